What follows belongs to an exercise in optimizing a design on an open flow for small area and a short achievable clock period; a production flow would make more cautious choices.
Where RTL was checked, it was by simulation tests only, not by an equivalence proof against the original.
The runs stand in the order in which they began. Some may have run side by side, so a run need not build on the results above it, and the first need not be the original design.
The series may have gaps, and a smaller design here may also do less where the tests do not look.
For runs 1 to 5, 7, 9, 10, 13, 14, 19 and 27 to 31, only the layout was checked, not whether the RTL still works.
Power is estimated from default activity; no workload was simulated.

[run.sh]
#!/bin/bash
# synth_recipe.tcl (not shown) runs the flow's synth.tcl, then flattens the netlist and writes it again
# the make line also repeats each setting of config.mk as NAME=value (left out here)
make -C /OpenROAD-flow-scripts/flow DESIGN_CONFIG=/design/flow/config.mk WORK_HOME=/design/flow/orfs CLKGATE_MAP_FILE= SYNTH_SCRIPT=/design/flow/synth_recipe.tcl finish
[design.v]
`timescale 1ns/1ps
module fc_layer (
    input  logic        clk,
    input  logic        rstn,
    input  logic        r_valid,
    input  logic [31:0] in_data,
    output logic        t_valid,
    output logic [31:0] out_data
);
    logic [3:0] cnt;
    logic       w_first, w_second, w_weight, w_bias;
    assign w_first  = r_valid && (cnt == 4'd2 || cnt == 4'd4 || cnt == 4'd6 || cnt == 4'd8);
    assign w_second = r_valid && (cnt == 4'd3 || cnt == 4'd5 || cnt == 4'd7 || cnt == 4'd9);
    assign w_weight = w_first || w_second;
    assign w_bias   = r_valid && (cnt == 4'd10);
    logic       start0;   
    logic       fin0;     
    logic       sb0;      
    logic [1:0] nid0;     
    always_ff @(posedge clk or negedge rstn) begin
        if (!rstn) begin
            cnt    <= '0;
            start0 <= 1'b0;
            fin0   <= 1'b0;
            sb0    <= 1'b0;
            nid0   <= '0;
        end else begin
            if (r_valid) cnt <= (cnt == 4'd10) ? 4'd0 : cnt + 4'd1;
            start0 <= w_first;
            fin0   <= w_second && (cnt != 4'd9);
            sb0    <= w_bias;
            nid0   <= cnt[2:1] - 2'd1;
        end
    end
    logic [31:0] feat_p, feat_q;
    always_ff @(posedge clk) begin
        if (r_valid && (cnt == 4'd0 || cnt >= 4'd3))
            feat_p <= (cnt == 4'd0) ? in_data : (cnt == 4'd10) ? 32'h0100_0000 : feat_q;
        if (r_valid && (cnt == 4'd1 || (cnt >= 4'd3 && cnt <= 4'd9)))
            feat_q <= (cnt == 4'd1) ? in_data : feat_p;
    end
    logic [3:0] neg0, one0, two0, neg1, one1, two1, neg2, one2, two2, neg3, one3, two3;
    for (genvar k = 0; k < 4; k++) begin : g_enc
        logic [8:0] wx;
        logic [3:0] ng, on, tw;
        logic [3:0] ng_q, on_q, tw_q;
        assign wx = {in_data[8*k +: 8], 1'b0};
        for (genvar m = 0; m < 4; m++) begin : g_dig
            assign ng[m] = wx[2*m+2];
            assign on[m] = wx[2*m+1] ^ wx[2*m];
            assign tw[m] = (wx[2*m+2] & ~wx[2*m+1] & ~wx[2*m]) | (~wx[2*m+2] & wx[2*m+1] & wx[2*m]);
        end
        always_ff @(posedge clk) begin
            ng_q <= ng & {4{r_valid}};
            on_q <= on & {4{r_valid}};
            tw_q <= tw & {4{r_valid}};
        end
    end
    assign {neg0, one0, two0} = {g_enc[0].ng_q, g_enc[0].on_q, g_enc[0].tw_q};
    assign {neg1, one1, two1} = {g_enc[1].ng_q, g_enc[1].on_q, g_enc[1].tw_q};
    assign {neg2, one2, two2} = {g_enc[2].ng_q, g_enc[2].on_q, g_enc[2].tw_q};
    assign {neg3, one3, two3} = {g_enc[3].ng_q, g_enc[3].on_q, g_enc[3].tw_q};
    logic [7:0] bias_b [3];
    assign bias_b[0] = {neg0[3], one0[3] ^ neg0[2], neg0[2], one0[2] ^ neg0[1], neg0[1], one0[1] ^ neg0[0], neg0[0], one0[0]};
    assign bias_b[1] = {neg1[3], one1[3] ^ neg1[2], neg1[2], one1[2] ^ neg1[1], neg1[1], one1[1] ^ neg1[0], neg1[0], one1[0]};
    assign bias_b[2] = {neg2[3], one2[3] ^ neg2[2], neg2[2], one2[2] ^ neg2[1], neg2[1], one2[1] ^ neg2[0], neg2[0], one2[0]};
    logic [7:0] xf0, xf1, xf2, xf3;
    assign {xf3, xf2, xf1, xf0} = feat_p;
    logic [18:0] acc_s, acc_c, acc_sk, acc_ck;
    logic        keep1;
    assign acc_sk = acc_s & {19{keep1}};
    assign acc_ck = acc_c & {19{keep1}};
    wire r0 = ((one0[0] & xf0[0])) ^ neg0[0];
    wire r1 = ((one0[0] & xf0[1]) | (two0[0] & xf0[0])) ^ neg0[0];
    wire r2 = ((one0[0] & xf0[2]) | (two0[0] & xf0[1])) ^ neg0[0];
    wire r3 = ((one0[0] & xf0[3]) | (two0[0] & xf0[2])) ^ neg0[0];
    wire r4 = ((one0[0] & xf0[4]) | (two0[0] & xf0[3])) ^ neg0[0];
    wire r5 = ((one0[0] & xf0[5]) | (two0[0] & xf0[4])) ^ neg0[0];
    wire r6 = ((one0[0] & xf0[6]) | (two0[0] & xf0[5])) ^ neg0[0];
    wire r7 = ((one0[0] & xf0[7]) | (two0[0] & xf0[6])) ^ neg0[0];
    wire r8 = ((one0[0] & xf0[7]) | (two0[0] & xf0[7])) ^ neg0[0];
    wire r9 = ~(((one0[0] & xf0[7]) | (two0[0] & xf0[7])) ^ neg0[0]);
    wire r10 = ((one0[1] & xf0[0])) ^ neg0[1];
    wire r11 = ((one0[1] & xf0[1]) | (two0[1] & xf0[0])) ^ neg0[1];
    wire r12 = ((one0[1] & xf0[2]) | (two0[1] & xf0[1])) ^ neg0[1];
    wire r13 = ((one0[1] & xf0[3]) | (two0[1] & xf0[2])) ^ neg0[1];
    wire r14 = ((one0[1] & xf0[4]) | (two0[1] & xf0[3])) ^ neg0[1];
    wire r15 = ((one0[1] & xf0[5]) | (two0[1] & xf0[4])) ^ neg0[1];
    wire r16 = ((one0[1] & xf0[6]) | (two0[1] & xf0[5])) ^ neg0[1];
    wire r17 = ((one0[1] & xf0[7]) | (two0[1] & xf0[6])) ^ neg0[1];
    wire r18 = ((one0[1] & xf0[7]) | (two0[1] & xf0[7])) ^ neg0[1];
    wire r19 = ~(((one0[1] & xf0[7]) | (two0[1] & xf0[7])) ^ neg0[1]);
    wire r20 = ((one0[2] & xf0[0])) ^ neg0[2];
    wire r21 = ((one0[2] & xf0[1]) | (two0[2] & xf0[0])) ^ neg0[2];
    wire r22 = ((one0[2] & xf0[2]) | (two0[2] & xf0[1])) ^ neg0[2];
    wire r23 = ((one0[2] & xf0[3]) | (two0[2] & xf0[2])) ^ neg0[2];
    wire r24 = ((one0[2] & xf0[4]) | (two0[2] & xf0[3])) ^ neg0[2];
    wire r25 = ((one0[2] & xf0[5]) | (two0[2] & xf0[4])) ^ neg0[2];
    wire r26 = ((one0[2] & xf0[6]) | (two0[2] & xf0[5])) ^ neg0[2];
    wire r27 = ((one0[2] & xf0[7]) | (two0[2] & xf0[6])) ^ neg0[2];
    wire r28 = ((one0[2] & xf0[7]) | (two0[2] & xf0[7])) ^ neg0[2];
    wire r29 = ~(((one0[2] & xf0[7]) | (two0[2] & xf0[7])) ^ neg0[2]);
    wire r30 = ((one0[3] & xf0[0])) ^ neg0[3];
    wire r31 = ((one0[3] & xf0[1]) | (two0[3] & xf0[0])) ^ neg0[3];
    wire r32 = ((one0[3] & xf0[2]) | (two0[3] & xf0[1])) ^ neg0[3];
    wire r33 = ((one0[3] & xf0[3]) | (two0[3] & xf0[2])) ^ neg0[3];
    wire r34 = ((one0[3] & xf0[4]) | (two0[3] & xf0[3])) ^ neg0[3];
    wire r35 = ((one0[3] & xf0[5]) | (two0[3] & xf0[4])) ^ neg0[3];
    wire r36 = ((one0[3] & xf0[6]) | (two0[3] & xf0[5])) ^ neg0[3];
    wire r37 = ((one0[3] & xf0[7]) | (two0[3] & xf0[6])) ^ neg0[3];
    wire r38 = ((one0[3] & xf0[7]) | (two0[3] & xf0[7])) ^ neg0[3];
    wire r39 = ~(((one0[3] & xf0[7]) | (two0[3] & xf0[7])) ^ neg0[3]);
    wire r40 = ((one1[0] & xf1[0])) ^ neg1[0];
    wire r41 = ((one1[0] & xf1[1]) | (two1[0] & xf1[0])) ^ neg1[0];
    wire r42 = ((one1[0] & xf1[2]) | (two1[0] & xf1[1])) ^ neg1[0];
    wire r43 = ((one1[0] & xf1[3]) | (two1[0] & xf1[2])) ^ neg1[0];
    wire r44 = ((one1[0] & xf1[4]) | (two1[0] & xf1[3])) ^ neg1[0];
    wire r45 = ((one1[0] & xf1[5]) | (two1[0] & xf1[4])) ^ neg1[0];
    wire r46 = ((one1[0] & xf1[6]) | (two1[0] & xf1[5])) ^ neg1[0];
    wire r47 = ((one1[0] & xf1[7]) | (two1[0] & xf1[6])) ^ neg1[0];
    wire r48 = ((one1[0] & xf1[7]) | (two1[0] & xf1[7])) ^ neg1[0];
    wire r49 = ~(((one1[0] & xf1[7]) | (two1[0] & xf1[7])) ^ neg1[0]);
    wire r50 = ((one1[1] & xf1[0])) ^ neg1[1];
    wire r51 = ((one1[1] & xf1[1]) | (two1[1] & xf1[0])) ^ neg1[1];
    wire r52 = ((one1[1] & xf1[2]) | (two1[1] & xf1[1])) ^ neg1[1];
    wire r53 = ((one1[1] & xf1[3]) | (two1[1] & xf1[2])) ^ neg1[1];
    wire r54 = ((one1[1] & xf1[4]) | (two1[1] & xf1[3])) ^ neg1[1];
    wire r55 = ((one1[1] & xf1[5]) | (two1[1] & xf1[4])) ^ neg1[1];
    wire r56 = ((one1[1] & xf1[6]) | (two1[1] & xf1[5])) ^ neg1[1];
    wire r57 = ((one1[1] & xf1[7]) | (two1[1] & xf1[6])) ^ neg1[1];
    wire r58 = ((one1[1] & xf1[7]) | (two1[1] & xf1[7])) ^ neg1[1];
    wire r59 = ~(((one1[1] & xf1[7]) | (two1[1] & xf1[7])) ^ neg1[1]);
    wire r60 = ((one1[2] & xf1[0])) ^ neg1[2];
    wire r61 = ((one1[2] & xf1[1]) | (two1[2] & xf1[0])) ^ neg1[2];
    wire r62 = ((one1[2] & xf1[2]) | (two1[2] & xf1[1])) ^ neg1[2];
    wire r63 = ((one1[2] & xf1[3]) | (two1[2] & xf1[2])) ^ neg1[2];
    wire r64 = ((one1[2] & xf1[4]) | (two1[2] & xf1[3])) ^ neg1[2];
    wire r65 = ((one1[2] & xf1[5]) | (two1[2] & xf1[4])) ^ neg1[2];
    wire r66 = ((one1[2] & xf1[6]) | (two1[2] & xf1[5])) ^ neg1[2];
    wire r67 = ((one1[2] & xf1[7]) | (two1[2] & xf1[6])) ^ neg1[2];
    wire r68 = ((one1[2] & xf1[7]) | (two1[2] & xf1[7])) ^ neg1[2];
    wire r69 = ~(((one1[2] & xf1[7]) | (two1[2] & xf1[7])) ^ neg1[2]);
    wire r70 = ((one1[3] & xf1[0])) ^ neg1[3];
    wire r71 = ((one1[3] & xf1[1]) | (two1[3] & xf1[0])) ^ neg1[3];
    wire r72 = ((one1[3] & xf1[2]) | (two1[3] & xf1[1])) ^ neg1[3];
    wire r73 = ((one1[3] & xf1[3]) | (two1[3] & xf1[2])) ^ neg1[3];
    wire r74 = ((one1[3] & xf1[4]) | (two1[3] & xf1[3])) ^ neg1[3];
    wire r75 = ((one1[3] & xf1[5]) | (two1[3] & xf1[4])) ^ neg1[3];
    wire r76 = ((one1[3] & xf1[6]) | (two1[3] & xf1[5])) ^ neg1[3];
    wire r77 = ((one1[3] & xf1[7]) | (two1[3] & xf1[6])) ^ neg1[3];
    wire r78 = ((one1[3] & xf1[7]) | (two1[3] & xf1[7])) ^ neg1[3];
    wire r79 = ~(((one1[3] & xf1[7]) | (two1[3] & xf1[7])) ^ neg1[3]);
    wire r80 = ((one2[0] & xf2[0])) ^ neg2[0];
    wire r81 = ((one2[0] & xf2[1]) | (two2[0] & xf2[0])) ^ neg2[0];
    wire r82 = ((one2[0] & xf2[2]) | (two2[0] & xf2[1])) ^ neg2[0];
    wire r83 = ((one2[0] & xf2[3]) | (two2[0] & xf2[2])) ^ neg2[0];
    wire r84 = ((one2[0] & xf2[4]) | (two2[0] & xf2[3])) ^ neg2[0];
    wire r85 = ((one2[0] & xf2[5]) | (two2[0] & xf2[4])) ^ neg2[0];
    wire r86 = ((one2[0] & xf2[6]) | (two2[0] & xf2[5])) ^ neg2[0];
    wire r87 = ((one2[0] & xf2[7]) | (two2[0] & xf2[6])) ^ neg2[0];
    wire r88 = ((one2[0] & xf2[7]) | (two2[0] & xf2[7])) ^ neg2[0];
    wire r89 = ~(((one2[0] & xf2[7]) | (two2[0] & xf2[7])) ^ neg2[0]);
    wire r90 = ((one2[1] & xf2[0])) ^ neg2[1];
    wire r91 = ((one2[1] & xf2[1]) | (two2[1] & xf2[0])) ^ neg2[1];
    wire r92 = ((one2[1] & xf2[2]) | (two2[1] & xf2[1])) ^ neg2[1];
    wire r93 = ((one2[1] & xf2[3]) | (two2[1] & xf2[2])) ^ neg2[1];
    wire r94 = ((one2[1] & xf2[4]) | (two2[1] & xf2[3])) ^ neg2[1];
    wire r95 = ((one2[1] & xf2[5]) | (two2[1] & xf2[4])) ^ neg2[1];
    wire r96 = ((one2[1] & xf2[6]) | (two2[1] & xf2[5])) ^ neg2[1];
    wire r97 = ((one2[1] & xf2[7]) | (two2[1] & xf2[6])) ^ neg2[1];
    wire r98 = ((one2[1] & xf2[7]) | (two2[1] & xf2[7])) ^ neg2[1];
    wire r99 = ~(((one2[1] & xf2[7]) | (two2[1] & xf2[7])) ^ neg2[1]);
    wire r100 = ((one2[2] & xf2[0])) ^ neg2[2];
    wire r101 = ((one2[2] & xf2[1]) | (two2[2] & xf2[0])) ^ neg2[2];
    wire r102 = ((one2[2] & xf2[2]) | (two2[2] & xf2[1])) ^ neg2[2];
    wire r103 = ((one2[2] & xf2[3]) | (two2[2] & xf2[2])) ^ neg2[2];
    wire r104 = ((one2[2] & xf2[4]) | (two2[2] & xf2[3])) ^ neg2[2];
    wire r105 = ((one2[2] & xf2[5]) | (two2[2] & xf2[4])) ^ neg2[2];
    wire r106 = ((one2[2] & xf2[6]) | (two2[2] & xf2[5])) ^ neg2[2];
    wire r107 = ((one2[2] & xf2[7]) | (two2[2] & xf2[6])) ^ neg2[2];
    wire r108 = ((one2[2] & xf2[7]) | (two2[2] & xf2[7])) ^ neg2[2];
    wire r109 = ~(((one2[2] & xf2[7]) | (two2[2] & xf2[7])) ^ neg2[2]);
    wire r110 = ((one2[3] & xf2[0])) ^ neg2[3];
    wire r111 = ((one2[3] & xf2[1]) | (two2[3] & xf2[0])) ^ neg2[3];
    wire r112 = ((one2[3] & xf2[2]) | (two2[3] & xf2[1])) ^ neg2[3];
    wire r113 = ((one2[3] & xf2[3]) | (two2[3] & xf2[2])) ^ neg2[3];
    wire r114 = ((one2[3] & xf2[4]) | (two2[3] & xf2[3])) ^ neg2[3];
    wire r115 = ((one2[3] & xf2[5]) | (two2[3] & xf2[4])) ^ neg2[3];
    wire r116 = ((one2[3] & xf2[6]) | (two2[3] & xf2[5])) ^ neg2[3];
    wire r117 = ((one2[3] & xf2[7]) | (two2[3] & xf2[6])) ^ neg2[3];
    wire r118 = ((one2[3] & xf2[7]) | (two2[3] & xf2[7])) ^ neg2[3];
    wire r119 = ~(((one2[3] & xf2[7]) | (two2[3] & xf2[7])) ^ neg2[3]);
    wire r120 = ((one3[0] & xf3[0])) ^ neg3[0];
    wire r121 = ((one3[0] & xf3[1]) | (two3[0] & xf3[0])) ^ neg3[0];
    wire r122 = ((one3[0] & xf3[2]) | (two3[0] & xf3[1])) ^ neg3[0];
    wire r123 = ((one3[0] & xf3[3]) | (two3[0] & xf3[2])) ^ neg3[0];
    wire r124 = ((one3[0] & xf3[4]) | (two3[0] & xf3[3])) ^ neg3[0];
    wire r125 = ((one3[0] & xf3[5]) | (two3[0] & xf3[4])) ^ neg3[0];
    wire r126 = ((one3[0] & xf3[6]) | (two3[0] & xf3[5])) ^ neg3[0];
    wire r127 = ((one3[0] & xf3[7]) | (two3[0] & xf3[6])) ^ neg3[0];
    wire r128 = ((one3[0] & xf3[7]) | (two3[0] & xf3[7])) ^ neg3[0];
    wire r129 = ~(((one3[0] & xf3[7]) | (two3[0] & xf3[7])) ^ neg3[0]);
    wire r130 = ((one3[1] & xf3[0])) ^ neg3[1];
    wire r131 = ((one3[1] & xf3[1]) | (two3[1] & xf3[0])) ^ neg3[1];
    wire r132 = ((one3[1] & xf3[2]) | (two3[1] & xf3[1])) ^ neg3[1];
    wire r133 = ((one3[1] & xf3[3]) | (two3[1] & xf3[2])) ^ neg3[1];
    wire r134 = ((one3[1] & xf3[4]) | (two3[1] & xf3[3])) ^ neg3[1];
    wire r135 = ((one3[1] & xf3[5]) | (two3[1] & xf3[4])) ^ neg3[1];
    wire r136 = ((one3[1] & xf3[6]) | (two3[1] & xf3[5])) ^ neg3[1];
    wire r137 = ((one3[1] & xf3[7]) | (two3[1] & xf3[6])) ^ neg3[1];
    wire r138 = ((one3[1] & xf3[7]) | (two3[1] & xf3[7])) ^ neg3[1];
    wire r139 = ~(((one3[1] & xf3[7]) | (two3[1] & xf3[7])) ^ neg3[1]);
    wire r140 = ((one3[2] & xf3[0])) ^ neg3[2];
    wire r141 = ((one3[2] & xf3[1]) | (two3[2] & xf3[0])) ^ neg3[2];
    wire r142 = ((one3[2] & xf3[2]) | (two3[2] & xf3[1])) ^ neg3[2];
    wire r143 = ((one3[2] & xf3[3]) | (two3[2] & xf3[2])) ^ neg3[2];
    wire r144 = ((one3[2] & xf3[4]) | (two3[2] & xf3[3])) ^ neg3[2];
    wire r145 = ((one3[2] & xf3[5]) | (two3[2] & xf3[4])) ^ neg3[2];
    wire r146 = ((one3[2] & xf3[6]) | (two3[2] & xf3[5])) ^ neg3[2];
    wire r147 = ((one3[2] & xf3[7]) | (two3[2] & xf3[6])) ^ neg3[2];
    wire r148 = ((one3[2] & xf3[7]) | (two3[2] & xf3[7])) ^ neg3[2];
    wire r149 = ~(((one3[2] & xf3[7]) | (two3[2] & xf3[7])) ^ neg3[2]);
    wire r150 = ((one3[3] & xf3[0])) ^ neg3[3];
    wire r151 = ((one3[3] & xf3[1]) | (two3[3] & xf3[0])) ^ neg3[3];
    wire r152 = ((one3[3] & xf3[2]) | (two3[3] & xf3[1])) ^ neg3[3];
    wire r153 = ((one3[3] & xf3[3]) | (two3[3] & xf3[2])) ^ neg3[3];
    wire r154 = ((one3[3] & xf3[4]) | (two3[3] & xf3[3])) ^ neg3[3];
    wire r155 = ((one3[3] & xf3[5]) | (two3[3] & xf3[4])) ^ neg3[3];
    wire r156 = ((one3[3] & xf3[6]) | (two3[3] & xf3[5])) ^ neg3[3];
    wire r157 = ((one3[3] & xf3[7]) | (two3[3] & xf3[6])) ^ neg3[3];
    wire r158 = ((one3[3] & xf3[7]) | (two3[3] & xf3[7])) ^ neg3[3];
    wire r159 = ~(((one3[3] & xf3[7]) | (two3[3] & xf3[7])) ^ neg3[3]);
    wire x160 = neg0[0] ^ neg1[0];
    wire s161 = x160 ^ neg2[0];
    wire c162 = (neg0[0] & neg1[0]) | (neg2[0] & x160);
    wire x163 = neg0[1] ^ neg1[1];
    wire s164 = x163 ^ neg2[1];
    wire c165 = (neg0[1] & neg1[1]) | (neg2[1] & x163);
    wire x166 = neg3[1] ^ r2;
    wire s167 = x166 ^ r10;
    wire c168 = (neg3[1] & r2) | (r10 & x166);
    wire x169 = r42 ^ r50;
    wire s170 = x169 ^ r82;
    wire c171 = (r42 & r50) | (r82 & x169);
    wire x172 = c165 ^ r3;
    wire s173 = x172 ^ r11;
    wire c174 = (c165 & r3) | (r11 & x172);
    wire x175 = r43 ^ r51;
    wire s176 = x175 ^ r83;
    wire c177 = (r43 & r51) | (r83 & x175);
    wire s178 = r91 ^ r123;
    wire c179 = r91 & r123;
    wire x180 = neg0[2] ^ neg1[2];
    wire s181 = x180 ^ neg2[2];
    wire c182 = (neg0[2] & neg1[2]) | (neg2[2] & x180);
    wire x183 = neg3[2] ^ r4;
    wire s184 = x183 ^ r12;
    wire c185 = (neg3[2] & r4) | (r12 & x183);
    wire x186 = r20 ^ r44;
    wire s187 = x186 ^ r52;
    wire c188 = (r20 & r44) | (r52 & x186);
    wire x189 = r60 ^ r84;
    wire s190 = x189 ^ r92;
    wire c191 = (r60 & r84) | (r92 & x189);
    wire x192 = r100 ^ r124;
    wire s193 = x192 ^ r132;
    wire c194 = (r100 & r124) | (r132 & x192);
    wire x195 = r140 ^ s181;
    wire s196 = x195 ^ c179;
    wire c197 = (r140 & s181) | (c179 & x195);
    wire s198 = c174 ^ c177;
    wire c199 = c174 & c177;
    wire x200 = c182 ^ r5;
    wire s201 = x200 ^ r13;
    wire c202 = (c182 & r5) | (r13 & x200);
    wire x203 = r21 ^ r45;
    wire s204 = x203 ^ r53;
    wire c205 = (r21 & r45) | (r53 & x203);
    wire x206 = r61 ^ r85;
    wire s207 = x206 ^ r93;
    wire c208 = (r61 & r85) | (r93 & x206);
    wire x209 = r101 ^ r125;
    wire s210 = x209 ^ r133;
    wire c211 = (r101 & r125) | (r133 & x209);
    wire x212 = r141 ^ c185;
    wire s213 = x212 ^ c188;
    wire c214 = (r141 & c185) | (c188 & x212);
    wire x215 = c191 ^ c194;
    wire s216 = x215 ^ s201;
    wire c217 = (c191 & c194) | (s201 & x215);
    wire s218 = s204 ^ s207;
    wire c219 = s204 & s207;
    wire x220 = neg0[3] ^ neg1[3];
    wire s221 = x220 ^ neg2[3];
    wire c222 = (neg0[3] & neg1[3]) | (neg2[3] & x220);
    wire x223 = neg3[3] ^ r6;
    wire s224 = x223 ^ r14;
    wire c225 = (neg3[3] & r6) | (r14 & x223);
    wire x226 = r22 ^ r30;
    wire s227 = x226 ^ r46;
    wire c228 = (r22 & r30) | (r46 & x226);
    wire x229 = r54 ^ r62;
    wire s230 = x229 ^ r70;
    wire c231 = (r54 & r62) | (r70 & x229);
    wire x232 = r86 ^ r94;
    wire s233 = x232 ^ r102;
    wire c234 = (r86 & r94) | (r102 & x232);
    wire x235 = r110 ^ r126;
    wire s236 = x235 ^ r134;
    wire c237 = (r110 & r126) | (r134 & x235);
    wire x238 = r142 ^ r150;
    wire s239 = x238 ^ s221;
    wire c240 = (r142 & r150) | (s221 & x238);
    wire x241 = c202 ^ c205;
    wire s242 = x241 ^ c208;
    wire c243 = (c202 & c205) | (c208 & x241);
    wire x244 = c211 ^ s224;
    wire s245 = x244 ^ s227;
    wire c246 = (c211 & s224) | (s227 & x244);
    wire x247 = s230 ^ s233;
    wire s248 = x247 ^ s236;
    wire c249 = (s230 & s233) | (s236 & x247);
    wire s250 = s239 ^ c219;
    wire c251 = s239 & c219;
    wire x252 = c222 ^ r7;
    wire s253 = x252 ^ r15;
    wire c254 = (c222 & r7) | (r15 & x252);
    wire x255 = r23 ^ r31;
    wire s256 = x255 ^ r47;
    wire c257 = (r23 & r31) | (r47 & x255);
    wire x258 = r55 ^ r63;
    wire s259 = x258 ^ r71;
    wire c260 = (r55 & r63) | (r71 & x258);
    wire x261 = r87 ^ r95;
    wire s262 = x261 ^ r103;
    wire c263 = (r87 & r95) | (r103 & x261);
    wire x264 = r111 ^ r127;
    wire s265 = x264 ^ r135;
    wire c266 = (r111 & r127) | (r135 & x264);
    wire x267 = r143 ^ r151;
    wire s268 = x267 ^ c225;
    wire c269 = (r143 & r151) | (c225 & x267);
    wire x270 = c228 ^ c231;
    wire s271 = x270 ^ c234;
    wire c272 = (c228 & c231) | (c234 & x270);
    wire x273 = c237 ^ c240;
    wire s274 = x273 ^ s253;
    wire c275 = (c237 & c240) | (s253 & x273);
    wire x276 = s256 ^ s259;
    wire s277 = x276 ^ s262;
    wire c278 = (s256 & s259) | (s262 & x276);
    wire x279 = s265 ^ c243;
    wire s280 = x279 ^ c246;
    wire c281 = (s265 & c243) | (c246 & x279);
    wire s282 = c249 ^ s268;
    wire c283 = c249 & s268;
    wire x284 = r8 ^ r16;
    wire s285 = x284 ^ r24;
    wire c286 = (r8 & r16) | (r24 & x284);
    wire x287 = r32 ^ r48;
    wire s288 = x287 ^ r56;
    wire c289 = (r32 & r48) | (r56 & x287);
    wire x290 = r64 ^ r72;
    wire s291 = x290 ^ r88;
    wire c292 = (r64 & r72) | (r88 & x290);
    wire x293 = r96 ^ r104;
    wire s294 = x293 ^ r112;
    wire c295 = (r96 & r104) | (r112 & x293);
    wire x296 = r128 ^ r136;
    wire s297 = x296 ^ r144;
    wire c298 = (r128 & r136) | (r144 & x296);
    wire x299 = r152 ^ c254;
    wire s300 = x299 ^ c257;
    wire c301 = (r152 & c254) | (c257 & x299);
    wire x302 = c260 ^ c263;
    wire s303 = x302 ^ c266;
    wire c304 = (c260 & c263) | (c266 & x302);
    wire x305 = s285 ^ s288;
    wire s306 = x305 ^ s291;
    wire c307 = (s285 & s288) | (s291 & x305);
    wire x308 = s294 ^ s297;
    wire s309 = x308 ^ c269;
    wire c310 = (s294 & s297) | (c269 & x308);
    wire x311 = c272 ^ c275;
    wire s312 = x311 ^ c278;
    wire c313 = (c272 & c275) | (c278 & x311);
    wire s314 = s300 ^ s303;
    wire c315 = s300 & s303;
    wire x316 = r9 ^ r17;
    wire s317 = x316 ^ r25;
    wire c318 = (r9 & r17) | (r25 & x316);
    wire x319 = r33 ^ r49;
    wire s320 = x319 ^ r57;
    wire c321 = (r33 & r49) | (r57 & x319);
    wire x322 = r65 ^ r73;
    wire s323 = x322 ^ r89;
    wire c324 = (r65 & r73) | (r89 & x322);
    wire x325 = r97 ^ r105;
    wire s326 = x325 ^ r113;
    wire c327 = (r97 & r105) | (r113 & x325);
    wire x328 = r129 ^ r137;
    wire s329 = x328 ^ r145;
    wire c330 = (r129 & r137) | (r145 & x328);
    wire x331 = r153 ^ c286;
    wire s332 = x331 ^ c289;
    wire c333 = (r153 & c286) | (c289 & x331);
    wire x334 = c292 ^ c295;
    wire s335 = x334 ^ c298;
    wire c336 = (c292 & c295) | (c298 & x334);
    wire x337 = s317 ^ s320;
    wire s338 = x337 ^ s323;
    wire c339 = (s317 & s320) | (s323 & x337);
    wire x340 = s326 ^ s329;
    wire s341 = x340 ^ c301;
    wire c342 = (s326 & s329) | (c301 & x340);
    wire x343 = c304 ^ c307;
    wire s344 = x343 ^ s332;
    wire c345 = (c304 & c307) | (s332 & x343);
    wire s346 = s335 ^ s338;
    wire c347 = s335 & s338;
    wire x348 = r18 ^ r26;
    wire s349 = x348 ^ r34;
    wire c350 = (r18 & r26) | (r34 & x348);
    wire x351 = r58 ^ r66;
    wire s352 = x351 ^ r74;
    wire c353 = (r58 & r66) | (r74 & x351);
    wire x354 = r98 ^ r106;
    wire s355 = x354 ^ r114;
    wire c356 = (r98 & r106) | (r114 & x354);
    wire x357 = r138 ^ r146;
    wire s358 = x357 ^ r154;
    wire c359 = (r138 & r146) | (r154 & x357);
    wire x360 = c318 ^ c321;
    wire s361 = x360 ^ c324;
    wire c362 = (c318 & c321) | (c324 & x360);
    wire x363 = c327 ^ c330;
    wire s364 = x363 ^ s349;
    wire c365 = (c327 & c330) | (s349 & x363);
    wire x366 = s352 ^ s355;
    wire s367 = x366 ^ s358;
    wire c368 = (s352 & s355) | (s358 & x366);
    wire x369 = c333 ^ c336;
    wire s370 = x369 ^ c339;
    wire c371 = (c333 & c336) | (c339 & x369);
    wire s372 = s361 ^ s364;
    wire c373 = s361 & s364;
    wire x374 = 1'b1 ^ r19;
    wire s375 = x374 ^ r27;
    wire c376 = (1'b1 & r19) | (r27 & x374);
    wire x377 = r35 ^ r59;
    wire s378 = x377 ^ r67;
    wire c379 = (r35 & r59) | (r67 & x377);
    wire x380 = r75 ^ r99;
    wire s381 = x380 ^ r107;
    wire c382 = (r75 & r99) | (r107 & x380);
    wire x383 = r115 ^ r139;
    wire s384 = x383 ^ r147;
    wire c385 = (r115 & r139) | (r147 & x383);
    wire x386 = r155 ^ c350;
    wire s387 = x386 ^ c353;
    wire c388 = (r155 & c350) | (c353 & x386);
    wire x389 = c356 ^ c359;
    wire s390 = x389 ^ s375;
    wire c391 = (c356 & c359) | (s375 & x389);
    wire x392 = s378 ^ s381;
    wire s393 = x392 ^ s384;
    wire c394 = (s378 & s381) | (s384 & x392);
    wire x395 = c362 ^ c365;
    wire s396 = x395 ^ c368;
    wire c397 = (c362 & c365) | (c368 & x395);
    wire x398 = 1'b1 ^ r28;
    wire s399 = x398 ^ r36;
    wire c400 = (1'b1 & r28) | (r36 & x398);
    wire x401 = r68 ^ r76;
    wire s402 = x401 ^ r108;
    wire c403 = (r68 & r76) | (r108 & x401);
    wire x404 = r116 ^ r148;
    wire s405 = x404 ^ r156;
    wire c406 = (r116 & r148) | (r156 & x404);
    wire x407 = c376 ^ c379;
    wire s408 = x407 ^ c382;
    wire c409 = (c376 & c379) | (c382 & x407);
    wire x410 = c385 ^ s399;
    wire s411 = x410 ^ s402;
    wire c412 = (c385 & s399) | (s402 & x410);
    wire s413 = s405 ^ c388;
    wire c414 = s405 & c388;
    wire x415 = r29 ^ r37;
    wire s416 = x415 ^ r69;
    wire c417 = (r29 & r37) | (r69 & x415);
    wire x418 = r77 ^ r109;
    wire s419 = x418 ^ r117;
    wire c420 = (r77 & r109) | (r117 & x418);
    wire x421 = r149 ^ r157;
    wire s422 = x421 ^ c400;
    wire c423 = (r149 & r157) | (c400 & x421);
    wire x424 = c403 ^ c406;
    wire s425 = x424 ^ s416;
    wire c426 = (c403 & c406) | (s416 & x424);
    wire x427 = 1'b1 ^ r38;
    wire s428 = x427 ^ r78;
    wire c429 = (1'b1 & r38) | (r78 & x427);
    wire s430 = r118 ^ r158;
    wire c431 = r118 & r158;
    logic pa0_0, pa0_1, pa0_2, pa0_3, pa0_4, pa0_5, pa1_0, pa1_1, pa1_2, pa1_3, pa1_4, pa2_0, pa2_1, pa2_2, pa2_3, pa2_4, pa2_5, pa3_0, pa3_1, pa3_2, pa3_3, pa3_4, pa3_5, pa4_0, pa4_1, pa4_2, pa4_3, pa4_4, pa4_5, pa5_0, pa5_1, pa5_2, pa5_3, pa5_4, pa5_5, pa6_0, pa6_1, pa6_2, pa6_3, pa6_4, pa6_5, pa7_0, pa7_1, pa7_2, pa7_3, pa7_4, pa7_5, pa8_0, pa8_1, pa8_2, pa8_3, pa8_4, pa8_5, pa9_0, pa9_1, pa9_2, pa9_3, pa9_4, pa9_5, pa10_0, pa10_1, pa10_2, pa10_3, pa10_4, pa10_5, pa11_0, pa11_1, pa11_2, pa11_3, pa11_4, pa11_5, pa12_0, pa12_1, pa12_2, pa12_3, pa12_4, pa12_5, pa13_0, pa13_1, pa13_2, pa13_3, pa13_4, pa13_5, pa14_0, pa14_1, pa14_2, pa14_3, pa14_4, pa14_5, pa15_0, pa15_1, pa15_2, pa15_3, pa15_4, pa15_5;
    always_ff @(posedge clk) begin
        pa0_0 <= neg3[0];
        pa0_1 <= r0;
        pa0_2 <= r40;
        pa0_3 <= r80;
        pa0_4 <= r120;
        pa0_5 <= s161;
        pa1_0 <= r1;
        pa1_1 <= r41;
        pa1_2 <= r81;
        pa1_3 <= r121;
        pa1_4 <= c162;
        pa2_0 <= r90;
        pa2_1 <= r122;
        pa2_2 <= r130;
        pa2_3 <= s164;
        pa2_4 <= s167;
        pa2_5 <= s170;
        pa3_0 <= r131;
        pa3_1 <= c168;
        pa3_2 <= c171;
        pa3_3 <= s173;
        pa3_4 <= s176;
        pa3_5 <= s178;
        pa4_0 <= s184;
        pa4_1 <= s187;
        pa4_2 <= s190;
        pa4_3 <= s193;
        pa4_4 <= s196;
        pa4_5 <= s198;
        pa5_0 <= s210;
        pa5_1 <= c197;
        pa5_2 <= c199;
        pa5_3 <= s213;
        pa5_4 <= s216;
        pa5_5 <= s218;
        pa6_0 <= c214;
        pa6_1 <= c217;
        pa6_2 <= s242;
        pa6_3 <= s245;
        pa6_4 <= s248;
        pa6_5 <= s250;
        pa7_0 <= s271;
        pa7_1 <= c251;
        pa7_2 <= s274;
        pa7_3 <= s277;
        pa7_4 <= s280;
        pa7_5 <= s282;
        pa8_0 <= s306;
        pa8_1 <= c283;
        pa8_2 <= c281;
        pa8_3 <= s309;
        pa8_4 <= s312;
        pa8_5 <= s314;
        pa9_0 <= c315;
        pa9_1 <= c310;
        pa9_2 <= c313;
        pa9_3 <= s341;
        pa9_4 <= s344;
        pa9_5 <= s346;
        pa10_0 <= s367;
        pa10_1 <= c347;
        pa10_2 <= c342;
        pa10_3 <= c345;
        pa10_4 <= s370;
        pa10_5 <= s372;
        pa11_0 <= s387;
        pa11_1 <= s390;
        pa11_2 <= s393;
        pa11_3 <= c373;
        pa11_4 <= c371;
        pa11_5 <= s396;
        pa12_0 <= c391;
        pa12_1 <= c394;
        pa12_2 <= s408;
        pa12_3 <= s411;
        pa12_4 <= c397;
        pa12_5 <= s413;
        pa13_0 <= s419;
        pa13_1 <= c409;
        pa13_2 <= c412;
        pa13_3 <= s422;
        pa13_4 <= c414;
        pa13_5 <= s425;
        pa14_0 <= c417;
        pa14_1 <= c420;
        pa14_2 <= s428;
        pa14_3 <= c423;
        pa14_4 <= c426;
        pa14_5 <= s430;
        pa15_0 <= r39;
        pa15_1 <= r79;
        pa15_2 <= r119;
        pa15_3 <= r159;
        pa15_4 <= c429;
        pa15_5 <= c431;
    end
    wire x432 = pa0_0 ^ pa0_1;
    wire s433 = x432 ^ pa0_2;
    wire c434 = (pa0_0 & pa0_1) | (pa0_2 & x432);
    wire x435 = pa0_3 ^ pa0_4;
    wire s436 = x435 ^ pa0_5;
    wire c437 = (pa0_3 & pa0_4) | (pa0_5 & x435);
    wire x438 = acc_sk[0] ^ acc_ck[0];
    wire s439 = x438 ^ s433;
    wire c440 = (acc_sk[0] & acc_ck[0]) | (s433 & x438);
    wire x441 = pa1_0 ^ pa1_1;
    wire s442 = x441 ^ pa1_2;
    wire c443 = (pa1_0 & pa1_1) | (pa1_2 & x441);
    wire x444 = pa1_3 ^ pa1_4;
    wire s445 = x444 ^ acc_sk[1];
    wire c446 = (pa1_3 & pa1_4) | (acc_sk[1] & x444);
    wire x447 = acc_ck[1] ^ c434;
    wire s448 = x447 ^ c437;
    wire c449 = (acc_ck[1] & c434) | (c437 & x447);
    wire x450 = s442 ^ s445;
    wire s451 = x450 ^ c440;
    wire c452 = (s442 & s445) | (c440 & x450);
    wire x453 = pa2_0 ^ pa2_1;
    wire s454 = x453 ^ pa2_2;
    wire c455 = (pa2_0 & pa2_1) | (pa2_2 & x453);
    wire x456 = pa2_3 ^ pa2_4;
    wire s457 = x456 ^ pa2_5;
    wire c458 = (pa2_3 & pa2_4) | (pa2_5 & x456);
    wire x459 = acc_sk[2] ^ acc_ck[2];
    wire s460 = x459 ^ c443;
    wire c461 = (acc_sk[2] & acc_ck[2]) | (c443 & x459);
    wire x462 = s454 ^ s457;
    wire s463 = x462 ^ c446;
    wire c464 = (s454 & s457) | (c446 & x462);
    wire x465 = c449 ^ s460;
    wire s466 = x465 ^ s463;
    wire c467 = (c449 & s460) | (s463 & x465);
    wire x468 = pa3_0 ^ pa3_1;
    wire s469 = x468 ^ pa3_2;
    wire c470 = (pa3_0 & pa3_1) | (pa3_2 & x468);
    wire x471 = pa3_3 ^ pa3_4;
    wire s472 = x471 ^ pa3_5;
    wire c473 = (pa3_3 & pa3_4) | (pa3_5 & x471);
    wire x474 = acc_sk[3] ^ acc_ck[3];
    wire s475 = x474 ^ c455;
    wire c476 = (acc_sk[3] & acc_ck[3]) | (c455 & x474);
    wire x477 = c458 ^ s469;
    wire s478 = x477 ^ s472;
    wire c479 = (c458 & s469) | (s472 & x477);
    wire x480 = c461 ^ s475;
    wire s481 = x480 ^ s478;
    wire c482 = (c461 & s475) | (s478 & x480);
    wire s483 = c464 ^ s481;
    wire c484 = c464 & s481;
    wire x485 = pa4_0 ^ pa4_1;
    wire s486 = x485 ^ pa4_2;
    wire c487 = (pa4_0 & pa4_1) | (pa4_2 & x485);
    wire x488 = pa4_3 ^ pa4_4;
    wire s489 = x488 ^ pa4_5;
    wire c490 = (pa4_3 & pa4_4) | (pa4_5 & x488);
    wire x491 = acc_sk[4] ^ acc_ck[4];
    wire s492 = x491 ^ c470;
    wire c493 = (acc_sk[4] & acc_ck[4]) | (c470 & x491);
    wire x494 = c473 ^ s486;
    wire s495 = x494 ^ s489;
    wire c496 = (c473 & s486) | (s489 & x494);
    wire x497 = c476 ^ c479;
    wire s498 = x497 ^ s492;
    wire c499 = (c476 & c479) | (s492 & x497);
    wire x500 = s495 ^ c482;
    wire s501 = x500 ^ s498;
    wire c502 = (s495 & c482) | (s498 & x500);
    wire x503 = pa5_0 ^ pa5_1;
    wire s504 = x503 ^ pa5_2;
    wire c505 = (pa5_0 & pa5_1) | (pa5_2 & x503);
    wire x506 = pa5_3 ^ pa5_4;
    wire s507 = x506 ^ pa5_5;
    wire c508 = (pa5_3 & pa5_4) | (pa5_5 & x506);
    wire x509 = acc_sk[5] ^ acc_ck[5];
    wire s510 = x509 ^ c487;
    wire c511 = (acc_sk[5] & acc_ck[5]) | (c487 & x509);
    wire x512 = c490 ^ s504;
    wire s513 = x512 ^ s507;
    wire c514 = (c490 & s504) | (s507 & x512);
    wire x515 = c493 ^ c496;
    wire s516 = x515 ^ s510;
    wire c517 = (c493 & c496) | (s510 & x515);
    wire x518 = s513 ^ c499;
    wire s519 = x518 ^ s516;
    wire c520 = (s513 & c499) | (s516 & x518);
    wire x521 = pa6_0 ^ pa6_1;
    wire s522 = x521 ^ pa6_2;
    wire c523 = (pa6_0 & pa6_1) | (pa6_2 & x521);
    wire x524 = pa6_3 ^ pa6_4;
    wire s525 = x524 ^ pa6_5;
    wire c526 = (pa6_3 & pa6_4) | (pa6_5 & x524);
    wire x527 = acc_sk[6] ^ acc_ck[6];
    wire s528 = x527 ^ c505;
    wire c529 = (acc_sk[6] & acc_ck[6]) | (c505 & x527);
    wire x530 = c508 ^ s522;
    wire s531 = x530 ^ s525;
    wire c532 = (c508 & s522) | (s525 & x530);
    wire x533 = c511 ^ c514;
    wire s534 = x533 ^ s528;
    wire c535 = (c511 & c514) | (s528 & x533);
    wire x536 = s531 ^ c517;
    wire s537 = x536 ^ s534;
    wire c538 = (s531 & c517) | (s534 & x536);
    wire x539 = pa7_0 ^ pa7_1;
    wire s540 = x539 ^ pa7_2;
    wire c541 = (pa7_0 & pa7_1) | (pa7_2 & x539);
    wire x542 = pa7_3 ^ pa7_4;
    wire s543 = x542 ^ pa7_5;
    wire c544 = (pa7_3 & pa7_4) | (pa7_5 & x542);
    wire x545 = acc_sk[7] ^ acc_ck[7];
    wire s546 = x545 ^ c523;
    wire c547 = (acc_sk[7] & acc_ck[7]) | (c523 & x545);
    wire x548 = c526 ^ s540;
    wire s549 = x548 ^ s543;
    wire c550 = (c526 & s540) | (s543 & x548);
    wire x551 = c529 ^ c532;
    wire s552 = x551 ^ s546;
    wire c553 = (c529 & c532) | (s546 & x551);
    wire x554 = s549 ^ c535;
    wire s555 = x554 ^ s552;
    wire c556 = (s549 & c535) | (s552 & x554);
    wire x557 = pa8_0 ^ pa8_1;
    wire s558 = x557 ^ pa8_2;
    wire c559 = (pa8_0 & pa8_1) | (pa8_2 & x557);
    wire x560 = pa8_3 ^ pa8_4;
    wire s561 = x560 ^ pa8_5;
    wire c562 = (pa8_3 & pa8_4) | (pa8_5 & x560);
    wire x563 = acc_sk[8] ^ acc_ck[8];
    wire s564 = x563 ^ c541;
    wire c565 = (acc_sk[8] & acc_ck[8]) | (c541 & x563);
    wire x566 = c544 ^ s558;
    wire s567 = x566 ^ s561;
    wire c568 = (c544 & s558) | (s561 & x566);
    wire x569 = c547 ^ c550;
    wire s570 = x569 ^ s564;
    wire c571 = (c547 & c550) | (s564 & x569);
    wire x572 = s567 ^ c553;
    wire s573 = x572 ^ s570;
    wire c574 = (s567 & c553) | (s570 & x572);
    wire x575 = pa9_0 ^ pa9_1;
    wire s576 = x575 ^ pa9_2;
    wire c577 = (pa9_0 & pa9_1) | (pa9_2 & x575);
    wire x578 = pa9_3 ^ pa9_4;
    wire s579 = x578 ^ pa9_5;
    wire c580 = (pa9_3 & pa9_4) | (pa9_5 & x578);
    wire x581 = acc_sk[9] ^ acc_ck[9];
    wire s582 = x581 ^ c559;
    wire c583 = (acc_sk[9] & acc_ck[9]) | (c559 & x581);
    wire x584 = c562 ^ s576;
    wire s585 = x584 ^ s579;
    wire c586 = (c562 & s576) | (s579 & x584);
    wire x587 = c565 ^ c568;
    wire s588 = x587 ^ s582;
    wire c589 = (c565 & c568) | (s582 & x587);
    wire x590 = s585 ^ c571;
    wire s591 = x590 ^ s588;
    wire c592 = (s585 & c571) | (s588 & x590);
    wire x593 = pa10_0 ^ pa10_1;
    wire s594 = x593 ^ pa10_2;
    wire c595 = (pa10_0 & pa10_1) | (pa10_2 & x593);
    wire x596 = pa10_3 ^ pa10_4;
    wire s597 = x596 ^ pa10_5;
    wire c598 = (pa10_3 & pa10_4) | (pa10_5 & x596);
    wire x599 = acc_sk[10] ^ acc_ck[10];
    wire s600 = x599 ^ c577;
    wire c601 = (acc_sk[10] & acc_ck[10]) | (c577 & x599);
    wire x602 = c580 ^ s594;
    wire s603 = x602 ^ s597;
    wire c604 = (c580 & s594) | (s597 & x602);
    wire x605 = c583 ^ c586;
    wire s606 = x605 ^ s600;
    wire c607 = (c583 & c586) | (s600 & x605);
    wire x608 = s603 ^ c589;
    wire s609 = x608 ^ s606;
    wire c610 = (s603 & c589) | (s606 & x608);
    wire x611 = pa11_0 ^ pa11_1;
    wire s612 = x611 ^ pa11_2;
    wire c613 = (pa11_0 & pa11_1) | (pa11_2 & x611);
    wire x614 = pa11_3 ^ pa11_4;
    wire s615 = x614 ^ pa11_5;
    wire c616 = (pa11_3 & pa11_4) | (pa11_5 & x614);
    wire x617 = acc_sk[11] ^ acc_ck[11];
    wire s618 = x617 ^ c595;
    wire c619 = (acc_sk[11] & acc_ck[11]) | (c595 & x617);
    wire x620 = c598 ^ s612;
    wire s621 = x620 ^ s615;
    wire c622 = (c598 & s612) | (s615 & x620);
    wire x623 = c601 ^ c604;
    wire s624 = x623 ^ s618;
    wire c625 = (c601 & c604) | (s618 & x623);
    wire x626 = s621 ^ c607;
    wire s627 = x626 ^ s624;
    wire c628 = (s621 & c607) | (s624 & x626);
    wire x629 = pa12_0 ^ pa12_1;
    wire s630 = x629 ^ pa12_2;
    wire c631 = (pa12_0 & pa12_1) | (pa12_2 & x629);
    wire x632 = pa12_3 ^ pa12_4;
    wire s633 = x632 ^ pa12_5;
    wire c634 = (pa12_3 & pa12_4) | (pa12_5 & x632);
    wire x635 = acc_sk[12] ^ acc_ck[12];
    wire s636 = x635 ^ c613;
    wire c637 = (acc_sk[12] & acc_ck[12]) | (c613 & x635);
    wire x638 = c616 ^ s630;
    wire s639 = x638 ^ s633;
    wire c640 = (c616 & s630) | (s633 & x638);
    wire x641 = c619 ^ c622;
    wire s642 = x641 ^ s636;
    wire c643 = (c619 & c622) | (s636 & x641);
    wire x644 = s639 ^ c625;
    wire s645 = x644 ^ s642;
    wire c646 = (s639 & c625) | (s642 & x644);
    wire x647 = pa13_0 ^ pa13_1;
    wire s648 = x647 ^ pa13_2;
    wire c649 = (pa13_0 & pa13_1) | (pa13_2 & x647);
    wire x650 = pa13_3 ^ pa13_4;
    wire s651 = x650 ^ pa13_5;
    wire c652 = (pa13_3 & pa13_4) | (pa13_5 & x650);
    wire x653 = acc_sk[13] ^ acc_ck[13];
    wire s654 = x653 ^ c631;
    wire c655 = (acc_sk[13] & acc_ck[13]) | (c631 & x653);
    wire x656 = c634 ^ s648;
    wire s657 = x656 ^ s651;
    wire c658 = (c634 & s648) | (s651 & x656);
    wire x659 = c637 ^ c640;
    wire s660 = x659 ^ s654;
    wire c661 = (c637 & c640) | (s654 & x659);
    wire x662 = s657 ^ c643;
    wire s663 = x662 ^ s660;
    wire c664 = (s657 & c643) | (s660 & x662);
    wire x665 = pa14_0 ^ pa14_1;
    wire s666 = x665 ^ pa14_2;
    wire c667 = (pa14_0 & pa14_1) | (pa14_2 & x665);
    wire x668 = pa14_3 ^ pa14_4;
    wire s669 = x668 ^ pa14_5;
    wire c670 = (pa14_3 & pa14_4) | (pa14_5 & x668);
    wire x671 = acc_sk[14] ^ acc_ck[14];
    wire s672 = x671 ^ c649;
    wire c673 = (acc_sk[14] & acc_ck[14]) | (c649 & x671);
    wire x674 = c652 ^ s666;
    wire s675 = x674 ^ s669;
    wire c676 = (c652 & s666) | (s669 & x674);
    wire x677 = c655 ^ c658;
    wire s678 = x677 ^ s672;
    wire c679 = (c655 & c658) | (s672 & x677);
    wire x680 = s675 ^ c661;
    wire s681 = x680 ^ s678;
    wire c682 = (s675 & c661) | (s678 & x680);
    wire x683 = pa15_0 ^ pa15_1;
    wire s684 = x683 ^ pa15_2;
    wire c685 = (pa15_0 & pa15_1) | (pa15_2 & x683);
    wire x686 = pa15_3 ^ pa15_4;
    wire s687 = x686 ^ pa15_5;
    wire c688 = (pa15_3 & pa15_4) | (pa15_5 & x686);
    wire x689 = acc_sk[15] ^ acc_ck[15];
    wire s690 = x689 ^ c667;
    wire c691 = (acc_sk[15] & acc_ck[15]) | (c667 & x689);
    wire x692 = c670 ^ s684;
    wire s693 = x692 ^ s687;
    wire c694 = (c670 & s684) | (s687 & x692);
    wire x695 = c673 ^ c676;
    wire s696 = x695 ^ s690;
    wire c697 = (c673 & c676) | (s690 & x695);
    wire x698 = s693 ^ c679;
    wire s699 = x698 ^ s696;
    wire c700 = (s693 & c679) | (s696 & x698);
    wire x701 = 1'b1 ^ acc_sk[16];
    wire s702 = x701 ^ acc_ck[16];
    wire c703 = (1'b1 & acc_sk[16]) | (acc_ck[16] & x701);
    wire x704 = c685 ^ c688;
    wire s705 = x704 ^ s702;
    wire c706 = (c685 & c688) | (s702 & x704);
    wire x707 = c691 ^ c694;
    wire s708 = x707 ^ s705;
    wire c709 = (c691 & c694) | (s705 & x707);
    wire s710 = c697 ^ s708;
    wire c711 = c697 & s708;
    wire x712 = acc_sk[17] ^ acc_ck[17];
    wire s713 = x712 ^ c703;
    wire c714 = (acc_sk[17] & acc_ck[17]) | (c703 & x712);
    wire x715 = c706 ^ s713;
    wire s716 = x715 ^ c709;
    wire c717 = (c706 & s713) | (c709 & x715);
    wire x718 = 1'b1 ^ acc_sk[18];
    wire s719 = x718 ^ acc_ck[18];
    wire s720 = s719 ^ c714;
    always_ff @(posedge clk) begin
        acc_s <= {c717, c711, c700, c682, c664, c646, c628, c610, c592, c574, c556, c538, c520, c502, c484, c467, c452, s448, s436};
        acc_c <= {s720, s716, s710, s699, s681, s663, s645, s627, s609, s591, s573, s555, s537, s519, s501, s483, s466, s451, s439};
    end
    logic       fin1, sb1, fin2, sb2;
    logic [1:0] nid1, nid2;
    always_ff @(posedge clk or negedge rstn) begin
        if (!rstn) begin
            keep1   <= 1'b0;
            fin1    <= 1'b0;
            sb1     <= 1'b0;
            nid1    <= '0;
            fin2    <= 1'b0;
            sb2     <= 1'b0;
            nid2    <= '0;
            t_valid <= 1'b0;
        end else begin
            keep1   <= !start0;
            fin1    <= fin0;
            sb1     <= sb0;
            nid1    <= nid0;
            fin2    <= fin1;
            sb2     <= sb1;
            nid2    <= nid1;
            t_valid <= sb2;
        end
    end
    logic [18:0] tot;
    assign tot = acc_s + acc_c;
    logic signed [10:0] tot_hi;
    logic signed [8:0]  tot_hc;
    assign tot_hi = tot[18:8];
    assign tot_hc = (tot_hi > 11'sd128) ? 9'sd128 : (tot_hi < -11'sd129) ? -9'sd129 : tot_hi[8:0];
    logic signed [8:0] held_h [3];
    logic [7:0]        held_l [3];
    always_ff @(posedge clk) begin
        for (int j = 0; j < 3; j++) begin
            if (fin2 && nid2 == 2'(j)) begin
                held_h[j] <= tot_hc;
                held_l[j] <= tot[7:0];
            end
        end
    end
    function automatic logic [7:0] sat(input logic signed [9:0] z);
        if (z > 10'sd127) sat = 8'h7f;
        else if (z < -10'sd128) sat = 8'h80;
        else sat = z[7:0];
    endfunction
    logic [7:0] cand_dn [3];
    logic [7:0] cand_eq [3];
    logic [7:0] cand_up [3];
    logic [2:0] bias_co;
    for (genvar j = 0; j < 3; j++) begin : g_fin
        logic [8:0] lo_sum;
        assign cand_dn[j] = sat($signed({held_h[j][8], held_h[j]}) - 10'sd1);
        assign cand_eq[j] = sat($signed({held_h[j][8], held_h[j]}));
        assign cand_up[j] = sat($signed({held_h[j][8], held_h[j]}) + 10'sd1);
        assign lo_sum     = {1'b0, held_l[j]} + {1'b0, bias_b[j]};
        assign bias_co[j] = lo_sum[8];
    end
    always_ff @(posedge clk) begin
        if (sb0) begin
            for (int j = 0; j < 3; j++)
                out_data[31-8*j -: 8] <= (bias_co[j] == bias_b[j][7]) ? cand_eq[j] :
                                         bias_co[j] ? cand_up[j] : cand_dn[j];
        end
        out_data[7:0] <= (tot_hi > 11'sd127) ? 8'h7f : (tot_hi < -11'sd128) ? 8'h80 : tot_hi[7:0];
    end
endmodule
[constraint.sdc]
create_clock -name core_clock -period 8.0 [get_ports {clk}]
set_input_delay 1.6000 -clock core_clock [delete_from_list [all_inputs] [get_ports {clk}]]
set_output_delay 1.6000 -clock core_clock [all_outputs]
set_load 0.01 [all_outputs]
[config.mk]
export PLATFORM = sky130hd
export DESIGN_NAME = fc_layer
export DESIGN_NICKNAME = fc_layer
export VERILOG_FILES = /design/flow/design.v
export SDC_FILE = /design/flow/constraint.sdc
export NUM_CORES = 4
export LEC_CHECK = 0
export ABC_CLOCK_PERIOD_IN_PS = 2500
export CAP_MARGIN = 20
export CORE_MARGIN = 2
export CORE_UTILIZATION = 40
export SETUP_SLACK_MARGIN = 5
export SLEW_MARGIN = 20
==> impl_metrics.toml, run 1 <==
[final_layout]
final_nets = 2229
area_growth_pct = 12.99
drive_gt1_share_pct = 10.12
diodes = 0
fin_area_sq_um = 23740
final_common_cell = "dfxtp_1"
layout_common_cells = "dfxtp_1 (179), inv_1 (178), fa_1 (174), nand2_1 (143), edfxtp_1 (139)"
fillers = 4728

[yosys]
syn-num-nets = 2247
avgSynthCellArea_sq_um = 10.65
synth_edf_count = 139
synth_flop_cell = "dfxtp_1"
syn_inst = 1972
ys_ff_latch = 347
postSynth.asyncResetShare_pct = 5.476
synthDistinctLibCells = 72
netlist_area_sq_um = 21010
ys_warn_count = 7
ys_seq_area_share_pct = 40.14

[floorplanning]
io_pins = 68
core_sq_um = 51610
std_cell_rows = 83
die_x_microns = 233.2
fp.dieH_microns = 233.2
initial_core_util_pct = 40.70
dieArea_sq_um = 54370

[grt]
antenna_found_initial = 0
grt_pass1_vias = 14310
track_usage_pct = 19.37
grt_max_degree = 55
grt_pass1_wl_microns = 81150
grt_overflow_total = 0

[power]
p_clk_share_pct = 16.5
switching_share_pct = 42.14
p_seq_share_pct = 29.9
irDropWorstVdd_mv = 0.2290
power.density_nw_per_um2 = 475.7
combinationalPowerShare_pct = 53.5
intPower_mw = 6.533
leakage_nw = 9.375
total_power_mw = 11.29
p_switching_mw = 4.758

[routing]
wl_per_cell_microns = 19.25
drcViolationCount = 0
wirelength_microns = 51330
antenna_left = 0
vias_per_cell = 5.303
drt_pass1_iterations = 6
drt_iter0_drc = 1044
via_count = 14140

[worst_setup_path]
path_class = "flop to flop"
path_cells = "ha_1 > a21oi_1 > o2111a_2 > a2111oi_2 > a311oi_2 > nand4_1 > or4b_4 > a22oi_2"
critical_path_buf_inv_count = 0
cp_top_family = "compound AO/OA/AOI/OAI gates"
arrival_ps = 3390
critPathMaxFanout = 4
max_stage_delay_ps = 560
slowest_stage = "or4b_4"
start_kind = "flop"
critical_path.endpoint_type = "flop"
cp_data_required_time_ps = 8380

[clock_network]
cts_buffer_depth = 3
clk_pin_slew_worst_paths_ps = 60
hold_buffers = 0
insertion_delay_ps = 580
cts_made_buffers = 41
cts_sinks = 347
cts_tree = "done"
h-tree-depth = 2
cts-root-buf = "clkbuf_16"

[placed_design]
dp_hpwl_microns = 38320
detailed_place.area_sq_um = 22060
routabilityCongestion = 0.9623
port_buffers = 67

[worst_hold_path]
hp-class = "flop to flop"

[timing]
fmax_ghz = 0.3319
rsz0062_at_grt = "yes"
period_share_pct = 37.66
finalSetupViolations = 0
hold_viol_final = 0
setup_tns_ps = 0
slew-limit-headroom_pct = 41.33
worstMarginPinSlew_ps = 880.0
period_needed_ps = 3013
skew_ps = 24.77
slew_viol_final = 0

[job]
max_cap_viol_count = 0

[run_status]
outcome = "finished clean"
## final cells by class
class	count	area, sq um	share of cell area [%]
multi-input cells	1288	11550	48.67
clock buffers	53	1176	4.955
repair buffers	95	843.3	3.553
well taps	680	850.8	3.584
clock inverters	23	188.9	0.7960
flip-flops and latches	347	8446	35.58
inverters	181	679.4	2.862
## state kept, by name, summed over array words and instances (netlist names), 2 cells and up
signal,count
acc_c,19
acc_s,19
cnt,4
feat_p,32
feat_q,32
g_enc.ng_q,16
g_enc.on_q,16
g_enc.tw_q,16
held_h,27
held_l,24
nid0,2
nid1,2
nid2,2
out_data,32
## synthesized netlist by cell type (31+ instances only)
library cell | number | area [sq um]
fa_1 | 175 | 3503
o211ai_1 | 31 | 232.7
clkbuf_1 | 141 | 529.3
ha_1 | 65 | 813.3
a22o_1 | 31 | 271.5
nand2_1 | 144 | 540.5
o21ai_0 | 111 | 555.5
inv_1 | 179 | 671.9
dfxtp_1 | 189 | 3784
a21oi_1 | 50 | 250.2
edfxtp_1 | 139 | 4174
xnor2_1 | 139 | 1217
a22oi_1 | 112 | 840.8
nor2_1 | 65 | 244.0
nand3_1 | 38 | 190.2
xor2_1 | 70 | 613.1
mux2_2 | 32 | 360.4
and2_1 | 52 | 325.3
## timing repair
| action | 4_1_cts | 5_1_grt |
|---|---|---|
| pin swaps | 11 | 11 |
| setup buffers | 7 | 8 |
| resized for setup | 60 | 40 |
| setup endpoints to repair | 130 | 48 |
## logic make-up (layout without fill, tap and decap cells)
group | Yosys count | after routing | share of synthesized area, %
AO/OA/AOI/OAI | 415 | 415 | 13.58
AND/OR/NAND/NOR | 383 | 383 | 8.815
flip-flops | 347 | 347 | 40.14
buffers and inverters | 337 | 352 | 6.057
adder cells (fa/ha/maj) | 241 | 241 | 20.60
XOR/XNOR | 209 | 209 | 8.714
multiplexers | 40 | 40 | 2.097
## through the flow
| step | utilization [%] | hold WS (ps) | cells | worst slack (ps) |
|---|---|---|---|---|
| global placement | 42.74 | 335.6 | 2576 | 4367 |
| detailed placement | 42.74 | 334.7 | 2576 | 4349 |
| finish | 45.99 | 343.7 | 2667 | 4987 |
| floorplan | - | 329.0 | 1972 | 5076 |
| CTS | 45.64 | 345.4 | 2659 | 4981 |
| global route | 45.99 | 355.3 | 2667 | 4880 |
## path summary, 6_finish.rpt
path / start / endpoint / slack, ps / depth (start not counted)
hold reg to reg: nid1[1]$_DFF_PN0_ / nid2[1]$_DFF_PN0_ / 340 / 0
setup reg to reg: acc_s[1]$_DFF_P_ / held_h[1][5]$_DFFE_PP_ / 4990 / 8
max in group asynchronous: rstn / nid2[0]$_DFF_PN0_ / 5950 / 1
setup / recovery: acc_s[1]$_DFF_P_ / held_h[1][5]$_DFFE_PP_ / 4990 / 8
hold / removal: nid1[1]$_DFF_PN0_ / nid2[1]$_DFF_PN0_ / 340 / 0
min in group asynchronous: rstn / cnt[1]$_DFFE_PN0P_ / 1510 / 1
## metal layers
layer	global-route usage, %	part of all wire [%]	wire [microns]
met3	2.783	5.1	2622
met4	9.096	4.5	2325
met1	25.07	43	22140
met5	0	0	0
met2	31.99	47	24240
## power by group through the flow
| stage | clock network [mW] | registers (mW) | logic, mW |
|---|---|---|---|
| 2_1_floorplan | 0 | 3.04 | 4.21 |
| 3_3_place_gp | 0 | 3.39 | 5.38 |
| 3_5_place_dp | 0 | 3.41 | 5.62 |
| 4_1_cts | 1.92 | 3.37 | 5.86 |
| 5_1_grt | 1.98 | 3.45 | 6.95 |
| 6_report | 1.87 | 3.38 | 6.04 |
==> run 2: changes to the inputs <==
--- a/design.v
+++ b/design.v
@@ -919,22 +919,20 @@
     logic [18:0] tot;
     assign tot = acc_s + acc_c;
     logic signed [10:0] tot_hi;
-    logic signed [8:0]  tot_hc;
     assign tot_hi = tot[18:8];
-    assign tot_hc = (tot_hi > 11'sd128) ? 9'sd128 : (tot_hi < -11'sd129) ? -9'sd129 : tot_hi[8:0];
-    logic signed [8:0] held_h [3];
-    logic [7:0]        held_l [3];
+    logic signed [10:0] held_h [3];
+    logic [7:0]         held_l [3];
     always_ff @(posedge clk) begin
         for (int j = 0; j < 3; j++) begin
             if (fin2 && nid2 == 2'(j)) begin
-                held_h[j] <= tot_hc;
+                held_h[j] <= tot_hi;
                 held_l[j] <= tot[7:0];
             end
         end
     end
-    function automatic logic [7:0] sat(input logic signed [9:0] z);
-        if (z > 10'sd127) sat = 8'h7f;
-        else if (z < -10'sd128) sat = 8'h80;
+    function automatic logic [7:0] sat(input logic signed [11:0] z);
+        if (z > 12'sd127) sat = 8'h7f;
+        else if (z < -12'sd128) sat = 8'h80;
         else sat = z[7:0];
     endfunction
     logic [7:0] cand_dn [3];
@@ -943,9 +941,9 @@
     logic [2:0] bias_co;
     for (genvar j = 0; j < 3; j++) begin : g_fin
         logic [8:0] lo_sum;
-        assign cand_dn[j] = sat($signed({held_h[j][8], held_h[j]}) - 10'sd1);
-        assign cand_eq[j] = sat($signed({held_h[j][8], held_h[j]}));
-        assign cand_up[j] = sat($signed({held_h[j][8], held_h[j]}) + 10'sd1);
+        assign cand_dn[j] = sat($signed({held_h[j][10], held_h[j]}) - 12'sd1);
+        assign cand_eq[j] = sat($signed({held_h[j][10], held_h[j]}));
+        assign cand_up[j] = sat($signed({held_h[j][10], held_h[j]}) + 12'sd1);
         assign lo_sum     = {1'b0, held_l[j]} + {1'b0, bias_b[j]};
         assign bias_co[j] = lo_sum[8];
     end
==> flow/run.sh (new file) <==
#!/bin/bash
# Standard layout, with strong buffers on the ports and sizing free to change
# a cell's footprint. The make output goes to flow_make.log here; each ORFS
# step keeps its own log under orfs/logs.
set -euo pipefail
bash standard.sh \
    BUFFER_PORTS_ARGS="-buffer_cell sky130_fd_sc_hd__buf_4" \
    MATCH_CELL_FOOTPRINT=0 \
    finish > flow_make.log 2>&1
==> standard.sh (new file) <==
#!/bin/bash
# synth_recipe.tcl (not shown) runs the flow's synth.tcl, then flattens the netlist and writes it again
# the make line also repeats each setting of config.mk as NAME=value (left out here)
make -C /OpenROAD-flow-scripts/flow DESIGN_CONFIG=/design/flow/config.mk WORK_HOME=/design/flow/orfs CLKGATE_MAP_FILE= SYNTH_SCRIPT=/design/flow/synth_recipe.tcl "${@:-finish}"
removed: run.sh
==> run 2 against run 1 <==
Maximum frequency up 2.4%. Sequential power about the same. Clock power about the same. Die area down 0.91%. Final cell count down 3.0%. Register-to-register slack better by 70 ps. Count of clock-buffer cells in the layout up 3. Via count down 5.0%. First-iteration DRC count down 14%. Total power down 6.5%.
==> impl_metrics.toml, run 2 <==
[run_status]
outcome = "finished clean"

[placed_design]
dp_hpwl_microns = 39320
place_inst = 2505
routabilityCongestion = 0.9306
port_buffers = 67

[yosys]
ys_seq_area_share_pct = 41.39
synthDistinctLibCells = 81
postSynth.asyncResetShare_pct = 5.382
yosys-top-cells-count = "dfxtp_1 (189), inv_1 (178), fa_1 (175)"
netlist_area_sq_um = 20810
synth_flop_cell = "dfxtp_1"
avgSynthCellArea_sq_um = 10.99
yosysMostFrequentCell = "dfxtp_1"
synth_top_cell_by_area = "edfxtp_1"
syn_inst = 1894
yosys.area.top_type_share_pct = 20.92
syn-num-nets = 2166
ys_ff_latch = 353
synth_edf_count = 145
ys_warn_count = 7
synth.area.top_cells = "edfxtp_1 (21%), dfxtp_1 (18%), fa_1 (17%)"

[timing]
finalSetupViolations = 0
setup_tns_ps = 0
slew_viol_final = 0
fmax_ghz = 0.3398
skew_ps = 12.03
hold_viol_final = 0
period_needed_ps = 2943
period_share_pct = 36.79
worstMarginPinSlew_ps = 936.1
hold_ws_ps = 347.6
slew-limit-headroom_pct = 37.59
rsz0062_at_grt = "yes"

[worst_setup_path]
arrival_ps = 3240
cp_data_required_time_ps = 8300
critPathMaxFanout = 10
path_class = "flop to flop"
critical_path.endpoint_type = "flop"
start_kind = "flop"

[floorplanning]
die_x_microns = 232.1
dieArea_sq_um = 53870
fp.dieH_microns = 232.1
core_sq_um = 51410
initial_core_util_pct = 40.49
std_cell_rows = 83
io_pins = 68

[final_layout]
area_growth_pct = 11.40
final_nets = 2147
drive_gt1_share_pct = 12.28
utilization_pct = 45.10
largest_register_ffs = 33
diodes = 0
fin_cells = 2586
layout_common_cells = "inv_1 (178), dfxtp_1 (178), fa_1 (175), edfxtp_1 (145), xnor2_1 (144)"
top_register = "held_h"

[grt]
grt_max_degree = 55
antenna_found_initial = 0
met3_usage_pct = 2.861
top_usage_layer = "met2"
grt_overflow_total = 0
grt_pass1_vias = 13720
track_usage_pct = 19.26
gr-usage-met1_pct = 25.58
grt_pass1_wl_microns = 79680
groute.layer.met2.usage_pct = 31.96

[clock_network]
cts_made_buffers = 41
cts_sinks = 353
h-tree-depth = 2
cts_buffer_depth = 3
cts_tree = "done"
insertion_delay_ps = 570
clk_pin_slew_worst_paths_ps = 60
cts-root-buf = "clkbuf_16"

[routing]
antenna_left = 0
wirelength_microns = 50970
via_count = 13440
wl_per_cell_microns = 19.71
drcViolationCount = 0
vias_per_cell = 5.197
drt_iter0_drc = 893
drt_pass1_iterations = 5

[power]
p_switching_mw = 4.417
p_seq_share_pct = 32.2
intPower_mw = 6.144
p_clk_share_pct = 17.6
leakage_nw = 9.229
combinationalPowerShare_pct = 50.2
power.density_nw_per_um2 = 455.5
irDropWorstVdd_mv = 0.1929
switching_share_pct = 41.82

[job]
max_cap_viol_count = 0

[worst_hold_path]
hp-class = "flop to flop"
[run 2: cell type report]
| cell class | instances | area (sq um) |
|---|---|---|
| clock buffers | 56 | 1166 |
| repair buffers | 79 | 593.1 |
| flip-flops and latches | 353 | 8635 |
| inverters | 180 | 675.6 |
| clock inverters | 18 | 171.4 |
| well taps | 680 | 850.8 |
| multi-input cells | 1220 | 11090 |
| fillers | 4815 | 28220 |
[run 2: cell families (layout without fill, tap and decap cells)]
family | after synthesis | in the layout | share of synthesized area, %
compound gates | 380 | 380 | 12.54
xor+xnor | 223 | 223 | 9.493
fa+ha+maj | 237 | 237 | 20.56
buf+inv | 321 | 333 | 5.874
flops | 353 | 353 | 41.39
mux | 38 | 38 | 2.032
simple gates | 342 | 342 | 8.116
[run 2: metal layers]
metal | routed length, microns | part of all wire [%] | vias up
met5 | 0 | 0 | -
met4 | 1878 | 3.7 | 0
met3 | 2246 | 4.4 | 103
met2 | 24160 | 47 | 375
met1 | 22680 | 45 | 6634
li1 | - | - | 6327
[run 2: per-stage QoR]
stage	instance area, sq um	setup WS (ps)	power, mW
4_1_cts	23060	4924	10.59
5_1_grt	23180	4931	11.58
6_report	23180	5057	10.56
3_3_place_gp	21680	4806	8.502
3_5_place_dp	21680	4784	8.664
2_1_floorplan	20820	5076	6.925
[run 2: path summary, 6_finish.rpt]
check	start	to	slack (ps)	cells past startpoint
max in group asynchronous	rstn	sb0$_DFF_PN0_	6880	1
min in group asynchronous	rstn	cnt[2]$_DFFE_PN0P_	900	1
max reg2reg	g_enc[1].on_q[2]$_DFF_P_	out_data[17]$_DFFE_PP_	5060	10
max	g_enc[1].on_q[2]$_DFF_P_	out_data[17]$_DFFE_PP_	5060	10
min reg2reg	fin1$_DFF_PN0_	fin2$_DFF_PN0_	350	0
min	fin1$_DFF_PN0_	fin2$_DFF_PN0_	350	0
[run 2: power groups by stage]
stage	sequential [mW]	combinational (mW)	clock, mW
6_report	3.40	5.30	1.86
2_1_floorplan	3.05	3.87	0
3_5_place_dp	3.43	5.24	0
5_1_grt	3.47	6.13	1.98
3_3_place_gp	3.41	5.09	0
4_1_cts	3.39	5.30	1.91
[run 2: repair_timing]
| action | CTS | global route |
|---|---|---|
| setup buffers | 2 | 5 |
| hold buffers | 0 | 0 |
| endpoints found under the setup margin | 37 | 36 |
| pin swaps | 0 | 4 |
| endpoints found under the hold margin | 0 | 0 |
| resized for setup | 8 | 26 |
[run 2: worst max-delay path: stages (launching register included)]
cell	delay, ps
dfxtp_2	430
xor2_1	180
ha_1	270
a21o_1	190
a2111oi_1	370
o21ai_0	200
o21ai_2	240
nand2_2	190
and2_1	200
a2111oi_2	340
a21oi_1	70
==> run 3: changes to the inputs <==
==> run.sh (new file) <==
#!/bin/bash
# synth_recipe.tcl (not shown) runs the flow's synth.tcl, then flattens the netlist and writes it again
# the make line also repeats each setting of config.mk as NAME=value (left out here)
make -C /OpenROAD-flow-scripts/flow DESIGN_CONFIG=/design/flow/config.mk WORK_HOME=/design/flow/orfs CLKGATE_MAP_FILE= SYNTH_SCRIPT=/design/flow/synth_recipe.tcl finish
removed: flow/run.sh
removed: standard.sh
==> run 3 against run 2 <==
Routed wire length shrank 0.60%. Critical path depth decreased by 3. Total power decreased by 0.16%. Synthesized area unchanged. Largest cell class unchanged. Combinational power about the same. Worst hold slack worse by 1.3 ps. Non-clock buffer count grew 8. Final cell count grew 0.39%. Critical path type unchanged. Synthesized cell count stayed put. Via count is 0.88% higher. Sequential cell count did not move. Highest routed layer unchanged.
==> impl_metrics.toml, run 3 <==
[final_layout]
final_nets = 2155
largest_register_ffs = 33
top_register = "held_h"
fin_area_sq_um = 23390
diodes = 0
fin_cells = 2596
area_growth_pct = 12.41
final_common_cell = "dfxtp_1"
drive_gt1_share_pct = 9.342
fillers = 4747
layout_common_cells = "dfxtp_1 (179), inv_1 (178), fa_1 (174), edfxtp_1 (145), xnor2_1 (144)"
utilization_pct = 45.51

[floorplanning]
io_pins = 68
std_cell_rows = 83
core_sq_um = 51410
fp.dieH_microns = 232.1
die_x_microns = 232.1
dieArea_sq_um = 53870
initial_core_util_pct = 40.49

[timing]
hold_viol_final = 0
hold_ws_ps = 346.2
rsz0062_at_grt = "no"
finalSetupViolations = 0
setup_tns_ps = 0
period_share_pct = 36.86
slew_viol_final = 0
fmax_ghz = 0.3391
worstMarginPinSlew_ps = 956.9
slew-limit-headroom_pct = 36.20
period_needed_ps = 2949
final.setup.worst_slack_ps = 5051
skew_ps = 19.88

[grt]
grt_max_degree = 55
antenna_found_initial = 1
grt_pass1_wl_microns = 80070
grt_pass1_vias = 14150
grt_overflow_total = 0
track_usage_pct = 19.32

[clock_network]
cts_tree = "done"
cts_made_buffers = 41
cts_sinks = 353
clk_pin_slew_worst_paths_ps = 60
cts_buffer_depth = 3
insertion_delay_ps = 580
h-tree-depth = 2
hold_buffers = 0
cts-root-buf = "clkbuf_16"

[power]
leakage_nw = 9.281
combinationalPowerShare_pct = 50.2
switching_share_pct = 41.75
total_power_mw = 10.54
p_clk_share_pct = 17.6
intPower_mw = 6.142
p_seq_share_pct = 32.2
irDropWorstVdd_mv = 0.2103
power.density_nw_per_um2 = 450.7
p_switching_mw = 4.402

[yosys]
postSynth.asyncResetShare_pct = 5.382
synth.area.mux_share_pct = 2.032
syn-num-nets = 2166
synth_top_cell_by_area = "edfxtp_1"
synth-adder-area-share_pct = 20.56
synthDistinctLibCells = 81
synth.area.top_cells = "edfxtp_1 (21%), dfxtp_1 (18%), fa_1 (17%)"
synth_flop_cell = "dfxtp_1"
ys_ff_latch = 353
synth-xor-area-share_pct = 9.493
synth-simple-area-share_pct = 8.116
yosysMostFrequentCell = "dfxtp_1"
synth_compound_area_share_pct = 12.54
ys_seq_area_share_pct = 41.39
yosys-top-cells-count = "dfxtp_1 (189), inv_1 (178), fa_1 (175)"
synth_edf_count = 145
netlist_area_sq_um = 20810
synth_comb_area_leader = "adder cells"
ys_warn_count = 7
syn_inst = 1894
avgSynthCellArea_sq_um = 10.99
yosys.area.top_type_share_pct = 20.92

[placed_design]
port_buffers = 67
detailed_place.area_sq_um = 21870
place_inst = 2509
dp_hpwl_microns = 38800
routabilityCongestion = 0.9555
pre_cts_ws_ps = 4341

[worst_setup_path]
crit_top_cell = "fa_1"
cp_data_required_time_ps = 8460
rr_worst_depth = 7
slowest_stage = "dfxtp_1"
path_cells = "o21ai_0 > xnor2_1 > inv_1 > fa_1 > fa_1 > inv_1 > fa_1"
critPathMaxFanout = 10
start_kind = "flop"
crit_cells = 7
max_stage_delay_ps = 580
critical_path.endpoint_type = "flop"
arrival_ps = 3410
cp_top_family = "adder cells"
path_class = "flop to flop"
critical_path_buf_inv_count = 2

[routing]
drt_iter0_drc = 856
wl_per_cell_microns = 19.52
drt_pass1_iterations = 7
drcViolationCount = 0
vias_per_cell = 5.222
wirelength_microns = 50660
via_count = 13560
antenna_left = 0

[worst_hold_path]
hold_depth = 0
hp-class = "flop to flop"

[job]
max_cap_viol_count = 0

[run_status]
outcome = "finished clean"
## run 3: worst paths after layout
check,startpoint,endpoint,slack (ps)
worst max-delay path,g_enc[0].on_q[1]$_DFF_P_,pa11_5$_DFF_P_,5050
worst min-delay path,fin0$_DFF_PN0_,fin1$_DFF_PN0_,350
worst max register to register,g_enc[0].on_q[1]$_DFF_P_,pa11_5$_DFF_P_,5050
worst min register to register,fin0$_DFF_PN0_,fin1$_DFF_PN0_,350
max in group asynchronous,rstn,sb0$_DFF_PN0_,5930
min in group asynchronous,rstn,start0$_DFF_PN0_,1500
## run 3: layout make-up
class | instances | area [sq um] | area share [%]
multi-input combinational | 1220 | 11100 | 47.44
sequential | 353 | 8632 | 36.90
clock buffer | 57 | 1219 | 5.209
tap | 680 | 850.8 | 3.637
timing repair buffer | 87 | 779.5 | 3.332
inverter | 180 | 675.6 | 2.888
clock inverter | 19 | 138.9 | 0.5936
## run 3: kinds of logic after synthesis
kind of cell,Yosys count
buf+inv,321
flops,353
fa+ha+maj,237
mux,38
compound gates,380
simple gates,342
xor+xnor,223
## run 3: power groups by stage
stage / clock [mW] / sequential (mW) / combinational (mW)
6_report: 1.86 / 3.39 / 5.30
5_1_grt: 1.97 / 3.47 / 6.15
3_5_place_dp: 0 / 3.42 / 5.24
2_1_floorplan: 0 / 3.05 / 3.87
4_1_cts: 1.91 / 3.39 / 5.29
3_3_place_gp: 0 / 3.41 / 5.03
## run 3: what timing repair did
item | in CTS | in global routing
resized for setup | 44 | 23
setup buffers | 1 | 10
pin swaps | 0 | 3
endpoints found under the setup margin | 127 | 36
## run 3: per-layer routing
layer	GRT usage, %	up-vias	part of all wire (%)	wire length, microns
met2	32.70	372	48	24490
met5	0	-	0	0
li1	-	6339	-	-
met1	24.78	6741	43	21680
met3	2.579	105	4.6	2343
met4	8.373	0	4.2	2148
==> run 4: changes to the inputs <==
--- a/design.v
+++ b/design.v
@@ -60,10 +60,8 @@
     assign {neg1, one1, two1} = {g_enc[1].ng_q, g_enc[1].on_q, g_enc[1].tw_q};
     assign {neg2, one2, two2} = {g_enc[2].ng_q, g_enc[2].on_q, g_enc[2].tw_q};
     assign {neg3, one3, two3} = {g_enc[3].ng_q, g_enc[3].on_q, g_enc[3].tw_q};
-    logic [7:0] bias_b [3];
-    assign bias_b[0] = {neg0[3], one0[3] ^ neg0[2], neg0[2], one0[2] ^ neg0[1], neg0[1], one0[1] ^ neg0[0], neg0[0], one0[0]};
-    assign bias_b[1] = {neg1[3], one1[3] ^ neg1[2], neg1[2], one1[2] ^ neg1[1], neg1[1], one1[1] ^ neg1[0], neg1[0], one1[0]};
-    assign bias_b[2] = {neg2[3], one2[3] ^ neg2[2], neg2[2], one2[2] ^ neg2[1], neg2[1], one2[1] ^ neg2[0], neg2[0], one2[0]};
+    logic [2:0] neg_top;
+    assign neg_top = {neg2[3], neg1[3], neg0[3]};
     logic [7:0] xf0, xf1, xf2, xf3;
     assign {xf3, xf2, xf1, xf0} = feat_p;
     logic [18:0] acc_s, acc_c, acc_sk, acc_ck;
@@ -893,7 +891,7 @@
         acc_s <= {c717, c711, c700, c682, c664, c646, c628, c610, c592, c574, c556, c538, c520, c502, c484, c467, c452, s448, s436};
         acc_c <= {s720, s716, s710, s699, s681, s663, s645, s627, s609, s591, s573, s555, s537, s519, s501, s483, s466, s451, s439};
     end
-    logic       fin1, sb1, fin2, sb2;
+    logic       fin1, sb1, fin2, sb2, sb3;
     logic [1:0] nid1, nid2;
     always_ff @(posedge clk or negedge rstn) begin
         if (!rstn) begin
@@ -903,6 +901,7 @@
             nid1    <= '0;
             fin2    <= 1'b0;
             sb2     <= 1'b0;
+            sb3     <= 1'b0;
             nid2    <= '0;
             t_valid <= 1'b0;
         end else begin
@@ -912,8 +911,9 @@
             nid1    <= nid0;
             fin2    <= fin1;
             sb2     <= sb1;
+            sb3     <= sb2;
             nid2    <= nid1;
-            t_valid <= sb2;
+            t_valid <= sb3;
         end
     end
     logic [18:0] tot;
@@ -924,10 +924,10 @@
     logic [7:0]         held_l [3];
     always_ff @(posedge clk) begin
         for (int j = 0; j < 3; j++) begin
-            if (fin2 && nid2 == 2'(j)) begin
+            if ((fin2 && nid2 == 2'(j)) || (j == 0 && sb2))
                 held_h[j] <= tot_hi;
+            if (fin2 && nid2 == 2'(j))
                 held_l[j] <= tot[7:0];
-            end
         end
     end
     function automatic logic [7:0] sat(input logic signed [11:0] z);
@@ -939,20 +939,22 @@
     logic [7:0] cand_eq [3];
     logic [7:0] cand_up [3];
     logic [2:0] bias_co;
+    logic [7:0] low2;
+    assign low2 = (fin2 && nid2 == 2'd2) ? tot[7:0] : held_l[2];
     for (genvar j = 0; j < 3; j++) begin : g_fin
         logic [8:0] lo_sum;
-        assign cand_dn[j] = sat($signed({held_h[j][10], held_h[j]}) - 12'sd1);
-        assign cand_eq[j] = sat($signed({held_h[j][10], held_h[j]}));
-        assign cand_up[j] = sat($signed({held_h[j][10], held_h[j]}) + 12'sd1);
-        assign lo_sum     = {1'b0, held_l[j]} + {1'b0, bias_b[j]};
-        assign bias_co[j] = lo_sum[8];
+        assign cand_dn[j] = sat({held_h[j][10], held_h[j]} - 12'd1);
+        assign cand_eq[j] = sat({held_h[j][10], held_h[j]});
+        assign cand_up[j] = sat({held_h[j][10], held_h[j]} + 12'd1);
+        assign lo_sum     = {1'b0, (j == 2) ? low2 : held_l[j]} + {1'b0, in_data[8*j +: 8]};
+        always_ff @(posedge clk) bias_co[j] <= lo_sum[8];
     end
     always_ff @(posedge clk) begin
         if (sb0) begin
             for (int j = 0; j < 3; j++)
-                out_data[31-8*j -: 8] <= (bias_co[j] == bias_b[j][7]) ? cand_eq[j] :
-                                         bias_co[j] ? cand_up[j] : cand_dn[j];
+                out_data[31-8*j -: 8] <= bias_co[j] ? (neg_top[j] ? cand_eq[j] : cand_up[j])
+                                                    : (neg_top[j] ? cand_dn[j] : cand_eq[j]);
         end
-        out_data[7:0] <= (tot_hi > 11'sd127) ? 8'h7f : (tot_hi < -11'sd128) ? 8'h80 : tot_hi[7:0];
+        out_data[7:0] <= cand_eq[0];
     end
 endmodule
==> flow/run.sh (new file) <==
#!/bin/bash
# Standard layout, with strong buffers on the ports, sizing free to change a
# cell's footprint, and timing repair aiming 5.4 ns past the 8 ns clock. The
# make output goes to flow_make.log here; each ORFS step keeps its own log
# under orfs/logs.
set -euo pipefail
bash standard.sh \
    BUFFER_PORTS_ARGS="-buffer_cell sky130_fd_sc_hd__buf_4" \
    MATCH_CELL_FOOTPRINT=0 \
    SETUP_SLACK_MARGIN=5.4 \
    finish > flow_make.log 2>&1
==> standard.sh (new file) <==
#!/bin/bash
# synth_recipe.tcl (not shown) runs the flow's synth.tcl, then flattens the netlist and writes it again
# the make line also repeats each setting of config.mk as NAME=value (left out here)
make -C /OpenROAD-flow-scripts/flow DESIGN_CONFIG=/design/flow/config.mk WORK_HOME=/design/flow/orfs CLKGATE_MAP_FILE= SYNTH_SCRIPT=/design/flow/synth_recipe.tcl "${@:-finish}"
--- a/config.mk
+++ b/config.mk
@@ -9,5 +9,4 @@
 export CAP_MARGIN = 20
 export CORE_MARGIN = 2
 export CORE_UTILIZATION = 40
-export SETUP_SLACK_MARGIN = 5
 export SLEW_MARGIN = 20
removed: run.sh
==> run 4 against run 3 <==
Still clean. Worst setup slack better by 17 ps. Count of clock-buffer cells in the layout rose by 2. First-iteration DRC count increased by 59%. Maximum frequency is 0.58% higher. Total power grew 3.9%. Sequential power shrank 2%. Clock power is 9% higher. Critical path type unchanged. Largest power group unchanged.
==> impl_metrics.toml, run 4 <==
[worst_setup_path]
rr_worst_depth = 13
cp_top_family = "compound AO/OA/AOI/OAI gates"
path_cells = "ha_4 > buf_4 > buf_4 > a211oi_2 > o21ai_2 > a21o_1 > a21oi_1 > xnor2_1 > mux2_2 > ha_1 > a2111o_1 > o22ai_1 > a21oi_1"
cp_data_required_time_ps = 8450
critPathMaxFanout = 3
max_stage_delay_ps = 370
start_kind = "flop"
crit_cells = 13
slowest_stage = "mux2_2"
critical_path.endpoint_type = "flop"
path_class = "flop to flop"
arrival_ps = 3390
critical_path_buf_inv_count = 2

[timing]
fmax_ghz = 0.3411
slew_viol_final = 0
setup_tns_ps = 0
period_needed_ps = 2932
finalSetupViolations = 0
worstMarginPinSlew_ps = 1046
slew-limit-headroom_pct = 30.24
rsz0062_at_grt = "yes"
skew_ps = 16.55
final.setup.worst_slack_ps = 5068
hold_viol_final = 0
period_share_pct = 36.64

[routing]
dr_wl_met2_microns = 25490
drt_iter0_drc = 1357
met1_length_microns = 23480
highest_layer = "met4"
wirelength_microns = 54180
drt_pass1_iterations = 9
antenna_left = 0
via_count = 14390
vias_per_cell = 5.306
routed-wl-met3_microns = 3111
wl_per_cell_microns = 19.98
drcViolationCount = 0

[final_layout]
drive_gt1_share_pct = 18.58
diodes = 0
top_register = "held_h"
area_growth_pct = 16.05
final_nets = 2263
fin_cells = 2712
layout_common_cells = "inv_1 (172), fa_1 (172), dfxtp_1 (165), edfxtp_1 (137), xnor2_1 (136)"
largest_register_ffs = 33

[yosys]
ys_warn_count = 6
syn-num-nets = 2217
netlist_area_sq_um = 21120
avgSynthCellArea_sq_um = 10.86
ys_ff_latch = 357
yosys-top-cells-count = "dfxtp_1 (200), fa_1 (175), inv_1 (175)"
synth_edf_count = 137
syn_inst = 1945
yosysMostFrequentCell = "dfxtp_1"
synth_flop_cell = "dfxtp_1"
yosys.area.top_type_share_pct = 19.48
ys_seq_area_share_pct = 40.81
synth_top_cell_by_area = "edfxtp_1"
postSynth.asyncResetShare_pct = 5.602
synthDistinctLibCells = 86
synth.area.top_cells = "edfxtp_1 (19%), dfxtp_1 (19%), fa_1 (17%)"

[placed_design]
pre_cts_ws_ps = 4907
place_inst = 2557
port_buffers = 67
routabilityCongestion = 0.9304
dp_hpwl_microns = 40610

[floorplanning]
std_cell_rows = 84
initial_core_util_pct = 40.34
dieArea_sq_um = 54650
die_x_microns = 233.8
fp.dieH_microns = 233.8
io_pins = 68
core_sq_um = 52340

[grt]
grt_max_degree = 55
track_usage_pct = 20.01
grt_overflow_total = 0
grt_pass1_vias = 14310
antenna_found_initial = 2
grt_pass1_wl_microns = 83330

[power]
intPower_mw = 6.514
irDropWorstVdd_mv = 0.2431
total_power_mw = 10.96
switching_share_pct = 40.55
p_seq_share_pct = 30.3
p_clk_share_pct = 18.5
leakage_nw = 9.860
combinationalPowerShare_pct = 51.2
power.density_nw_per_um2 = 447.1
p_switching_mw = 4.443

[job]
max_cap_viol_count = 0

[clock_network]
clk_pin_slew_worst_paths_ps = 60
cts_buffer_depth = 3
h-tree-depth = 2
cts_tree = "done"
cts-root-buf = "clkbuf_16"
cts_sinks = 357
cts_made_buffers = 41
insertion_delay_ps = 570

[worst_hold_path]
hold_depth = 0
hp-class = "flop to flop"

[run_status]
outcome = "finished clean"
-- run 4: cell types whose count changed in the layout (fill, tap and decap cells not counted), moves of 23 or more --
cell / before / now
buf_4: 20 / 106
buf_6: 0 / 41
clkdlybuf4s50_1: 34 / 0
dlygate4sd2_1: 33 / 0
dfxtp_2: 8 / 33
xor2_1: 74 / 51
-- run 4: cell families (layout without fill, tap and decap cells) --
family | Yosys count | in the layout | synth area share, %
AO/OA/AOI/OAI | 383 | 383 | 12.75
XOR/XNOR | 199 | 199 | 8.254
adder cells (fa/ha/maj) | 237 | 237 | 20.26
buffers and inverters | 328 | 407 | 6.127
flip-flops | 357 | 357 | 40.81
multiplexers | 43 | 43 | 2.275
AND/OR/NAND/NOR | 398 | 398 | 9.522
-- run 4: area by class of cell --
class | instances | area, sq um
clock inverters | 17 | 270.3
fillers | 4813 | 27830
clock buffers | 59 | 1196
well taps | 688 | 860.8
repair buffers | 153 | 1303
flip-flops and latches | 357 | 8668
multi-input cells | 1260 | 11530
inverters | 178 | 675.6
-- run 4: layer usage --
metal	global-route usage [%]	vias up
met5	0	-
met4	7.813	0
met3	3.076	114
met2	32.60	483
met1	26.85	7102
li1	-	6690
-- run 4: worst paths after layout --
| path | startpoint | to | slack [ps] |
|---|---|---|---|
| max in group asynchronous | rstn | sb0$_DFF_PN0_ | 6820 |
| setup / recovery | acc_s[0]$_DFF_P_ | bias_co[2]$_DFF_P_ | 5070 |
| hold reg to reg | sb1$_DFF_PN0_ | sb2$_DFF_PN0_ | 350 |
| setup reg to reg | acc_s[0]$_DFF_P_ | bias_co[2]$_DFF_P_ | 5070 |
| min in group asynchronous | rstn | nid1[1]$_DFF_PN0_ | 920 |
| hold / removal | sb1$_DFF_PN0_ | sb2$_DFF_PN0_ | 350 |
-- run 4: worst register-to-register path: cells and delay by family, from the launching register on --
family | cells | cell delay [ps]
AO/OA/AOI/OAI | 7 | 1290
multiplexers | 1 | 370
adder cells (fa/ha/maj) | 2 | 350
flip-flops | 1 | 330
buffers and inverters | 2 | 250
XOR/XNOR | 1 | 240
-- run 4: what timing repair did --
item | 4_1_cts | 5_1_grt
gates resized for setup | 62 | 76
pin swaps | 7 | 19
endpoints found under the setup margin | 78 | 66
setup buffers | 27 | 52
hold buffers | 0 | 0
-- run 4: metrics by stage --
stage | instance area [sq um] | hold WS (ps) | utilization [%]
2_1_floorplan | 21160 | 329.0 | -
3_3_place_gp | 21960 | 333.5 | 41.96
3_5_place_dp | 21960 | 335.8 | 41.96
4_1_cts | 23830 | 349.5 | 45.53
5_1_grt | 24510 | 350.3 | 46.82
6_report | 24510 | 346.6 | 46.82
-- run 4: power groups by stage --
stage / combinational, mW / clock [mW] / sequential (mW)
floorplan: 3.76 / 0 / 3.02
finish: 5.61 / 2.02 / 3.32
CTS: 5.39 / 2.06 / 3.35
global placement: 4.94 / 0 / 3.39
detailed placement: 5.12 / 0 / 3.40
global route: 6.49 / 2.14 / 3.38
==> run 5: changes to the inputs <==
--- a/config.mk
+++ b/config.mk
@@ -9,4 +9,6 @@
 export CAP_MARGIN = 20
 export CORE_MARGIN = 2
 export CORE_UTILIZATION = 40
+export CTS_CLUSTER_DIAMETER = 100
+export CTS_CLUSTER_SIZE = 30
 export SLEW_MARGIN = 20
==> run 5 against run 4 <==
Worst hold slack worse by 19 ps. Maximum frequency increased by 3.3%. Count of clock-buffer cells in the layout down 35. First-iteration DRC count fell by 6.9%.
==> impl_metrics.toml, run 5 <==
[run_status]
outcome = "finished clean"

[floorplanning]
die_x_microns = 233.8
initial_core_util_pct = 40.34
dieArea_sq_um = 54650
io_pins = 68
core_sq_um = 52340
fp.dieH_microns = 233.8
std_cell_rows = 84

[power]
p_seq_share_pct = 32.9
p_clk_share_pct = 10.6
power.density_nw_per_um2 = 424.4
leakage_nw = 9.481
total_power_mw = 10.09
combinationalPowerShare_pct = 56.5
p_switching_mw = 4.340
intPower_mw = 5.755
switching_share_pct = 42.99
irDropWorstVdd_mv = 0.1850

[clock_network]
cts-root-buf = "clkbuf_16"
insertion_delay_ps = 580
cts_tree = "done"
hold_buffers = 0
clk_pin_slew_worst_paths_ps = 110
cts_buffer_depth = 3
cts_made_buffers = 17
h-tree-depth = 1
cts_sinks = 357

[timing]
rsz0062_at_grt = "yes"
hold_viol_final = 0
period_share_pct = 35.48
fmax_ghz = 0.3524
slew-limit-headroom_pct = 28.19
setup_tns_ps = 0
finalSetupViolations = 0
period_needed_ps = 2838
worstMarginPinSlew_ps = 1077
hold_ws_ps = 327.8
skew_ps = 68.66
slew_viol_final = 0

[routing]
wl_per_cell_microns = 20.15
drt_iter0_drc = 1264
vias_per_cell = 5.348
drt_pass1_iterations = 6
antenna_left = 0
wirelength_microns = 53900
via_count = 14310
drcViolationCount = 0

[final_layout]
largest_register_ffs = 33
top_register = "held_h"
fin_cells = 2675
diodes = 0
utilization_pct = 45.44
area_growth_pct = 12.63
layout_common_cells = "inv_1 (167), fa_1 (166), dfxtp_1 (161), edfxtp_1 (137), xnor2_1 (132)"
final_common_cell = "inv_1"
fillers = 4854
drive_gt1_share_pct = 18.82
final_nets = 2248

[yosys]
ys_warn_count = 6
synth.area.top_cells = "edfxtp_1 (19%), dfxtp_1 (19%), fa_1 (17%)"
avgSynthCellArea_sq_um = 10.86
ys_seq_area_share_pct = 40.81
yosys.area.top_type_share_pct = 19.48
syn-num-nets = 2217
synth_edf_count = 137
synthDistinctLibCells = 86
synth_top_cell_by_area = "edfxtp_1"
netlist_area_sq_um = 21120
yosys-top-cells-count = "dfxtp_1 (200), fa_1 (175), inv_1 (175)"
postSynth.asyncResetShare_pct = 5.602
yosysMostFrequentCell = "dfxtp_1"
syn_inst = 1945
ys_ff_latch = 357
synth_flop_cell = "dfxtp_1"

[worst_hold_path]
hold_depth = 0
hp-class = "flop to flop"

[grt]
grt_overflow_total = 0
grt_pass1_vias = 14140
grt_pass1_wl_microns = 81900
track_usage_pct = 19.54
grt_max_degree = 55
antenna_found_initial = 2

[placed_design]
routabilityCongestion = 0.9304
port_buffers = 67
place_inst = 2557
dp_hpwl_microns = 40610

[worst_setup_path]
critPathMaxFanout = 3
critical_path.endpoint_type = "flop"
arrival_ps = 3310
rr_worst_depth = 14
r2r_setup_slack_ps = 5160
start_kind = "flop"
cp_data_required_time_ps = 8470
path_class = "flop to flop"

[job]
max_cap_viol_count = 0
## run 5: cell counts after synthesis
Identical to the previous run, type by type.
## run 5: critical path, cell delays in order, from the launching register on
cell and delay [ps]:
dfxtp_2 370, ha_4 140, inv_2 30, fa_2 370
nor2b_4 150, o31ai_4 80, a21boi_2 200, nor2_2 90
xnor2_2 150, buf_6 140, mux2_4 280, ha_4 220
a2111o_1 380, nor2_1 100, a21oi_1 80
## run 5: final timing paths
path	startpoint	end
worst min-delay path	nid1[1]$_DFF_PN0_	nid2[1]$_DFF_PN0_
min in group asynchronous	rstn	fin2$_DFF_PN0_
worst min register to register	nid1[1]$_DFF_PN0_	nid2[1]$_DFF_PN0_
max in group asynchronous	rstn	sb0$_DFF_PN0_
worst max-delay path	acc_c[0]$_DFF_P_	bias_co[2]$_DFF_P_
worst max register to register	acc_c[0]$_DFF_P_	bias_co[2]$_DFF_P_
## run 5: repair_timing
item                       4_1_cts  5_1_grt
setup endpoints to repair       80       66
pin swaps                        6       24
setup buffers                   26       61
cloned                           0        1
hold endpoints to repair         0        0
resized for setup               73       94
## run 5: layer usage
metal | vias to the layer above | global-route usage [%] | share of wire, %
li1 | 6623 | - | -
met1 | 7127 | 26.89 | 44
met2 | 459 | 32.03 | 47
met3 | 97 | 2.237 | 4.9
met4 | 0 | 6.804 | 3.9
met5 | - | 0 | 0
## run 5: logic make-up after synthesis
| group | share of synthesized area (%) |
|---|---|
| compound gates | 12.75 |
| xor+xnor | 8.254 |
| fa+ha+maj | 20.26 |
| buf+inv | 6.127 |
| flops | 40.81 |
| mux | 2.275 |
| simple gates | 9.522 |
## run 5: cell type report
cell class / count / area (sq um) / share of cell area (%)
clock buffer: 24 / 451.7 / 1.899
clock inverter: 6 / 98.84 / 0.4156
inverter: 178 / 675.6 / 2.841
multi-input combinational: 1260 / 11650 / 48.98
sequential: 357 / 8677 / 36.48
tap: 688 / 860.8 / 3.619
timing repair buffer: 162 / 1370 / 5.760
## run 5: power by group through the flow
| stage | combinational, mW | sequential [mW] | clock, mW |
|---|---|---|---|
| after floorplan | 3.76 | 3.02 | 0 |
| after global placement | 4.94 | 3.39 | 0 |
| after detailed placement | 5.12 | 3.40 | 0 |
| after CTS | 5.39 | 3.35 | 1.11 |
| after global routing | 6.57 | 3.39 | 1.16 |
| final | 5.70 | 3.32 | 1.07 |
## run 5: per-stage QoR
stage / worst slack (ps) / area (sq um)
CTS: 5189 / 22960
global placement: 4977 / 21960
global route: 5081 / 23780
finish: 5162 / 23780
floorplan: 5405 / 21160
detailed placement: 4907 / 21960
==> run 6: changes to the inputs <==
--- a/design.v
+++ b/design.v
@@ -60,8 +60,10 @@
     assign {neg1, one1, two1} = {g_enc[1].ng_q, g_enc[1].on_q, g_enc[1].tw_q};
     assign {neg2, one2, two2} = {g_enc[2].ng_q, g_enc[2].on_q, g_enc[2].tw_q};
     assign {neg3, one3, two3} = {g_enc[3].ng_q, g_enc[3].on_q, g_enc[3].tw_q};
-    logic [2:0] neg_top;
-    assign neg_top = {neg2[3], neg1[3], neg0[3]};
+    logic [7:0] bias_b [3];
+    assign bias_b[0] = {neg0[3], one0[3] ^ neg0[2], neg0[2], one0[2] ^ neg0[1], neg0[1], one0[1] ^ neg0[0], neg0[0], one0[0]};
+    assign bias_b[1] = {neg1[3], one1[3] ^ neg1[2], neg1[2], one1[2] ^ neg1[1], neg1[1], one1[1] ^ neg1[0], neg1[0], one1[0]};
+    assign bias_b[2] = {neg2[3], one2[3] ^ neg2[2], neg2[2], one2[2] ^ neg2[1], neg2[1], one2[1] ^ neg2[0], neg2[0], one2[0]};
     logic [7:0] xf0, xf1, xf2, xf3;
     assign {xf3, xf2, xf1, xf0} = feat_p;
     logic [18:0] acc_s, acc_c, acc_sk, acc_ck;
@@ -938,22 +940,23 @@
     logic [7:0] cand_dn [3];
     logic [7:0] cand_eq [3];
     logic [7:0] cand_up [3];
-    logic [2:0] bias_co;
-    logic [7:0] low2;
-    assign low2 = (fin2 && nid2 == 2'd2) ? tot[7:0] : held_l[2];
+    logic [2:0] bias_co, bias_neg;
     for (genvar j = 0; j < 3; j++) begin : g_fin
         logic [8:0] lo_sum;
         assign cand_dn[j] = sat({held_h[j][10], held_h[j]} - 12'd1);
         assign cand_eq[j] = sat({held_h[j][10], held_h[j]});
         assign cand_up[j] = sat({held_h[j][10], held_h[j]} + 12'd1);
-        assign lo_sum     = {1'b0, (j == 2) ? low2 : held_l[j]} + {1'b0, in_data[8*j +: 8]};
-        always_ff @(posedge clk) bias_co[j] <= lo_sum[8];
+        assign lo_sum     = {1'b0, held_l[j]} + {1'b0, bias_b[j]};
+        always_ff @(posedge clk) begin
+            bias_co[j]  <= lo_sum[8];
+            bias_neg[j] <= bias_b[j][7];
+        end
     end
     always_ff @(posedge clk) begin
-        if (sb0) begin
+        if (sb1) begin
             for (int j = 0; j < 3; j++)
-                out_data[31-8*j -: 8] <= bias_co[j] ? (neg_top[j] ? cand_eq[j] : cand_up[j])
-                                                    : (neg_top[j] ? cand_dn[j] : cand_eq[j]);
+                out_data[31-8*j -: 8] <= bias_co[j] ? (bias_neg[j] ? cand_eq[j] : cand_up[j])
+                                                    : (bias_neg[j] ? cand_dn[j] : cand_eq[j]);
         end
         out_data[7:0] <= cand_eq[0];
     end
--- a/config.mk
+++ b/config.mk
@@ -5,10 +5,10 @@
 export SDC_FILE = /design/flow/constraint.sdc
 export NUM_CORES = 4
 export LEC_CHECK = 0
-export ABC_CLOCK_PERIOD_IN_PS = 2500
+export ABC_CLOCK_PERIOD_IN_PS = 1800
 export CAP_MARGIN = 20
 export CORE_MARGIN = 2
 export CORE_UTILIZATION = 40
 export CTS_CLUSTER_DIAMETER = 100
-export CTS_CLUSTER_SIZE = 30
+export CTS_CLUSTER_SIZE = 20
 export SLEW_MARGIN = 20
==> run 6 against run 5 <==
Routed wire length decreased by 3.7%. First-iteration DRC count decreased by 23%. Cell area decreased by 1.7%. Global-route usage decreased by 0.32 points. Die area decreased by 0.94%. Critical endpoint is now out_data[9].
==> impl_metrics.toml, run 6 <==
[worst_setup_path]
slowest_stage = "edfxtp_1"
worstReg2RegStart = "feat_p[6]$_DFFE_PP_"
path_class = "flop to primary output"
rr_endpoint = "pa8_4$_DFF_P_"
critical_path_buf_inv_count = 1
max_stage_delay_ps = 410
critPathMaxFanout = 1
crit_start = "out_data[9]$_DFFE_PP_"
start_kind = "flop"
cp_data_required_time_ps = 6400
path_cells = "buf_6"
critical_path.endpoint_type = "primary output"
r2r_setup_slack_ps = 5410
cp_top_family = "flip-flops"
rr_worst_depth = 6
arrival_ps = 1100

[clock_network]
insertion_delay_ps = 580
hold_buffers = 0
cts_tree = "done"
cts_made_buffers = 22
cts-root-buf = "clkbuf_16"
cts_sinks = 360
h-tree-depth = 1
clk_pin_slew_worst_paths_ps = 90
cts_buffer_depth = 3

[timing]
setup_tns_ps = 0
period_needed_ps = 2700
slew-limit-headroom_pct = 29.86
period_share_pct = 33.75
rsz0062_at_grt = "yes"
hold_viol_final = 0
worstMarginPinSlew_ps = 1052
fmax_ghz = 0.3703
skew_ps = 32.31
slew_viol_final = 0
finalSetupViolations = 0

[routing]
antenna_left = 0
met1_length_microns = 23350
dr_wl_met2_microns = 24750
vias_per_cell = 5.198
drt_pass1_iterations = 5
wirelength_microns = 51890
wl_per_cell_microns = 19.83
routed-wl-met3_microns = 2247
via_count = 13600
drcViolationCount = 0
highest_layer = "met4"
drt_iter0_drc = 976

[worst_hold_path]
holdPathEnd = "nid1[0]$_DFF_PN0_"
hp-class = "flop to flop"
hold_depth = 0
hold_start = "nid0[0]$_DFF_PN0_"

[yosys]
yosys.area.top_type_share_pct = 20.82
postSynth.asyncResetShare_pct = 5.556
yosysMostFrequentCell = "dfxtp_1"
synth_top_cell_by_area = "edfxtp_1"
synthDistinctLibCells = 75
syn-num-nets = 2166
synth_edf_count = 145
ys_seq_area_share_pct = 41.88
ys_warn_count = 7
netlist_area_sq_um = 20910
syn_inst = 1894
synth_flop_cell = "dfxtp_1"
avgSynthCellArea_sq_um = 11.04
ys_ff_latch = 360
synth.area.top_cells = "edfxtp_1 (21%), dfxtp_1 (19%), fa_1 (17%)"
yosys-top-cells-count = "dfxtp_1 (195), fa_1 (175), inv_1 (172)"

[grt]
track_usage_pct = 19.22
grt_pass1_vias = 13670
antenna_found_initial = 3
grt_max_degree = 55
grt_overflow_total = 0
grt_pass1_wl_microns = 80340

[floorplanning]
dieArea_sq_um = 54130
initial_core_util_pct = 40.60
die_x_microns = 232.7
fp.dieH_microns = 232.7
std_cell_rows = 83
io_pins = 68
core_sq_um = 51510

[final_layout]
top_register = "held_h"
layout.area.seq_sq_um = 8817
area_growth_pct = 11.84
drive_gt1_share_pct = 15.81
multiInputGateArea_sq_um = 11130
layout_common_cells = "inv_1 (173), fa_1 (168), dfxtp_1 (161), edfxtp_1 (145), xnor2_1 (136)"
fillers = 4802
fin_cells = 2617
final_common_cell = "inv_1"
final_nets = 2192
largest_register_ffs = 33

[placed_design]
routabilityCongestion = 0.9195
port_buffers = 67
place_inst = 2505
dp_hpwl_microns = 39670

[power]
power.density_nw_per_um2 = 413.6
irDropWorstVdd_mv = 0.2013
total_power_mw = 9.673
leakage_nw = 9.368

[run_status]
outcome = "finished clean"

[job]
max_cap_viol_count = 0
run 6: cell types whose count changed in the layout (fill, tap and decap cells not counted), sizes merged, moves of 6 or more:
cell / delta
nor2: -29
a21oi: +25
xor2: +16
a21o: +12
buf: -12
nand3: -11
nor3: +11
o211a: -9
o211ai: -9
clkbuf: +8
edfxtp: +8
and3: -7
nand2: -7
mux2: -6
run 6: kinds of logic after synthesis:
family / count (synthesis) / synth area share [%]
XOR/XNOR: 217 / 9.088
adder cells (fa/ha/maj): 237 / 20.46
flip-flops: 360 / 41.88
AND/OR/NAND/NOR: 333 / 7.909
buffers and inverters: 320 / 5.947
multiplexers: 40 / 2.136
AO/OA/AOI/OAI: 387 / 12.58
run 6: layout make-up:
type / instances / area share (%)
multi-input cells: 1214 / 47.60
well taps: 680 / 3.638
repair buffers: 146 / 5.264
inverters: 176 / 2.840
clock inverters: 4 / 0.1444
flip-flops and latches: 360 / 37.70
clock buffers: 36 / 2.803
diodes: 1 / 0.01070
run 6: worst max path at each step:
| stage | endpoint | slack, ps | cells after the start |
|---|---|---|---|
| final | out_data[9] | 5300 | 1 |
| after global routing | out_data[14] | 5250 | 1 |
| after detailed placement | feat_p[28]$_DFFE_PP_ | 5070 | 2 |
| after CTS | out_data[14] | 5240 | 1 |
| after global placement | feat_p[28]$_DFFE_PP_ | 5090 | 2 |
| after floorplan | pa9_4$_DFF_P_ | 5410 | 6 |
run 6: worst register-to-register path: stages, from the launching register on:
cell,delay [ps]
edfxtp_1,560
buf_4,210
a22oi_2,190
xnor2_2,160
fa_1,480
fa_1,410
fa_1,460
run 6: per-stage QoR:
| step | area (sq um) | setup slack [ps] | hold slack, ps | utilization [%] |
|---|---|---|---|---|
| after floorplan | 20930 | 5408 | 329.0 | - |
| after global placement | 21770 | 5086 | 334.6 | 42.26 |
| after detailed placement | 21770 | 5067 | 340.2 | 42.26 |
| after CTS | 22720 | 5242 | 355.4 | 44.10 |
| after global routing | 23390 | 5255 | 363.5 | 45.40 |
| final | 23390 | 5300 | 350.7 | 45.41 |
run 6: power by group:
| group | internal (mW) | leakage (nW) | switching, mW |
|---|---|---|---|
| Combinational | 2.23 | 5.80 | 2.86 |
| Clock | 0.570 | 0.336 | 0.643 |
| Sequential | 2.85 | 3.23 | 0.513 |
| Total | 5.65 | 9.37 | 4.02 |
run 6: metal layers:
layer / global-route usage [%] / vias up
li1: - / 6426
met1: 26.25 / 6685
met2: 32.16 / 416
met3: 2.267 / 77
met4: 5.533 / 0
met5: 0 / -
run 6: repair_timing:
action,CTS,global route
pin swaps,4,12
setup buffers,16,55
hold endpoints to repair,0,0
resized for setup,48,76
endpoints found under the setup margin,57,79
==> run 7: changes to the inputs <==
--- a/design.v
+++ b/design.v
@@ -19,19 +19,18 @@
     logic [1:0] nid0;     
     always_ff @(posedge clk or negedge rstn) begin
         if (!rstn) begin
-            cnt    <= '0;
-            start0 <= 1'b0;
-            fin0   <= 1'b0;
-            sb0    <= 1'b0;
-            nid0   <= '0;
+            cnt <= '0;
+            sb0 <= 1'b0;
         end else begin
             if (r_valid) cnt <= (cnt == 4'd10) ? 4'd0 : cnt + 4'd1;
-            start0 <= w_first;
-            fin0   <= w_second && (cnt != 4'd9);
-            sb0    <= w_bias;
-            nid0   <= cnt[2:1] - 2'd1;
+            sb0 <= w_bias;
         end
     end
+    always_ff @(posedge clk) begin
+        start0 <= w_first;
+        fin0   <= w_second && (cnt != 4'd9);
+        nid0   <= cnt[2:1] - 2'd1;
+    end
     logic [31:0] feat_p, feat_q;
     always_ff @(posedge clk) begin
         if (r_valid && (cnt == 4'd0 || cnt >= 4'd3))
@@ -893,31 +892,26 @@
         acc_s <= {c717, c711, c700, c682, c664, c646, c628, c610, c592, c574, c556, c538, c520, c502, c484, c467, c452, s448, s436};
         acc_c <= {s720, s716, s710, s699, s681, s663, s645, s627, s609, s591, s573, s555, s537, s519, s501, s483, s466, s451, s439};
     end
-    logic       fin1, sb1, fin2, sb2, sb3;
+    logic       fin1, sb1, fin2, sb2;
     logic [1:0] nid1, nid2;
     always_ff @(posedge clk or negedge rstn) begin
         if (!rstn) begin
-            keep1   <= 1'b0;
-            fin1    <= 1'b0;
             sb1     <= 1'b0;
-            nid1    <= '0;
-            fin2    <= 1'b0;
             sb2     <= 1'b0;
-            sb3     <= 1'b0;
-            nid2    <= '0;
             t_valid <= 1'b0;
         end else begin
-            keep1   <= !start0;
-            fin1    <= fin0;
             sb1     <= sb0;
-            nid1    <= nid0;
-            fin2    <= fin1;
             sb2     <= sb1;
-            sb3     <= sb2;
-            nid2    <= nid1;
-            t_valid <= sb3;
+            t_valid <= sb2;
         end
     end
+    always_ff @(posedge clk) begin
+        keep1 <= !start0;
+        fin1  <= fin0;
+        nid1  <= nid0;
+        fin2  <= fin1;
+        nid2  <= nid1;
+    end
     logic [18:0] tot;
     assign tot = acc_s + acc_c;
     logic signed [10:0] tot_hi;
@@ -926,10 +920,10 @@
     logic [7:0]         held_l [3];
     always_ff @(posedge clk) begin
         for (int j = 0; j < 3; j++) begin
-            if ((fin2 && nid2 == 2'(j)) || (j == 0 && sb2))
+            if (fin2 && nid2 == 2'(j)) begin
                 held_h[j] <= tot_hi;
-            if (fin2 && nid2 == 2'(j))
                 held_l[j] <= tot[7:0];
+            end
         end
     end
     function automatic logic [7:0] sat(input logic signed [11:0] z);
@@ -948,16 +942,16 @@
         assign cand_up[j] = sat({held_h[j][10], held_h[j]} + 12'd1);
         assign lo_sum     = {1'b0, held_l[j]} + {1'b0, bias_b[j]};
         always_ff @(posedge clk) begin
-            bias_co[j]  <= lo_sum[8];
-            bias_neg[j] <= bias_b[j][7];
+            if (sb0) begin
+                bias_co[j]  <= lo_sum[8];
+                bias_neg[j] <= bias_b[j][7];
+            end
         end
     end
     always_ff @(posedge clk) begin
-        if (sb1) begin
-            for (int j = 0; j < 3; j++)
-                out_data[31-8*j -: 8] <= bias_co[j] ? (bias_neg[j] ? cand_eq[j] : cand_up[j])
-                                                    : (bias_neg[j] ? cand_dn[j] : cand_eq[j]);
-        end
-        out_data[7:0] <= cand_eq[0];
+        for (int j = 0; j < 3; j++)
+            out_data[31-8*j -: 8] <= bias_co[j] ? (bias_neg[j] ? cand_eq[j] : cand_up[j])
+                                                : (bias_neg[j] ? cand_dn[j] : cand_eq[j]);
+        out_data[7:0] <= (tot_hi > 11'sd127) ? 8'h7f : (tot_hi < -11'sd128) ? 8'h80 : tot_hi[7:0];
     end
 endmodule
--- a/config.mk
+++ b/config.mk
@@ -5,7 +5,7 @@
 export SDC_FILE = /design/flow/constraint.sdc
 export NUM_CORES = 4
 export LEC_CHECK = 0
-export ABC_CLOCK_PERIOD_IN_PS = 1800
+export ABC_CLOCK_PERIOD_IN_PS = 2500
 export CAP_MARGIN = 20
 export CORE_MARGIN = 2
 export CORE_UTILIZATION = 40
==> run 7 against run 6 <==
Sequential power is essentially flat. Clock power is essentially flat. First-iteration DRC count grew 14%. Via count grew 0.72%.
==> impl_metrics.toml, run 7 <==
[run_status]
outcome = "finished clean"

[floorplanning]
die_x_microns = 232.1
fp.dieH_microns = 232.1
core_sq_um = 51410
io_pins = 68
std_cell_rows = 83
dieArea_sq_um = 53850
initial_core_util_pct = 40.47

[yosys]
yosysMostFrequentCell = "dfxtp_1"
synth_flop_cell = "dfxtp_1"
ys_ff_latch = 359
syn-num-nets = 2188
ys_warn_count = 7
avgSynthCellArea_sq_um = 10.86
synth_top_cell_by_area = "dfxtp_1"
synth_edf_count = 127
ys_seq_area_share_pct = 40.85
postSynth.asyncResetShare_pct = 2.228
synthDistinctLibCells = 85
netlist_area_sq_um = 20800
yosys.area.top_type_share_pct = 21.55
yosys-top-cells-count = "dfxtp_1 (224), inv_1 (180), fa_1 (175)"
syn_inst = 1916
synth.area.top_cells = "dfxtp_1 (22%), edfxtp_1 (18%), fa_1 (17%)"

[worst_setup_path]
cp_data_required_time_ps = 6400
arrival_ps = 1070
critPathMaxFanout = 1
max_stage_delay_ps = 390
cp_top_family = "flip-flops"
critical_path.endpoint_type = "primary output"
critical_path_buf_inv_count = 1
path_cells = "buf_6"
slowest_stage = "dfrtp_1"
start_kind = "flop"
path_class = "flop to primary output"

[final_layout]
multiInputGateArea_sq_um = 11440
fillers = 4757
area_growth_pct = 12.21
layout.area.seq_sq_um = 8596
final_nets = 2200
final_common_cell = "inv_1"
drive_gt1_share_pct = 15.95
layout_common_cells = "inv_1 (173), fa_1 (163), dfxtp_1 (160), nand2_1 (133), xnor2_1 (133)"
diodes = 0
top_register = "held_h"
largest_register_ffs = 33

[grt]
track_usage_pct = 19.09
antenna_found_initial = 1
grt_max_degree = 55
grt_overflow_total = 0
grt_pass1_vias = 13770
grt_pass1_wl_microns = 79970

[timing]
hold_viol_final = 0
finalSetupViolations = 0
rsz0062_at_grt = "yes"
period_needed_ps = 2673
hold_ws_ps = 324.8
period_share_pct = 33.42
slew_viol_final = 0
worstMarginPinSlew_ps = 1014
fmax_ghz = 0.3741
slew-limit-headroom_pct = 32.37
skew_ps = 38.91
setup_tns_ps = 0

[clock_network]
cts_made_buffers = 23
cts_buffer_depth = 3
cts_tree = "done"
h-tree-depth = 1
hold_buffers = 0
cts-root-buf = "clkbuf_16"
insertion_delay_ps = 580
cts_sinks = 359
clk_pin_slew_worst_paths_ps = 80

[power]
irDropWorstVdd_mv = 0.1870
total_power_mw = 10.36
leakage_nw = 9.355
power.density_nw_per_um2 = 443.6

[routing]
vias_per_cell = 5.222
wl_per_cell_microns = 19.65
via_count = 13700
drcViolationCount = 0
wirelength_microns = 51560
drt_iter0_drc = 1110
antenna_left = 0
drt_pass1_iterations = 5

[placed_design]
routabilityCongestion = 0.8892
dp_hpwl_microns = 38950
port_buffers = 67

[worst_hold_path]
hp-class = "flop to flop"

[job]
max_cap_viol_count = 0
[run 7: cell types whose count changed in the layout (fill, tap and decap cells not counted), sizes merged, moves of 11 or more]
cell    delta
dfrtp     -12
dfxtp     +29
nor3      -11
buf       -20
inv       +13
nand2     +11
edfxtp    -18
a21oi     -11
[run 7: cell type report]
type / count / area share (%)
multi-input cells: 1233 / 49.01
flip-flops and latches: 359 / 36.82
repair buffers: 127 / 4.647
well taps: 680 / 3.644
inverters: 184 / 2.958
clock buffers: 36 / 2.674
clock inverters: 5 / 0.2519
[run 7: per-layer routing]
metal / share of wire [%] / vias up / track usage (%)
met4: 3.1 / 0 / 5.990
met5: 0 / - / 0
met1: 45 / 6788 / 26.27
met3: 4.6 / 76 / 2.272
met2: 47 / 386 / 31.44
li1: - / 6452 / -
[run 7: repair_timing]
action,4_1_cts,5_1_grt
endpoints found under the setup margin,101,81
resized for setup,104,74
endpoints found under the hold margin,0,0
setup buffers,32,24
pin swaps,10,37
[run 7: final timing paths]
| kind | slack (ps) | endpoint | cells after the start | startpoint |
|---|---|---|---|---|
| max in group asynchronous | 7050 | cnt[2]$_DFFE_PN0P_ | 1 | rstn |
| setup / recovery | 5330 | t_valid | 1 | t_valid$_DFF_PN0_ |
| hold / removal | 320 | nid2[1]$_DFF_P_ | 0 | nid1[1]$_DFF_P_ |
| setup reg to reg | 5420 | pa11_5$_DFF_P_ | 6 | feat_p[3]$_DFFE_PP_ |
| hold reg to reg | 320 | nid2[1]$_DFF_P_ | 0 | nid1[1]$_DFF_P_ |
| min in group asynchronous | 830 | t_valid$_DFF_PN0_ | 1 | rstn |
[run 7: power breakdown]
group          leakage (nW)  switching (mW)  internal [mW]
clock network         0.327           0.653          0.554
registers              3.17           0.536           2.85
logic                  5.86            3.24           2.52
[run 7: cell families after synthesis]
family,synth area share (%)
buffers and inverters,5.984
muxes,1.924
xor gates and xnor gates,9.081
adders and majority gates,20.57
AOI/OAI and AO/OA,12.97
and+or+nand+nor,8.624
DFF,40.85
[run 7: metrics by stage]
| step | instance area [sq um] | worst slack [ps] | utilization (%) | instances |
|---|---|---|---|---|
| after floorplan | 20820 | 5408 | - | 1916 |
| after global placement | 21660 | 4917 | 42.14 | 2527 |
| after detailed placement | 21670 | 4888 | 42.15 | 2527 |
| after CTS | 22870 | 5296 | 44.50 | 2600 |
| after global routing | 23350 | 5300 | 45.42 | 2624 |
| final | 23350 | 5327 | 45.42 | 2624 |
==> run 8: changes to the inputs <==
==> design.v: back to that of run 6 <==
==> run 8 against run 7 <==
Largest power group unchanged. Utilization about the same. Critical path depth unchanged. Still clean on timing, DRC and antenna. Synthesized cell count down 1.1%. Highest routed layer unchanged. Worst hold slack better by 26 ps.
==> impl_metrics.toml, run 8 <==
[yosys]
netlist_area_sq_um = 20910
synth.area.top_cells = "edfxtp_1 (21%), dfxtp_1 (19%), fa_1 (17%)"
synth_flop_cell = "dfxtp_1"
syn-num-nets = 2166
synth-xor-area-share_pct = 9.088
synthDistinctLibCells = 75
postSynth.asyncResetShare_pct = 5.556
ys_ff_latch = 360
ys_warn_count = 7
synth-adder-area-share_pct = 20.46
syn_inst = 1894
synth-simple-area-share_pct = 7.909
ys_seq_area_share_pct = 41.88
synth.area.mux_share_pct = 2.136
avgSynthCellArea_sq_um = 11.04
yosysMostFrequentCell = "dfxtp_1"
synth_top_cell_by_area = "edfxtp_1"
synth_edf_count = 145
synth_compound_area_share_pct = 12.58
yosys.area.top_type_share_pct = 20.82
yosys-top-cells-count = "dfxtp_1 (195), fa_1 (175), inv_1 (172)"
synth_comb_area_leader = "adder cells"

[clock_network]
insertion_delay_ps = 580
cts_tree = "done"
cts-root-buf = "clkbuf_16"
cts_buffer_depth = 3
cts_sinks = 360
cts_made_buffers = 22
h-tree-depth = 1
hold_buffers = 0
clk_pin_slew_worst_paths_ps = 90

[worst_setup_path]
path_class = "flop to primary output"
crit_start = "out_data[9]$_DFFE_PP_"
start_kind = "flop"
critical_path.endpoint_type = "primary output"
worstReg2RegStart = "feat_p[6]$_DFFE_PP_"
cp_top_family = "flip-flops"
r2r_setup_slack_ps = 5410
path_cells = "buf_6"
slowest_stage = "edfxtp_1"
critPathMaxFanout = 1
max_stage_delay_ps = 410
critical_path_buf_inv_count = 1
arrival_ps = 1100
cp_data_required_time_ps = 6400

[grt]
grt_max_degree = 55
met3_usage_pct = 2.267
top_usage_layer = "met2"
grt_pass1_wl_microns = 80340
groute.layer.met2.usage_pct = 32.16
track_usage_pct = 19.22
grt_pass1_vias = 13670
grt_overflow_total = 0
antenna_found_initial = 3
gr-usage-met1_pct = 26.25

[placed_design]
pre_cts_ws_ps = 5067
routabilityCongestion = 0.9195
port_buffers = 67
detailed_place.area_sq_um = 21770
dp_hpwl_microns = 39670

[run_status]
outcome = "finished clean"

[final_layout]
utilization_pct = 45.41
largest_register_ffs = 33
drive_gt1_share_pct = 15.81
final_common_cell = "inv_1"
layout_common_cells = "inv_1 (173), fa_1 (168), dfxtp_1 (161), edfxtp_1 (145), xnor2_1 (136)"
fin_area_sq_um = 23390
area_growth_pct = 11.84
top_register = "held_h"
final_nets = 2192

[floorplanning]
initial_core_util_pct = 40.60
fp.dieH_microns = 232.7
dieArea_sq_um = 54130
die_x_microns = 232.7
std_cell_rows = 83
io_pins = 68
core_sq_um = 51510

[routing]
drcViolationCount = 0
via_count = 13600
drt_iter0_drc = 976
antenna_left = 0
vias_per_cell = 5.198
drt_pass1_iterations = 5
wl_per_cell_microns = 19.83
wirelength_microns = 51890

[timing]
skew_ps = 32.31
finalSetupViolations = 0
rsz0062_at_grt = "yes"
hold_viol_final = 0
final.setup.worst_slack_ps = 5300
period_share_pct = 33.75
hold_ws_ps = 350.7
slew_viol_final = 0
period_needed_ps = 2700
fmax_ghz = 0.3703
setup_tns_ps = 0
slew-limit-headroom_pct = 29.86
worstMarginPinSlew_ps = 1052

[job]
max_cap_viol_count = 0

[power]
power.density_nw_per_um2 = 413.6
leakage_nw = 9.368
irDropWorstVdd_mv = 0.2013

[worst_hold_path]
hold_start = "nid0[0]$_DFF_PN0_"
hp-class = "flop to flop"
run 8: what timing repair did:
action / CTS / global route
setup buffers: 16 / 55
pin swaps: 4 / 12
setup endpoints to repair: 57 / 79
resized for setup: 48 / 76
run 8: final timing paths:
check,endpoint,depth (start not counted)
setup / recovery,out_data[9],1
min in group asynchronous,cnt[0]$_DFFE_PN0P_,1
hold reg to reg,nid1[0]$_DFF_PN0_,0
setup reg to reg,pa8_4$_DFF_P_,6
max in group asynchronous,sb1$_DFF_PN0_,1
hold / removal,nid1[0]$_DFF_PN0_,0
run 8: where the power goes:
group          internal, mW  total (mW)  switching [mW]
clock                 0.570        1.21           0.643
combinational          2.23        5.09            2.86
sequential             2.85        3.37           0.513
total                  5.65        9.67            4.02
run 8: kinds of logic (layout without fill, tap and decap cells):
logic type,Yosys count,in the layout
other,0,1
and+or+nand+nor,333,333
adders and majority gates,237,237
muxes,40,40
buffers and inverters,320,362
xor gates and xnor gates,217,217
DFF,360,360
AOI/OAI and AO/OA,387,387
run 8: per-layer routing:
layer / vias to the layer above / routed length, microns
met5: - / 0
li1: 6426 / -
met2: 416 / 24750
met4: 0 / 1549
met1: 6685 / 23350
met3: 77 / 2247
run 8: worst register-to-register path, delay by kind of cell, from the launching register on:
| kind | cells | cell delay [ps] |
|---|---|---|
| XOR/XNOR | 1 | 160 |
| AO/OA/AOI/OAI | 1 | 190 |
| flip-flops | 1 | 560 |
| adder cells (fa/ha/maj) | 3 | 1350 |
| buffers and inverters | 1 | 210 |
run 8: cell type report:
class / instances / area (sq um)
Timing Repair Buffer: 146 / 1231
Multi-Input combinational cell: 1214 / 11130
Sequential cell: 360 / 8817
Inverter: 176 / 664.4
Clock inverter: 4 / 33.78
Fill cell: 4802 / 28120
Clock buffer: 36 / 655.6
Tap cell: 680 / 850.8
Antenna cell: 1 / 2.502
run 8: through the flow:
stage | instances | power, mW
after CTS | 2561 | 9.632
final | 2617 | 9.673
after floorplan | 1894 | 6.720
after global placement | 2505 | 8.182
after global routing | 2616 | 10.61
after detailed placement | 2505 | 8.344
==> run 9: changes to the inputs <==
--- a/design.v
+++ b/design.v
@@ -19,25 +19,23 @@
     logic [1:0] nid0;     
     always_ff @(posedge clk or negedge rstn) begin
         if (!rstn) begin
-            cnt    <= '0;
-            start0 <= 1'b0;
-            fin0   <= 1'b0;
-            sb0    <= 1'b0;
-            nid0   <= '0;
+            cnt <= '0;
+            sb0 <= 1'b0;
         end else begin
             if (r_valid) cnt <= (cnt == 4'd10) ? 4'd0 : cnt + 4'd1;
-            start0 <= w_first;
-            fin0   <= w_second && (cnt != 4'd9);
-            sb0    <= w_bias;
-            nid0   <= cnt[2:1] - 2'd1;
+            sb0 <= w_bias;
         end
     end
-    logic [31:0] feat_p, feat_q;
     always_ff @(posedge clk) begin
-        if (r_valid && (cnt == 4'd0 || cnt >= 4'd3))
-            feat_p <= (cnt == 4'd0) ? in_data : (cnt == 4'd10) ? 32'h0100_0000 : feat_q;
-        if (r_valid && (cnt == 4'd1 || (cnt >= 4'd3 && cnt <= 4'd9)))
-            feat_q <= (cnt == 4'd1) ? in_data : feat_p;
+        start0 <= w_first;
+        fin0   <= w_second && (cnt != 4'd9);
+        nid0   <= cnt[2:1] - 2'd1;
+    end
+    logic [31:0] feat_a, feat_b, feat_p;
+    always_ff @(posedge clk) begin
+        if (r_valid && cnt == 4'd0) feat_a <= in_data;
+        if (r_valid && cnt == 4'd1) feat_b <= in_data;
+        feat_p <= (cnt == 4'd10) ? 32'h0100_0000 : cnt[0] ? feat_b : feat_a;
     end
     logic [3:0] neg0, one0, two0, neg1, one1, two1, neg2, one2, two2, neg3, one3, two3;
     for (genvar k = 0; k < 4; k++) begin : g_enc
@@ -893,31 +891,26 @@
         acc_s <= {c717, c711, c700, c682, c664, c646, c628, c610, c592, c574, c556, c538, c520, c502, c484, c467, c452, s448, s436};
         acc_c <= {s720, s716, s710, s699, s681, s663, s645, s627, s609, s591, s573, s555, s537, s519, s501, s483, s466, s451, s439};
     end
-    logic       fin1, sb1, fin2, sb2, sb3;
+    logic       fin1, sb1, fin2, sb2;
     logic [1:0] nid1, nid2;
     always_ff @(posedge clk or negedge rstn) begin
         if (!rstn) begin
-            keep1   <= 1'b0;
-            fin1    <= 1'b0;
             sb1     <= 1'b0;
-            nid1    <= '0;
-            fin2    <= 1'b0;
             sb2     <= 1'b0;
-            sb3     <= 1'b0;
-            nid2    <= '0;
             t_valid <= 1'b0;
         end else begin
-            keep1   <= !start0;
-            fin1    <= fin0;
             sb1     <= sb0;
-            nid1    <= nid0;
-            fin2    <= fin1;
             sb2     <= sb1;
-            sb3     <= sb2;
-            nid2    <= nid1;
-            t_valid <= sb3;
+            t_valid <= sb2;
         end
     end
+    always_ff @(posedge clk) begin
+        keep1 <= !start0;
+        fin1  <= fin0;
+        nid1  <= nid0;
+        fin2  <= fin1;
+        nid2  <= nid1;
+    end
     logic [18:0] tot;
     assign tot = acc_s + acc_c;
     logic signed [10:0] tot_hi;
@@ -926,10 +919,10 @@
     logic [7:0]         held_l [3];
     always_ff @(posedge clk) begin
         for (int j = 0; j < 3; j++) begin
-            if ((fin2 && nid2 == 2'(j)) || (j == 0 && sb2))
+            if (fin2 && nid2 == 2'(j)) begin
                 held_h[j] <= tot_hi;
-            if (fin2 && nid2 == 2'(j))
                 held_l[j] <= tot[7:0];
+            end
         end
     end
     function automatic logic [7:0] sat(input logic signed [11:0] z);
@@ -948,16 +941,16 @@
         assign cand_up[j] = sat({held_h[j][10], held_h[j]} + 12'd1);
         assign lo_sum     = {1'b0, held_l[j]} + {1'b0, bias_b[j]};
         always_ff @(posedge clk) begin
-            bias_co[j]  <= lo_sum[8];
-            bias_neg[j] <= bias_b[j][7];
+            if (sb0) begin
+                bias_co[j]  <= lo_sum[8];
+                bias_neg[j] <= bias_b[j][7];
+            end
         end
     end
     always_ff @(posedge clk) begin
-        if (sb1) begin
-            for (int j = 0; j < 3; j++)
-                out_data[31-8*j -: 8] <= bias_co[j] ? (bias_neg[j] ? cand_eq[j] : cand_up[j])
-                                                    : (bias_neg[j] ? cand_dn[j] : cand_eq[j]);
-        end
-        out_data[7:0] <= cand_eq[0];
+        for (int j = 0; j < 3; j++)
+            out_data[31-8*j -: 8] <= bias_co[j] ? (bias_neg[j] ? cand_eq[j] : cand_up[j])
+                                                : (bias_neg[j] ? cand_dn[j] : cand_eq[j]);
+        out_data[7:0] <= (tot_hi > 11'sd127) ? 8'h7f : (tot_hi < -11'sd128) ? 8'h80 : tot_hi[7:0];
     end
 endmodule
==> run 9 against run 8 <==
Sequential cell count rose by 31. Worst hold slack got worse by 21 ps. Critical path depth unchanged. Critical path type unchanged. Still clean. Register-to-register slack hardly changed. Total power rose by 7.0%. Synthesized area is 2.2% higher. Cell area grew 1.4%. Via count rose by 1.2%. Clock power up 8%. Non-clock buffer count down 46.
==> impl_metrics.toml, run 9 <==
[run_status]
outcome = "finished clean"

[timing]
finalSetupViolations = 0
worstMarginPinSlew_ps = 1036
rsz0062_at_grt = "yes"
period_share_pct = 33.59
period_needed_ps = 2687
fmax_ghz = 0.3722
setup_tns_ps = 0
slew-limit-headroom_pct = 30.94
hold_viol_final = 0
slew_viol_final = 0
skew_ps = 38.87

[worst_setup_path]
slowest_stage = "dfrtp_1"
cp_top_family = "flip-flops"
critical_path.endpoint_type = "primary output"
path_class = "flop to primary output"
critPathMaxFanout = 1
critical_path_buf_inv_count = 1
max_stage_delay_ps = 380
arrival_ps = 1090
path_cells = "buf_6"
cp_data_required_time_ps = 6400
start_kind = "flop"

[power]
switching_share_pct = 42.63
intPower_mw = 5.937
p_seq_share_pct = 34.3
leakage_nw = 9.481
power.density_nw_per_um2 = 436.3
combinationalPowerShare_pct = 53.1
total_power_mw = 10.35
irDropWorstVdd_mv = 0.2132
p_switching_mw = 4.411
p_clk_share_pct = 12.7

[job]
max_cap_viol_count = 0

[grt]
grt_pass1_vias = 14030
grt_max_degree = 53
grt_overflow_total = 0
track_usage_pct = 18.14
antenna_found_initial = 1
grt_pass1_wl_microns = 79730

[final_layout]
fillers = 4878
drive_gt1_share_pct = 13.28
multiInputGateArea_sq_um = 11170
final_nets = 2234
fin_area_sq_um = 23720
layout.area.seq_sq_um = 9249
top_register = "held_h"
largest_register_ffs = 33
final_common_cell = "inv_1"
utilization_pct = 45.04
layout_common_cells = "inv_1 (188), dfxtp_1 (185), fa_1 (174), xnor2_1 (142), nand2_1 (129)"
fin_cells = 2668
diodes = 0
area_growth_pct = 10.95

[yosys]
syn-num-nets = 2239
synth.area.top_cells = "dfxtp_1 (24%), edfxtp_1 (18%), fa_1 (16%)"
syn_inst = 1967
synthDistinctLibCells = 83
yosysMostFrequentCell = "dfxtp_1"
yosys.area.top_type_share_pct = 23.98
ys_seq_area_share_pct = 42.75
avgSynthCellArea_sq_um = 10.87
synth_edf_count = 127
yosys-top-cells-count = "dfxtp_1 (256), inv_1 (190), fa_1 (175)"
ys_ff_latch = 391
netlist_area_sq_um = 21380
synth_flop_cell = "dfxtp_1"
synth_top_cell_by_area = "dfxtp_1"
postSynth.asyncResetShare_pct = 2.046
ys_warn_count = 7

[placed_design]
port_buffers = 67
dp_hpwl_microns = 38580
routabilityCongestion = 0.8732
place_inst = 2595
detailed_place.area_sq_um = 22260

[clock_network]
cts_sinks = 391
clk_pin_slew_worst_paths_ps = 80
h-tree-depth = 1
cts_buffer_depth = 3
cts_made_buffers = 25
insertion_delay_ps = 600
cts-root-buf = "clkbuf_16"
cts_tree = "done"

[routing]
vias_per_cell = 5.159
via_count = 13760
drt_pass1_iterations = 5
antenna_left = 0
drcViolationCount = 0
wl_per_cell_microns = 18.98
drt_iter0_drc = 1164
wirelength_microns = 50650

[floorplanning]
initial_core_util_pct = 40.60
fp.dieH_microns = 235.2
dieArea_sq_um = 55300
io_pins = 68
core_sq_um = 52660
die_x_microns = 235.2
std_cell_rows = 84

[worst_hold_path]
hp-class = "flop to flop"
## run 9: routing by layer
layer,routed length [microns],global-route usage [%],vias up
li1,-,-,6540
met1,22080,24.15,6759
met2,24180,30.40,386
met3,2644,2.650,78
met4,1746,5.946,0
met5,0,0,-
## run 9: cell families after synthesis
group	synth area share [%]
DFF	42.75
adders and majority gates	20.02
buffers and inverters	6.064
and+or+nand+nor	9.231
xor gates and xnor gates	8.727
AOI/OAI and AO/OA	11.43
muxes	1.779
## run 9: area by class of cell
class	instances	share of cell area, %
sequential	391	39.00
multi-input combinational	1252	47.09
tap	688	3.630
clock inverter	5	0.3060
inverter	192	3.039
timing repair buffer	100	4.020
clock buffer	40	2.918
## run 9: final timing paths
path / from / end / slack [ps] / cells past startpoint
max: t_valid$_DFF_PN0_ / t_valid / 5310 / 1
min reg2reg: fin0$_DFF_P_ / fin1$_DFF_P_ / 330 / 0
max in group asynchronous: rstn / cnt[0]$_DFFE_PN0P_ / 7050 / 1
min in group asynchronous: rstn / cnt[2]$_DFFE_PN0P_ / 810 / 1
min: fin0$_DFF_P_ / fin1$_DFF_P_ / 330 / 0
max reg2reg: acc_s[0]$_DFF_P_ / out_data[2]$_SDFF_PN1_ / 5420 / 11
## run 9: power groups by stage
stage	clock [mW]	sequential (mW)	combinational (mW)
3_5_place_dp	0	3.56	5.30
5_1_grt	1.43	3.62	6.36
3_3_place_gp	0	3.55	5.11
2_1_floorplan	0	3.23	3.91
6_report	1.31	3.54	5.49
4_1_cts	1.36	3.54	5.51
## run 9: through the flow
stage / hold WS, ps / setup WS [ps]
finish: 329.8 / 5313
global route: 337.5 / 5270
CTS: 330.8 / 5274
detailed placement: 312.1 / 4401
global placement: 312.4 / 4459
floorplan: 309.6 / 4919
## run 9: repair_timing
item / CTS / global route
hold buffers: 0 / 0
cloned: 1 / 1
gates resized for setup: 103 / 50
endpoints found under the setup margin: 150 / 76
pin swaps: 14 / 15
setup buffers: 10 / 16
## run 9: worst reg2reg max path, cell delays in order, from the launching register on
cell and delay, ps:
dfxtp_2 360, ha_4 140, inv_2 30, fa_2 330, nand2b_4 160, a2111oi_4 280
buf_4 210, o21ai_4 90, mux2i_1 140, and4_4 210, o31ai_4 370, a21oi_1 130
==> run 10: changes to the inputs <==
--- a/design.v
+++ b/design.v
@@ -31,11 +31,12 @@
         fin0   <= w_second && (cnt != 4'd9);
         nid0   <= cnt[2:1] - 2'd1;
     end
-    logic [31:0] feat_a, feat_b, feat_p;
+    logic [31:0] feat_p, feat_q;
     always_ff @(posedge clk) begin
-        if (r_valid && cnt == 4'd0) feat_a <= in_data;
-        if (r_valid && cnt == 4'd1) feat_b <= in_data;
-        feat_p <= (cnt == 4'd10) ? 32'h0100_0000 : cnt[0] ? feat_b : feat_a;
+        if (r_valid && (cnt == 4'd0 || cnt >= 4'd3))
+            feat_p <= (cnt == 4'd0) ? in_data : (cnt == 4'd10) ? 32'h0100_0000 : feat_q;
+        if (r_valid && (cnt == 4'd1 || (cnt >= 4'd3 && cnt <= 4'd9)))
+            feat_q <= (cnt == 4'd1) ? in_data : feat_p;
     end
     logic [3:0] neg0, one0, two0, neg1, one1, two1, neg2, one2, two2, neg3, one3, two3;
     for (genvar k = 0; k < 4; k++) begin : g_enc
@@ -897,14 +898,13 @@
         if (!rstn) begin
             sb1     <= 1'b0;
             sb2     <= 1'b0;
-            t_valid <= 1'b0;
         end else begin
             sb1     <= sb0;
             sb2     <= sb1;
-            t_valid <= sb2;
         end
     end
     always_ff @(posedge clk) begin
+        t_valid <= sb2;
         keep1 <= !start0;
         fin1  <= fin0;
         nid1  <= nid0;
==> run 10 against run 9 <==
Still clean. Combinational power increased by 5.6%. Non-clock buffer count increased by 38. Largest cell class unchanged. Final cell count is 1.3% lower. Largest power group unchanged.
==> impl_metrics.toml, run 10 <==
[final_layout]
fin_cells = 2633
final_nets = 2210
fillers = 4832
diodes = 0
layout_common_cells = "inv_1 (177), fa_1 (167), dfxtp_1 (157), xnor2_1 (134), nand2_1 (133)"
utilization_pct = 45.54
drive_gt1_share_pct = 16.49
final_common_cell = "inv_1"
fin_area_sq_um = 23410
largest_register_ffs = 33
area_growth_pct = 12.54
top_register = "held_h"

[worst_setup_path]
worstReg2RegStart = "feat_p[3]$_DFFE_PP_"
arrival_ps = 3070
critPathMaxFanout = 7
r2r_setup_slack_ps = 5370
rr_endpoint = "pa8_4$_DFF_P_"
cp_data_required_time_ps = 8440
critical_path.endpoint_type = "flop"
path_class = "flop to flop"
start_kind = "flop"
rr_worst_depth = 6

[floorplanning]
std_cell_rows = 83
core_sq_um = 51410
dieArea_sq_um = 53840
die_x_microns = 232.0
io_pins = 68
fp.dieH_microns = 232.0
initial_core_util_pct = 40.46

[placed_design]
detailed_place.area_sq_um = 21650
dp_hpwl_microns = 39520
port_buffers = 67
routabilityCongestion = 0.8931
place_inst = 2526
pre_cts_ws_ps = 4891

[timing]
period_share_pct = 32.86
slew_viol_final = 0
hold_viol_final = 0
skew_ps = 26.43
hold_ws_ps = 323.7
worstMarginPinSlew_ps = 1014
setup_tns_ps = 0
period_needed_ps = 2629
rsz0062_at_grt = "yes"
slew-limit-headroom_pct = 32.37
finalSetupViolations = 0
fmax_ghz = 0.3804
final.setup.worst_slack_ps = 5371

[yosys]
ys_warn_count = 7
synth_edf_count = 127
ys_ff_latch = 359
syn-num-nets = 2188
synth_flop_cell = "dfxtp_1"
syn_inst = 1916
postSynth.asyncResetShare_pct = 1.950
synthDistinctLibCells = 85
yosysMostFrequentCell = "dfxtp_1"
netlist_area_sq_um = 20800
avgSynthCellArea_sq_um = 10.86
yosys.area.top_type_share_pct = 21.66
synth_top_cell_by_area = "dfxtp_1"
synth.area.top_cells = "dfxtp_1 (22%), edfxtp_1 (18%), fa_1 (17%)"
ys_seq_area_share_pct = 40.83
yosys-top-cells-count = "dfxtp_1 (225), inv_1 (180), fa_1 (175)"

[clock_network]
h-tree-depth = 1
clk_pin_slew_worst_paths_ps = 90
cts_sinks = 359
cts_tree = "done"
cts_made_buffers = 22
hold_buffers = 0
cts-root-buf = "clkbuf_16"
insertion_delay_ps = 570
cts_buffer_depth = 3

[grt]
grt_pass1_vias = 13800
track_usage_pct = 19.21
grt_pass1_wl_microns = 80470
antenna_found_initial = 0
grt_overflow_total = 0
grt_max_degree = 55

[routing]
drt_pass1_iterations = 5
vias_per_cell = 5.255
wl_per_cell_microns = 19.82
via_count = 13840
drt_iter0_drc = 1107
drcViolationCount = 0
wirelength_microns = 52190
antenna_left = 0

[worst_hold_path]
holdPathEnd = "nid1[0]$_DFF_P_"
hold_depth = 0
hold_start = "nid0[0]$_DFF_P_"
hp-class = "flop to flop"

[power]
leakage_nw = 9.402
total_power_mw = 10.39
power.density_nw_per_um2 = 443.9
irDropWorstVdd_mv = 0.2073

[run_status]
outcome = "finished clean"

[job]
max_cap_viol_count = 0
run 10: worst max-delay path, stage by stage (launching register included):
cell and delay, ps:
edfxtp_1 560, buf_4 210, a22oi_2 150, xnor2_1 120
fa_1 550, fa_2 450, fa_1 460
run 10: final cells by class:
cell class / count / area [sq um] / area share, %
Timing Repair Buffer: 138 / 1167 / 4.987
Multi-Input combinational cell: 1233 / 11440 / 48.86
Clock buffer: 37 / 649.4 / 2.774
Clock inverter: 2 / 20.02 / 0.08552
Tap cell: 680 / 850.8 / 3.635
Sequential cell: 359 / 8593 / 36.71
Inverter: 184 / 690.7 / 2.950
run 10: worst max-delay path by stage:
stage | start | endpoint | slack, ps | cells after the start
after global placement | keep1$_DFF_P_ | acc_c[17]$_DFF_P_ | 4910 | 8
after global routing | acc_s[10]$_DFF_P_ | out_data[3]$_SDFF_PN1_ | 5330 | 9
final | feat_p[3]$_DFFE_PP_ | pa8_4$_DFF_P_ | 5370 | 6
after CTS | out_data[4]$_SDFF_PN1_ | out_data[4] | 5360 | 1
after floorplan | g_enc[1].ng_q[0]$_DFF_P_ | pa9_4$_DFF_P_ | 5410 | 6
after detailed placement | keep1$_DFF_P_ | acc_c[17]$_DFF_P_ | 4890 | 8
run 10: per-layer routing:
metal	up-vias	share of wire (%)	GRT usage [%]
li1	6471	-	-
met1	6862	44	26.28
met2	409	47	31.68
met3	94	4.7	2.259
met4	0	3.7	6.370
met5	-	0	0
run 10: kinds of logic after synthesis:
group	count (synthesis)	synth area share, %
mux	36	1.925
buf+inv	324	5.985
flops	359	40.83
simple gates	359	8.626
fa+ha+maj	237	20.57
compound gates	387	12.98
xor+xnor	214	9.083
run 10: what timing repair did:
action | 4_1_cts | 5_1_grt
resized for setup | 96 | 83
endpoints found under the setup margin | 100 | 85
setup buffers | 32 | 36
pin swaps | 19 | 20
run 10: power by group:
part,internal [mW],switching (mW),leakage [nW]
sequential,2.85,0.544,3.17
clock,0.562,0.633,0.322
combinational,2.53,3.27,5.91
==> run 11: changes to the inputs <==
--- a/design.v
+++ b/design.v
@@ -31,12 +31,11 @@
         fin0   <= w_second && (cnt != 4'd9);
         nid0   <= cnt[2:1] - 2'd1;
     end
-    logic [31:0] feat_p, feat_q;
+    logic [31:0] feat_a, feat_b, feat_p;
     always_ff @(posedge clk) begin
-        if (r_valid && (cnt == 4'd0 || cnt >= 4'd3))
-            feat_p <= (cnt == 4'd0) ? in_data : (cnt == 4'd10) ? 32'h0100_0000 : feat_q;
-        if (r_valid && (cnt == 4'd1 || (cnt >= 4'd3 && cnt <= 4'd9)))
-            feat_q <= (cnt == 4'd1) ? in_data : feat_p;
+        if (r_valid && cnt == 4'd0) feat_a <= in_data;
+        if (r_valid && cnt == 4'd1) feat_b <= in_data;
+        feat_p <= (cnt == 4'd10) ? 32'h0100_0000 : cnt[0] ? feat_b : feat_a;
     end
     logic [3:0] neg0, one0, two0, neg1, one1, two1, neg2, one2, two2, neg3, one3, two3;
     for (genvar k = 0; k < 4; k++) begin : g_enc
==> run 11 against run 10 <==
Via count barely moved. Sequential cell count rose by 32. Synthesized cell count rose by 1.3%. Routed wire length rose by 2.2%. Clock skew rose by 13 ps. Non-clock buffer count fell by 40. Global-route usage rose by 0.44 points. Critical path depth fell by 5. Clock power rose by 18%. Largest power group unchanged. Highest routed layer unchanged.
==> impl_metrics.toml, run 11 <==
[job]
max_cap_viol_count = 0

[yosys]
synth_edf_count = 127
ys_warn_count = 7
postSynth.asyncResetShare_pct = 1.790
synthDistinctLibCells = 76
ys_ff_latch = 391
avgSynthCellArea_sq_um = 10.88
yosys-top-cells-count = "dfxtp_1 (257), inv_1 (191), fa_1 (175)"
syn_inst = 1940
yosysMostFrequentCell = "dfxtp_1"
synth_top_cell_by_area = "dfxtp_1"
yosys.area.top_type_share_pct = 24.39
ys_seq_area_share_pct = 43.29
synth_flop_cell = "dfxtp_1"
synth.area.top_cells = "dfxtp_1 (24%), edfxtp_1 (18%), fa_1 (17%)"
syn-num-nets = 2212
netlist_area_sq_um = 21100

[worst_setup_path]
path_class = "flop to primary output"
start_kind = "flop"
cp_data_required_time_ps = 6400
critPathMaxFanout = 1
critical_path_buf_inv_count = 1
max_stage_delay_ps = 360
rr_worst_depth = 11
arrival_ps = 1030
slowest_stage = "dfxtp_2"
crit_cells = 1
path_cells = "buf_6"
cp_top_family = "flip-flops"
critical_path.endpoint_type = "primary output"

[final_layout]
drive_gt1_share_pct = 13.71
largest_register_ffs = 33
final_nets = 2223
fin_area_sq_um = 23530
final_common_cell = "inv_1"
area_growth_pct = 11.51
top_register = "held_h"
fin_cells = 2658
multiInputGateArea_sq_um = 10930
layout.area.seq_sq_um = 9248
layout_common_cells = "inv_1 (189), dfxtp_1 (180), fa_1 (174), xnor2_1 (150), edfxtp_1 (127)"
fillers = 4919

[timing]
fmax_ghz = 0.3801
slew-limit-headroom_pct = 33.77
hold_ws_ps = 328.3
skew_ps = 39.67
hold_viol_final = 0
final.setup.worst_slack_ps = 5369
setup_tns_ps = 0
slew_viol_final = 0
finalSetupViolations = 0
rsz0062_at_grt = "yes"
period_needed_ps = 2631
worstMarginPinSlew_ps = 993.4
period_share_pct = 32.89

[floorplanning]
die_x_microns = 233.7
core_sq_um = 52340
dieArea_sq_um = 54600
io_pins = 68
std_cell_rows = 84
initial_core_util_pct = 40.31
fp.dieH_microns = 233.7

[clock_network]
clk_pin_slew_worst_paths_ps = 90
insertion_delay_ps = 590
cts_buffer_depth = 3
cts_sinks = 391
cts_made_buffers = 26
hold_buffers = 0
cts-root-buf = "clkbuf_16"
cts_tree = "done"
h-tree-depth = 1

[placed_design]
dp_hpwl_microns = 40470
routabilityCongestion = 0.9322
pre_cts_ws_ps = 4396
port_buffers = 67
place_inst = 2581
detailed_place.area_sq_um = 22050

[worst_hold_path]
hp-class = "flop to flop"
hold_depth = 0

[routing]
drt_pass1_iterations = 5
drt_iter0_drc = 838
drcViolationCount = 0
vias_per_cell = 5.210
antenna_left = 0
wirelength_microns = 53360
via_count = 13850
wl_per_cell_microns = 20.07

[grt]
grt_max_degree = 39
grt_overflow_total = 0
grt_pass1_vias = 14100
track_usage_pct = 19.66
antenna_found_initial = 0
grt_pass1_wl_microns = 82570

[run_status]
outcome = "finished clean"

[power]
leakage_nw = 9.388
power.density_nw_per_um2 = 428.8
irDropWorstVdd_mv = 0.2392
run 11: cell families (layout without fill, tap and decap cells):
kind of cell	count (synthesis)	count (layout)	synth area share [%]
XOR/XNOR	207	207	8.593
multiplexers	4	4	0.1898
other	0	1	0
flip-flops	391	391	43.29
adder cells (fa/ha/maj)	237	237	20.28
AO/OA/AOI/OAI	410	410	13.34
AND/OR/NAND/NOR	377	381	8.558
buffers and inverters	314	339	5.741
run 11: metal layers:
layer	vias up	track usage (%)	share of wire, %
met2	369	34.27	50
met4	0	5.498	3.4
met3	82	2.283	4.1
met1	6838	25.72	43
li1	6558	-	-
met5	-	0	0
run 11: what timing repair did:
action,in CTS,in global routing
gates resized for setup,93,57
pin swaps,11,11
endpoints found under the hold margin,0,0
setup endpoints to repair,129,103
gates cloned,3,3
setup buffers,6,18
run 11: worst paths after layout:
kind                                               end                   start  slack (ps)
worst max-delay path                       out_data[3]  out_data[3]$_SDFF_PN1_        5370
worst min-delay path                      fin2$_DFF_P_            fin1$_DFF_P_         330
worst max register to register  out_data[2]$_SDFF_PN1_        acc_c[0]$_DFF_P_        5370
worst min register to register            fin2$_DFF_P_            fin1$_DFF_P_         330
max in group asynchronous           cnt[0]$_DFFE_PN0P_                    rstn        7070
min in group asynchronous                sb1$_DFF_PN0_                    rstn         810
run 11: area by class of cell:
cell class                 instances  share of cell area [%]
timing repair inverter             1                 0.02127
sequential                       391                   39.31
clock inverter                     7                  0.5212
clock buffer                      39                   3.063
inverter                         194                   3.127
timing repair buffer              98                   3.813
tap                              688                   3.659
multi-input combinational       1239                   46.48
antenna                            1                 0.01064
run 11: report_power, final:
group	switching [mW]	total, mW	internal (mW)
logic	3.01	5.24	2.23
clock network	0.719	1.40	0.679
registers	0.535	3.45	2.91
total	4.27	10.1	5.82
run 11: through the flow:
stage / total power, mW / utilization, %
floorplan: 6.787 / -
global placement: 8.358 / 42.13
detailed placement: 8.587 / 42.13
CTS: 10.15 / 44.34
global route: 11.06 / 44.94
finish: 10.09 / 44.95
==> run 12: changes to the inputs <==
--- a/config.mk
+++ b/config.mk
@@ -5,10 +5,9 @@
 export SDC_FILE = /design/flow/constraint.sdc
 export NUM_CORES = 4
 export LEC_CHECK = 0
-export ABC_CLOCK_PERIOD_IN_PS = 2500
 export CAP_MARGIN = 20
 export CORE_MARGIN = 2
-export CORE_UTILIZATION = 40
+export CORE_UTILIZATION = 80
 export CTS_CLUSTER_DIAMETER = 100
 export CTS_CLUSTER_SIZE = 20
 export SLEW_MARGIN = 20
==> run 12 against run 11 <==
Still clean. Worst setup slack worse by 100 ps. Sequential power about the same. Global-route usage grew 23 points. Worst hold slack got worse by 2.1 ps. Non-clock buffer count fell by 5. First-iteration DRC count rose to 2.6 times the previous value. Count of clock-buffer cells in the layout did not move. Maximum frequency down 3.8%. Die area is 49% lower. Final cell count is 14% lower. Critical path type is now flop to flop. Critical endpoint is now out_data[2]$_SDFF_PN1_. Largest power group unchanged. Highest routed layer is now met5.
==> impl_metrics.toml, run 12 <==
[clock_network]
insertion_delay_ps = 560
cts_buffer_depth = 3
cts-root-buf = "clkbuf_16"
cts_sinks = 391
clk_pin_slew_worst_paths_ps = 90
cts_made_buffers = 23
cts_tree = "done"
h-tree-depth = 1

[yosys]
synth_edf_count = 127
yosys.area.top_type_share_pct = 24.39
synthDistinctLibCells = 76
syn_inst = 1940
ys_warn_count = 7
ys_seq_area_share_pct = 43.29
postSynth.asyncResetShare_pct = 1.790
avgSynthCellArea_sq_um = 10.88
ys_ff_latch = 391
yosys-top-cells-count = "dfxtp_1 (257), inv_1 (191), fa_1 (175)"
syn-num-nets = 2212
synth_flop_cell = "dfxtp_1"
synth_top_cell_by_area = "dfxtp_1"
netlist_area_sq_um = 21100
synth.area.top_cells = "dfxtp_1 (24%), edfxtp_1 (18%), fa_1 (17%)"
yosysMostFrequentCell = "dfxtp_1"

[grt]
grt_max_degree = 38
grt_pass1_vias = 16490
grt_overflow_total = 0
grt_pass1_wl_microns = 90850
antenna_found_initial = 1
track_usage_pct = 42.75

[worst_setup_path]
worstReg2RegStart = "acc_c[0]$_DFF_P_"
start_kind = "flop"
rr_worst_depth = 12
path_class = "flop to flop"
r2r_setup_slack_ps = 5270
cp_top_family = "compound AO/OA/AOI/OAI gates"
slowest_stage = "o31a_1"
critical_path_buf_inv_count = 3
rr_endpoint = "out_data[2]$_SDFF_PN1_"
arrival_ps = 3200
critPathMaxFanout = 7
max_stage_delay_ps = 390
path_cells = "ha_4 > inv_2 > fa_2 > nand2b_4 > a211oi_4 > buf_6 > o22ai_4 > o31a_1 > o32ai_2 > o311ai_2 > buf_4 > a32oi_1"
cp_data_required_time_ps = 8470
critical_path.endpoint_type = "flop"

[power]
irDropWorstVdd_mv = 0.3407
leakage_nw = 9.263
total_power_mw = 10.60
power.density_nw_per_um2 = 463.9

[placed_design]
pre_cts_ws_ps = 4453
port_buffers = 67
detailed_place.area_sq_um = 21610
routabilityCongestion = 0.9889
dp_hpwl_microns = 40800

[floorplanning]
io_pins = 68
core_sq_um = 25980
std_cell_rows = 59
dieArea_sq_um = 27690
die_x_microns = 166.4
fp.dieH_microns = 166.4
initial_core_util_pct = 81.19

[worst_hold_path]
hp-class = "flop to flop"
holdPathEnd = "nid1[1]$_DFF_P_"
hold_start = "nid0[1]$_DFF_P_"
hold_depth = 0

[final_layout]
multiInputGateArea_sq_um = 10950
top_register = "held_h"
final_common_cell = "inv_1"
fillers = 1104
final_nets = 2213
drive_gt1_share_pct = 12.93
layout.area.seq_sq_um = 9235
area_growth_pct = 8.332
diodes = 0
largest_register_ffs = 33
fin_area_sq_um = 22860
layout_common_cells = "inv_1 (190), dfxtp_1 (188), fa_1 (174), xnor2_1 (151), edfxtp_1 (127)"

[timing]
setup_tns_ps = 0
slew-limit-headroom_pct = 26.55
hold_viol_final = 0
period_needed_ps = 2734
final.setup.worst_slack_ps = 5266
period_share_pct = 34.18
worstMarginPinSlew_ps = 1102
slew_viol_final = 0
finalSetupViolations = 0
fmax_ghz = 0.3657
skew_ps = 16.62
rsz0062_at_grt = "yes"

[routing]
drcViolationCount = 0
drt_pass1_iterations = 8
via_count = 15810
antenna_left = 0
wl_per_cell_microns = 25.83
wirelength_microns = 59210
drt_iter0_drc = 2189
vias_per_cell = 6.898

[run_status]
outcome = "finished clean"

[job]
max_cap_viol_count = 0
## run 12: how the worst max path moves through the flow
| stage | start | endpoint | slack (ps) | cells past startpoint |
|---|---|---|---|---|
| 2_1_floorplan | r_valid | feat_b[0]$_DFFE_PP_ | 5400 | 3 |
| 3_3_place_gp | r_valid | feat_b[30]$_DFFE_PP_ | 4570 | 4 |
| 3_5_place_dp | r_valid | feat_b[30]$_DFFE_PP_ | 4450 | 4 |
| 4_1_cts | acc_c[0]$_DFF_P_ | out_data[3]$_SDFF_PN1_ | 5390 | 10 |
| 5_1_grt | acc_s[0]$_DFF_P_ | out_data[3]$_SDFF_PN1_ | 5260 | 12 |
| 6_report | acc_c[0]$_DFF_P_ | out_data[2]$_SDFF_PN1_ | 5270 | 12 |
## run 12: report_power, final
part | switching [mW] | leakage [nW] | internal (mW) | total, mW
Combinational | 3.52 | 5.54 | 2.39 | 5.91
Clock | 0.662 | 0.317 | 0.556 | 1.22
Sequential | 0.572 | 3.40 | 2.91 | 3.48
## run 12: through the flow
stage          util, %  cells  hold slack (ps)
3_5_place_dp     83.15   2228            316.4
6_report         87.96   2292            326.2
5_1_grt          87.96   2292            343.5
3_3_place_gp     83.15   2228            312.8
4_1_cts          86.65   2283            329.4
2_1_floorplan        -   1940            309.6
## run 12: logic make-up (layout without fill, tap and decap cells)
group	after synthesis	in the layout	synth area share (%)
compound gates	410	410	13.34
flops	391	391	43.29
simple gates	377	379	8.558
buf+inv	314	329	5.741
fa+ha+maj	237	237	20.28
xor+xnor	207	207	8.593
mux	4	4	0.1898
## run 12: cell type report
cell class	instances	area share (%)
Multi-Input combinational cell	1237	47.91
Sequential cell	391	40.41
Timing Repair Buffer	93	3.728
Inverter	194	3.202
Clock buffer	39	2.825
Tap cell	335	1.834
Clock inverter	2	0.07664
Timing Repair inverter	1	0.02190
## run 12: per-layer routing
layer / vias up / track usage (%) / wire [microns]
met5: - / 0 / 13
met1: 7576 / 49.56 / 19430
met3: 408 / 7.197 / 5468
met2: 1291 / 71.18 / 28230
li1: 6534 / - / -
met4: 2 / 33.36 / 6067
## run 12: repair_timing
action | 4_1_cts | 5_1_grt
resized for setup | 55 | 94
hold endpoints to repair | 0 | 0
hold buffers | 0 | 0
gates cloned | 3 | 1
pin swaps | 15 | 10
setup buffers | 11 | 8
setup endpoints to repair | 111 | 89
## run 12: worst reg2reg max path, delay by kind of cell, from the launching register on
kind / cells / cell delay, ps
buffers and inverters: 3 / 400
and+or+nand+nor: 1 / 180
adders and majority gates: 2 / 510
AOI/OAI and AO/OA: 6 / 1180
DFF: 1 / 370
==> run 13: changes to the inputs <==
--- a/design.v
+++ b/design.v
@@ -891,19 +891,21 @@
         acc_s <= {c717, c711, c700, c682, c664, c646, c628, c610, c592, c574, c556, c538, c520, c502, c484, c467, c452, s448, s436};
         acc_c <= {s720, s716, s710, s699, s681, s663, s645, s627, s609, s591, s573, s555, s537, s519, s501, s483, s466, s451, s439};
     end
-    logic       fin1, sb1, fin2, sb2;
+    logic       fin1, sb1, fin2, sb2, sb3;
     logic [1:0] nid1, nid2;
     always_ff @(posedge clk or negedge rstn) begin
         if (!rstn) begin
             sb1     <= 1'b0;
             sb2     <= 1'b0;
+            sb3     <= 1'b0;
         end else begin
             sb1     <= sb0;
             sb2     <= sb1;
+            sb3     <= sb2;
         end
     end
     always_ff @(posedge clk) begin
-        t_valid <= sb2;
+        t_valid <= sb3;
         keep1 <= !start0;
         fin1  <= fin0;
         nid1  <= nid0;
@@ -946,10 +948,12 @@
             end
         end
     end
+    logic signed [10:0] tot_hq;
+    always_ff @(posedge clk) tot_hq <= tot_hi;
     always_ff @(posedge clk) begin
         for (int j = 0; j < 3; j++)
             out_data[31-8*j -: 8] <= bias_co[j] ? (bias_neg[j] ? cand_eq[j] : cand_up[j])
                                                 : (bias_neg[j] ? cand_dn[j] : cand_eq[j]);
-        out_data[7:0] <= (tot_hi > 11'sd127) ? 8'h7f : (tot_hi < -11'sd128) ? 8'h80 : tot_hi[7:0];
+        out_data[7:0] <= (tot_hq > 11'sd127) ? 8'h7f : (tot_hq < -11'sd128) ? 8'h80 : tot_hq[7:0];
     end
 endmodule
--- a/config.mk
+++ b/config.mk
@@ -7,7 +7,7 @@
 export LEC_CHECK = 0
 export CAP_MARGIN = 20
 export CORE_MARGIN = 2
-export CORE_UTILIZATION = 80
+export CORE_UTILIZATION = 65
 export CTS_CLUSTER_DIAMETER = 100
 export CTS_CLUSTER_SIZE = 20
 export SLEW_MARGIN = 20
==> run 13 against run 12 <==
Global-route usage decreased by 14 points. Sequential cell count rose by 12. Still clean on timing, DRC and antenna. Synthesized cell count grew 2.2%. Highest routed layer is now met4. Combinational power fell by 11%. Via count fell by 8.3%. Non-clock buffer count up 13. Routed wire length shrank 16%.
==> impl_metrics.toml, run 13 <==
[yosys]
synth_edf_count = 127
yosys-top-cells-count = "dfxtp_1 (268), inv_1 (184), fa_1 (175)"
ys_ff_latch = 403
syn-num-nets = 2255
synthDistinctLibCells = 84
avgSynthCellArea_sq_um = 11.00
syn_inst = 1983
yosys.area.top_type_share_pct = 24.59
synth_flop_cell = "dfxtp_1"
ys_warn_count = 7
ys_seq_area_share_pct = 42.99
postSynth.asyncResetShare_pct = 1.985
synth.area.top_cells = "dfxtp_1 (25%), edfxtp_1 (17%), fa_1 (16%)"
yosysMostFrequentCell = "dfxtp_1"
netlist_area_sq_um = 21810
synth_top_cell_by_area = "dfxtp_1"

[final_layout]
layout_common_cells = "dfxtp_1 (204), inv_1 (184), fa_1 (174), xnor2_1 (137), edfxtp_1 (127)"
utilization_pct = 71.41
largest_register_ffs = 33
fin_cells = 2442
drive_gt1_share_pct = 13.14
final_nets = 2250
top_register = "held_h"
diodes = 0
fin_area_sq_um = 23770
area_growth_pct = 8.947
final_common_cell = "dfxtp_1"

[grt]
antenna_found_initial = 0
grt_pass1_wl_microns = 79130
grt_overflow_total = 0
grt_pass1_vias = 14530
track_usage_pct = 28.71
grt_max_degree = 53

[worst_setup_path]
arrival_ps = 1000
path_cells = "buf_6"
slowest_stage = "dfxtp_2"
path_class = "flop to primary output"
start_kind = "flop"
cp_data_required_time_ps = 6400
critical_path.endpoint_type = "primary output"
max_stage_delay_ps = 330
cp_top_family = "flip-flops"
critPathMaxFanout = 1
critical_path_buf_inv_count = 1

[timing]
skew_ps = 18.00
finalSetupViolations = 0
slew_viol_final = 0
slew-limit-headroom_pct = 32.73
rsz0062_at_grt = "yes"
hold_viol_final = 0
fmax_ghz = 0.3844
worstMarginPinSlew_ps = 1009
period_needed_ps = 2601
period_share_pct = 32.52
setup_tns_ps = 0
hold_ws_ps = 331.8

[floorplanning]
dieArea_sq_um = 35040
io_pins = 68
die_x_microns = 187.2
initial_core_util_pct = 65.55
core_sq_um = 33280
fp.dieH_microns = 187.2
std_cell_rows = 67

[clock_network]
clk_pin_slew_worst_paths_ps = 90
hold_buffers = 0
cts_made_buffers = 24
cts-root-buf = "clkbuf_16"
cts_sinks = 403
cts_tree = "done"
insertion_delay_ps = 550
h-tree-depth = 1
cts_buffer_depth = 3

[routing]
drcViolationCount = 0
drt_pass1_iterations = 6
via_count = 14500
vias_per_cell = 5.939
antenna_left = 0
drt_iter0_drc = 1206
wl_per_cell_microns = 20.46
wirelength_microns = 49950

[job]
max_cap_viol_count = 0

[power]
leakage_nw = 9.514
irDropWorstVdd_mv = 0.2451
power.density_nw_per_um2 = 425.4

[placed_design]
routabilityCongestion = 0.9436
port_buffers = 67
place_inst = 2367
dp_hpwl_microns = 37490
detailed_place.area_sq_um = 22380

[worst_hold_path]
hp-class = "flop to flop"

[run_status]
outcome = "finished clean"
==> run 13: cell types whose count changed after synthesis, sizes merged, moves of 9 or more <==
cell / previous run / this run
o21ai: 86 / 72
nand2b: 15 / 6
nor3: 17 / 26
a21oi: 81 / 53
a22o: 34 / 3
nor2: 111 / 80
and2: 26 / 45
xor2: 54 / 64
dfxtp: 257 / 268
nand2: 119 / 96
mux2i: 4 / 35
nand3: 24 / 37
clkbuf: 103 / 121
xnor2: 153 / 141
==> run 13: final cells by class <==
type	instances	area (sq um)
Tap cell	448	560.5
Clock buffer	40	681.9
Multi-Input combinational cell	1256	11340
Clock inverter	2	21.27
Timing Repair Buffer	106	969.7
Fill cell	2446	9514
Inverter	187	701.9
Sequential cell	403	9488
==> run 13: layer usage <==
metal / global-route usage (%) / wire length, microns / vias to the layer above
li1: - / - / 6746
met1: 38.03 / 20180 / 7124
met2: 49.08 / 24840 / 520
met3: 2.233 / 2524 / 114
met4: 12.36 / 2410 / 0
met5: 0 / 0 / -
==> run 13: where the power goes <==
group          switching, mW  leakage [nW]  internal, mW
sequential             0.565          3.51          3.06
combinational           3.00          5.67          2.24
clock                  0.664         0.337         0.588
==> run 13: kinds of logic after synthesis <==
logic type / share of synthesized area, %
buf+inv: 5.862
flops: 42.99
simple gates: 9.578
xor+xnor: 8.231
compound gates: 12.11
mux: 1.606
fa+ha+maj: 19.62
==> run 13: worst paths after layout <==
kind                                       from                 end  slack [ps]  cells past startpoint
setup / recovery           out_data[18]$_DFF_P_        out_data[18]        5400                      1
hold / removal                  nid1[0]$_DFF_P_     nid2[0]$_DFF_P_         330                      0
setup reg to reg           feat_p[8]$_SDFF_PP0_       pa9_4$_DFF_P_        5450                      5
hold reg to reg                 nid1[0]$_DFF_P_     nid2[0]$_DFF_P_         330                      0
max in group asynchronous                  rstn  cnt[0]$_DFFE_PN0P_        6990                      1
min in group asynchronous                  rstn       sb0$_DFF_PN0_         850                      1
==> run 13: timing repair <==
item / CTS / global route
endpoints found under the setup margin: 113 / 155
pin swaps: 1 / 12
setup buffers: 5 / 27
cloned: 0 / 1
gates resized for setup: 77 / 67
hold endpoints to repair: 0 / 0
==> run 13: through the flow <==
stage          setup slack [ps]  total power [mW]
6_report                   5399             10.11
5_1_grt                    5372             11.03
4_1_cts                    5319             10.04
3_5_place_dp               4745             8.662
3_3_place_gp               4787             8.362
2_1_floorplan              4919             7.005
==> run 14: changes to the inputs <==
--- a/design.v
+++ b/design.v
@@ -891,21 +891,19 @@
         acc_s <= {c717, c711, c700, c682, c664, c646, c628, c610, c592, c574, c556, c538, c520, c502, c484, c467, c452, s448, s436};
         acc_c <= {s720, s716, s710, s699, s681, s663, s645, s627, s609, s591, s573, s555, s537, s519, s501, s483, s466, s451, s439};
     end
-    logic       fin1, sb1, fin2, sb2, sb3;
+    logic       fin1, sb1, fin2, sb2;
     logic [1:0] nid1, nid2;
     always_ff @(posedge clk or negedge rstn) begin
         if (!rstn) begin
             sb1     <= 1'b0;
             sb2     <= 1'b0;
-            sb3     <= 1'b0;
         end else begin
             sb1     <= sb0;
             sb2     <= sb1;
-            sb3     <= sb2;
         end
     end
     always_ff @(posedge clk) begin
-        t_valid <= sb3;
+        t_valid <= sb2;
         keep1 <= !start0;
         fin1  <= fin0;
         nid1  <= nid0;
@@ -931,29 +929,24 @@
         else if (z < -12'sd128) sat = 8'h80;
         else sat = z[7:0];
     endfunction
-    logic [7:0] cand_dn [3];
-    logic [7:0] cand_eq [3];
-    logic [7:0] cand_up [3];
     logic [2:0] bias_co, bias_neg;
+    logic [7:0] res [3];
     for (genvar j = 0; j < 3; j++) begin : g_fin
-        logic [8:0] lo_sum;
-        assign cand_dn[j] = sat({held_h[j][10], held_h[j]} - 12'd1);
-        assign cand_eq[j] = sat({held_h[j][10], held_h[j]});
-        assign cand_up[j] = sat({held_h[j][10], held_h[j]} + 12'd1);
-        assign lo_sum     = {1'b0, held_l[j]} + {1'b0, bias_b[j]};
+        logic [8:0]  lo_sum;
+        logic [11:0] z;
+        assign lo_sum = {1'b0, held_l[j]} + {1'b0, bias_b[j]};
         always_ff @(posedge clk) begin
             if (sb0) begin
                 bias_co[j]  <= lo_sum[8];
                 bias_neg[j] <= bias_b[j][7];
             end
         end
+        assign z      = {held_h[j][10], held_h[j]} + {{11{bias_neg[j] & ~bias_co[j]}}, bias_neg[j] ^ bias_co[j]};
+        assign res[j] = sat(z);
     end
-    logic signed [10:0] tot_hq;
-    always_ff @(posedge clk) tot_hq <= tot_hi;
     always_ff @(posedge clk) begin
         for (int j = 0; j < 3; j++)
-            out_data[31-8*j -: 8] <= bias_co[j] ? (bias_neg[j] ? cand_eq[j] : cand_up[j])
-                                                : (bias_neg[j] ? cand_dn[j] : cand_eq[j]);
-        out_data[7:0] <= (tot_hq > 11'sd127) ? 8'h7f : (tot_hq < -11'sd128) ? 8'h80 : tot_hq[7:0];
+            out_data[31-8*j -: 8] <= res[j];
+        out_data[7:0] <= sat({tot_hi[10], tot_hi});
     end
 endmodule
==> run 14 against run 13 <==
Still clean. Final cell count down 4.9%. Synthesized cell count down 5.3%. Register-to-register slack worse by 450 ps. Utilization up 3.2 points. Highest routed layer unchanged.
==> impl_metrics.toml, run 14 <==
[clock_network]
cts-root-buf = "clkbuf_16"
cts_made_buffers = 23
hold_buffers = 0
cts_sinks = 391
cts_buffer_depth = 3
h-tree-depth = 1
cts_tree = "done"
insertion_delay_ps = 550
clk_pin_slew_worst_paths_ps = 90

[grt]
grt_max_degree = 52
grt_overflow_total = 0
grt_pass1_wl_microns = 73370
grt_pass1_vias = 13610
track_usage_pct = 28.27
antenna_found_initial = 0

[floorplanning]
dieArea_sq_um = 33690
initial_core_util_pct = 66.23
die_x_microns = 183.5
io_pins = 68
fp.dieH_microns = 183.5
core_sq_um = 31640
std_cell_rows = 65

[timing]
skew_ps = 14.42
period_needed_ps = 3000
worstMarginPinSlew_ps = 1063
finalSetupViolations = 0
rsz0062_at_grt = "yes"
slew_viol_final = 0
period_share_pct = 37.50
fmax_ghz = 0.3333
setup_tns_ps = 0
slew-limit-headroom_pct = 29.17
final.setup.worst_slack_ps = 5000
hold_viol_final = 0
hold_ws_ps = 329.2

[worst_setup_path]
arrival_ps = 3430
critPathMaxFanout = 7
path_class = "flop to flop"
critical_path.endpoint_type = "flop"
cp_data_required_time_ps = 8430
worstReg2RegStart = "bias_neg[2]$_DFFE_PP_"
crit_start = "bias_neg[2]$_DFFE_PP_"
endpoint = "out_data[10]$_SDFF_PN1_"
rr_worst_depth = 13
r2r_setup_slack_ps = 5000
start_kind = "flop"
rr_endpoint = "out_data[10]$_SDFF_PN1_"

[yosys]
yosys-top-cells-count = "dfxtp_1 (257), inv_1 (195), fa_1 (175)"
synth_top_cell_by_area = "dfxtp_1"
yosys.area.top_type_share_pct = 24.55
synthDistinctLibCells = 75
ys_seq_area_share_pct = 43.59
synth_edf_count = 127
postSynth.asyncResetShare_pct = 1.790
netlist_area_sq_um = 20950
synth_flop_cell = "dfxtp_1"
synth.area.top_cells = "dfxtp_1 (25%), edfxtp_1 (18%), fa_1 (17%)"
avgSynthCellArea_sq_um = 11.16
ys_warn_count = 5
yosysMostFrequentCell = "dfxtp_1"
ys_ff_latch = 391
syn-num-nets = 2158
syn_inst = 1877

[power]
p_seq_share_pct = 33.8
switching_share_pct = 42.32
intPower_mw = 6.105
p_switching_mw = 4.480
combinationalPowerShare_pct = 55.2
irDropWorstVdd_mv = 0.4532
leakage_nw = 9.492
p_clk_share_pct = 11.0
power.density_nw_per_um2 = 448.2

[job]
max_cap_viol_count = 0

[placed_design]
pre_cts_ws_ps = 4650
port_buffers = 67
dp_hpwl_microns = 34710
routabilityCongestion = 0.9459
place_inst = 2231

[final_layout]
drive_gt1_share_pct = 17.65
top_register = "held_h"
final_nets = 2188
final_common_cell = "dfxtp_1"
area_growth_pct = 12.70
diodes = 0
fin_cells = 2323
layout_common_cells = "dfxtp_1 (194), inv_1 (185), fa_1 (174), xnor2_1 (139), edfxtp_1 (127)"
largest_register_ffs = 33

[routing]
drcViolationCount = 0
wirelength_microns = 46700
antenna_left = 0
vias_per_cell = 5.803
via_count = 13480
drt_iter0_drc = 905
drt_pass1_iterations = 6
wl_per_cell_microns = 20.10

[run_status]
outcome = "finished clean"

[worst_hold_path]
hp-class = "flop to flop"
run 14: cell count changes after synthesis, moves of 11 or more:
cell,change
nand2_1,+14
a22o_1,+29
clkbuf_1,-12
inv_1,+11
mux2i_1,-32
nor2_1,-28
nand3_1,-25
dfxtp_1,-11
run 14: stage by stage:
step | util (%) | total power, mW | instance area [sq um]
final | 74.65 | 10.58 | 23620
after global routing | 74.65 | 11.57 | 23620
after CTS | 72.91 | 10.36 | 23070
after detailed placement | 68.55 | 8.807 | 21690
after global placement | 68.55 | 8.519 | 21690
after floorplan | - | 7.059 | 21160
run 14: layout make-up:
cell class / instances / area, sq um
Clock buffer: 37 / 628.1
Clock inverter: 2 / 20.02
Fill cell: 2141 / 8021
Inverter: 197 / 743.2
Multi-Input combinational cell: 1170 / 11390
Sequential cell: 391 / 9230
Tap cell: 402 / 503.0
Timing Repair Buffer: 124 / 1105
run 14: power groups by stage:
stage	sequential, mW	combinational, mW	clock [mW]
2_1_floorplan	3.25	3.81	0
3_3_place_gp	3.56	4.96	0
3_5_place_dp	3.58	5.23	0
4_1_cts	3.55	5.61	1.20
5_1_grt	3.64	6.67	1.26
6_report	3.57	5.84	1.17
run 14: repair_timing:
action | in CTS | in global routing
cloned | 2 | 0
resized for setup | 123 | 111
pin swaps | 36 | 43
setup buffers | 29 | 22
setup endpoints to repair | 188 | 101
run 14: worst min-delay path by stage:
stage               slack (ps)              end       startpoint  cells past startpoint
CTS                        330     fin2$_DFF_P_     fin1$_DFF_P_                      0
global route               340     fin2$_DFF_P_     fin1$_DFF_P_                      0
finish                     330     fin2$_DFF_P_     fin1$_DFF_P_                      0
detailed placement         310  nid1[1]$_DFF_P_  nid0[1]$_DFF_P_                      0
global placement           310  nid2[0]$_DFF_P_  nid1[0]$_DFF_P_                      0
floorplan                  310     fin1$_DFF_P_     fin0$_DFF_P_                      0
run 14: metal layers:
metal / vias up / track usage (%) / part of all wire [%]
li1: 6344 / - / -
met1: 6612 / 37.26 / 41
met2: 421 / 48.63 / 49
met3: 103 / 3.071 / 5.1
met4: 0 / 10.56 / 4.3
met5: - / 0 / 0
run 14: logic make-up after synthesis:
logic type | count (synthesis) | synth area share (%)
AOI/OAI and AO/OA | 384 | 12.74
muxes | 5 | 0.2508
DFF | 391 | 43.59
buffers and inverters | 318 | 5.738
xor gates and xnor gates | 220 | 9.232
and+or+nand+nor | 313 | 7.488
adders and majority gates | 246 | 20.96
run 14: worst max-delay path: stages, from the launching register on:
cell and delay (ps):
edfxtp_1 420, ha_1 300, inv_2 70, ha_4 150, ha_4 130, or3b_1 340, a21bo_1 200, a41oi_2 210
o22ai_2 90, a221oi_2 350, xnor2_2 170, o41ai_4 220, buf_4 190, o21ai_1 70
==> run 15: changes to the inputs <==
--- a/design.v
+++ b/design.v
@@ -929,24 +929,27 @@
         else if (z < -12'sd128) sat = 8'h80;
         else sat = z[7:0];
     endfunction
+    logic [7:0] cand_dn [3];
+    logic [7:0] cand_eq [3];
+    logic [7:0] cand_up [3];
     logic [2:0] bias_co, bias_neg;
-    logic [7:0] res [3];
     for (genvar j = 0; j < 3; j++) begin : g_fin
-        logic [8:0]  lo_sum;
-        logic [11:0] z;
-        assign lo_sum = {1'b0, held_l[j]} + {1'b0, bias_b[j]};
+        logic [8:0] lo_sum;
+        assign cand_dn[j] = sat({held_h[j][10], held_h[j]} - 12'd1);
+        assign cand_eq[j] = sat({held_h[j][10], held_h[j]});
+        assign cand_up[j] = sat({held_h[j][10], held_h[j]} + 12'd1);
+        assign lo_sum     = {1'b0, held_l[j]} + {1'b0, bias_b[j]};
         always_ff @(posedge clk) begin
             if (sb0) begin
                 bias_co[j]  <= lo_sum[8];
                 bias_neg[j] <= bias_b[j][7];
             end
         end
-        assign z      = {held_h[j][10], held_h[j]} + {{11{bias_neg[j] & ~bias_co[j]}}, bias_neg[j] ^ bias_co[j]};
-        assign res[j] = sat(z);
     end
     always_ff @(posedge clk) begin
         for (int j = 0; j < 3; j++)
-            out_data[31-8*j -: 8] <= res[j];
-        out_data[7:0] <= sat({tot_hi[10], tot_hi});
+            out_data[31-8*j -: 8] <= bias_co[j] ? (bias_neg[j] ? cand_eq[j] : cand_up[j])
+                                                : (bias_neg[j] ? cand_dn[j] : cand_eq[j]);
+        out_data[7:0] <= (tot_hi > 11'sd127) ? 8'h7f : (tot_hi < -11'sd128) ? 8'h80 : tot_hi[7:0];
     end
 endmodule
==> run 15 against run 14 <==
Still clean. First-iteration DRC count grew 16%. Largest cell class unchanged. Final cell count grew 2.9%. Synthesized cell count grew 3.4%. Worst setup slack gained 400 ps. Sequential power shrank 4%. Critical path depth shrank 12. Largest power group unchanged.
==> impl_metrics.toml, run 15 <==
[run_status]
outcome = "finished clean"

[worst_setup_path]
critPathMaxFanout = 1
critical_path.endpoint_type = "primary output"
start_kind = "flop"
path_class = "flop to primary output"
rr_endpoint = "out_data[3]$_SDFF_PN1_"
slowest_stage = "dfxtp_2"
path_cells = "buf_6"
crit_start = "out_data[16]$_DFF_P_"
arrival_ps = 1000
critical_path_buf_inv_count = 1
max_stage_delay_ps = 330
cp_data_required_time_ps = 6400
worstReg2RegStart = "acc_c[0]$_DFF_P_"
rr_worst_depth = 11
cp_top_family = "flip-flops"
r2r_setup_slack_ps = 5410

[clock_network]
cts_buffer_depth = 3
cts-root-buf = "clkbuf_16"
h-tree-depth = 1
insertion_delay_ps = 560
clk_pin_slew_worst_paths_ps = 100
hold_buffers = 0
cts_tree = "done"
cts_made_buffers = 23
cts_sinks = 391

[timing]
slew_viol_final = 0
fmax_ghz = 0.3848
skew_ps = 28.95
period_needed_ps = 2599
rsz0062_at_grt = "yes"
worstMarginPinSlew_ps = 1042
hold_ws_ps = 330.2
hold_viol_final = 0
period_share_pct = 32.48
slew-limit-headroom_pct = 30.53
setup_tns_ps = 0
finalSetupViolations = 0

[floorplanning]
io_pins = 68
std_cell_rows = 65
die_x_microns = 184.2
dieArea_sq_um = 33910
initial_core_util_pct = 66.35
fp.dieH_microns = 184.2
core_sq_um = 31800

[yosys]
synth_edf_count = 127
synthDistinctLibCells = 76
ys_seq_area_share_pct = 43.29
avgSynthCellArea_sq_um = 10.88
yosys.area.top_type_share_pct = 24.39
netlist_area_sq_um = 21100
syn-num-nets = 2212
yosys-top-cells-count = "dfxtp_1 (257), inv_1 (191), fa_1 (175)"
yosysMostFrequentCell = "dfxtp_1"
syn_inst = 1940
synth_flop_cell = "dfxtp_1"
ys_ff_latch = 391
ys_warn_count = 7
postSynth.asyncResetShare_pct = 1.790
synth_top_cell_by_area = "dfxtp_1"
synth.area.top_cells = "dfxtp_1 (24%), edfxtp_1 (18%), fa_1 (17%)"

[routing]
wirelength_microns = 49140
drcViolationCount = 0
via_count = 14110
vias_per_cell = 5.901
antenna_left = 0
drt_iter0_drc = 1054
drt_pass1_iterations = 6
wl_per_cell_microns = 20.55

[power]
leakage_nw = 9.257
power.density_nw_per_um2 = 433.9
total_power_mw = 9.958
irDropWorstVdd_mv = 0.2953

[worst_hold_path]
holdPathEnd = "nid1[0]$_DFF_P_"
hold_start = "nid0[0]$_DFF_P_"
hold_depth = 0
hp-class = "flop to flop"

[placed_design]
dp_hpwl_microns = 36580
detailed_place.area_sq_um = 21720
port_buffers = 67
routabilityCongestion = 0.9799

[final_layout]
utilization_pct = 72.17
drive_gt1_share_pct = 12.68
final_common_cell = "inv_1"
area_growth_pct = 8.777
layout_common_cells = "inv_1 (190), dfxtp_1 (188), fa_1 (174), xnor2_1 (152), edfxtp_1 (127)"
largest_register_ffs = 33
diodes = 0
final_nets = 2213
top_register = "held_h"
fin_area_sq_um = 22950

[grt]
grt_overflow_total = 0
grt_pass1_wl_microns = 77700
antenna_found_initial = 0
track_usage_pct = 29.76
grt_max_degree = 39
grt_pass1_vias = 14260

[job]
max_cap_viol_count = 0
-- run 15: cell types whose count changed in the layout (fill, tap and decap cells not counted), moves of 8 or more --
| cell | previous run | this run |
|---|---|---|
| o21ai_1 | 22 | 8 |
| nor2_1 | 48 | 106 |
| o21ai_0 | 59 | 72 |
| ha_4 | 12 | 1 |
| xor2_1 | 66 | 53 |
| inv_2 | 11 | 3 |
| a21oi_1 | 43 | 76 |
| xnor2_1 | 139 | 152 |
| and2_1 | 45 | 25 |
| nand3_1 | 12 | 24 |
| xnor2_2 | 11 | 1 |
| nand2_1 | 106 | 119 |
| buf_4 | 83 | 56 |
-- run 15: per-layer routing --
layer  GRT usage, %  up-vias  part of all wire, %
met1          38.14     6901                   39
met2          52.68      561                   50
met5              0        -                    0
met3          2.569      123                  5.3
met4          11.71        0                  4.8
li1               -     6524                    -
-- run 15: worst max path at each step --
| stage | slack, ps | cells after the start | end |
|---|---|---|---|
| 3_5_place_dp | 4430 | 4 | feat_b[31]$_DFFE_PP_ |
| 4_1_cts | 5370 | 10 | out_data[3]$_SDFF_PN1_ |
| 6_report | 5400 | 1 | out_data[16] |
| 2_1_floorplan | 5400 | 3 | feat_b[0]$_DFFE_PP_ |
| 5_1_grt | 5320 | 11 | out_data[3]$_SDFF_PN1_ |
| 3_3_place_gp | 4510 | 4 | feat_b[31]$_DFFE_PP_ |
-- run 15: metrics by stage --
| stage | std cells | setup WS (ps) |
|---|---|---|
| after global placement | 2327 | 4511 |
| after CTS | 2380 | 5374 |
| after floorplan | 1940 | 5397 |
| final | 2391 | 5401 |
| after global routing | 2391 | 5315 |
| after detailed placement | 2327 | 4434 |
-- run 15: repair_timing --
item,in CTS,in global routing
setup buffers,10,8
pin swaps,16,8
resized for setup,82,63
endpoints found under the hold margin,0,0
endpoints found under the setup margin,133,90
gates cloned,3,3
-- run 15: area by class of cell --
type / count / area [sq um]
Timing Repair Buffer: 91 / 837.1
Inverter: 194 / 732.0
Clock buffer: 37 / 628.1
Clock inverter: 3 / 22.52
Fill cell: 2328 / 8850
Sequential cell: 391 / 9238
Tap cell: 435 / 544.3
Timing Repair inverter: 1 / 5.005
Multi-Input combinational cell: 1239 / 10940
-- run 15: power by group --
group	total (mW)	internal (mW)	switching (mW)
sequential	3.43	2.91	0.523
clock	1.18	0.544	0.635
combinational	5.35	2.27	3.08
total	9.96	5.72	4.24
-- run 15: logic make-up (layout without fill, tap and decap cells) --
family	Yosys count	after routing	synth area share, %
AO/OA/AOI/OAI	410	410	13.34
flip-flops	391	391	43.29
AND/OR/NAND/NOR	377	381	8.558
buffers and inverters	314	326	5.741
adder cells (fa/ha/maj)	237	237	20.28
XOR/XNOR	207	207	8.593
multiplexers	4	4	0.1898
==> run 16: changes to the inputs <==
--- a/config.mk
+++ b/config.mk
@@ -8,6 +8,6 @@
 export CAP_MARGIN = 20
 export CORE_MARGIN = 2
 export CORE_UTILIZATION = 65
-export CTS_CLUSTER_DIAMETER = 100
-export CTS_CLUSTER_SIZE = 20
+export CTS_CLUSTER_DIAMETER = 60
+export CTS_CLUSTER_SIZE = 30
 export SLEW_MARGIN = 20
==> run 16 against run 15 <==
Sequential share of layout area down 0.62 points. Sequential power about the same. First-iteration DRC count fell by 6.8%. Critical path type unchanged. Sequential cell count unchanged. Worst setup slack worse by 14 ps. Total power is 3.8% higher. Global-route usage rose by 0.17 points.
==> impl_metrics.toml, run 16 <==
[worst_setup_path]
max_stage_delay_ps = 320
slowest_stage = "dfxtp_2"
rr_worst_depth = 11
worstReg2RegStart = "acc_c[0]$_DFF_P_"
path_cells = "buf_6"
cp_data_required_time_ps = 6400
critPathMaxFanout = 1
arrival_ps = 1010
crit_start = "out_data[15]$_DFF_P_"
start_kind = "flop"
rr_endpoint = "out_data[3]$_SDFF_PN1_"
critical_path.endpoint_type = "primary output"
cp_top_family = "flip-flops"
path_class = "flop to primary output"
r2r_setup_slack_ps = 5430
critical_path_buf_inv_count = 1

[yosys]
synth_compound_area_share_pct = 13.34
synth.area.mux_share_pct = 0.1898
postSynth.asyncResetShare_pct = 1.790
yosys-top-cells-count = "dfxtp_1 (257), inv_1 (191), fa_1 (175)"
ys_warn_count = 7
synth_top_cell_by_area = "dfxtp_1"
synth-adder-area-share_pct = 20.28
syn-num-nets = 2212
syn_inst = 1940
ys_ff_latch = 391
synth_edf_count = 127
yosys.area.top_type_share_pct = 24.39
ys_seq_area_share_pct = 43.29
yosysMostFrequentCell = "dfxtp_1"
synth-xor-area-share_pct = 8.593
synth-simple-area-share_pct = 8.558
synthDistinctLibCells = 76
synth_comb_area_leader = "adder cells"
netlist_area_sq_um = 21100
avgSynthCellArea_sq_um = 10.88
synth_flop_cell = "dfxtp_1"
synth.area.top_cells = "dfxtp_1 (24%), edfxtp_1 (18%), fa_1 (17%)"

[timing]
finalSetupViolations = 0
fmax_ghz = 0.3827
skew_ps = 16.39
period_needed_ps = 2613
slew-limit-headroom_pct = 30.27
rsz0062_at_grt = "yes"
slew_viol_final = 0
period_share_pct = 32.66
setup_tns_ps = 0
hold_viol_final = 0
worstMarginPinSlew_ps = 1046

[floorplanning]
initial_core_util_pct = 66.35
std_cell_rows = 65
die_x_microns = 184.2
fp.dieH_microns = 184.2
io_pins = 68
core_sq_um = 31800
dieArea_sq_um = 33910

[routing]
vias_per_cell = 5.852
wl_per_cell_microns = 20.42
antenna_left = 0
drcViolationCount = 0
wirelength_microns = 49030
via_count = 14050
drt_iter0_drc = 982
drt_pass1_iterations = 5

[run_status]
outcome = "finished clean"

[job]
max_cap_viol_count = 0

[clock_network]
insertion_delay_ps = 580
cts_made_buffers = 28
cts_sinks = 391
h-tree-depth = 1
cts_tree = "done"
clk_pin_slew_worst_paths_ps = 90
cts-root-buf = "clkbuf_16"
cts_buffer_depth = 3

[final_layout]
final_common_cell = "inv_1"
largest_register_ffs = 33
final_nets = 2216
area_growth_pct = 10.54
layout.area.seq_sq_um = 9243
diodes = 0
multiInputGateArea_sq_um = 10940
top_register = "held_h"
fillers = 2250
utilization_pct = 73.34
drive_gt1_share_pct = 13.89
layout_common_cells = "inv_1 (190), dfxtp_1 (188), fa_1 (174), xnor2_1 (152), edfxtp_1 (127)"

[power]
irDropWorstVdd_mv = 0.3667
power.density_nw_per_um2 = 443.4
leakage_nw = 9.434
total_power_mw = 10.34

[grt]
track_usage_pct = 29.93
grt_max_degree = 39
grt_pass1_vias = 14360
grt_pass1_wl_microns = 77760
grt_overflow_total = 0
antenna_found_initial = 0

[worst_hold_path]
hold_depth = 0
hold_start = "nid0[0]$_DFF_P_"
holdPathEnd = "nid1[0]$_DFF_P_"
hp-class = "flop to flop"

[placed_design]
port_buffers = 67
dp_hpwl_microns = 36580
routabilityCongestion = 0.9799
run 16: timing repair:
| item | CTS | global route |
|---|---|---|
| setup buffers | 9 | 9 |
| endpoints found under the setup margin | 139 | 77 |
| hold buffers | 0 | 0 |
| pin swaps | 17 | 5 |
| resized for setup | 89 | 58 |
| cloned | 3 | 1 |
run 16: worst max-delay path by stage:
stage / slack (ps) / cells past startpoint / to
CTS: 5360 / 1 / out_data[4]
global route: 5350 / 9 / out_data[3]$_SDFF_PN1_
floorplan: 5400 / 3 / feat_b[0]$_DFFE_PP_
global placement: 4510 / 4 / feat_b[31]$_DFFE_PP_
finish: 5390 / 1 / out_data[15]
detailed placement: 4430 / 4 / feat_b[31]$_DFFE_PP_
run 16: cells by family (layout without fill, tap and decap cells):
kind of cell	Yosys count	count (layout)
AOI/OAI and AO/OA	410	410
DFF	391	391
and+or+nand+nor	377	379
buffers and inverters	314	338
adders and majority gates	237	237
xor gates and xnor gates	207	207
muxes	4	4
run 16: power breakdown:
group	switching, mW	total, mW	internal (mW)
sequential	0.521	3.43	2.91
combinational	3.09	5.36	2.27
clock	0.813	1.56	0.743
run 16: layer usage:
layer  vias to the layer above  routed length, microns  GRT usage (%)
met5                         -                       0              0
met4                         0                    2795          15.33
met3                       137                    2591          3.596
met2                       507                   24220          51.76
met1                      6861                   19420          37.26
li1                       6546                       -              -
run 16: layout make-up:
class | instances | area share, %
inverter | 194 | 3.139
clock inverter | 24 | 1.390
timing repair buffer | 91 | 3.589
clock buffer | 28 | 3.004
multi-input combinational | 1237 | 46.89
tap | 435 | 2.334
timing repair inverter | 1 | 0.02146
sequential | 391 | 39.63
run 16: per-stage QoR:
step	setup slack, ps	instance area [sq um]	instances	hold slack, ps
after floorplan	5397	21120	1940	309.6
after global placement	4511	21720	2327	312.7
after detailed placement	4434	21720	2327	314.6
after CTS	5362	23090	2391	337.0
after global routing	5346	23320	2401	352.9
final	5387	23320	2401	336.9
==> run 17: changes to the inputs <==
--- a/config.mk
+++ b/config.mk
@@ -7,7 +7,7 @@
 export LEC_CHECK = 0
 export CAP_MARGIN = 20
 export CORE_MARGIN = 2
-export CORE_UTILIZATION = 65
-export CTS_CLUSTER_DIAMETER = 60
-export CTS_CLUSTER_SIZE = 30
+export CORE_UTILIZATION = 55
+export CTS_CLUSTER_DIAMETER = 100
+export CTS_CLUSTER_SIZE = 20
 export SLEW_MARGIN = 20
==> run 17 against run 16 <==
Sequential share of layout area is 0.33 points higher. Highest routed layer unchanged. Global-route usage is 3.8 points lower. Clock power is 24% lower. Maximum frequency is 0.47% higher. Combinational power is 4.7% lower. Worst setup slack better by 12 ps.
==> impl_metrics.toml, run 17 <==
[timing]
slew-limit-headroom_pct = 32.02
worstMarginPinSlew_ps = 1020
fmax_ghz = 0.3845
slew_viol_final = 0
hold_viol_final = 0
finalSetupViolations = 0
setup_tns_ps = 0
period_share_pct = 32.51
period_needed_ps = 2601
skew_ps = 14.33
rsz0062_at_grt = "yes"
final.setup.worst_slack_ps = 5399
hold_ws_ps = 329.7

[final_layout]
final_nets = 2218
layout.area.seq_sq_um = 9220
diodes = 0
utilization_pct = 61.11
fin_cells = 2472
top_register = "held_h"
area_growth_pct = 9.358
drive_gt1_share_pct = 12.80
layout_common_cells = "dfxtp_1 (192), inv_1 (188), fa_1 (174), xnor2_1 (149), edfxtp_1 (127)"
final_common_cell = "dfxtp_1"
multiInputGateArea_sq_um = 10960
fin_area_sq_um = 23070
fillers = 3138
largest_register_ffs = 33

[worst_setup_path]
cp_data_required_time_ps = 6400
path_cells = "buf_6"
path_class = "flop to primary output"
max_stage_delay_ps = 330
slowest_stage = "dfxtp_2"
start_kind = "flop"
arrival_ps = 1000
cp_top_family = "flip-flops"
critPathMaxFanout = 1
r2r_setup_slack_ps = 5430
critical_path.endpoint_type = "primary output"
critical_path_buf_inv_count = 1

[yosys]
ys_seq_area_share_pct = 43.29
synth_top_cell_by_area = "dfxtp_1"
yosys.area.top_type_share_pct = 24.39
netlist_area_sq_um = 21100
postSynth.asyncResetShare_pct = 1.790
avgSynthCellArea_sq_um = 10.88
yosys-top-cells-count = "dfxtp_1 (257), inv_1 (191), fa_1 (175)"
syn_inst = 1940
synth_edf_count = 127
ys_ff_latch = 391
syn-num-nets = 2212
synthDistinctLibCells = 76
yosysMostFrequentCell = "dfxtp_1"
synth_flop_cell = "dfxtp_1"
ys_warn_count = 7
synth.area.top_cells = "dfxtp_1 (24%), edfxtp_1 (18%), fa_1 (17%)"

[placed_design]
port_buffers = 67
routabilityCongestion = 0.9373
detailed_place.area_sq_um = 21830
place_inst = 2404
dp_hpwl_microns = 38340
pre_cts_ws_ps = 4431

[clock_network]
clk_pin_slew_worst_paths_ps = 90
cts_made_buffers = 23
cts_sinks = 391
cts-root-buf = "clkbuf_16"
h-tree-depth = 1
insertion_delay_ps = 560
cts_buffer_depth = 3
hold_buffers = 0
cts_tree = "done"

[routing]
met1_length_microns = 21240
antenna_left = 0
vias_per_cell = 5.551
routed-wl-met3_microns = 2040
highest_layer = "met4"
wirelength_microns = 50250
drcViolationCount = 0
via_count = 13720
wl_per_cell_microns = 20.33
dr_wl_met2_microns = 25300
drt_pass1_iterations = 5
drt_iter0_drc = 781

[floorplanning]
initial_core_util_pct = 55.88
dieArea_sq_um = 39940
die_x_microns = 199.9
io_pins = 68
std_cell_rows = 71
fp.dieH_microns = 199.9
core_sq_um = 37760

[grt]
antenna_found_initial = 0
grt_overflow_total = 0
grt_max_degree = 38
track_usage_pct = 26.17
grt_pass1_wl_microns = 79230
grt_pass1_vias = 13970

[job]
max_cap_viol_count = 0

[power]
power.density_nw_per_um2 = 421.8
leakage_nw = 9.282
total_power_mw = 9.731
irDropWorstVdd_mv = 0.2227

[worst_hold_path]
hp-class = "flop to flop"

[run_status]
outcome = "finished clean"
==> run 17: cell counts after synthesis <==
Identical to the previous run, type by type.
==> run 17: routing by layer <==
metal / GRT usage, % / up-vias
li1: - / 6533
met4: 8.230 / 0
met1: 34.10 / 6724
met2: 46.35 / 387
met3: 2.453 / 77
met5: 0 / -
==> run 17: worst paths after layout <==
path | startpoint | depth (start not counted) | endpoint
min in group asynchronous | rstn | 1 | sb1$_DFF_PN0_
worst min-delay path | fin1$_DFF_P_ | 0 | fin2$_DFF_P_
worst min register to register | fin1$_DFF_P_ | 0 | fin2$_DFF_P_
max in group asynchronous | rstn | 1 | cnt[0]$_DFFE_PN0P_
worst max-delay path | out_data[4]$_SDFF_PN1_ | 1 | out_data[4]
worst max register to register | acc_s[0]$_DFF_P_ | 10 | out_data[0]$_SDFF_PN1_
==> run 17: cell type report <==
class / count / area share (%)
clock buffer: 38 / 2.739
sequential: 391 / 39.96
timing repair inverter: 1 / 0.02169
multi-input combinational: 1239 / 47.48
inverter: 194 / 3.189
tap: 511 / 2.771
timing repair buffer: 96 / 3.747
clock inverter: 2 / 0.08677
==> run 17: cell families after synthesis <==
group           synth area share (%)
flops                          43.29
simple gates                   8.558
buf+inv                        5.741
xor+xnor                       8.593
mux                           0.1898
fa+ha+maj                      20.28
compound gates                 13.34
==> run 17: timing repair <==
item	CTS	global route
pin swaps	15	13
gates resized for setup	93	45
endpoints found under the setup margin	138	91
gates cloned	3	2
setup buffers	10	13
==> run 17: where the power goes <==
group          total [mW]  switching [mW]  internal, mW
clock network        1.19           0.648         0.546
registers            3.43           0.521          2.90
logic                5.11            2.95          2.16
==> run 18: changes to the inputs <==
--- a/config.mk
+++ b/config.mk
@@ -7,7 +7,7 @@
 export LEC_CHECK = 0
 export CAP_MARGIN = 20
 export CORE_MARGIN = 2
-export CORE_UTILIZATION = 55
+export CORE_UTILIZATION = 72
 export CTS_CLUSTER_DIAMETER = 100
 export CTS_CLUSTER_SIZE = 20
 export SLEW_MARGIN = 20
==> run 18 against run 17 <==
Via count is 4.6% higher. Cell area is 1.1% lower. Non-clock buffer count is 6 lower. Total power is 1.3% higher. Clock skew is 3.6 ps higher. Critical path type is now flop to flop. Critical endpoint is now out_data[1]$_SDFF_PN1_.
==> impl_metrics.toml, run 18 <==
[yosys]
synth_flop_cell = "dfxtp_1"
synth_top_cell_by_area = "dfxtp_1"
synth_compound_area_share_pct = 13.34
syn_inst = 1940
synth.area.mux_share_pct = 0.1898
yosys.area.top_type_share_pct = 24.39
synth-simple-area-share_pct = 8.558
yosys-top-cells-count = "dfxtp_1 (257), inv_1 (191), fa_1 (175)"
ys_ff_latch = 391
ys_warn_count = 7
synthDistinctLibCells = 76
syn-num-nets = 2212
synth-adder-area-share_pct = 20.28
yosysMostFrequentCell = "dfxtp_1"
synth_edf_count = 127
avgSynthCellArea_sq_um = 10.88
synth.area.top_cells = "dfxtp_1 (24%), edfxtp_1 (18%), fa_1 (17%)"
synth_comb_area_leader = "adder cells"
ys_seq_area_share_pct = 43.29
synth-xor-area-share_pct = 8.593
netlist_area_sq_um = 21100
postSynth.asyncResetShare_pct = 1.790

[worst_setup_path]
start_kind = "flop"
slowest_stage = "a211oi_4"
critical_path.endpoint_type = "flop"
critPathMaxFanout = 7
cp_data_required_time_ps = 8460
path_class = "flop to flop"
max_stage_delay_ps = 370
arrival_ps = 3120
path_cells = "ha_4 > inv_2 > fa_2 > nand2b_4 > a211oi_4 > o22ai_2 > o31a_1 > nor2_4 > o211ai_1 > a32oi_1"

[floorplanning]
fp.dieH_microns = 175.2
io_pins = 68
dieArea_sq_um = 30690
std_cell_rows = 62
die_x_microns = 175.2
core_sq_um = 28780
initial_core_util_pct = 73.31

[clock_network]
cts_made_buffers = 23
cts-root-buf = "clkbuf_16"
cts_buffer_depth = 3
hold_buffers = 0
h-tree-depth = 1
cts_sinks = 391
clk_pin_slew_worst_paths_ps = 90
cts_tree = "done"
insertion_delay_ps = 550

[final_layout]
fin_cells = 2338
layout_common_cells = "dfxtp_1 (203), inv_1 (190), fa_1 (174), xnor2_1 (151), edfxtp_1 (127)"
largest_register_ffs = 33
final_common_cell = "dfxtp_1"
fillers = 1785
final_nets = 2211
drive_gt1_share_pct = 11.67
diodes = 0
top_register = "held_h"
area_growth_pct = 8.107

[grt]
antenna_found_initial = 1
groute.layer.met2.usage_pct = 57.68
grt_max_degree = 38
track_usage_pct = 33.26
gr-usage-met1_pct = 40.63
grt_pass1_vias = 14900
grt_pass1_wl_microns = 79160
met3_usage_pct = 3.808
top_usage_layer = "met2"
grt_overflow_total = 0

[placed_design]
place_inst = 2276
routabilityCongestion = 0.9618
dp_hpwl_microns = 36920
pre_cts_ws_ps = 4473
port_buffers = 67

[routing]
drcViolationCount = 0
wirelength_microns = 49720
drt_iter0_drc = 1236
wl_per_cell_microns = 21.26
drt_pass1_iterations = 6
via_count = 14350
antenna_left = 0
vias_per_cell = 6.136

[timing]
finalSetupViolations = 0
skew_ps = 17.94
rsz0062_at_grt = "yes"
hold_viol_final = 0
final.setup.worst_slack_ps = 5333
slew_viol_final = 0
slew-limit-headroom_pct = 28.96
worstMarginPinSlew_ps = 1066
setup_tns_ps = 0
period_needed_ps = 2667
period_share_pct = 33.34
fmax_ghz = 0.3750

[run_status]
outcome = "finished clean"

[worst_hold_path]
hp-class = "flop to flop"

[job]
max_cap_viol_count = 0

[power]
irDropWorstVdd_mv = 0.3344
leakage_nw = 9.243
power.density_nw_per_um2 = 432.4
run 18: cell count changes in the layout (fill, tap and decap cells not counted), moves of 2 or more:
| cell | change |
|---|---|
| buf_4 | +6 |
| inv_1 | +2 |
| xnor2_1 | +2 |
| clkbuf_16 | +2 |
| dfxtp_4 | +6 |
| buf_6 | -12 |
| dfxtp_2 | -17 |
| xnor2_2 | -2 |
| dfxtp_1 | +11 |
run 18: layout make-up:
class                      instances  area, sq um  area share, %
timing repair inverter             1        5.005        0.02194
clock buffer                      38        653.1          2.864
timing repair buffer              90        784.5          3.440
inverter                         194        732.0          3.209
multi-input combinational       1238        10920          47.86
tap                              384        480.5          2.107
sequential                       391         9221          40.43
clock inverter                     2        15.01        0.06583
run 18: repair_timing:
action                     in CTS  in global routing
gates cloned                    3                  2
gates resized for setup        50                 62
setup endpoints to repair     113                102
pin swaps                      17                  9
setup buffers                  10                  7
run 18: kinds of logic (layout without fill, tap and decap cells):
kind of cell | count (synthesis) | in the layout
xor gates and xnor gates | 207 | 207
AOI/OAI and AO/OA | 410 | 410
muxes | 4 | 4
DFF | 391 | 391
buffers and inverters | 314 | 325
and+or+nand+nor | 377 | 380
adders and majority gates | 237 | 237
run 18: per-stage QoR:
stage | utilization (%) | instance area [sq um] | hold WS, ps | power (mW)
after CTS | 78.38 | 22560 | 327.2 | 9.755
after global placement | 75.26 | 21660 | 314.0 | 8.072
after global routing | 79.25 | 22810 | 344.2 | 10.69
final | 79.25 | 22810 | 325.1 | 9.862
after floorplan | - | 21120 | 309.6 | 6.787
after detailed placement | 75.26 | 21660 | 314.3 | 8.406
run 18: worst max-delay path: cells and delay by family, from the launching register on:
kind | cells | cell delay (ps)
compound gates | 5 | 1370
flops | 1 | 360
fa+ha+maj | 2 | 500
buf+inv | 1 | 40
simple gates | 2 | 300
run 18: worst paths after layout:
| kind | to | cells past startpoint | slack, ps | from |
|---|---|---|---|---|
| max in group asynchronous | cnt[1]$_DFFE_PN0P_ | 1 | 7030 | rstn |
| hold reg to reg | fin1$_DFF_P_ | 0 | 330 | fin0$_DFF_P_ |
| setup reg to reg | out_data[1]$_SDFF_PN1_ | 10 | 5330 | acc_c[0]$_DFF_P_ |
| hold / removal | fin1$_DFF_P_ | 0 | 330 | fin0$_DFF_P_ |
| min in group asynchronous | cnt[3]$_DFFE_PN0P_ | 1 | 850 | rstn |
| setup / recovery | out_data[1]$_SDFF_PN1_ | 10 | 5330 | acc_c[0]$_DFF_P_ |
run 18: layer usage:
layer,share of wire [%],routed length [microns]
met1,37,18240
met2,50,24760
met5,0.022,11
met3,6.8,3396
met4,6.6,3301
run 18: power breakdown:
group	switching (mW)	leakage (nW)	internal [mW]	total (mW)
clock	0.628	0.321	0.563	1.19
combinational	3.03	5.52	2.21	5.24
sequential	0.527	3.40	2.90	3.43
total	4.19	9.24	5.67	9.86
==> run 19: changes to the inputs <==
--- a/design.v
+++ b/design.v
@@ -31,11 +31,12 @@
         fin0   <= w_second && (cnt != 4'd9);
         nid0   <= cnt[2:1] - 2'd1;
     end
-    logic [31:0] feat_a, feat_b, feat_p;
+    logic [31:0] feat_p, feat_q;
     always_ff @(posedge clk) begin
-        if (r_valid && cnt == 4'd0) feat_a <= in_data;
-        if (r_valid && cnt == 4'd1) feat_b <= in_data;
-        feat_p <= (cnt == 4'd10) ? 32'h0100_0000 : cnt[0] ? feat_b : feat_a;
+        if (r_valid && (cnt == 4'd0 || cnt >= 4'd3))
+            feat_p <= (cnt == 4'd0) ? in_data : (cnt == 4'd10) ? 32'h0100_0000 : feat_q;
+        if (r_valid && (cnt == 4'd1 || (cnt >= 4'd3 && cnt <= 4'd9)))
+            feat_q <= (cnt == 4'd1) ? in_data : feat_p;
     end
     logic [3:0] neg0, one0, two0, neg1, one1, two1, neg2, one2, two2, neg3, one3, two3;
     for (genvar k = 0; k < 4; k++) begin : g_enc
--- a/config.mk
+++ b/config.mk
@@ -7,7 +7,7 @@
 export LEC_CHECK = 0
 export CAP_MARGIN = 20
 export CORE_MARGIN = 2
-export CORE_UTILIZATION = 72
+export CORE_UTILIZATION = 65
 export CTS_CLUSTER_DIAMETER = 100
 export CTS_CLUSTER_SIZE = 20
 export SLEW_MARGIN = 20
==> run 19 against run 18 <==
Register-to-register slack hardly changed. Sequential cell count down 32. Synthesized cell count is 1.2% lower. Sequential power is 1% lower. Via count down 2.1%. Count of clock-buffer cells in the layout down 2. Clock skew grew 4.9 ps. Critical path type unchanged. Largest cell class unchanged. Cell area grew 0.31%.
==> impl_metrics.toml, run 19 <==
[timing]
finalSetupViolations = 0
fmax_ghz = 0.3765
period_share_pct = 33.20
period_needed_ps = 2656
hold_viol_final = 0
slew_viol_final = 0
setup_tns_ps = 0
skew_ps = 22.85
slew-limit-headroom_pct = 34.87
rsz0062_at_grt = "yes"
final.setup.worst_slack_ps = 5344
worstMarginPinSlew_ps = 977.0

[yosys]
yosysMostFrequentCell = "dfxtp_1"
synth.area.top_cells = "dfxtp_1 (22%), edfxtp_1 (18%), fa_1 (17%)"
synth_edf_count = 127
ys_ff_latch = 359
netlist_area_sq_um = 20800
synthDistinctLibCells = 85
avgSynthCellArea_sq_um = 10.86
yosys-top-cells-count = "dfxtp_1 (225), inv_1 (180), fa_1 (175)"
yosys.area.top_type_share_pct = 21.66
ys_warn_count = 7
ys_seq_area_share_pct = 40.83
synth_flop_cell = "dfxtp_1"
postSynth.asyncResetShare_pct = 1.950
synth_top_cell_by_area = "dfxtp_1"
syn_inst = 1916
syn-num-nets = 2188

[worst_setup_path]
slowest_stage = "edfxtp_1"
crit_top_cell = "fa_1"
cp_data_required_time_ps = 8400
path_class = "flop to flop"
cp_top_family = "adder cells"
critPathMaxFanout = 7
rr_worst_depth = 6
path_cells = "buf_6 > a22oi_1 > xnor2_2 > fa_1 > fa_1 > fa_1"
rr_endpoint = "pa9_2$_DFF_P_"
critical_path_buf_inv_count = 1
r2r_setup_slack_ps = 5340
critical_path.endpoint_type = "flop"
max_stage_delay_ps = 550
worstReg2RegStart = "feat_p[6]$_DFFE_PP_"
arrival_ps = 3060
start_kind = "flop"

[job]
max_cap_viol_count = 0

[clock_network]
cts_sinks = 359
cts_made_buffers = 21
cts_buffer_depth = 3
insertion_delay_ps = 550
cts-root-buf = "clkbuf_16"
hold_buffers = 0
h-tree-depth = 1
clk_pin_slew_worst_paths_ps = 90
cts_tree = "done"

[final_layout]
diodes = 0
utilization_pct = 72.51
largest_register_ffs = 33
area_growth_pct = 9.997
final_nets = 2206
top_register = "held_h"
fin_area_sq_um = 22880
final_common_cell = "inv_1"
drive_gt1_share_pct = 14.89
fin_cells = 2350
layout_common_cells = "inv_1 (176), dfxtp_1 (174), fa_1 (170), xnor2_1 (134), nand2_1 (133)"

[routing]
antenna_left = 0
via_count = 14040
wl_per_cell_microns = 20.79
drcViolationCount = 0
drt_pass1_iterations = 6
vias_per_cell = 5.975
drt_iter0_drc = 991
wirelength_microns = 48860

[grt]
grt_pass1_wl_microns = 76450
antenna_found_initial = 0
track_usage_pct = 29.56
grt_pass1_vias = 13860
grt_overflow_total = 0
grt_max_degree = 55

[worst_hold_path]
hold_depth = 0
hp-class = "flop to flop"
holdPathEnd = "nid1[1]$_DFF_P_"
hold_start = "nid0[1]$_DFF_P_"

[placed_design]
port_buffers = 67
routabilityCongestion = 0.9245
detailed_place.area_sq_um = 21310
place_inst = 2249
dp_hpwl_microns = 36780
pre_cts_ws_ps = 4847

[floorplanning]
dieArea_sq_um = 33450
die_x_microns = 182.9
core_sq_um = 31560
fp.dieH_microns = 182.9
initial_core_util_pct = 65.92
io_pins = 68
std_cell_rows = 65

[run_status]
outcome = "finished clean"

[power]
combinationalPowerShare_pct = 56.3
switching_share_pct = 42.93
intPower_mw = 5.866
power.density_nw_per_um2 = 449.2
p_switching_mw = 4.412
p_clk_share_pct = 10.7
leakage_nw = 9.337
irDropWorstVdd_mv = 0.2868
p_seq_share_pct = 33.0
-- run 19: power groups by stage --
stage               registers, mW  clock network, mW  logic, mW
CTS                          3.41               1.13       5.55
floorplan                    3.08                  0       3.91
finish                       3.39               1.10       5.79
global route                 3.45               1.19       6.55
global placement             3.42                  0       4.90
detailed placement           3.44                  0       5.30
-- run 19: per-stage QoR --
stage               hold slack [ps]  total power [mW]
global placement              314.5             8.319
detailed placement            321.2             8.740
finish                        339.2             10.28
CTS                           341.1             10.08
floorplan                     309.6             6.985
global route                  347.5             11.19
-- run 19: how the worst max path moves through the flow --
stage | start | to | slack [ps] | cells after the start
global route | acc_s[1]$_DFF_P_ | out_data[5]$_SDFF_PN1_ | 5310 | 9
finish | feat_p[6]$_DFFE_PP_ | pa9_2$_DFF_P_ | 5340 | 6
CTS | feat_p[6]$_DFFE_PP_ | pa7_4$_DFF_P_ | 5390 | 6
global placement | keep1$_DFF_P_ | acc_c[17]$_DFF_P_ | 4970 | 8
floorplan | g_enc[1].ng_q[0]$_DFF_P_ | pa9_4$_DFF_P_ | 5410 | 6
detailed placement | keep1$_DFF_P_ | acc_c[17]$_DFF_P_ | 4850 | 8
-- run 19: repair_timing --
action | 4_1_cts | 5_1_grt
pin swaps | 18 | 17
setup buffers | 20 | 44
endpoints found under the setup margin | 82 | 84
gates resized for setup | 59 | 84
-- run 19: final cells by class --
cell class              count  area (sq um)
multi-input cells        1233         11410
fillers                  2303          8676
flip-flops and latches    359          8567
repair buffers            135          1114
inverters                 184         690.7
clock buffers              36         581.8
well taps                 402         503.0
clock inverters             1         8.758
-- run 19: routing by layer --
metal,global-route usage [%],part of all wire (%),vias up
met4,10.08,3.7,0
li1,-,-,6463
met2,51.01,50,576
met5,0,0,-
met1,39.47,40,6885
met3,2.979,6.4,117
-- run 19: kinds of logic after synthesis --
kind of cell,share of synthesized area [%]
xor gates and xnor gates,9.083
DFF,40.83
adders and majority gates,20.57
AOI/OAI and AO/OA,12.98
and+or+nand+nor,8.626
muxes,1.925
buffers and inverters,5.985
==> run 20: changes to the inputs <==
--- a/design.v
+++ b/design.v
@@ -31,12 +31,11 @@
         fin0   <= w_second && (cnt != 4'd9);
         nid0   <= cnt[2:1] - 2'd1;
     end
-    logic [31:0] feat_p, feat_q;
+    logic [31:0] feat_a, feat_b, feat_p;
     always_ff @(posedge clk) begin
-        if (r_valid && (cnt == 4'd0 || cnt >= 4'd3))
-            feat_p <= (cnt == 4'd0) ? in_data : (cnt == 4'd10) ? 32'h0100_0000 : feat_q;
-        if (r_valid && (cnt == 4'd1 || (cnt >= 4'd3 && cnt <= 4'd9)))
-            feat_q <= (cnt == 4'd1) ? in_data : feat_p;
+        if (r_valid && cnt == 4'd0) feat_a <= in_data;
+        if (r_valid && cnt == 4'd1) feat_b <= in_data;
+        feat_p <= (cnt == 4'd10) ? 32'h0100_0000 : cnt[0] ? feat_b : feat_a;
     end
     logic [3:0] neg0, one0, two0, neg1, one1, two1, neg2, one2, two2, neg3, one3, two3;
     for (genvar k = 0; k < 4; k++) begin : g_enc
==> flow/run.sh (replaced) <==
#!/bin/bash
# Standard layout, with strong buffers on the ports, sizing free to change a
# cell's footprint, and timing repair aiming 5.45 ns past the 8 ns clock. The
# make output goes to flow_make.log here; each ORFS step keeps its own log
# under orfs/logs.
set -euo pipefail
bash standard.sh \
    BUFFER_PORTS_ARGS="-buffer_cell sky130_fd_sc_hd__buf_4" \
    MATCH_CELL_FOOTPRINT=0 \
    SETUP_SLACK_MARGIN=5.45 \
    finish > flow_make.log 2>&1
--- a/config.mk
+++ b/config.mk
@@ -7,7 +7,7 @@
 export LEC_CHECK = 0
 export CAP_MARGIN = 20
 export CORE_MARGIN = 2
-export CORE_UTILIZATION = 65
+export CORE_UTILIZATION = 60
 export CTS_CLUSTER_DIAMETER = 100
 export CTS_CLUSTER_SIZE = 20
 export SLEW_MARGIN = 20
==> run 20 against run 19 <==
Still clean. Total power decreased by 3.7%. Critical path depth decreased by 5. Worst hold slack got worse by 6.2 ps. First-iteration DRC count decreased by 11%. Synthesized cell count increased by 1.3%. Final cell count increased by 4.0%. Clock skew increased by 14 ps. Global-route usage decreased by 1.4 points. Critical path type is now flop to primary output. Largest cell class unchanged. Largest power group unchanged. Highest routed layer unchanged.
==> impl_metrics.toml, run 20 <==
[floorplanning]
io_pins = 68
fp.dieH_microns = 191.5
std_cell_rows = 68
initial_core_util_pct = 61.08
dieArea_sq_um = 36680
die_x_microns = 191.5
core_sq_um = 34540

[routing]
wirelength_microns = 50360
via_count = 14080
drt_iter0_drc = 881
vias_per_cell = 5.761
wl_per_cell_microns = 20.61
drt_pass1_iterations = 7
antenna_left = 0
drcViolationCount = 0

[worst_setup_path]
critical_path_buf_inv_count = 1
endpoint = "out_data[17]"
critPathMaxFanout = 1
path_cells = "buf_6"
worstReg2RegStart = "acc_s[0]$_DFF_P_"
r2r_setup_slack_ps = 5410
cp_data_required_time_ps = 6400
cp_top_family = "flip-flops"
slowest_stage = "dfxtp_2"
start_kind = "flop"
rr_worst_depth = 12
max_stage_delay_ps = 330
path_class = "flop to primary output"
crit_cells = 1
rr_endpoint = "out_data[1]$_SDFF_PN1_"
arrival_ps = 1020
critical_path.endpoint_type = "primary output"
crit_start = "out_data[17]$_DFF_P_"

[yosys]
synth.area.top_cells = "dfxtp_1 (24%), edfxtp_1 (18%), fa_1 (17%)"
yosys.area.top_type_share_pct = 24.39
yosysMostFrequentCell = "dfxtp_1"
ys_seq_area_share_pct = 43.29
avgSynthCellArea_sq_um = 10.88
yosys-top-cells-count = "dfxtp_1 (257), inv_1 (191), fa_1 (175)"
synth_top_cell_by_area = "dfxtp_1"
synth_flop_cell = "dfxtp_1"
syn_inst = 1940
syn-num-nets = 2212
postSynth.asyncResetShare_pct = 1.790
ys_warn_count = 7
synthDistinctLibCells = 76
netlist_area_sq_um = 21100
synth_edf_count = 127
ys_ff_latch = 391

[final_layout]
final_common_cell = "inv_1"
largest_register_ffs = 33
layout_common_cells = "inv_1 (188), fa_1 (173), dfxtp_1 (172), xnor2_1 (151), edfxtp_1 (127)"
fin_area_sq_um = 23310
drive_gt1_share_pct = 15.13
layout.area.seq_sq_um = 9285
area_growth_pct = 10.49
fillers = 2733
multiInputGateArea_sq_um = 11000
top_register = "held_h"
final_nets = 2245
diodes = 0

[grt]
grt_pass1_wl_microns = 79150
grt_max_degree = 41
grt_overflow_total = 0
antenna_found_initial = 0
grt_pass1_vias = 14270
track_usage_pct = 28.11

[timing]
period_needed_ps = 2617
slew-limit-headroom_pct = 29.88
rsz0062_at_grt = "yes"
fmax_ghz = 0.3821
finalSetupViolations = 0
hold_viol_final = 0
worstMarginPinSlew_ps = 1052
period_share_pct = 32.71
skew_ps = 36.66
slew_viol_final = 0
setup_tns_ps = 0

[placed_design]
detailed_place.area_sq_um = 21740
routabilityCongestion = 0.9425
dp_hpwl_microns = 37270
port_buffers = 67

[clock_network]
h-tree-depth = 1
cts_made_buffers = 23
cts_sinks = 391
clk_pin_slew_worst_paths_ps = 90
cts_tree = "done"
insertion_delay_ps = 570
cts_buffer_depth = 3
cts-root-buf = "clkbuf_16"
hold_buffers = 0

[run_status]
outcome = "finished clean"

[worst_hold_path]
hp-class = "flop to flop"

[power]
power.density_nw_per_um2 = 424.8
leakage_nw = 9.418
total_power_mw = 9.902
irDropWorstVdd_mv = 0.2318

[job]
max_cap_viol_count = 0
==> run 20: metrics by stage <==
step | hold WS, ps | instances | setup slack (ps) | util, %
after global routing | 352.9 | 2444 | 5345 | 67.48
final | 333.0 | 2444 | 5383 | 67.48
after detailed placement | 315.7 | 2346 | 4413 | 62.94
after global placement | 313.0 | 2346 | 4502 | 62.94
after floorplan | 309.6 | 1940 | 5397 | -
after CTS | 332.4 | 2406 | 5364 | 66.07
==> run 20: worst min-delay path by stage <==
| stage | startpoint | slack (ps) | end | depth (start not counted) |
|---|---|---|---|---|
| final | nid1[0]$_DFF_P_ | 330 | nid2[0]$_DFF_P_ | 0 |
| after global routing | fin1$_DFF_P_ | 350 | fin2$_DFF_P_ | 0 |
| after CTS | nid1[0]$_DFF_P_ | 330 | nid2[0]$_DFF_P_ | 0 |
| after detailed placement | nid1[0]$_DFF_P_ | 320 | nid2[0]$_DFF_P_ | 0 |
| after global placement | nid0[1]$_DFF_P_ | 310 | nid1[1]$_DFF_P_ | 0 |
| after floorplan | fin0$_DFF_P_ | 310 | fin1$_DFF_P_ | 0 |
==> run 20: report_power, final <==
part	leakage, nW	internal [mW]	switching, mW
Combinational	5.70	2.25	3.02
Clock	0.313	0.548	0.654
Sequential	3.41	2.91	0.519
Total	9.42	5.71	4.19
==> run 20: cell families after synthesis <==
family	count (synthesis)	share of synthesized area, %
AO/OA/AOI/OAI	410	13.34
XOR/XNOR	207	8.593
adder cells (fa/ha/maj)	237	20.28
buffers and inverters	314	5.741
flip-flops	391	43.29
multiplexers	4	0.1898
AND/OR/NAND/NOR	377	8.558
==> run 20: layer usage <==
metal | wire [microns] | vias to the layer above | GRT usage, %
li1 | - | 6612 | -
met1 | 20650 | 6879 | 35.75
met2 | 25140 | 483 | 49.43
met3 | 2473 | 106 | 3.066
met4 | 2092 | 0 | 10.71
met5 | 0 | - | 0
==> run 20: area by class of cell <==
type                    count  area share, %
well taps                 455          2.442
clock inverters             2        0.08588
repair buffers            120          4.563
clock buffers              39          2.727
inverters                 194          3.140
flip-flops and latches    391          39.83
repair inverters            1        0.02147
multi-input cells        1242          47.19
==> run 20: timing repair <==
action,CTS,global route
gates resized for setup,104,80
hold endpoints to repair,0,0
cloned,7,2
setup buffers,12,36
endpoints found under the setup margin,143,145
pin swaps,19,17
==> run 21: changes to the inputs <==
==> flow/run.sh (replaced) <==
#!/bin/bash
# Standard layout, with strong buffers on the ports, sizing free to change a
# cell's footprint, and timing repair aiming 5.4 ns past the 8 ns clock. The
# make output goes to flow_make.log here; each ORFS step keeps its own log
# under orfs/logs.
set -euo pipefail
bash standard.sh \
    BUFFER_PORTS_ARGS="-buffer_cell sky130_fd_sc_hd__buf_4" \
    MATCH_CELL_FOOTPRINT=0 \
    SETUP_SLACK_MARGIN=5.4 \
    finish > flow_make.log 2>&1
--- a/config.mk
+++ b/config.mk
@@ -7,7 +7,7 @@
 export LEC_CHECK = 0
 export CAP_MARGIN = 20
 export CORE_MARGIN = 2
-export CORE_UTILIZATION = 60
-export CTS_CLUSTER_DIAMETER = 100
-export CTS_CLUSTER_SIZE = 20
+export CORE_UTILIZATION = 65
+export CTS_CLUSTER_DIAMETER = 80
+export CTS_CLUSTER_SIZE = 25
 export SLEW_MARGIN = 20
==> run 21 against run 20 <==
Via count about the same. Global-route usage increased by 1.6 points. Synthesized cell count unchanged. Sequential power barely moved. Register-to-register slack worse by 20 ps. Worst hold slack better by 1.0 ps. Critical path depth up 10. Clock power decreased by 3%. Worst setup slack improved by 8.9 ps. Largest cell class unchanged. Sequential cell count unchanged. Routed wire length decreased by 2.7%. Die area decreased by 7.5%.
==> impl_metrics.toml, run 21 <==
[worst_setup_path]
r2r_setup_slack_ps = 5390
cp_top_family = "compound AO/OA/AOI/OAI gates"
arrival_ps = 3060
critical_path.endpoint_type = "flop"
start_kind = "flop"
rr_endpoint = "out_data[3]$_SDFF_PN1_"
critPathMaxFanout = 4
worstReg2RegStart = "acc_s[0]$_DFF_P_"
max_stage_delay_ps = 380
critical_path_buf_inv_count = 2
path_class = "flop to flop"
cp_data_required_time_ps = 8450
path_cells = "ha_4 > inv_2 > fa_2 > nand2b_4 > a211oi_4 > o22ai_2 > o31a_1 > o32ai_2 > o311ai_2 > buf_4 > a32oi_1"
rr_worst_depth = 11
slowest_stage = "a211oi_4"

[yosys]
synth_flop_cell = "dfxtp_1"
ys_ff_latch = 391
ys_warn_count = 7
ys_seq_area_share_pct = 43.29
synth.area.top_cells = "dfxtp_1 (24%), edfxtp_1 (18%), fa_1 (17%)"
avgSynthCellArea_sq_um = 10.88
syn-num-nets = 2212
yosysMostFrequentCell = "dfxtp_1"
syn_inst = 1940
synth_top_cell_by_area = "dfxtp_1"
synthDistinctLibCells = 76
synth_edf_count = 127
postSynth.asyncResetShare_pct = 1.790
yosys-top-cells-count = "dfxtp_1 (257), inv_1 (191), fa_1 (175)"
netlist_area_sq_um = 21100
yosys.area.top_type_share_pct = 24.39

[final_layout]
fin_area_sq_um = 22850
area_growth_pct = 8.321
final_common_cell = "dfxtp_1"
largest_register_ffs = 33
diodes = 0
top_register = "held_h"
drive_gt1_share_pct = 12.06
final_nets = 2207
layout_common_cells = "dfxtp_1 (198), inv_1 (190), fa_1 (174), xnor2_1 (152), edfxtp_1 (127)"

[timing]
final.setup.worst_slack_ps = 5392
finalSetupViolations = 0
setup_tns_ps = 0
period_share_pct = 32.60
period_needed_ps = 2608
hold_viol_final = 0
rsz0062_at_grt = "yes"
skew_ps = 23.30
fmax_ghz = 0.3834
worstMarginPinSlew_ps = 1051
slew_viol_final = 0
slew-limit-headroom_pct = 29.93

[grt]
grt_max_degree = 39
antenna_found_initial = 0
track_usage_pct = 29.70
grt_pass1_wl_microns = 77380
grt_pass1_vias = 14230
grt_overflow_total = 0

[routing]
vias_per_cell = 5.900
drt_iter0_drc = 1099
drt_pass1_iterations = 6
antenna_left = 0
drcViolationCount = 0
wl_per_cell_microns = 20.55
via_count = 14070
wirelength_microns = 48990

[clock_network]
insertion_delay_ps = 540
cts_made_buffers = 21
h-tree-depth = 1
hold_buffers = 0
cts_sinks = 391
cts_tree = "done"
cts-root-buf = "clkbuf_16"
clk_pin_slew_worst_paths_ps = 100
cts_buffer_depth = 3

[placed_design]
detailed_place.area_sq_um = 21720
routabilityCongestion = 0.9799
dp_hpwl_microns = 36580
pre_cts_ws_ps = 4434
port_buffers = 67

[power]
power.density_nw_per_um2 = 433.4
irDropWorstVdd_mv = 0.3644
total_power_mw = 9.904
leakage_nw = 9.217

[worst_hold_path]
hp-class = "flop to flop"
hold_depth = 0
holdPathEnd = "nid1[0]$_DFF_P_"
hold_start = "nid0[0]$_DFF_P_"

[floorplanning]
initial_core_util_pct = 66.35
die_x_microns = 184.2
io_pins = 68
std_cell_rows = 65
dieArea_sq_um = 33910
core_sq_um = 31800
fp.dieH_microns = 184.2

[run_status]
outcome = "finished clean"

[job]
max_cap_viol_count = 0
run 21: cell counts after synthesis:
Identical to the previous run, type by type.
run 21: power breakdown:
part	total, mW	internal (mW)	switching [mW]
combinational	5.32	2.24	3.08
clock	1.16	0.511	0.652
sequential	3.42	2.90	0.514
total	9.90	5.66	4.25
run 21: worst max path at each step:
stage / startpoint / end / slack (ps) / cells past startpoint
final: acc_s[0]$_DFF_P_ / out_data[3]$_SDFF_PN1_ / 5390 / 11
after global placement: r_valid / feat_b[31]$_DFFE_PP_ / 4510 / 4
after floorplan: r_valid / feat_b[0]$_DFFE_PP_ / 5400 / 3
after global routing: acc_s[0]$_DFF_P_ / out_data[3]$_SDFF_PN1_ / 5310 / 11
after CTS: acc_s[0]$_DFF_P_ / out_data[3]$_SDFF_PN1_ / 5390 / 11
after detailed placement: r_valid / feat_b[31]$_DFFE_PP_ / 4430 / 4
run 21: layout make-up:
cell class / instances / area [sq um]
Clock inverter: 6 / 72.57
Sequential cell: 391 / 9228
Timing Repair inverter: 1 / 5.005
Clock buffer: 31 / 563.0
Timing Repair Buffer: 89 / 784.5
Inverter: 194 / 732.0
Multi-Input combinational cell: 1237 / 10920
Tap cell: 435 / 544.3
Fill cell: 2311 / 8946
run 21: logic make-up (layout without fill, tap and decap cells):
kind of cell	after synthesis	in the layout	synth area share, %
DFF	391	391	43.29
and+or+nand+nor	377	379	8.558
xor gates and xnor gates	207	207	8.593
AOI/OAI and AO/OA	410	410	13.34
muxes	4	4	0.1898
buffers and inverters	314	321	5.741
adders and majority gates	237	237	20.28
run 21: per-layer routing:
layer	wire, microns	vias up	track usage [%]
met5	0	-	0
met2	24580	591	52.33
met1	19290	6856	37.88
met4	2436	0	12.86
li1	-	6502	-
met3	2686	117	2.411
run 21: repair_timing:
action	CTS	global route
endpoints found under the setup margin	108	65
gates resized for setup	49	76
pin swaps	12	8
cloned	3	1
setup buffers	10	6
run 21: per-stage QoR:
step / utilization, % / std cells / hold slack, ps
floorplan: - / 1940 / 309.6
global placement: 68.32 / 2327 / 312.7
detailed placement: 68.32 / 2327 / 314.6
CTS: 70.98 / 2377 / 330.6
global route: 71.87 / 2384 / 353.7
finish: 71.87 / 2384 / 334.0
==> run 22: changes to the inputs <==
--- a/config.mk
+++ b/config.mk
@@ -8,6 +8,7 @@
 export CAP_MARGIN = 20
 export CORE_MARGIN = 2
 export CORE_UTILIZATION = 65
-export CTS_CLUSTER_DIAMETER = 80
-export CTS_CLUSTER_SIZE = 25
+export CTS_CLUSTER_DIAMETER = 100
+export CTS_CLUSTER_SIZE = 20
+export GPL_ROUTABILITY_DRIVEN = 0
 export SLEW_MARGIN = 20
==> run 22 against run 21 <==
Still clean. Utilization is 0.23 points higher. Register-to-register slack better by 60 ps. Maximum frequency is 0.38% lower. Synthesized area stayed put. Worst hold slack worse by 4.6 ps. Critical path depth is 7 lower. Die area stayed put. Clock skew is 0.51 ps lower. Clock power hardly changed. Global-route usage is 0.54 points lower. Via count is 0.39% lower. Largest cell class unchanged. Highest routed layer unchanged.
==> impl_metrics.toml, run 22 <==
[yosys]
netlist_area_sq_um = 21100
synth_edf_count = 127
ys_ff_latch = 391
yosys.area.top_type_share_pct = 24.39
synth.area.top_cells = "dfxtp_1 (24%), edfxtp_1 (18%), fa_1 (17%)"
synthDistinctLibCells = 76
synth_flop_cell = "dfxtp_1"
syn_inst = 1940
avgSynthCellArea_sq_um = 10.88
yosys-top-cells-count = "dfxtp_1 (257), inv_1 (191), fa_1 (175)"
synth_top_cell_by_area = "dfxtp_1"
ys_warn_count = 7
postSynth.asyncResetShare_pct = 1.790
syn-num-nets = 2212
yosysMostFrequentCell = "dfxtp_1"
ys_seq_area_share_pct = 43.29

[routing]
via_count = 14010
antenna_left = 0
wirelength_microns = 48480
drt_iter0_drc = 1020
wl_per_cell_microns = 20.28
drcViolationCount = 0
vias_per_cell = 5.860
drt_pass1_iterations = 7

[worst_setup_path]
critPathMaxFanout = 28
cp_data_required_time_ps = 8230
start_kind = "input port"
path_class = "input port to flop"
arrival_ps = 2850
critical_path.endpoint_type = "flop"
rr_worst_depth = 6

[timing]
hold_viol_final = 0
slew-limit-headroom_pct = 30.06
finalSetupViolations = 0
setup_tns_ps = 0
slew_viol_final = 0
period_needed_ps = 2618
skew_ps = 22.79
fmax_ghz = 0.3819
worstMarginPinSlew_ps = 1049
period_share_pct = 32.73
rsz0062_at_grt = "yes"

[clock_network]
cts_tree = "done"
h-tree-depth = 1
cts_sinks = 391
cts_made_buffers = 23
cts_buffer_depth = 3
clk_pin_slew_worst_paths_ps = 80
hold_buffers = 0
cts-root-buf = "clkbuf_16"
insertion_delay_ps = 550

[placed_design]
dp_hpwl_microns = 36440
place_inst = 2326
port_buffers = 67

[grt]
grt_max_degree = 39
grt_overflow_total = 0
antenna_found_initial = 0
grt_pass1_wl_microns = 75910
track_usage_pct = 29.16
grt_pass1_vias = 14010

[worst_hold_path]
hp-class = "flop to flop"
hold_depth = 0

[final_layout]
area_growth_pct = 8.664
top_register = "held_h"
largest_register_ffs = 33
layout_common_cells = "dfxtp_1 (197), inv_1 (189), fa_1 (173), xnor2_1 (151), edfxtp_1 (127)"
drive_gt1_share_pct = 12.33
final_nets = 2211
final_common_cell = "dfxtp_1"
fin_cells = 2391

[floorplanning]
fp.dieH_microns = 184.2
core_sq_um = 31800
dieArea_sq_um = 33910
die_x_microns = 184.2
io_pins = 68
initial_core_util_pct = 66.35
std_cell_rows = 65

[power]
total_power_mw = 9.749
irDropWorstVdd_mv = 0.2307
power.density_nw_per_um2 = 425.3
leakage_nw = 9.234

[run_status]
outcome = "finished clean"

[job]
max_cap_viol_count = 0
[run 22: cell count changes in the layout (fill, tap and decap cells not counted), moves of 2 or more]
cell,change
and3_2,+2
dfxtp_4,-2
and3_4,+2
clkbuf_1,+6
buf_4,-9
dfxtp_2,+3
clkinv_8,-2
buf_6,+8
[run 22: area by class of cell]
cell class / instances / area [sq um]
timing repair inverter: 1 / 5.005
clock inverter: 2 / 17.52
inverter: 194 / 732.0
multi-input combinational: 1241 / 10980
sequential: 391 / 9225
clock buffer: 39 / 635.6
timing repair buffer: 87 / 782.0
antenna: 1 / 2.502
tap: 435 / 544.3
fill: 2305 / 8874
[run 22: cells by family after synthesis]
family / Yosys count / share of synthesized area, %
adder cells (fa/ha/maj): 237 / 20.28
buffers and inverters: 314 / 5.741
AO/OA/AOI/OAI: 410 / 13.34
flip-flops: 391 / 43.29
XOR/XNOR: 207 / 8.593
multiplexers: 4 / 0.1898
AND/OR/NAND/NOR: 377 / 8.558
[run 22: worst paths after layout]
| check | slack (ps) | to | startpoint |
|---|---|---|---|
| setup / recovery | 5380 | feat_a[20]$_DFFE_PP_ | r_valid |
| hold / removal | 330 | fin2$_DFF_P_ | fin1$_DFF_P_ |
| setup reg to reg | 5450 | pa9_4$_DFF_P_ | g_enc[0].tw_q[2]$_DFF_P_ |
| hold reg to reg | 330 | fin2$_DFF_P_ | fin1$_DFF_P_ |
| max in group asynchronous | 7000 | cnt[0]$_DFFE_PN0P_ | rstn |
| min in group asynchronous | 850 | cnt[1]$_DFFE_PN0P_ | rstn |
[run 22: worst max-delay path, stage by stage]
cell and delay [ps]:
buf_4 260, clkinvlp_4 260, nor2_4 320, and3_2 390
[run 22: through the flow]
stage / hold WS, ps / area, sq um / util [%] / worst slack, ps
after floorplan: 309.6 / 21120 / - / 5397
after global placement: 312.4 / 21720 / 68.29 / 4523
after detailed placement: 312.1 / 21720 / 68.30 / 4464
after CTS: 329.8 / 22650 / 71.22 / 5394
after global routing: 339.9 / 22920 / 72.09 / 5331
final: 329.5 / 22930 / 72.10 / 5382
[run 22: what timing repair did]
item / in CTS / in global routing
resized for setup: 71 / 68
cloned: 3 / 4
setup buffers: 8 / 8
setup endpoints to repair: 118 / 133
pin swaps: 10 / 17
[run 22: routing by layer]
| layer | global-route usage (%) | wire length [microns] |
|---|---|---|
| met5 | 0 | 0 |
| met4 | 13.63 | 2624 |
| met3 | 3.754 | 2633 |
| met2 | 50.07 | 23730 |
| met1 | 36.97 | 19490 |
[run 22: power by group]
part	leakage, nW	internal (mW)	switching (mW)	total [mW]
Clock	0.311	0.546	0.627	1.17
Combinational	5.52	2.18	2.95	5.13
Sequential	3.40	2.90	0.542	3.45
==> run 23: changes to the inputs <==
--- a/flow/run.sh
+++ b/flow/run.sh
@@ -5,7 +5,7 @@
 # under orfs/logs.
 set -euo pipefail
 bash standard.sh \
-    BUFFER_PORTS_ARGS="-buffer_cell sky130_fd_sc_hd__buf_4" \
+    BUFFER_PORTS_ARGS="-buffer_cell sky130_fd_sc_hd__buf_2" \
     MATCH_CELL_FOOTPRINT=0 \
     SETUP_SLACK_MARGIN=5.4 \
     finish > flow_make.log 2>&1
--- a/config.mk
+++ b/config.mk
@@ -10,5 +10,4 @@
 export CORE_UTILIZATION = 65
 export CTS_CLUSTER_DIAMETER = 100
 export CTS_CLUSTER_SIZE = 20
-export GPL_ROUTABILITY_DRIVEN = 0
 export SLEW_MARGIN = 20
==> run 23 against run 22 <==
Maximum frequency is 1.0% higher. Sequential cell count stayed put. Register-to-register slack worse by 40 ps. Worst setup slack better by 26 ps. Largest cell class unchanged. Sequential share of layout area is 0.15 points higher. First-iteration DRC count is 16% lower. Via count hardly changed. Sequential power hardly changed.
==> impl_metrics.toml, run 23 <==
[worst_setup_path]
start_kind = "flop"
critPathMaxFanout = 7
r2r_setup_slack_ps = 5410
worstReg2RegStart = "acc_c[0]$_DFF_P_"
cp_data_required_time_ps = 8450
max_stage_delay_ps = 360
rr_worst_depth = 11
slowest_stage = "dfxtp_2"
arrival_ps = 3040
path_class = "flop to flop"
path_cells = "ha_4 > inv_2 > fa_2 > nand2b_4 > a211oi_4 > buf_6 > o22ai_4 > o31a_1 > nor2_4 > o211ai_1 > a32oi_1"
cp_top_family = "compound AO/OA/AOI/OAI gates"
rr_endpoint = "out_data[4]$_SDFF_PN1_"
critical_path.endpoint_type = "flop"
critical_path_buf_inv_count = 2

[routing]
drt_pass1_iterations = 6
antenna_left = 0
drcViolationCount = 0
drt_iter0_drc = 860
vias_per_cell = 5.843
wirelength_microns = 49330
via_count = 14010
wl_per_cell_microns = 20.58

[final_layout]
final_common_cell = "dfxtp_1"
top_register = "held_h"
layout_common_cells = "dfxtp_1 (203), inv_1 (189), fa_1 (173), xnor2_1 (151), edfxtp_1 (127)"
area_growth_pct = 8.273
utilization_pct = 71.84
final_nets = 2218
drive_gt1_share_pct = 12.39
fin_cells = 2397
fillers = 2319
largest_register_ffs = 33
diodes = 0

[placed_design]
dp_hpwl_microns = 36760
port_buffers = 67
place_inst = 2326
routabilityCongestion = 0.9247

[timing]
fmax_ghz = 0.3858
period_needed_ps = 2592
rsz0062_at_grt = "yes"
worstMarginPinSlew_ps = 1025
skew_ps = 26.01
period_share_pct = 32.40
slew-limit-headroom_pct = 31.65
slew_viol_final = 0
finalSetupViolations = 0
setup_tns_ps = 0
hold_viol_final = 0

[power]
p_switching_mw = 4.187
switching_share_pct = 42.47
leakage_nw = 9.217
total_power_mw = 9.858
p_seq_share_pct = 34.7
combinationalPowerShare_pct = 53.1
power.density_nw_per_um2 = 431.5
p_clk_share_pct = 12.2
irDropWorstVdd_mv = 0.2956
intPower_mw = 5.671

[floorplanning]
fp.dieH_microns = 184.2
core_sq_um = 31800
io_pins = 68
std_cell_rows = 65
initial_core_util_pct = 66.35
die_x_microns = 184.2
dieArea_sq_um = 33910

[yosys]
ys_seq_area_share_pct = 43.29
postSynth.asyncResetShare_pct = 1.790
ys_warn_count = 7
synth.area.top_cells = "dfxtp_1 (24%), edfxtp_1 (18%), fa_1 (17%)"
syn-num-nets = 2212
synth_edf_count = 127
synth_flop_cell = "dfxtp_1"
netlist_area_sq_um = 21100
synth_top_cell_by_area = "dfxtp_1"
syn_inst = 1940
yosys-top-cells-count = "dfxtp_1 (257), inv_1 (191), fa_1 (175)"
yosysMostFrequentCell = "dfxtp_1"
avgSynthCellArea_sq_um = 10.88
yosys.area.top_type_share_pct = 24.39
synthDistinctLibCells = 76
ys_ff_latch = 391

[clock_network]
hold_buffers = 0
cts-root-buf = "clkbuf_16"
cts_buffer_depth = 3
cts_made_buffers = 23
insertion_delay_ps = 550
clk_pin_slew_worst_paths_ps = 90
cts_tree = "done"
cts_sinks = 391
h-tree-depth = 1

[grt]
grt_max_degree = 38
grt_pass1_wl_microns = 76790
grt_overflow_total = 0
track_usage_pct = 29.38
antenna_found_initial = 0
grt_pass1_vias = 14410

[job]
max_cap_viol_count = 0

[worst_hold_path]
hold_start = "fin1$_DFF_P_"
holdPathEnd = "fin2$_DFF_P_"
hp-class = "flop to flop"
hold_depth = 0

[run_status]
outcome = "finished clean"
run 23: power groups by stage:
| stage | registers [mW] | clock network, mW | logic (mW) |
|---|---|---|---|
| 5_1_grt | 3.49 | 1.30 | 5.97 |
| 6_report | 3.42 | 1.20 | 5.24 |
| 3_3_place_gp | 3.41 | 0 | 4.71 |
| 4_1_cts | 3.40 | 1.22 | 5.08 |
| 2_1_floorplan | 3.15 | 0 | 3.64 |
| 3_5_place_dp | 3.44 | 0 | 4.94 |
run 23: timing repair:
item / 4_1_cts / 5_1_grt
setup buffers: 6 / 16
pin swaps: 9 / 13
resized for setup: 51 / 75
cloned: 3 / 5
setup endpoints to repair: 112 / 137
run 23: per-layer routing:
metal	vias to the layer above	part of all wire (%)	wire, microns	global-route usage (%)
met5	-	0	0	0
met4	0	4.2	2053	11.65
met3	100	5.3	2611	3.122
met2	475	51	24930	51.71
met1	6882	40	19730	37.44
li1	6549	-	-	-
run 23: worst max-delay path by stage:
stage / start / end / cells past startpoint
after detailed placement: r_valid / feat_b[30]$_DFFE_PP_ / 4
after CTS: out_data[16]$_DFF_P_ / out_data[16] / 1
after global placement: r_valid / feat_b[29]$_DFFE_PP_ / 4
after global routing: acc_c[0]$_DFF_P_ / out_data[4]$_SDFF_PN1_ / 11
final: acc_c[0]$_DFF_P_ / out_data[4]$_SDFF_PN1_ / 11
after floorplan: r_valid / feat_b[0]$_DFFE_PP_ / 3
run 23: kinds of logic after synthesis:
| group | synth area share [%] |
|---|---|
| buf+inv | 5.741 |
| xor+xnor | 8.593 |
| flops | 43.29 |
| mux | 0.1898 |
| fa+ha+maj | 20.28 |
| compound gates | 13.34 |
| simple gates | 8.558 |
run 23: cell type report:
type	count	area (sq um)	share of cell area [%]
multi-input cells	1241	11010	48.22
flip-flops and latches	391	9226	40.39
inverters	194	732.0	3.204
clock buffers	39	656.9	2.876
repair buffers	94	649.4	2.843
well taps	435	544.3	2.383
clock inverters	2	15.01	0.06573
repair inverters	1	5.005	0.02191
run 23: worst reg2reg max path, cell delays in order, from the launching register on:
cell and delay (ps):
dfxtp_2 360, ha_4 140, inv_2 40, fa_2 350
nand2b_4 170, a211oi_4 200, buf_6 170, o22ai_4 90
o31a_1 320, nor2_4 130, o211ai_1 240, a32oi_1 290
run 23: through the flow:
stage / area, sq um / setup WS (ps) / hold WS (ps)
after floorplan: 21120 / 5397 / 309.6
after global placement: 21550 / 4321 / 313.2
after detailed placement: 21550 / 4242 / 313.5
after CTS: 22430 / 5392 / 330.8
after global routing: 22840 / 5275 / 333.6
final: 22840 / 5408 / 330.8
==> run 24: changes to the inputs <==
--- a/design.v
+++ b/design.v
@@ -929,27 +929,28 @@
         else if (z < -12'sd128) sat = 8'h80;
         else sat = z[7:0];
     endfunction
-    logic [7:0] cand_dn [3];
-    logic [7:0] cand_eq [3];
-    logic [7:0] cand_up [3];
+    logic [7:0] res [3];
     logic [2:0] bias_co, bias_neg;
     for (genvar j = 0; j < 3; j++) begin : g_fin
         logic [8:0] lo_sum;
-        assign cand_dn[j] = sat({held_h[j][10], held_h[j]} - 12'd1);
-        assign cand_eq[j] = sat({held_h[j][10], held_h[j]});
-        assign cand_up[j] = sat({held_h[j][10], held_h[j]} + 12'd1);
-        assign lo_sum     = {1'b0, held_l[j]} + {1'b0, bias_b[j]};
+        logic [7:0] u;
+        logic       at_top, at_bot;
+        assign u      = sat({held_h[j][10], held_h[j]});
+        assign at_top = (held_h[j] > 11'sd126) || (held_h[j] < -11'sd128);
+        assign at_bot = (held_h[j] > 11'sd127) || (held_h[j] < -11'sd127);
+        assign lo_sum = {1'b0, held_l[j]} + {1'b0, bias_b[j]};
         always_ff @(posedge clk) begin
             if (sb0) begin
                 bias_co[j]  <= lo_sum[8];
                 bias_neg[j] <= bias_b[j][7];
             end
         end
+        assign res[j] = (bias_co[j] && !bias_neg[j] && !at_top) ? u + 8'd1 :
+                        (!bias_co[j] && bias_neg[j] && !at_bot) ? u - 8'd1 : u;
     end
     always_ff @(posedge clk) begin
         for (int j = 0; j < 3; j++)
-            out_data[31-8*j -: 8] <= bias_co[j] ? (bias_neg[j] ? cand_eq[j] : cand_up[j])
-                                                : (bias_neg[j] ? cand_dn[j] : cand_eq[j]);
+            out_data[31-8*j -: 8] <= res[j];
         out_data[7:0] <= (tot_hi > 11'sd127) ? 8'h7f : (tot_hi < -11'sd128) ? 8'h80 : tot_hi[7:0];
     end
 endmodule
--- a/flow/run.sh
+++ b/flow/run.sh
@@ -5,7 +5,7 @@
 # under orfs/logs.
 set -euo pipefail
 bash standard.sh \
-    BUFFER_PORTS_ARGS="-buffer_cell sky130_fd_sc_hd__buf_2" \
+    BUFFER_PORTS_ARGS="-buffer_cell sky130_fd_sc_hd__buf_4" \
     MATCH_CELL_FOOTPRINT=0 \
     SETUP_SLACK_MARGIN=5.4 \
     finish > flow_make.log 2>&1
==> run 24 against run 23 <==
Maximum frequency grew 0.16%. Highest routed layer unchanged. Global-route usage down 1.5 points. Still clean on timing, DRC and antenna. Via count fell by 9.9%. Worst setup slack improved by 4.2 ps.
==> impl_metrics.toml, run 24 <==
[yosys]
ys_ff_latch = 391
netlist_area_sq_um = 20230
synth_comb_area_leader = "adder cells"
syn_inst = 1790
ys_warn_count = 5
synth_edf_count = 127
avgSynthCellArea_sq_um = 11.30
synth-simple-area-share_pct = 8.336
synth_flop_cell = "dfxtp_1"
synth-adder-area-share_pct = 21.15
synth.area.mux_share_pct = 1.731
synth_compound_area_share_pct = 9.715
ys_seq_area_share_pct = 45.14
synth_top_cell_by_area = "dfxtp_1"
yosys.area.top_type_share_pct = 25.43
postSynth.asyncResetShare_pct = 1.790
synth.area.top_cells = "dfxtp_1 (25%), edfxtp_1 (19%), fa_1 (17%)"
yosys-top-cells-count = "dfxtp_1 (257), fa_1 (175), inv_1 (174)"
yosysMostFrequentCell = "dfxtp_1"
synthDistinctLibCells = 74
syn-num-nets = 2062
synth-xor-area-share_pct = 8.478

[floorplanning]
core_sq_um = 30590
io_pins = 68
initial_core_util_pct = 66.14
dieArea_sq_um = 32560
std_cell_rows = 64
fp.dieH_microns = 180.4
die_x_microns = 180.4

[timing]
period_needed_ps = 2588
rsz0062_at_grt = "yes"
period_share_pct = 32.35
hold_viol_final = 0
finalSetupViolations = 0
slew_viol_final = 0
skew_ps = 23.42
setup_tns_ps = 0
slew-limit-headroom_pct = 31.45
worstMarginPinSlew_ps = 1028
fmax_ghz = 0.3864

[worst_setup_path]
arrival_ps = 990
path_class = "flop to primary output"
max_stage_delay_ps = 330
worstReg2RegStart = "g_enc[0].tw_q[2]$_DFF_P_"
path_cells = "buf_6"
slowest_stage = "dfxtp_2"
rr_endpoint = "pa11_5$_DFF_P_"
start_kind = "flop"
cp_data_required_time_ps = 6400
critPathMaxFanout = 1
cp_top_family = "flip-flops"
critical_path.endpoint_type = "primary output"
r2r_setup_slack_ps = 5440
rr_worst_depth = 6
critical_path_buf_inv_count = 1

[final_layout]
area_growth_pct = 9.418
fin_cells = 2201
diodes = 0
fin_area_sq_um = 22140
utilization_pct = 72.37
top_register = "held_h"
final_common_cell = "dfxtp_1"
layout_common_cells = "dfxtp_1 (192), fa_1 (174), inv_1 (173), xnor2_1 (136), edfxtp_1 (127)"
drive_gt1_share_pct = 12.63
largest_register_ffs = 33
final_nets = 2065
fillers = 2174

[clock_network]
insertion_delay_ps = 550
h-tree-depth = 1
cts_made_buffers = 23
clk_pin_slew_worst_paths_ps = 90
cts-root-buf = "clkbuf_16"
hold_buffers = 0
cts_buffer_depth = 3
cts_tree = "done"
cts_sinks = 391

[placed_design]
routabilityCongestion = 0.9649
port_buffers = 67
dp_hpwl_microns = 34470
detailed_place.area_sq_um = 20890
place_inst = 2149

[grt]
track_usage_pct = 27.84
met3_usage_pct = 5.073
antenna_found_initial = 0
grt_overflow_total = 0
grt_max_degree = 43
top_usage_layer = "met2"
grt_pass1_wl_microns = 70080
grt_pass1_vias = 12680
groute.layer.met2.usage_pct = 44.95
gr-usage-met1_pct = 37.87

[worst_hold_path]
holdPathEnd = "nid1[1]$_DFF_P_"
hold_depth = 0
hp-class = "flop to flop"
hold_start = "nid0[1]$_DFF_P_"

[routing]
wl_per_cell_microns = 20.44
antenna_left = 0
wirelength_microns = 44980
drcViolationCount = 0
vias_per_cell = 5.732
drt_pass1_iterations = 5
via_count = 12620
drt_iter0_drc = 987

[power]
leakage_nw = 8.957
power.density_nw_per_um2 = 480.5
irDropWorstVdd_mv = 0.3926

[run_status]
outcome = "finished clean"

[job]
max_cap_viol_count = 0
run 24: how the worst max path moves through the flow:
stage	start	endpoint	slack, ps	depth (start not counted)
6_report	out_data[24]$_DFF_P_	out_data[24]	5410	1
5_1_grt	held_h[2][9]$_DFFE_PP_	out_data[14]$_DFF_P_	5340	11
4_1_cts	acc_s[1]$_DFF_P_	out_data[2]$_SDFF_PN1_	5370	9
3_5_place_dp	r_valid	feat_a[31]$_DFFE_PP_	4490	4
3_3_place_gp	r_valid	feat_a[28]$_DFFE_PP_	4550	4
2_1_floorplan	r_valid	feat_a[0]$_DFFE_PP_	5060	2
run 24: through the flow:
step           power [mW]  setup slack [ps]  hold WS [ps]
2_1_floorplan       7.146              5056         309.6
5_1_grt             11.57              5343         336.1
3_5_place_dp        8.964              4492         312.1
3_3_place_gp        8.682              4549         312.8
4_1_cts             10.50              5365         321.4
6_report            10.64              5412         321.1
run 24: what timing repair did:
action / CTS / global route
cloned: 1 / 2
pin swaps: 4 / 11
gates resized for setup: 76 / 70
setup buffers: 9 / 3
setup endpoints to repair: 112 / 113
run 24: layer usage:
layer | up-vias | part of all wire (%)
met3 | 93 | 6.8
met1 | 6144 | 42
met2 | 445 | 47
li1 | 5935 | -
met4 | 0 | 4.1
met5 | - | 0
run 24: final cells by class:
type,instances,area [sq um],area share (%)
Multi-Input combinational cell,1112,10220,46.15
Sequential cell,391,9231,41.70
Timing Repair Buffer,87,877.1,3.962
Inverter,177,671.9,3.035
Clock buffer,35,620.6,2.803
Tap cell,396,495.5,2.238
Clock inverter,2,20.02,0.09043
Timing Repair inverter,1,5.005,0.02261
run 24: power breakdown:
part | switching [mW] | total (mW) | internal (mW)
sequential | 0.518 | 3.50 | 2.98
clock | 0.630 | 1.17 | 0.540
combinational | 3.42 | 5.97 | 2.54
run 24: logic make-up (layout without fill, tap and decap cells):
| group | after synthesis | in the layout |
|---|---|---|
| xor gates and xnor gates | 195 | 195 |
| muxes | 35 | 35 |
| DFF | 391 | 391 |
| AOI/OAI and AO/OA | 300 | 300 |
| buffers and inverters | 288 | 302 |
| adders and majority gates | 237 | 237 |
| and+or+nand+nor | 344 | 345 |
==> run 25: changes to the inputs <==
--- a/config.mk
+++ b/config.mk
@@ -7,7 +7,7 @@
 export LEC_CHECK = 0
 export CAP_MARGIN = 20
 export CORE_MARGIN = 2
-export CORE_UTILIZATION = 65
+export CORE_UTILIZATION = 58
 export CTS_CLUSTER_DIAMETER = 100
 export CTS_CLUSTER_SIZE = 20
 export SLEW_MARGIN = 20
==> run 25 against run 24 <==
Final cell count increased by 2.5%. Clock power about the same. Count of clock-buffer cells in the layout unchanged. Largest power group unchanged. Routed wire length increased by 2.5%. Global-route usage decreased by 1.6 points. Die area increased by 12%. Maximum frequency decreased by 0.34%. Worst hold slack improved by 10 ps. Critical path type unchanged. Via count decreased by 1.1%. First-iteration DRC count decreased by 12%. Sequential cell count unchanged. Sequential power about the same.
==> impl_metrics.toml, run 25 <==
[grt]
track_usage_pct = 26.27
grt_max_degree = 43
grt_overflow_total = 0
antenna_found_initial = 0
grt_pass1_wl_microns = 72170
grt_pass1_vias = 12450

[final_layout]
final_nets = 2062
layout_common_cells = "dfxtp_1 (188), inv_1 (174), fa_1 (174), xnor2_1 (135), edfxtp_1 (127)"
top_register = "held_h"
largest_register_ffs = 33
fin_area_sq_um = 22190
drive_gt1_share_pct = 12.99
fin_cells = 2257
final_common_cell = "dfxtp_1"
area_growth_pct = 9.671
utilization_pct = 64.40
diodes = 0

[clock_network]
cts_tree = "done"
cts_buffer_depth = 3
cts_sinks = 391
cts-root-buf = "clkbuf_16"
cts_made_buffers = 23
hold_buffers = 0
clk_pin_slew_worst_paths_ps = 90
insertion_delay_ps = 540
h-tree-depth = 1

[yosys]
netlist_area_sq_um = 20230
synth_flop_cell = "dfxtp_1"
ys_warn_count = 5
yosysMostFrequentCell = "dfxtp_1"
ys_seq_area_share_pct = 45.14
postSynth.asyncResetShare_pct = 1.790
syn_inst = 1790
synthDistinctLibCells = 74
yosys-top-cells-count = "dfxtp_1 (257), fa_1 (175), inv_1 (174)"
ys_ff_latch = 391
yosys.area.top_type_share_pct = 25.43
synth.area.top_cells = "dfxtp_1 (25%), edfxtp_1 (19%), fa_1 (17%)"
synth_edf_count = 127
syn-num-nets = 2062
avgSynthCellArea_sq_um = 11.30
synth_top_cell_by_area = "dfxtp_1"

[placed_design]
detailed_place.area_sq_um = 20950
pre_cts_ws_ps = 4451
routabilityCongestion = 0.9359
dp_hpwl_microns = 35570
place_inst = 2206
port_buffers = 67

[worst_setup_path]
max_stage_delay_ps = 340
critical_path_buf_inv_count = 1
path_cells = "buf_6"
rr_worst_depth = 5
cp_top_family = "flip-flops"
path_class = "flop to primary output"
critical_path.endpoint_type = "primary output"
start_kind = "flop"
cp_data_required_time_ps = 6400
slowest_stage = "dfxtp_2"
critPathMaxFanout = 1
arrival_ps = 1000
crit_cells = 1

[floorplanning]
io_pins = 68
dieArea_sq_um = 36400
fp.dieH_microns = 190.8
core_sq_um = 34460
initial_core_util_pct = 58.72
std_cell_rows = 68
die_x_microns = 190.8

[timing]
hold_ws_ps = 331.5
rsz0062_at_grt = "yes"
fmax_ghz = 0.3851
slew_viol_final = 0
period_share_pct = 32.46
worstMarginPinSlew_ps = 1004
setup_tns_ps = 0
finalSetupViolations = 0
slew-limit-headroom_pct = 33.06
period_needed_ps = 2597
final.setup.worst_slack_ps = 5403
skew_ps = 13.87
hold_viol_final = 0

[power]
power.density_nw_per_um2 = 476.8
leakage_nw = 8.944
total_power_mw = 10.58
irDropWorstVdd_mv = 0.6545

[routing]
wirelength_microns = 46100
drt_pass1_iterations = 6
drcViolationCount = 0
antenna_left = 0
drt_iter0_drc = 864
vias_per_cell = 5.530
wl_per_cell_microns = 20.42
via_count = 12480

[worst_hold_path]
hold_depth = 0
hp-class = "flop to flop"

[run_status]
outcome = "finished clean"

[job]
max_cap_viol_count = 0
==> run 25: cell counts after synthesis <==
Identical to the previous run, type by type.
==> run 25: logic make-up after synthesis <==
| group | count (synthesis) | synth area share, % |
|---|---|---|
| AOI/OAI and AO/OA | 300 | 9.715 |
| DFF | 391 | 45.14 |
| adders and majority gates | 237 | 21.15 |
| and+or+nand+nor | 344 | 8.336 |
| muxes | 35 | 1.732 |
| xor gates and xnor gates | 195 | 8.478 |
| buffers and inverters | 288 | 5.448 |
==> run 25: layout make-up <==
type / instances / area (sq um)
Fill cell: 2761 / 12270
Multi-Input combinational cell: 1112 / 10220
Sequential cell: 391 / 9239
Timing Repair Buffer: 84 / 850.8
Inverter: 177 / 668.1
Clock buffer: 35 / 620.6
Tap cell: 455 / 569.3
Clock inverter: 2 / 20.02
Timing Repair inverter: 1 / 5.005
==> run 25: final timing paths <==
path	from	end	slack, ps
worst max-delay path	out_data[14]$_DFF_P_	out_data[14]	5400
worst min-delay path	nid1[1]$_DFF_P_	nid2[1]$_DFF_P_	330
worst max register to register	feat_p[13]$_SDFF_PP0_	pa10_3$_DFF_P_	5480
worst min register to register	nid1[1]$_DFF_P_	nid2[1]$_DFF_P_	330
max in group asynchronous	rstn	cnt[0]$_DFFE_PN0P_	7020
min in group asynchronous	rstn	cnt[3]$_DFFE_PN0P_	850
==> run 25: power breakdown <==
part           total, mW  switching [mW]  internal [mW]
sequential          3.51           0.529           2.98
clock               1.17           0.629          0.541
combinational       5.90            3.39           2.52
==> run 25: what timing repair did <==
item                       CTS  global route
setup buffers                8             3
setup endpoints to repair  111           131
cloned                       1             2
resized for setup           80            68
pin swaps                    4             9
==> run 25: metal layers <==
layer | part of all wire, % | up-vias | GRT usage (%)
met5 | 0 | - | 0
met4 | 3.4 | 0 | 8.497
met3 | 4.6 | 81 | 3.000
met2 | 48 | 378 | 43.05
met1 | 44 | 6089 | 36.73
li1 | - | 5934 | -
==> run 26: changes to the inputs <==
==> flow/run.sh (replaced) <==
#!/bin/bash
# Standard layout, with strong buffers on the ports, sizing free to change a
# cell's footprint, and timing repair aiming 5.35 ns past the 8 ns clock. The
# make output goes to flow_make.log here; each ORFS step keeps its own log
# under orfs/logs.
set -euo pipefail
bash standard.sh \
    BUFFER_PORTS_ARGS="-buffer_cell sky130_fd_sc_hd__buf_4" \
    MATCH_CELL_FOOTPRINT=0 \
    SETUP_SLACK_MARGIN=5.35 \
    finish > flow_make.log 2>&1
--- a/config.mk
+++ b/config.mk
@@ -7,7 +7,7 @@
 export LEC_CHECK = 0
 export CAP_MARGIN = 20
 export CORE_MARGIN = 2
-export CORE_UTILIZATION = 58
+export CORE_UTILIZATION = 65
 export CTS_CLUSTER_DIAMETER = 100
 export CTS_CLUSTER_SIZE = 20
 export SLEW_MARGIN = 20
==> run 26 against run 25 <==
Sequential cell count unchanged. Total power down 0.19%. Via count up 2.2%. Utilization up 7.0 points. Count of clock-buffer cells in the layout up 1. Routed wire length shrank 2.3%. Worst hold slack gained 1.1 ps. Worst setup slack got worse by 34 ps. Synthesized area unchanged. Sequential share of layout area increased by 0.37 points. First-iteration DRC count is 20% higher. Global-route usage rose by 1.9 points.
==> impl_metrics.toml, run 26 <==
[power]
irDropWorstVdd_mv = 0.3722
p_clk_share_pct = 11.1
power.density_nw_per_um2 = 483.5
intPower_mw = 6.007
combinationalPowerShare_pct = 56.1
p_switching_mw = 4.554
leakage_nw = 8.871
switching_share_pct = 43.12
total_power_mw = 10.56
p_seq_share_pct = 32.8

[timing]
setup_tns_ps = 0
period_share_pct = 32.89
finalSetupViolations = 0
skew_ps = 19.11
worstMarginPinSlew_ps = 1001
slew_viol_final = 0
rsz0062_at_grt = "no"
slew-limit-headroom_pct = 33.27
hold_ws_ps = 332.6
hold_viol_final = 0
period_needed_ps = 2631
fmax_ghz = 0.3801

[yosys]
synthDistinctLibCells = 74
synth_edf_count = 127
synth.area.top_cells = "dfxtp_1 (25%), edfxtp_1 (19%), fa_1 (17%)"
netlist_area_sq_um = 20230
avgSynthCellArea_sq_um = 11.30
syn-num-nets = 2062
yosys-top-cells-count = "dfxtp_1 (257), fa_1 (175), inv_1 (174)"
synth_top_cell_by_area = "dfxtp_1"
ys_ff_latch = 391
postSynth.asyncResetShare_pct = 1.790
ys_seq_area_share_pct = 45.14
ys_warn_count = 5
yosysMostFrequentCell = "dfxtp_1"
syn_inst = 1790
yosys.area.top_type_share_pct = 25.43
synth_flop_cell = "dfxtp_1"

[routing]
antenna_left = 0
drt_iter0_drc = 1035
wl_per_cell_microns = 20.51
vias_per_cell = 5.808
via_count = 12750
drt_pass1_iterations = 5
drcViolationCount = 0
wirelength_microns = 45040

[worst_setup_path]
start_kind = "flop"
worstReg2RegStart = "acc_s[1]$_DFF_P_"
r2r_setup_slack_ps = 5370
crit_start = "acc_s[1]$_DFF_P_"
arrival_ps = 3070
critPathMaxFanout = 15
path_class = "flop to flop"
critical_path.endpoint_type = "flop"
cp_data_required_time_ps = 8440

[final_layout]
drive_gt1_share_pct = 10.06
area_growth_pct = 7.953
largest_register_ffs = 33
fillers = 2198
layout_common_cells = "dfxtp_1 (229), fa_1 (175), inv_1 (174), xnor2_1 (136), edfxtp_1 (127)"
final_nets = 2059
diodes = 0
final_common_cell = "dfxtp_1"
top_register = "held_h"

[floorplanning]
die_x_microns = 180.4
fp.dieH_microns = 180.4
core_sq_um = 30590
dieArea_sq_um = 32560
std_cell_rows = 64
initial_core_util_pct = 66.14
io_pins = 68

[run_status]
outcome = "finished clean"

[clock_network]
hold_buffers = 0
clk_pin_slew_worst_paths_ps = 80
cts_buffer_depth = 3
cts_tree = "done"
insertion_delay_ps = 550
h-tree-depth = 1
cts_made_buffers = 23
cts-root-buf = "clkbuf_16"
cts_sinks = 391

[grt]
met3_usage_pct = 3.537
groute.layer.met2.usage_pct = 46.11
top_usage_layer = "met2"
grt_overflow_total = 0
gr-usage-met1_pct = 39.07
antenna_found_initial = 0
grt_pass1_vias = 12810
track_usage_pct = 28.13
grt_max_degree = 43
grt_pass1_wl_microns = 71100

[job]
max_cap_viol_count = 0

[placed_design]
port_buffers = 67
routabilityCongestion = 0.9694
dp_hpwl_microns = 34400

[worst_hold_path]
hp-class = "flop to flop"
hold_start = "nid0[1]$_DFF_P_"
==> run 26: cell counts after synthesis <==
Identical to the previous run, type by type.
==> run 26: critical path, stage by stage, from the launching register on <==
cell and delay [ps]:
dfxtp_1 330, ha_1 320, a211oi_2 300, o211ai_1 130
buf_4 170, a31oi_1 350, o221ai_2 210, xor2_4 190
buf_12 160, o31ai_1 260, a21oi_1 110
==> run 26: area by class of cell <==
class	instances	area (sq um)	share of cell area (%)
Clock buffer	36	624.3	2.858
Clock inverter	2	20.02	0.09165
Inverter	177	668.1	3.059
Multi-Input combinational cell	1112	10170	46.57
Sequential cell	391	9175	42.01
Tap cell	396	495.5	2.268
Timing Repair Buffer	81	683.2	3.128
Timing Repair inverter	1	5.005	0.02291
==> run 26: through the flow <==
stage / utilization (%) / instance area [sq um] / std cells / setup WS, ps
after floorplan: - / 20280 / 1790 / 5056
after global routing: 71.40 / 21840 / 2196 / 5319
after CTS: 70.90 / 21690 / 2192 / 5354
after global placement: 68.26 / 20880 / 2148 / 4548
after detailed placement: 68.26 / 20880 / 2148 / 4496
final: 71.40 / 21840 / 2196 / 5369
==> run 26: logic make-up after synthesis <==
logic type / Yosys count / share of synthesized area [%]
AOI/OAI and AO/OA: 300 / 9.715
xor gates and xnor gates: 195 / 8.478
adders and majority gates: 237 / 21.15
buffers and inverters: 288 / 5.448
DFF: 391 / 45.14
muxes: 35 / 1.732
and+or+nand+nor: 344 / 8.336
==> run 26: per-layer routing <==
layer | vias to the layer above | share of wire (%)
li1 | 5935 | -
met1 | 6272 | 42
met2 | 461 | 48
met3 | 86 | 6.4
met4 | 0 | 3.9
met5 | - | 0
==> run 26: timing repair <==
item | in CTS | in global routing
resized for setup | 25 | 33
setup endpoints to repair | 76 | 70
setup buffers | 5 | 3
cloned | 1 | 1
pin swaps | 2 | 4
==> run 26: path summary, 6_finish.rpt <==
check	to	depth (start not counted)
max in group asynchronous	cnt[0]$_DFFE_PN0P_	1
worst max register to register	out_data[2]$_SDFF_PN1_	10
worst max-delay path	out_data[2]$_SDFF_PN1_	10
worst min register to register	nid1[1]$_DFF_P_	0
min in group asynchronous	sb1$_DFF_PN0_	1
worst min-delay path	nid1[1]$_DFF_P_	0
==> run 26: power by group through the flow <==
stage	registers (mW)	clock network [mW]	logic, mW
after floorplan	3.24	0	3.91
after global placement	3.48	0	5.22
after detailed placement	3.50	0	5.55
after CTS	3.45	1.20	5.79
after global routing	3.54	1.28	6.70
final	3.46	1.18	5.92
==> run 27: changes to the inputs <==
--- a/design.v
+++ b/design.v
@@ -500,396 +500,378 @@
     wire c429 = (1'b1 & r38) | (r78 & x427);
     wire s430 = r118 ^ r158;
     wire c431 = r118 & r158;
-    logic pa0_0, pa0_1, pa0_2, pa0_3, pa0_4, pa0_5, pa1_0, pa1_1, pa1_2, pa1_3, pa1_4, pa2_0, pa2_1, pa2_2, pa2_3, pa2_4, pa2_5, pa3_0, pa3_1, pa3_2, pa3_3, pa3_4, pa3_5, pa4_0, pa4_1, pa4_2, pa4_3, pa4_4, pa4_5, pa5_0, pa5_1, pa5_2, pa5_3, pa5_4, pa5_5, pa6_0, pa6_1, pa6_2, pa6_3, pa6_4, pa6_5, pa7_0, pa7_1, pa7_2, pa7_3, pa7_4, pa7_5, pa8_0, pa8_1, pa8_2, pa8_3, pa8_4, pa8_5, pa9_0, pa9_1, pa9_2, pa9_3, pa9_4, pa9_5, pa10_0, pa10_1, pa10_2, pa10_3, pa10_4, pa10_5, pa11_0, pa11_1, pa11_2, pa11_3, pa11_4, pa11_5, pa12_0, pa12_1, pa12_2, pa12_3, pa12_4, pa12_5, pa13_0, pa13_1, pa13_2, pa13_3, pa13_4, pa13_5, pa14_0, pa14_1, pa14_2, pa14_3, pa14_4, pa14_5, pa15_0, pa15_1, pa15_2, pa15_3, pa15_4, pa15_5;
+    wire x432 = neg3[0] ^ r0;
+    wire s433 = x432 ^ r40;
+    wire c434 = (neg3[0] & r0) | (r40 & x432);
+    wire x435 = r80 ^ r120;
+    wire s436 = x435 ^ s161;
+    wire c437 = (r80 & r120) | (s161 & x435);
+    wire x438 = c162 ^ r1;
+    wire s439 = x438 ^ r41;
+    wire c440 = (c162 & r1) | (r41 & x438);
+    wire x441 = r81 ^ r121;
+    wire s442 = x441 ^ c434;
+    wire c443 = (r81 & r121) | (c434 & x441);
+    wire s444 = c437 ^ s439;
+    wire c445 = c437 & s439;
+    wire x446 = r90 ^ r122;
+    wire s447 = x446 ^ r130;
+    wire c448 = (r90 & r122) | (r130 & x446);
+    wire x449 = s164 ^ c440;
+    wire s450 = x449 ^ s167;
+    wire c451 = (s164 & c440) | (s167 & x449);
+    wire x452 = s170 ^ s447;
+    wire s453 = x452 ^ c445;
+    wire c454 = (s170 & s447) | (c445 & x452);
+    wire x455 = r131 ^ s178;
+    wire s456 = x455 ^ c168;
+    wire c457 = (r131 & s178) | (c168 & x455);
+    wire x458 = c171 ^ c448;
+    wire s459 = x458 ^ s173;
+    wire c460 = (c171 & c448) | (s173 & x458);
+    wire x461 = s176 ^ c451;
+    wire s462 = x461 ^ s456;
+    wire c463 = (s176 & c451) | (s456 & x461);
+    wire x464 = s184 ^ s187;
+    wire s465 = x464 ^ s190;
+    wire c466 = (s184 & s187) | (s190 & x464);
+    wire x467 = s193 ^ s198;
+    wire s468 = x467 ^ s196;
+    wire c469 = (s193 & s198) | (s196 & x467);
+    wire x470 = s210 ^ c197;
+    wire s471 = x470 ^ c199;
+    wire c472 = (s210 & c197) | (c199 & x470);
+    wire x473 = s218 ^ s213;
+    wire s474 = x473 ^ c466;
+    wire c475 = (s218 & s213) | (c466 & x473);
+    wire x476 = c214 ^ c217;
+    wire s477 = x476 ^ s242;
+    wire c478 = (c214 & c217) | (s242 & x476);
+    wire x479 = c391 ^ c394;
+    wire s480 = x479 ^ s408;
+    wire c481 = (c391 & c394) | (s408 & x479);
+    wire x482 = s419 ^ c409;
+    wire s483 = x482 ^ c412;
+    wire c484 = (s419 & c409) | (c412 & x482);
+    wire x485 = s430 ^ c417;
+    wire s486 = x485 ^ c420;
+    wire c487 = (s430 & c417) | (c420 & x485);
+    wire x488 = s428 ^ c423;
+    wire s489 = x488 ^ c426;
+    wire c490 = (s428 & c423) | (c426 & x488);
+    wire x491 = r39 ^ r79;
+    wire s492 = x491 ^ r119;
+    wire c493 = (r39 & r79) | (r119 & x491);
+    wire x494 = r159 ^ c431;
+    wire s495 = x494 ^ c429;
+    wire c496 = (r159 & c431) | (c429 & x494);
+    wire x497 = s492 ^ c487;
+    wire s498 = x497 ^ s495;
+    wire c499 = (s492 & c487) | (s495 & x497);
+    wire x500 = 1'b1 ^ c493;
+    wire s501 = x500 ^ c496;
+    wire c502 = (1'b1 & c493) | (c496 & x500);
+    logic pa0_0, pa0_1, pa1_0, pa1_1, pa2_0, pa2_1, pa2_2, pa3_0, pa3_1, pa3_2, pa4_0, pa4_1, pa4_2, pa4_3, pa4_4, pa5_0, pa5_1, pa5_2, pa5_3, pa6_0, pa6_1, pa6_2, pa6_3, pa6_4, pa6_5, pa7_0, pa7_1, pa7_2, pa7_3, pa7_4, pa7_5, pa7_6, pa8_0, pa8_1, pa8_2, pa8_3, pa8_4, pa8_5, pa9_0, pa9_1, pa9_2, pa9_3, pa9_4, pa9_5, pa10_0, pa10_1, pa10_2, pa10_3, pa10_4, pa10_5, pa11_0, pa11_1, pa11_2, pa11_3, pa11_4, pa11_5, pa12_0, pa12_1, pa12_2, pa12_3, pa13_0, pa13_1, pa13_2, pa13_3, pa13_4, pa14_0, pa14_1, pa14_2, pa15_0, pa15_1, pa16_0, pa16_1, pa17_0;
     always_ff @(posedge clk) begin
-        pa0_0 <= neg3[0];
-        pa0_1 <= r0;
-        pa0_2 <= r40;
-        pa0_3 <= r80;
-        pa0_4 <= r120;
-        pa0_5 <= s161;
-        pa1_0 <= r1;
-        pa1_1 <= r41;
-        pa1_2 <= r81;
-        pa1_3 <= r121;
-        pa1_4 <= c162;
-        pa2_0 <= r90;
-        pa2_1 <= r122;
-        pa2_2 <= r130;
-        pa2_3 <= s164;
-        pa2_4 <= s167;
-        pa2_5 <= s170;
-        pa3_0 <= r131;
-        pa3_1 <= c168;
-        pa3_2 <= c171;
-        pa3_3 <= s173;
-        pa3_4 <= s176;
-        pa3_5 <= s178;
-        pa4_0 <= s184;
-        pa4_1 <= s187;
-        pa4_2 <= s190;
-        pa4_3 <= s193;
-        pa4_4 <= s196;
-        pa4_5 <= s198;
-        pa5_0 <= s210;
-        pa5_1 <= c197;
-        pa5_2 <= c199;
-        pa5_3 <= s213;
-        pa5_4 <= s216;
-        pa5_5 <= s218;
-        pa6_0 <= c214;
-        pa6_1 <= c217;
-        pa6_2 <= s242;
-        pa6_3 <= s245;
-        pa6_4 <= s248;
-        pa6_5 <= s250;
+        pa0_0 <= s433;
+        pa0_1 <= s436;
+        pa1_0 <= s442;
+        pa1_1 <= s444;
+        pa2_0 <= c443;
+        pa2_1 <= s450;
+        pa2_2 <= s453;
+        pa3_0 <= s459;
+        pa3_1 <= c454;
+        pa3_2 <= s462;
+        pa4_0 <= c457;
+        pa4_1 <= c460;
+        pa4_2 <= s465;
+        pa4_3 <= s468;
+        pa4_4 <= c463;
+        pa5_0 <= s216;
+        pa5_1 <= c469;
+        pa5_2 <= s471;
+        pa5_3 <= s474;
+        pa6_0 <= s245;
+        pa6_1 <= s248;
+        pa6_2 <= s250;
+        pa6_3 <= c472;
+        pa6_4 <= c475;
+        pa6_5 <= s477;
         pa7_0 <= s271;
         pa7_1 <= c251;
         pa7_2 <= s274;
         pa7_3 <= s277;
-        pa7_4 <= s280;
-        pa7_5 <= s282;
+        pa7_4 <= s282;
+        pa7_5 <= c478;
+        pa7_6 <= s280;
         pa8_0 <= s306;
         pa8_1 <= c283;
-        pa8_2 <= c281;
-        pa8_3 <= s309;
-        pa8_4 <= s312;
-        pa8_5 <= s314;
+        pa8_2 <= s314;
+        pa8_3 <= c281;
+        pa8_4 <= s309;
+        pa8_5 <= s312;
         pa9_0 <= c315;
         pa9_1 <= c310;
-        pa9_2 <= c313;
-        pa9_3 <= s341;
-        pa9_4 <= s344;
-        pa9_5 <= s346;
+        pa9_2 <= s346;
+        pa9_3 <= c313;
+        pa9_4 <= s341;
+        pa9_5 <= s344;
         pa10_0 <= s367;
         pa10_1 <= c347;
         pa10_2 <= c342;
-        pa10_3 <= c345;
-        pa10_4 <= s370;
-        pa10_5 <= s372;
+        pa10_3 <= s372;
+        pa10_4 <= c345;
+        pa10_5 <= s370;
         pa11_0 <= s387;
         pa11_1 <= s390;
         pa11_2 <= s393;
         pa11_3 <= c373;
         pa11_4 <= c371;
         pa11_5 <= s396;
-        pa12_0 <= c391;
-        pa12_1 <= c394;
-        pa12_2 <= s408;
-        pa12_3 <= s411;
-        pa12_4 <= c397;
-        pa12_5 <= s413;
-        pa13_0 <= s419;
-        pa13_1 <= c409;
-        pa13_2 <= c412;
-        pa13_3 <= s422;
-        pa13_4 <= c414;
-        pa13_5 <= s425;
-        pa14_0 <= c417;
-        pa14_1 <= c420;
-        pa14_2 <= s428;
-        pa14_3 <= c423;
-        pa14_4 <= c426;
-        pa14_5 <= s430;
-        pa15_0 <= r39;
-        pa15_1 <= r79;
-        pa15_2 <= r119;
-        pa15_3 <= r159;
-        pa15_4 <= c429;
-        pa15_5 <= c431;
+        pa12_0 <= s411;
+        pa12_1 <= s413;
+        pa12_2 <= c397;
+        pa12_3 <= s480;
+        pa13_0 <= s422;
+        pa13_1 <= s425;
+        pa13_2 <= c414;
+        pa13_3 <= c481;
+        pa13_4 <= s483;
+        pa14_0 <= s486;
+        pa14_1 <= c484;
+        pa14_2 <= s489;
+        pa15_0 <= c490;
+        pa15_1 <= s498;
+        pa16_0 <= c499;
+        pa16_1 <= s501;
+        pa17_0 <= c502;
     end
-    wire x432 = pa0_0 ^ pa0_1;
-    wire s433 = x432 ^ pa0_2;
-    wire c434 = (pa0_0 & pa0_1) | (pa0_2 & x432);
-    wire x435 = pa0_3 ^ pa0_4;
-    wire s436 = x435 ^ pa0_5;
-    wire c437 = (pa0_3 & pa0_4) | (pa0_5 & x435);
-    wire x438 = acc_sk[0] ^ acc_ck[0];
-    wire s439 = x438 ^ s433;
-    wire c440 = (acc_sk[0] & acc_ck[0]) | (s433 & x438);
-    wire x441 = pa1_0 ^ pa1_1;
-    wire s442 = x441 ^ pa1_2;
-    wire c443 = (pa1_0 & pa1_1) | (pa1_2 & x441);
-    wire x444 = pa1_3 ^ pa1_4;
-    wire s445 = x444 ^ acc_sk[1];
-    wire c446 = (pa1_3 & pa1_4) | (acc_sk[1] & x444);
-    wire x447 = acc_ck[1] ^ c434;
-    wire s448 = x447 ^ c437;
-    wire c449 = (acc_ck[1] & c434) | (c437 & x447);
-    wire x450 = s442 ^ s445;
-    wire s451 = x450 ^ c440;
-    wire c452 = (s442 & s445) | (c440 & x450);
-    wire x453 = pa2_0 ^ pa2_1;
-    wire s454 = x453 ^ pa2_2;
-    wire c455 = (pa2_0 & pa2_1) | (pa2_2 & x453);
-    wire x456 = pa2_3 ^ pa2_4;
-    wire s457 = x456 ^ pa2_5;
-    wire c458 = (pa2_3 & pa2_4) | (pa2_5 & x456);
-    wire x459 = acc_sk[2] ^ acc_ck[2];
-    wire s460 = x459 ^ c443;
-    wire c461 = (acc_sk[2] & acc_ck[2]) | (c443 & x459);
-    wire x462 = s454 ^ s457;
-    wire s463 = x462 ^ c446;
-    wire c464 = (s454 & s457) | (c446 & x462);
-    wire x465 = c449 ^ s460;
-    wire s466 = x465 ^ s463;
-    wire c467 = (c449 & s460) | (s463 & x465);
-    wire x468 = pa3_0 ^ pa3_1;
-    wire s469 = x468 ^ pa3_2;
-    wire c470 = (pa3_0 & pa3_1) | (pa3_2 & x468);
-    wire x471 = pa3_3 ^ pa3_4;
-    wire s472 = x471 ^ pa3_5;
-    wire c473 = (pa3_3 & pa3_4) | (pa3_5 & x471);
-    wire x474 = acc_sk[3] ^ acc_ck[3];
-    wire s475 = x474 ^ c455;
-    wire c476 = (acc_sk[3] & acc_ck[3]) | (c455 & x474);
-    wire x477 = c458 ^ s469;
-    wire s478 = x477 ^ s472;
-    wire c479 = (c458 & s469) | (s472 & x477);
-    wire x480 = c461 ^ s475;
-    wire s481 = x480 ^ s478;
-    wire c482 = (c461 & s475) | (s478 & x480);
-    wire s483 = c464 ^ s481;
-    wire c484 = c464 & s481;
-    wire x485 = pa4_0 ^ pa4_1;
-    wire s486 = x485 ^ pa4_2;
-    wire c487 = (pa4_0 & pa4_1) | (pa4_2 & x485);
-    wire x488 = pa4_3 ^ pa4_4;
-    wire s489 = x488 ^ pa4_5;
-    wire c490 = (pa4_3 & pa4_4) | (pa4_5 & x488);
-    wire x491 = acc_sk[4] ^ acc_ck[4];
-    wire s492 = x491 ^ c470;
-    wire c493 = (acc_sk[4] & acc_ck[4]) | (c470 & x491);
-    wire x494 = c473 ^ s486;
-    wire s495 = x494 ^ s489;
-    wire c496 = (c473 & s486) | (s489 & x494);
-    wire x497 = c476 ^ c479;
-    wire s498 = x497 ^ s492;
-    wire c499 = (c476 & c479) | (s492 & x497);
-    wire x500 = s495 ^ c482;
-    wire s501 = x500 ^ s498;
-    wire c502 = (s495 & c482) | (s498 & x500);
-    wire x503 = pa5_0 ^ pa5_1;
-    wire s504 = x503 ^ pa5_2;
-    wire c505 = (pa5_0 & pa5_1) | (pa5_2 & x503);
-    wire x506 = pa5_3 ^ pa5_4;
-    wire s507 = x506 ^ pa5_5;
-    wire c508 = (pa5_3 & pa5_4) | (pa5_5 & x506);
-    wire x509 = acc_sk[5] ^ acc_ck[5];
-    wire s510 = x509 ^ c487;
-    wire c511 = (acc_sk[5] & acc_ck[5]) | (c487 & x509);
-    wire x512 = c490 ^ s504;
-    wire s513 = x512 ^ s507;
-    wire c514 = (c490 & s504) | (s507 & x512);
-    wire x515 = c493 ^ c496;
-    wire s516 = x515 ^ s510;
-    wire c517 = (c493 & c496) | (s510 & x515);
-    wire x518 = s513 ^ c499;
-    wire s519 = x518 ^ s516;
-    wire c520 = (s513 & c499) | (s516 & x518);
-    wire x521 = pa6_0 ^ pa6_1;
-    wire s522 = x521 ^ pa6_2;
-    wire c523 = (pa6_0 & pa6_1) | (pa6_2 & x521);
-    wire x524 = pa6_3 ^ pa6_4;
-    wire s525 = x524 ^ pa6_5;
-    wire c526 = (pa6_3 & pa6_4) | (pa6_5 & x524);
-    wire x527 = acc_sk[6] ^ acc_ck[6];
-    wire s528 = x527 ^ c505;
-    wire c529 = (acc_sk[6] & acc_ck[6]) | (c505 & x527);
-    wire x530 = c508 ^ s522;
-    wire s531 = x530 ^ s525;
-    wire c532 = (c508 & s522) | (s525 & x530);
-    wire x533 = c511 ^ c514;
-    wire s534 = x533 ^ s528;
-    wire c535 = (c511 & c514) | (s528 & x533);
-    wire x536 = s531 ^ c517;
-    wire s537 = x536 ^ s534;
-    wire c538 = (s531 & c517) | (s534 & x536);
-    wire x539 = pa7_0 ^ pa7_1;
-    wire s540 = x539 ^ pa7_2;
-    wire c541 = (pa7_0 & pa7_1) | (pa7_2 & x539);
-    wire x542 = pa7_3 ^ pa7_4;
-    wire s543 = x542 ^ pa7_5;
-    wire c544 = (pa7_3 & pa7_4) | (pa7_5 & x542);
-    wire x545 = acc_sk[7] ^ acc_ck[7];
-    wire s546 = x545 ^ c523;
-    wire c547 = (acc_sk[7] & acc_ck[7]) | (c523 & x545);
-    wire x548 = c526 ^ s540;
-    wire s549 = x548 ^ s543;
-    wire c550 = (c526 & s540) | (s543 & x548);
-    wire x551 = c529 ^ c532;
-    wire s552 = x551 ^ s546;
-    wire c553 = (c529 & c532) | (s546 & x551);
-    wire x554 = s549 ^ c535;
-    wire s555 = x554 ^ s552;
-    wire c556 = (s549 & c535) | (s552 & x554);
-    wire x557 = pa8_0 ^ pa8_1;
-    wire s558 = x557 ^ pa8_2;
-    wire c559 = (pa8_0 & pa8_1) | (pa8_2 & x557);
-    wire x560 = pa8_3 ^ pa8_4;
-    wire s561 = x560 ^ pa8_5;
-    wire c562 = (pa8_3 & pa8_4) | (pa8_5 & x560);
-    wire x563 = acc_sk[8] ^ acc_ck[8];
-    wire s564 = x563 ^ c541;
-    wire c565 = (acc_sk[8] & acc_ck[8]) | (c541 & x563);
-    wire x566 = c544 ^ s558;
-    wire s567 = x566 ^ s561;
-    wire c568 = (c544 & s558) | (s561 & x566);
-    wire x569 = c547 ^ c550;
-    wire s570 = x569 ^ s564;
-    wire c571 = (c547 & c550) | (s564 & x569);
-    wire x572 = s567 ^ c553;
-    wire s573 = x572 ^ s570;
-    wire c574 = (s567 & c553) | (s570 & x572);
-    wire x575 = pa9_0 ^ pa9_1;
-    wire s576 = x575 ^ pa9_2;
-    wire c577 = (pa9_0 & pa9_1) | (pa9_2 & x575);
-    wire x578 = pa9_3 ^ pa9_4;
-    wire s579 = x578 ^ pa9_5;
-    wire c580 = (pa9_3 & pa9_4) | (pa9_5 & x578);
-    wire x581 = acc_sk[9] ^ acc_ck[9];
-    wire s582 = x581 ^ c559;
-    wire c583 = (acc_sk[9] & acc_ck[9]) | (c559 & x581);
-    wire x584 = c562 ^ s576;
-    wire s585 = x584 ^ s579;
-    wire c586 = (c562 & s576) | (s579 & x584);
-    wire x587 = c565 ^ c568;
-    wire s588 = x587 ^ s582;
-    wire c589 = (c565 & c568) | (s582 & x587);
-    wire x590 = s585 ^ c571;
-    wire s591 = x590 ^ s588;
-    wire c592 = (s585 & c571) | (s588 & x590);
-    wire x593 = pa10_0 ^ pa10_1;
-    wire s594 = x593 ^ pa10_2;
-    wire c595 = (pa10_0 & pa10_1) | (pa10_2 & x593);
-    wire x596 = pa10_3 ^ pa10_4;
-    wire s597 = x596 ^ pa10_5;
-    wire c598 = (pa10_3 & pa10_4) | (pa10_5 & x596);
-    wire x599 = acc_sk[10] ^ acc_ck[10];
-    wire s600 = x599 ^ c577;
-    wire c601 = (acc_sk[10] & acc_ck[10]) | (c577 & x599);
-    wire x602 = c580 ^ s594;
-    wire s603 = x602 ^ s597;
-    wire c604 = (c580 & s594) | (s597 & x602);
-    wire x605 = c583 ^ c586;
-    wire s606 = x605 ^ s600;
-    wire c607 = (c583 & c586) | (s600 & x605);
-    wire x608 = s603 ^ c589;
-    wire s609 = x608 ^ s606;
-    wire c610 = (s603 & c589) | (s606 & x608);
-    wire x611 = pa11_0 ^ pa11_1;
-    wire s612 = x611 ^ pa11_2;
-    wire c613 = (pa11_0 & pa11_1) | (pa11_2 & x611);
-    wire x614 = pa11_3 ^ pa11_4;
-    wire s615 = x614 ^ pa11_5;
-    wire c616 = (pa11_3 & pa11_4) | (pa11_5 & x614);
-    wire x617 = acc_sk[11] ^ acc_ck[11];
-    wire s618 = x617 ^ c595;
-    wire c619 = (acc_sk[11] & acc_ck[11]) | (c595 & x617);
-    wire x620 = c598 ^ s612;
-    wire s621 = x620 ^ s615;
-    wire c622 = (c598 & s612) | (s615 & x620);
-    wire x623 = c601 ^ c604;
-    wire s624 = x623 ^ s618;
-    wire c625 = (c601 & c604) | (s618 & x623);
-    wire x626 = s621 ^ c607;
-    wire s627 = x626 ^ s624;
-    wire c628 = (s621 & c607) | (s624 & x626);
-    wire x629 = pa12_0 ^ pa12_1;
-    wire s630 = x629 ^ pa12_2;
-    wire c631 = (pa12_0 & pa12_1) | (pa12_2 & x629);
-    wire x632 = pa12_3 ^ pa12_4;
-    wire s633 = x632 ^ pa12_5;
-    wire c634 = (pa12_3 & pa12_4) | (pa12_5 & x632);
-    wire x635 = acc_sk[12] ^ acc_ck[12];
-    wire s636 = x635 ^ c613;
-    wire c637 = (acc_sk[12] & acc_ck[12]) | (c613 & x635);
-    wire x638 = c616 ^ s630;
-    wire s639 = x638 ^ s633;
-    wire c640 = (c616 & s630) | (s633 & x638);
-    wire x641 = c619 ^ c622;
-    wire s642 = x641 ^ s636;
-    wire c643 = (c619 & c622) | (s636 & x641);
-    wire x644 = s639 ^ c625;
-    wire s645 = x644 ^ s642;
-    wire c646 = (s639 & c625) | (s642 & x644);
-    wire x647 = pa13_0 ^ pa13_1;
-    wire s648 = x647 ^ pa13_2;
-    wire c649 = (pa13_0 & pa13_1) | (pa13_2 & x647);
-    wire x650 = pa13_3 ^ pa13_4;
-    wire s651 = x650 ^ pa13_5;
-    wire c652 = (pa13_3 & pa13_4) | (pa13_5 & x650);
-    wire x653 = acc_sk[13] ^ acc_ck[13];
-    wire s654 = x653 ^ c631;
-    wire c655 = (acc_sk[13] & acc_ck[13]) | (c631 & x653);
-    wire x656 = c634 ^ s648;
-    wire s657 = x656 ^ s651;
-    wire c658 = (c634 & s648) | (s651 & x656);
-    wire x659 = c637 ^ c640;
-    wire s660 = x659 ^ s654;
-    wire c661 = (c637 & c640) | (s654 & x659);
-    wire x662 = s657 ^ c643;
-    wire s663 = x662 ^ s660;
-    wire c664 = (s657 & c643) | (s660 & x662);
-    wire x665 = pa14_0 ^ pa14_1;
-    wire s666 = x665 ^ pa14_2;
-    wire c667 = (pa14_0 & pa14_1) | (pa14_2 & x665);
-    wire x668 = pa14_3 ^ pa14_4;
-    wire s669 = x668 ^ pa14_5;
-    wire c670 = (pa14_3 & pa14_4) | (pa14_5 & x668);
-    wire x671 = acc_sk[14] ^ acc_ck[14];
-    wire s672 = x671 ^ c649;
-    wire c673 = (acc_sk[14] & acc_ck[14]) | (c649 & x671);
-    wire x674 = c652 ^ s666;
-    wire s675 = x674 ^ s669;
-    wire c676 = (c652 & s666) | (s669 & x674);
-    wire x677 = c655 ^ c658;
-    wire s678 = x677 ^ s672;
-    wire c679 = (c655 & c658) | (s672 & x677);
-    wire x680 = s675 ^ c661;
-    wire s681 = x680 ^ s678;
-    wire c682 = (s675 & c661) | (s678 & x680);
-    wire x683 = pa15_0 ^ pa15_1;
-    wire s684 = x683 ^ pa15_2;
-    wire c685 = (pa15_0 & pa15_1) | (pa15_2 & x683);
-    wire x686 = pa15_3 ^ pa15_4;
-    wire s687 = x686 ^ pa15_5;
-    wire c688 = (pa15_3 & pa15_4) | (pa15_5 & x686);
-    wire x689 = acc_sk[15] ^ acc_ck[15];
-    wire s690 = x689 ^ c667;
-    wire c691 = (acc_sk[15] & acc_ck[15]) | (c667 & x689);
-    wire x692 = c670 ^ s684;
-    wire s693 = x692 ^ s687;
-    wire c694 = (c670 & s684) | (s687 & x692);
-    wire x695 = c673 ^ c676;
-    wire s696 = x695 ^ s690;
-    wire c697 = (c673 & c676) | (s690 & x695);
-    wire x698 = s693 ^ c679;
-    wire s699 = x698 ^ s696;
-    wire c700 = (s693 & c679) | (s696 & x698);
-    wire x701 = 1'b1 ^ acc_sk[16];
-    wire s702 = x701 ^ acc_ck[16];
-    wire c703 = (1'b1 & acc_sk[16]) | (acc_ck[16] & x701);
-    wire x704 = c685 ^ c688;
-    wire s705 = x704 ^ s702;
-    wire c706 = (c685 & c688) | (s702 & x704);
-    wire x707 = c691 ^ c694;
-    wire s708 = x707 ^ s705;
-    wire c709 = (c691 & c694) | (s705 & x707);
-    wire s710 = c697 ^ s708;
-    wire c711 = c697 & s708;
-    wire x712 = acc_sk[17] ^ acc_ck[17];
-    wire s713 = x712 ^ c703;
-    wire c714 = (acc_sk[17] & acc_ck[17]) | (c703 & x712);
-    wire x715 = c706 ^ s713;
-    wire s716 = x715 ^ c709;
-    wire c717 = (c706 & s713) | (c709 & x715);
-    wire x718 = 1'b1 ^ acc_sk[18];
-    wire s719 = x718 ^ acc_ck[18];
-    wire s720 = s719 ^ c714;
+    wire x503 = pa0_0 ^ pa0_1;
+    wire s504 = x503 ^ acc_sk[0];
+    wire c505 = (pa0_0 & pa0_1) | (acc_sk[0] & x503);
+    wire x506 = pa1_0 ^ pa1_1;
+    wire s507 = x506 ^ acc_sk[1];
+    wire c508 = (pa1_0 & pa1_1) | (acc_sk[1] & x506);
+    wire s509 = acc_ck[1] ^ c505;
+    wire c510 = acc_ck[1] & c505;
+    wire x511 = pa2_0 ^ pa2_1;
+    wire s512 = x511 ^ pa2_2;
+    wire c513 = (pa2_0 & pa2_1) | (pa2_2 & x511);
+    wire x514 = acc_sk[2] ^ acc_ck[2];
+    wire s515 = x514 ^ s512;
+    wire c516 = (acc_sk[2] & acc_ck[2]) | (s512 & x514);
+    wire s517 = c508 ^ c510;
+    wire c518 = c508 & c510;
+    wire x519 = pa3_0 ^ pa3_1;
+    wire s520 = x519 ^ pa3_2;
+    wire c521 = (pa3_0 & pa3_1) | (pa3_2 & x519);
+    wire x522 = acc_sk[3] ^ acc_ck[3];
+    wire s523 = x522 ^ c513;
+    wire c524 = (acc_sk[3] & acc_ck[3]) | (c513 & x522);
+    wire x525 = s520 ^ c516;
+    wire s526 = x525 ^ s523;
+    wire c527 = (s520 & c516) | (s523 & x525);
+    wire x528 = pa4_0 ^ pa4_1;
+    wire s529 = x528 ^ pa4_2;
+    wire c530 = (pa4_0 & pa4_1) | (pa4_2 & x528);
+    wire x531 = pa4_3 ^ pa4_4;
+    wire s532 = x531 ^ acc_sk[4];
+    wire c533 = (pa4_3 & pa4_4) | (acc_sk[4] & x531);
+    wire x534 = acc_ck[4] ^ c521;
+    wire s535 = x534 ^ s529;
+    wire c536 = (acc_ck[4] & c521) | (s529 & x534);
+    wire x537 = s532 ^ c524;
+    wire s538 = x537 ^ s535;
+    wire c539 = (s532 & c524) | (s535 & x537);
+    wire x540 = pa5_0 ^ pa5_1;
+    wire s541 = x540 ^ pa5_2;
+    wire c542 = (pa5_0 & pa5_1) | (pa5_2 & x540);
+    wire x543 = pa5_3 ^ acc_sk[5];
+    wire s544 = x543 ^ acc_ck[5];
+    wire c545 = (pa5_3 & acc_sk[5]) | (acc_ck[5] & x543);
+    wire x546 = c530 ^ s541;
+    wire s547 = x546 ^ c533;
+    wire c548 = (c530 & s541) | (c533 & x546);
+    wire x549 = s544 ^ c536;
+    wire s550 = x549 ^ s547;
+    wire c551 = (s544 & c536) | (s547 & x549);
+    wire x552 = pa6_0 ^ pa6_1;
+    wire s553 = x552 ^ pa6_2;
+    wire c554 = (pa6_0 & pa6_1) | (pa6_2 & x552);
+    wire x555 = pa6_3 ^ pa6_4;
+    wire s556 = x555 ^ pa6_5;
+    wire c557 = (pa6_3 & pa6_4) | (pa6_5 & x555);
+    wire x558 = acc_sk[6] ^ acc_ck[6];
+    wire s559 = x558 ^ c542;
+    wire c560 = (acc_sk[6] & acc_ck[6]) | (c542 & x558);
+    wire x561 = s553 ^ s556;
+    wire s562 = x561 ^ c545;
+    wire c563 = (s553 & s556) | (c545 & x561);
+    wire x564 = s559 ^ c548;
+    wire s565 = x564 ^ s562;
+    wire c566 = (s559 & c548) | (s562 & x564);
+    wire x567 = pa7_0 ^ pa7_1;
+    wire s568 = x567 ^ pa7_2;
+    wire c569 = (pa7_0 & pa7_1) | (pa7_2 & x567);
+    wire x570 = pa7_3 ^ pa7_4;
+    wire s571 = x570 ^ pa7_5;
+    wire c572 = (pa7_3 & pa7_4) | (pa7_5 & x570);
+    wire x573 = pa7_6 ^ acc_sk[7];
+    wire s574 = x573 ^ acc_ck[7];
+    wire c575 = (pa7_6 & acc_sk[7]) | (acc_ck[7] & x573);
+    wire x576 = c554 ^ c557;
+    wire s577 = x576 ^ s568;
+    wire c578 = (c554 & c557) | (s568 & x576);
+    wire x579 = s571 ^ s574;
+    wire s580 = x579 ^ c560;
+    wire c581 = (s571 & s574) | (c560 & x579);
+    wire x582 = s577 ^ c563;
+    wire s583 = x582 ^ s580;
+    wire c584 = (s577 & c563) | (s580 & x582);
+    wire x585 = pa8_0 ^ pa8_1;
+    wire s586 = x585 ^ pa8_2;
+    wire c587 = (pa8_0 & pa8_1) | (pa8_2 & x585);
+    wire x588 = pa8_3 ^ pa8_4;
+    wire s589 = x588 ^ pa8_5;
+    wire c590 = (pa8_3 & pa8_4) | (pa8_5 & x588);
+    wire x591 = acc_sk[8] ^ acc_ck[8];
+    wire s592 = x591 ^ c569;
+    wire c593 = (acc_sk[8] & acc_ck[8]) | (c569 & x591);
+    wire x594 = c572 ^ s586;
+    wire s595 = x594 ^ s589;
+    wire c596 = (c572 & s586) | (s589 & x594);
+    wire x597 = c575 ^ c578;
+    wire s598 = x597 ^ s592;
+    wire c599 = (c575 & c578) | (s592 & x597);
+    wire x600 = s595 ^ c581;
+    wire s601 = x600 ^ s598;
+    wire c602 = (s595 & c581) | (s598 & x600);
+    wire x603 = pa9_0 ^ pa9_1;
+    wire s604 = x603 ^ pa9_2;
+    wire c605 = (pa9_0 & pa9_1) | (pa9_2 & x603);
+    wire x606 = pa9_3 ^ pa9_4;
+    wire s607 = x606 ^ pa9_5;
+    wire c608 = (pa9_3 & pa9_4) | (pa9_5 & x606);
+    wire x609 = acc_sk[9] ^ acc_ck[9];
+    wire s610 = x609 ^ c587;
+    wire c611 = (acc_sk[9] & acc_ck[9]) | (c587 & x609);
+    wire x612 = c590 ^ s604;
+    wire s613 = x612 ^ s607;
+    wire c614 = (c590 & s604) | (s607 & x612);
+    wire x615 = c593 ^ c596;
+    wire s616 = x615 ^ s610;
+    wire c617 = (c593 & c596) | (s610 & x615);
+    wire x618 = s613 ^ c599;
+    wire s619 = x618 ^ s616;
+    wire c620 = (s613 & c599) | (s616 & x618);
+    wire x621 = pa10_0 ^ pa10_1;
+    wire s622 = x621 ^ pa10_2;
+    wire c623 = (pa10_0 & pa10_1) | (pa10_2 & x621);
+    wire x624 = pa10_3 ^ pa10_4;
+    wire s625 = x624 ^ pa10_5;
+    wire c626 = (pa10_3 & pa10_4) | (pa10_5 & x624);
+    wire x627 = acc_sk[10] ^ acc_ck[10];
+    wire s628 = x627 ^ c605;
+    wire c629 = (acc_sk[10] & acc_ck[10]) | (c605 & x627);
+    wire x630 = c608 ^ s622;
+    wire s631 = x630 ^ s625;
+    wire c632 = (c608 & s622) | (s625 & x630);
+    wire x633 = c611 ^ c614;
+    wire s634 = x633 ^ s628;
+    wire c635 = (c611 & c614) | (s628 & x633);
+    wire x636 = s631 ^ c617;
+    wire s637 = x636 ^ s634;
+    wire c638 = (s631 & c617) | (s634 & x636);
+    wire x639 = pa11_0 ^ pa11_1;
+    wire s640 = x639 ^ pa11_2;
+    wire c641 = (pa11_0 & pa11_1) | (pa11_2 & x639);
+    wire x642 = pa11_3 ^ pa11_4;
+    wire s643 = x642 ^ pa11_5;
+    wire c644 = (pa11_3 & pa11_4) | (pa11_5 & x642);
+    wire x645 = acc_sk[11] ^ acc_ck[11];
+    wire s646 = x645 ^ c623;
+    wire c647 = (acc_sk[11] & acc_ck[11]) | (c623 & x645);
+    wire x648 = c626 ^ s640;
+    wire s649 = x648 ^ s643;
+    wire c650 = (c626 & s640) | (s643 & x648);
+    wire x651 = c629 ^ c632;
+    wire s652 = x651 ^ s646;
+    wire c653 = (c629 & c632) | (s646 & x651);
+    wire x654 = s649 ^ c635;
+    wire s655 = x654 ^ s652;
+    wire c656 = (s649 & c635) | (s652 & x654);
+    wire x657 = pa12_0 ^ pa12_1;
+    wire s658 = x657 ^ pa12_2;
+    wire c659 = (pa12_0 & pa12_1) | (pa12_2 & x657);
+    wire x660 = pa12_3 ^ acc_sk[12];
+    wire s661 = x660 ^ acc_ck[12];
+    wire c662 = (pa12_3 & acc_sk[12]) | (acc_ck[12] & x660);
+    wire x663 = c641 ^ c644;
+    wire s664 = x663 ^ s658;
+    wire c665 = (c641 & c644) | (s658 & x663);
+    wire x666 = s661 ^ c647;
+    wire s667 = x666 ^ c650;
+    wire c668 = (s661 & c647) | (c650 & x666);
+    wire x669 = s664 ^ c653;
+    wire s670 = x669 ^ s667;
+    wire c671 = (s664 & c653) | (s667 & x669);
+    wire x672 = pa13_0 ^ pa13_1;
+    wire s673 = x672 ^ pa13_2;
+    wire c674 = (pa13_0 & pa13_1) | (pa13_2 & x672);
+    wire x675 = pa13_3 ^ pa13_4;
+    wire s676 = x675 ^ acc_sk[13];
+    wire c677 = (pa13_3 & pa13_4) | (acc_sk[13] & x675);
+    wire x678 = acc_ck[13] ^ c659;
+    wire s679 = x678 ^ s673;
+    wire c680 = (acc_ck[13] & c659) | (s673 & x678);
+    wire x681 = c662 ^ s676;
+    wire s682 = x681 ^ c665;
+    wire c683 = (c662 & s676) | (c665 & x681);
+    wire x684 = s679 ^ c668;
+    wire s685 = x684 ^ s682;
+    wire c686 = (s679 & c668) | (s682 & x684);
+    wire x687 = pa14_0 ^ pa14_1;
+    wire s688 = x687 ^ pa14_2;
+    wire c689 = (pa14_0 & pa14_1) | (pa14_2 & x687);
+    wire x690 = acc_sk[14] ^ acc_ck[14];
+    wire s691 = x690 ^ c674;
+    wire c692 = (acc_sk[14] & acc_ck[14]) | (c674 & x690);
+    wire x693 = s688 ^ c677;
+    wire s694 = x693 ^ c680;
+    wire c695 = (s688 & c677) | (c680 & x693);
+    wire x696 = s691 ^ c683;
+    wire s697 = x696 ^ s694;
+    wire c698 = (s691 & c683) | (s694 & x696);
+    wire x699 = pa15_0 ^ pa15_1;
+    wire s700 = x699 ^ acc_sk[15];
+    wire c701 = (pa15_0 & pa15_1) | (acc_sk[15] & x699);
+    wire x702 = acc_ck[15] ^ c689;
+    wire s703 = x702 ^ s700;
+    wire c704 = (acc_ck[15] & c689) | (s700 & x702);
+    wire x705 = c692 ^ s703;
+    wire s706 = x705 ^ c695;
+    wire c707 = (c692 & s703) | (c695 & x705);
+    wire x708 = pa16_0 ^ pa16_1;
+    wire s709 = x708 ^ acc_sk[16];
+    wire c710 = (pa16_0 & pa16_1) | (acc_sk[16] & x708);
+    wire x711 = acc_ck[16] ^ c701;
+    wire s712 = x711 ^ s709;
+    wire c713 = (acc_ck[16] & c701) | (s709 & x711);
+    wire s714 = c704 ^ s712;
+    wire c715 = c704 & s712;
+    wire x716 = pa17_0 ^ acc_sk[17];
+    wire s717 = x716 ^ acc_ck[17];
+    wire c718 = (pa17_0 & acc_sk[17]) | (acc_ck[17] & x716);
+    wire x719 = c710 ^ s717;
+    wire s720 = x719 ^ c713;
+    wire c721 = (c710 & s717) | (c713 & x719);
+    wire x722 = 1'b1 ^ acc_sk[18];
+    wire s723 = x722 ^ acc_ck[18];
+    wire s724 = c718 ^ s723;
     always_ff @(posedge clk) begin
-        acc_s <= {c717, c711, c700, c682, c664, c646, c628, c610, c592, c574, c556, c538, c520, c502, c484, c467, c452, s448, s436};
-        acc_c <= {s720, s716, s710, s699, s681, s663, s645, s627, s609, s591, s573, s555, s537, s519, s501, s483, s466, s451, s439};
+        acc_s <= {c721, c715, c707, c698, c686, c671, c656, c638, c620, c602, c584, c566, c551, c539, c527, c518, s515, s507, acc_ck[0]};
+        acc_c <= {s724, s720, s714, s706, s697, s685, s670, s655, s637, s619, s601, s583, s565, s550, s538, s526, s517, s509, s504};
     end
     logic       fin1, sb1, fin2, sb2;
     logic [1:0] nid1, nid2;
==> flow/run.sh (replaced) <==
#!/bin/bash
# Standard layout, with strong buffers on the ports, sizing free to change a
# cell's footprint, and timing repair aiming 5.4 ns past the 8 ns clock. The
# make output goes to flow_make.log here; each ORFS step keeps its own log
# under orfs/logs.
set -euo pipefail
bash standard.sh \
    BUFFER_PORTS_ARGS="-buffer_cell sky130_fd_sc_hd__buf_4" \
    MATCH_CELL_FOOTPRINT=0 \
    SETUP_SLACK_MARGIN=5.4 \
    finish > flow_make.log 2>&1
==> run 27 against run 26 <==
Clock power hardly changed. Clock skew is 6.4 ps higher. Global-route usage is 0.34 points lower. Register-to-register slack worse by 110 ps. Combinational power is 9.6% lower. First-iteration DRC count is 34% lower. Critical path type unchanged.
==> impl_metrics.toml, run 27 <==
[grt]
grt_max_degree = 43
track_usage_pct = 27.80
grt_pass1_wl_microns = 67030
antenna_found_initial = 0
grt_overflow_total = 0
grt_pass1_vias = 12260

[timing]
slew_viol_final = 0
finalSetupViolations = 0
final.setup.worst_slack_ps = 5256
skew_ps = 25.50
fmax_ghz = 0.3645
hold_viol_final = 0
setup_tns_ps = 0
period_share_pct = 34.30
rsz0062_at_grt = "yes"
period_needed_ps = 2744
worstMarginPinSlew_ps = 976.6
slew-limit-headroom_pct = 34.89

[clock_network]
cts_sinks = 369
cts_tree = "done"
cts-root-buf = "clkbuf_16"
cts_buffer_depth = 3
cts_made_buffers = 23
hold_buffers = 0
h-tree-depth = 1
insertion_delay_ps = 540
clk_pin_slew_worst_paths_ps = 90

[yosys]
syn-num-nets = 2035
ys_seq_area_share_pct = 44.06
synth_edf_count = 127
avgSynthCellArea_sq_um = 11.21
yosysMostFrequentCell = "dfxtp_1"
ys_warn_count = 5
synth_comb_area_leader = "adder cells"
synth-simple-area-share_pct = 8.453
synth_flop_cell = "dfxtp_1"
postSynth.asyncResetShare_pct = 1.897
synth.area.top_cells = "dfxtp_1 (24%), edfxtp_1 (19%), fa_1 (18%)"
yosys.area.top_type_share_pct = 23.84
ys_ff_latch = 369
synth-xor-area-share_pct = 8.701
yosys-top-cells-count = "dfxtp_1 (235), inv_1 (203), fa_1 (174)"
synthDistinctLibCells = 66
synth.area.mux_share_pct = 1.725
netlist_area_sq_um = 19730
synth-adder-area-share_pct = 21.84
synth_compound_area_share_pct = 9.386
syn_inst = 1760
synth_top_cell_by_area = "dfxtp_1"

[final_layout]
diodes = 0
layout_common_cells = "inv_1 (199), fa_1 (173), dfxtp_1 (160), edfxtp_1 (127), xnor2_1 (118)"
final_nets = 2064
drive_gt1_share_pct = 15.31
area_growth_pct = 10.73
top_register = "held_h"
largest_register_ffs = 33
final_common_cell = "inv_1"
fillers = 2135
multiInputGateArea_sq_um = 10200
layout.area.seq_sq_um = 8828

[worst_setup_path]
rr_worst_depth = 10
r2r_setup_slack_ps = 5260
path_class = "flop to flop"
slowest_stage = "o31ai_4"
rr_endpoint = "out_data[4]$_SDFF_PN1_"
start_kind = "flop"
critPathMaxFanout = 7
path_cells = "ha_1 > o211ai_1 > o211ai_1 > buf_4 > a21boi_4 > o31ai_2 > a311oi_2 > xnor2_2 > o31ai_4 > a21oi_1"
cp_data_required_time_ps = 8410
crit_top_cell = "o211ai_1"
worstReg2RegStart = "acc_s[2]$_DFF_P_"
arrival_ps = 3150
max_stage_delay_ps = 410
critical_path.endpoint_type = "flop"

[routing]
wirelength_microns = 43180
antenna_left = 0
via_count = 12370
drt_iter0_drc = 685
wl_per_cell_microns = 19.69
vias_per_cell = 5.639
drt_pass1_iterations = 5
drcViolationCount = 0

[worst_hold_path]
hp-class = "flop to flop"
hold_depth = 0
holdPathEnd = "fin1$_DFF_P_"
hold_start = "fin0$_DFF_P_"

[placed_design]
pre_cts_ws_ps = 4508
port_buffers = 67
routabilityCongestion = 0.9538
dp_hpwl_microns = 33140

[floorplanning]
core_sq_um = 29800
io_pins = 68
initial_core_util_pct = 66.22
std_cell_rows = 63
dieArea_sq_um = 31760
die_x_microns = 178.2
fp.dieH_microns = 178.2

[power]
total_power_mw = 9.848
intPower_mw = 5.674
combinationalPowerShare_pct = 54.4
power.density_nw_per_um2 = 450.8
p_clk_share_pct = 11.8
irDropWorstVdd_mv = 0.3234
leakage_nw = 9.033
p_switching_mw = 4.174
switching_share_pct = 42.39
p_seq_share_pct = 33.8

[job]
max_cap_viol_count = 0

[run_status]
outcome = "finished clean"
-- run 27: cell types whose count changed after synthesis, sizes merged, moves of 6 or more --
cell,before,now
o21ai,59,43
a31oi,16,4
xor2,55,69
inv,176,204
dfxtp,257,235
nand2,103,85
nor2,102,108
xnor2,140,127
buf,14,1
and2,28,37
-- run 27: layout make-up --
class | instances | area share [%]
Clock buffer | 36 | 2.858
Clock inverter | 3 | 0.2062
Inverter | 206 | 3.585
Multi-Input combinational cell | 1086 | 46.70
Sequential cell | 369 | 40.41
Tap cell | 390 | 2.234
Timing Repair Buffer | 102 | 3.986
Timing Repair inverter | 1 | 0.02291
-- run 27: what timing repair did --
item	CTS	global route
pin swaps	24	20
cloned	1	1
resized for setup	81	90
setup endpoints to repair	99	120
setup buffers	18	11
-- run 27: critical path, delay by kind of cell (launching register included) --
kind                     cells  cell delay (ps)
flip-flops                   1              330
XOR/XNOR                     1              170
adder cells (fa/ha/maj)      1              380
buffers and inverters        1              170
AO/OA/AOI/OAI                7             1540
-- run 27: logic make-up after synthesis --
logic type / after synthesis
and+or+nand+nor: 338
muxes: 34
AOI/OAI and AO/OA: 277
adders and majority gates: 240
xor gates and xnor gates: 196
DFF: 369
buffers and inverters: 306
-- run 27: stage by stage --
stage	cells	util [%]	cell area, sq um	hold WS, ps
floorplan	1760	-	19780	309.6
global placement	2123	68.56	20430	312.2
detailed placement	2123	68.56	20430	313.8
CTS	2181	72.21	21510	333.4
global route	2193	73.32	21850	347.1
finish	2193	73.32	21850	331.9
-- run 27: worst max path at each step --
stage                             endpoint        startpoint  depth (start not counted)  slack, ps
floorplan              feat_a[0]$_DFFE_PP_           r_valid                          2       5060
global placement      feat_a[22]$_DFFE_PP_           r_valid                          4       4520
detailed placement    feat_a[22]$_DFFE_PP_           r_valid                          4       4510
CTS                 out_data[2]$_SDFF_PN1_  acc_c[5]$_DFF_P_                          9       5330
global route        out_data[4]$_SDFF_PN1_  acc_s[2]$_DFF_P_                         10       5170
finish              out_data[4]$_SDFF_PN1_  acc_s[2]$_DFF_P_                         10       5260
-- run 27: power by group through the flow --
stage / registers, mW / clock network [mW] / logic, mW
4_1_cts: 3.30 / 1.19 / 5.20
3_5_place_dp: 3.33 / 0 / 4.89
2_1_floorplan: 3.08 / 0 / 3.49
6_report: 3.33 / 1.16 / 5.35
5_1_grt: 3.40 / 1.25 / 6.06
3_3_place_gp: 3.31 / 0 / 4.67
-- run 27: per-layer routing --
layer	GRT usage, %	vias to the layer above	routed length, microns
li1	-	5861	-
met2	48.13	369	21320
met5	0	-	0
met3	2.856	76	2022
met1	37.10	6060	18390
met4	8.875	0	1452
==> run 28: changes to the inputs <==
--- a/config.mk
+++ b/config.mk
@@ -7,7 +7,7 @@
 export LEC_CHECK = 0
 export CAP_MARGIN = 20
 export CORE_MARGIN = 2
-export CORE_UTILIZATION = 65
+export CORE_UTILIZATION = 58
 export CTS_CLUSTER_DIAMETER = 100
 export CTS_CLUSTER_SIZE = 20
 export SLEW_MARGIN = 20
==> run 28 against run 27 <==
Worst hold slack barely moved. Routed wire length grew 2.8%. First-iteration DRC count up 28%. Register-to-register slack better by 40 ps. Critical path type unchanged. Highest routed layer unchanged.
==> impl_metrics.toml, run 28 <==
[final_layout]
layout.area.seq_sq_um = 8822
drive_gt1_share_pct = 14.37
area_growth_pct = 10.55
top_register = "held_h"
fillers = 2662
utilization_pct = 65.04
largest_register_ffs = 33
final_nets = 2057
multiInputGateArea_sq_um = 10160
final_common_cell = "inv_1"
diodes = 0
layout_common_cells = "inv_1 (200), fa_1 (172), dfxtp_1 (165), edfxtp_1 (127), xnor2_1 (120)"

[power]
power.density_nw_per_um2 = 447.1
leakage_nw = 8.974
irDropWorstVdd_mv = 0.3560

[routing]
wl_per_cell_microns = 19.77
drcViolationCount = 0
via_count = 12230
vias_per_cell = 5.451
drt_pass1_iterations = 5
drt_iter0_drc = 878
antenna_left = 0
wirelength_microns = 44370

[yosys]
yosys-top-cells-count = "dfxtp_1 (235), inv_1 (203), fa_1 (174)"
postSynth.asyncResetShare_pct = 1.897
synth_flop_cell = "dfxtp_1"
netlist_area_sq_um = 19730
synth.area.top_cells = "dfxtp_1 (24%), edfxtp_1 (19%), fa_1 (18%)"
avgSynthCellArea_sq_um = 11.21
ys_warn_count = 5
yosys.area.top_type_share_pct = 23.84
ys_seq_area_share_pct = 44.06
ys_ff_latch = 369
yosysMostFrequentCell = "dfxtp_1"
syn-num-nets = 2035
synth_top_cell_by_area = "dfxtp_1"
synthDistinctLibCells = 66
syn_inst = 1760
synth_edf_count = 127

[timing]
rsz0062_at_grt = "yes"
finalSetupViolations = 0
slew_viol_final = 0
skew_ps = 16.63
worstMarginPinSlew_ps = 971.1
period_needed_ps = 2700
hold_viol_final = 0
period_share_pct = 33.75
fmax_ghz = 0.3703
slew-limit-headroom_pct = 35.26
setup_tns_ps = 0

[worst_hold_path]
hp-class = "flop to flop"
hold_start = "nid0[0]$_DFF_P_"

[clock_network]
h-tree-depth = 1
cts-root-buf = "clkbuf_16"
cts_sinks = 369
hold_buffers = 0
clk_pin_slew_worst_paths_ps = 90
cts_buffer_depth = 3
cts_made_buffers = 22
insertion_delay_ps = 540
cts_tree = "done"

[placed_design]
routabilityCongestion = 0.9135
dp_hpwl_microns = 33810
port_buffers = 67

[grt]
grt_pass1_vias = 12290
antenna_found_initial = 0
grt_pass1_wl_microns = 69320
track_usage_pct = 25.34
grt_max_degree = 43
grt_overflow_total = 0

[floorplanning]
dieArea_sq_um = 35510
core_sq_um = 33530
fp.dieH_microns = 188.4
die_x_microns = 188.4
std_cell_rows = 67
initial_core_util_pct = 58.84
io_pins = 68

[worst_setup_path]
path_class = "flop to flop"
cp_data_required_time_ps = 8410
worstReg2RegStart = "acc_c[5]$_DFF_P_"
arrival_ps = 3110
start_kind = "flop"
critPathMaxFanout = 7
crit_start = "acc_c[5]$_DFF_P_"
critical_path.endpoint_type = "flop"

[job]
max_cap_viol_count = 0

[run_status]
outcome = "finished clean"
[run 28: cell types whose count changed in the layout (fill, tap and decap cells not counted), sizes merged]
cell    change
buf         -6
clkbuf      +1
clkinv      +1
inv         -3
[run 28: area by class of cell]
class,count,area share [%]
Multi-Input combinational cell,1086,46.57
Inverter,206,3.580
Sequential cell,369,40.45
Tap cell,448,2.570
Clock buffer,37,2.880
Clock inverter,1,0.07458
Timing Repair Buffer,96,3.855
Timing Repair inverter,1,0.02295
[run 28: through the flow]
| stage | hold slack, ps | power [mW] | instances | instance area [sq um] | setup slack (ps) |
|---|---|---|---|---|---|
| after floorplan | 309.6 | 6.566 | 1760 | 19780 | 5056 |
| after global placement | 312.1 | 8.090 | 2181 | 20500 | 4585 |
| after detailed placement | 318.2 | 8.226 | 2181 | 20500 | 4560 |
| after CTS | 336.6 | 9.655 | 2233 | 21510 | 5311 |
| after global routing | 340.0 | 10.69 | 2244 | 21810 | 5226 |
| final | 331.9 | 9.751 | 2244 | 21810 | 5300 |
[run 28: metal layers]
| layer | up-vias | track usage (%) | share of wire (%) |
|---|---|---|---|
| met5 | - | 0 | 0 |
| met4 | 0 | 8.053 | 3.3 |
| met3 | 74 | 1.974 | 4.2 |
| met2 | 346 | 43.75 | 49 |
| met1 | 5970 | 34.26 | 43 |
| li1 | 5841 | - | - |
[run 28: final timing paths]
path | to | slack (ps) | cells after the start
setup / recovery | out_data[5]$_SDFF_PN1_ | 5300 | 9
min in group asynchronous | cnt[2]$_DFFE_PN0P_ | 870 | 1
setup reg to reg | out_data[5]$_SDFF_PN1_ | 5300 | 9
hold / removal | nid1[0]$_DFF_P_ | 330 | 0
max in group asynchronous | cnt[0]$_DFFE_PN0P_ | 7000 | 1
hold reg to reg | nid1[0]$_DFF_P_ | 330 | 0
[run 28: power breakdown]
part	internal (mW)	switching (mW)	total, mW
logic	2.25	3.01	5.26
registers	2.84	0.509	3.35
clock network	0.541	0.602	1.14
[run 28: logic make-up (layout without fill, tap and decap cells)]
group	count (synthesis)	after routing	synth area share, %
AOI/OAI and AO/OA	277	277	9.386
xor gates and xnor gates	196	196	8.701
adders and majority gates	240	240	21.84
buffers and inverters	306	341	5.834
DFF	369	369	44.06
muxes	34	34	1.725
and+or+nand+nor	338	339	8.453
[run 28: repair_timing]
action                     in CTS  in global routing
setup buffers                  13                 10
resized for setup              79                 88
pin swaps                      26                 23
gates cloned                    1                  1
setup endpoints to repair     116                 90
[run 28: worst max-delay path, stage by stage, from the launching register on]
cell and delay (ps):
dfxtp_2 340, ha_4 240, a21o_1 180, or3_4 340, o221ai_4 250, nor2_2 60
or3_4 340, o211a_4 250, o31ai_4 440, a21oi_1 130
==> run 29: changes to the inputs <==
--- a/design.v
+++ b/design.v
@@ -873,19 +873,21 @@
         acc_s <= {c721, c715, c707, c698, c686, c671, c656, c638, c620, c602, c584, c566, c551, c539, c527, c518, s515, s507, acc_ck[0]};
         acc_c <= {s724, s720, s714, s706, s697, s685, s670, s655, s637, s619, s601, s583, s565, s550, s538, s526, s517, s509, s504};
     end
-    logic       fin1, sb1, fin2, sb2;
+    logic       fin1, sb1, fin2, sb2, sb3;
     logic [1:0] nid1, nid2;
     always_ff @(posedge clk or negedge rstn) begin
         if (!rstn) begin
             sb1     <= 1'b0;
             sb2     <= 1'b0;
+            sb3     <= 1'b0;
         end else begin
             sb1     <= sb0;
             sb2     <= sb1;
+            sb3     <= sb2;
         end
     end
     always_ff @(posedge clk) begin
-        t_valid <= sb2;
+        t_valid <= sb3;
         keep1 <= !start0;
         fin1  <= fin0;
         nid1  <= nid0;
@@ -930,9 +932,11 @@
         assign res[j] = (bias_co[j] && !bias_neg[j] && !at_top) ? u + 8'd1 :
                         (!bias_co[j] && bias_neg[j] && !at_bot) ? u - 8'd1 : u;
     end
+    logic signed [10:0] tot_hq;
+    always_ff @(posedge clk) tot_hq <= tot_hi;
     always_ff @(posedge clk) begin
         for (int j = 0; j < 3; j++)
             out_data[31-8*j -: 8] <= res[j];
-        out_data[7:0] <= (tot_hi > 11'sd127) ? 8'h7f : (tot_hi < -11'sd128) ? 8'h80 : tot_hi[7:0];
+        out_data[7:0] <= (tot_hq > 11'sd127) ? 8'h7f : (tot_hq < -11'sd128) ? 8'h80 : tot_hq[7:0];
     end
 endmodule
--- a/config.mk
+++ b/config.mk
@@ -7,7 +7,7 @@
 export LEC_CHECK = 0
 export CAP_MARGIN = 20
 export CORE_MARGIN = 2
-export CORE_UTILIZATION = 58
+export CORE_UTILIZATION = 65
 export CTS_CLUSTER_DIAMETER = 100
 export CTS_CLUSTER_SIZE = 20
 export SLEW_MARGIN = 20
==> run 29 against run 28 <==
Routed wire length up 6.3%. Synthesized cell count up 5.7%. Synthesized area up 3.3%. Combinational power down 6.3%. Global-route usage up 3.7 points. Sequential cell count up 12. Cell area up 2.1%. Final cell count up 2.0%. Critical endpoint is now held_h[1][10]$_DFFE_PP_. Highest routed layer unchanged.
==> impl_metrics.toml, run 29 <==
[routing]
via_count = 13250
drt_pass1_iterations = 5
wirelength_microns = 47160
drt_iter0_drc = 975
drcViolationCount = 0
wl_per_cell_microns = 20.59
antenna_left = 0
vias_per_cell = 5.785

[grt]
antenna_found_initial = 0
grt_overflow_total = 0
track_usage_pct = 29.04
grt_pass1_vias = 13430
grt_max_degree = 43
grt_pass1_wl_microns = 73550

[worst_hold_path]
hold_start = "fin0$_DFF_P_"
hp-class = "flop to flop"

[yosys]
yosys-top-cells-count = "dfxtp_1 (246), inv_1 (211), fa_1 (174)"
ys_ff_latch = 381
yosys.area.top_type_share_pct = 24.15
ys_warn_count = 5
yosysMostFrequentCell = "dfxtp_1"
synth_top_cell_by_area = "dfxtp_1"
netlist_area_sq_um = 20390
syn-num-nets = 2135
synth.area.top_cells = "dfxtp_1 (24%), edfxtp_1 (19%), fa_1 (17%)"
synth_edf_count = 127
ys_seq_area_share_pct = 43.84
synth_flop_cell = "dfxtp_1"
synthDistinctLibCells = 75
postSynth.asyncResetShare_pct = 2.100
avgSynthCellArea_sq_um = 10.96
syn_inst = 1860

[floorplanning]
initial_core_util_pct = 66.30
std_cell_rows = 64
io_pins = 68
die_x_microns = 181.1
fp.dieH_microns = 181.1
dieArea_sq_um = 32800
core_sq_um = 30750

[final_layout]
largest_register_ffs = 33
top_register = "held_h"
utilization_pct = 72.41
layout_common_cells = "inv_1 (210), dfxtp_1 (184), fa_1 (173), nor2_1 (131), edfxtp_1 (127)"
final_common_cell = "inv_1"
drive_gt1_share_pct = 13.25
diodes = 0
final_nets = 2155
area_growth_pct = 9.212

[run_status]
outcome = "finished clean"

[worst_setup_path]
start_kind = "flop"
max_stage_delay_ps = 400
slowest_stage = "fa_2"
critical_path.endpoint_type = "flop"
cp_data_required_time_ps = 8400
arrival_ps = 3000
crit_start = "acc_s[1]$_DFF_P_"
worstReg2RegStart = "acc_s[1]$_DFF_P_"
path_class = "flop to flop"
path_cells = "inv_1 > fa_2 > nor2b_2 > o31a_1 > o211a_1 > o211ai_1 > buf_4 > a2111o_1 > o211ai_1 > buf_4"
critPathMaxFanout = 4

[timing]
period_share_pct = 32.60
period_needed_ps = 2608
slew_viol_final = 0
worstMarginPinSlew_ps = 1038
setup_tns_ps = 0
rsz0062_at_grt = "yes"
skew_ps = 22.01
hold_viol_final = 0
slew-limit-headroom_pct = 30.81
finalSetupViolations = 0
fmax_ghz = 0.3834

[clock_network]
cts_made_buffers = 23
cts_tree = "done"
cts_sinks = 381
h-tree-depth = 1
cts_buffer_depth = 3
insertion_delay_ps = 540
cts-root-buf = "clkbuf_16"
clk_pin_slew_worst_paths_ps = 90

[placed_design]
port_buffers = 67
routabilityCongestion = 1.016
dp_hpwl_microns = 36290

[power]
power.density_nw_per_um2 = 429.0
irDropWorstVdd_mv = 0.3097
leakage_nw = 9.205
total_power_mw = 9.553

[job]
max_cap_viol_count = 0
-- run 29: cell types whose count changed after synthesis, moves of 7 or more --
cell     change
inv_1        +8
o21ai_0      +9
nand4_1      -8
nor3_1       +8
dfxtp_1     +11
nor2_1      +26
nand3_1      +7
-- run 29: metrics by stage --
stage               setup slack, ps  instances  cell area, sq um  hold slack [ps]
floorplan                      5056       1860             20440            309.6
global placement               4418       2221             21060            311.4
detailed placement             4352       2221             21060            313.5
CTS                            5391       2275             21940            330.8
global route                   5333       2290             22270            332.9
finish                         5392       2290             22270            330.0
-- run 29: final cells by class --
cell class / instances / area, sq um
multi-input cells: 1155 / 10400
repair buffers: 101 / 848.3
repair inverters: 1 / 5.005
well taps: 396 / 495.5
clock buffers: 36 / 624.3
inverters: 217 / 825.8
clock inverters: 3 / 26.28
flip-flops and latches: 381 / 9042
fillers: 2204 / 8483
-- run 29: path summary, 6_finish.rpt --
path                                           endpoint  slack, ps  depth (start not counted)
worst max-delay path            held_h[1][10]$_DFFE_PP_       5390                         10
worst min register to register             fin1$_DFF_P_        330                          0
min in group asynchronous                 sb2$_DFF_PN0_        880                          1
worst min-delay path                       fin1$_DFF_P_        330                          0
worst max register to register  held_h[1][10]$_DFFE_PP_       5390                         10
max in group asynchronous            cnt[0]$_DFFE_PN0P_       6970                          1
-- run 29: routing by layer --
metal | track usage, % | share of wire (%) | vias to the layer above
met1 | 37.07 | 40 | 6523
li1 | - | - | 6187
met5 | 0 | 0 | -
met2 | 51.07 | 51 | 450
met4 | 11.80 | 4.5 | 0
met3 | 2.943 | 4.6 | 88
-- run 29: worst max-delay path: cells and delay by family, from the launching register on --
family / cells / cell delay [ps]
simple gates: 1 / 130
flops: 1 / 380
compound gates: 5 / 1100
fa+ha+maj: 1 / 400
buf+inv: 3 / 450
-- run 29: cell families (layout without fill, tap and decap cells) --
| kind of cell | after synthesis | after routing | share of synthesized area [%] |
|---|---|---|---|
| buf+inv | 325 | 358 | 6.045 |
| flops | 381 | 381 | 43.84 |
| simple gates | 380 | 381 | 8.960 |
| fa+ha+maj | 240 | 240 | 21.14 |
| mux | 31 | 31 | 1.522 |
| xor+xnor | 195 | 195 | 8.377 |
| compound gates | 308 | 308 | 10.12 |
-- run 29: timing repair --
action,in CTS,in global routing
hold endpoints to repair,0,0
pin swaps,12,8
setup buffers,13,15
gates cloned,2,0
hold buffers,0,0
resized for setup,53,74
endpoints found under the setup margin,139,105
-- run 29: power by group --
group / leakage, nW / switching, mW / internal (mW)
registers: 3.33 / 0.548 / 2.91
logic: 5.56 / 2.86 / 2.07
clock network: 0.313 / 0.622 / 0.542
==> run 30: changes to the inputs <==
--- a/design.v
+++ b/design.v
@@ -873,21 +873,19 @@
         acc_s <= {c721, c715, c707, c698, c686, c671, c656, c638, c620, c602, c584, c566, c551, c539, c527, c518, s515, s507, acc_ck[0]};
         acc_c <= {s724, s720, s714, s706, s697, s685, s670, s655, s637, s619, s601, s583, s565, s550, s538, s526, s517, s509, s504};
     end
-    logic       fin1, sb1, fin2, sb2, sb3;
+    logic       fin1, sb1, fin2, sb2;
     logic [1:0] nid1, nid2;
     always_ff @(posedge clk or negedge rstn) begin
         if (!rstn) begin
             sb1     <= 1'b0;
             sb2     <= 1'b0;
-            sb3     <= 1'b0;
         end else begin
             sb1     <= sb0;
             sb2     <= sb1;
-            sb3     <= sb2;
         end
     end
     always_ff @(posedge clk) begin
-        t_valid <= sb3;
+        t_valid <= sb2;
         keep1 <= !start0;
         fin1  <= fin0;
         nid1  <= nid0;
@@ -932,11 +930,9 @@
         assign res[j] = (bias_co[j] && !bias_neg[j] && !at_top) ? u + 8'd1 :
                         (!bias_co[j] && bias_neg[j] && !at_bot) ? u - 8'd1 : u;
     end
-    logic signed [10:0] tot_hq;
-    always_ff @(posedge clk) tot_hq <= tot_hi;
     always_ff @(posedge clk) begin
         for (int j = 0; j < 3; j++)
             out_data[31-8*j -: 8] <= res[j];
-        out_data[7:0] <= (tot_hq > 11'sd127) ? 8'h7f : (tot_hq < -11'sd128) ? 8'h80 : tot_hq[7:0];
+        out_data[7:0] <= (tot_hi > 11'sd127) ? 8'h7f : (tot_hi < -11'sd128) ? 8'h80 : tot_hi[7:0];
     end
 endmodule
--- a/config.mk
+++ b/config.mk
@@ -7,7 +7,7 @@
 export LEC_CHECK = 0
 export CAP_MARGIN = 20
 export CORE_MARGIN = 2
-export CORE_UTILIZATION = 65
+export CORE_UTILIZATION = 62
 export CTS_CLUSTER_DIAMETER = 100
 export CTS_CLUSTER_SIZE = 20
 export SLEW_MARGIN = 20
==> run 30 against run 29 <==
Clock skew decreased by 1.6 ps. First-iteration DRC count decreased by 20%. Cell area decreased by 2.3%. Critical path type unchanged. Global-route usage decreased by 2.9 points. Utilization decreased by 3.3 points. Largest power group unchanged.
==> impl_metrics.toml, run 30 <==
[run_status]
outcome = "finished clean"

[final_layout]
diodes = 0
final_nets = 2055
area_growth_pct = 10.31
largest_register_ffs = 33
fin_area_sq_um = 21760
layout_common_cells = "inv_1 (200), fa_1 (173), dfxtp_1 (164), edfxtp_1 (127), xnor2_1 (124)"
fin_cells = 2196
top_register = "held_h"
drive_gt1_share_pct = 14.21
final_common_cell = "inv_1"

[floorplanning]
dieArea_sq_um = 33270
fp.dieH_microns = 182.4
initial_core_util_pct = 62.69
std_cell_rows = 65
core_sq_um = 31470
io_pins = 68
die_x_microns = 182.4

[yosys]
ys_seq_area_share_pct = 44.06
synth_flop_cell = "dfxtp_1"
syn-num-nets = 2035
netlist_area_sq_um = 19730
synth_top_cell_by_area = "dfxtp_1"
ys_ff_latch = 369
synthDistinctLibCells = 66
syn_inst = 1760
avgSynthCellArea_sq_um = 11.21
synth_edf_count = 127
yosys.area.top_type_share_pct = 23.84
ys_warn_count = 5
yosys-top-cells-count = "dfxtp_1 (235), inv_1 (203), fa_1 (174)"
synth.area.top_cells = "dfxtp_1 (24%), edfxtp_1 (19%), fa_1 (18%)"
yosysMostFrequentCell = "dfxtp_1"
postSynth.asyncResetShare_pct = 1.897

[timing]
fmax_ghz = 0.3799
period_needed_ps = 2632
slew-limit-headroom_pct = 32.10
skew_ps = 20.42
hold_ws_ps = 330.1
slew_viol_final = 0
hold_viol_final = 0
finalSetupViolations = 0
period_share_pct = 32.90
rsz0062_at_grt = "yes"
worstMarginPinSlew_ps = 1019
setup_tns_ps = 0

[placed_design]
detailed_place.area_sq_um = 20440
port_buffers = 67
place_inst = 2135
routabilityCongestion = 0.9707
dp_hpwl_microns = 32970

[power]
power.density_nw_per_um2 = 448.2
leakage_nw = 8.948
irDropWorstVdd_mv = 0.2907
total_power_mw = 9.754

[clock_network]
cts_buffer_depth = 3
cts_tree = "done"
clk_pin_slew_worst_paths_ps = 80
cts-root-buf = "clkbuf_16"
cts_sinks = 369
h-tree-depth = 1
insertion_delay_ps = 540
cts_made_buffers = 22

[routing]
drt_iter0_drc = 782
wl_per_cell_microns = 19.63
drcViolationCount = 0
wirelength_microns = 43110
drt_pass1_iterations = 8
via_count = 12250
antenna_left = 0
vias_per_cell = 5.578

[worst_setup_path]
max_stage_delay_ps = 350
crit_top_cell = "or3_4"
path_class = "flop to flop"
start_kind = "flop"
cp_data_required_time_ps = 8400
slowest_stage = "dfxtp_2"
arrival_ps = 3030
path_cells = "ha_4 > a21o_1 > or3_4 > o221ai_4 > nor2_2 > or3_4 > o211a_4 > o31ai_4 > a21oi_1"
critical_path.endpoint_type = "flop"
critPathMaxFanout = 7

[grt]
grt_overflow_total = 0
track_usage_pct = 26.18
grt_pass1_wl_microns = 66990
grt_pass1_vias = 12370
grt_max_degree = 43
antenna_found_initial = 0

[job]
max_cap_viol_count = 0

[worst_hold_path]
hp-class = "flop to flop"
run 30: report_power, final:
part	total [mW]	leakage (nW)	switching [mW]	internal, mW
registers	3.34	3.22	0.505	2.84
clock network	1.13	0.307	0.592	0.541
logic	5.28	5.42	2.99	2.29
run 30: layout make-up:
cell class	count	area (sq um)
Multi-Input combinational cell	1086	10180
Tap cell	402	503.0
Clock inverter	1	16.27
Inverter	206	780.7
Timing Repair Buffer	94	838.3
Clock buffer	37	628.1
Timing Repair inverter	1	5.005
Sequential cell	369	8811
Fill cell	2333	9711
run 30: path summary, 6_finish.rpt:
path,from,endpoint,slack [ps],cells past startpoint
worst max-delay path,acc_c[5]$_DFF_P_,out_data[3]$_SDFF_PN1_,5370,9
worst min-delay path,nid1[0]$_DFF_P_,nid2[0]$_DFF_P_,330,0
worst max register to register,acc_c[5]$_DFF_P_,out_data[3]$_SDFF_PN1_,5370,9
worst min register to register,nid1[0]$_DFF_P_,nid2[0]$_DFF_P_,330,0
max in group asynchronous,rstn,cnt[0]$_DFFE_PN0P_,6990,1
min in group asynchronous,rstn,cnt[3]$_DFFE_PN0P_,870,1
run 30: cell families after synthesis:
kind of cell / Yosys count / synth area share, %
AOI/OAI and AO/OA: 277 / 9.386
adders and majority gates: 240 / 21.84
DFF: 369 / 44.06
buffers and inverters: 306 / 5.834
muxes: 34 / 1.725
xor gates and xnor gates: 196 / 8.701
and+or+nand+nor: 338 / 8.453
run 30: worst max-delay path: cells and delay by family (launching register included):
family | cells | cell delay (ps)
flops | 1 | 350
compound gates | 5 | 1170
fa+ha+maj | 1 | 240
simple gates | 3 | 760
run 30: timing repair:
action                     4_1_cts  5_1_grt
gates resized for setup         62      100
setup endpoints to repair       84      102
pin swaps                       23       21
cloned                           1        1
setup buffers                   13        8
hold buffers                     0        0
run 30: per-layer routing:
layer  track usage (%)  routed length, microns  up-vias  part of all wire, %
met5                 0                       0        -                    0
met4             10.71                    1952        0                  4.5
met3             2.894                    2140       95                  5.0
met2             44.61                   21100      367                   49
met1             34.53                   17920     5953                   42
li1                  -                       -     5834                    -
run 30: stage by stage:
stage | utilization (%) | setup slack (ps)
5_1_grt | 69.15 | 5256
3_3_place_gp | 64.96 | 4589
2_1_floorplan | - | 5056
6_report | 69.15 | 5368
4_1_cts | 67.96 | 5340
3_5_place_dp | 64.96 | 4582
==> run 31: changes to the inputs <==
--- a/design.v
+++ b/design.v
@@ -873,19 +873,21 @@
         acc_s <= {c721, c715, c707, c698, c686, c671, c656, c638, c620, c602, c584, c566, c551, c539, c527, c518, s515, s507, acc_ck[0]};
         acc_c <= {s724, s720, s714, s706, s697, s685, s670, s655, s637, s619, s601, s583, s565, s550, s538, s526, s517, s509, s504};
     end
-    logic       fin1, sb1, fin2, sb2;
+    logic       fin1, sb1, fin2, sb2, sb3;
     logic [1:0] nid1, nid2;
     always_ff @(posedge clk or negedge rstn) begin
         if (!rstn) begin
             sb1     <= 1'b0;
             sb2     <= 1'b0;
+            sb3     <= 1'b0;
         end else begin
             sb1     <= sb0;
             sb2     <= sb1;
+            sb3     <= sb2;
         end
     end
     always_ff @(posedge clk) begin
-        t_valid <= sb2;
+        t_valid <= sb3;
         keep1 <= !start0;
         fin1  <= fin0;
         nid1  <= nid0;
@@ -930,9 +932,11 @@
         assign res[j] = (bias_co[j] && !bias_neg[j] && !at_top) ? u + 8'd1 :
                         (!bias_co[j] && bias_neg[j] && !at_bot) ? u - 8'd1 : u;
     end
+    logic signed [10:0] tot_hq;
+    always_ff @(posedge clk) tot_hq <= tot_hi;
     always_ff @(posedge clk) begin
         for (int j = 0; j < 3; j++)
             out_data[31-8*j -: 8] <= res[j];
-        out_data[7:0] <= (tot_hi > 11'sd127) ? 8'h7f : (tot_hi < -11'sd128) ? 8'h80 : tot_hi[7:0];
+        out_data[7:0] <= (tot_hq > 11'sd127) ? 8'h7f : (tot_hq < -11'sd128) ? 8'h80 : tot_hq[7:0];
     end
 endmodule
--- a/config.mk
+++ b/config.mk
@@ -7,7 +7,7 @@
 export LEC_CHECK = 0
 export CAP_MARGIN = 20
 export CORE_MARGIN = 2
-export CORE_UTILIZATION = 62
+export CORE_UTILIZATION = 58
 export CTS_CLUSTER_DIAMETER = 100
 export CTS_CLUSTER_SIZE = 20
 export SLEW_MARGIN = 20
==> run 31 against run 30 <==
Clock power up 4%. Routed wire length grew 7.7%. Utilization down 4.2 points. Die area is 10% higher. Critical endpoint is now held_h[1][8]$_DFFE_PP_.
==> impl_metrics.toml, run 31 <==
[worst_hold_path]
hold_depth = 0
hold_start = "nid0[1]$_DFF_P_"
hp-class = "flop to flop"
holdPathEnd = "nid1[1]$_DFF_P_"

[job]
max_cap_viol_count = 0

[timing]
period_share_pct = 32.64
slew-limit-headroom_pct = 32.51
fmax_ghz = 0.3829
final.setup.worst_slack_ps = 5389
hold_ws_ps = 329.3
worstMarginPinSlew_ps = 1012
slew_viol_final = 0
finalSetupViolations = 0
setup_tns_ps = 0
skew_ps = 23.00
rsz0062_at_grt = "yes"
period_needed_ps = 2611
hold_viol_final = 0

[run_status]
outcome = "finished clean"

[power]
switching_share_pct = 41.73
leakage_nw = 9.232
p_switching_mw = 3.962
p_seq_share_pct = 36.4
power.density_nw_per_um2 = 423.2
total_power_mw = 9.496
p_clk_share_pct = 12.4
combinationalPowerShare_pct = 51.2
intPower_mw = 5.534
irDropWorstVdd_mv = 0.3846

[final_layout]
area_growth_pct = 10.06
layout.area.seq_sq_um = 9079
fin_cells = 2351
fillers = 2839
diodes = 0
multiInputGateArea_sq_um = 10400
largest_register_ffs = 33
final_nets = 2157
final_common_cell = "inv_1"
top_register = "held_h"
drive_gt1_share_pct = 14.29
layout_common_cells = "inv_1 (210), fa_1 (171), dfxtp_1 (167), nor2_1 (131), edfxtp_1 (127)"

[floorplanning]
std_cell_rows = 68
initial_core_util_pct = 59.02
dieArea_sq_um = 36670
die_x_microns = 191.5
fp.dieH_microns = 191.5
core_sq_um = 34540
io_pins = 68

[yosys]
yosysMostFrequentCell = "dfxtp_1"
synth_flop_cell = "dfxtp_1"
syn_inst = 1860
yosys-top-cells-count = "dfxtp_1 (246), inv_1 (211), fa_1 (174)"
synth_edf_count = 127
yosys.area.top_type_share_pct = 24.15
synth.area.top_cells = "dfxtp_1 (24%), edfxtp_1 (19%), fa_1 (17%)"
netlist_area_sq_um = 20390
avgSynthCellArea_sq_um = 10.96
postSynth.asyncResetShare_pct = 2.100
ys_ff_latch = 381
ys_warn_count = 5
synth_top_cell_by_area = "dfxtp_1"
synthDistinctLibCells = 75
syn-num-nets = 2135
ys_seq_area_share_pct = 43.84

[worst_setup_path]
start_kind = "flop"
worstReg2RegStart = "acc_c[0]$_DFF_P_"
r2r_setup_slack_ps = 5390
max_stage_delay_ps = 410
critical_path.endpoint_type = "flop"
path_class = "flop to flop"
cp_data_required_time_ps = 8420
rr_worst_depth = 11
arrival_ps = 3030
rr_endpoint = "held_h[1][8]$_DFFE_PP_"
critPathMaxFanout = 4
slowest_stage = "o211ai_1"
path_cells = "ha_4 > inv_2 > fa_2 > nor2b_2 > o31a_1 > o211a_1 > o211ai_1 > a21boi_2 > buf_4 > o211ai_1 > buf_4"

[grt]
antenna_found_initial = 0
grt_pass1_vias = 13100
track_usage_pct = 26.44
grt_overflow_total = 0
grt_max_degree = 42
grt_pass1_wl_microns = 73600

[routing]
wl_per_cell_microns = 19.74
vias_per_cell = 5.483
drcViolationCount = 0
wirelength_microns = 46410
drt_iter0_drc = 865
drt_pass1_iterations = 5
antenna_left = 0
via_count = 12890

[clock_network]
cts_sinks = 381
h-tree-depth = 1
clk_pin_slew_worst_paths_ps = 80
insertion_delay_ps = 560
hold_buffers = 0
cts_buffer_depth = 3
cts_tree = "done"
cts_made_buffers = 23
cts-root-buf = "clkbuf_16"

[placed_design]
dp_hpwl_microns = 35710
routabilityCongestion = 0.9275
place_inst = 2281
port_buffers = 67
pre_cts_ws_ps = 4224
-- run 31: changes by cell type in the layout (fill, tap and decap cells not counted), moves of 8 or more --
| cell | delta |
|---|---|
| nor3_1 | +11 |
| nor2_1 | +26 |
| inv_1 | +10 |
| nand4_1 | -8 |
-- run 31: logic make-up (layout without fill, tap and decap cells) --
| logic type | after synthesis | after routing | synth area share (%) |
|---|---|---|---|
| AO/OA/AOI/OAI | 308 | 308 | 10.12 |
| XOR/XNOR | 195 | 195 | 8.377 |
| adder cells (fa/ha/maj) | 240 | 240 | 21.14 |
| buffers and inverters | 325 | 360 | 6.045 |
| flip-flops | 381 | 381 | 43.84 |
| multiplexers | 31 | 31 | 1.522 |
| AND/OR/NAND/NOR | 380 | 381 | 8.960 |
-- run 31: worst max path at each step --
stage,startpoint,endpoint,slack (ps),depth (start not counted)
3_3_place_gp,r_valid,feat_a[27]$_DFFE_PP_,4290,4
5_1_grt,held_h[2][10]$_DFFE_PP_,out_data[14]$_DFF_P_,5300,9
3_5_place_dp,r_valid,feat_a[29]$_DFFE_PP_,4220,4
6_report,acc_c[0]$_DFF_P_,held_h[1][8]$_DFFE_PP_,5390,11
4_1_cts,acc_s[0]$_DFF_P_,held_h[0][8]$_DFFE_PP_,5380,11
2_1_floorplan,r_valid,feat_a[0]$_DFFE_PP_,5060,2
-- run 31: power by group through the flow --
stage               clock, mW  sequential (mW)  combinational [mW]
detailed placement          0             3.47                4.73
finish                   1.18             3.46                4.86
global route             1.28             3.54                5.69
global placement            0             3.45                4.55
floorplan                   0             3.17                3.42
CTS                      1.21             3.44                4.88
-- run 31: layer usage --
layer | vias to the layer above | track usage, % | share of wire, %
li1 | 6180 | - | -
met1 | 6327 | 34.42 | 42
met2 | 315 | 45.67 | 50
met3 | 69 | 3.213 | 4.2
met4 | 0 | 9.290 | 3.8
met5 | - | 0 | 0
-- run 31: through the flow --
| step | util, % | cell area, sq um |
|---|---|---|
| after floorplan | - | 20440 |
| after global placement | 61.19 | 21140 |
| after detailed placement | 61.19 | 21140 |
| after CTS | 64.21 | 22180 |
| after global routing | 64.96 | 22440 |
| final | 64.96 | 22440 |
-- run 31: critical path, delay by kind of cell, from the launching register on --
family                   cells  cell delay (ps)
AO/OA/AOI/OAI                5             1340
buffers and inverters        3              380
adder cells (fa/ha/maj)      2              370
flip-flops                   1              340
AND/OR/NAND/NOR              1               50
-- run 31: final cells by class --
cell class	instances	share of cell area, %
multi-input cells	1155	46.34
flip-flops and latches	381	40.46
repair buffers	103	4.031
inverters	217	3.680
clock buffers	37	2.799
well taps	455	2.537
clock inverters	2	0.1282
repair inverters	1	0.02230
-- run 31: what timing repair did --
action                                  CTS  global route
gates cloned                              2             0
pin swaps                                12            11
setup buffers                            14            15
endpoints found under the setup margin  176           100
resized for setup                       103            62
==> run 32: changes to the inputs <==
==> design.v: back to that of run 24 <==
--- a/config.mk
+++ b/config.mk
@@ -7,7 +7,7 @@
 export LEC_CHECK = 0
 export CAP_MARGIN = 20
 export CORE_MARGIN = 2
-export CORE_UTILIZATION = 58
+export CORE_UTILIZATION = 62
 export CTS_CLUSTER_DIAMETER = 100
 export CTS_CLUSTER_SIZE = 20
 export SLEW_MARGIN = 20
==> run 32 against run 31 <==
Combinational power grew 23%. Count of clock-buffer cells in the layout shrank 2. Critical endpoint is now out_data[11]. Synthesized cell count fell by 3.8%. Clock power hardly changed. Die area shrank 7.0%. Worst setup slack improved by 16 ps. Critical path type is now flop to primary output. Sequential power increased by 1%. Sequential cell count grew 10. Still clean on timing, DRC and antenna. Critical path depth is 10 lower.
==> impl_metrics.toml, run 32 <==
[run_status]
outcome = "finished clean"

[clock_network]
cts_made_buffers = 23
cts_buffer_depth = 3
clk_pin_slew_worst_paths_ps = 90
hold_buffers = 0
cts-root-buf = "clkbuf_16"
cts_tree = "done"
h-tree-depth = 1
insertion_delay_ps = 550
cts_sinks = 391

[yosys]
ys_warn_count = 5
yosys.area.top_type_share_pct = 25.43
synth_flop_cell = "dfxtp_1"
postSynth.asyncResetShare_pct = 1.790
synthDistinctLibCells = 74
yosysMostFrequentCell = "dfxtp_1"
avgSynthCellArea_sq_um = 11.30
syn_inst = 1790
yosys-top-cells-count = "dfxtp_1 (257), fa_1 (175), inv_1 (174)"
netlist_area_sq_um = 20230
ys_ff_latch = 391
ys_seq_area_share_pct = 45.14
syn-num-nets = 2062
synth_top_cell_by_area = "dfxtp_1"
synth_edf_count = 127
synth.area.top_cells = "dfxtp_1 (25%), edfxtp_1 (19%), fa_1 (17%)"

[worst_setup_path]
arrival_ps = 1000
max_stage_delay_ps = 330
critical_path.endpoint_type = "primary output"
critical_path_buf_inv_count = 1
cp_data_required_time_ps = 6400
worstReg2RegStart = "acc_s[2]$_DFF_P_"
path_cells = "buf_6"
start_kind = "flop"
critPathMaxFanout = 1
path_class = "flop to primary output"
crit_start = "out_data[11]$_DFF_P_"
slowest_stage = "dfxtp_2"
cp_top_family = "flip-flops"

[timing]
setup_tns_ps = 0
slew-limit-headroom_pct = 31.85
slew_viol_final = 0
period_needed_ps = 2596
fmax_ghz = 0.3852
period_share_pct = 32.45
final.setup.worst_slack_ps = 5404
worstMarginPinSlew_ps = 1022
skew_ps = 18.42
finalSetupViolations = 0
rsz0062_at_grt = "yes"
hold_viol_final = 0

[final_layout]
drive_gt1_share_pct = 12.96
final_common_cell = "dfxtp_1"
multiInputGateArea_sq_um = 10210
top_register = "held_h"
diodes = 0
layout.area.seq_sq_um = 9243
largest_register_ffs = 33
area_growth_pct = 9.647
fin_area_sq_um = 22190
final_nets = 2065
layout_common_cells = "dfxtp_1 (187), inv_1 (173), fa_1 (173), xnor2_1 (139), edfxtp_1 (127)"
fillers = 2456
utilization_pct = 68.53

[floorplanning]
std_cell_rows = 66
die_x_microns = 184.7
core_sq_um = 32370
fp.dieH_microns = 184.7
io_pins = 68
initial_core_util_pct = 62.50
dieArea_sq_um = 34100

[power]
power.density_nw_per_um2 = 479.5
leakage_nw = 8.934
irDropWorstVdd_mv = 0.4973
total_power_mw = 10.64

[routing]
drcViolationCount = 0
drt_iter0_drc = 1036
wl_per_cell_microns = 20.13
vias_per_cell = 5.606
antenna_left = 0
drt_pass1_iterations = 5
via_count = 12600
wirelength_microns = 45220

[worst_hold_path]
hold_start = "fin1$_DFF_P_"
hp-class = "flop to flop"

[grt]
grt_pass1_wl_microns = 70480
grt_pass1_vias = 12580
track_usage_pct = 27.29
grt_overflow_total = 0
antenna_found_initial = 0
grt_max_degree = 43

[placed_design]
port_buffers = 67
pre_cts_ws_ps = 4519
detailed_place.area_sq_um = 20950
routabilityCongestion = 0.9222
dp_hpwl_microns = 34640

[job]
max_cap_viol_count = 0
## run 32: changes by cell type in the layout (fill, tap and decap cells not counted), moves of 6 or more
| cell | change |
|---|---|
| and2_1 | -11 |
| buf_4 | -21 |
| dfxtp_1 | +20 |
| dfxtp_4 | -8 |
| inv_1 | -37 |
| nand2_1 | +16 |
| nor2_1 | -31 |
| nor3_1 | -14 |
| o21ai_1 | +6 |
| xnor2_1 | +16 |
| xor2_1 | -16 |
## run 32: path summary, 6_finish.rpt
path | to | slack (ps) | cells past startpoint
setup / recovery | out_data[11] | 5400 | 1
hold / removal | fin2$_DFF_P_ | 330 | 0
setup reg to reg | out_data[5]$_SDFF_PN1_ | 5460 | 9
hold reg to reg | fin2$_DFF_P_ | 330 | 0
max in group asynchronous | cnt[0]$_DFFE_PN0P_ | 7020 | 1
min in group asynchronous | sb1$_DFF_PN0_ | 840 | 1
## run 32: through the flow
stage               hold WS (ps)  cells
floorplan                  309.6   1790
detailed placement         313.5   2195
global route               335.0   2247
finish                     331.1   2247
CTS                        332.3   2241
global placement           314.2   2195
## run 32: power breakdown
| group | switching (mW) | internal (mW) | leakage (nW) | total, mW |
|---|---|---|---|---|
| sequential | 0.519 | 2.98 | 3.41 | 3.50 |
| combinational | 3.44 | 2.53 | 5.22 | 5.97 |
| clock | 0.627 | 0.539 | 0.307 | 1.17 |
## run 32: logic make-up after synthesis
logic type      count (synthesis)  synth area share [%]
compound gates                300                 9.715
flops                         391                 45.14
simple gates                  344                 8.336
fa+ha+maj                     237                 21.15
mux                            35                 1.732
buf+inv                       288                 5.448
xor+xnor                      195                 8.478
## run 32: final cells by class
class | instances | area share (%)
multi-input cells | 1112 | 46.03
clock inverters | 2 | 0.07896
clock buffers | 35 | 2.797
well taps | 442 | 2.493
inverters | 177 | 3.012
flip-flops and latches | 391 | 41.66
repair buffers | 87 | 3.903
repair inverters | 1 | 0.02256
## run 32: repair_timing
action / CTS / global route
resized for setup: 61 / 87
setup buffers: 7 / 4
pin swaps: 6 / 11
setup endpoints to repair: 136 / 120
cloned: 2 / 2
## run 32: metal layers
metal  up-vias  wire [microns]  track usage, %
li1       5941               -               -
met1      6183           19950           38.06
met2       395           21520           45.05
met3        77            2339           3.517
met4         0            1411           8.190
met5         -               0               0
==> run 33: changes to the inputs <==
--- a/config.mk
+++ b/config.mk
@@ -7,7 +7,7 @@
 export LEC_CHECK = 0
 export CAP_MARGIN = 20
 export CORE_MARGIN = 2
-export CORE_UTILIZATION = 62
+export CORE_UTILIZATION = 68
 export CTS_CLUSTER_DIAMETER = 100
 export CTS_CLUSTER_SIZE = 20
 export SLEW_MARGIN = 20
==> run 33 against run 32 <==
Routed wire length rose by 0.23%. Combinational power hardly changed. Cell area is 0.54% lower. Final cell count fell by 2.2%. Synthesized cell count is the same. Clock skew is 1.6 ps higher. Worst hold slack about the same. Sequential cell count unchanged. Maximum frequency up 0.94%. Critical path type unchanged.
==> impl_metrics.toml, run 33 <==
[grt]
grt_pass1_vias = 12820
track_usage_pct = 29.28
grt_max_degree = 43
antenna_found_initial = 0
grt_overflow_total = 0
grt_pass1_wl_microns = 69460

[final_layout]
largest_register_ffs = 33
top_register = "held_h"
diodes = 0
layout_common_cells = "dfxtp_1 (199), fa_1 (173), inv_1 (172), xnor2_1 (137), edfxtp_1 (127)"
fin_area_sq_um = 22060
final_common_cell = "dfxtp_1"
area_growth_pct = 9.053
utilization_pct = 74.85
final_nets = 2068
drive_gt1_share_pct = 12.50

[placed_design]
pre_cts_ws_ps = 4580
port_buffers = 67
detailed_place.area_sq_um = 20870
routabilityCongestion = 0.9531
dp_hpwl_microns = 34410

[yosys]
syn-num-nets = 2062
yosys-top-cells-count = "dfxtp_1 (257), fa_1 (175), inv_1 (174)"
ys_ff_latch = 391
synth_top_cell_by_area = "dfxtp_1"
synth-simple-area-share_pct = 8.336
synth.area.mux_share_pct = 1.731
synthDistinctLibCells = 74
synth.area.top_cells = "dfxtp_1 (25%), edfxtp_1 (19%), fa_1 (17%)"
synth_edf_count = 127
ys_seq_area_share_pct = 45.14
synth-adder-area-share_pct = 21.15
syn_inst = 1790
synth_flop_cell = "dfxtp_1"
yosys.area.top_type_share_pct = 25.43
synth-xor-area-share_pct = 8.478
yosysMostFrequentCell = "dfxtp_1"
ys_warn_count = 5
postSynth.asyncResetShare_pct = 1.790
synth_comb_area_leader = "adder cells"
netlist_area_sq_um = 20230
avgSynthCellArea_sq_um = 11.30
synth_compound_area_share_pct = 9.715

[worst_setup_path]
slowest_stage = "dfxtp_2"
cp_data_required_time_ps = 6400
critical_path_buf_inv_count = 1
start_kind = "flop"
arrival_ps = 970
cp_top_family = "flip-flops"
path_class = "flop to primary output"
max_stage_delay_ps = 330
critical_path.endpoint_type = "primary output"
path_cells = "buf_6"
worstReg2RegStart = "g_enc[2].ng_q[3]$_DFF_P_"
critPathMaxFanout = 1
crit_start = "t_valid$_DFF_P_"

[floorplanning]
io_pins = 68
dieArea_sq_um = 31150
core_sq_um = 29480
initial_core_util_pct = 68.63
fp.dieH_microns = 176.5
die_x_microns = 176.5
std_cell_rows = 63

[power]
p_seq_share_pct = 32.9
leakage_nw = 8.928
intPower_mw = 6.033
irDropWorstVdd_mv = 0.2943
p_switching_mw = 4.591
power.density_nw_per_um2 = 481.5
p_clk_share_pct = 10.9
switching_share_pct = 43.21
combinationalPowerShare_pct = 56.2
total_power_mw = 10.62

[routing]
wl_per_cell_microns = 20.62
antenna_left = 0
drt_iter0_drc = 968
via_count = 12780
drcViolationCount = 0
wirelength_microns = 45330
drt_pass1_iterations = 6
vias_per_cell = 5.815

[timing]
period_share_pct = 32.14
skew_ps = 20.02
slew_viol_final = 0
setup_tns_ps = 0
worstMarginPinSlew_ps = 979.9
fmax_ghz = 0.3889
period_needed_ps = 2572
rsz0062_at_grt = "yes"
final.setup.worst_slack_ps = 5428
finalSetupViolations = 0
hold_viol_final = 0
slew-limit-headroom_pct = 34.67

[clock_network]
insertion_delay_ps = 540
h-tree-depth = 1
clk_pin_slew_worst_paths_ps = 80
cts_made_buffers = 23
cts_buffer_depth = 3
hold_buffers = 0
cts_sinks = 391
cts-root-buf = "clkbuf_16"
cts_tree = "done"

[worst_hold_path]
hp-class = "flop to flop"
hold_start = "nid0[0]$_DFF_P_"

[run_status]
outcome = "finished clean"

[job]
max_cap_viol_count = 0
## run 33: cell counts after synthesis
Identical to the previous run, type by type.
## run 33: cell families after synthesis
group | after synthesis
adder cells (fa/ha/maj) | 237
buffers and inverters | 288
multiplexers | 35
flip-flops | 391
XOR/XNOR | 195
AO/OA/AOI/OAI | 300
AND/OR/NAND/NOR | 344
## run 33: final cells by class
| type | instances | area (sq um) |
|---|---|---|
| multi-input cells | 1112 | 10200 |
| fillers | 2021 | 7416 |
| well taps | 390 | 488.0 |
| repair inverters | 1 | 5.005 |
| flip-flops and latches | 391 | 9230 |
| clock buffers | 36 | 624.3 |
| inverters | 177 | 671.9 |
| clock inverters | 1 | 11.26 |
| repair buffers | 90 | 829.5 |
## run 33: worst paths after layout
kind | endpoint | slack (ps) | depth (start not counted)
min in group asynchronous | sb1$_DFF_PN0_ | 860 | 1
worst max-delay path | t_valid | 5430 | 1
worst min-delay path | nid1[0]$_DFF_P_ | 330 | 0
max in group asynchronous | cnt[0]$_DFFE_PN0P_ | 7010 | 1
worst max register to register | pa8_4$_DFF_P_ | 5450 | 4
worst min register to register | nid1[0]$_DFF_P_ | 330 | 0
## run 33: power by group through the flow
stage | Sequential [mW] | Combinational, mW | Clock, mW
4_1_cts | 3.47 | 5.76 | 1.18
2_1_floorplan | 3.24 | 3.91 | 0
6_report | 3.49 | 5.97 | 1.16
3_5_place_dp | 3.51 | 5.46 | 0
5_1_grt | 3.56 | 6.75 | 1.25
3_3_place_gp | 3.49 | 5.12 | 0
## run 33: timing repair
action | in CTS | in global routing
setup endpoints to repair | 112 | 85
pin swaps | 3 | 13
gates resized for setup | 46 | 76
hold endpoints to repair | 0 | 0
gates cloned | 1 | 2
setup buffers | 7 | 10
## run 33: metal layers
layer  vias to the layer above  GRT usage [%]  part of all wire (%)
li1                       5957              -                     -
met1                      6296          39.09                    41
met2                       432          47.61                    48
met3                        97          4.694                   6.1
met4                         0          13.22                   5.1
met5                         -              0                     0
## run 33: through the flow
step                hold WS, ps  std cells
finish                    330.9       2198
detailed placement        313.8       2141
floorplan                 309.6       1790
CTS                       332.6       2186
global placement          313.1       2141
global route              344.0       2198

[re-timing with driven ports]
No port has a modelled driver above. Below, the same layouts with a new extraction and two added sets of constraints. Step 1: set_driving_cell puts a clkbuf_16 on clk and a buf_2 on each other input, an assumption about the parent block. Step 2 times the ports against the registers' clock, not the clock port: input delays grow and output delays shrink by t, the midpoint of the rising clock arrivals with the driver on. Slacks: ideal / step 1 / step 2; pairs: ideal / step 1.
run	t, ns	setup WS [ns]	worst hold slack (ns)
run 1	0.623	4.987 / 4.987 / 4.641	0.344 / 0.344 / 0.344
run 2	0.617	5.057 / 5.057 / 4.788	0.348 / 0.348 / 0.348
run 3	0.631	5.051 / 5.051 / 4.642	0.346 / 0.346 / 0.346
run 4	0.621	5.068 / 5.068 / 5.029	0.347 / 0.347 / 0.347
run 5	0.605	5.162 / 5.162 / 5.061	0.328 / 0.328 / 0.328
run 6	0.615	5.300 / 5.243 / 5.079	0.351 / 0.351 / 0.351
run 7	0.617	5.327 / 5.269 / 5.106	0.325 / 0.325 / 0.325
run 8	0.615	5.300 / 5.243 / 5.079	0.351 / 0.351 / 0.351
run 9	0.635	5.313 / 5.255 / 4.894	0.330 / 0.330 / 0.330
run 10	0.607	5.371 / 5.332 / 5.075	0.324 / 0.324 / 0.324
run 11	0.631	5.369 / 5.312 / 4.886	0.328 / 0.328 / 0.328
run 12	0.599	5.266 / 5.266 / 4.875	0.326 / 0.326 / 0.326
run 13	0.605	5.399 / 5.342 / 4.942	0.332 / 0.332 / 0.332
run 14	0.594	5.000 / 5.000 / 5.000	0.329 / 0.329 / 0.329
run 15	0.600	5.401 / 5.348 / 4.889	0.330 / 0.330 / 0.330
run 16	0.625	5.387 / 5.337 / 4.914	0.337 / 0.337 / 0.337
run 17	0.607	5.399 / 5.347 / 4.863	0.330 / 0.330 / 0.330
run 18	0.590	5.333 / 5.333 / 4.901	0.325 / 0.325 / 0.325
run 19	0.592	5.344 / 5.344 / 5.084	0.339 / 0.339 / 0.339
run 20	0.607	5.383 / 5.329 / 4.935	0.333 / 0.333 / 0.333
run 21	0.585	5.392 / 5.378 / 4.917	0.334 / 0.334 / 0.334
run 22	0.583	5.382 / 5.338 / 4.822	0.329 / 0.329 / 0.329
run 23	0.592	5.408 / 5.359 / 4.848	0.331 / 0.331 / 0.331
run 24	0.593	5.412 / 5.358 / 4.983	0.321 / 0.321 / 0.321
run 25	0.594	5.403 / 5.346 / 4.988	0.331 / 0.331 / 0.331
run 26	0.595	5.369 / 5.344 / 5.000	0.333 / 0.333 / 0.333
run 27	0.584	5.256 / 5.256 / 4.969	0.332 / 0.332 / 0.332
run 28	0.585	5.300 / 5.300 / 5.010	0.332 / 0.332 / 0.332
run 29	0.589	5.392 / 5.363 / 4.924	0.330 / 0.330 / 0.330
run 30	0.586	5.368 / 5.367 / 5.036	0.330 / 0.330 / 0.330
run 31	0.603	5.389 / 5.351 / 4.903	0.329 / 0.329 / 0.329
run 32	0.599	5.404 / 5.353 / 5.008	0.331 / 0.331 / 0.331
run 33	0.586	5.428 / 5.373 / 4.983	0.331 / 0.331 / 0.331
After both steps every run listed still meets setup and hold.
